This is an optimization exercise on Yosys and OpenROAD, whose aim is small area, a short achievable clock period and few clock cycles per item, not a production implementation. RTL that was checked went through simulation tests only; none was proved equivalent to the original. Runs are listed by start time; runs that overlapped did not see each other's results, and the first one shown may already differ from the original design. The series may have gaps, and a smaller design here may also do less where the tests do not look. Function not checked in runs 2 to 4, 6, 7, 14, 17 to 20, 22, 25, 27, 30 and 31: the RTL went through the layout flow alone. Power figures rest on the tool's default switching activity, not on a simulated workload.

==> design.v <==
`default_nettype none
package lc4_pkg;
   localparam logic [15:0] RESET_PC = 16'h8200;
   localparam logic [3:0] OP_ARITH = 4'b0001;
   localparam logic [3:0] OP_LOGIC = 4'b0101;
   localparam logic [3:0] OP_CONST = 4'b1001;
   function automatic logic insn_writes_rd(input logic [15:0] insn);
      case (insn[15:12])
         OP_ARITH: insn_writes_rd = insn[5] || (insn[4:3] != 2'b11);
         OP_LOGIC: insn_writes_rd = 1'b1;
         OP_CONST: insn_writes_rd = 1'b1;
         default:  insn_writes_rd = 1'b0;
      endcase
   endfunction
endpackage
`default_nettype wire
`timescale 1ns/1ps
`default_nettype none
module lc4_mul_csa (
   input  logic [15:0] a,
   input  logic [15:0] b,
   output logic [15:0] s,
   output logic [15:0] c
);
   logic one0, two0, neg0;
   logic pp0_0;
   logic pp0_1;
   logic pp0_2;
   logic pp0_3;
   logic pp0_4;
   logic pp0_5;
   logic pp0_6;
   logic pp0_7;
   logic pp0_8;
   logic pp0_9;
   logic pp0_10;
   logic pp0_11;
   logic pp0_12;
   logic pp0_13;
   logic pp0_14;
   logic pp0_15;
   logic one1, two1, neg1;
   logic pp1_0;
   logic pp1_1;
   logic pp1_2;
   logic pp1_3;
   logic pp1_4;
   logic pp1_5;
   logic pp1_6;
   logic pp1_7;
   logic pp1_8;
   logic pp1_9;
   logic pp1_10;
   logic pp1_11;
   logic pp1_12;
   logic pp1_13;
   logic one2, two2, neg2;
   logic pp2_0;
   logic pp2_1;
   logic pp2_2;
   logic pp2_3;
   logic pp2_4;
   logic pp2_5;
   logic pp2_6;
   logic pp2_7;
   logic pp2_8;
   logic pp2_9;
   logic pp2_10;
   logic pp2_11;
   logic one3, two3, neg3;
   logic pp3_0;
   logic pp3_1;
   logic pp3_2;
   logic pp3_3;
   logic pp3_4;
   logic pp3_5;
   logic pp3_6;
   logic pp3_7;
   logic pp3_8;
   logic pp3_9;
   logic one4, two4, neg4;
   logic pp4_0;
   logic pp4_1;
   logic pp4_2;
   logic pp4_3;
   logic pp4_4;
   logic pp4_5;
   logic pp4_6;
   logic pp4_7;
   logic one5, two5, neg5;
   logic pp5_0;
   logic pp5_1;
   logic pp5_2;
   logic pp5_3;
   logic pp5_4;
   logic pp5_5;
   logic one6, two6, neg6;
   logic pp6_0;
   logic pp6_1;
   logic pp6_2;
   logic pp6_3;
   logic one7, two7, neg7;
   logic pp7_0;
   logic pp7_1;
   logic hs0, hc0;
   logic hs1, hc1;
   logic fs2, fc2;
   logic hs3, hc3;
   logic fs4, fc4;
   logic hs5, hc5;
   logic fs6, fc6;
   logic fs7, fc7;
   logic hs8, hc8;
   logic fs9, fc9;
   logic fs10, fc10;
   logic hs11, hc11;
   logic hs12, hc12;
   logic hs13, hc13;
   logic fs14, fc14;
   logic hs15, hc15;
   logic fs16, fc16;
   logic hs17, hc17;
   logic fs18, fc18;
   logic fs19, fc19;
   logic fs20, fc20;
   logic fs21, fc21;
   logic fs22, fc22;
   logic fs23, fc23;
   logic fs24, fc24;
   logic fs25, fc25;
   logic fs26, fc26;
   logic fs27, fc27;
   logic fs28, fc28;
   logic fs29, fc29;
   logic hs30, hc30;
   logic hs31, hc31;
   logic fs32, fc32;
   logic fs33, fc33;
   logic fs34, fc34;
   logic fs35, fc35;
   logic fs36, fc36;
   logic fs37, fc37;
   logic fs38, fc38;
   logic fs39, fc39;
   logic fs40, fc40;
   logic fs41, fc41;
   logic hs42, hc42;
   logic hs43, hc43;
   logic fs44, fc44;
   logic fs45, fc45;
   logic fs46, fc46;
   logic fs47, fc47;
   logic fs48, fc48;
   logic fs49, fc49;
   logic fs50, fc50;
   logic fs51, fc51;
   logic fs52, fc52;
   logic fs53, fc53;
   logic fs54, fc54;
   logic fs55, fc55;
   assign one0 = b[0] ^ 1'b0;
   assign two0 = (b[1] & ~b[0] & ~1'b0) | (~b[1] & b[0] & 1'b0);
   assign neg0 = b[1];
   assign pp0_0 = (one0 & a[0]) ^ neg0;
   assign pp0_1 = ((one0 & a[1]) | (two0 & a[0])) ^ neg0;
   assign pp0_2 = ((one0 & a[2]) | (two0 & a[1])) ^ neg0;
   assign pp0_3 = ((one0 & a[3]) | (two0 & a[2])) ^ neg0;
   assign pp0_4 = ((one0 & a[4]) | (two0 & a[3])) ^ neg0;
   assign pp0_5 = ((one0 & a[5]) | (two0 & a[4])) ^ neg0;
   assign pp0_6 = ((one0 & a[6]) | (two0 & a[5])) ^ neg0;
   assign pp0_7 = ((one0 & a[7]) | (two0 & a[6])) ^ neg0;
   assign pp0_8 = ((one0 & a[8]) | (two0 & a[7])) ^ neg0;
   assign pp0_9 = ((one0 & a[9]) | (two0 & a[8])) ^ neg0;
   assign pp0_10 = ((one0 & a[10]) | (two0 & a[9])) ^ neg0;
   assign pp0_11 = ((one0 & a[11]) | (two0 & a[10])) ^ neg0;
   assign pp0_12 = ((one0 & a[12]) | (two0 & a[11])) ^ neg0;
   assign pp0_13 = ((one0 & a[13]) | (two0 & a[12])) ^ neg0;
   assign pp0_14 = ((one0 & a[14]) | (two0 & a[13])) ^ neg0;
   assign pp0_15 = ((one0 & a[15]) | (two0 & a[14])) ^ neg0;
   assign one1 = b[2] ^ b[1];
   assign two1 = (b[3] & ~b[2] & ~b[1]) | (~b[3] & b[2] & b[1]);
   assign neg1 = b[3];
   assign pp1_0 = (one1 & a[0]) ^ neg1;
   assign pp1_1 = ((one1 & a[1]) | (two1 & a[0])) ^ neg1;
   assign pp1_2 = ((one1 & a[2]) | (two1 & a[1])) ^ neg1;
   assign pp1_3 = ((one1 & a[3]) | (two1 & a[2])) ^ neg1;
   assign pp1_4 = ((one1 & a[4]) | (two1 & a[3])) ^ neg1;
   assign pp1_5 = ((one1 & a[5]) | (two1 & a[4])) ^ neg1;
   assign pp1_6 = ((one1 & a[6]) | (two1 & a[5])) ^ neg1;
   assign pp1_7 = ((one1 & a[7]) | (two1 & a[6])) ^ neg1;
   assign pp1_8 = ((one1 & a[8]) | (two1 & a[7])) ^ neg1;
   assign pp1_9 = ((one1 & a[9]) | (two1 & a[8])) ^ neg1;
   assign pp1_10 = ((one1 & a[10]) | (two1 & a[9])) ^ neg1;
   assign pp1_11 = ((one1 & a[11]) | (two1 & a[10])) ^ neg1;
   assign pp1_12 = ((one1 & a[12]) | (two1 & a[11])) ^ neg1;
   assign pp1_13 = ((one1 & a[13]) | (two1 & a[12])) ^ neg1;
   assign one2 = b[4] ^ b[3];
   assign two2 = (b[5] & ~b[4] & ~b[3]) | (~b[5] & b[4] & b[3]);
   assign neg2 = b[5];
   assign pp2_0 = (one2 & a[0]) ^ neg2;
   assign pp2_1 = ((one2 & a[1]) | (two2 & a[0])) ^ neg2;
   assign pp2_2 = ((one2 & a[2]) | (two2 & a[1])) ^ neg2;
   assign pp2_3 = ((one2 & a[3]) | (two2 & a[2])) ^ neg2;
   assign pp2_4 = ((one2 & a[4]) | (two2 & a[3])) ^ neg2;
   assign pp2_5 = ((one2 & a[5]) | (two2 & a[4])) ^ neg2;
   assign pp2_6 = ((one2 & a[6]) | (two2 & a[5])) ^ neg2;
   assign pp2_7 = ((one2 & a[7]) | (two2 & a[6])) ^ neg2;
   assign pp2_8 = ((one2 & a[8]) | (two2 & a[7])) ^ neg2;
   assign pp2_9 = ((one2 & a[9]) | (two2 & a[8])) ^ neg2;
   assign pp2_10 = ((one2 & a[10]) | (two2 & a[9])) ^ neg2;
   assign pp2_11 = ((one2 & a[11]) | (two2 & a[10])) ^ neg2;
   assign one3 = b[6] ^ b[5];
   assign two3 = (b[7] & ~b[6] & ~b[5]) | (~b[7] & b[6] & b[5]);
   assign neg3 = b[7];
   assign pp3_0 = (one3 & a[0]) ^ neg3;
   assign pp3_1 = ((one3 & a[1]) | (two3 & a[0])) ^ neg3;
   assign pp3_2 = ((one3 & a[2]) | (two3 & a[1])) ^ neg3;
   assign pp3_3 = ((one3 & a[3]) | (two3 & a[2])) ^ neg3;
   assign pp3_4 = ((one3 & a[4]) | (two3 & a[3])) ^ neg3;
   assign pp3_5 = ((one3 & a[5]) | (two3 & a[4])) ^ neg3;
   assign pp3_6 = ((one3 & a[6]) | (two3 & a[5])) ^ neg3;
   assign pp3_7 = ((one3 & a[7]) | (two3 & a[6])) ^ neg3;
   assign pp3_8 = ((one3 & a[8]) | (two3 & a[7])) ^ neg3;
   assign pp3_9 = ((one3 & a[9]) | (two3 & a[8])) ^ neg3;
   assign one4 = b[8] ^ b[7];
   assign two4 = (b[9] & ~b[8] & ~b[7]) | (~b[9] & b[8] & b[7]);
   assign neg4 = b[9];
   assign pp4_0 = (one4 & a[0]) ^ neg4;
   assign pp4_1 = ((one4 & a[1]) | (two4 & a[0])) ^ neg4;
   assign pp4_2 = ((one4 & a[2]) | (two4 & a[1])) ^ neg4;
   assign pp4_3 = ((one4 & a[3]) | (two4 & a[2])) ^ neg4;
   assign pp4_4 = ((one4 & a[4]) | (two4 & a[3])) ^ neg4;
   assign pp4_5 = ((one4 & a[5]) | (two4 & a[4])) ^ neg4;
   assign pp4_6 = ((one4 & a[6]) | (two4 & a[5])) ^ neg4;
   assign pp4_7 = ((one4 & a[7]) | (two4 & a[6])) ^ neg4;
   assign one5 = b[10] ^ b[9];
   assign two5 = (b[11] & ~b[10] & ~b[9]) | (~b[11] & b[10] & b[9]);
   assign neg5 = b[11];
   assign pp5_0 = (one5 & a[0]) ^ neg5;
   assign pp5_1 = ((one5 & a[1]) | (two5 & a[0])) ^ neg5;
   assign pp5_2 = ((one5 & a[2]) | (two5 & a[1])) ^ neg5;
   assign pp5_3 = ((one5 & a[3]) | (two5 & a[2])) ^ neg5;
   assign pp5_4 = ((one5 & a[4]) | (two5 & a[3])) ^ neg5;
   assign pp5_5 = ((one5 & a[5]) | (two5 & a[4])) ^ neg5;
   assign one6 = b[12] ^ b[11];
   assign two6 = (b[13] & ~b[12] & ~b[11]) | (~b[13] & b[12] & b[11]);
   assign neg6 = b[13];
   assign pp6_0 = (one6 & a[0]) ^ neg6;
   assign pp6_1 = ((one6 & a[1]) | (two6 & a[0])) ^ neg6;
   assign pp6_2 = ((one6 & a[2]) | (two6 & a[1])) ^ neg6;
   assign pp6_3 = ((one6 & a[3]) | (two6 & a[2])) ^ neg6;
   assign one7 = b[14] ^ b[13];
   assign two7 = (b[15] & ~b[14] & ~b[13]) | (~b[15] & b[14] & b[13]);
   assign neg7 = b[15];
   assign pp7_0 = (one7 & a[0]) ^ neg7;
   assign pp7_1 = ((one7 & a[1]) | (two7 & a[0])) ^ neg7;
   assign hs0 = pp0_10 ^ pp1_8;
   assign hc0 = pp0_10 & pp1_8;
   assign hs1 = pp0_11 ^ pp1_9;
   assign hc1 = pp0_11 & pp1_9;
   assign fs2 = pp0_12 ^ pp1_10 ^ pp2_8;
   assign fc2 = (pp0_12 & pp1_10) | (pp0_12 & pp2_8) | (pp1_10 & pp2_8);
   assign hs3 = pp3_6 ^ pp4_4;
   assign hc3 = pp3_6 & pp4_4;
   assign fs4 = pp0_13 ^ pp1_11 ^ pp2_9;
   assign fc4 = (pp0_13 & pp1_11) | (pp0_13 & pp2_9) | (pp1_11 & pp2_9);
   assign hs5 = pp3_7 ^ pp4_5;
   assign hc5 = pp3_7 & pp4_5;
   assign fs6 = pp0_14 ^ pp1_12 ^ pp2_10;
   assign fc6 = (pp0_14 & pp1_12) | (pp0_14 & pp2_10) | (pp1_12 & pp2_10);
   assign fs7 = pp3_8 ^ pp4_6 ^ pp5_4;
   assign fc7 = (pp3_8 & pp4_6) | (pp3_8 & pp5_4) | (pp4_6 & pp5_4);
   assign hs8 = pp6_2 ^ pp7_0;
   assign hc8 = pp6_2 & pp7_0;
   assign fs9 = pp0_15 ^ pp1_13 ^ pp2_11;
   assign fc9 = (pp0_15 & pp1_13) | (pp0_15 & pp2_11) | (pp1_13 & pp2_11);
   assign fs10 = pp3_9 ^ pp4_7 ^ pp5_5;
   assign fc10 = (pp3_9 & pp4_7) | (pp3_9 & pp5_5) | (pp4_7 & pp5_5);
   assign hs11 = pp6_3 ^ pp7_1;
   assign hc11 = pp6_3 & pp7_1;
   assign hs12 = pp0_6 ^ pp1_4;
   assign hc12 = pp0_6 & pp1_4;
   assign hs13 = pp0_7 ^ pp1_5;
   assign hc13 = pp0_7 & pp1_5;
   assign fs14 = pp0_8 ^ pp1_6 ^ pp2_4;
   assign fc14 = (pp0_8 & pp1_6) | (pp0_8 & pp2_4) | (pp1_6 & pp2_4);
   assign hs15 = pp3_2 ^ pp4_0;
   assign hc15 = pp3_2 & pp4_0;
   assign fs16 = pp0_9 ^ pp1_7 ^ pp2_5;
   assign fc16 = (pp0_9 & pp1_7) | (pp0_9 & pp2_5) | (pp1_7 & pp2_5);
   assign hs17 = pp3_3 ^ pp4_1;
   assign hc17 = pp3_3 & pp4_1;
   assign fs18 = hs0 ^ pp2_6 ^ pp3_4;
   assign fc18 = (hs0 & pp2_6) | (hs0 & pp3_4) | (pp2_6 & pp3_4);
   assign fs19 = pp4_2 ^ pp5_0 ^ neg5;
   assign fc19 = (pp4_2 & pp5_0) | (pp4_2 & neg5) | (pp5_0 & neg5);
   assign fs20 = hc0 ^ hs1 ^ pp2_7;
   assign fc20 = (hc0 & hs1) | (hc0 & pp2_7) | (hs1 & pp2_7);
   assign fs21 = pp3_5 ^ pp4_3 ^ pp5_1;
   assign fc21 = (pp3_5 & pp4_3) | (pp3_5 & pp5_1) | (pp4_3 & pp5_1);
   assign fs22 = hc1 ^ fs2 ^ hs3;
   assign fc22 = (hc1 & fs2) | (hc1 & hs3) | (fs2 & hs3);
   assign fs23 = pp5_2 ^ pp6_0 ^ neg6;
   assign fc23 = (pp5_2 & pp6_0) | (pp5_2 & neg6) | (pp6_0 & neg6);
   assign fs24 = fc2 ^ hc3 ^ fs4;
   assign fc24 = (fc2 & hc3) | (fc2 & fs4) | (hc3 & fs4);
   assign fs25 = hs5 ^ pp5_3 ^ pp6_1;
   assign fc25 = (hs5 & pp5_3) | (hs5 & pp6_1) | (pp5_3 & pp6_1);
   assign fs26 = fc4 ^ hc5 ^ fs6;
   assign fc26 = (fc4 & hc5) | (fc4 & fs6) | (hc5 & fs6);
   assign fs27 = fs7 ^ hs8 ^ neg7;
   assign fc27 = (fs7 & hs8) | (fs7 & neg7) | (hs8 & neg7);
   assign fs28 = fc6 ^ fc7 ^ hc8;
   assign fc28 = (fc6 & fc7) | (fc6 & hc8) | (fc7 & hc8);
   assign fs29 = fs9 ^ fs10 ^ hs11;
   assign fc29 = (fs9 & fs10) | (fs9 & hs11) | (fs10 & hs11);
   assign hs30 = pp0_4 ^ pp1_2;
   assign hc30 = pp0_4 & pp1_2;
   assign hs31 = pp0_5 ^ pp1_3;
   assign hc31 = pp0_5 & pp1_3;
   assign fs32 = hs12 ^ pp2_2 ^ pp3_0;
   assign fc32 = (hs12 & pp2_2) | (hs12 & pp3_0) | (pp2_2 & pp3_0);
   assign fs33 = hc12 ^ hs13 ^ pp2_3;
   assign fc33 = (hc12 & hs13) | (hc12 & pp2_3) | (hs13 & pp2_3);
   assign fs34 = hc13 ^ fs14 ^ hs15;
   assign fc34 = (hc13 & fs14) | (hc13 & hs15) | (fs14 & hs15);
   assign fs35 = fc14 ^ hc15 ^ fs16;
   assign fc35 = (fc14 & hc15) | (fc14 & fs16) | (hc15 & fs16);
   assign fs36 = fc16 ^ hc17 ^ fs18;
   assign fc36 = (fc16 & hc17) | (fc16 & fs18) | (hc17 & fs18);
   assign fs37 = fc18 ^ fc19 ^ fs20;
   assign fc37 = (fc18 & fc19) | (fc18 & fs20) | (fc19 & fs20);
   assign fs38 = fc20 ^ fc21 ^ fs22;
   assign fc38 = (fc20 & fc21) | (fc20 & fs22) | (fc21 & fs22);
   assign fs39 = fc22 ^ fc23 ^ fs24;
   assign fc39 = (fc22 & fc23) | (fc22 & fs24) | (fc23 & fs24);
   assign fs40 = fc24 ^ fc25 ^ fs26;
   assign fc40 = (fc24 & fc25) | (fc24 & fs26) | (fc25 & fs26);
   assign fs41 = fc26 ^ fc27 ^ fs28;
   assign fc41 = (fc26 & fc27) | (fc26 & fs28) | (fc27 & fs28);
   assign hs42 = pp0_2 ^ pp1_0;
   assign hc42 = pp0_2 & pp1_0;
   assign hs43 = pp0_3 ^ pp1_1;
   assign hc43 = pp0_3 & pp1_1;
   assign fs44 = hs30 ^ pp2_0 ^ neg2;
   assign fc44 = (hs30 & pp2_0) | (hs30 & neg2) | (pp2_0 & neg2);
   assign fs45 = hc30 ^ hs31 ^ pp2_1;
   assign fc45 = (hc30 & hs31) | (hc30 & pp2_1) | (hs31 & pp2_1);
   assign fs46 = hc31 ^ fs32 ^ neg3;
   assign fc46 = (hc31 & fs32) | (hc31 & neg3) | (fs32 & neg3);
   assign fs47 = fc32 ^ fs33 ^ pp3_1;
   assign fc47 = (fc32 & fs33) | (fc32 & pp3_1) | (fs33 & pp3_1);
   assign fs48 = fc33 ^ fs34 ^ neg4;
   assign fc48 = (fc33 & fs34) | (fc33 & neg4) | (fs34 & neg4);
   assign fs49 = fc34 ^ fs35 ^ hs17;
   assign fc49 = (fc34 & fs35) | (fc34 & hs17) | (fs35 & hs17);
   assign fs50 = fc35 ^ fs36 ^ fs19;
   assign fc50 = (fc35 & fs36) | (fc35 & fs19) | (fs36 & fs19);
   assign fs51 = fc36 ^ fs37 ^ fs21;
   assign fc51 = (fc36 & fs37) | (fc36 & fs21) | (fs37 & fs21);
   assign fs52 = fc37 ^ fs38 ^ fs23;
   assign fc52 = (fc37 & fs38) | (fc37 & fs23) | (fs38 & fs23);
   assign fs53 = fc38 ^ fs39 ^ fs25;
   assign fc53 = (fc38 & fs39) | (fc38 & fs25) | (fs39 & fs25);
   assign fs54 = fc39 ^ fs40 ^ fs27;
   assign fc54 = (fc39 & fs40) | (fc39 & fs27) | (fs40 & fs27);
   assign fs55 = fc40 ^ fs41 ^ fs29;
   assign fc55 = (fc40 & fs41) | (fc40 & fs29) | (fs41 & fs29);
   assign s[0] = pp0_0;
   assign c[0] = neg0;
   assign s[1] = pp0_1;
   assign c[1] = 1'b0;
   assign s[2] = hs42;
   assign c[2] = neg1;
   assign s[3] = hc42;
   assign c[3] = hs43;
   assign s[4] = hc43;
   assign c[4] = fs44;
   assign s[5] = fc44;
   assign c[5] = fs45;
   assign s[6] = fc45;
   assign c[6] = fs46;
   assign s[7] = fc46;
   assign c[7] = fs47;
   assign s[8] = fc47;
   assign c[8] = fs48;
   assign s[9] = fc48;
   assign c[9] = fs49;
   assign s[10] = fc49;
   assign c[10] = fs50;
   assign s[11] = fc50;
   assign c[11] = fs51;
   assign s[12] = fc51;
   assign c[12] = fs52;
   assign s[13] = fc52;
   assign c[13] = fs53;
   assign s[14] = fc53;
   assign c[14] = fs54;
   assign s[15] = fc54;
   assign c[15] = fs55;
endmodule
`default_nettype wire
`timescale 1ns/1ps
`default_nettype none
module lc4_ooo_core (
   input  logic        gwe,
   input  logic        rst_n,
   output logic [15:0] imem_addr,
   input  logic [15:0] imem_out,
   output logic        commit_valid,
   output logic [15:0] commit_pc,
   output logic [15:0] commit_insn,
   output logic [15:0] commit_value,
   output logic        commit_we,
   output logic [2:0]  commit_reg,
   output logic [2:0]  commit_nzp
);
   logic [15:0] pc_f;
   logic        x_valid, x_we, x_mulph;
   logic [15:0] x_insn, x_a, x_b;
   logic        c_valid, c_we, c_zero;
   logic [15:0] c_pc, c_insn, c_value;
   logic [15:0] rf [8];
   logic [7:0]  rf_ok;
   logic        x_is_mul, stall, sub, x_wr;
   logic [15:0] sum, res, mul_s, mul_c;
   assign x_is_mul = (x_insn[15:12] == lc4_pkg::OP_ARITH) && !x_insn[5] &&
                     (x_insn[4:3] == 2'b01);
   assign stall    = x_valid && x_is_mul && !x_mulph;    
   assign sub      = !x_mulph && (x_insn[15:12] == lc4_pkg::OP_ARITH) && !x_insn[5] &&
                     (x_insn[4:3] == 2'b10);
   assign sum      = x_a + (x_b ^ {16{sub}}) + {15'd0, sub};
   lc4_mul_csa i_mul (.a(x_a), .b(x_b), .s(mul_s), .c(mul_c));
   always_comb begin
      if (x_insn[15:12] == lc4_pkg::OP_LOGIC)
         case ({x_insn[5], x_insn[4:3]} & {1'b1, {2{!x_insn[5]}}})
            3'b000:  res = x_a & x_b;
            3'b001:  res = ~x_a;
            3'b010:  res = x_a | x_b;
            3'b011:  res = x_a ^ x_b;
            default: res = x_a & x_b;
         endcase
      else if (x_insn[15:12] == lc4_pkg::OP_CONST && !x_mulph)
         res = x_b;
      else
         res = sum;
   end
   assign x_wr = x_valid && x_we && !stall;
   logic [2:0]  f_rs, f_rt;
   logic [15:0] rf_a, rf_b, f_imm, a_next, b_next;
   logic        f_imm_sel, byp_a, byp_b;
   assign imem_addr = pc_f;
   assign f_rs      = imem_out[8:6];
   assign f_rt      = imem_out[2:0];
   assign rf_a      = rf_ok[f_rs] ? rf[f_rs] : 16'h0000;
   assign rf_b      = rf_ok[f_rt] ? rf[f_rt] : 16'h0000;
   assign byp_a     = x_wr && (x_insn[11:9] == f_rs);
   assign byp_b     = x_wr && (x_insn[11:9] == f_rt);
   assign f_imm_sel = (imem_out[15:12] == lc4_pkg::OP_CONST) ||
                      (imem_out[5] && (imem_out[15:12] == lc4_pkg::OP_ARITH ||
                                       imem_out[15:12] == lc4_pkg::OP_LOGIC));
   assign f_imm     = (imem_out[15:12] == lc4_pkg::OP_CONST) ?
                      {{7{imem_out[8]}}, imem_out[8:0]} : {{11{imem_out[4]}}, imem_out[4:0]};
   assign a_next    = byp_a ? res : rf_a;
   assign b_next    = f_imm_sel ? f_imm : (byp_b ? res : rf_b);
   always_ff @(posedge gwe or negedge rst_n) begin
      if (!rst_n) begin
         pc_f    <= lc4_pkg::RESET_PC;
         c_pc    <= lc4_pkg::RESET_PC;
         x_valid <= 1'b0;
         x_mulph <= 1'b0;
         c_valid <= 1'b0;
         rf_ok   <= '0;
      end else begin
         pc_f    <= pc_f + {15'd0, !stall};
         c_pc    <= c_pc + {15'd0, c_valid};
         x_valid <= 1'b1;
         x_mulph <= stall;
         c_valid <= x_valid && !stall;
         if (x_wr)
            rf_ok[x_insn[11:9]] <= 1'b1;
      end
   end
   always_ff @(posedge gwe) begin
      if (stall) begin
         x_a <= mul_s;
         x_b <= mul_c;
      end else begin
         x_insn <= imem_out;
         x_we   <= lc4_pkg::insn_writes_rd(imem_out);
         x_a    <= a_next;
         x_b    <= b_next;
      end
      c_insn  <= x_insn;
      c_we    <= x_we;
      c_value <= res;
      c_zero  <= (res == 16'h0000);
      if (x_wr)
         rf[x_insn[11:9]] <= res;
   end
   assign commit_valid = c_valid;
   assign commit_pc    = c_pc;
   assign commit_insn  = c_insn;
   assign commit_value = c_value;
   assign commit_we    = c_we;
   assign commit_reg   = c_insn[11:9];
   assign commit_nzp   = {c_value[15], c_zero, !c_value[15] && !c_zero};
endmodule
`default_nettype wire
==> run.sh <==
#!/bin/bash
# synth_recipe.tcl (not shown) runs the flow's synth.tcl, then flattens the netlist and writes it again
# the make line also repeats each setting of config.mk as NAME=value (left out here)
make -C /OpenROAD-flow-scripts/flow DESIGN_CONFIG=/design/flow/config.mk WORK_HOME=/design/flow/orfs CLKGATE_MAP_FILE= SYNTH_SCRIPT=/design/flow/synth_recipe.tcl finish
==> config.mk <==
export PLATFORM = sky130hd
export DESIGN_NAME = lc4_ooo_core
export DESIGN_NICKNAME = lc4_ooo_core
export VERILOG_FILES = /design/flow/design.v
export SDC_FILE = /design/flow/constraint.sdc
export NUM_CORES = 4
export LEC_CHECK = 0
export CAP_MARGIN = 20
export CORE_MARGIN = 2
export CORE_UTILIZATION = 40
export SLEW_MARGIN = 20
==> constraint.sdc <==
create_clock -name core_clock -period 9.0 [get_ports {gwe}]
set_input_delay 1.8000 -clock core_clock [delete_from_list [all_inputs] [get_ports {gwe}]]
set_output_delay 1.8000 -clock core_clock [all_outputs]
set_load 0.01 [all_outputs]
==> results.txt, run 1 <==
status -> timing/DRC/antenna clean
Crit Path Class -> flip-flop to flip-flop
Post-CTS Setup Bufs -> 0
worst vdd ir -> 0.215 mV
met3 GRT Util -> 0.0493
CTS HTree Levels -> 1
Mapped Nets -> 1747
met2 GRT Util -> 0.371
area grow syn2layout -> 14.4%
area leader, netlist -> edfxtp_1
skew final -> 0.0597 ns
Worst Tran Pin Value -> 1.16 ns
final setup fails -> 0
Worst-Skew Late Latency -> 0.58 ns
Layout Nets -> 1783
fillcell total -> 3840
Ports -> 90
Post-Synthesis Cells -> 1627
core area -> 0.0409 mm²
f_max -> 180 MHz
Die W -> 208 µm
number of distinct library cells after synthesis -> 83
Root Driver -> clkbuf_16
final WL -> 53.0 mm
clock-pin slew on the worst setup and hold paths -> 0.06 ns
fin crit share -> 0.616
DR vias -> 13500
PwrDens -> 259 mW/mm²
Worst Path Arrival -> 6.04 ns
Fin Hold WS -> 0.341 ns
CTS tree -> built
Max Root-Sink Buffers -> 3
Crit Path Max Fanout -> 24
setup TNS -> 0 ns
first-pass GRT wire length -> 80.1 mm
die height -> 208 µm
commonest register cell after synthesis -> edfxtp_1
Yosys top cell area share -> 0.262
number of global-route vias before repair -> 12900
most frequent cells in the layout -> 182 x a21oi_1, 145 x edfxtp_1, 132 x nor2_1
Avg Inst Size Synth -> 10.2 µm²
WP data required -> 9.49 ns
Post-Syn Area -> 0.0166 mm²
most used routing layer in global routing -> met2
starting density of the core -> 0.406
initial antenna violation count -> 0
synthesized flop and latch total -> 254
Synth area leaders -> edfxtp_1 26%, mux4_2 9.2%, dfxtp_1 8.0%
Num CTS Buffers -> 28
CTS resizes -> 0
post-detail-place hpwl -> 35.7 mm
share of layout cells above drive strength 1 -> 0.118
RSZ-0062 raised after global routing -> false
die area -> 0.0432 mm²
Post-synth EDFFs -> 145
all-layer global routing usage -> 0.241
Rel. slew slack -> 0.230
crit path capture type -> flip-flop
Num Clock Sinks -> 254
Max Cap Violations -> 0
yosys warns -> 1
via density per instance -> 6.07
Final Max Slew Viols -> 0
register area share after synthesis -> 0.407
largest net degree at the start of global routing -> 58
Fin. Hold Viols -> 0
ys async rst share -> 0.169
diode count -> 0
Worst setup SP type -> flip-flop
WL/cell -> 23.9 µm
Routed Antenna Nets -> 0
row count -> 74
Hold-fix buffers, CTS -> 0
Period minus WS final -> 5.54 ns
First DRT Iteration DRCs -> 1402
GR Util met1 -> 0.338
GRT overflow -> 0
drt drc -> 0
1st-pass router iterations -> 6
most common cell after layout, fill and taps aside -> a21oi_1
LEAKAGE -> 7.04 nW
I/O Buffers -> 89
Hold Path Class -> flip-flop to flip-flop
Final Core Density -> 0.464
placer's final routability congestion estimate -> 0.932
cell type report:
cell class | instances | area [µm²] | area share
multi-input combinational | 1159 | 9080 | 0.478
clock buffer | 37 | 764 | 0.0402
inverter | 80 | 300 | 0.0158
timing repair buffer | 140 | 1250 | 0.0658
tap | 532 | 666 | 0.0350
clock inverter | 15 | 183 | 0.00961
sequential | 254 | 6760 | 0.356
sequential cells by signal, indices dropped and copies added, names as in the netlist:
register,count
x_we,1
x_b,16
rf_ok,8
x_valid,1
rf,128
c_insn,16
c_zero,1
x_insn,16
c_pc,16
c_value,16
x_mulph,1
c_valid,1
c_we,1
pc_f,16
x_a,16
per-layer routing:
metal	vias up	wire length [µm]	part of all wire
met2	592	23900	0.45
li1	6099	-	-
met4	0	1990	0.038
met5	-	0	0
met3	104	4710	0.089
met1	6655	22400	0.42
power breakdown:
part | leakage, nW | switching [mW] | internal, mW
clock | 0.452 | 0.472 | 0.686
combinational | 4.15 | 1.37 | 0.851
sequential | 2.44 | 0.127 | 1.42
kinds of logic (layout without fill, tap and decap cells):
| group | Yosys count | in the layout | share of synthesized area |
|---|---|---|---|
| and+or+nand+nor | 398 | 398 | 0.112 |
| buffers and inverters | 214 | 272 | 0.0498 |
| adders and majority gates | 105 | 105 | 0.0940 |
| muxes | 112 | 112 | 0.119 |
| xor gates and xnor gates | 88 | 88 | 0.0464 |
| AOI/OAI and AO/OA | 455 | 455 | 0.172 |
| other | 1 | 1 | 0.000226 |
| DFF | 254 | 254 | 0.407 |
cells in the mapped netlist (5+ instances only):
master / number
o31ai_1: 6
o311a_1: 5
a221oi_1: 10
a2bb2oi_1: 8
a31oi_1: 19
clkbuf_1: 97
o221ai_1: 25
mux2i_1: 43
nand2_1: 120
a21oi_1: 183
a22oi_1: 12
o22ai_1: 33
and3_1: 7
buf_1: 30
xnor2_1: 58
dfrtp_1: 39
nor2_1: 132
o211ai_1: 16
nand4_1: 13
nor2b_1: 11
edfxtp_1: 145
and2_1: 8
dfxtp_1: 66
o21ai_0: 65
nand3_1: 26
ha_1: 68
xor2_1: 30
buf_4: 6
a21boi_0: 8
fa_1: 34
or3_1: 5
mux4_2: 68
a211oi_1: 9
nor3_1: 44
inv_1: 75
a311oi_1: 5
o21a_1: 10
a21o_1: 13
critical path, stage by stage, from the launching register on:
cell	delay, ns
edfxtp_1	0.74
or4_4	0.69
or2_1	0.56
xnor2_1	0.29
fa_1	0.47
a211oi_1	0.39
o211ai_1	0.25
nand2_1	0.12
xor2_1	0.15
o221ai_1	0.53
or4_1	0.61
or4b_1	0.49
nor4_2	0.20
worst paths after layout:
check	end	startpoint	slack [ns]	cells past startpoint
max in group asynchronous	c_pc[4]	rst_n	7.35	1
min in group asynchronous	pc_f[12]	rst_n	1.22	1
setup reg to reg	c_zero	x_insn[3]	3.46	12
hold / removal	c_insn[0]	x_insn[0]	0.34	0
setup / recovery	c_zero	x_insn[3]	3.46	12
hold reg to reg	c_insn[0]	x_insn[0]	0.34	0
per-stage QoR:
stage / cell area, µm² / setup WS [ns] / total power [mW] / cells
6_report: 19000 / 3.46 / 4.92 / 2217
5_1_grt: 19000 / 3.27 / 5.22 / 2217
4_1_cts: 19000 / 3.57 / 4.89 / 2216
3_5_place_dp: 18000 / 3.55 / 3.71 / 2164
3_3_place_gp: 18000 / 3.54 / 3.69 / 2164
2_1_floorplan: 16600 / 4.53 / 2.84 / 1627
Testbench counts, summed over its fixed seeds: cycles 17,582, items 16,000.
==> run 2: changes to the inputs <==
--- a/design.v
+++ b/design.v
@@ -424,22 +424,15 @@
    logic [7:0]  rf_ok;
-   logic        x_is_mul, stall, sub, x_wr;
+   logic        x_sub, x_and, x_or, x_xor, x_mul;
+   logic        stall, x_wr;
    logic [15:0] sum, res, mul_s, mul_c;
-   assign x_is_mul = (x_insn[15:12] == lc4_pkg::OP_ARITH) && !x_insn[5] &&
-                     (x_insn[4:3] == 2'b01);
-   assign stall    = x_valid && x_is_mul && !x_mulph;    
-   assign sub      = !x_mulph && (x_insn[15:12] == lc4_pkg::OP_ARITH) && !x_insn[5] &&
-                     (x_insn[4:3] == 2'b10);
-   assign sum      = x_a + (x_b ^ {16{sub}}) + {15'd0, sub};
+   assign stall = x_valid && x_mul && !x_mulph;    
+   assign sum   = x_a + (x_b ^ {16{x_sub}}) + {15'd0, x_sub};
    lc4_mul_csa i_mul (.a(x_a), .b(x_b), .s(mul_s), .c(mul_c));
    always_comb begin
-      if (x_insn[15:12] == lc4_pkg::OP_LOGIC)
-         case ({x_insn[5], x_insn[4:3]} & {1'b1, {2{!x_insn[5]}}})
-            3'b000:  res = x_a & x_b;
-            3'b001:  res = ~x_a;
-            3'b010:  res = x_a | x_b;
-            3'b011:  res = x_a ^ x_b;
-            default: res = x_a & x_b;
-         endcase
-      else if (x_insn[15:12] == lc4_pkg::OP_CONST && !x_mulph)
-         res = x_b;
+      if (x_and)
+         res = x_a & x_b;
+      else if (x_or)
+         res = x_a | x_b;
+      else if (x_xor)
+         res = x_a ^ x_b;
       else
@@ -448,17 +441,23 @@
    assign x_wr = x_valid && x_we && !stall;
-   logic [2:0]  f_rs, f_rt;
+   logic [3:0]  f_op;
+   logic [2:0]  f_rs, f_rt, f_fn;
    logic [15:0] rf_a, rf_b, f_imm, a_next, b_next;
-   logic        f_imm_sel, byp_a, byp_b;
+   logic        f_arith, f_logic, f_const, f_imm_sel, f_not, byp_a, byp_b, use_a;
    assign imem_addr = pc_f;
+   assign f_op      = imem_out[15:12];
+   assign f_fn      = imem_out[5:3];
    assign f_rs      = imem_out[8:6];
    assign f_rt      = imem_out[2:0];
-   assign rf_a      = rf_ok[f_rs] ? rf[f_rs] : 16'h0000;
+   assign f_arith   = (f_op == lc4_pkg::OP_ARITH);
+   assign f_logic   = (f_op == lc4_pkg::OP_LOGIC);
+   assign f_const   = (f_op == lc4_pkg::OP_CONST);
+   assign f_not     = f_logic && (f_fn == 3'b001);
+   assign f_imm_sel = f_const || f_not || (f_fn[2] && (f_arith || f_logic));
+   assign f_imm     = f_const ? {{7{imem_out[8]}}, imem_out[8:0]} :
+                      f_not   ? 16'hffff : {{11{imem_out[4]}}, imem_out[4:0]};
+   assign use_a     = !f_const;
+   assign rf_a      = (use_a && rf_ok[f_rs]) ? rf[f_rs] : 16'h0000;
    assign rf_b      = rf_ok[f_rt] ? rf[f_rt] : 16'h0000;
-   assign byp_a     = x_wr && (x_insn[11:9] == f_rs);
+   assign byp_a     = use_a && x_wr && (x_insn[11:9] == f_rs);
    assign byp_b     = x_wr && (x_insn[11:9] == f_rt);
-   assign f_imm_sel = (imem_out[15:12] == lc4_pkg::OP_CONST) ||
-                      (imem_out[5] && (imem_out[15:12] == lc4_pkg::OP_ARITH ||
-                                       imem_out[15:12] == lc4_pkg::OP_LOGIC));
-   assign f_imm     = (imem_out[15:12] == lc4_pkg::OP_CONST) ?
-                      {{7{imem_out[8]}}, imem_out[8:0]} : {{11{imem_out[4]}}, imem_out[4:0]};
    assign a_next    = byp_a ? res : rf_a;
@@ -490,2 +489,7 @@
          x_we   <= lc4_pkg::insn_writes_rd(imem_out);
+         x_sub  <= f_arith && (f_fn == 3'b010);
+         x_mul  <= f_arith && (f_fn == 3'b001);
+         x_and  <= f_logic && (f_fn == 3'b000 || f_fn[2]);
+         x_or   <= f_logic && (f_fn == 3'b010);
+         x_xor  <= f_logic && (f_fn == 3'b011 || f_fn == 3'b001);
          x_a    <= a_next;
--- a/config.mk
+++ b/config.mk
@@ -10,2 +10,3 @@
 export CORE_UTILIZATION = 40
+export SETUP_SLACK_MARGIN = 3
 export SLEW_MARGIN = 20
==> run 2 against run 1 <==
Net effect: global-route usage down 2.6 points; die area down 3.7%; area after synthesis is 3.8% lower; maximum frequency rose by 22%; utilization down 0.31 points; critical path depth decreased by 1; largest cell class unchanged; register-to-register slack better by 1.0 ns; still clean; clock-buffer cell count decreased by 3.
==> results.txt, run 2 <==
final setup fails -> 0 (unchanged)
placer's final routability congestion estimate -> 0.990 (was 0.932)
delay of the slowest critical-path stage -> 1.01 ns (was 0.74 ns)
starting density of the core -> 0.403 (was 0.406)
WP data required -> 9.46 ns (was 9.49 ns)
R2R Setup Slk -> 4.47 ns (was 3.46 ns)
worst path cell trace -> xor2_1 > and2_1 > a221oi_1 > fa_1 > fa_1 > inv_1 > fa_1 > inv_1 > fa_1 > nor2_1 > nor3_1 (was or4_4 > or2_1 > xnor2_1 > fa_1 > a211oi_1 > o211ai_1 > nand2_1 > xor2_1 > o221ai_1 > or4_1 > or4b_1 > nor4_2)
CP Buf/Inv Count -> 2 (was 0)
combinational power share -> 0.416 (was 0.451)
Crit-path slowest cell -> dfxtp_2 (was edfxtp_1)
number of global-route vias before repair -> 11500 (was 12900)
yosys warns -> 1 (unchanged)
WL met2 -> 20.7 mm (was 23.9 mm)
skew final -> 0.0222 ns (was 0.0597 ns)
fin crit share -> 0.503 (was 0.616)
Top Layer Used -> met4 (unchanged)
Crit. Startpoint -> x_b[1] (was x_insn[3])
fillcell total -> 3667 (was 3840)
Synth area leaders -> edfxtp_1 28%, mux4_2 9.6%, dfxtp_1 8.3% (was edfxtp_1 26%, mux4_2 9.2%, dfxtp_1 8.0%)
f_max -> 221 MHz (was 180 MHz)
LEAKAGE -> 6.85 nW (was 7.04 nW)
Commonest cells post-synth -> 150 x edfxtp_1, 145 x nor2_1, 93 x a21oi_1, 89 x nand2_1, 78 x clkbuf_1 (was 183 x a21oi_1, 145 x edfxtp_1, 132 x nor2_1, 120 x nand2_1, 97 x clkbuf_1)
area grow syn2layout -> 14.3% (was 14.4%)
max reg flops -> 128 (unchanged)
first-pass GRT wire length -> 69.3 mm (was 80.1 mm)
Cell Int Power -> 2.92 mW (was 2.95 mW)
core area -> 0.0396 mm² (was 0.0409 mm²)
CTS HTree Levels -> 1 (unchanged)
Final Max Slew Viols -> 0 (unchanged)
Ports -> 90 (unchanged)
diode count -> 0 (unchanged)
Critical Path Most Common Cell -> fa_1
number of cells after detailed placement -> 1998 (was 2164)
via density per instance -> 5.76 (was 6.07)
Root Driver -> clkbuf_16 (unchanged)
Max Root-Sink Buffers -> 3 (unchanged)
Num CTS Buffers -> 29 (was 28)
area leader, netlist -> edfxtp_1 (unchanged)
Worst setup SP type -> flip-flop (unchanged)
Period minus WS final -> 4.53 ns (was 5.54 ns)
clock-pin slew on the worst setup and hold paths -> 0.07 ns (was 0.06 ns)
largest net degree at the start of global routing -> 61 (was 58)
Post-Synthesis Cells -> 1466 (was 1627)
Clock power frac -> 0.245 (was 0.236)
all-layer global routing usage -> 0.215 (was 0.241)
Layout Nets -> 1625 (was 1783)
number of distinct library cells after synthesis -> 78 (was 83)
Post-Syn Area -> 0.0160 mm² (was 0.0166 mm²)
RSZ-0062 raised after global routing -> false (unchanged)
synthesized flop and latch total -> 259 (was 254)
worst vdd ir -> 0.204 mV (was 0.215 mV)
commonest register cell after synthesis -> edfxtp_1 (unchanged)
Crit Path Max Fanout -> 60 (was 24)
switching pwr -> 1.81 mW (was 1.97 mW)
WL/cell -> 21.8 µm (was 23.9 µm)
Hold Path Class -> flip-flop to flip-flop (unchanged)
ys async rst share -> 0.166 (was 0.169)
most common cell after layout, fill and taps aside -> edfxtp_1 (was a21oi_1)
row count -> 73 (was 74)
share of layout cells above drive strength 1 -> 0.137 (was 0.118)
Metal-1 WL -> 20.1 mm (was 22.4 mm)
final WL -> 44.7 mm (was 53.0 mm)
initial antenna violation count -> 0 (unchanged)
Die W -> 204 µm (was 208 µm)
crit path capture type -> flip-flop (unchanged)
setup TNS -> 0 ns (unchanged)
GRT overflow -> 0 (unchanged)
Num Clock Sinks -> 259 (was 254)
Hold Path Stages -> 0 (unchanged)
critical path's top delay family -> adder cells (was simple AND/OR/NAND/NOR gates)
Max Cap Violations -> 0 (unchanged)
Avg Inst Size Synth -> 10.9 µm² (was 10.2 µm²)
Fin. Hold Viols -> 0 (unchanged)
Crit Path Class -> flip-flop to flip-flop (unchanged)
die height -> 204 µm (was 208 µm)
post-detail-place hpwl -> 30.7 mm (was 35.7 mm)
Worst Path Arrival -> 4.99 ns (was 6.04 ns)
I/O Buffers -> 89 (unchanged)
count leader, synth -> edfxtp_1 (was a21oi_1)
WL met3 -> 2.77 mm (was 4.71 mm)
Worst-Skew Late Latency -> 0.56 ns (was 0.58 ns)
drt drc -> 0 (unchanged)
CTS resizes -> 0 (unchanged)
Worst Tran Pin Value -> 1.06 ns (was 1.16 ns)
1st-pass router iterations -> 5 (was 6)
CTS tree -> built (unchanged)
Min-Delay Startpoint -> x_insn[5] (was x_insn[0])
Mapped Nets -> 1586 (was 1747)
Hold-fix buffers, CTS -> 0 (unchanged)
PwrDens -> 259 mW/mm² (about the same)
First DRT Iteration DRCs -> 1074 (was 1402)
most frequent cells in the layout -> 150 x edfxtp_1, 145 x nor2_1, 92 x a21oi_1 (was 182 x a21oi_1, 145 x edfxtp_1, 132 x nor2_1)
Post-synth EDFFs -> 150 (was 145)
DR vias -> 11800 (was 13500)
WHS Endpoint -> c_insn[5] (was c_insn[0])
Routed Antenna Nets -> 0 (unchanged)
Rel. slew slack -> 0.292 (was 0.230)
r2r startpoint -> x_b[1] (was x_insn[3])
Reg2Reg Depth -> 11 (was 12)
Final Power -> 4.73 mW (was 4.92 mW)
RR Endpoint -> x_b[13] (was c_zero)
Finished Layout Cells -> 2053 (was 2217)
register area share after synthesis -> 0.432 (was 0.407)
Seq pwr share -> 0.339 (was 0.313)
die area -> 0.0416 mm² (was 0.0432 mm²)
status -> timing/DRC/antenna clean (unchanged)
Net Sw Frac -> 0.382 (was 0.400)
Yosys top cell area share -> 0.282 (was 0.262)
Post-CTS Setup Bufs -> 0 (unchanged)
==> run 2: cell families (layout without fill, tap and decap cells) <==
family          count (synthesis)  after routing  synth area share
compound gates                373            373             0.154
xor+xnor                       97             97            0.0536
fa+ha+maj                     104            104            0.0970
buf+inv                       198            260            0.0496
flops                         259            259             0.432
mux                           108            108             0.123
other cells                     1              1          0.000235
simple gates                  326            326            0.0908
==> run 2: area by class of cell <==
| class | instances | area, µm² | area share |
|---|---|---|---|
| clock buffer | 34 | 764 | 0.0418 |
| clock inverter | 20 | 168 | 0.00917 |
| inverter | 78 | 293 | 0.0160 |
| multi-input combinational | 1009 | 8330 | 0.455 |
| sequential | 259 | 6910 | 0.378 |
| tap | 525 | 657 | 0.0359 |
| timing repair buffer | 128 | 1170 | 0.0639 |
==> run 2: worst max-delay path by stage <==
| stage | end | slack [ns] | cells past startpoint |
|---|---|---|---|
| 5_1_grt | x_b[13] | 4.16 | 11 |
| 6_report | x_b[13] | 4.47 | 11 |
| 2_1_floorplan | x_b[12] | 4.98 | 16 |
| 3_5_place_dp | x_a[13] | 4.48 | 8 |
| 3_3_place_gp | x_a[13] | 4.56 | 8 |
| 4_1_cts | x_b[13] | 4.53 | 11 |
==> run 2: power by group through the flow <==
stage	Clock (mW)	Sequential, mW	Combinational, mW
floorplan	0	1.58	1.24
global placement	0	1.62	1.91
detailed placement	0	1.62	1.93
CTS	1.18	1.60	1.94
global route	1.23	1.62	2.15
finish	1.16	1.60	1.97
==> run 2: per-stage QoR <==
stage	area, µm²	utilization	hold slack [ns]	setup slack [ns]
global route	18300	0.461	0.345	4.16
finish	18300	0.461	0.338	4.47
CTS	18300	0.461	0.337	4.53
floorplan	16000	-	0.323	4.98
global placement	17300	0.437	0.324	4.56
detailed placement	17300	0.437	0.327	4.48
==> run 2: layer usage <==
layer / up-vias / track usage
met4: 0 / 0.0541
met3: 71 / 0.0247
li1: 5497 / -
met2: 426 / 0.351
met1: 5838 / 0.307
met5: - / 0
==> run 3: changes to the inputs <==
--- a/config.mk
+++ b/config.mk
@@ -10,3 +10,3 @@
 export CORE_UTILIZATION = 40
-export SETUP_SLACK_MARGIN = 3
+export SETUP_SLACK_MARGIN = 5
 export SLEW_MARGIN = 20
==> run 3 against run 2 <==
Net effect: still clean; global-route usage rose by 0.44 points; synthesized cell count did not move; die area did not move; via count rose by 1.6%; critical path type unchanged; largest power group unchanged.
==> results.txt, run 3 <==
status -> timing/DRC/antenna clean (unchanged)
Final Power -> 4.86 mW (was 4.73 mW)
Post-synth EDFFs -> 150 (unchanged)
crit path capture type -> flip-flop (unchanged)
number of cells after detailed placement -> 1999 (was 1998)
fin crit share -> 0.435 (was 0.503)
Fin. Hold Viols -> 0 (unchanged)
share of layout cells above drive strength 1 -> 0.155 (was 0.137)
Die W -> 204 µm (unchanged)
drt drc -> 0 (unchanged)
Crit Path Max Fanout -> 12 (was 60)
Finished Layout Cells -> 2056 (was 2053)
via density per instance -> 5.84 (was 5.76)
Worst Tran Pin Value -> 1.05 ns (was 1.06 ns)
PwrDens -> 263 mW/mm² (was 259 mW/mm²)
I/O Buffers -> 89 (unchanged)
DR vias -> 12000 (was 11800)
Max Cap Violations -> 0 (unchanged)
largest net degree at the start of global routing -> 61 (unchanged)
1st-pass router iterations -> 7 (was 5)
RSZ-0062 raised after global routing -> true (was false)
Post-Synthesis Cells -> 1466 (unchanged)
count leader, synth -> edfxtp_1 (unchanged)
Routed Antenna Nets -> 0 (unchanged)
setup TNS -> 0 ns (unchanged)
max reg flops -> 128 (unchanged)
synthesized flop and latch total -> 259 (unchanged)
Avg Inst Size Synth -> 10.9 µm² (unchanged)
all-layer global routing usage -> 0.220 (was 0.215)
worst vdd ir -> 0.198 mV (was 0.204 mV)
First DRT Iteration DRCs -> 1071 (was 1074)
Layout Nets -> 1628 (was 1625)
Post-Syn Area -> 0.0160 mm² (unchanged)
Num Clock Sinks -> 259 (unchanged)
CTS tree -> built (unchanged)
final setup fails -> 0 (unchanged)
diode count -> 0 (unchanged)
most frequent cells in the layout -> 150 x edfxtp_1, 143 x nor2_1, 91 x a21oi_1 (was 150 x edfxtp_1, 145 x nor2_1, 92 x a21oi_1)
row count -> 73 (unchanged)
number of distinct library cells after synthesis -> 78 (unchanged)
Commonest cells post-synth -> 150 x edfxtp_1, 145 x nor2_1, 93 x a21oi_1, 89 x nand2_1, 78 x clkbuf_1 (unchanged)
die area -> 0.0416 mm² (unchanged)
Worst setup SP type -> flip-flop (unchanged)
Mapped Nets -> 1586 (unchanged)
first-pass GRT wire length -> 70.4 mm (was 69.3 mm)
Post-CTS Setup Bufs -> 0 (unchanged)
Synth area leaders -> edfxtp_1 28%, mux4_2 9.6%, dfxtp_1 8.3% (unchanged)
final WL -> 46.0 mm (was 44.7 mm)
ys async rst share -> 0.166 (unchanged)
post-detail-place hpwl -> 31.1 mm (was 30.7 mm)
die height -> 204 µm (unchanged)
core area -> 0.0396 mm² (unchanged)
yosys warns -> 1 (unchanged)
number of global-route vias before repair -> 11700 (was 11500)
starting density of the core -> 0.403 (unchanged)
Hold-fix buffers, CTS -> 0 (unchanged)
Yosys top cell area share -> 0.282 (unchanged)
clock-pin slew on the worst setup and hold paths -> 0.06 ns (was 0.07 ns)
Ports -> 90 (unchanged)
area leader, netlist -> edfxtp_1 (unchanged)
register area share after synthesis -> 0.432 (unchanged)
Worst Path Arrival -> 4.29 ns (was 4.99 ns)
f_max -> 256 MHz (was 221 MHz)
GRT overflow -> 0 (unchanged)
WL/cell -> 22.4 µm (was 21.8 µm)
placer's final routability congestion estimate -> 0.905 (was 0.990)
Num CTS Buffers -> 29 (unchanged)
Worst-Skew Late Latency -> 0.57 ns (was 0.56 ns)
Period minus WS final -> 3.91 ns (was 4.53 ns)
Root Driver -> clkbuf_16 (unchanged)
Hold Path Class -> flip-flop to flip-flop (unchanged)
skew final -> 0.0399 ns (was 0.0222 ns)
Final Max Slew Viols -> 0 (unchanged)
LEAKAGE -> 6.95 nW (was 6.85 nW)
Max Root-Sink Buffers -> 3 (unchanged)
most common cell after layout, fill and taps aside -> edfxtp_1 (unchanged)
commonest register cell after synthesis -> edfxtp_1 (unchanged)
Rel. slew slack -> 0.297 (was 0.292)
WP data required -> 9.38 ns (was 9.46 ns)
Crit Path Class -> flip-flop to flip-flop (unchanged)
area grow syn2layout -> 15.6% (was 14.3%)
CTS HTree Levels -> 1 (unchanged)
initial antenna violation count -> 1 (was 0)
run 3: cell counts after synthesis:
Identical to the previous run, type by type.
run 3: metrics by stage:
step	setup WS [ns]	util	hold WS, ns	area, µm²
floorplan	5.07	-	0.323	16000
global placement	4.59	0.437	0.325	17300
detailed placement	4.56	0.437	0.327	17300
CTS	5.00	0.463	0.338	18300
global route	4.91	0.466	0.342	18500
finish	5.09	0.466	0.338	18500
run 3: critical path, cell delays in order (launching register included):
cell and delay, ns:
dfxtp_1 0.69, nand2_1 0.16, a21oi_1 0.17, nor2_1 0.05, a221oi_1 0.33, fa_1 0.48, inv_1 0.08, fa_1 0.42
fa_1 0.39, xnor2_1 0.20, xnor2_1 0.17, xnor2_1 0.16, xnor2_2 0.30, a22oi_1 0.14
run 3: repair_timing:
action	in CTS	in global routing
setup endpoints to repair	10	7
resized for setup	15	18
cloned	0	3
run 3: cells by family after synthesis:
| kind of cell | share of synthesized area |
|---|---|
| multiplexers | 0.123 |
| other | 0.000235 |
| adder cells (fa/ha/maj) | 0.0970 |
| flip-flops | 0.432 |
| AO/OA/AOI/OAI | 0.154 |
| AND/OR/NAND/NOR | 0.0908 |
| buffers and inverters | 0.0496 |
| XOR/XNOR | 0.0536 |
run 3: final cells by class:
| type | instances | area (µm²) |
|---|---|---|
| fill | 3702 | 21100 |
| multi-input combinational | 1009 | 8370 |
| sequential | 259 | 6930 |
| timing repair buffer | 131 | 1270 |
| clock buffer | 35 | 778 |
| tap | 525 | 657 |
| inverter | 78 | 293 |
| clock inverter | 19 | 198 |
run 3: path summary, 6_finish.rpt:
check,from,to,slack [ns],cells past startpoint
worst max-delay path,x_a[10],x_b[15],5.09,13
worst min-delay path,x_insn[7],c_insn[7],0.34,0
worst max register to register,x_a[10],x_b[15],5.09,13
worst min register to register,x_insn[7],c_insn[7],0.34,0
max in group asynchronous,rst_n,c_pc[9],7.35,1
min in group asynchronous,rst_n,rf_ok[3],1.23,1
run 3: power by group:
group	switching, mW	leakage, nW	internal (mW)	total, mW
Sequential	0.147	2.51	1.45	1.60
Combinational	1.22	3.96	0.845	2.07
Clock	0.482	0.480	0.706	1.19
run 3: metal layers:
metal,GRT usage,vias to the layer above,part of all wire
met1,0.314,6005,0.44
met5,0,-,0.00017
li1,-,5505,-
met4,0.0675,2,0.031
met3,0.0289,85,0.060
met2,0.348,419,0.46
==> run 4: changes to the inputs <==
==> flow/run.sh (new file) <==
#!/bin/bash
# Standard layout (standard.sh), with plain buffers on the ports and a
# tighter setup repair target. Each tool's output goes to a log in this folder.
set -euo pipefail
bash standard.sh BUFFER_PORTS_ARGS="-buffer_cell sky130_fd_sc_hd__buf_2" SETUP_SLACK_MARGIN=6 finish > flow_make.log 2>&1
==> standard.sh (new file) <==
#!/bin/bash
# synth_recipe.tcl (not shown) runs the flow's synth.tcl, then flattens the netlist and writes it again
# the make line also repeats each setting of config.mk as NAME=value (left out here)
make -C /OpenROAD-flow-scripts/flow DESIGN_CONFIG=/design/flow/config.mk WORK_HOME=/design/flow/orfs CLKGATE_MAP_FILE= SYNTH_SCRIPT=/design/flow/synth_recipe.tcl "${@:-finish}"
--- a/config.mk
+++ b/config.mk
@@ -10,3 +10,2 @@
 export CORE_UTILIZATION = 40
-export SETUP_SLACK_MARGIN = 5
 export SLEW_MARGIN = 20
removed: run.sh
==> run 4 against run 3 <==
Net effect: hold slack worse by 0.0019 ns; clock-buffer cell count shrank 2; largest power group unchanged; utilization rose by 4.7 points; maximum frequency is 10% higher; non-clock buffer count rose by 119; synthesized cell count unchanged; via count is 6.6% higher; clock skew grew 0.0080 ns; worst setup slack gained 0.36 ns; clock power hardly changed; final cell count up 5.8%.
==> results.txt, run 4 <==
status -> timing/DRC/antenna clean (unchanged)
all-layer global routing usage -> 0.229 (was 0.220)
Crit. Startpoint -> x_b[3] (was x_a[10])
max reg flops -> 128 (unchanged)
Crit Path Max Fanout -> 7 (was 12)
count leader, synth -> edfxtp_1 (unchanged)
Worst-Skew Late Latency -> 0.58 ns (was 0.57 ns)
R2R Setup Slk -> 5.45 ns (was 5.09 ns)
combinational power share -> 0.478 (was 0.426)
Max Root-Sink Buffers -> 3 (unchanged)
drt drc -> 0 (unchanged)
number of cells after detailed placement -> 1992 (was 1999)
largest net degree at the start of global routing -> 44 (was 61)
synthesized flop and latch total -> 259 (unchanged)
WP data required -> 9.47 ns (was 9.38 ns)
area leader, netlist -> edfxtp_1 (unchanged)
Rel. slew slack -> 0.426 (was 0.297)
Clock power frac -> 0.222 (was 0.245)
Period minus WS final -> 3.55 ns (was 3.91 ns)
PwrDens -> 262 mW/mm² (was 263 mW/mm²)
f_max -> 282 MHz (was 256 MHz)
Ports -> 90 (unchanged)
Fin. Hold Viols -> 0 (unchanged)
Yosys top cell area share -> 0.282 (unchanged)
DR vias -> 12800 (was 12000)
Num CTS Buffers -> 28 (was 29)
1st-pass router iterations -> 6 (was 7)
initial antenna violation count -> 2 (was 1)
First DRT Iteration DRCs -> 1225 (was 1071)
Num Clock Sinks -> 259 (unchanged)
most common cell after layout, fill and taps aside -> edfxtp_1 (unchanged)
most frequent cells in the layout -> 150 x edfxtp_1, 135 x nor2_1, 105 x buf_4 (was 150 x edfxtp_1, 143 x nor2_1, 91 x a21oi_1)
RR Endpoint -> x_b[14] (was x_b[15])
placed inst area -> 0.0171 mm² (was 0.0173 mm²)
placer's final routability congestion estimate -> 0.918 (was 0.905)
via density per instance -> 5.89 (was 5.84)
Synth area leaders -> edfxtp_1 28%, mux4_2 9.6%, dfxtp_1 8.3% (unchanged)
Post-Synthesis Cells -> 1466 (unchanged)
switching pwr -> 2.05 mW (was 1.85 mW)
Max Cap Violations -> 0 (unchanged)
starting density of the core -> 0.403 (unchanged)
Finished Layout Cells -> 2176 (was 2056)
final setup fails -> 0 (unchanged)
Final Power -> 5.32 mW (was 4.86 mW)
Cell Int Power -> 3.27 mW (was 3.00 mW)
Hold-fix buffers, CTS -> 0 (unchanged)
fin crit share -> 0.395 (was 0.435)
final worst slack -> 5.45 ns (was 5.09 ns)
core area -> 0.0396 mm² (unchanged)
crit path capture type -> flip-flop (unchanged)
LEAKAGE -> 7.92 nW (was 6.95 nW)
Hold Path Stages -> 0 (unchanged)
Post-Syn Area -> 0.0160 mm² (unchanged)
Final Max Slew Viols -> 0 (unchanged)
r2r startpoint -> x_b[3] (was x_a[10])
final WL -> 49.1 mm (was 46.0 mm)
area grow syn2layout -> 27.2% (was 15.6%)
Layout Nets -> 1748 (was 1628)
row count -> 73 (unchanged)
WHS Endpoint -> c_insn[15] (was c_insn[7])
clock-pin slew on the worst setup and hold paths -> 0.06 ns (about the same)
first-pass GRT wire length -> 73.2 mm (was 70.4 mm)
Final Cell Area -> 0.0203 mm² (was 0.0185 mm²)
Seq pwr share -> 0.301 (was 0.329)
Setup WS pre-CTS -> 4.61 ns (was 4.56 ns)
yosys warns -> 1 (unchanged)
Routed Antenna Nets -> 0 (unchanged)
number of global-route vias before repair -> 12200 (was 11700)
Die W -> 204 µm (unchanged)
Reg2Reg Depth -> 14 (was 13)
skew final -> 0.0479 ns (was 0.0399 ns)
setup TNS -> 0 ns (unchanged)
commonest register cell after synthesis -> edfxtp_1 (unchanged)
number of distinct library cells after synthesis -> 78 (unchanged)
Crit Path Class -> flip-flop to flip-flop (unchanged)
CTS tree -> built (unchanged)
die height -> 204 µm (unchanged)
Post-synth EDFFs -> 150 (unchanged)
WL/cell -> 22.5 µm (was 22.4 µm)
Root Driver -> clkbuf_16 (unchanged)
GRT overflow -> 0 (unchanged)
Worst Tran Pin Value -> 0.857 ns (was 1.05 ns)
Min-Delay Startpoint -> x_insn[15] (was x_insn[7])
ys async rst share -> 0.166 (unchanged)
post-detail-place hpwl -> 31.2 mm (was 31.1 mm)
die area -> 0.0416 mm² (unchanged)
Mapped Nets -> 1586 (unchanged)
Hold Path Class -> flip-flop to flip-flop (unchanged)
Worst setup SP type -> flip-flop (unchanged)
Net Sw Frac -> 0.385 (was 0.382)
I/O Buffers -> 89 (unchanged)
RSZ-0062 raised after global routing -> true (unchanged)
Worst Path Arrival -> 4.02 ns (was 4.29 ns)
register area share after synthesis -> 0.432 (unchanged)
share of layout cells above drive strength 1 -> 0.341 (was 0.155)
worst vdd ir -> 0.181 mV (was 0.198 mV)
fillcell total -> 3480 (was 3702)
Avg Inst Size Synth -> 10.9 µm² (unchanged)
CTS HTree Levels -> 1 (unchanged)
Commonest cells post-synth -> 150 x edfxtp_1, 145 x nor2_1, 93 x a21oi_1, 89 x nand2_1, 78 x clkbuf_1 (unchanged)
run 4: cell counts after synthesis:
No cell type changed its count.
run 4: worst max-delay path: stages, from the launching register on:
cell      delay (ns)
dfxtp_4         0.38
buf_12          0.14
buf_6           0.10
o22ai_2         0.07
a21oi_1         0.13
nor2_1          0.07
a221oi_2        0.25
fa_1            0.48
inv_2           0.07
fa_1            0.41
fa_2            0.54
inv_2           0.04
fa_2            0.55
nor2_2          0.05
nor3_2          0.15
run 4: cell families after synthesis:
kind of cell,count (synthesis),share of synthesized area
fa+ha+maj,104,0.0970
other cells,1,0.000235
compound gates,373,0.154
xor+xnor,97,0.0536
mux,108,0.123
buf+inv,198,0.0496
flops,259,0.432
simple gates,326,0.0908
run 4: worst max-delay path by stage:
stage | endpoint | slack (ns) | cells after the start
CTS | x_b[12] | 5.46 | 14
detailed placement | x_b[14] | 4.61 | 8
global placement | x_b[6] | 4.62 | 9
finish | x_b[14] | 5.45 | 14
floorplan | x_b[12] | 5.45 | 16
global route | x_b[14] | 5.32 | 14
run 4: power by group through the flow:
stage,combinational (mW),clock [mW],sequential (mW)
2_1_floorplan,1.29,0,1.58
3_3_place_gp,1.92,0,1.61
3_5_place_dp,1.93,0,1.62
4_1_cts,2.30,1.20,1.60
5_1_grt,2.71,1.24,1.62
6_report,2.54,1.18,1.60
run 4: metrics by stage:
stage	util	hold WS (ns)
after global placement	0.431	0.324
after floorplan	-	0.323
after global routing	0.513	0.348
after CTS	0.494	0.340
after detailed placement	0.431	0.328
final	0.513	0.336
run 4: area by class of cell:
class	instances	area (µm²)	share of cell area
Tap cell	525	657	0.0323
Timing Repair Buffer	250	2290	0.113
Antenna cell	1	2.50	0.000123
Inverter	78	302	0.0148
Sequential cell	259	6960	0.342
Clock inverter	19	234	0.0115
Clock buffer	33	729	0.0359
Multi-Input combinational cell	1011	9160	0.450
run 4: per-layer routing:
layer  part of all wire  track usage
met5                  0            0
met4              0.032       0.0761
met3              0.079       0.0367
met2               0.47        0.367
met1               0.42        0.318
run 4: repair_timing:
item,4_1_cts,5_1_grt
setup buffers,76,43
pin swaps,47,60
setup endpoints to repair,155,109
cloned,10,2
gates resized for setup,158,98
endpoints found under the hold margin,0,0
==> run 5: changes to the inputs <==
--- a/design.v
+++ b/design.v
@@ -20,3 +20,5 @@
    input  logic [15:0] a,
-   input  logic [15:0] b,
+   input  logic [7:0]  one,    
+   input  logic [7:0]  two,    
+   input  logic [7:0]  neg,    
    output logic [15:0] s,
@@ -160,5 +162,5 @@
    logic fs55, fc55;
-   assign one0 = b[0] ^ 1'b0;
-   assign two0 = (b[1] & ~b[0] & ~1'b0) | (~b[1] & b[0] & 1'b0);
-   assign neg0 = b[1];
+   assign one0 = one[0];
+   assign two0 = two[0];
+   assign neg0 = neg[0];
    assign pp0_0 = (one0 & a[0]) ^ neg0;
@@ -179,5 +181,5 @@
    assign pp0_15 = ((one0 & a[15]) | (two0 & a[14])) ^ neg0;
-   assign one1 = b[2] ^ b[1];
-   assign two1 = (b[3] & ~b[2] & ~b[1]) | (~b[3] & b[2] & b[1]);
-   assign neg1 = b[3];
+   assign one1 = one[1];
+   assign two1 = two[1];
+   assign neg1 = neg[1];
    assign pp1_0 = (one1 & a[0]) ^ neg1;
@@ -196,5 +198,5 @@
    assign pp1_13 = ((one1 & a[13]) | (two1 & a[12])) ^ neg1;
-   assign one2 = b[4] ^ b[3];
-   assign two2 = (b[5] & ~b[4] & ~b[3]) | (~b[5] & b[4] & b[3]);
-   assign neg2 = b[5];
+   assign one2 = one[2];
+   assign two2 = two[2];
+   assign neg2 = neg[2];
    assign pp2_0 = (one2 & a[0]) ^ neg2;
@@ -211,5 +213,5 @@
    assign pp2_11 = ((one2 & a[11]) | (two2 & a[10])) ^ neg2;
-   assign one3 = b[6] ^ b[5];
-   assign two3 = (b[7] & ~b[6] & ~b[5]) | (~b[7] & b[6] & b[5]);
-   assign neg3 = b[7];
+   assign one3 = one[3];
+   assign two3 = two[3];
+   assign neg3 = neg[3];
    assign pp3_0 = (one3 & a[0]) ^ neg3;
@@ -224,5 +226,5 @@
    assign pp3_9 = ((one3 & a[9]) | (two3 & a[8])) ^ neg3;
-   assign one4 = b[8] ^ b[7];
-   assign two4 = (b[9] & ~b[8] & ~b[7]) | (~b[9] & b[8] & b[7]);
-   assign neg4 = b[9];
+   assign one4 = one[4];
+   assign two4 = two[4];
+   assign neg4 = neg[4];
    assign pp4_0 = (one4 & a[0]) ^ neg4;
@@ -235,5 +237,5 @@
    assign pp4_7 = ((one4 & a[7]) | (two4 & a[6])) ^ neg4;
-   assign one5 = b[10] ^ b[9];
-   assign two5 = (b[11] & ~b[10] & ~b[9]) | (~b[11] & b[10] & b[9]);
-   assign neg5 = b[11];
+   assign one5 = one[5];
+   assign two5 = two[5];
+   assign neg5 = neg[5];
    assign pp5_0 = (one5 & a[0]) ^ neg5;
@@ -244,5 +246,5 @@
    assign pp5_5 = ((one5 & a[5]) | (two5 & a[4])) ^ neg5;
-   assign one6 = b[12] ^ b[11];
-   assign two6 = (b[13] & ~b[12] & ~b[11]) | (~b[13] & b[12] & b[11]);
-   assign neg6 = b[13];
+   assign one6 = one[6];
+   assign two6 = two[6];
+   assign neg6 = neg[6];
    assign pp6_0 = (one6 & a[0]) ^ neg6;
@@ -251,5 +253,5 @@
    assign pp6_3 = ((one6 & a[3]) | (two6 & a[2])) ^ neg6;
-   assign one7 = b[14] ^ b[13];
-   assign two7 = (b[15] & ~b[14] & ~b[13]) | (~b[15] & b[14] & b[13]);
-   assign neg7 = b[15];
+   assign one7 = one[7];
+   assign two7 = two[7];
+   assign neg7 = neg[7];
    assign pp7_0 = (one7 & a[0]) ^ neg7;
@@ -401,2 +403,17 @@
 endmodule
+module lc4_booth (
+   input  logic [15:0] b,
+   output logic [7:0]  one,
+   output logic [7:0]  two,
+   output logic [7:0]  neg
+);
+   logic [16:0] bx;
+   assign bx = {b, 1'b0};
+   always_comb
+      for (int j = 0; j < 8; j++) begin
+         one[j] = bx[2*j+1] ^ bx[2*j];
+         two[j] = (bx[2*j+2] & ~bx[2*j+1] & ~bx[2*j]) | (~bx[2*j+2] & bx[2*j+1] & bx[2*j]);
+         neg[j] = bx[2*j+2];
+      end
+endmodule
 `default_nettype wire
@@ -418,4 +435,7 @@
    logic [15:0] pc_f;
+   logic        d_valid;
+   logic [15:0] d_insn;
    logic        x_valid, x_we, x_mulph;
    logic [15:0] x_insn, x_a, x_b;
+   logic [7:0]  x_one, x_two, x_neg;    
    logic        c_valid, c_we, c_zero;
@@ -429,3 +449,3 @@
    assign sum   = x_a + (x_b ^ {16{x_sub}}) + {15'd0, x_sub};
-   lc4_mul_csa i_mul (.a(x_a), .b(x_b), .s(mul_s), .c(mul_c));
+   lc4_mul_csa i_mul (.a(x_a), .one(x_one), .two(x_two), .neg(x_neg), .s(mul_s), .c(mul_c));
    always_comb begin
@@ -441,25 +461,28 @@
    assign x_wr = x_valid && x_we && !stall;
-   logic [3:0]  f_op;
-   logic [2:0]  f_rs, f_rt, f_fn;
-   logic [15:0] rf_a, rf_b, f_imm, a_next, b_next;
-   logic        f_arith, f_logic, f_const, f_imm_sel, f_not, byp_a, byp_b, use_a;
-   assign imem_addr = pc_f;
-   assign f_op      = imem_out[15:12];
-   assign f_fn      = imem_out[5:3];
-   assign f_rs      = imem_out[8:6];
-   assign f_rt      = imem_out[2:0];
-   assign f_arith   = (f_op == lc4_pkg::OP_ARITH);
-   assign f_logic   = (f_op == lc4_pkg::OP_LOGIC);
-   assign f_const   = (f_op == lc4_pkg::OP_CONST);
-   assign f_not     = f_logic && (f_fn == 3'b001);
-   assign f_imm_sel = f_const || f_not || (f_fn[2] && (f_arith || f_logic));
-   assign f_imm     = f_const ? {{7{imem_out[8]}}, imem_out[8:0]} :
-                      f_not   ? 16'hffff : {{11{imem_out[4]}}, imem_out[4:0]};
-   assign use_a     = !f_const;
-   assign rf_a      = (use_a && rf_ok[f_rs]) ? rf[f_rs] : 16'h0000;
-   assign rf_b      = rf_ok[f_rt] ? rf[f_rt] : 16'h0000;
-   assign byp_a     = use_a && x_wr && (x_insn[11:9] == f_rs);
-   assign byp_b     = x_wr && (x_insn[11:9] == f_rt);
+   logic [3:0]  d_op;
+   logic [2:0]  d_rs, d_rt, d_fn;
+   logic [15:0] rf_a, rf_b, d_imm, a_next, b_next;
+   logic [7:0]  b_one, b_two, b_neg;
+   logic        d_arith, d_logic, d_const, d_imm_sel, d_not, byp_a, byp_b, use_a, d_mul;
+   assign d_op      = d_insn[15:12];
+   assign d_fn      = d_insn[5:3];
+   assign d_rs      = d_insn[8:6];
+   assign d_rt      = d_insn[2:0];
+   assign d_arith   = (d_op == lc4_pkg::OP_ARITH);
+   assign d_logic   = (d_op == lc4_pkg::OP_LOGIC);
+   assign d_const   = (d_op == lc4_pkg::OP_CONST);
+   assign d_not     = d_logic && (d_fn == 3'b001);
+   assign d_mul     = d_arith && (d_fn == 3'b001);
+   assign d_imm_sel = d_const || d_not || (d_fn[2] && (d_arith || d_logic));
+   assign d_imm     = d_const ? {{7{d_insn[8]}}, d_insn[8:0]} :
+                      d_not   ? 16'hffff : {{11{d_insn[4]}}, d_insn[4:0]};
+   assign use_a     = !d_const;
+   assign rf_a      = (use_a && rf_ok[d_rs]) ? rf[d_rs] : 16'h0000;
+   assign rf_b      = rf_ok[d_rt] ? rf[d_rt] : 16'h0000;
+   assign byp_a     = use_a && x_wr && (x_insn[11:9] == d_rs);
+   assign byp_b     = x_wr && (x_insn[11:9] == d_rt);
    assign a_next    = byp_a ? res : rf_a;
-   assign b_next    = f_imm_sel ? f_imm : (byp_b ? res : rf_b);
+   assign b_next    = d_imm_sel ? d_imm : (byp_b ? res : rf_b);
+   lc4_booth i_booth (.b(b_next), .one(b_one), .two(b_two), .neg(b_neg));
+   assign imem_addr = pc_f;
    always_ff @(posedge gwe or negedge rst_n) begin
@@ -468,2 +491,3 @@
          c_pc    <= lc4_pkg::RESET_PC;
+         d_valid <= 1'b0;
          x_valid <= 1'b0;
@@ -473,5 +497,7 @@
       end else begin
-         pc_f    <= pc_f + {15'd0, !stall};
+         pc_f    <= pc_f + {15'd0, !(d_valid && d_mul && !stall)};
          c_pc    <= c_pc + {15'd0, c_valid};
-         x_valid <= 1'b1;
+         d_valid <= 1'b1;
+         if (!stall)
+            x_valid <= d_valid;
          x_mulph <= stall;
@@ -483,2 +509,6 @@
    always_ff @(posedge gwe) begin
+      d_insn <= imem_out;
+      x_one  <= b_one;
+      x_two  <= b_two;
+      x_neg  <= b_neg;
       if (stall) begin
@@ -487,9 +517,9 @@
       end else begin
-         x_insn <= imem_out;
-         x_we   <= lc4_pkg::insn_writes_rd(imem_out);
-         x_sub  <= f_arith && (f_fn == 3'b010);
-         x_mul  <= f_arith && (f_fn == 3'b001);
-         x_and  <= f_logic && (f_fn == 3'b000 || f_fn[2]);
-         x_or   <= f_logic && (f_fn == 3'b010);
-         x_xor  <= f_logic && (f_fn == 3'b011 || f_fn == 3'b001);
+         x_insn <= d_insn;
+         x_we   <= lc4_pkg::insn_writes_rd(d_insn);
+         x_sub  <= d_arith && (d_fn == 3'b010);
+         x_mul  <= d_mul;
+         x_and  <= d_logic && (d_fn == 3'b000 || d_fn[2]);
+         x_or   <= d_logic && (d_fn == 3'b010);
+         x_xor  <= d_logic && (d_fn == 3'b011 || d_fn == 3'b001);
          x_a    <= a_next;
==> run.sh (new file) <==
#!/bin/bash
# synth_recipe.tcl (not shown) runs the flow's synth.tcl, then flattens the netlist and writes it again
# the make line also repeats each setting of config.mk as NAME=value (left out here)
make -C /OpenROAD-flow-scripts/flow DESIGN_CONFIG=/design/flow/config.mk WORK_HOME=/design/flow/orfs CLKGATE_MAP_FILE= SYNTH_SCRIPT=/design/flow/synth_recipe.tcl finish
--- a/config.mk
+++ b/config.mk
@@ -10,2 +10,3 @@
 export CORE_UTILIZATION = 40
+export SETUP_SLACK_MARGIN = 5
 export SLEW_MARGIN = 20
removed: flow/run.sh
removed: standard.sh
==> run 5 against run 4 <==
Net effect: first-iteration DRC count decreased by 9.7%; critical path depth decreased by 1; highest routed layer unchanged; via count decreased by 13%; register-to-register slack got worse by 0.20 ns; still clean; largest power group is now registers; clock skew decreased by 0.019 ns.
==> results.txt, run 5 <==
yosys warns -> 2 (was 1)
Final Max Slew Viols -> 0 (unchanged)
Num Clock Sinks -> 300 (was 259)
Synth area leaders -> edfxtp_1 27%, dfxtp_1 13%, mux4_2 9.3% (was edfxtp_1 28%, mux4_2 9.6%, dfxtp_1 8.3%)
fin crit share -> 0.417 (was 0.395)
Worst Path Arrival -> 4.18 ns (was 4.02 ns)
crit path capture type -> flip-flop (unchanged)
Post-Synthesis Cells -> 1366 (was 1466)
Final Cell Area -> 0.0190 mm² (was 0.0203 mm²)
status -> timing/DRC/antenna clean (unchanged)
Cell Int Power -> 3.25 mW (was 3.27 mW)
Fin Hold WS -> 0.339 ns (was 0.336 ns)
placer's final routability congestion estimate -> 0.943 (was 0.918)
Post-Syn Area -> 0.0164 mm² (was 0.0160 mm²)
Hold-fix buffers, CTS -> 0 (unchanged)
Crit Path Class -> flip-flop to flip-flop (unchanged)
Critical Path Most Common Cell -> xnor2_1
WP data required -> 9.43 ns (was 9.47 ns)
CTS HTree Levels -> 1 (unchanged)
most common cell after layout, fill and taps aside -> edfxtp_1 (unchanged)
Setup WS pre-CTS -> 4.99 ns (was 4.61 ns)
f_max -> 267 MHz (was 282 MHz)
Num CTS Buffers -> 31 (was 28)
Rel. slew slack -> 0.251 (was 0.426)
clock-pin slew on the worst setup and hold paths -> 0.07 ns (was 0.06 ns)
row count -> 74 (was 73)
final worst slack -> 5.25 ns (was 5.45 ns)
Layout Nets -> 1557 (was 1748)
Crit Path Max Fanout -> 12 (was 7)
Clock power frac -> 0.275 (was 0.222)
1st-pass router iterations -> 5 (was 6)
final WL -> 42.7 mm (was 49.1 mm)
Crit. Startpoint -> x_one[2] (was x_b[3])
CTS tree -> built (unchanged)
number of global-route vias before repair -> 11200 (was 12200)
Avg Inst Size Synth -> 12.0 µm² (was 10.9 µm²)
Root Driver -> clkbuf_16 (unchanged)
WL/cell -> 21.4 µm (was 22.5 µm)
most frequent cells in the layout -> 150 x edfxtp_1, 99 x dfxtp_1, 92 x xnor2_1 (was 150 x edfxtp_1, 135 x nor2_1, 105 x buf_4)
setup TNS -> 0 ns (unchanged)
Fin. Hold Viols -> 0 (unchanged)
share of layout cells above drive strength 1 -> 0.142 (was 0.341)
Max Root-Sink Buffers -> 3 (unchanged)
largest net degree at the start of global routing -> 58 (was 44)
multi-input logic area -> 0.00800 mm² (was 0.00916 mm²)
Mapped Nets -> 1488 (was 1586)
Routed Antenna Nets -> 0 (unchanged)
Seq pwr share -> 0.382 (was 0.301)
drt drc -> 0 (unchanged)
delay of the slowest critical-path stage -> 0.63 ns (was 0.55 ns)
DR vias -> 11100 (was 12800)
max reg flops -> 128 (unchanged)
Ports -> 90 (unchanged)
skew final -> 0.0285 ns (was 0.0479 ns)
final setup fails -> 0 (unchanged)
Commonest cells post-synth -> 150 x edfxtp_1, 106 x dfxtp_1, 92 x xnor2_1, 88 x nor2_1, 85 x inv_1 (was 150 x edfxtp_1, 145 x nor2_1, 93 x a21oi_1, 89 x nand2_1, 78 x clkbuf_1)
Worst setup SP type -> flip-flop (unchanged)
Reg area -> 0.00774 mm² (was 0.00696 mm²)
Crit-path slowest cell -> dfxtp_1 (was fa_2)
diode count -> 0 (was 1)
area leader, netlist -> edfxtp_1 (unchanged)
area grow syn2layout -> 15.4% (was 27.2%)
GRT overflow -> 0 (unchanged)
Yosys top cell area share -> 0.274 (was 0.282)
number of distinct library cells after synthesis -> 81 (was 78)
starting density of the core -> 0.404 (was 0.403)
fillcell total -> 3661 (was 3480)
Period minus WS final -> 3.75 ns (was 3.55 ns)
count leader, synth -> edfxtp_1 (unchanged)
Reg2Reg Depth -> 13 (was 14)
Worst-Skew Late Latency -> 0.59 ns (was 0.58 ns)
RSZ-0062 raised after global routing -> false (was true)
Hold Path Class -> flip-flop to flip-flop (unchanged)
Post-synth EDFFs -> 150 (unchanged)
post-detail-place hpwl -> 29.7 mm (was 31.2 mm)
first-pass GRT wire length -> 66.6 mm (was 73.2 mm)
LEAKAGE -> 7.25 nW (was 7.92 nW)
worst vdd ir -> 0.180 mV (was 0.181 mV)
I/O Buffers -> 89 (unchanged)
CP Capture Point -> x_b[15] (was x_b[14])
Die W -> 207 µm (was 204 µm)
ys async rst share -> 0.147 (was 0.166)
commonest register cell after synthesis -> edfxtp_1 (unchanged)
synthesized flop and latch total -> 300 (was 259)
PwrDens -> 261 mW/mm² (was 262 mW/mm²)
die area -> 0.0427 mm² (was 0.0416 mm²)
RR Endpoint -> x_b[15] (was x_b[14])
Net Sw Frac -> 0.343 (was 0.385)
Worst Tran Pin Value -> 1.12 ns (was 0.857 ns)
register area share after synthesis -> 0.471 (was 0.432)
via density per instance -> 5.57 (was 5.89)
worst path cell trace -> a22oi_1 > xnor2_1 > fa_1 > inv_1 > fa_1 > fa_1 > xor2_1 > xnor2_1 > xnor2_1 > xnor2_1 > xnor2_1 > a21oi_1 > o31ai_1 (was buf_12 > buf_6 > o22ai_2 > a21oi_1 > nor2_1 > a221oi_2 > fa_1 > inv_2 > fa_1 > fa_2 > inv_2 > fa_2 > nor2_2 > nor3_2)
Max Cap Violations -> 0 (unchanged)
initial antenna violation count -> 0 (was 2)
die height -> 207 µm (was 204 µm)
r2r startpoint -> x_one[2] (was x_b[3])
combinational power share -> 0.343 (was 0.478)
all-layer global routing usage -> 0.205 (was 0.229)
core area -> 0.0406 mm² (was 0.0396 mm²)
First DRT Iteration DRCs -> 1106 (was 1225)
placed inst area -> 0.0178 mm² (was 0.0171 mm²)
switching pwr -> 1.70 mW (was 2.05 mW)
R2R Setup Slk -> 5.25 ns (was 5.45 ns)
[run 5: worst min path at each step]
stage / depth (start not counted) / endpoint / startpoint / slack [ns]
finish: 0 / c_insn[6] / x_insn[6] / 0.34
global route: 0 / c_insn[6] / x_insn[6] / 0.34
CTS: 0 / c_insn[6] / x_insn[6] / 0.34
detailed placement: 0 / c_insn[3] / x_insn[3] / 0.33
global placement: 0 / c_insn[7] / x_insn[7] / 0.33
floorplan: 0 / c_insn[0] / x_insn[0] / 0.32
[run 5: routing by layer]
metal,up-vias,part of all wire,track usage
met2,362,0.47,0.336
met1,5554,0.45,0.290
li1,5117,-,-
met5,-,0,0
met4,0,0.021,0.0472
met3,62,0.053,0.0275
[run 5: logic make-up after synthesis]
kind of cell	after synthesis	share of synthesized area
adders and majority gates	104	0.0948
xor gates and xnor gates	144	0.0777
AOI/OAI and AO/OA	250	0.107
and+or+nand+nor	277	0.0796
buffers and inverters	172	0.0437
DFF	300	0.471
muxes	118	0.126
other	1	0.000228
[run 5: power groups by stage]
stage               Clock [mW]  Sequential (mW)  Combinational, mW
floorplan                    0             1.81               1.18
global placement             0             1.91               1.66
detailed placement           0             1.91               1.69
CTS                       1.38             1.89               1.71
global route              1.44             1.91               1.92
finish                    1.36             1.89               1.69
[run 5: layout make-up]
| cell class | instances | share of cell area |
|---|---|---|
| sequential | 300 | 0.408 |
| clock inverter | 15 | 0.0113 |
| multi-input combinational | 894 | 0.422 |
| tap | 532 | 0.0351 |
| timing repair buffer | 120 | 0.0591 |
| inverter | 88 | 0.0174 |
| clock buffer | 43 | 0.0465 |
[run 5: what timing repair did]
item                       4_1_cts  5_1_grt
setup buffers                    4        0
cloned                           0        0
pin swaps                        1        0
gates resized for setup          0        5
setup endpoints to repair        2        1
[run 5: stage by stage]
| step | cells | total power [mW] | utilization |
|---|---|---|---|
| floorplan | 1366 | 3.00 | - |
| global placement | 1930 | 3.58 | 0.438 |
| detailed placement | 1930 | 3.60 | 0.438 |
| CTS | 1992 | 4.98 | 0.466 |
| global route | 1992 | 5.27 | 0.466 |
| finish | 1992 | 4.95 | 0.466 |
[run 5: worst max-delay path: cells and delay by family (launching register included)]
family | cells | cell delay (ns)
fa+ha+maj | 3 | 1.48
xor+xnor | 6 | 0.99
flops | 1 | 0.63
compound gates | 3 | 0.44
buf+inv | 1 | 0.06
Testbench counts for the RTL of run 5, summed over its fixed seeds: cycles 17,590, items 16,000.
==> run 6: changes to the inputs <==
--- a/design.v
+++ b/design.v
@@ -24,3 +24,4 @@
    output logic [15:0] s,
-   output logic [15:0] c
+   output logic [15:0] c,
+   output logic [15:0] t
 );
@@ -148,16 +149,2 @@
    logic fs41, fc41;
-   logic hs42, hc42;
-   logic hs43, hc43;
-   logic fs44, fc44;
-   logic fs45, fc45;
-   logic fs46, fc46;
-   logic fs47, fc47;
-   logic fs48, fc48;
-   logic fs49, fc49;
-   logic fs50, fc50;
-   logic fs51, fc51;
-   logic fs52, fc52;
-   logic fs53, fc53;
-   logic fs54, fc54;
-   logic fs55, fc55;
    assign one0 = one[0];
@@ -342,62 +329,50 @@
    assign fc41 = (fc26 & fc27) | (fc26 & fs28) | (fc27 & fs28);
-   assign hs42 = pp0_2 ^ pp1_0;
-   assign hc42 = pp0_2 & pp1_0;
-   assign hs43 = pp0_3 ^ pp1_1;
-   assign hc43 = pp0_3 & pp1_1;
-   assign fs44 = hs30 ^ pp2_0 ^ neg2;
-   assign fc44 = (hs30 & pp2_0) | (hs30 & neg2) | (pp2_0 & neg2);
-   assign fs45 = hc30 ^ hs31 ^ pp2_1;
-   assign fc45 = (hc30 & hs31) | (hc30 & pp2_1) | (hs31 & pp2_1);
-   assign fs46 = hc31 ^ fs32 ^ neg3;
-   assign fc46 = (hc31 & fs32) | (hc31 & neg3) | (fs32 & neg3);
-   assign fs47 = fc32 ^ fs33 ^ pp3_1;
-   assign fc47 = (fc32 & fs33) | (fc32 & pp3_1) | (fs33 & pp3_1);
-   assign fs48 = fc33 ^ fs34 ^ neg4;
-   assign fc48 = (fc33 & fs34) | (fc33 & neg4) | (fs34 & neg4);
-   assign fs49 = fc34 ^ fs35 ^ hs17;
-   assign fc49 = (fc34 & fs35) | (fc34 & hs17) | (fs35 & hs17);
-   assign fs50 = fc35 ^ fs36 ^ fs19;
-   assign fc50 = (fc35 & fs36) | (fc35 & fs19) | (fs36 & fs19);
-   assign fs51 = fc36 ^ fs37 ^ fs21;
-   assign fc51 = (fc36 & fs37) | (fc36 & fs21) | (fs37 & fs21);
-   assign fs52 = fc37 ^ fs38 ^ fs23;
-   assign fc52 = (fc37 & fs38) | (fc37 & fs23) | (fs38 & fs23);
-   assign fs53 = fc38 ^ fs39 ^ fs25;
-   assign fc53 = (fc38 & fs39) | (fc38 & fs25) | (fs39 & fs25);
-   assign fs54 = fc39 ^ fs40 ^ fs27;
-   assign fc54 = (fc39 & fs40) | (fc39 & fs27) | (fs40 & fs27);
-   assign fs55 = fc40 ^ fs41 ^ fs29;
-   assign fc55 = (fc40 & fs41) | (fc40 & fs29) | (fs41 & fs29);
    assign s[0] = pp0_0;
    assign c[0] = neg0;
+   assign t[0] = 1'b0;
    assign s[1] = pp0_1;
    assign c[1] = 1'b0;
-   assign s[2] = hs42;
-   assign c[2] = neg1;
-   assign s[3] = hc42;
-   assign c[3] = hs43;
-   assign s[4] = hc43;
-   assign c[4] = fs44;
-   assign s[5] = fc44;
-   assign c[5] = fs45;
-   assign s[6] = fc45;
-   assign c[6] = fs46;
-   assign s[7] = fc46;
-   assign c[7] = fs47;
-   assign s[8] = fc47;
-   assign c[8] = fs48;
-   assign s[9] = fc48;
-   assign c[9] = fs49;
-   assign s[10] = fc49;
-   assign c[10] = fs50;
-   assign s[11] = fc50;
-   assign c[11] = fs51;
-   assign s[12] = fc51;
-   assign c[12] = fs52;
-   assign s[13] = fc52;
-   assign c[13] = fs53;
-   assign s[14] = fc53;
-   assign c[14] = fs54;
-   assign s[15] = fc54;
-   assign c[15] = fs55;
+   assign t[1] = 1'b0;
+   assign s[2] = pp0_2;
+   assign c[2] = pp1_0;
+   assign t[2] = neg1;
+   assign s[3] = pp0_3;
+   assign c[3] = pp1_1;
+   assign t[3] = 1'b0;
+   assign s[4] = hs30;
+   assign c[4] = pp2_0;
+   assign t[4] = neg2;
+   assign s[5] = hc30;
+   assign c[5] = hs31;
+   assign t[5] = pp2_1;
+   assign s[6] = hc31;
+   assign c[6] = fs32;
+   assign t[6] = neg3;
+   assign s[7] = fc32;
+   assign c[7] = fs33;
+   assign t[7] = pp3_1;
+   assign s[8] = fc33;
+   assign c[8] = fs34;
+   assign t[8] = neg4;
+   assign s[9] = fc34;
+   assign c[9] = fs35;
+   assign t[9] = hs17;
+   assign s[10] = fc35;
+   assign c[10] = fs36;
+   assign t[10] = fs19;
+   assign s[11] = fc36;
+   assign c[11] = fs37;
+   assign t[11] = fs21;
+   assign s[12] = fc37;
+   assign c[12] = fs38;
+   assign t[12] = fs23;
+   assign s[13] = fc38;
+   assign c[13] = fs39;
+   assign t[13] = fs25;
+   assign s[14] = fc39;
+   assign c[14] = fs40;
+   assign t[14] = fs27;
+   assign s[15] = fc40;
+   assign c[15] = fs41;
+   assign t[15] = fs29;
 endmodule
@@ -446,8 +421,14 @@
    logic        stall, x_wr;
-   logic [15:0] sum, res, mul_s, mul_c;
+   logic [15:0] sum, res, mul_s, mul_c, mul_t, m3_s, m3_c, mul_sum;
    assign stall = x_valid && x_mul && !x_mulph;    
    assign sum   = x_a + (x_b ^ {16{x_sub}}) + {15'd0, x_sub};
-   lc4_mul_csa i_mul (.a(x_a), .one(x_one), .two(x_two), .neg(x_neg), .s(mul_s), .c(mul_c));
+   lc4_mul_csa i_mul (.a(x_a), .one(x_one), .two(x_two), .neg(x_neg), .s(mul_s), .c(mul_c),
+                      .t(mul_t));
+   assign m3_s    = x_a ^ x_b ^ c_value;
+   assign m3_c    = (x_a & x_b) | (x_a & c_value) | (x_b & c_value);
+   assign mul_sum = m3_s + {m3_c[14:0], 1'b0};
    always_comb begin
-      if (x_and)
+      if (x_mulph)
+         res = mul_sum;
+      else if (x_and)
          res = x_a & x_b;
@@ -529,3 +510,3 @@
       c_we    <= x_we;
-      c_value <= res;
+      c_value <= stall ? mul_t : res;
       c_zero  <= (res == 16'h0000);
==> flow/run.sh (new file) <==
#!/bin/bash
# Standard layout (standard.sh), with plain buffers on the ports and a
# tighter setup repair target. Each tool's output goes to a log in this folder.
set -euo pipefail
bash standard.sh BUFFER_PORTS_ARGS="-buffer_cell sky130_fd_sc_hd__buf_2" SETUP_SLACK_MARGIN=5.5 finish > flow_make.log 2>&1
==> standard.sh (new file) <==
#!/bin/bash
# synth_recipe.tcl (not shown) runs the flow's synth.tcl, then flattens the netlist and writes it again
# the make line also repeats each setting of config.mk as NAME=value (left out here)
make -C /OpenROAD-flow-scripts/flow DESIGN_CONFIG=/design/flow/config.mk WORK_HOME=/design/flow/orfs CLKGATE_MAP_FILE= SYNTH_SCRIPT=/design/flow/synth_recipe.tcl "${@:-finish}"
--- a/config.mk
+++ b/config.mk
@@ -10,3 +10,2 @@
 export CORE_UTILIZATION = 40
-export SETUP_SLACK_MARGIN = 5
 export SLEW_MARGIN = 20
removed: run.sh
==> run 6 against run 5 <==
Net effect: still clean on timing, DRC and antenna; combinational power is 26% higher; final cell count is 12% higher; hold slack lost 0.0059 ns; global-route usage grew 0.68 points; critical path depth down 2; wire length increased by 11%; clock skew decreased by 0.0085 ns; sequential power about the same; cell area rose by 7.8%; worst setup slack improved by 0.22 ns; critical endpoint is now c_zero; largest power group is now combinational cells.
==> results.txt, run 6 <==
post-synthesis mux area share -> 0.112 (was 0.126)
delay of the slowest critical-path stage -> 0.52 ns (was 0.63 ns)
Final Max Slew Viols -> 0 (unchanged)
Routed Antenna Nets -> 0 (unchanged)
Hold Path Class -> flip-flop to flip-flop (unchanged)
count leader, synth -> edfxtp_1 (unchanged)
GRT overflow -> 0 (unchanged)
WL/cell -> 21.3 µm (was 21.4 µm)
post-detail-place hpwl -> 32.8 mm (was 29.7 mm)
Mapped Nets -> 1639 (was 1488)
drt drc -> 0 (unchanged)
largest family of logic cells by synthesized area -> compound AO/OA/AOI/OAI gates (was multiplexers)
die area -> 0.0456 mm² (was 0.0427 mm²)
Compound-Gate Fraction of Synth Area -> 0.129 (was 0.107)
fillcell total -> 3935 (was 3661)
max reg flops -> 128 (unchanged)
share of layout cells above drive strength 1 -> 0.250 (was 0.142)
Ports -> 90 (unchanged)
Max Root-Sink Buffers -> 3 (unchanged)
number of cells after detailed placement -> 2110 (was 1930)
Period minus WS final -> 3.53 ns (was 3.75 ns)
largest net degree at the start of global routing -> 45 (was 58)
area grow syn2layout -> 16.5% (was 15.4%)
Num Clock Sinks -> 300 (unchanged)
Crit-path slowest cell -> or4_4 (was dfxtp_1)
starting density of the core -> 0.406 (was 0.404)
RSZ-0062 raised after global routing -> true (was false)
combinational power share -> 0.387 (was 0.343)
Die W -> 213 µm (was 207 µm)
Yosys top cell area share -> 0.257 (was 0.274)
clock-pin slew on the worst setup and hold paths -> 0.07 ns (about the same)
yosys warns -> 2 (unchanged)
Finished Layout Cells -> 2222 (was 1992)
first-pass GRT wire length -> 73.0 mm (was 66.6 mm)
all-layer global routing usage -> 0.212 (was 0.205)
placer's final routability congestion estimate -> 0.886 (was 0.943)
Root Driver -> clkbuf_16 (unchanged)
f_max -> 283 MHz (was 267 MHz)
Final Core Density -> 0.473 (was 0.466)
Avg Inst Size Synth -> 11.7 µm² (was 12.0 µm²)
worst vdd ir -> 0.120 mV (was 0.180 mV)
most common cell after layout, fill and taps aside -> edfxtp_1 (unchanged)
Cell Int Power -> 3.47 mW (was 3.25 mW)
status -> timing/DRC/antenna clean (unchanged)
CTS HTree Levels -> 2 (was 1)
Crit Path Max Fanout -> 14 (was 12)
commonest register cell after synthesis -> edfxtp_1 (unchanged)
1st-pass router iterations -> 5 (unchanged)
most frequent cells in the layout -> 150 x edfxtp_1, 101 x xnor2_1, 94 x nand2_1 (was 150 x edfxtp_1, 99 x dfxtp_1, 92 x xnor2_1)
row count -> 76 (was 74)
Seq pwr share -> 0.345 (was 0.382)
I/O Buffers -> 89 (unchanged)
Worst Tran Pin Value -> 1.00 ns (was 1.12 ns)
setup TNS -> 0 ns (unchanged)
die height -> 213 µm (was 207 µm)
Rel. slew slack -> 0.330 (was 0.251)
fin crit share -> 0.392 (was 0.417)
ys async rst share -> 0.147 (unchanged)
Num CTS Buffers -> 35 (was 31)
Post-Syn Area -> 0.0175 mm² (was 0.0164 mm²)
Post-synth EDFFs -> 150 (unchanged)
register area share after synthesis -> 0.441 (was 0.471)
area leader, netlist -> edfxtp_1 (unchanged)
Synth area leaders -> edfxtp_1 26%, dfxtp_1 12%, mux4_2 8.5% (was edfxtp_1 27%, dfxtp_1 13%, mux4_2 9.3%)
PwrDens -> 270 mW/mm² (was 261 mW/mm²)
DR vias -> 12400 (was 11100)
switching pwr -> 2.04 mW (was 1.70 mW)
area share of xor/xnor cells in the synthesized design -> 0.0764 (was 0.0777)
number of global-route vias before repair -> 12400 (was 11200)
worst path cell trace -> buf_6 > fa_1 > ha_4 > o21a_1 > o21ai_0 > or3b_2 > a32oi_2 > o21a_2 > clkinvlp_4 > or4_4 > nor4_2 (was a22oi_1 > xnor2_1 > fa_1 > inv_1 > fa_1 > fa_1 > xor2_1 > xnor2_1 > xnor2_1 > xnor2_1 > xnor2_1 > a21oi_1 > o31ai_1)
Worst setup SP type -> flip-flop (unchanged)
Max Cap Violations -> 0 (unchanged)
core area -> 0.0432 mm² (was 0.0406 mm²)
number of distinct library cells after synthesis -> 101 (was 81)
Post-Synthesis Cells -> 1499 (was 1366)
via density per instance -> 5.57 (about the same)
synthesized flop and latch total -> 300 (unchanged)
final setup fails -> 0 (unchanged)
Layout Nets -> 1751 (was 1557)
simple-gate share of the synthesized area -> 0.0897 (was 0.0796)
WP data required -> 9.46 ns (was 9.43 ns)
Clock power frac -> 0.267 (was 0.275)
Commonest cells post-synth -> 150 x edfxtp_1, 106 x dfxtp_1, 101 x xnor2_1, 94 x nand2_1, 92 x inv_1 (was 150 x edfxtp_1, 106 x dfxtp_1, 92 x xnor2_1, 88 x nor2_1, 85 x inv_1)
skew final -> 0.0200 ns (was 0.0285 ns)
First DRT Iteration DRCs -> 1206 (was 1106)
Final Power -> 5.51 mW (was 4.95 mW)
area share of fa/ha/maj cells after synthesis -> 0.104 (was 0.0948)
LEAKAGE -> 8.08 nW (was 7.25 nW)
Worst-Skew Late Latency -> 0.56 ns (was 0.59 ns)
Fin. Hold Viols -> 0 (unchanged)
initial antenna violation count -> 1 (was 0)
Worst Path Arrival -> 3.99 ns (was 4.18 ns)
Crit Path Class -> flip-flop to flip-flop (unchanged)
diode count -> 0 (unchanged)
final WL -> 47.4 mm (was 42.7 mm)
Net Sw Frac -> 0.370 (was 0.343)
crit path capture type -> flip-flop (unchanged)
CTS tree -> built (unchanged)
run 6: cell types whose count changed after synthesis, moves of 9 or more:
cell / change
buf_2: -10
mux2i_1: +10
o21ai_0: +23
xnor2_1: +9
a221oi_1: -12
clkbuf_1: +11
nand2_1: +17
ha_1: +12
o221ai_1: +18
mux2_2: -18
run 6: through the flow:
step / setup slack (ns) / instance area (µm²) / hold WS [ns]
final: 5.47 / 20400 / 0.333
after global routing: 5.35 / 20400 / 0.333
after CTS: 5.46 / 20100 / 0.333
after detailed placement: 4.77 / 18500 / 0.328
after global placement: 4.83 / 18500 / 0.325
after floorplan: 5.50 / 17600 / 0.323
run 6: repair_timing:
item,CTS,global route
endpoints found under the setup margin,129,54
setup buffers,26,23
hold buffers,0,0
pin swaps,12,16
resized for setup,43,38
run 6: power groups by stage:
stage          clock network, mW  logic, mW  registers [mW]
6_report                    1.47       2.13            1.90
5_1_grt                     1.57       2.35            1.93
4_1_cts                     1.51       2.02            1.90
3_5_place_dp                   0       1.87            1.94
3_3_place_gp                   0       1.85            1.94
2_1_floorplan                  0       1.40            1.84
run 6: path summary, 6_finish.rpt:
| kind | startpoint | to | slack (ns) | cells past startpoint |
|---|---|---|---|---|
| worst max-delay path | x_a[7] | c_zero | 5.47 | 11 |
| worst min register to register | x_insn[1] | c_insn[1] | 0.33 | 0 |
| max in group asynchronous | rst_n | c_pc[2] | 7.34 | 1 |
| worst min-delay path | x_insn[1] | c_insn[1] | 0.33 | 0 |
| worst max register to register | x_a[7] | c_zero | 5.47 | 11 |
| min in group asynchronous | rst_n | rf_ok[1] | 1.24 | 1 |
run 6: worst max-delay path, delay by kind of cell (launching register included):
family	cells	cell delay, ns
adder cells (fa/ha/maj)	2	0.84
buffers and inverters	2	0.34
flip-flops	1	0.32
AND/OR/NAND/NOR	3	1.18
AO/OA/AOI/OAI	4	0.76
run 6: area by class of cell:
class	instances	area, µm²	area share
multi-input cells	1012	9300	0.455
flip-flops and latches	300	7770	0.380
inverters	94	362	0.0177
clock inverters	19	235	0.0115
repair buffers	168	1070	0.0525
clock buffers	44	961	0.0470
well taps	585	732	0.0358
run 6: per-layer routing:
metal | vias up | share of wire | global-route usage
li1 | 5731 | - | -
met2 | 384 | 0.47 | 0.339
met4 | 0 | 0.020 | 0.0599
met3 | 65 | 0.059 | 0.0406
met1 | 6207 | 0.45 | 0.294
met5 | - | 0 | 0
run 6: logic make-up after synthesis:
family / after synthesis
multiplexers: 110
AND/OR/NAND/NOR: 318
other: 1
buffers and inverters: 187
XOR/XNOR: 153
adder cells (fa/ha/maj): 122
AO/OA/AOI/OAI: 308
flip-flops: 300
==> run 7: changes to the inputs <==
--- a/design.v
+++ b/design.v
@@ -414,3 +414,2 @@
    logic [15:0] x_insn, x_a, x_b;
-   logic [7:0]  x_one, x_two, x_neg;    
    logic        c_valid, c_we, c_zero;
@@ -424,2 +423,4 @@
    assign sum   = x_a + (x_b ^ {16{x_sub}}) + {15'd0, x_sub};
+   logic [7:0]  x_one, x_two, x_neg;    
+   lc4_booth i_booth (.b(x_b), .one(x_one), .two(x_two), .neg(x_neg));
    lc4_mul_csa i_mul (.a(x_a), .one(x_one), .two(x_two), .neg(x_neg), .s(mul_s), .c(mul_c),
@@ -445,3 +446,2 @@
    logic [15:0] rf_a, rf_b, d_imm, a_next, b_next;
-   logic [7:0]  b_one, b_two, b_neg;
    logic        d_arith, d_logic, d_const, d_imm_sel, d_not, byp_a, byp_b, use_a, d_mul;
@@ -466,3 +466,2 @@
    assign b_next    = d_imm_sel ? d_imm : (byp_b ? res : rf_b);
-   lc4_booth i_booth (.b(b_next), .one(b_one), .two(b_two), .neg(b_neg));
    assign imem_addr = pc_f;
@@ -491,5 +490,2 @@
       d_insn <= imem_out;
-      x_one  <= b_one;
-      x_two  <= b_two;
-      x_neg  <= b_neg;
       if (stall) begin
==> run 7 against run 6 <==
Net effect: largest cell class unchanged; flip-flop and latch count down 24; area after synthesis is 0.61% lower; critical endpoint unchanged; wire length rose by 6.9%; worst setup slack got worse by 0.073 ns.
==> results.txt, run 7 <==
CTS HTree Levels -> 1 (was 2)
final WL -> 50.7 mm (was 47.4 mm)
largest net degree at the start of global routing -> 64 (was 45)
register area share after synthesis -> 0.416 (was 0.441)
share of layout cells above drive strength 1 -> 0.216 (was 0.250)
Layout Nets -> 1818 (was 1751)
most common cell after layout, fill and taps aside -> edfxtp_1 (unchanged)
most frequent cells in the layout -> 150 x edfxtp_1, 121 x nor2_1, 104 x nand2_1 (was 150 x edfxtp_1, 101 x xnor2_1, 94 x nand2_1)
Hold Path Stages -> 0 (unchanged)
Reg2Reg Depth -> 11 (unchanged)
First DRT Iteration DRCs -> 1437 (was 1206)
setup TNS -> 0 ns (unchanged)
WL/cell -> 22.1 µm (was 21.3 µm)
clock-pin slew on the worst setup and hold paths -> 0.06 ns (was 0.07 ns)
Mapped Nets -> 1762 (was 1639)
Worst Tran Pin Value -> 1.06 ns (was 1.00 ns)
met3 GRT Util -> 0.0260 (was 0.0406)
count leader, synth -> edfxtp_1 (unchanged)
f_max -> 277 MHz (was 283 MHz)
Post-Syn Area -> 0.0174 mm² (was 0.0175 mm²)
placer's final routability congestion estimate -> 0.926 (was 0.886)
Synth area leaders -> edfxtp_1 26%, dfxtp_1 9.4%, mux4_2 8.8% (was edfxtp_1 26%, dfxtp_1 12%, mux4_2 8.5%)
Seq pwr share -> 0.342 (was 0.345)
post-detail-place hpwl -> 34.4 mm (was 32.8 mm)
Clock power frac -> 0.250 (was 0.267)
Crit-path slowest cell -> mux2i_1 (was or4_4)
Die W -> 213 µm (about the same)
yosys warns -> 2 (unchanged)
synthesized flop and latch total -> 276 (was 300)
Net Sw Frac -> 0.381 (was 0.370)
GR Util met1 -> 0.313 (was 0.294)
Final Max Slew Viols -> 0 (unchanged)
I/O Buffers -> 89 (unchanged)
starting density of the core -> 0.405 (was 0.406)
Post-synth EDFFs -> 150 (unchanged)
diode count -> 0 (unchanged)
Max Root-Sink Buffers -> 3 (unchanged)
multi-input logic area -> 0.00949 mm² (was 0.00930 mm²)
worst vdd ir -> 0.157 mV (was 0.120 mV)
switching pwr -> 1.89 mW (was 2.04 mW)
DR vias -> 13600 (was 12400)
Num Clock Sinks -> 276 (was 300)
most used routing layer in global routing -> met2 (unchanged)
PwrDens -> 247 mW/mm² (was 270 mW/mm²)
skew final -> 0.0153 ns (was 0.0200 ns)
Rel. slew slack -> 0.294 (was 0.330)
die area -> 0.0453 mm² (was 0.0456 mm²)
Routed Antenna Nets -> 0 (unchanged)
worst path cell trace -> buf_4 > mux2_4 > fa_1 > mux2_1 > o21ai_1 > o21ai_0 > mux2i_1 > nand4_1 > nor4b_2 > nand4_1 > nor4b_2 (was buf_6 > fa_1 > ha_4 > o21a_1 > o21ai_0 > or3b_2 > a32oi_2 > o21a_2 > clkinvlp_4 > or4_4 > nor4_2)
Setup WS pre-CTS -> 4.93 ns (was 4.77 ns)
number of global-route vias before repair -> 13100 (was 12400)
Hold-fix buffers, CTS -> 0 (unchanged)
Worst setup SP type -> flip-flop (unchanged)
combinational power share -> 0.409 (was 0.387)
Fin. Hold Viols -> 0 (unchanged)
Hold Path Class -> flip-flop to flip-flop (unchanged)
Worst-Skew Late Latency -> 0.58 ns (was 0.56 ns)
number of distinct library cells after synthesis -> 88 (was 101)
Max Cap Violations -> 0 (unchanged)
Final Cell Area -> 0.0201 mm² (was 0.0204 mm²)
die height -> 213 µm (about the same)
Reg area -> 0.00729 mm² (was 0.00777 mm²)
ys async rst share -> 0.159 (was 0.147)
via density per instance -> 5.92 (was 5.57)
Crit Path Class -> flip-flop to flip-flop (unchanged)
core area -> 0.0431 mm² (was 0.0432 mm²)
Crit Path Max Fanout -> 23 (was 14)
placed inst area -> 0.0184 mm² (was 0.0185 mm²)
Min-Delay Startpoint -> x_insn[4] (was x_insn[1])
Num CTS Buffers -> 31 (was 35)
CTS tree -> built (unchanged)
Commonest cells post-synth -> 150 x edfxtp_1, 125 x nor2_1, 108 x nand2_1, 100 x a21oi_1, 86 x clkbuf_1 (was 150 x edfxtp_1, 106 x dfxtp_1, 101 x xnor2_1, 94 x nand2_1, 92 x inv_1)
commonest register cell after synthesis -> edfxtp_1 (unchanged)
first-pass GRT wire length -> 77.5 mm (was 73.0 mm)
max reg flops -> 128 (unchanged)
area grow syn2layout -> 15.3% (was 16.5%)
Cell Int Power -> 3.07 mW (was 3.47 mW)
Worst Path Arrival -> 4.09 ns (was 3.99 ns)
drt drc -> 0 (unchanged)
Period minus WS final -> 3.60 ns (was 3.53 ns)
Yosys top cell area share -> 0.258 (was 0.257)
Finished Layout Cells -> 2290 (was 2222)
1st-pass router iterations -> 6 (was 5)
Ports -> 90 (unchanged)
all-layer global routing usage -> 0.221 (was 0.212)
Root Driver -> clkbuf_16 (unchanged)
final setup fails -> 0 (unchanged)
Avg Inst Size Synth -> 10.7 µm² (was 11.7 µm²)
LEAKAGE -> 7.95 nW (was 8.08 nW)
delay of the slowest critical-path stage -> 0.57 ns (was 0.52 ns)
initial antenna violation count -> 1 (unchanged)
GRT overflow -> 0 (unchanged)
fin crit share -> 0.401 (was 0.392)
final worst slack -> 5.40 ns (was 5.47 ns)
fillcell total -> 3922 (was 3935)
RSZ-0062 raised after global routing -> true (unchanged)
number of cells after detailed placement -> 2204 (was 2110)
met2 GRT Util -> 0.358 (was 0.339)
r2r startpoint -> x_a[0] (was x_a[7])
Post-Synthesis Cells -> 1624 (was 1499)
crit path capture type -> flip-flop (unchanged)
area leader, netlist -> edfxtp_1 (unchanged)
WP data required -> 9.49 ns (was 9.46 ns)
Crit. Startpoint -> x_a[0] (was x_a[7])
row count -> 76 (unchanged)
status -> timing/DRC/antenna clean (unchanged)
[run 7: what timing repair did]
item | CTS | global route
cloned | 1 | 6
endpoints found under the hold margin | 0 | 0
resized for setup | 41 | 50
setup buffers | 11 | 10
endpoints found under the setup margin | 91 | 81
pin swaps | 8 | 11
[run 7: final cells by class]
| class | instances | share of cell area |
|---|---|---|
| timing repair buffer | 154 | 0.0623 |
| inverter | 91 | 0.0174 |
| multi-input combinational | 1126 | 0.472 |
| tap | 585 | 0.0364 |
| clock inverter | 21 | 0.00878 |
| sequential | 276 | 0.362 |
| clock buffer | 37 | 0.0409 |
[run 7: critical path: cells and delay by family, from the launching register on]
kind / cells / cell delay (ns)
adder cells (fa/ha/maj): 1 / 0.42
flip-flops: 1 / 0.36
multiplexers: 3 / 1.12
buffers and inverters: 1 / 0.35
AND/OR/NAND/NOR: 4 / 1.04
AO/OA/AOI/OAI: 2 / 0.19
[run 7: through the flow]
step	hold slack (ns)	util	power, mW
after floorplan	0.323	-	2.96
after global placement	0.325	0.427	3.51
after detailed placement	0.329	0.427	3.53
after CTS	0.340	0.457	4.86
after global routing	0.351	0.467	5.25
final	0.339	0.467	4.96
[run 7: metal layers]
metal  wire length [µm]  share of wire
met5                  0              0
met4               1480          0.029
met3               3990          0.079
met2              23500           0.46
met1              21600           0.43
[run 7: power by group through the flow]
stage / registers, mW / clock network, mW / logic [mW]
4_1_cts: 1.68 / 1.26 / 1.92
3_5_place_dp: 1.71 / 0 / 1.82
5_1_grt: 1.71 / 1.32 / 2.22
2_1_floorplan: 1.68 / 0 / 1.28
6_report: 1.69 / 1.24 / 2.03
3_3_place_gp: 1.70 / 0 / 1.81
[run 7: cell families after synthesis]
family          synth area share
fa+ha+maj                  0.103
simple gates               0.106
xor+xnor                  0.0491
flops                      0.416
compound gates             0.157
other cells             0.000215
buf+inv                   0.0509
mux                        0.118
[run 7: worst paths after layout]
path,endpoint,slack (ns)
max,c_zero,5.40
min,c_insn[4],0.34
max reg2reg,c_zero,5.40
min reg2reg,c_insn[4],0.34
max in group asynchronous,c_pc[8],7.36
min in group asynchronous,rf_ok[5],1.22
==> run 8: changes to the inputs <==
==> design.v: back to that of run 5 <==
==> flow/run.sh (replaced) <==
#!/bin/bash
# Standard layout (standard.sh), with plain buffers on the ports and a
# tighter setup repair target. Each tool's output goes to a log in this folder.
set -euo pipefail
bash standard.sh BUFFER_PORTS_ARGS="-buffer_cell sky130_fd_sc_hd__buf_2" SETUP_SLACK_MARGIN=6 finish > flow_make.log 2>&1
==> run 8 against run 7 <==
Net effect: total power grew 6.3%; highest routed layer unchanged; maximum frequency grew 11%; clock-buffer cell count grew 1; sequential share of layout area grew 2.7 points; still clean on timing, DRC and antenna; non-clock buffer count grew 33.
==> results.txt, run 8 <==
status -> timing/DRC/antenna clean (unchanged)
placed inst area -> 0.0174 mm² (was 0.0184 mm²)
fillcell total -> 3477 (was 3922)
Rel. slew slack -> 0.290 (was 0.294)
synthesized flop and latch total -> 300 (was 276)
yosys warns -> 2 (unchanged)
Layout Nets -> 1625 (was 1818)
Cell Int Power -> 3.42 mW (was 3.07 mW)
Period minus WS final -> 3.25 ns (was 3.60 ns)
most frequent cells in the layout -> 150 x edfxtp_1, 89 x xnor2_1, 84 x buf_2 (was 150 x edfxtp_1, 121 x nor2_1, 104 x nand2_1)
Post-Syn Area -> 0.0164 mm² (was 0.0174 mm²)
first-pass GRT wire length -> 66.4 mm (was 77.5 mm)
via density per instance -> 5.61 (was 5.92)
clock-pin slew on the worst setup and hold paths -> 0.06 ns (about the same)
most common cell after layout, fill and taps aside -> edfxtp_1 (unchanged)
die area -> 0.0427 mm² (was 0.0453 mm²)
Num CTS Buffers -> 31 (unchanged)
LEAKAGE -> 7.81 nW (was 7.95 nW)
Fin. Hold Viols -> 0 (unchanged)
number of distinct library cells after synthesis -> 81 (was 88)
1st-pass router iterations -> 7 (was 6)
Die W -> 207 µm (was 213 µm)
Root Driver -> clkbuf_16 (unchanged)
Yosys top cell area share -> 0.274 (was 0.258)
starting density of the core -> 0.404 (was 0.405)
crit path capture type -> flip-flop (unchanged)
final setup fails -> 0 (unchanged)
largest net degree at the start of global routing -> 58 (was 64)
Max Cap Violations -> 0 (unchanged)
Commonest cells post-synth -> 150 x edfxtp_1, 106 x dfxtp_1, 92 x xnor2_1, 88 x nor2_1, 85 x inv_1 (was 150 x edfxtp_1, 125 x nor2_1, 108 x nand2_1, 100 x a21oi_1, 86 x clkbuf_1)
Reg2Reg Depth -> 12 (was 11)
Ports -> 90 (unchanged)
area leader, netlist -> edfxtp_1 (unchanged)
final WL -> 43.7 mm (was 50.7 mm)
ys async rst share -> 0.147 (was 0.159)
Final Max Slew Viols -> 0 (unchanged)
skew final -> 0.0257 ns (was 0.0153 ns)
register area share after synthesis -> 0.471 (was 0.416)
worst vdd ir -> 0.165 mV (was 0.157 mV)
initial antenna violation count -> 0 (was 1)
diode count -> 0 (unchanged)
drt drc -> 0 (unchanged)
multi-input logic area -> 0.00879 mm² (was 0.00949 mm²)
post-detail-place hpwl -> 28.6 mm (was 34.4 mm)
Worst Tran Pin Value -> 1.06 ns (about the same)
Hold-fix buffers, CTS -> 0 (unchanged)
Synth area leaders -> edfxtp_1 27%, dfxtp_1 13%, mux4_2 9.3% (was edfxtp_1 26%, dfxtp_1 9.4%, mux4_2 8.8%)
Clock power frac -> 0.265 (was 0.250)
Num Clock Sinks -> 300 (was 276)
Max Root-Sink Buffers -> 3 (unchanged)
count leader, synth -> edfxtp_1 (unchanged)
Post-Synthesis Cells -> 1366 (was 1624)
number of global-route vias before repair -> 11300 (was 13100)
Crit Path Class -> flip-flop to flip-flop (unchanged)
core area -> 0.0406 mm² (was 0.0431 mm²)
share of layout cells above drive strength 1 -> 0.321 (was 0.216)
Final Power -> 5.27 mW (was 4.96 mW)
Final Cell Area -> 0.0200 mm² (was 0.0201 mm²)
WL/cell -> 21.2 µm (was 22.1 µm)
commonest register cell after synthesis -> edfxtp_1 (unchanged)
die height -> 207 µm (was 213 µm)
f_max -> 307 MHz (was 277 MHz)
Worst setup SP type -> flip-flop (unchanged)
row count -> 74 (was 76)
PwrDens -> 263 mW/mm² (was 247 mW/mm²)
setup TNS -> 0 ns (unchanged)
Crit Path Max Fanout -> 4 (was 23)
Seq pwr share -> 0.356 (was 0.342)
DR vias -> 11600 (was 13600)
I/O Buffers -> 89 (unchanged)
combinational power share -> 0.378 (was 0.409)
Net Sw Frac -> 0.351 (was 0.381)
CTS HTree Levels -> 1 (unchanged)
placer's final routability congestion estimate -> 0.898 (was 0.926)
First DRT Iteration DRCs -> 1262 (was 1437)
Reg area -> 0.00781 mm² (was 0.00729 mm²)
Worst-Skew Late Latency -> 0.58 ns (about the same)
CTS tree -> built (unchanged)
Post-synth EDFFs -> 150 (unchanged)
all-layer global routing usage -> 0.203 (was 0.221)
Hold Path Stages -> 0 (unchanged)
Hold Path Class -> flip-flop to flip-flop (unchanged)
area grow syn2layout -> 22.1% (was 15.3%)
WP data required -> 9.47 ns (was 9.49 ns)
max reg flops -> 128 (unchanged)
Worst Path Arrival -> 3.72 ns (was 4.09 ns)
fin crit share -> 0.362 (was 0.401)
RSZ-0062 raised after global routing -> true (unchanged)
Mapped Nets -> 1488 (was 1762)
Avg Inst Size Synth -> 12.0 µm² (was 10.7 µm²)
Routed Antenna Nets -> 0 (unchanged)
switching pwr -> 1.85 mW (was 1.89 mW)
GRT overflow -> 0 (unchanged)
## run 8: cell types whose count changed in the layout (fill, tap and decap cells not counted), moves of 20 or more
cell	change
a21oi_1	-51
a22oi_1	+31
buf_4	+36
ha_1	-21
mux2_2	+20
mux2i_1	-21
nand2_1	-30
nor2_1	-38
o21ai_0	-55
o221ai_1	-31
o22ai_1	-40
xnor2_1	+41
## run 8: cells by family after synthesis
kind of cell / synth area share
buffers and inverters: 0.0437
and+or+nand+nor: 0.0796
adders and majority gates: 0.0948
xor gates and xnor gates: 0.0777
DFF: 0.471
muxes: 0.126
other: 0.000228
AOI/OAI and AO/OA: 0.107
## run 8: what timing repair did
item | CTS | global route
gates resized for setup | 111 | 96
endpoints found under the setup margin | 177 | 104
pin swaps | 26 | 41
setup buffers | 38 | 33
cloned | 0 | 1
## run 8: worst max-delay path, stage by stage (launching register included)
cell	delay, ns
dfxtp_4	0.39
buf_4	0.15
a22oi_2	0.14
xor2_1	0.11
fa_1	0.51
inv_1	0.05
fa_1	0.47
inv_1	0.05
fa_1	0.50
inv_1	0.05
fa_1	0.37
nor2_1	0.29
nor2_1	0.06
## run 8: cell type report
cell class                      instances  area share
Multi-Input combinational cell        895       0.438
Sequential cell                       300       0.390
Timing Repair Buffer                  187      0.0659
Clock buffer                           38      0.0410
Tap cell                              532      0.0332
Inverter                               88      0.0167
Clock inverter                         20      0.0150
## run 8: power groups by stage
| stage | clock network, mW | registers, mW | logic [mW] |
|---|---|---|---|
| after global routing | 1.48 | 1.90 | 2.21 |
| after floorplan | 0 | 1.82 | 1.22 |
| after detailed placement | 0 | 1.90 | 1.64 |
| final | 1.40 | 1.88 | 1.99 |
| after CTS | 1.43 | 1.87 | 1.82 |
| after global placement | 0 | 1.90 | 1.61 |
## run 8: metal layers
| metal | wire length (µm) | vias up | global-route usage | part of all wire |
|---|---|---|---|---|
| met2 | 21100 | 404 | 0.343 | 0.48 |
| met4 | 1220 | 0 | 0.0554 | 0.028 |
| met1 | 18900 | 5819 | 0.280 | 0.43 |
| li1 | - | 5257 | - | - |
| met3 | 2440 | 71 | 0.0204 | 0.056 |
| met5 | 0 | - | 0 | 0 |
## run 8: final timing paths
| kind | from | endpoint | slack, ns |
|---|---|---|---|
| min in group asynchronous | rst_n | rf_ok[1] | 1.21 |
| min | x_insn[5] | c_insn[5] | 0.34 |
| max in group asynchronous | rst_n | c_pc[6] | 7.34 |
| max | x_two[1] | x_a[13] | 5.75 |
| max reg2reg | x_two[1] | x_a[13] | 5.75 |
| min reg2reg | x_insn[5] | c_insn[5] | 0.34 |
## run 8: stage by stage
step           instances  worst slack, ns   util  hold WS (ns)
3_3_place_gp        1930             5.15  0.429         0.326
6_report            2060             5.75  0.493         0.340
3_5_place_dp        1930             4.98  0.429         0.327
2_1_floorplan       1366             5.90      -         0.323
4_1_cts             2026             5.75  0.474         0.341
5_1_grt             2060             5.62  0.493         0.345
Testbench counts for the RTL of run 8, summed over its fixed seeds: cycles 17,590, items 16,000.
==> run 9: changes to the inputs <==
==> flow/run.sh (replaced) <==
#!/bin/bash
# Standard layout (standard.sh), with plain buffers on the ports and a
# tighter setup repair target. Each tool's output goes to a log in this folder.
set -euo pipefail
bash standard.sh BUFFER_PORTS_ARGS="-buffer_cell sky130_fd_sc_hd__buf_2" SETUP_SLACK_MARGIN=5.5 finish > flow_make.log 2>&1
==> run 9 against run 8 <==
Net effect: still clean; sequential share of layout area is 2.5 points higher; combinational power is 15% lower; synthesized cell count did not move; cell area down 6.2%; hold slack about the same; non-clock buffer count fell by 49; maximum frequency shrank 3.8%; worst setup slack worse by 0.13 ns; total power fell by 6.5%; die area did not move; critical path type unchanged; largest power group is now registers; highest routed layer unchanged.
==> results.txt, run 9 <==
status -> timing/DRC/antenna clean (unchanged)
Num Clock Sinks -> 300 (unchanged)
worst path cell trace -> buf_4 > a22oi_1 > xor2_1 > fa_1 > inv_1 > fa_1 > inv_1 > fa_1 > inv_1 > fa_1 > nor2_2 > nor2_1 (was buf_4 > a22oi_2 > xor2_1 > fa_1 > inv_1 > fa_1 > inv_1 > fa_1 > inv_1 > fa_1 > nor2_1 > nor2_1)
Max Cap Violations -> 0 (unchanged)
crit path capture type -> flip-flop (unchanged)
Post-Synthesis Cells -> 1366 (unchanged)
Hold Path Stages -> 0 (unchanged)
area leader, netlist -> edfxtp_1 (unchanged)
RSZ-0062 raised after global routing -> false (was true)
Period minus WS final -> 3.38 ns (was 3.25 ns)
Ports -> 90 (unchanged)
fin crit share -> 0.376 (was 0.362)
I/O Buffers -> 89 (unchanged)
first-pass GRT wire length -> 66.5 mm (was 66.4 mm)
diode count -> 0 (unchanged)
DR vias -> 11300 (was 11600)
PwrDens -> 262 mW/mm² (was 263 mW/mm²)
r2r startpoint -> x_two[1] (unchanged)
placer's final routability congestion estimate -> 0.915 (was 0.898)
max reg flops -> 128 (unchanged)
row count -> 74 (unchanged)
Commonest cells post-synth -> 150 x edfxtp_1, 106 x dfxtp_1, 92 x xnor2_1, 88 x nor2_1, 85 x inv_1 (unchanged)
Critical Path Most Common Cell -> fa_1 (unchanged)
number of cells after detailed placement -> 1932 (was 1930)
post-detail-place hpwl -> 29.3 mm (was 28.6 mm)
Fin. Hold Viols -> 0 (unchanged)
count leader, synth -> edfxtp_1 (unchanged)
final WL -> 43.0 mm (was 43.7 mm)
Root Driver -> clkbuf_16 (unchanged)
area grow syn2layout -> 14.5% (was 22.1%)
drt drc -> 0 (unchanged)
Clock power frac -> 0.276 (was 0.265)
Finished Layout Cells -> 2013 (was 2060)
LEAKAGE -> 7.43 nW (was 7.81 nW)
register area share after synthesis -> 0.471 (unchanged)
Post-Syn Area -> 0.0164 mm² (unchanged)
Crit-path slowest cell -> fa_1 (unchanged)
yosys warns -> 2 (unchanged)
Hold Path Class -> flip-flop to flip-flop (unchanged)
GRT overflow -> 0 (unchanged)
number of global-route vias before repair -> 11100 (was 11300)
f_max -> 296 MHz (was 307 MHz)
CTS HTree Levels -> 2 (was 1)
share of layout cells above drive strength 1 -> 0.240 (was 0.321)
1st-pass router iterations -> 6 (was 7)
WL/cell -> 21.4 µm (was 21.2 µm)
largest net degree at the start of global routing -> 57 (was 58)
combinational power share -> 0.343 (was 0.378)
Rel. slew slack -> 0.352 (was 0.290)
Routed Antenna Nets -> 0 (unchanged)
Top Layer Used -> met4 (unchanged)
clock-pin slew on the worst setup and hold paths -> 0.06 ns (about the same)
core area -> 0.0406 mm² (unchanged)
most frequent cells in the layout -> 150 x edfxtp_1, 91 x xnor2_1, 91 x buf_2 (was 150 x edfxtp_1, 89 x xnor2_1, 84 x buf_2)
CP Buf/Inv Count -> 4 (unchanged)
all-layer global routing usage -> 0.204 (was 0.203)
Crit Path Max Fanout -> 6 (was 4)
Mapped Nets -> 1488 (unchanged)
fillcell total -> 3648 (was 3477)
RR Endpoint -> x_a[13] (unchanged)
Seq pwr share -> 0.382 (was 0.356)
setup TNS -> 0 ns (unchanged)
Worst-Skew Late Latency -> 0.53 ns (was 0.58 ns)
Worst Tran Pin Value -> 0.973 ns (was 1.06 ns)
WL met2 -> 20.4 mm (was 21.1 mm)
most common cell after layout, fill and taps aside -> edfxtp_1 (unchanged)
Die W -> 207 µm (unchanged)
final setup fails -> 0 (unchanged)
Num CTS Buffers -> 34 (was 31)
Avg Inst Size Synth -> 12.0 µm² (unchanged)
initial antenna violation count -> 0 (unchanged)
R2R Setup Slk -> 5.62 ns (was 5.75 ns)
Reg2Reg Depth -> 12 (unchanged)
critical path's top delay family -> adder cells (unchanged)
die area -> 0.0427 mm² (unchanged)
via density per instance -> 5.60 (was 5.61)
CTS tree -> built (unchanged)
worst vdd ir -> 0.136 mV (was 0.165 mV)
WP data required -> 9.41 ns (was 9.47 ns)
Synth area leaders -> edfxtp_1 27%, dfxtp_1 13%, mux4_2 9.3% (unchanged)
Post-synth EDFFs -> 150 (unchanged)
delay of the slowest critical-path stage -> 0.53 ns (was 0.51 ns)
number of distinct library cells after synthesis -> 81 (unchanged)
Metal-1 WL -> 19.1 mm (was 18.9 mm)
Min-Delay Startpoint -> x_insn[15] (was x_insn[5])
die height -> 207 µm (unchanged)
Net Sw Frac -> 0.352 (was 0.351)
Worst setup SP type -> flip-flop (unchanged)
synthesized flop and latch total -> 300 (unchanged)
Cell Int Power -> 3.19 mW (was 3.42 mW)
Max Root-Sink Buffers -> 3 (unchanged)
WHS Endpoint -> c_insn[15] (was c_insn[5])
switching pwr -> 1.73 mW (was 1.85 mW)
WL met3 -> 2.24 mm (was 2.44 mm)
Crit Path Class -> flip-flop to flip-flop (unchanged)
starting density of the core -> 0.404 (unchanged)
Layout Nets -> 1578 (was 1625)
commonest register cell after synthesis -> edfxtp_1 (unchanged)
ys async rst share -> 0.147 (unchanged)
Worst Path Arrival -> 3.80 ns (was 3.72 ns)
Yosys top cell area share -> 0.274 (unchanged)
First DRT Iteration DRCs -> 982 (was 1262)
Final Max Slew Viols -> 0 (unchanged)
skew final -> 0.0210 ns (was 0.0257 ns)
Hold-fix buffers, CTS -> 0 (unchanged)
[run 9: cell types whose count changed in the layout (fill, tap and decap cells not counted), sizes merged]
| cell | before | now |
|---|---|---|
| and2 | 14 | 13 |
| buf | 185 | 137 |
| bufinv | 7 | 1 |
| clkbuf | 39 | 50 |
| clkdlybuf4s18 | 1 | 0 |
| clkinv | 10 | 8 |
| clkinvlp | 4 | 2 |
| inv | 87 | 89 |
[run 9: what timing repair did]
action | CTS | global route
endpoints found under the setup margin | 51 | 27
resized for setup | 31 | 30
pin swaps | 2 | 14
setup buffers | 4 | 16
[run 9: layout make-up]
type,count,area [µm²],area share
multi-input cells,894,8100,0.431
flip-flops and latches,300,7800,0.415
clock buffers,49,988,0.0526
repair buffers,138,808,0.0430
well taps,532,666,0.0354
inverters,88,334,0.0178
clock inverters,12,109,0.00579
[run 9: metrics by stage]
step	instance area (µm²)	hold slack (ns)	util	power (mW)	setup WS, ns
6_report	18800	0.339	0.463	4.93	5.62
2_1_floorplan	16400	0.323	-	3.00	5.51
3_5_place_dp	17400	0.329	0.428	3.52	4.97
3_3_place_gp	17400	0.326	0.428	3.49	5.04
5_1_grt	18800	0.347	0.463	5.27	5.50
4_1_cts	18600	0.342	0.457	4.92	5.52
[run 9: worst max-delay path by stage]
| stage | startpoint | end | depth (start not counted) |
|---|---|---|---|
| 3_3_place_gp | x_sub | x_one[6] | 10 |
| 3_5_place_dp | x_sub | x_one[6] | 10 |
| 5_1_grt | x_two[1] | x_b[13] | 10 |
| 2_1_floorplan | x_one[1] | x_b[15] | 14 |
| 4_1_cts | x_neg[0] | x_b[15] | 12 |
| 6_report | x_two[1] | x_a[13] | 12 |
[run 9: layer usage]
metal | up-vias | global-route usage
li1 | 5159 | -
met1 | 5737 | 0.291
met2 | 321 | 0.324
met3 | 65 | 0.0273
met4 | 0 | 0.0661
met5 | - | 0
[run 9: power groups by stage]
stage | Sequential, mW | Combinational (mW) | Clock [mW]
5_1_grt | 1.90 | 1.92 | 1.45
2_1_floorplan | 1.81 | 1.19 | 0
6_report | 1.88 | 1.69 | 1.36
4_1_cts | 1.88 | 1.64 | 1.39
3_3_place_gp | 1.90 | 1.59 | 0
3_5_place_dp | 1.90 | 1.62 | 0
[run 9: logic make-up (layout without fill, tap and decap cells)]
logic type,after synthesis,in the layout,synth area share
AOI/OAI and AO/OA,250,250,0.107
xor gates and xnor gates,144,144,0.0777
adders and majority gates,104,104,0.0948
buffers and inverters,172,287,0.0437
DFF,300,300,0.471
muxes,118,118,0.126
other,1,1,0.000228
and+or+nand+nor,277,277,0.0796
==> run 10: changes to the inputs <==
--- a/config.mk
+++ b/config.mk
@@ -10,2 +10,3 @@
 export CORE_UTILIZATION = 40
+export CTS_BUF_LIST = sky130_fd_sc_hd__clkbuf_4 sky130_fd_sc_hd__clkbuf_8
 export SLEW_MARGIN = 20
==> run 10 against run 9 <==
Net effect: first-iteration DRC count is 12% lower; register-to-register slack worse by 0.02 ns; via count is 0.14% lower; final cell count is 1.0% higher; global-route usage is 0.15 points higher; hold slack worse by 0.0047 ns; sequential share of layout area is 0.38 points higher; maximum frequency is 0.49% lower; clock skew is 0.0084 ns higher; non-clock buffer count is 9 lower; cell area is 0.96% lower; critical endpoint is now x_b[12]; largest power group unchanged.
==> results.txt, run 10 <==
Hold-fix buffers, CTS -> 0 (unchanged)
CTS tree -> built (unchanged)
area grow syn2layout -> 13.4% (was 14.5%)
first-pass GRT wire length -> 66.6 mm (was 66.5 mm)
largest family of logic cells by synthesized area -> multiplexers (unchanged)
Die W -> 207 µm (unchanged)
most frequent cells in the layout -> 150 x edfxtp_1, 91 x xnor2_1, 89 x buf_2 (was 150 x edfxtp_1, 91 x xnor2_1, 91 x buf_2)
ys async rst share -> 0.147 (unchanged)
diode count -> 0 (unchanged)
1st-pass router iterations -> 7 (was 6)
max reg flops -> 128 (unchanged)
Yosys top cell area share -> 0.274 (unchanged)
Layout Nets -> 1585 (was 1578)
Commonest cells post-synth -> 150 x edfxtp_1, 106 x dfxtp_1, 92 x xnor2_1, 88 x nor2_1, 85 x inv_1 (unchanged)
Mapped Nets -> 1488 (unchanged)
Fin. Hold Viols -> 0 (unchanged)
Hold Path Class -> flip-flop to flip-flop (unchanged)
Crit Path Max Fanout -> 6 (unchanged)
Avg Inst Size Synth -> 12.0 µm² (unchanged)
placed inst area -> 0.0174 mm² (unchanged)
skew final -> 0.0294 ns (was 0.0210 ns)
Compound-Gate Fraction of Synth Area -> 0.107 (unchanged)
number of global-route vias before repair -> 11200 (was 11100)
area share of fa/ha/maj cells after synthesis -> 0.0948 (unchanged)
row count -> 74 (unchanged)
Routed Antenna Nets -> 0 (unchanged)
simple-gate share of the synthesized area -> 0.0796 (unchanged)
clock-pin slew on the worst setup and hold paths -> 0.06 ns (about the same)
core area -> 0.0406 mm² (unchanged)
First DRT Iteration DRCs -> 869 (was 982)
count leader, synth -> edfxtp_1 (unchanged)
worst vdd ir -> 0.141 mV (was 0.136 mV)
yosys warns -> 2 (unchanged)
Worst setup SP type -> flip-flop (unchanged)
Max Root-Sink Buffers -> 3 (unchanged)
WL/cell -> 21.0 µm (was 21.4 µm)
Worst Path Arrival -> 3.87 ns (was 3.80 ns)
PwrDens -> 254 mW/mm² (was 262 mW/mm²)
crit path capture type -> flip-flop (unchanged)
Num Clock Sinks -> 300 (unchanged)
commonest register cell after synthesis -> edfxtp_1 (unchanged)
Final Max Slew Viols -> 0 (unchanged)
starting density of the core -> 0.404 (unchanged)
register area share after synthesis -> 0.471 (unchanged)
Fin Hold WS -> 0.335 ns (was 0.339 ns)
Period minus WS final -> 3.40 ns (was 3.38 ns)
Post-Syn Area -> 0.0164 mm² (unchanged)
setup TNS -> 0 ns (unchanged)
status -> timing/DRC/antenna clean (unchanged)
share of layout cells above drive strength 1 -> 0.251 (was 0.240)
post-synthesis mux area share -> 0.126 (unchanged)
all-layer global routing usage -> 0.206 (was 0.204)
drt drc -> 0 (unchanged)
via density per instance -> 5.54 (was 5.60)
fin crit share -> 0.378 (was 0.376)
initial antenna violation count -> 0 (unchanged)
area share of xor/xnor cells in the synthesized design -> 0.0777 (unchanged)
Post-synth EDFFs -> 150 (unchanged)
I/O Buffers -> 89 (unchanged)
placer's final routability congestion estimate -> 0.915 (unchanged)
final WL -> 42.8 mm (was 43.0 mm)
Worst Tran Pin Value -> 1.00 ns (was 0.973 ns)
WP data required -> 9.47 ns (was 9.41 ns)
post-detail-place hpwl -> 29.3 mm (unchanged)
DR vias -> 11300 (about the same)
Post-Synthesis Cells -> 1366 (unchanged)
Worst-Skew Late Latency -> 0.61 ns (was 0.53 ns)
RSZ-0062 raised after global routing -> true (was false)
area leader, netlist -> edfxtp_1 (unchanged)
Synth area leaders -> edfxtp_1 27%, dfxtp_1 13%, mux4_2 9.3% (unchanged)
number of distinct library cells after synthesis -> 81 (unchanged)
Ports -> 90 (unchanged)
final setup fails -> 0 (unchanged)
CTS HTree Levels -> 2 (unchanged)
f_max -> 294 MHz (was 296 MHz)
GRT overflow -> 0 (unchanged)
Crit Path Class -> flip-flop to flip-flop (unchanged)
synthesized flop and latch total -> 300 (unchanged)
LEAKAGE -> 7.39 nW (was 7.43 nW)
Final Cell Area -> 0.0186 mm² (was 0.0188 mm²)
most common cell after layout, fill and taps aside -> edfxtp_1 (unchanged)
largest net degree at the start of global routing -> 57 (unchanged)
die area -> 0.0427 mm² (unchanged)
Num CTS Buffers -> 50 (was 34)
die height -> 207 µm (unchanged)
Rel. slew slack -> 0.331 (was 0.352)
Root Driver -> clkbuf_8 (was clkbuf_16)
Max Cap Violations -> 0 (unchanged)
[run 10: per-layer routing]
metal | track usage | wire length (µm) | vias up
met5 | 0 | 0 | -
met4 | 0.0781 | 1170 | 0
met3 | 0.0334 | 2310 | 65
met2 | 0.324 | 20200 | 326
met1 | 0.286 | 19100 | 5702
li1 | - | - | 5173
[run 10: kinds of logic (layout without fill, tap and decap cells)]
kind of cell,after synthesis,after routing
flops,300,300
simple gates,277,277
compound gates,250,250
buf+inv,172,308
xor+xnor,144,144
mux,118,118
fa+ha+maj,104,104
other cells,1,1
[run 10: critical path: stages (launching register included)]
cell and delay, ns:
dfxtp_4 0.37, buf_4 0.14, a22oi_1 0.18, xor2_1 0.13, fa_1 0.51, inv_1 0.05
fa_1 0.51, inv_1 0.07, fa_1 0.54, inv_1 0.05, fa_1 0.44, nor2_1 0.21
a21oi_1 0.06
[run 10: power breakdown]
group	internal, mW	leakage (nW)	total [mW]	switching (mW)
clock network	0.642	0.528	1.19	0.544
registers	1.67	2.86	1.89	0.216
logic	0.712	4.00	1.66	0.945
total	3.02	7.39	4.73	1.70
[run 10: through the flow]
step / utilization / worst slack [ns] / instances / power [mW]
6_report: 0.458 / 5.60 / 2034 / 4.73
4_1_cts: 0.454 / 5.51 / 2027 / 4.74
2_1_floorplan: - / 5.51 / 1366 / 3.00
5_1_grt: 0.458 / 5.43 / 2034 / 5.08
3_3_place_gp: 0.428 / 5.04 / 1932 / 3.49
3_5_place_dp: 0.428 / 4.97 / 1932 / 3.52
[run 10: area by class of cell]
class	instances	area, µm²
Clock buffer	74	900
Clock inverter	17	92.6
Fill cell	3683	22000
Inverter	88	330
Multi-Input combinational cell	894	8100
Sequential cell	300	7800
Tap cell	532	666
Timing Repair Buffer	129	746
[run 10: repair_timing]
action                                  CTS  global route
pin swaps                                 1            12
endpoints found under the setup margin   51            28
setup buffers                             4             7
gates resized for setup                  30            26
[run 10: path summary, 6_finish.rpt]
path,to,startpoint,slack (ns),depth (start not counted)
worst min-delay path,c_insn[3],x_insn[3],0.33,0
worst min register to register,c_insn[3],x_insn[3],0.33,0
min in group asynchronous,rf_ok[7],rst_n,1.20,1
worst max-delay path,x_b[12],x_two[1],5.60,12
worst max register to register,x_b[12],x_two[1],5.60,12
max in group asynchronous,c_pc[5],rst_n,7.40,1
==> run 11: changes to the inputs <==
--- a/config.mk
+++ b/config.mk
@@ -10,3 +10,4 @@
 export CORE_UTILIZATION = 40
-export CTS_BUF_LIST = sky130_fd_sc_hd__clkbuf_4 sky130_fd_sc_hd__clkbuf_8
+export CTS_CLUSTER_DIAMETER = 150
+export CTS_CLUSTER_SIZE = 30
 export SLEW_MARGIN = 20
==> run 11 against run 10 <==
Net effect: clock-buffer cell count fell by 53; cell area shrank 2.9%; wire length fell by 0.85%; sequential power barely moved; first-iteration DRC count rose by 16%; largest power group unchanged.
==> results.txt, run 11 <==
Crit Path Class -> flip-flop to flip-flop (unchanged)
Rel. slew slack -> 0.340 (was 0.331)
core area -> 0.0406 mm² (unchanged)
RSZ-0062 raised after global routing -> true (unchanged)
setup TNS -> 0 ns (unchanged)
share of layout cells above drive strength 1 -> 0.221 (was 0.251)
Hold Path Stages -> 0 (unchanged)
Max Root-Sink Buffers -> 3 (unchanged)
Period minus WS final -> 3.36 ns (was 3.40 ns)
area grow syn2layout -> 10.1% (was 13.4%)
1st-pass router iterations -> 5 (was 7)
DR vias -> 11000 (was 11300)
initial antenna violation count -> 0 (unchanged)
die height -> 207 µm (unchanged)
Post-Synthesis Cells -> 1366 (unchanged)
count leader, synth -> edfxtp_1 (unchanged)
placer's final routability congestion estimate -> 0.915 (unchanged)
Final Cell Area -> 0.0181 mm² (was 0.0186 mm²)
WL/cell -> 21.5 µm (was 21.0 µm)
post-detail-place hpwl -> 29.3 mm (unchanged)
CTS HTree Levels -> 1 (was 2)
Max Cap Violations -> 0 (unchanged)
via density per instance -> 5.59 (was 5.54)
row count -> 74 (unchanged)
Worst Tran Pin Value -> 0.989 ns (was 1.00 ns)
crit path capture type -> flip-flop (unchanged)
LEAKAGE -> 7.06 nW (was 7.39 nW)
final setup fails -> 0 (unchanged)
Finished Layout Cells -> 1972 (was 2034)
yosys warns -> 2 (unchanged)
Synth area leaders -> edfxtp_1 27%, dfxtp_1 13%, mux4_2 9.3% (unchanged)
final worst slack -> 5.64 ns (was 5.60 ns)
PwrDens -> 236 mW/mm² (was 254 mW/mm²)
final WL -> 42.4 mm (was 42.8 mm)
area leader, netlist -> edfxtp_1 (unchanged)
skew final -> 0.0288 ns (was 0.0294 ns)
Mapped Nets -> 1488 (unchanged)
Die W -> 207 µm (unchanged)
First DRT Iteration DRCs -> 1010 (was 869)
number of distinct library cells after synthesis -> 81 (unchanged)
Ports -> 90 (unchanged)
max reg flops -> 128 (unchanged)
most common cell after layout, fill and taps aside -> edfxtp_1 (unchanged)
Fin. Hold Viols -> 0 (unchanged)
clock-pin slew on the worst setup and hold paths -> 0.12 ns (was 0.06 ns)
die area -> 0.0427 mm² (unchanged)
Post-Syn Area -> 0.0164 mm² (unchanged)
Final Power -> 4.28 mW (was 4.73 mW)
Worst setup SP type -> flip-flop (unchanged)
WP data required -> 9.42 ns (was 9.47 ns)
commonest register cell after synthesis -> edfxtp_1 (unchanged)
Num CTS Buffers -> 13 (was 50)
Layout Nets -> 1555 (was 1585)
Hold Path Class -> flip-flop to flip-flop (unchanged)
Reg2Reg Depth -> 12 (unchanged)
worst vdd ir -> 0.114 mV (was 0.141 mV)
f_max -> 298 MHz (was 294 MHz)
Worst-Skew Late Latency -> 0.52 ns (was 0.61 ns)
Setup WS pre-CTS -> 4.97 ns (unchanged)
placed inst area -> 0.0174 mm² (unchanged)
Final Max Slew Viols -> 0 (unchanged)
Crit Path Max Fanout -> 5 (was 6)
I/O Buffers -> 89 (unchanged)
fillcell total -> 3709 (was 3683)
synthesized flop and latch total -> 300 (unchanged)
register area share after synthesis -> 0.471 (unchanged)
number of global-route vias before repair -> 10900 (was 11200)
drt drc -> 0 (unchanged)
starting density of the core -> 0.404 (unchanged)
fin crit share -> 0.373 (was 0.378)
Avg Inst Size Synth -> 12.0 µm² (unchanged)
all-layer global routing usage -> 0.200 (was 0.206)
Routed Antenna Nets -> 0 (unchanged)
largest net degree at the start of global routing -> 57 (unchanged)
first-pass GRT wire length -> 65.4 mm (was 66.6 mm)
GRT overflow -> 0 (unchanged)
Post-synth EDFFs -> 150 (unchanged)
Num Clock Sinks -> 300 (unchanged)
diode count -> 0 (unchanged)
Root Driver -> clkbuf_16 (was clkbuf_8)
number of cells after detailed placement -> 1932 (unchanged)
most frequent cells in the layout -> 150 x edfxtp_1, 91 x xnor2_1, 90 x buf_2 (was 150 x edfxtp_1, 91 x xnor2_1, 89 x buf_2)
Commonest cells post-synth -> 150 x edfxtp_1, 106 x dfxtp_1, 92 x xnor2_1, 88 x nor2_1, 85 x inv_1 (unchanged)
status -> timing/DRC/antenna clean (unchanged)
ys async rst share -> 0.147 (unchanged)
CTS tree -> built (unchanged)
Worst Path Arrival -> 3.77 ns (was 3.87 ns)
Yosys top cell area share -> 0.274 (unchanged)
-- run 11: cell types whose count changed in the layout (fill, tap and decap cells not counted), moves of 4 or more --
cell | before | now
clkbuf_8 | 55 | 0
clkbuf_4 | 19 | 1
clkbuf_16 | 0 | 13
clkbuf_1 | 0 | 8
clkinv_1 | 8 | 1
clkinv_2 | 7 | 0
buf_4 | 40 | 45
dfxtp_2 | 15 | 11
dfxtp_4 | 12 | 16
-- run 11: where the power goes --
group | leakage [nW] | internal (mW) | switching [mW]
logic | 4.03 | 0.723 | 0.966
registers | 2.86 | 1.67 | 0.212
clock network | 0.174 | 0.280 | 0.427
total | 7.06 | 2.67 | 1.60
-- run 11: cell families (layout without fill, tap and decap cells) --
| family | after synthesis | count (layout) | share of synthesized area |
|---|---|---|---|
| compound gates | 250 | 250 | 0.107 |
| xor+xnor | 144 | 144 | 0.0777 |
| fa+ha+maj | 104 | 104 | 0.0948 |
| buf+inv | 172 | 246 | 0.0437 |
| flops | 300 | 300 | 0.471 |
| mux | 118 | 118 | 0.126 |
| other cells | 1 | 1 | 0.000228 |
| simple gates | 277 | 277 | 0.0796 |
-- run 11: cell type report --
class / count / area, µm² / share of cell area
inverters: 88 / 334 / 0.0185
clock inverters: 1 / 8.76 / 0.000484
clock buffers: 21 / 355 / 0.0197
repair buffers: 136 / 796 / 0.0440
well taps: 532 / 666 / 0.0368
flip-flops and latches: 300 / 7810 / 0.432
multi-input cells: 894 / 8110 / 0.449
-- run 11: what timing repair did --
item | 4_1_cts | 5_1_grt
setup buffers | 5 | 13
setup endpoints to repair | 52 | 28
hold buffers | 0 | 0
gates cloned | 0 | 0
pin swaps | 1 | 9
resized for setup | 27 | 39
-- run 11: path summary, 6_finish.rpt --
check                           startpoint   endpoint  slack, ns
worst min register to register   x_insn[3]  c_insn[3]       0.35
min in group asynchronous            rst_n   rf_ok[4]       1.28
max in group asynchronous            rst_n   c_pc[15]       7.33
worst min-delay path             x_insn[3]  c_insn[3]       0.35
worst max-delay path               x_a[11]    x_a[13]       5.64
worst max register to register     x_a[11]    x_a[13]       5.64
-- run 11: layer usage --
| layer | track usage | routed length [µm] | vias up | share of wire |
|---|---|---|---|---|
| met3 | 0.0207 | 2040 | 45 | 0.048 |
| li1 | - | - | 5091 | - |
| met2 | 0.321 | 20300 | 291 | 0.48 |
| met5 | 0 | 0 | - | 0 |
| met1 | 0.289 | 19000 | 5601 | 0.45 |
| met4 | 0.0548 | 1060 | 0 | 0.025 |
-- run 11: worst max-delay path: stages, from the launching register on --
cell	delay, ns
dfxtp_4	0.39
buf_4	0.13
a22oi_1	0.21
xor2_1	0.13
fa_1	0.49
inv_1	0.05
fa_1	0.51
inv_1	0.07
fa_1	0.53
inv_1	0.05
fa_1	0.43
nor2_4	0.20
nor2_1	0.05
-- run 11: metrics by stage --
| stage | utilization | hold slack, ns |
|---|---|---|
| 6_report | 0.445 | 0.347 |
| 5_1_grt | 0.445 | 0.353 |
| 4_1_cts | 0.439 | 0.351 |
| 3_5_place_dp | 0.428 | 0.329 |
| 3_3_place_gp | 0.428 | 0.326 |
| 2_1_floorplan | - | 0.323 |
==> run 12: changes to the inputs <==
--- a/config.mk
+++ b/config.mk
@@ -7,2 +7,3 @@
 export LEC_CHECK = 0
+export ABC_AREA = 1
 export CAP_MARGIN = 20
@@ -10,4 +11,2 @@
 export CORE_UTILIZATION = 40
-export CTS_CLUSTER_DIAMETER = 150
-export CTS_CLUSTER_SIZE = 30
 export SLEW_MARGIN = 20
==> run 12 against run 11 <==
Net effect: clock skew fell by 0.0052 ns; first-iteration DRC count increased by 39%; largest power group unchanged; critical endpoint is now x_b[12]; cell area grew 6.5%; die area is 3.2% higher; clock-buffer cell count is 24 higher; sequential power down 7%; sequential share of layout area is 2.9 points lower.
==> results.txt, run 12 <==
status -> timing/DRC/antenna clean (unchanged)
LEAKAGE -> 8.55 nW (was 7.06 nW)
Period minus WS final -> 3.44 ns (was 3.36 ns)
Fin. Hold Viols -> 0 (unchanged)
Yosys top cell area share -> 0.266 (was 0.274)
Avg Inst Size Synth -> 8.77 µm² (was 12.0 µm²)
Post-synth EDFFs -> 150 (unchanged)
CP Buf/Inv Count -> 5 (was 4)
skew final -> 0.0236 ns (was 0.0288 ns)
Post-Synthesis Cells -> 1933 (was 1366)
starting density of the core -> 0.405 (was 0.404)
CTS tree -> built (unchanged)
max reg flops -> 128 (unchanged)
Layout Nets -> 2127 (was 1555)
area share of xor/xnor cells in the synthesized design -> 0.0692 (was 0.0777)
largest family of logic cells by synthesized area -> simple AND/OR/NAND/NOR gates (was multiplexers)
most frequent cells in the layout -> 356 x nand2_1, 196 x inv_1, 162 x o21ai_0 (was 150 x edfxtp_1, 91 x xnor2_1, 90 x buf_2)
via density per instance -> 5.35 (was 5.59)
Worst-Skew Late Latency -> 0.52 ns (about the same)
number of global-route vias before repair -> 13300 (was 10900)
Reg area -> 0.00775 mm² (was 0.00781 mm²)
multi-input logic area -> 0.00797 mm² (was 0.00811 mm²)
share of layout cells above drive strength 1 -> 0.156 (was 0.221)
critical path's top delay family -> adder cells (unchanged)
GRT overflow -> 0 (unchanged)
delay of the slowest critical-path stage -> 0.50 ns (was 0.53 ns)
Rel. slew slack -> 0.377 (was 0.340)
Crit-path slowest cell -> fa_1 (unchanged)
all-layer global routing usage -> 0.229 (was 0.200)
placer's final routability congestion estimate -> 0.929 (was 0.915)
Routed Antenna Nets -> 0 (unchanged)
Root Driver -> clkbuf_16 (unchanged)
post-synthesis mux area share -> 0.00133 (was 0.126)
Crit Path Max Fanout -> 4 (was 5)
first-pass GRT wire length -> 77.5 mm (was 65.4 mm)
PwrDens -> 238 mW/mm² (was 236 mW/mm²)
ys async rst share -> 0.147 (unchanged)
post-detail-place hpwl -> 34.2 mm (was 29.3 mm)
die area -> 0.0441 mm² (was 0.0427 mm²)
Post-Syn Area -> 0.0170 mm² (was 0.0164 mm²)
Die W -> 210 µm (was 207 µm)
Max Cap Violations -> 0 (unchanged)
Reg2Reg Depth -> 13 (was 12)
Critical Path Most Common Cell -> fa_1 (unchanged)
Final Core Density -> 0.460 (was 0.445)
initial antenna violation count -> 1 (was 0)
Synth area leaders -> edfxtp_1 27%, dfxtp_1 13%, nand2_1 8.0% (was edfxtp_1 27%, dfxtp_1 13%, mux4_2 9.3%)
most common cell after layout, fill and taps aside -> nand2_1 (was edfxtp_1)
Fin Hold WS -> 0.339 ns (was 0.347 ns)
f_max -> 290 MHz (was 298 MHz)
Hold Path Stages -> 0 (unchanged)
area grow syn2layout -> 13.5% (was 10.1%)
Num CTS Buffers -> 34 (was 13)
fin crit share -> 0.383 (was 0.373)
die height -> 210 µm (was 207 µm)
area share of fa/ha/maj cells after synthesis -> 0.0918 (was 0.0948)
drt drc -> 0 (unchanged)
CP Depth -> 13 (was 12)
register area share after synthesis -> 0.456 (was 0.471)
crit path capture type -> flip-flop (unchanged)
area leader, netlist -> edfxtp_1 (unchanged)
worst vdd ir -> 0.157 mV (was 0.114 mV)
1st-pass router iterations -> 6 (was 5)
core area -> 0.0419 mm² (was 0.0406 mm²)
Final Max Slew Viols -> 0 (unchanged)
WP data required -> 9.37 ns (was 9.42 ns)
Hold Path Class -> flip-flop to flip-flop (unchanged)
setup TNS -> 0 ns (unchanged)
First DRT Iteration DRCs -> 1401 (was 1010)
number of distinct library cells after synthesis -> 57 (was 81)
CTS HTree Levels -> 2 (was 1)
I/O Buffers -> 89 (unchanged)
simple-gate share of the synthesized area -> 0.154 (was 0.0796)
Worst setup SP type -> flip-flop (unchanged)
WL/cell -> 19.8 µm (was 21.5 µm)
yosys warns -> 2 (unchanged)
row count -> 75 (was 74)
clock-pin slew on the worst setup and hold paths -> 0.06 ns (was 0.12 ns)
final setup fails -> 0 (unchanged)
Ports -> 90 (unchanged)
count leader, synth -> nand2_1 (was edfxtp_1)
Mapped Nets -> 2055 (was 1488)
Num Clock Sinks -> 300 (unchanged)
Worst Tran Pin Value -> 0.933 ns (was 0.989 ns)
Commonest cells post-synth -> 363 x nand2_1, 210 x inv_1, 164 x o21ai_0, 150 x edfxtp_1, 136 x a21oi_1 (was 150 x edfxtp_1, 106 x dfxtp_1, 92 x xnor2_1, 88 x nor2_1, 85 x inv_1)
Crit Path Class -> flip-flop to flip-flop (unchanged)
largest net degree at the start of global routing -> 91 (was 57)
RSZ-0062 raised after global routing -> true (unchanged)
Max Root-Sink Buffers -> 3 (unchanged)
diode count -> 0 (unchanged)
Worst Path Arrival -> 3.82 ns (was 3.77 ns)
fillcell total -> 4046 (was 3709)
final WL -> 50.7 mm (was 42.4 mm)
synthesized flop and latch total -> 300 (unchanged)
commonest register cell after synthesis -> edfxtp_1 (unchanged)
worst path cell trace -> clkinvlp_4 > buf_6 > o22ai_2 > xor2_1 > fa_1 > inv_1 > fa_1 > inv_1 > fa_1 > inv_1 > fa_1 > nor2_1 > a31oi_1 (was buf_4 > a22oi_1 > xor2_1 > fa_1 > inv_1 > fa_1 > inv_1 > fa_1 > inv_1 > fa_1 > nor2_4 > nor2_1)
Compound-Gate Fraction of Synth Area -> 0.146 (was 0.107)
DR vias -> 13700 (was 11000)
## run 12: cell count changes after synthesis, moves of 22 or more
cell	previous run	this run
nand2_1	77	363
o21ai_0	20	164
inv_1	85	210
a21oi_1	58	136
xnor2_1	92	19
mux4_2	68	0
xor2_1	51	115
a22oi_1	64	1
o22ai_1	4	66
nand3_1	23	72
nor2_1	88	119
mux2i_1	25	0
mux2_2	24	2
## run 12: area by class of cell
type / instances / share of cell area
multi-input combinational: 1298 / 0.414
sequential: 300 / 0.403
clock buffer: 45 / 0.0511
inverter: 237 / 0.0479
timing repair buffer: 134 / 0.0420
tap: 539 / 0.0350
clock inverter: 14 / 0.00734
## run 12: cell families after synthesis
| logic type | count (synthesis) |
|---|---|
| other | 1 |
| xor gates and xnor gates | 134 |
| AOI/OAI and AO/OA | 438 |
| buffers and inverters | 335 |
| DFF | 300 |
| and+or+nand+nor | 619 |
| muxes | 2 |
| adders and majority gates | 104 |
## run 12: worst reg2reg max path, delay by kind of cell (launching register included)
family,cells,cell delay (ns)
flops,1,0.35
buf+inv,5,0.58
compound gates,2,0.22
fa+ha+maj,4,1.93
simple gates,1,0.13
xor+xnor,1,0.11
## run 12: path summary, 6_finish.rpt
check / startpoint / endpoint / slack, ns
max reg2reg: x_one[0] / x_b[12] / 5.56
min reg2reg: x_insn[0] / c_insn[0] / 0.34
max in group asynchronous: rst_n / pc_f[2] / 7.31
min in group asynchronous: rst_n / rf_ok[0] / 1.27
min: x_insn[0] / c_insn[0] / 0.34
max: x_one[0] / x_b[12] / 5.56
## run 12: per-layer routing
metal	up-vias	GRT usage	share of wire	routed length (µm)
li1	6564	-	-	-
met1	6596	0.309	0.43	21800
met2	485	0.378	0.47	23900
met3	93	0.0325	0.068	3460
met4	0	0.0787	0.031	1570
met5	-	0	0	0
## run 12: stage by stage
step / std cells / cell area [µm²] / total power [mW] / worst slack (ns)
floorplan: 1933 / 17000 / 2.65 / 5.56
global placement: 2484 / 17800 / 3.11 / 5.17
detailed placement: 2484 / 17800 / 3.12 / 5.16
CTS: 2562 / 19100 / 4.56 / 5.45
global route: 2567 / 19200 / 4.83 / 5.43
finish: 2567 / 19200 / 4.58 / 5.56
## run 12: timing repair
item	in CTS	in global routing
setup endpoints to repair	8	15
hold buffers	0	0
setup buffers	19	5
gates resized for setup	33	27
pin swaps	9	20
## run 12: power breakdown
group | internal (mW) | switching (mW)
clock network | 0.829 | 0.553
registers | 1.63 | 0.118
logic | 0.510 | 0.942
total | 2.96 | 1.61
==> run 13: changes to the inputs <==
--- a/config.mk
+++ b/config.mk
@@ -7,3 +7,2 @@
 export LEC_CHECK = 0
-export ABC_AREA = 1
 export CAP_MARGIN = 20
@@ -11,2 +10,4 @@
 export CORE_UTILIZATION = 40
+export CTS_CLUSTER_DIAMETER = 120
+export CTS_CLUSTER_SIZE = 22
 export SLEW_MARGIN = 20
==> run 13 against run 12 <==
Net effect: sequential power grew 8%; hold slack gained 0.0099 ns; clock skew shrank 0.0039 ns.
==> results.txt, run 13 <==
status -> timing/DRC/antenna clean (unchanged)
Crit Path Class -> flip-flop to flip-flop (unchanged)
placed inst area -> 0.0174 mm² (was 0.0178 mm²)
placer's final routability congestion estimate -> 0.915 (was 0.929)
area grow syn2layout -> 11.0% (was 13.5%)
Fin. Hold Viols -> 0 (unchanged)
synthesized flop and latch total -> 300 (unchanged)
Period minus WS final -> 3.39 ns (was 3.44 ns)
Post-Syn Area -> 0.0164 mm² (was 0.0170 mm²)
Crit Path Max Fanout -> 6 (was 4)
1st-pass router iterations -> 5 (was 6)
met2 GRT Util -> 0.321 (was 0.378)
largest net degree at the start of global routing -> 57 (was 91)
row count -> 74 (was 75)
I/O Buffers -> 89 (unchanged)
initial antenna violation count -> 0 (was 1)
LEAKAGE -> 7.15 nW (was 8.55 nW)
most common cell after layout, fill and taps aside -> edfxtp_1 (was nand2_1)
number of global-route vias before repair -> 11000 (was 13300)
Rel. slew slack -> 0.353 (was 0.377)
Final Power -> 4.39 mW (was 4.58 mW)
drt drc -> 0 (unchanged)
Final Cell Area -> 0.0182 mm² (was 0.0192 mm²)
most frequent cells in the layout -> 150 x edfxtp_1, 91 x xnor2_1, 90 x buf_2 (was 356 x nand2_1, 196 x inv_1, 162 x o21ai_0)
fin crit share -> 0.376 (was 0.383)
First DRT Iteration DRCs -> 896 (was 1401)
f_max -> 295 MHz (was 290 MHz)
commonest register cell after synthesis -> edfxtp_1 (unchanged)
Hold Path Class -> flip-flop to flip-flop (unchanged)
met3 GRT Util -> 0.0245 (was 0.0325)
number of cells after detailed placement -> 1932 (was 2484)
Fin Hold WS -> 0.349 ns (was 0.339 ns)
PwrDens -> 241 mW/mm² (was 238 mW/mm²)
first-pass GRT wire length -> 65.7 mm (was 77.5 mm)
skew final -> 0.0197 ns (was 0.0236 ns)
RSZ-0062 raised after global routing -> true (unchanged)
count leader, synth -> edfxtp_1 (was nand2_1)
max reg flops -> 128 (unchanged)
setup TNS -> 0 ns (unchanged)
Final Max Slew Viols -> 0 (unchanged)
crit path capture type -> flip-flop (unchanged)
WP data required -> 9.39 ns (was 9.37 ns)
Routed Antenna Nets -> 0 (unchanged)
Die W -> 207 µm (was 210 µm)
starting density of the core -> 0.404 (was 0.405)
GR Util met1 -> 0.288 (was 0.309)
core area -> 0.0406 mm² (was 0.0419 mm²)
Root Driver -> clkbuf_16 (unchanged)
final WL -> 42.4 mm (was 50.7 mm)
WL/cell -> 21.4 µm (was 19.8 µm)
Layout Nets -> 1561 (was 2127)
die area -> 0.0427 mm² (was 0.0441 mm²)
final setup fails -> 0 (unchanged)
register area share after synthesis -> 0.471 (was 0.456)
Worst-Skew Late Latency -> 0.52 ns (about the same)
Worst Path Arrival -> 3.77 ns (was 3.82 ns)
Max Root-Sink Buffers -> 3 (unchanged)
CTS HTree Levels -> 1 (was 2)
share of layout cells above drive strength 1 -> 0.223 (was 0.156)
post-detail-place hpwl -> 29.3 mm (was 34.2 mm)
all-layer global routing usage -> 0.201 (was 0.229)
Commonest cells post-synth -> 150 x edfxtp_1, 106 x dfxtp_1, 92 x xnor2_1, 88 x nor2_1, 85 x inv_1 (was 363 x nand2_1, 210 x inv_1, 164 x o21ai_0, 150 x edfxtp_1, 136 x a21oi_1)
number of distinct library cells after synthesis -> 81 (was 57)
ys async rst share -> 0.147 (unchanged)
Post-synth EDFFs -> 150 (unchanged)
area leader, netlist -> edfxtp_1 (unchanged)
Mapped Nets -> 1488 (was 2055)
yosys warns -> 2 (unchanged)
R2R Setup Slk -> 5.61 ns (was 5.56 ns)
fillcell total -> 3692 (was 4046)
Worst setup SP type -> flip-flop (unchanged)
Worst Tran Pin Value -> 0.969 ns (was 0.933 ns)
GRT overflow -> 0 (unchanged)
Post-Synthesis Cells -> 1366 (was 1933)
die height -> 207 µm (was 210 µm)
Yosys top cell area share -> 0.274 (was 0.266)
DR vias -> 11100 (was 13700)
Num CTS Buffers -> 17 (was 34)
diode count -> 0 (unchanged)
Synth area leaders -> edfxtp_1 27%, dfxtp_1 13%, mux4_2 9.3% (was edfxtp_1 27%, dfxtp_1 13%, nand2_1 8.0%)
most used routing layer in global routing -> met2 (unchanged)
clock-pin slew on the worst setup and hold paths -> 0.09 ns (was 0.06 ns)
via density per instance -> 5.60 (was 5.35)
Finished Layout Cells -> 1982 (was 2567)
worst vdd ir -> 0.192 mV (was 0.157 mV)
CTS tree -> built (unchanged)
Ports -> 90 (unchanged)
Avg Inst Size Synth -> 12.0 µm² (was 8.77 µm²)
Max Cap Violations -> 0 (unchanged)
Num Clock Sinks -> 300 (unchanged)
-- run 13: cell count changes after synthesis, sizes merged, moves of 19 or more --
| cell | before | now |
|---|---|---|
| a21oi | 141 | 59 |
| nand3 | 76 | 23 |
| nand2 | 385 | 77 |
| xnor2 | 19 | 92 |
| mux2i | 0 | 26 |
| buf | 58 | 39 |
| mux4 | 0 | 68 |
| nor2 | 120 | 88 |
| a22oi | 1 | 64 |
| xor2 | 115 | 51 |
| o21ai | 180 | 24 |
| inv | 231 | 87 |
| mux2 | 2 | 24 |
| o22ai | 66 | 5 |
-- run 13: worst paths after layout --
kind / startpoint / endpoint / depth (start not counted)
setup / recovery: x_two[1] / x_b[12] / 12
hold / removal: x_insn[3] / c_insn[3] / 0
setup reg to reg: x_two[1] / x_b[12] / 12
hold reg to reg: x_insn[3] / c_insn[3] / 0
max in group asynchronous: rst_n / c_pc[15] / 1
min in group asynchronous: rst_n / rf_ok[7] / 1
-- run 13: cell type report --
| class | instances | area (µm²) | area share |
|---|---|---|---|
| multi-input cells | 894 | 8100 | 0.444 |
| flip-flops and latches | 300 | 7800 | 0.428 |
| repair buffers | 138 | 811 | 0.0445 |
| well taps | 532 | 666 | 0.0365 |
| clock buffers | 29 | 513 | 0.0281 |
| inverters | 88 | 330 | 0.0181 |
| clock inverters | 1 | 8.76 | 0.000480 |
-- run 13: per-layer routing --
metal,vias up,part of all wire
met2,318,0.48
met4,0,0.025
li1,5098,-
met5,-,0
met1,5638,0.44
met3,50,0.054
-- run 13: repair_timing --
item / in CTS / in global routing
endpoints found under the setup margin: 53 / 28
pin swaps: 1 / 11
endpoints found under the hold margin: 0 / 0
gates resized for setup: 30 / 31
setup buffers: 4 / 16
gates cloned: 0 / 0
hold buffers: 0 / 0
-- run 13: where the power goes --
part / leakage, nW / internal, mW / switching, mW
Sequential: 2.86 / 1.67 / 0.213
Combinational: 4.05 / 0.722 / 0.952
Clock: 0.250 / 0.395 / 0.444
Total: 7.15 / 2.78 / 1.61
-- run 13: worst max-delay path: stages (launching register included) --
cell     delay, ns
dfxtp_4       0.38
buf_4         0.14
a22oi_1       0.18
xor2_1        0.13
fa_1          0.51
inv_1         0.05
fa_1          0.51
inv_1         0.07
fa_1          0.53
inv_1         0.05
fa_1          0.44
nor2_1        0.20
a21oi_1       0.06
-- run 13: metrics by stage --
stage / utilization / setup WS, ns
3_5_place_dp: 0.428 / 4.97
4_1_cts: 0.443 / 5.50
2_1_floorplan: - / 5.51
5_1_grt: 0.449 / 5.47
3_3_place_gp: 0.428 / 5.04
6_report: 0.449 / 5.61
-- run 13: kinds of logic (layout without fill, tap and decap cells) --
kind of cell | count (synthesis) | after routing | share of synthesized area
xor gates and xnor gates | 144 | 144 | 0.0777
DFF | 300 | 300 | 0.471
buffers and inverters | 172 | 256 | 0.0437
and+or+nand+nor | 277 | 277 | 0.0796
adders and majority gates | 104 | 104 | 0.0948
muxes | 118 | 118 | 0.126
other | 1 | 1 | 0.000228
AOI/OAI and AO/OA | 250 | 250 | 0.107
==> run 14: changes to the inputs <==
--- a/design.v
+++ b/design.v
@@ -439,3 +439,4 @@
    logic [15:0] x_insn, x_a, x_b;
-   logic [7:0]  x_one, x_two, x_neg;    
+   logic [7:0]  x_one, x_two;           
+   logic [7:0]  x_neg;                  
    logic        c_valid, c_we, c_zero;
@@ -449,2 +450,3 @@
    assign sum   = x_a + (x_b ^ {16{x_sub}}) + {15'd0, x_sub};
+   assign x_neg = {x_b[15], x_b[13], x_b[11], x_b[9], x_b[7], x_b[5], x_b[3], x_b[1]};
    lc4_mul_csa i_mul (.a(x_a), .one(x_one), .two(x_two), .neg(x_neg), .s(mul_s), .c(mul_c));
@@ -464,3 +466,3 @@
    logic [15:0] rf_a, rf_b, d_imm, a_next, b_next;
-   logic [7:0]  b_one, b_two, b_neg;
+   logic [7:0]  b_one, b_two, b_neg;    
    logic        d_arith, d_logic, d_const, d_imm_sel, d_not, byp_a, byp_b, use_a, d_mul;
@@ -512,3 +514,2 @@
       x_two  <= b_two;
-      x_neg  <= b_neg;
       if (stall) begin
==> run 14 against run 13 <==
Net effect: largest power group unchanged; utilization increased by 0.30 points; maximum frequency down 6.2%; wire length fell by 2.8%; still clean; clock power barely moved; clock-buffer cell count decreased by 2; die area decreased by 3.0%; area after synthesis down 3.1%; via count is 3.8% lower; hold slack got worse by 0.0032 ns; combinational power is 4% higher.
==> results.txt, run 14 <==
status -> timing/DRC/antenna clean (unchanged)
Final Power -> 4.40 mW (was 4.39 mW)
CTS HTree Levels -> 1 (unchanged)
count leader, synth -> edfxtp_1 (unchanged)
WL/cell -> 21.5 µm (was 21.4 µm)
register area share after synthesis -> 0.476 (was 0.471)
Final Core Density -> 0.452 (was 0.449)
die height -> 204 µm (was 207 µm)
Synth area leaders -> edfxtp_1 28%, dfxtp_1 12%, mux4_2 9.6% (was edfxtp_1 27%, dfxtp_1 13%, mux4_2 9.3%)
WP data required -> 9.43 ns (was 9.39 ns)
Crit Path Max Fanout -> 8 (was 6)
diode count -> 0 (unchanged)
Die W -> 204 µm (was 207 µm)
Post-Syn Area -> 0.0159 mm² (was 0.0164 mm²)
fillcell total -> 3622 (was 3692)
RSZ-0062 raised after global routing -> true (unchanged)
final WL -> 41.3 mm (was 42.4 mm)
Avg Inst Size Synth -> 12.2 µm² (was 12.0 µm²)
worst vdd ir -> 0.116 mV (was 0.192 mV)
final setup fails -> 0 (unchanged)
number of cells after detailed placement -> 1870 (was 1932)
Worst-Skew Late Latency -> 0.52 ns (about the same)
ys async rst share -> 0.151 (was 0.147)
Num CTS Buffers -> 17 (unchanged)
Fin Hold WS -> 0.345 ns (was 0.349 ns)
Commonest cells post-synth -> 150 x edfxtp_1, 110 x xnor2_1, 98 x dfxtp_1, 77 x inv_1, 77 x nor2_1 (was 150 x edfxtp_1, 106 x dfxtp_1, 92 x xnor2_1, 88 x nor2_1, 85 x inv_1)
Max Cap Violations -> 0 (unchanged)
GRT overflow -> 0 (unchanged)
Final Cell Area -> 0.0179 mm² (was 0.0182 mm²)
Seq pwr share -> 0.418 (was 0.428)
commonest register cell after synthesis -> edfxtp_1 (unchanged)
first-pass GRT wire length -> 63.8 mm (was 65.7 mm)
LEAKAGE -> 7.00 nW (was 7.15 nW)
Mapped Nets -> 1428 (was 1488)
Period minus WS final -> 3.61 ns (was 3.39 ns)
number of distinct library cells after synthesis -> 75 (was 81)
final worst slack -> 5.39 ns (was 5.61 ns)
Hold-fix buffers, CTS -> 0 (unchanged)
DR vias -> 10700 (was 11100)
row count -> 73 (was 74)
number of global-route vias before repair -> 10700 (was 11000)
Final Max Slew Viols -> 0 (unchanged)
Worst setup SP type -> flip-flop (unchanged)
1st-pass router iterations -> 5 (unchanged)
most common cell after layout, fill and taps aside -> edfxtp_1 (unchanged)
largest net degree at the start of global routing -> 52 (was 57)
combinational power share -> 0.392 (was 0.381)
Rel. slew slack -> 0.295 (was 0.353)
share of layout cells above drive strength 1 -> 0.230 (was 0.223)
area grow syn2layout -> 12.2% (was 11.0%)
post-detail-place hpwl -> 28.5 mm (was 29.3 mm)
First DRT Iteration DRCs -> 904 (was 896)
Routed Antenna Nets -> 0 (unchanged)
Cell Int Power -> 2.78 mW (about the same)
Num Clock Sinks -> 292 (was 300)
Max Root-Sink Buffers -> 3 (unchanged)
CTS tree -> built (unchanged)
synthesized flop and latch total -> 292 (was 300)
die area -> 0.0414 mm² (was 0.0427 mm²)
crit path capture type -> flip-flop (unchanged)
clock-pin slew on the worst setup and hold paths -> 0.10 ns (was 0.09 ns)
switching pwr -> 1.63 mW (was 1.61 mW)
Post-Synthesis Cells -> 1306 (was 1366)
Net Sw Frac -> 0.370 (was 0.366)
Clock power frac -> 0.190 (was 0.191)
PwrDens -> 247 mW/mm² (was 241 mW/mm²)
I/O Buffers -> 89 (unchanged)
Layout Nets -> 1504 (was 1561)
placer's final routability congestion estimate -> 0.848 (was 0.915)
Finished Layout Cells -> 1918 (was 1982)
Post-synth EDFFs -> 150 (unchanged)
all-layer global routing usage -> 0.199 (was 0.201)
fin crit share -> 0.401 (was 0.376)
Setup WS pre-CTS -> 4.68 ns (was 4.97 ns)
Worst Path Arrival -> 4.04 ns (was 3.77 ns)
initial antenna violation count -> 0 (unchanged)
setup TNS -> 0 ns (unchanged)
via density per instance -> 5.57 (was 5.60)
Worst Tran Pin Value -> 1.06 ns (was 0.969 ns)
Fin. Hold Viols -> 0 (unchanged)
Ports -> 90 (unchanged)
Crit Path Class -> flip-flop to flip-flop (unchanged)
Yosys top cell area share -> 0.283 (was 0.274)
Root Driver -> clkbuf_16 (unchanged)
skew final -> 0.0216 ns (was 0.0197 ns)
core area -> 0.0395 mm² (was 0.0406 mm²)
most frequent cells in the layout -> 150 x edfxtp_1, 110 x xnor2_1, 88 x buf_2 (was 150 x edfxtp_1, 91 x xnor2_1, 90 x buf_2)
yosys warns -> 2 (unchanged)
area leader, netlist -> edfxtp_1 (unchanged)
placed inst area -> 0.0170 mm² (was 0.0174 mm²)
f_max -> 277 MHz (was 295 MHz)
drt drc -> 0 (unchanged)
Hold Path Class -> flip-flop to flip-flop (unchanged)
max reg flops -> 128 (unchanged)
starting density of the core -> 0.403 (was 0.404)
[run 14: changes by cell type in the layout (fill, tap and decap cells not counted), sizes merged, moves of 6 or more]
cell and change:
xnor2 +18, a21oi -16, xor2 -13, and2 -10, nor2 -10, nand2 -9, dfxtp -8, a211oi -6
nand3 +6, nand4 -6
[run 14: what timing repair did]
action                                  CTS  global route
cloned                                    0             0
endpoints found under the setup margin   78            18
gates resized for setup                  34            30
pin swaps                                 5             3
setup buffers                             8            10
[run 14: worst paths after layout]
path	from	endpoint	slack [ns]	cells past startpoint
worst max register to register	x_sub	c_zero	5.39	11
min in group asynchronous	rst_n	rf_ok[4]	1.26	1
worst min register to register	x_insn[6]	c_insn[6]	0.35	0
worst max-delay path	x_sub	c_zero	5.39	11
max in group asynchronous	rst_n	c_pc[9]	7.35	1
worst min-delay path	x_insn[6]	c_insn[6]	0.35	0
[run 14: cell type report]
class	instances	area [µm²]	area share
clock inverter	3	55.1	0.00308
sequential	292	7630	0.427
clock buffer	27	463	0.0259
timing repair buffer	138	843	0.0472
inverter	82	310	0.0174
tap	525	657	0.0368
multi-input combinational	851	7900	0.442
[run 14: critical path, cell delays in order (launching register included)]
cell,delay [ns]
edfxtp_1,0.41
buf_4,0.16
xor2_1,0.16
ha_1,0.45
or4b_1,0.49
a211o_1,0.28
o211ai_4,0.10
nor2_4,0.06
or4b_1,0.47
or3_4,0.34
or4_4,0.45
nor4_2,0.14
[run 14: per-layer routing]
| metal | vias to the layer above | track usage | routed length (µm) |
|---|---|---|---|
| li1 | 4910 | - | - |
| met5 | - | 0 | 0 |
| met3 | 58 | 0.0224 | 1840 |
| met2 | 268 | 0.337 | 20000 |
| met1 | 5444 | 0.277 | 18600 |
| met4 | 0 | 0.0446 | 766 |
[run 14: power groups by stage]
stage | Combinational (mW) | Sequential, mW | Clock, mW
detailed placement | 1.64 | 1.86 | 0
global route | 1.94 | 1.86 | 0.904
CTS | 1.68 | 1.83 | 0.864
finish | 1.73 | 1.84 | 0.836
global placement | 1.60 | 1.85 | 0
floorplan | 1.19 | 1.77 | 0
[run 14: logic make-up (layout without fill, tap and decap cells)]
| logic type | Yosys count | after routing | share of synthesized area |
|---|---|---|---|
| flip-flops | 292 | 292 | 0.476 |
| buffers and inverters | 163 | 250 | 0.0398 |
| XOR/XNOR | 148 | 148 | 0.0814 |
| AO/OA/AOI/OAI | 228 | 228 | 0.102 |
| other | 1 | 1 | 0.000236 |
| adder cells (fa/ha/maj) | 104 | 104 | 0.0978 |
| multiplexers | 113 | 113 | 0.126 |
| AND/OR/NAND/NOR | 257 | 257 | 0.0774 |
==> run 15: changes to the inputs <==
--- a/design.v
+++ b/design.v
@@ -439,4 +439,3 @@
    logic [15:0] x_insn, x_a, x_b;
-   logic [7:0]  x_one, x_two;           
-   logic [7:0]  x_neg;                  
+   logic [7:0]  x_one, x_two, x_neg;    
    logic        c_valid, c_we, c_zero;
@@ -450,3 +449,2 @@
    assign sum   = x_a + (x_b ^ {16{x_sub}}) + {15'd0, x_sub};
-   assign x_neg = {x_b[15], x_b[13], x_b[11], x_b[9], x_b[7], x_b[5], x_b[3], x_b[1]};
    lc4_mul_csa i_mul (.a(x_a), .one(x_one), .two(x_two), .neg(x_neg), .s(mul_s), .c(mul_c));
@@ -466,3 +464,3 @@
    logic [15:0] rf_a, rf_b, d_imm, a_next, b_next;
-   logic [7:0]  b_one, b_two, b_neg;    
+   logic [7:0]  b_one, b_two, b_neg;
    logic        d_arith, d_logic, d_const, d_imm_sel, d_not, byp_a, byp_b, use_a, d_mul;
@@ -514,2 +512,3 @@
       x_two  <= b_two;
+      x_neg  <= b_neg;
       if (stall) begin
--- a/config.mk
+++ b/config.mk
@@ -9,5 +9,6 @@
 export CORE_MARGIN = 2
-export CORE_UTILIZATION = 40
+export CORE_UTILIZATION = 55
 export CTS_CLUSTER_DIAMETER = 120
 export CTS_CLUSTER_SIZE = 22
+export PLACE_DENSITY = 0.72
 export SLEW_MARGIN = 20
==> run 15 against run 14 <==
Net effect: still clean on timing, DRC and antenna; total power shrank 0.32%; global-route usage grew 6.3 points; synthesized cell count grew 4.6%; area after synthesis grew 3.2%; clock-buffer cell count grew 1; maximum frequency grew 5.6%; cell area grew 0.99%; clock power shrank 3.9%; sequential power grew 2%; non-clock buffer count is the same; combinational power is essentially flat; flip-flop and latch count grew 8; critical endpoint is now x_two[5]; largest cell class unchanged; largest power group unchanged.
==> results.txt, run 15 <==
first-pass GRT wire length -> 62.8 mm (was 63.8 mm)
starting density of the core -> 0.556 (was 0.403)
Min-Delay Startpoint -> x_insn[0] (was x_insn[6])
WP data required -> 9.45 ns (was 9.43 ns)
Final Max Slew Viols -> 0 (unchanged)
GRT overflow -> 0 (unchanged)
PwrDens -> 243 mW/mm² (was 247 mW/mm²)
post-detail-place hpwl -> 28.4 mm (was 28.5 mm)
Mapped Nets -> 1488 (was 1428)
Rel. slew slack -> 0.234 (was 0.295)
Fin. Hold Viols -> 0 (unchanged)
max reg flops -> 128 (unchanged)
row count -> 63 (was 73)
Root Driver -> clkbuf_16 (unchanged)
Layout Nets -> 1561 (was 1504)
skew final -> 0.0182 ns (was 0.0216 ns)
Routed Antenna Nets -> 0 (unchanged)
clock-pin slew on the worst setup and hold paths -> 0.10 ns (about the same)
placer's final routability congestion estimate -> 0.974 (was 0.848)
Commonest cells post-synth -> 150 x edfxtp_1, 106 x dfxtp_1, 92 x xnor2_1, 88 x nor2_1, 85 x inv_1 (was 150 x edfxtp_1, 110 x xnor2_1, 98 x dfxtp_1, 77 x inv_1, 77 x nor2_1)
number of cells after detailed placement -> 1790 (was 1870)
Die W -> 177 µm (was 204 µm)
Num CTS Buffers -> 17 (unchanged)
via density per instance -> 6.15 (was 5.57)
status -> timing/DRC/antenna clean (unchanged)
Period minus WS final -> 3.42 ns (was 3.61 ns)
Hold Path Class -> flip-flop to flip-flop (unchanged)
CTS HTree Levels -> 1 (unchanged)
WL met2 -> 19.7 mm (was 20.0 mm)
I/O Buffers -> 89 (unchanged)
WL/cell -> 22.4 µm (was 21.5 µm)
combinational power share -> 0.388 (was 0.392)
Post-Synthesis Cells -> 1366 (was 1306)
Avg Inst Size Synth -> 12.0 µm² (was 12.2 µm²)
fin crit share -> 0.380 (was 0.401)
Yosys top cell area share -> 0.274 (was 0.283)
diode count -> 0 (unchanged)
die height -> 177 µm (was 204 µm)
Worst-Skew Late Latency -> 0.52 ns (about the same)
core area -> 0.0296 mm² (was 0.0395 mm²)
area grow syn2layout -> 9.82% (was 12.2%)
worst path cell trace -> buf_4 > buf_12 > buf_4 > xor2_1 > ha_1 > nand2_1 > o21ai_2 > mux2_2 > nor4_2 > a31oi_2 > or3_1 > mux2i_1 (was buf_4 > xor2_1 > ha_1 > or4b_1 > a211o_1 > o211ai_4 > nor2_4 > or4b_1 > or3_4 > or4_4 > nor4_2)
Num Clock Sinks -> 300 (was 292)
CP Buf/Inv Count -> 3 (was 1)
Max Cap Violations -> 0 (unchanged)
Cell Int Power -> 2.77 mW (was 2.78 mW)
delay of the slowest critical-path stage -> 0.44 ns (was 0.49 ns)
Clock power frac -> 0.183 (was 0.190)
count leader, synth -> edfxtp_1 (unchanged)
Metal-1 WL -> 17.9 mm (was 18.6 mm)
Crit-path slowest cell -> or3_1 (was or4b_1)
Crit Path Max Fanout -> 7 (was 8)
final setup fails -> 0 (unchanged)
r2r startpoint -> x_sub (unchanged)
all-layer global routing usage -> 0.262 (was 0.199)
Crit Path Class -> flip-flop to flip-flop (unchanged)
Post-synth EDFFs -> 150 (unchanged)
LEAKAGE -> 7.15 nW (was 7.00 nW)
Seq pwr share -> 0.429 (was 0.418)
Synth area leaders -> edfxtp_1 27%, dfxtp_1 13%, mux4_2 9.3% (was edfxtp_1 28%, dfxtp_1 12%, mux4_2 9.6%)
crit path capture type -> flip-flop (unchanged)
Reg2Reg Depth -> 12 (was 11)
ys async rst share -> 0.147 (was 0.151)
share of layout cells above drive strength 1 -> 0.223 (was 0.230)
RSZ-0062 raised after global routing -> true (unchanged)
largest net degree at the start of global routing -> 50 (was 52)
Net Sw Frac -> 0.370 (about the same)
Post-Syn Area -> 0.0164 mm² (was 0.0159 mm²)
critical path's top delay family -> simple AND/OR/NAND/NOR gates (unchanged)
initial antenna violation count -> 0 (unchanged)
WL met3 -> 2.61 mm (was 1.84 mm)
most frequent cells in the layout -> 150 x edfxtp_1, 90 x xnor2_1, 89 x buf_2 (was 150 x edfxtp_1, 110 x xnor2_1, 88 x buf_2)
drt drc -> 0 (unchanged)
1st-pass router iterations -> 6 (was 5)
Hold Path Stages -> 0 (unchanged)
WHS Endpoint -> c_insn[0] (was c_insn[6])
Finished Layout Cells -> 1840 (was 1918)
Worst Tran Pin Value -> 1.15 ns (was 1.06 ns)
R2R Setup Slk -> 5.58 ns (was 5.39 ns)
register area share after synthesis -> 0.471 (was 0.476)
die area -> 0.0313 mm² (was 0.0414 mm²)
Fin Hold WS -> 0.332 ns (was 0.345 ns)
DR vias -> 11300 (was 10700)
Hold-fix buffers, CTS -> 0 (unchanged)
Top Layer Used -> met4 (unchanged)
Worst setup SP type -> flip-flop (unchanged)
worst vdd ir -> 0.228 mV (was 0.116 mV)
switching pwr -> 1.62 mW (was 1.63 mW)
number of global-route vias before repair -> 10900 (was 10700)
most common cell after layout, fill and taps aside -> edfxtp_1 (unchanged)
area leader, netlist -> edfxtp_1 (unchanged)
setup TNS -> 0 ns (unchanged)
commonest register cell after synthesis -> edfxtp_1 (unchanged)
final WL -> 41.1 mm (was 41.3 mm)
Ports -> 90 (unchanged)
number of distinct library cells after synthesis -> 81 (was 75)
Max Root-Sink Buffers -> 3 (unchanged)
CTS tree -> built (unchanged)
fillcell total -> 2343 (was 3622)
Worst Path Arrival -> 3.87 ns (was 4.04 ns)
f_max -> 292 MHz (was 277 MHz)
First DRT Iteration DRCs -> 1464 (was 904)
RR Endpoint -> x_two[5] (was c_zero)
synthesized flop and latch total -> 300 (was 292)
Critical Path Most Common Cell -> buf_4 (was or4b_1)
yosys warns -> 2 (unchanged)
run 15: final cells by class:
| class | count | area, µm² | share of cell area |
|---|---|---|---|
| flip-flops and latches | 300 | 7800 | 0.433 |
| inverters | 88 | 330 | 0.0183 |
| clock buffers | 28 | 467 | 0.0259 |
| well taps | 390 | 488 | 0.0271 |
| clock inverters | 2 | 17.5 | 0.000971 |
| multi-input cells | 894 | 8110 | 0.449 |
| repair buffers | 138 | 826 | 0.0458 |
run 15: metrics by stage:
step / cell area, µm² / setup slack [ns] / total power, mW / util
after floorplan: 16400 / 5.51 / 3.00 / -
after global placement: 17200 / 5.07 / 3.45 / 0.582
after detailed placement: 17200 / 4.96 / 3.53 / 0.582
after CTS: 17800 / 5.50 / 4.34 / 0.602
after global routing: 18000 / 5.37 / 4.67 / 0.610
final: 18000 / 5.58 / 4.39 / 0.610
run 15: how the worst max path moves through the flow:
stage	from	end	slack, ns	cells past startpoint
floorplan	x_one[1]	x_b[15]	5.51	14
global placement	x_sub	x_one[6]	5.07	10
detailed placement	x_sub	x_two[1]	4.96	10
CTS	x_sub	x_two[5]	5.50	12
global route	x_sub	x_two[5]	5.37	12
finish	x_sub	x_two[5]	5.58	12
run 15: routing by layer:
layer,global-route usage,vias up
li1,-,5113
met4,0.0634,0
met5,0,-
met2,0.429,452
met3,0.0279,57
met1,0.380,5690
run 15: power groups by stage:
stage | sequential (mW) | clock [mW] | combinational (mW)
after floorplan | 1.81 | 0 | 1.19
after global placement | 1.90 | 0 | 1.55
after detailed placement | 1.90 | 0 | 1.63
after CTS | 1.88 | 0.816 | 1.65
after global routing | 1.90 | 0.864 | 1.90
final | 1.88 | 0.803 | 1.70
run 15: kinds of logic (layout without fill, tap and decap cells):
| kind of cell | after synthesis | count (layout) | synth area share |
|---|---|---|---|
| AOI/OAI and AO/OA | 250 | 250 | 0.107 |
| buffers and inverters | 172 | 256 | 0.0437 |
| DFF | 300 | 300 | 0.471 |
| muxes | 118 | 118 | 0.126 |
| other | 1 | 1 | 0.000228 |
| and+or+nand+nor | 277 | 277 | 0.0796 |
| adders and majority gates | 104 | 104 | 0.0948 |
| xor gates and xnor gates | 144 | 144 | 0.0777 |
run 15: repair_timing:
item	CTS	global route
resized for setup	28	32
endpoints found under the hold margin	0	0
pin swaps	1	9
setup buffers	5	15
endpoints found under the setup margin	50	17
Testbench counts for the RTL of run 15, summed over its fixed seeds: cycles 17,590, items 16,000.
==> run 16: changes to the inputs <==
==> flow/run.sh (replaced) <==
#!/bin/bash
# Standard layout (standard.sh), with plain buffers on the ports and a
# tighter setup repair target. Each tool's output goes to a log in this folder.
set -euo pipefail
bash standard.sh BUFFER_PORTS_ARGS="-buffer_cell sky130_fd_sc_hd__buf_1" SETUP_SLACK_MARGIN=5.5 finish > flow_make.log 2>&1
--- a/config.mk
+++ b/config.mk
@@ -9,6 +9,5 @@
 export CORE_MARGIN = 2
-export CORE_UTILIZATION = 55
+export CORE_UTILIZATION = 40
 export CTS_CLUSTER_DIAMETER = 120
 export CTS_CLUSTER_SIZE = 22
-export PLACE_DENSITY = 0.72
 export SLEW_MARGIN = 20
==> run 16 against run 15 <==
Net effect: clock power hardly changed; sequential power is essentially flat; hold slack improved by 0.0084 ns; via count shrank 2.2%; sequential share of layout area barely moved; largest power group unchanged; still clean; total power is 1.0% lower; final cell count rose by 7.4%; global-route usage decreased by 6.3 points; register-to-register slack better by 0.04 ns.
==> results.txt, run 16 <==
Fin. Hold Viols -> 0 (unchanged)
CTS tree -> built (unchanged)
worst path cell trace -> a22oi_1 > xor2_1 > fa_1 > inv_1 > fa_1 > inv_1 > fa_1 > inv_1 > fa_1 > nor2_1 > a21oi_1 (was buf_4 > buf_12 > buf_4 > xor2_1 > ha_1 > nand2_1 > o21ai_2 > mux2_2 > nor4_2 > a31oi_2 > or3_1 > mux2i_1)
1st-pass router iterations -> 6 (unchanged)
Rel. slew slack -> 0.361 (was 0.234)
synthesized flop and latch total -> 300 (unchanged)
Num CTS Buffers -> 17 (unchanged)
Critical Path Most Common Cell -> fa_1 (was buf_4)
diode count -> 0 (unchanged)
all-layer global routing usage -> 0.199 (was 0.262)
final setup fails -> 0 (unchanged)
count leader, synth -> edfxtp_1 (unchanged)
Fin Hold WS -> 0.341 ns (was 0.332 ns)
Avg Inst Size Synth -> 12.0 µm² (unchanged)
Final Max Slew Viols -> 0 (unchanged)
delay of the slowest critical-path stage -> 0.54 ns (was 0.44 ns)
WL/cell -> 21.1 µm (was 22.4 µm)
Hold Path Class -> flip-flop to flip-flop (unchanged)
R2R Setup Slk -> 5.63 ns (was 5.58 ns)
WP data required -> 9.39 ns (was 9.45 ns)
Setup WS pre-CTS -> 5.06 ns (was 4.96 ns)
fillcell total -> 3723 (was 2343)
Yosys top cell area share -> 0.274 (unchanged)
most common cell after layout, fill and taps aside -> edfxtp_1 (unchanged)
post-detail-place hpwl -> 29.3 mm (was 28.4 mm)
area grow syn2layout -> 9.79% (was 9.82%)
Synth area leaders -> edfxtp_1 27%, dfxtp_1 13%, mux4_2 9.3% (unchanged)
Final Core Density -> 0.444 (was 0.610)
r2r startpoint -> x_a[7] (was x_sub)
LEAKAGE -> 6.81 nW (was 7.15 nW)
drt drc -> 0 (unchanged)
Post-Syn Area -> 0.0164 mm² (unchanged)
Reg2Reg Depth -> 11 (was 12)
final WL -> 41.7 mm (was 41.1 mm)
clock-pin slew on the worst setup and hold paths -> 0.10 ns (about the same)
Post-Synthesis Cells -> 1366 (unchanged)
status -> timing/DRC/antenna clean (unchanged)
Period minus WS final -> 3.37 ns (was 3.42 ns)
Max Root-Sink Buffers -> 3 (unchanged)
Min-Delay Startpoint -> x_insn[5] (was x_insn[0])
Ports -> 90 (unchanged)
die height -> 207 µm (was 177 µm)
Crit-path slowest cell -> fa_1 (was or3_1)
Crit Path Max Fanout -> 13 (was 7)
Worst-Skew Late Latency -> 0.53 ns (was 0.52 ns)
register area share after synthesis -> 0.471 (unchanged)
most frequent cells in the layout -> 150 x edfxtp_1, 92 x xnor2_1, 88 x buf_1 (was 150 x edfxtp_1, 90 x xnor2_1, 89 x buf_2)
Num Clock Sinks -> 300 (unchanged)
Die W -> 207 µm (was 177 µm)
commonest register cell after synthesis -> edfxtp_1 (unchanged)
core area -> 0.0406 mm² (was 0.0296 mm²)
Hold-fix buffers, CTS -> 0 (unchanged)
critical path's top delay family -> adder cells (was simple AND/OR/NAND/NOR gates)
starting density of the core -> 0.404 (was 0.556)
first-pass GRT wire length -> 65.0 mm (was 62.8 mm)
Post-synth EDFFs -> 150 (unchanged)
number of distinct library cells after synthesis -> 81 (unchanged)
setup TNS -> 0 ns (unchanged)
final worst slack -> 5.63 ns (was 5.58 ns)
Max Cap Violations -> 0 (unchanged)
Worst setup SP type -> flip-flop (unchanged)
via density per instance -> 5.60 (was 6.15)
RSZ-0062 raised after global routing -> true (unchanged)
DR vias -> 11100 (was 11300)
skew final -> 0.0219 ns (was 0.0182 ns)
Layout Nets -> 1555 (was 1561)
Finished Layout Cells -> 1976 (was 1840)
CTS HTree Levels -> 1 (unchanged)
Mapped Nets -> 1488 (unchanged)
share of layout cells above drive strength 1 -> 0.154 (was 0.223)
Worst Tran Pin Value -> 0.956 ns (was 1.15 ns)
PwrDens -> 241 mW/mm² (was 243 mW/mm²)
max reg flops -> 128 (unchanged)
crit path capture type -> flip-flop (unchanged)
Crit Path Class -> flip-flop to flip-flop (unchanged)
largest net degree at the start of global routing -> 57 (was 50)
First DRT Iteration DRCs -> 1083 (was 1464)
area leader, netlist -> edfxtp_1 (unchanged)
number of cells after detailed placement -> 1932 (was 1790)
RR Endpoint -> x_b[12] (was x_two[5])
row count -> 74 (was 63)
Worst Path Arrival -> 3.77 ns (was 3.87 ns)
GRT overflow -> 0 (unchanged)
Root Driver -> clkbuf_16 (unchanged)
yosys warns -> 2 (unchanged)
WHS Endpoint -> c_insn[5] (was c_insn[0])
Commonest cells post-synth -> 150 x edfxtp_1, 106 x dfxtp_1, 92 x xnor2_1, 88 x nor2_1, 85 x inv_1 (unchanged)
placer's final routability congestion estimate -> 0.911 (was 0.974)
I/O Buffers -> 89 (unchanged)
ys async rst share -> 0.147 (unchanged)
fin crit share -> 0.375 (was 0.380)
number of global-route vias before repair -> 10800 (was 10900)
Routed Antenna Nets -> 0 (unchanged)
Hold Path Stages -> 0 (unchanged)
die area -> 0.0427 mm² (was 0.0313 mm²)
f_max -> 296 MHz (was 292 MHz)
initial antenna violation count -> 0 (unchanged)
worst vdd ir -> 0.128 mV (was 0.228 mV)
CP Buf/Inv Count -> 3 (unchanged)
## run 16: cell counts after synthesis
Identical to the previous run, type by type.
## run 16: how the worst max path moves through the flow
stage / start / endpoint / slack (ns) / depth (start not counted)
2_1_floorplan: x_one[1] / x_b[15] / 5.51 / 14
3_3_place_gp: x_sub / x_one[6] / 5.21 / 10
3_5_place_dp: x_sub / x_two[1] / 5.06 / 10
4_1_cts: x_neg[1] / x_b[15] / 5.50 / 12
5_1_grt: x_a[8] / x_b[12] / 5.45 / 11
6_report: x_a[7] / x_b[12] / 5.63 / 11
## run 16: through the flow
stage,power (mW),cell area [µm²]
after floorplan,3.00,16400
after global placement,3.47,17300
after detailed placement,3.52,17300
after CTS,4.36,17900
after global routing,4.67,18000
final,4.35,18000
## run 16: report_power, final
| group | total [mW] | switching (mW) | internal [mW] |
|---|---|---|---|
| registers | 1.90 | 0.228 | 1.67 |
| logic | 1.64 | 0.946 | 0.699 |
| clock network | 0.806 | 0.443 | 0.362 |
| total | 4.35 | 1.62 | 2.73 |
## run 16: worst register-to-register path: stages (launching register included)
cell and delay, ns:
dfxtp_4 0.47, a22oi_1 0.12, xor2_1 0.17, fa_1 0.54
inv_1 0.05, fa_1 0.52, inv_1 0.07, fa_1 0.53
inv_1 0.06, fa_1 0.47, nor2_1 0.19, a21oi_1 0.06
## run 16: layer usage
metal	GRT usage	wire, µm
met5	0	0
met4	0.0538	1060
met3	0.0207	2090
met2	0.320	19600
met1	0.288	19000
## run 16: what timing repair did
action / CTS / global route
gates resized for setup: 30 / 20
endpoints found under the setup margin: 50 / 20
pin swaps: 1 / 5
setup buffers: 5 / 9
## run 16: cell families after synthesis
family | Yosys count | share of synthesized area
buf+inv | 172 | 0.0437
flops | 300 | 0.471
other cells | 1 | 0.000228
mux | 118 | 0.126
simple gates | 277 | 0.0796
xor+xnor | 144 | 0.0777
compound gates | 250 | 0.107
fa+ha+maj | 104 | 0.0948
## run 16: area by class of cell
type | count | area (µm²) | area share
tap | 532 | 666 | 0.0369
multi-input combinational | 894 | 8080 | 0.448
inverter | 88 | 334 | 0.0185
timing repair buffer | 132 | 671 | 0.0372
clock buffer | 28 | 467 | 0.0259
sequential | 300 | 7800 | 0.432
clock inverter | 2 | 17.5 | 0.000971
==> run 17: changes to the inputs <==
--- a/design.v
+++ b/design.v
@@ -443,3 +443,2 @@
    logic [15:0] rf [8];
-   logic [7:0]  rf_ok;
    logic        x_sub, x_and, x_or, x_xor, x_mul;
@@ -479,4 +478,4 @@
    assign use_a     = !d_const;
-   assign rf_a      = (use_a && rf_ok[d_rs]) ? rf[d_rs] : 16'h0000;
-   assign rf_b      = rf_ok[d_rt] ? rf[d_rt] : 16'h0000;
+   assign rf_a      = use_a ? rf[d_rs] : 16'h0000;
+   assign rf_b      = rf[d_rt];
    assign byp_a     = use_a && x_wr && (x_insn[11:9] == d_rs);
@@ -495,3 +494,2 @@
          c_valid <= 1'b0;
-         rf_ok   <= '0;
       end else begin
@@ -504,4 +502,2 @@
          c_valid <= x_valid && !stall;
-         if (x_wr)
-            rf_ok[x_insn[11:9]] <= 1'b1;
       end
@@ -531,4 +527,5 @@
       c_zero  <= (res == 16'h0000);
-      if (x_wr)
-         rf[x_insn[11:9]] <= res;
+      for (int i = 0; i < 8; i++)
+         if (!rst_n || (x_wr && x_insn[11:9] == i[2:0]))
+            rf[i] <= res & {16{rst_n}};
    end
==> flow/run.sh (replaced) <==
#!/bin/bash
# Standard layout (standard.sh), with plain buffers on the ports and a
# tighter setup repair target. Each tool's output goes to a log in this folder.
set -euo pipefail
bash standard.sh BUFFER_PORTS_ARGS="-buffer_cell sky130_fd_sc_hd__buf_2" SETUP_SLACK_MARGIN=5.5 finish > flow_make.log 2>&1
==> run 17 against run 16 <==
Net effect: register-to-register slack worse by 0.06 ns; utilization is 0.46 points higher; area after synthesis fell by 1.2%; combinational power rose by 93%; total power grew 41%; highest routed layer is now met5; critical path type unchanged; critical path depth unchanged; clock skew is essentially flat; flip-flop and latch count shrank 8.
==> results.txt, run 17 <==
status -> timing/DRC/antenna clean (unchanged)
Routed Antenna Nets -> 0 (unchanged)
clock-pin slew on the worst setup and hold paths -> 0.10 ns (about the same)
Max Cap Violations -> 0 (unchanged)
Root Driver -> clkbuf_16 (unchanged)
via density per instance -> 5.69 (was 5.60)
most common cell after layout, fill and taps aside -> edfxtp_1 (unchanged)
Rel. slew slack -> 0.372 (was 0.361)
Final Core Density -> 0.448 (was 0.444)
Commonest cells post-synth -> 150 x edfxtp_1, 106 x dfxtp_1, 97 x nand2_1, 95 x inv_1, 91 x xnor2_1 (was 150 x edfxtp_1, 106 x dfxtp_1, 92 x xnor2_1, 88 x nor2_1, 85 x inv_1)
GR Util met1 -> 0.311 (was 0.288)
Post-synth EDFFs -> 150 (unchanged)
final setup fails -> 0 (unchanged)
share of layout cells above drive strength 1 -> 0.157 (was 0.154)
largest net degree at the start of global routing -> 61 (was 57)
CTS HTree Levels -> 1 (unchanged)
Post-Syn Area -> 0.0162 mm² (was 0.0164 mm²)
LEAKAGE -> 7.27 nW (was 6.81 nW)
Crit Path Max Fanout -> 17 (was 13)
commonest register cell after synthesis -> edfxtp_1 (unchanged)
diode count -> 0 (unchanged)
drt drc -> 0 (unchanged)
Avg Inst Size Synth -> 10.8 µm² (was 12.0 µm²)
Final Power -> 6.12 mW (was 4.35 mW)
yosys warns -> 3 (was 2)
First DRT Iteration DRCs -> 1029 (was 1083)
post-detail-place hpwl -> 32.9 mm (was 29.3 mm)
number of cells after detailed placement -> 2052 (was 1932)
Worst setup SP type -> flip-flop (unchanged)
row count -> 73 (was 74)
Ports -> 90 (unchanged)
Crit Path Class -> flip-flop to flip-flop (unchanged)
starting density of the core -> 0.407 (was 0.404)
Layout Nets -> 1672 (was 1555)
Num Clock Sinks -> 292 (was 300)
Worst Tran Pin Value -> 0.934 ns (was 0.956 ns)
all-layer global routing usage -> 0.220 (was 0.199)
I/O Buffers -> 89 (unchanged)
first-pass GRT wire length -> 70.1 mm (was 65.0 mm)
core area -> 0.0399 mm² (was 0.0406 mm²)
placer's final routability congestion estimate -> 0.933 (was 0.911)
Hold Path Class -> flip-flop to flip-flop (unchanged)
Fin. Hold Viols -> 0 (unchanged)
die area -> 0.0422 mm² (was 0.0427 mm²)
Period minus WS final -> 3.44 ns (was 3.37 ns)
Yosys top cell area share -> 0.278 (was 0.274)
RSZ-0062 raised after global routing -> true (unchanged)
PwrDens -> 342 mW/mm² (was 241 mW/mm²)
Final Max Slew Viols -> 0 (unchanged)
met3 GRT Util -> 0.0276 (was 0.0207)
Worst-Skew Late Latency -> 0.53 ns (about the same)
fillcell total -> 3703 (was 3723)
WL/cell -> 22.3 µm (was 21.1 µm)
Num CTS Buffers -> 17 (unchanged)
most frequent cells in the layout -> 150 x edfxtp_1, 97 x nand2_1, 95 x inv_1 (was 150 x edfxtp_1, 92 x xnor2_1, 88 x buf_1)
number of distinct library cells after synthesis -> 88 (was 81)
Worst Path Arrival -> 3.85 ns (was 3.77 ns)
DR vias -> 11900 (was 11100)
fin crit share -> 0.382 (was 0.375)
synthesized flop and latch total -> 292 (was 300)
ys async rst share -> 0.123 (was 0.147)
initial antenna violation count -> 1 (was 0)
count leader, synth -> edfxtp_1 (unchanged)
Synth area leaders -> edfxtp_1 28%, dfxtp_1 13%, ha_1 5.2% (was edfxtp_1 27%, dfxtp_1 13%, mux4_2 9.3%)
Post-Synthesis Cells -> 1504 (was 1366)
Max Root-Sink Buffers -> 3 (unchanged)
crit path capture type -> flip-flop (unchanged)
register area share after synthesis -> 0.464 (was 0.471)
Mapped Nets -> 1623 (was 1488)
f_max -> 291 MHz (was 296 MHz)
most used routing layer in global routing -> met2 (unchanged)
number of global-route vias before repair -> 11400 (was 10800)
skew final -> 0.0222 ns (was 0.0219 ns)
CTS tree -> built (unchanged)
worst vdd ir -> 0.204 mV (was 0.128 mV)
met2 GRT Util -> 0.356 (was 0.320)
Reg area -> 0.00758 mm² (was 0.00780 mm²)
area leader, netlist -> edfxtp_1 (unchanged)
1st-pass router iterations -> 5 (was 6)
final WL -> 46.5 mm (was 41.7 mm)
WP data required -> 9.41 ns (was 9.39 ns)
setup TNS -> 0 ns (unchanged)
area grow syn2layout -> 10.3% (was 9.79%)
Die W -> 205 µm (was 207 µm)
GRT overflow -> 0 (unchanged)
die height -> 205 µm (was 207 µm)
multi-input logic area -> 0.00805 mm² (was 0.00808 mm²)
max reg flops -> 128 (unchanged)
Finished Layout Cells -> 2089 (was 1976)
run 17: critical path, cell delays in order, from the launching register on:
cell and delay (ns):
dfxtp_2 0.68, xnor2_1 0.17, fa_1 0.51, inv_1 0.06
fa_1 0.51, fa_1 0.44, xnor2_1 0.20, xnor2_1 0.11
xnor2_1 0.22, xnor2_1 0.11, xnor2_1 0.23, a22oi_1 0.09
run 17: per-stage QoR:
| step | instance area, µm² | setup slack, ns | hold slack, ns |
|---|---|---|---|
| after floorplan | 16200 | 5.53 | 0.323 |
| after global placement | 17200 | 5.11 | 0.327 |
| after detailed placement | 17200 | 5.02 | 0.327 |
| after CTS | 17800 | 5.45 | 0.349 |
| after global routing | 17900 | 5.30 | 0.351 |
| final | 17900 | 5.56 | 0.346 |
run 17: final timing paths:
kind	to	cells past startpoint	startpoint	slack [ns]
max	x_b[15]	11	x_neg[0]	5.56
min	c_insn[7]	0	x_insn[7]	0.35
max reg2reg	x_b[15]	11	x_neg[0]	5.56
min reg2reg	c_insn[7]	0	x_insn[7]	0.35
max in group asynchronous	c_pc[12]	2	rst_n	7.05
min in group asynchronous	pc_f[12]	2	rst_n	1.44
run 17: layout make-up:
type                       count  area share
multi-input combinational   1020       0.450
clock buffer                  28      0.0266
sequential                   292       0.424
clock inverter                 2     0.00140
inverter                      97      0.0203
timing repair buffer         125      0.0409
tap                          525      0.0367
run 17: metal layers:
metal  part of all wire  wire, µm
met5            0.00028        13
met4              0.028      1310
met3              0.061      2840
met2               0.47     21900
met1               0.44     20500
run 17: cells by family (layout without fill, tap and decap cells):
group           Yosys count  after routing  share of synthesized area
compound gates          361            361                      0.151
xor+xnor                145            145                     0.0791
fa+ha+maj               101            101                     0.0936
buf+inv                 192            252                     0.0475
flops                   292            292                      0.464
mux                      66             66                     0.0578
other cells               1              1                   0.000231
simple gates            346            346                      0.107
run 17: repair_timing:
action,4_1_cts,5_1_grt
endpoints found under the setup margin,96,64
resized for setup,18,30
setup buffers,2,5
hold buffers,0,0
pin swaps,0,2
run 17: where the power goes:
part / total, mW / leakage (nW) / switching [mW] / internal (mW)
logic: 3.16 / 4.13 / 1.79 / 1.37
clock network: 0.823 / 0.240 / 0.450 / 0.373
registers: 2.14 / 2.90 / 0.342 / 1.80
total: 6.12 / 7.27 / 2.58 / 3.54
==> run 18: changes to the inputs <==
--- a/design.v
+++ b/design.v
@@ -24,3 +24,4 @@
    output logic [15:0] s,
-   output logic [15:0] c
+   output logic [15:0] c,
+   output logic [15:0] t
 );
@@ -148,16 +149,2 @@
    logic fs41, fc41;
-   logic hs42, hc42;
-   logic hs43, hc43;
-   logic fs44, fc44;
-   logic fs45, fc45;
-   logic fs46, fc46;
-   logic fs47, fc47;
-   logic fs48, fc48;
-   logic fs49, fc49;
-   logic fs50, fc50;
-   logic fs51, fc51;
-   logic fs52, fc52;
-   logic fs53, fc53;
-   logic fs54, fc54;
-   logic fs55, fc55;
    assign one0 = one[0];
@@ -342,62 +329,50 @@
    assign fc41 = (fc26 & fc27) | (fc26 & fs28) | (fc27 & fs28);
-   assign hs42 = pp0_2 ^ pp1_0;
-   assign hc42 = pp0_2 & pp1_0;
-   assign hs43 = pp0_3 ^ pp1_1;
-   assign hc43 = pp0_3 & pp1_1;
-   assign fs44 = hs30 ^ pp2_0 ^ neg2;
-   assign fc44 = (hs30 & pp2_0) | (hs30 & neg2) | (pp2_0 & neg2);
-   assign fs45 = hc30 ^ hs31 ^ pp2_1;
-   assign fc45 = (hc30 & hs31) | (hc30 & pp2_1) | (hs31 & pp2_1);
-   assign fs46 = hc31 ^ fs32 ^ neg3;
-   assign fc46 = (hc31 & fs32) | (hc31 & neg3) | (fs32 & neg3);
-   assign fs47 = fc32 ^ fs33 ^ pp3_1;
-   assign fc47 = (fc32 & fs33) | (fc32 & pp3_1) | (fs33 & pp3_1);
-   assign fs48 = fc33 ^ fs34 ^ neg4;
-   assign fc48 = (fc33 & fs34) | (fc33 & neg4) | (fs34 & neg4);
-   assign fs49 = fc34 ^ fs35 ^ hs17;
-   assign fc49 = (fc34 & fs35) | (fc34 & hs17) | (fs35 & hs17);
-   assign fs50 = fc35 ^ fs36 ^ fs19;
-   assign fc50 = (fc35 & fs36) | (fc35 & fs19) | (fs36 & fs19);
-   assign fs51 = fc36 ^ fs37 ^ fs21;
-   assign fc51 = (fc36 & fs37) | (fc36 & fs21) | (fs37 & fs21);
-   assign fs52 = fc37 ^ fs38 ^ fs23;
-   assign fc52 = (fc37 & fs38) | (fc37 & fs23) | (fs38 & fs23);
-   assign fs53 = fc38 ^ fs39 ^ fs25;
-   assign fc53 = (fc38 & fs39) | (fc38 & fs25) | (fs39 & fs25);
-   assign fs54 = fc39 ^ fs40 ^ fs27;
-   assign fc54 = (fc39 & fs40) | (fc39 & fs27) | (fs40 & fs27);
-   assign fs55 = fc40 ^ fs41 ^ fs29;
-   assign fc55 = (fc40 & fs41) | (fc40 & fs29) | (fs41 & fs29);
    assign s[0] = pp0_0;
    assign c[0] = neg0;
+   assign t[0] = 1'b0;
    assign s[1] = pp0_1;
    assign c[1] = 1'b0;
-   assign s[2] = hs42;
-   assign c[2] = neg1;
-   assign s[3] = hc42;
-   assign c[3] = hs43;
-   assign s[4] = hc43;
-   assign c[4] = fs44;
-   assign s[5] = fc44;
-   assign c[5] = fs45;
-   assign s[6] = fc45;
-   assign c[6] = fs46;
-   assign s[7] = fc46;
-   assign c[7] = fs47;
-   assign s[8] = fc47;
-   assign c[8] = fs48;
-   assign s[9] = fc48;
-   assign c[9] = fs49;
-   assign s[10] = fc49;
-   assign c[10] = fs50;
-   assign s[11] = fc50;
-   assign c[11] = fs51;
-   assign s[12] = fc51;
-   assign c[12] = fs52;
-   assign s[13] = fc52;
-   assign c[13] = fs53;
-   assign s[14] = fc53;
-   assign c[14] = fs54;
-   assign s[15] = fc54;
-   assign c[15] = fs55;
+   assign t[1] = 1'b0;
+   assign s[2] = pp0_2;
+   assign c[2] = pp1_0;
+   assign t[2] = neg1;
+   assign s[3] = pp0_3;
+   assign c[3] = pp1_1;
+   assign t[3] = 1'b0;
+   assign s[4] = hs30;
+   assign c[4] = pp2_0;
+   assign t[4] = neg2;
+   assign s[5] = hc30;
+   assign c[5] = hs31;
+   assign t[5] = pp2_1;
+   assign s[6] = hc31;
+   assign c[6] = fs32;
+   assign t[6] = neg3;
+   assign s[7] = fc32;
+   assign c[7] = fs33;
+   assign t[7] = pp3_1;
+   assign s[8] = fc33;
+   assign c[8] = fs34;
+   assign t[8] = neg4;
+   assign s[9] = fc34;
+   assign c[9] = fs35;
+   assign t[9] = hs17;
+   assign s[10] = fc35;
+   assign c[10] = fs36;
+   assign t[10] = fs19;
+   assign s[11] = fc36;
+   assign c[11] = fs37;
+   assign t[11] = fs21;
+   assign s[12] = fc37;
+   assign c[12] = fs38;
+   assign t[12] = fs23;
+   assign s[13] = fc38;
+   assign c[13] = fs39;
+   assign t[13] = fs25;
+   assign s[14] = fc39;
+   assign c[14] = fs40;
+   assign t[14] = fs27;
+   assign s[15] = fc40;
+   assign c[15] = fs41;
+   assign t[15] = fs29;
 endmodule
@@ -445,8 +420,14 @@
    logic        stall, x_wr;
-   logic [15:0] sum, res, mul_s, mul_c;
+   logic [15:0] sum, res, mul_s, mul_c, mul_t, m3_s, m3_c, mul_sum;
    assign stall = x_valid && x_mul && !x_mulph;    
    assign sum   = x_a + (x_b ^ {16{x_sub}}) + {15'd0, x_sub};
-   lc4_mul_csa i_mul (.a(x_a), .one(x_one), .two(x_two), .neg(x_neg), .s(mul_s), .c(mul_c));
+   lc4_mul_csa i_mul (.a(x_a), .one(x_one), .two(x_two), .neg(x_neg), .s(mul_s), .c(mul_c),
+                      .t(mul_t));
+   assign m3_s    = x_a ^ x_b ^ c_value;
+   assign m3_c    = (x_a & x_b) | (x_a & c_value) | (x_b & c_value);
+   assign mul_sum = m3_s + {m3_c[14:0], 1'b0};
    always_comb begin
-      if (x_and)
+      if (x_mulph)
+         res = mul_sum;
+      else if (x_and)
          res = x_a & x_b;
@@ -465,2 +446,3 @@
    logic        d_arith, d_logic, d_const, d_imm_sel, d_not, byp_a, byp_b, use_a, d_mul;
+   logic        d_we, dstall, move, f_mul, f_wait, pc_inc;
    assign d_op      = d_insn[15:12];
@@ -478,4 +460,10 @@
    assign use_a     = !d_const;
-   assign rf_a      = use_a ? rf[d_rs] : 16'h0000;
-   assign rf_b      = rf[d_rt];
+   always_comb begin
+      rf_a = 16'h0000;
+      rf_b = 16'h0000;
+      for (int i = 0; i < 8; i++) begin
+         rf_a = rf_a | (rf[i] & {16{use_a && d_rs == i[2:0]}});
+         rf_b = rf_b | (rf[i] & {16{d_rt == i[2:0]}});
+      end
+   end
    assign byp_a     = use_a && x_wr && (x_insn[11:9] == d_rs);
@@ -484,4 +472,11 @@
    assign b_next    = d_imm_sel ? d_imm : (byp_b ? res : rf_b);
-   lc4_booth i_booth (.b(b_next), .one(b_one), .two(b_two), .neg(b_neg));
+   assign d_we      = lc4_pkg::insn_writes_rd(d_insn);
+   lc4_booth i_booth (.b(rf_b), .one(b_one), .two(b_two), .neg(b_neg));
+   assign dstall = d_valid && d_mul && byp_b;
+   assign move   = !stall && !dstall;             
    assign imem_addr = pc_f;
+   assign f_mul     = (imem_out[15:12] == lc4_pkg::OP_ARITH) && (imem_out[5:3] == 3'b001);
+   assign f_wait    = f_mul && d_valid && d_we && (imem_out[2:0] == d_insn[11:9]);
+   assign pc_inc    = move  ? !(d_valid && d_mul) && !f_wait :
+                      stall ? !(d_valid && d_mul && d_rt == x_insn[11:9]) : 1'b1;
    always_ff @(posedge gwe or negedge rst_n) begin
@@ -495,3 +490,3 @@
       end else begin
-         pc_f    <= pc_f + {15'd0, !(d_valid && d_mul && !stall)};
+         pc_f    <= pc_f + {15'd0, pc_inc};
          c_pc    <= c_pc + {15'd0, c_valid};
@@ -499,3 +494,3 @@
          if (!stall)
-            x_valid <= d_valid;
+            x_valid <= d_valid && !dstall;
          x_mulph <= stall;
@@ -514,3 +509,3 @@
          x_insn <= d_insn;
-         x_we   <= lc4_pkg::insn_writes_rd(d_insn);
+         x_we   <= d_we;
          x_sub  <= d_arith && (d_fn == 3'b010);
@@ -525,3 +520,3 @@
       c_we    <= x_we;
-      c_value <= res;
+      c_value <= stall ? mul_t : res;
       c_zero  <= (res == 16'h0000);
==> flow/run.sh (replaced) <==
#!/bin/bash
# Standard layout (standard.sh), with plain buffers on the ports and a
# tighter setup repair target. Each tool's output goes to a log in this folder.
set -euo pipefail
bash standard.sh BUFFER_PORTS_ARGS="-buffer_cell sky130_fd_sc_hd__buf_1" SETUP_SLACK_MARGIN=5.5 finish > flow_make.log 2>&1
==> run 18 against run 17 <==
Net effect: still clean; sequential power grew 3%; area after synthesis grew 3.2%; hold slack gained 0.0016 ns; via count is 7.4% higher; final cell count is 3.9% higher; maximum frequency shrank 0.91%; die area increased by 3.1%; total power up 8.3%; largest cell class unchanged; largest power group unchanged; highest routed layer is now met4.
==> results.txt, run 18 <==
status -> timing/DRC/antenna clean (unchanged)
Fin Hold WS -> 0.347 ns (was 0.346 ns)
core area -> 0.0411 mm² (was 0.0399 mm²)
PwrDens -> 352 mW/mm² (was 342 mW/mm²)
post-detail-place hpwl -> 33.0 mm (was 32.9 mm)
first-pass GRT wire length -> 73.5 mm (was 70.1 mm)
Post-Synthesis Cells -> 1561 (was 1504)
yosys warns -> 3 (unchanged)
Yosys top cell area share -> 0.269 (was 0.278)
placer's final routability congestion estimate -> 0.950 (was 0.933)
Crit Path Class -> flip-flop to flip-flop (unchanged)
Num CTS Buffers -> 17 (unchanged)
Max Cap Violations -> 0 (unchanged)
area leader, netlist -> edfxtp_1 (unchanged)
Worst Path Arrival -> 3.92 ns (was 3.85 ns)
die area -> 0.0435 mm² (was 0.0422 mm²)
Synth area leaders -> edfxtp_1 27%, dfxtp_1 13%, ha_1 5.8% (was edfxtp_1 28%, dfxtp_1 13%, ha_1 5.2%)
initial antenna violation count -> 0 (was 1)
diode count -> 0 (unchanged)
Routed Antenna Nets -> 0 (unchanged)
Fin. Hold Viols -> 0 (unchanged)
1st-pass router iterations -> 5 (unchanged)
worst vdd ir -> 0.142 mV (was 0.204 mV)
drt drc -> 0 (unchanged)
DR vias -> 12800 (was 11900)
Worst setup SP type -> flip-flop (unchanged)
starting density of the core -> 0.407 (about the same)
number of distinct library cells after synthesis -> 84 (was 88)
CTS tree -> built (unchanged)
Period minus WS final -> 3.47 ns (was 3.44 ns)
skew final -> 0.0271 ns (was 0.0222 ns)
Post-Syn Area -> 0.0167 mm² (was 0.0162 mm²)
via density per instance -> 5.88 (was 5.69)
most common cell after layout, fill and taps aside -> edfxtp_1 (unchanged)
WL/cell -> 22.3 µm (about the same)
Commonest cells post-synth -> 150 x edfxtp_1, 128 x a22oi_1, 110 x nor2_1, 106 x dfxtp_1, 99 x xnor2_1 (was 150 x edfxtp_1, 106 x dfxtp_1, 97 x nand2_1, 95 x inv_1, 91 x xnor2_1)
RSZ-0062 raised after global routing -> true (unchanged)
clock-pin slew on the worst setup and hold paths -> 0.09 ns (was 0.10 ns)
Worst-Skew Late Latency -> 0.54 ns (was 0.53 ns)
Avg Inst Size Synth -> 10.7 µm² (was 10.8 µm²)
register area share after synthesis -> 0.450 (was 0.464)
fillcell total -> 3855 (was 3703)
commonest register cell after synthesis -> edfxtp_1 (unchanged)
crit path capture type -> flip-flop (unchanged)
Mapped Nets -> 1697 (was 1623)
Setup WS pre-CTS -> 4.73 ns (was 5.02 ns)
Rel. slew slack -> 0.195 (was 0.372)
GRT overflow -> 0 (unchanged)
die height -> 209 µm (was 205 µm)
LEAKAGE -> 7.25 nW (was 7.27 nW)
f_max -> 288 MHz (was 291 MHz)
Crit Path Max Fanout -> 7 (was 17)
number of global-route vias before repair -> 12600 (was 11400)
worst path cell trace -> buf_12 > xor2_2 > ha_1 > and3_4 > a221o_2 > or4_4 > o211ai_1 > mux2i_1 > nor4_4 > buf_6 > a211o_1 > a22oi_2 (was xnor2_1 > fa_1 > inv_1 > fa_1 > fa_1 > xnor2_1 > xnor2_1 > xnor2_1 > xnor2_1 > xnor2_1 > a22oi_1)
delay of the slowest critical-path stage -> 0.47 ns (was 0.68 ns)
ys async rst share -> 0.123 (unchanged)
Ports -> 90 (unchanged)
final worst slack -> 5.53 ns (was 5.56 ns)
Num Clock Sinks -> 292 (unchanged)
Max Root-Sink Buffers -> 3 (unchanged)
CTS HTree Levels -> 1 (unchanged)
WP data required -> 9.45 ns (was 9.41 ns)
final setup fails -> 0 (unchanged)
all-layer global routing usage -> 0.217 (was 0.220)
final WL -> 48.4 mm (was 46.5 mm)
Crit-path slowest cell -> edfxtp_1 (was dfxtp_2)
largest net degree at the start of global routing -> 69 (was 61)
First DRT Iteration DRCs -> 1195 (was 1029)
Root Driver -> clkbuf_16 (unchanged)
Hold Path Class -> flip-flop to flip-flop (unchanged)
setup TNS -> 0 ns (unchanged)
I/O Buffers -> 89 (unchanged)
Die W -> 209 µm (was 205 µm)
count leader, synth -> edfxtp_1 (unchanged)
synthesized flop and latch total -> 292 (unchanged)
area grow syn2layout -> 12.5% (was 10.3%)
Hold-fix buffers, CTS -> 0 (unchanged)
max reg flops -> 128 (unchanged)
Worst Tran Pin Value -> 1.21 ns (was 0.934 ns)
row count -> 74 (was 73)
Layout Nets -> 1764 (was 1672)
fin crit share -> 0.385 (was 0.382)
Post-synth EDFFs -> 150 (unchanged)
share of layout cells above drive strength 1 -> 0.135 (was 0.157)
most frequent cells in the layout -> 150 x edfxtp_1, 123 x a22oi_1, 99 x nor2_1 (was 150 x edfxtp_1, 97 x nand2_1, 95 x inv_1)
Final Max Slew Viols -> 0 (unchanged)
==> run 18: cell families (layout without fill, tap and decap cells) <==
kind of cell             after synthesis  in the layout  synth area share
AND/OR/NAND/NOR                      368            368             0.108
adder cells (fa/ha/maj)              118            118             0.106
multiplexers                          63             63            0.0469
XOR/XNOR                             157            157            0.0821
flip-flops                           292            292             0.450
buffers and inverters                173            251            0.0438
other                                  1              1          0.000224
AO/OA/AOI/OAI                        389            389             0.162
==> run 18: through the flow <==
stage / total power [mW] / cell area, µm² / instances / util
after global placement: 5.32 / 17600 / 2115 / 0.429
after global routing: 7.13 / 18800 / 2171 / 0.458
after CTS: 6.33 / 18300 / 2156 / 0.446
after floorplan: 4.43 / 16800 / 1561 / -
after detailed placement: 5.38 / 17600 / 2115 / 0.429
final: 6.63 / 18800 / 2171 / 0.458
==> run 18: area by class of cell <==
type | count | area (µm²) | area share
flip-flops and latches | 292 | 7560 | 0.401
clock buffers | 27 | 463 | 0.0246
multi-input cells | 1096 | 8990 | 0.478
repair buffers | 148 | 846 | 0.0449
clock inverters | 3 | 30.0 | 0.00159
inverters | 73 | 274 | 0.0145
well taps | 532 | 666 | 0.0353
==> run 18: worst paths after layout <==
check | to | from | slack, ns | cells after the start
min reg2reg | c_insn[7] | x_insn[7] | 0.35 | 0
max | x_b[15] | x_sub | 5.53 | 12
min | c_insn[7] | x_insn[7] | 0.35 | 0
max in group asynchronous | d_valid | rst_n | 7.17 | 2
min in group asynchronous | pc_f[1] | rst_n | 1.40 | 2
max reg2reg | x_b[15] | x_sub | 5.53 | 12
==> run 18: critical path: cells and delay by family, from the launching register on <==
family | cells | cell delay [ns]
adders and majority gates | 1 | 0.35
and+or+nand+nor | 3 | 0.68
DFF | 1 | 0.47
AOI/OAI and AO/OA | 4 | 1.03
buffers and inverters | 2 | 0.34
xor gates and xnor gates | 1 | 0.18
muxes | 1 | 0.33
==> run 18: layer usage <==
layer	GRT usage	wire [µm]
met1	0.297	21000
met2	0.352	22600
met3	0.0311	3310
met4	0.0783	1540
met5	0	0
==> run 18: what timing repair did <==
item | CTS | global route
setup endpoints to repair | 107 | 92
pin swaps | 7 | 30
gates cloned | 0 | 1
resized for setup | 28 | 77
setup buffers | 11 | 14
==> run 18: where the power goes <==
group	internal, mW	leakage, nW	total [mW]	switching (mW)
Sequential	1.83	2.90	2.20	0.376
Clock	0.364	0.237	0.814	0.450
Combinational	1.57	4.12	3.62	2.04
==> run 19: changes to the inputs <==
--- a/design.v
+++ b/design.v
@@ -490,4 +490,6 @@
       end else begin
-         pc_f    <= pc_f + {15'd0, pc_inc};
-         c_pc    <= c_pc + {15'd0, c_valid};
+         if (pc_inc)
+            pc_f <= pc_f + 16'd1;
+         if (c_valid)
+            c_pc <= c_pc + 16'd1;
          d_valid <= 1'b1;
==> flow/run.sh (replaced) <==
#!/bin/bash
# Standard layout (standard.sh), with plain buffers on the ports and a
# tighter setup repair target. Each tool's output goes to a log in this folder.
set -euo pipefail
bash standard.sh BUFFER_PORTS_ARGS="-buffer_cell sky130_fd_sc_hd__buf_1" SETUP_SLACK_MARGIN=6 finish > flow_make.log 2>&1
==> run 19 against run 18 <==
Net effect: synthesized cell count decreased by 2.6%; area after synthesis decreased by 1.5%; total power increased by 9.5%; critical path depth decreased by 1; register-to-register slack got worse by 0.02 ns; hold slack got worse by 0.018 ns; worst setup slack got worse by 0.022 ns; combinational power increased by 15%; utilization increased by 1.1 points; clock-buffer cell count increased by 1; wire length increased by 0.66%; via count decreased by 1.1%; critical path type unchanged.
==> results.txt, run 19 <==
status -> timing/DRC/antenna clean (unchanged)
Max Cap Violations -> 0 (unchanged)
number of cells after detailed placement -> 2081 (was 2115)
Post-Syn Area -> 0.0165 mm² (was 0.0167 mm²)
worst path cell trace -> fa_1 > ha_1 > a211o_1 > a21oi_2 > o21ai_2 > a21oi_2 > xnor2_1 > a221o_1 > or3b_1 > or4_4 > nor4_4 (was buf_12 > xor2_2 > ha_1 > and3_4 > a221o_2 > or4_4 > o211ai_1 > mux2i_1 > nor4_4 > buf_6 > a211o_1 > a22oi_2)
register area share after synthesis -> 0.457 (was 0.450)
Synth area leaders -> edfxtp_1 27%, dfxtp_1 13%, ha_1 5.8% (unchanged)
I/O Buffers -> 89 (unchanged)
Crit-path slowest cell -> fa_1 (was edfxtp_1)
Rel. slew slack -> 0.221 (was 0.195)
Finished Layout Cells -> 2165 (was 2171)
1st-pass router iterations -> 6 (was 5)
all-layer global routing usage -> 0.221 (was 0.217)
Worst Path Arrival -> 3.93 ns (was 3.92 ns)
initial antenna violation count -> 0 (unchanged)
Worst setup SP type -> flip-flop (unchanged)
GRT overflow -> 0 (unchanged)
area leader, netlist -> edfxtp_1 (unchanged)
Final Max Slew Viols -> 0 (unchanged)
multi-input logic area -> 0.00896 mm² (was 0.00899 mm²)
most common cell after layout, fill and taps aside -> edfxtp_1 (unchanged)
Die W -> 207 µm (was 209 µm)
final WL -> 48.7 mm (was 48.4 mm)
post-detail-place hpwl -> 32.7 mm (was 33.0 mm)
drt drc -> 0 (unchanged)
Worst Tran Pin Value -> 1.17 ns (was 1.21 ns)
Commonest cells post-synth -> 150 x edfxtp_1, 125 x a22oi_1, 106 x dfxtp_1, 106 x nor2_1, 100 x xnor2_1 (was 150 x edfxtp_1, 128 x a22oi_1, 110 x nor2_1, 106 x dfxtp_1, 99 x xnor2_1)
LEAKAGE -> 7.33 nW (was 7.25 nW)
WP data required -> 9.44 ns (was 9.45 ns)
Hold Path Class -> flip-flop to flip-flop (unchanged)
ys async rst share -> 0.123 (unchanged)
CP Buf/Inv Count -> 0 (was 2)
worst vdd ir -> 0.148 mV (was 0.142 mV)
most used routing layer in global routing -> met2 (unchanged)
most frequent cells in the layout -> 150 x edfxtp_1, 125 x a22oi_1, 98 x xnor2_1 (was 150 x edfxtp_1, 123 x a22oi_1, 99 x nor2_1)
First DRT Iteration DRCs -> 1381 (was 1195)
CP Depth -> 11 (was 12)
Reg area -> 0.00758 mm² (was 0.00756 mm²)
delay of the slowest critical-path stage -> 0.49 ns (was 0.47 ns)
crit path capture type -> flip-flop (unchanged)
Post-Synthesis Cells -> 1521 (was 1561)
DR vias -> 12600 (was 12800)
Max Root-Sink Buffers -> 3 (unchanged)
placer's final routability congestion estimate -> 0.893 (was 0.950)
Critical Path Most Common Cell -> a21oi_2
Reg2Reg Depth -> 11 (was 12)
CTS tree -> built (unchanged)
GR Util met1 -> 0.323 (was 0.297)
Num CTS Buffers -> 17 (unchanged)
Hold-fix buffers, CTS -> 0 (unchanged)
clock-pin slew on the worst setup and hold paths -> 0.10 ns (was 0.09 ns)
Worst-Skew Late Latency -> 0.53 ns (was 0.54 ns)
Ports -> 90 (unchanged)
row count -> 74 (unchanged)
via density per instance -> 5.83 (was 5.88)
Fin. Hold Viols -> 0 (unchanged)
share of layout cells above drive strength 1 -> 0.175 (was 0.135)
setup TNS -> 0 ns (unchanged)
Crit Path Max Fanout -> 3 (was 7)
Yosys top cell area share -> 0.273 (was 0.269)
PwrDens -> 380 mW/mm² (was 352 mW/mm²)
starting density of the core -> 0.405 (was 0.407)
final setup fails -> 0 (unchanged)
max reg flops -> 128 (unchanged)
WL/cell -> 22.5 µm (was 22.3 µm)
die height -> 207 µm (was 209 µm)
Routed Antenna Nets -> 0 (unchanged)
synthesized flop and latch total -> 292 (unchanged)
commonest register cell after synthesis -> edfxtp_1 (unchanged)
Avg Inst Size Synth -> 10.8 µm² (was 10.7 µm²)
met2 GRT Util -> 0.347 (was 0.352)
core area -> 0.0407 mm² (was 0.0411 mm²)
CTS HTree Levels -> 1 (unchanged)
largest net degree at the start of global routing -> 76 (was 69)
count leader, synth -> edfxtp_1 (unchanged)
first-pass GRT wire length -> 74.6 mm (was 73.5 mm)
skew final -> 0.0244 ns (was 0.0271 ns)
Mapped Nets -> 1655 (was 1697)
critical path's top delay family -> compound AO/OA/AOI/OAI gates (unchanged)
Num Clock Sinks -> 292 (unchanged)
Hold Path Stages -> 0 (unchanged)
Crit Path Class -> flip-flop to flip-flop (unchanged)
yosys warns -> 3 (unchanged)
number of distinct library cells after synthesis -> 75 (was 84)
number of global-route vias before repair -> 12300 (was 12600)
fin crit share -> 0.388 (was 0.385)
die area -> 0.0429 mm² (was 0.0435 mm²)
Layout Nets -> 1756 (was 1764)
area grow syn2layout -> 15.9% (was 12.5%)
f_max -> 286 MHz (was 288 MHz)
met3 GRT Util -> 0.0277 (was 0.0311)
diode count -> 0 (unchanged)
Post-synth EDFFs -> 150 (unchanged)
fillcell total -> 3754 (was 3855)
Period minus WS final -> 3.49 ns (was 3.47 ns)
Root Driver -> clkbuf_16 (unchanged)
RSZ-0062 raised after global routing -> true (unchanged)
run 19: cell count changes in the layout (fill, tap and decap cells not counted), sizes merged, moves of 5 or more:
cell,change
o22ai,-6
a22o,-5
mux4,+6
and2,-5
a221oi,+8
mux2i,-13
nand3,-13
xor2,+12
a21oi,-6
nand2,+14
or4,-6
buf,+27
run 19: worst paths after layout:
kind / start / to / slack [ns]
min in group asynchronous: rst_n / c_pc[7] / 1.30
worst min-delay path: x_insn[0] / c_insn[0] / 0.33
worst min register to register: x_insn[0] / c_insn[0] / 0.33
max in group asynchronous: rst_n / pc_f[9] / 7.32
worst max register to register: c_value[2] / c_zero / 5.51
worst max-delay path: c_value[2] / c_zero / 5.51
run 19: through the flow:
step	power (mW)	setup slack [ns]	cell area (µm²)	hold WS [ns]	util
floorplan	4.81	5.44	16600	0.323	-
CTS	6.95	5.50	18600	0.332	0.458
global route	7.79	5.36	19100	0.347	0.469
detailed placement	5.79	4.79	17500	0.327	0.430
global placement	5.73	4.89	17500	0.326	0.430
finish	7.26	5.51	19100	0.330	0.469
run 19: routing by layer:
layer / up-vias / share of wire
met2: 516 / 0.47
li1: 5720 / -
met5: - / 0
met4: 0 / 0.017
met1: 6324 / 0.45
met3: 66 / 0.070
run 19: worst register-to-register path, delay by kind of cell, from the launching register on:
kind	cells	cell delay [ns]
and+or+nand+nor	3	1.02
xor gates and xnor gates	1	0.08
DFF	1	0.36
AOI/OAI and AO/OA	5	1.15
adders and majority gates	2	0.82
run 19: layout make-up:
class                      count  share of cell area
tap                          532              0.0348
clock buffer                  28              0.0244
sequential                   292               0.397
timing repair buffer         173              0.0582
inverter                      76              0.0155
clock inverter                 2             0.00131
multi-input combinational   1062               0.469
run 19: what timing repair did:
item / CTS / global route
pin swaps: 33 / 43
setup buffers: 35 / 19
cloned: 0 / 0
endpoints found under the hold margin: 0 / 0
setup endpoints to repair: 211 / 171
resized for setup: 90 / 73
run 19: cell families after synthesis:
family / share of synthesized area
xor gates and xnor gates: 0.0903
DFF: 0.457
adders and majority gates: 0.106
and+or+nand+nor: 0.0984
other: 0.000227
buffers and inverters: 0.0395
AOI/OAI and AO/OA: 0.158
muxes: 0.0505
run 19: power by group:
group	total, mW	leakage (nW)	switching (mW)	internal (mW)
sequential	2.30	2.89	0.415	1.88
combinational	4.15	4.21	2.27	1.88
clock	0.810	0.234	0.445	0.365
total	7.26	7.33	3.13	4.13
==> run 20: changes to the inputs <==
--- a/design.v
+++ b/design.v
@@ -24,4 +24,3 @@
    output logic [15:0] s,
-   output logic [15:0] c,
-   output logic [15:0] t
+   output logic [15:0] c
 );
@@ -149,2 +148,16 @@
    logic fs41, fc41;
+   logic hs42, hc42;
+   logic hs43, hc43;
+   logic fs44, fc44;
+   logic fs45, fc45;
+   logic fs46, fc46;
+   logic fs47, fc47;
+   logic fs48, fc48;
+   logic fs49, fc49;
+   logic fs50, fc50;
+   logic fs51, fc51;
+   logic fs52, fc52;
+   logic fs53, fc53;
+   logic fs54, fc54;
+   logic fs55, fc55;
    assign one0 = one[0];
@@ -329,50 +342,62 @@
    assign fc41 = (fc26 & fc27) | (fc26 & fs28) | (fc27 & fs28);
+   assign hs42 = pp0_2 ^ pp1_0;
+   assign hc42 = pp0_2 & pp1_0;
+   assign hs43 = pp0_3 ^ pp1_1;
+   assign hc43 = pp0_3 & pp1_1;
+   assign fs44 = hs30 ^ pp2_0 ^ neg2;
+   assign fc44 = (hs30 & pp2_0) | (hs30 & neg2) | (pp2_0 & neg2);
+   assign fs45 = hc30 ^ hs31 ^ pp2_1;
+   assign fc45 = (hc30 & hs31) | (hc30 & pp2_1) | (hs31 & pp2_1);
+   assign fs46 = hc31 ^ fs32 ^ neg3;
+   assign fc46 = (hc31 & fs32) | (hc31 & neg3) | (fs32 & neg3);
+   assign fs47 = fc32 ^ fs33 ^ pp3_1;
+   assign fc47 = (fc32 & fs33) | (fc32 & pp3_1) | (fs33 & pp3_1);
+   assign fs48 = fc33 ^ fs34 ^ neg4;
+   assign fc48 = (fc33 & fs34) | (fc33 & neg4) | (fs34 & neg4);
+   assign fs49 = fc34 ^ fs35 ^ hs17;
+   assign fc49 = (fc34 & fs35) | (fc34 & hs17) | (fs35 & hs17);
+   assign fs50 = fc35 ^ fs36 ^ fs19;
+   assign fc50 = (fc35 & fs36) | (fc35 & fs19) | (fs36 & fs19);
+   assign fs51 = fc36 ^ fs37 ^ fs21;
+   assign fc51 = (fc36 & fs37) | (fc36 & fs21) | (fs37 & fs21);
+   assign fs52 = fc37 ^ fs38 ^ fs23;
+   assign fc52 = (fc37 & fs38) | (fc37 & fs23) | (fs38 & fs23);
+   assign fs53 = fc38 ^ fs39 ^ fs25;
+   assign fc53 = (fc38 & fs39) | (fc38 & fs25) | (fs39 & fs25);
+   assign fs54 = fc39 ^ fs40 ^ fs27;
+   assign fc54 = (fc39 & fs40) | (fc39 & fs27) | (fs40 & fs27);
+   assign fs55 = fc40 ^ fs41 ^ fs29;
+   assign fc55 = (fc40 & fs41) | (fc40 & fs29) | (fs41 & fs29);
    assign s[0] = pp0_0;
    assign c[0] = neg0;
-   assign t[0] = 1'b0;
    assign s[1] = pp0_1;
    assign c[1] = 1'b0;
-   assign t[1] = 1'b0;
-   assign s[2] = pp0_2;
-   assign c[2] = pp1_0;
-   assign t[2] = neg1;
-   assign s[3] = pp0_3;
-   assign c[3] = pp1_1;
-   assign t[3] = 1'b0;
-   assign s[4] = hs30;
-   assign c[4] = pp2_0;
-   assign t[4] = neg2;
-   assign s[5] = hc30;
-   assign c[5] = hs31;
-   assign t[5] = pp2_1;
-   assign s[6] = hc31;
-   assign c[6] = fs32;
-   assign t[6] = neg3;
-   assign s[7] = fc32;
-   assign c[7] = fs33;
-   assign t[7] = pp3_1;
-   assign s[8] = fc33;
-   assign c[8] = fs34;
-   assign t[8] = neg4;
-   assign s[9] = fc34;
-   assign c[9] = fs35;
-   assign t[9] = hs17;
-   assign s[10] = fc35;
-   assign c[10] = fs36;
-   assign t[10] = fs19;
-   assign s[11] = fc36;
-   assign c[11] = fs37;
-   assign t[11] = fs21;
-   assign s[12] = fc37;
-   assign c[12] = fs38;
-   assign t[12] = fs23;
-   assign s[13] = fc38;
-   assign c[13] = fs39;
-   assign t[13] = fs25;
-   assign s[14] = fc39;
-   assign c[14] = fs40;
-   assign t[14] = fs27;
-   assign s[15] = fc40;
-   assign c[15] = fs41;
-   assign t[15] = fs29;
+   assign s[2] = hs42;
+   assign c[2] = neg1;
+   assign s[3] = hc42;
+   assign c[3] = hs43;
+   assign s[4] = hc43;
+   assign c[4] = fs44;
+   assign s[5] = fc44;
+   assign c[5] = fs45;
+   assign s[6] = fc45;
+   assign c[6] = fs46;
+   assign s[7] = fc46;
+   assign c[7] = fs47;
+   assign s[8] = fc47;
+   assign c[8] = fs48;
+   assign s[9] = fc48;
+   assign c[9] = fs49;
+   assign s[10] = fc49;
+   assign c[10] = fs50;
+   assign s[11] = fc50;
+   assign c[11] = fs51;
+   assign s[12] = fc51;
+   assign c[12] = fs52;
+   assign s[13] = fc52;
+   assign c[13] = fs53;
+   assign s[14] = fc53;
+   assign c[14] = fs54;
+   assign s[15] = fc54;
+   assign c[15] = fs55;
 endmodule
@@ -420,14 +445,8 @@
    logic        stall, x_wr;
-   logic [15:0] sum, res, mul_s, mul_c, mul_t, m3_s, m3_c, mul_sum;
+   logic [15:0] sum, res, mul_s, mul_c;
    assign stall = x_valid && x_mul && !x_mulph;    
    assign sum   = x_a + (x_b ^ {16{x_sub}}) + {15'd0, x_sub};
-   lc4_mul_csa i_mul (.a(x_a), .one(x_one), .two(x_two), .neg(x_neg), .s(mul_s), .c(mul_c),
-                      .t(mul_t));
-   assign m3_s    = x_a ^ x_b ^ c_value;
-   assign m3_c    = (x_a & x_b) | (x_a & c_value) | (x_b & c_value);
-   assign mul_sum = m3_s + {m3_c[14:0], 1'b0};
+   lc4_mul_csa i_mul (.a(x_a), .one(x_one), .two(x_two), .neg(x_neg), .s(mul_s), .c(mul_c));
    always_comb begin
-      if (x_mulph)
-         res = mul_sum;
-      else if (x_and)
+      if (x_and)
          res = x_a & x_b;
@@ -446,3 +465,2 @@
    logic        d_arith, d_logic, d_const, d_imm_sel, d_not, byp_a, byp_b, use_a, d_mul;
-   logic        d_we, dstall, move, f_mul, f_wait, pc_inc;
    assign d_op      = d_insn[15:12];
@@ -472,11 +490,4 @@
    assign b_next    = d_imm_sel ? d_imm : (byp_b ? res : rf_b);
-   assign d_we      = lc4_pkg::insn_writes_rd(d_insn);
-   lc4_booth i_booth (.b(rf_b), .one(b_one), .two(b_two), .neg(b_neg));
-   assign dstall = d_valid && d_mul && byp_b;
-   assign move   = !stall && !dstall;             
+   lc4_booth i_booth (.b(b_next), .one(b_one), .two(b_two), .neg(b_neg));
    assign imem_addr = pc_f;
-   assign f_mul     = (imem_out[15:12] == lc4_pkg::OP_ARITH) && (imem_out[5:3] == 3'b001);
-   assign f_wait    = f_mul && d_valid && d_we && (imem_out[2:0] == d_insn[11:9]);
-   assign pc_inc    = move  ? !(d_valid && d_mul) && !f_wait :
-                      stall ? !(d_valid && d_mul && d_rt == x_insn[11:9]) : 1'b1;
    always_ff @(posedge gwe or negedge rst_n) begin
@@ -490,9 +501,7 @@
       end else begin
-         if (pc_inc)
-            pc_f <= pc_f + 16'd1;
-         if (c_valid)
-            c_pc <= c_pc + 16'd1;
+         pc_f    <= pc_f + {15'd0, !(d_valid && d_mul && !stall)};
+         c_pc    <= c_pc + {15'd0, c_valid};
          d_valid <= 1'b1;
          if (!stall)
-            x_valid <= d_valid && !dstall;
+            x_valid <= d_valid;
          x_mulph <= stall;
@@ -511,3 +520,3 @@
          x_insn <= d_insn;
-         x_we   <= d_we;
+         x_we   <= lc4_pkg::insn_writes_rd(d_insn);
          x_sub  <= d_arith && (d_fn == 3'b010);
@@ -522,3 +531,3 @@
       c_we    <= x_we;
-      c_value <= stall ? mul_t : res;
+      c_value <= res;
       c_zero  <= (res == 16'h0000);
==> flow/run.sh (replaced) <==
#!/bin/bash
# Standard layout (standard.sh), with plain buffers on the ports and a
# tighter setup repair target. Each tool's output goes to a log in this folder.
set -euo pipefail
bash standard.sh BUFFER_PORTS_ARGS="-buffer_cell sky130_fd_sc_hd__buf_1" SETUP_SLACK_MARGIN=5.5 finish > flow_make.log 2>&1
==> run 20 against run 19 <==
Net effect: final cell count shrank 6.9%; total power shrank 9.9%; worst setup slack lost 0.018 ns; combinational power shrank 16%; die area shrank 3.6%; synthesized cell count shrank 5.7%; clock skew shrank 0.0030 ns; maximum frequency shrank 0.50%; critical path type is now input port to flip-flop; critical endpoint is now rf[0][8]; largest cell class unchanged; largest power group unchanged; highest routed layer unchanged.
==> results.txt, run 20 <==
most common cell after layout, fill and taps aside -> edfxtp_1 (unchanged)
1st-pass router iterations -> 5 (was 6)
ys async rst share -> 0.123 (unchanged)
drt drc -> 0 (unchanged)
yosys warns -> 3 (unchanged)
Crit Path Max Fanout -> 52 (was 3)
Final Max Slew Viols -> 0 (unchanged)
First DRT Iteration DRCs -> 1127 (was 1381)
die height -> 203 µm (was 207 µm)
fillcell total -> 3625 (was 3754)
count leader, synth -> edfxtp_1 (unchanged)
synthesized flop and latch total -> 292 (unchanged)
area grow syn2layout -> 10.3% (was 15.9%)
diode count -> 0 (unchanged)
area leader, netlist -> edfxtp_1 (unchanged)
worst vdd ir -> 0.277 mV (was 0.148 mV)
number of global-route vias before repair -> 11300 (was 12300)
first-pass GRT wire length -> 70.2 mm (was 74.6 mm)
I/O Buffers -> 89 (unchanged)
Ports -> 90 (unchanged)
die area -> 0.0413 mm² (was 0.0429 mm²)
number of distinct library cells after synthesis -> 81 (was 75)
Max Root-Sink Buffers -> 3 (unchanged)
crit path capture type -> flip-flop (unchanged)
Num Clock Sinks -> 292 (unchanged)
PwrDens -> 373 mW/mm² (was 380 mW/mm²)
skew final -> 0.0214 ns (was 0.0244 ns)
Finished Layout Cells -> 2016 (was 2165)
GRT overflow -> 0 (unchanged)
Worst-Skew Late Latency -> 0.53 ns (about the same)
WL/cell -> 23.3 µm (was 22.5 µm)
Routed Antenna Nets -> 0 (unchanged)
Yosys top cell area share -> 0.284 (was 0.273)
CTS HTree Levels -> 1 (unchanged)
f_max -> 285 MHz (was 286 MHz)
Post-Syn Area -> 0.0159 mm² (was 0.0165 mm²)
setup TNS -> 0 ns (unchanged)
Rel. slew slack -> 0.280 (was 0.221)
R2R Setup Slk -> 5.52 ns (was 5.51 ns)
CTS tree -> built (unchanged)
Die W -> 203 µm (was 207 µm)
via density per instance -> 5.85 (was 5.83)
max reg flops -> 128 (unchanged)
placer's final routability congestion estimate -> 0.939 (was 0.893)
Layout Nets -> 1607 (was 1756)
fin crit share -> 0.390 (was 0.388)
core area -> 0.0389 mm² (was 0.0407 mm²)
Post-Synthesis Cells -> 1435 (was 1521)
Avg Inst Size Synth -> 11.1 µm² (was 10.8 µm²)
post-detail-place hpwl -> 32.6 mm (was 32.7 mm)
Root Driver -> clkbuf_16 (unchanged)
commonest register cell after synthesis -> edfxtp_1 (unchanged)
final WL -> 47.0 mm (was 48.7 mm)
clock-pin slew on the worst setup and hold paths -> 0.09 ns (was 0.10 ns)
LEAKAGE -> 6.77 nW (was 7.33 nW)
Commonest cells post-synth -> 150 x edfxtp_1, 120 x a22oi_1, 106 x dfxtp_1, 101 x nor2_1, 92 x xnor2_1 (was 150 x edfxtp_1, 125 x a22oi_1, 106 x dfxtp_1, 106 x nor2_1, 100 x xnor2_1)
share of layout cells above drive strength 1 -> 0.114 (was 0.175)
Fin. Hold Viols -> 0 (unchanged)
Mapped Nets -> 1554 (was 1655)
largest net degree at the start of global routing -> 78 (was 76)
all-layer global routing usage -> 0.224 (was 0.221)
Worst Tran Pin Value -> 1.07 ns (was 1.17 ns)
final setup fails -> 0 (unchanged)
DR vias -> 11800 (was 12600)
Crit Path Class -> input port to flip-flop (was flip-flop to flip-flop)
Worst setup SP type -> input port (was flip-flop)
Num CTS Buffers -> 17 (unchanged)
row count -> 72 (was 74)
Hold Path Class -> flip-flop to flip-flop (unchanged)
Synth area leaders -> edfxtp_1 28%, dfxtp_1 13%, a22oi_1 5.7% (was edfxtp_1 27%, dfxtp_1 13%, ha_1 5.8%)
WP data required -> 9.23 ns (was 9.44 ns)
starting density of the core -> 0.408 (was 0.405)
Period minus WS final -> 3.51 ns (was 3.49 ns)
status -> timing/DRC/antenna clean (unchanged)
Worst Path Arrival -> 3.74 ns (was 3.93 ns)
initial antenna violation count -> 0 (unchanged)
number of cells after detailed placement -> 1978 (was 2081)
most frequent cells in the layout -> 150 x edfxtp_1, 118 x a22oi_1, 94 x nor2_1 (was 150 x edfxtp_1, 125 x a22oi_1, 98 x xnor2_1)
RSZ-0062 raised after global routing -> true (unchanged)
Max Cap Violations -> 0 (unchanged)
Post-synth EDFFs -> 150 (unchanged)
register area share after synthesis -> 0.474 (was 0.457)
[run 20: cell types whose count changed after synthesis, moves of 10 or more]
cell | previous run | this run
nand2_1 | 97 | 75
clkbuf_1 | 70 | 60
nand4_1 | 20 | 10
a21oi_1 | 67 | 54
o21ai_0 | 39 | 29
mux2i_1 | 21 | 34
nand3_1 | 22 | 37
a211oi_1 | 20 | 9
buf_2 | 4 | 15
a221oi_1 | 24 | 13
xor2_1 | 70 | 57
[run 20: worst max-delay path, cell delays in order]
cell      delay [ns]
clkbuf_2        0.07
buf_4           0.52
clkinv_1        0.53
nor4_2          0.78
[run 20: routing by layer]
metal	wire (µm)	track usage	up-vias
met5	0	0	-
met4	1570	0.0727	0
met3	3610	0.0377	110
met2	22100	0.361	492
met1	19700	0.308	5885
li1	-	-	5307
[run 20: through the flow]
step	total power [mW]	instance area [µm²]	hold slack, ns	worst slack (ns)	util
3_5_place_dp	5.64	16700	0.327	4.64	0.430
4_1_cts	6.47	17300	0.346	5.21	0.445
5_1_grt	7.02	17500	0.361	5.29	0.450
3_3_place_gp	5.58	16700	0.325	4.83	0.430
2_1_floorplan	4.44	15900	0.323	5.51	-
6_report	6.54	17500	0.345	5.49	0.450
[run 20: cell type report]
cell class,instances,area [µm²],area share
sequential,292,7580,0.433
timing repair buffer,123,594,0.0339
inverter,84,315,0.0180
tap,518,648,0.0370
clock buffer,27,463,0.0264
multi-input combinational,970,7890,0.450
clock inverter,2,25.0,0.00143
[run 20: logic make-up (layout without fill, tap and decap cells)]
| logic type | count (synthesis) | after routing | synth area share |
|---|---|---|---|
| AND/OR/NAND/NOR | 329 | 329 | 0.103 |
| AO/OA/AOI/OAI | 327 | 327 | 0.148 |
| flip-flops | 292 | 292 | 0.474 |
| buffers and inverters | 173 | 236 | 0.0447 |
| XOR/XNOR | 149 | 149 | 0.0822 |
| adder cells (fa/ha/maj) | 101 | 101 | 0.0957 |
| multiplexers | 63 | 63 | 0.0521 |
| other | 1 | 1 | 0.000236 |
[run 20: timing repair]
action	in CTS	in global routing
cloned	0	0
hold buffers	0	0
gates resized for setup	32	30
endpoints found under the setup margin	128	94
setup buffers	3	6
pin swaps	1	4
[run 20: final timing paths]
| path | depth (start not counted) | endpoint | startpoint |
|---|---|---|---|
| min reg2reg | 0 | c_insn[1] | x_insn[1] |
| min | 0 | c_insn[1] | x_insn[1] |
| max in group asynchronous | 2 | x_valid | rst_n |
| min in group asynchronous | 2 | pc_f[10] | rst_n |
| max | 4 | rf[0][8] | rst_n |
| max reg2reg | 12 | x_b[15] | x_neg[2] |
[run 20: where the power goes]
group / internal [mW] / total (mW) / leakage (nW) / switching (mW)
registers: 1.86 / 2.24 / 2.90 / 0.388
clock network: 0.363 / 0.802 / 0.233 / 0.438
logic: 1.48 / 3.49 / 3.64 / 2.02
total: 3.70 / 6.54 / 6.77 / 2.84
==> run 21: changes to the inputs <==
--- a/design.v
+++ b/design.v
@@ -443,2 +443,3 @@
    logic [15:0] rf [8];
+   logic [7:0]  rf_ok;
    logic        x_sub, x_and, x_or, x_xor, x_mul;
@@ -482,4 +483,4 @@
       for (int i = 0; i < 8; i++) begin
-         rf_a = rf_a | (rf[i] & {16{use_a && d_rs == i[2:0]}});
-         rf_b = rf_b | (rf[i] & {16{d_rt == i[2:0]}});
+         rf_a = rf_a | (rf[i] & {16{use_a && rf_ok[i] && d_rs == i[2:0]}});
+         rf_b = rf_b | (rf[i] & {16{rf_ok[i] && d_rt == i[2:0]}});
       end
@@ -500,5 +501,8 @@
          c_valid <= 1'b0;
+         rf_ok   <= '0;
       end else begin
-         pc_f    <= pc_f + {15'd0, !(d_valid && d_mul && !stall)};
-         c_pc    <= c_pc + {15'd0, c_valid};
+         if (!(d_valid && d_mul && !stall))
+            pc_f <= pc_f + 16'd1;
+         if (c_valid)
+            c_pc <= c_pc + 16'd1;
          d_valid <= 1'b1;
@@ -508,2 +512,4 @@
          c_valid <= x_valid && !stall;
+         if (x_wr)
+            rf_ok[x_insn[11:9]] <= 1'b1;
       end
@@ -533,5 +539,4 @@
       c_zero  <= (res == 16'h0000);
-      for (int i = 0; i < 8; i++)
-         if (!rst_n || (x_wr && x_insn[11:9] == i[2:0]))
-            rf[i] <= res & {16{rst_n}};
+      if (x_wr)
+         rf[x_insn[11:9]] <= res;
    end
==> run 21 against run 20 <==
Net effect: still clean; clock skew hardly changed; clock power is 1% higher; maximum frequency is 1.3% higher; die area is 0.65% higher; critical endpoint is now x_b[15]; largest cell class is now sequential cells.
==> results.txt, run 21 <==
Worst setup SP type -> flip-flop (was input port)
delay of the slowest critical-path stage -> 0.56 ns (was 0.78 ns)
CTS tree -> built (unchanged)
DR vias -> 11900 (was 11800)
status -> timing/DRC/antenna clean (unchanged)
initial antenna violation count -> 2 (was 0)
share of layout cells above drive strength 1 -> 0.0872 (was 0.114)
1st-pass router iterations -> 5 (unchanged)
WHS Endpoint -> c_insn[5] (was c_insn[1])
Routed Antenna Nets -> 0 (unchanged)
fin crit share -> 0.385 (was 0.390)
diode count -> 0 (unchanged)
row count -> 73 (was 72)
most common cell after layout, fill and taps aside -> a22oi_1 (was edfxtp_1)
Commonest cells post-synth -> 159 x a22oi_1, 150 x edfxtp_1, 106 x dfxtp_1, 99 x xnor2_1, 90 x nand2_1 (was 150 x edfxtp_1, 120 x a22oi_1, 106 x dfxtp_1, 101 x nor2_1, 92 x xnor2_1)
RR Endpoint -> x_b[15] (unchanged)
CTS HTree Levels -> 1 (unchanged)
Critical Path Most Common Cell -> xnor2_1
post-detail-place hpwl -> 32.5 mm (was 32.6 mm)
first-pass GRT wire length -> 71.6 mm (was 70.2 mm)
placer's final routability congestion estimate -> 0.925 (was 0.939)
Post-Synthesis Cells -> 1462 (was 1435)
setup TNS -> 0 ns (unchanged)
Worst Tran Pin Value -> 1.08 ns (was 1.07 ns)
Reg2Reg Depth -> 13 (was 12)
Hold-fix buffers, CTS -> 0 (unchanged)
area leader, netlist -> edfxtp_1 (unchanged)
crit path capture type -> flip-flop (unchanged)
Num Clock Sinks -> 300 (was 292)
commonest register cell after synthesis -> edfxtp_1 (unchanged)
Post-Syn Area -> 0.0160 mm² (was 0.0159 mm²)
most frequent cells in the layout -> 159 x a22oi_1, 150 x edfxtp_1, 99 x xnor2_1 (was 150 x edfxtp_1, 118 x a22oi_1, 94 x nor2_1)
Worst Path Arrival -> 3.92 ns (was 3.74 ns)
PwrDens -> 234 mW/mm² (was 373 mW/mm²)
skew final -> 0.0216 ns (was 0.0214 ns)
Final Max Slew Viols -> 0 (unchanged)
First DRT Iteration DRCs -> 1267 (was 1127)
Yosys top cell area share -> 0.282 (was 0.284)
Period minus WS final -> 3.46 ns (was 3.51 ns)
clock-pin slew on the worst setup and hold paths -> 0.10 ns (was 0.09 ns)
Mapped Nets -> 1582 (was 1554)
largest net degree at the start of global routing -> 65 (was 78)
WL/cell -> 23.1 µm (was 23.3 µm)
Synth area leaders -> edfxtp_1 28%, dfxtp_1 13%, a22oi_1 7.5% (was edfxtp_1 28%, dfxtp_1 13%, a22oi_1 5.7%)
die height -> 204 µm (was 203 µm)
Crit-path slowest cell -> fa_1 (was nor4_2)
worst vdd ir -> 0.207 mV (was 0.277 mV)
R2R Setup Slk -> 5.54 ns (was 5.52 ns)
all-layer global routing usage -> 0.226 (was 0.224)
Setup WS pre-CTS -> 5.16 ns (was 4.64 ns)
final setup fails -> 0 (unchanged)
Fin. Hold Viols -> 0 (unchanged)
multi-input logic area -> 0.00759 mm² (was 0.00789 mm²)
I/O Buffers -> 89 (unchanged)
yosys warns -> 2 (was 3)
Min-Delay Startpoint -> x_insn[5] (was x_insn[1])
GRT overflow -> 0 (unchanged)
final WL -> 47.1 mm (was 47.0 mm)
register area share after synthesis -> 0.484 (was 0.474)
Layout Nets -> 1622 (was 1607)
Hold Path Class -> flip-flop to flip-flop (unchanged)
Max Cap Violations -> 0 (unchanged)
Root Driver -> clkbuf_16 (unchanged)
Rel. slew slack -> 0.280 (about the same)
core area -> 0.0395 mm² (was 0.0389 mm²)
Reg area -> 0.00777 mm² (was 0.00758 mm²)
ys async rst share -> 0.147 (was 0.123)
drt drc -> 0 (unchanged)
LEAKAGE -> 6.55 nW (was 6.77 nW)
Max Root-Sink Buffers -> 3 (unchanged)
Hold Path Stages -> 0 (unchanged)
Avg Inst Size Synth -> 10.9 µm² (was 11.1 µm²)
f_max -> 289 MHz (was 285 MHz)
Die W -> 204 µm (was 203 µm)
via density per instance -> 5.84 (was 5.85)
max reg flops -> 128 (unchanged)
r2r startpoint -> x_a[10] (was x_neg[2])
WP data required -> 9.45 ns (was 9.23 ns)
Post-synth EDFFs -> 150 (unchanged)
Crit Path Max Fanout -> 9 (was 52)
starting density of the core -> 0.404 (was 0.408)
synthesized flop and latch total -> 300 (was 292)
Worst-Skew Late Latency -> 0.52 ns (was 0.53 ns)
worst path cell trace -> a22oi_1 > xnor2_1 > fa_1 > inv_1 > fa_1 > fa_1 > xor2_1 > xnor2_1 > xnor2_1 > xnor2_1 > xnor2_1 > nor2_1 > a31oi_1 (was clkbuf_2 > buf_4 > clkinv_1 > nor4_2)
RSZ-0062 raised after global routing -> true (unchanged)
area grow syn2layout -> 8.96% (was 10.3%)
Num CTS Buffers -> 17 (unchanged)
count leader, synth -> a22oi_1 (was edfxtp_1)
Crit Path Class -> flip-flop to flip-flop (was input port to flip-flop)
number of distinct library cells after synthesis -> 83 (was 81)
final worst slack -> 5.54 ns (was 5.49 ns)
fillcell total -> 3732 (was 3625)
Ports -> 90 (unchanged)
die area -> 0.0416 mm² (was 0.0413 mm²)
number of global-route vias before repair -> 11600 (was 11300)
-- run 21: cell type report --
| type | count | share of cell area |
|---|---|---|
| clock inverters | 2 | 0.00101 |
| repair buffers | 119 | 0.0330 |
| flip-flops and latches | 300 | 0.446 |
| inverters | 89 | 0.0192 |
| clock buffers | 28 | 0.0268 |
| multi-input cells | 975 | 0.436 |
| well taps | 525 | 0.0377 |
-- run 21: cell families after synthesis --
kind of cell / synth area share
other cells: 0.000235
simple gates: 0.103
flops: 0.484
buf+inv: 0.0478
compound gates: 0.169
mux: 0.0177
fa+ha+maj: 0.0958
xor+xnor: 0.0822
-- run 21: what timing repair did --
item                                    in CTS  in global routing
pin swaps                                    0                  2
setup buffers                                2                  0
gates resized for setup                     19                 19
endpoints found under the setup margin      36                 22
-- run 21: worst max path at each step --
stage	start	endpoint	slack, ns
4_1_cts	x_neg[0]	x_b[15]	5.50
5_1_grt	x_one[2]	x_b[15]	5.28
2_1_floorplan	x_neg[2]	x_b[15]	5.51
3_5_place_dp	x_sub	c_zero	5.16
6_report	x_a[10]	x_b[15]	5.54
3_3_place_gp	x_sub	c_zero	5.24
-- run 21: power breakdown --
part | switching [mW] | internal (mW)
combinational | 0.850 | 0.567
sequential | 0.212 | 1.64
clock | 0.449 | 0.362
-- run 21: metal layers --
metal	up-vias	track usage	wire length, µm
met5	-	0	13
met4	2	0.0730	1550
met3	98	0.0314	3620
met1	5917	0.318	20300
li1	5376	-	-
met2	503	0.359	21600
-- run 21: worst max-delay path: cells and delay by family, from the launching register on --
kind | cells | cell delay [ns]
adders and majority gates | 3 | 1.52
and+or+nand+nor | 1 | 0.05
AOI/OAI and AO/OA | 2 | 0.29
buffers and inverters | 1 | 0.06
DFF | 1 | 0.46
xor gates and xnor gates | 6 | 1.02
-- run 21: per-stage QoR --
stage / hold WS [ns] / total power, mW / utilization / instance area (µm²) / cells
after floorplan: 0.323 / 2.77 / - / 16000 / 1462
after global placement: 0.326 / 3.24 / 0.425 / 16800 / 2006
after detailed placement: 0.327 / 3.27 / 0.425 / 16800 / 2006
after CTS: 0.347 / 4.08 / 0.439 / 17400 / 2038
after global routing: 0.355 / 4.33 / 0.440 / 17400 / 2038
final: 0.338 / 4.08 / 0.440 / 17400 / 2038
Testbench counts for the RTL of run 21, summed over its fixed seeds: cycles 17,590, items 16,000.
==> run 22: changes to the inputs <==
--- a/design.v
+++ b/design.v
@@ -435,3 +435,2 @@
    logic [15:0] pc_f;
-   logic        d_valid;
    logic [15:0] d_insn;
@@ -493,2 +492,3 @@
    assign imem_addr = pc_f;
+   assign d_insn    = imem_out;
    always_ff @(posedge gwe or negedge rst_n) begin
@@ -497,3 +497,2 @@
          c_pc    <= lc4_pkg::RESET_PC;
-         d_valid <= 1'b0;
          x_valid <= 1'b0;
@@ -503,3 +502,3 @@
       end else begin
-         if (!(d_valid && d_mul && !stall))
+         if (!stall)
             pc_f <= pc_f + 16'd1;
@@ -507,5 +506,4 @@
             c_pc <= c_pc + 16'd1;
-         d_valid <= 1'b1;
          if (!stall)
-            x_valid <= d_valid;
+            x_valid <= 1'b1;
          x_mulph <= stall;
@@ -517,3 +515,2 @@
    always_ff @(posedge gwe) begin
-      d_insn <= imem_out;
       x_one  <= b_one;
==> run 22 against run 21 <==
Net effect: largest power group unchanged; still clean on timing, DRC and antenna; combinational power increased by 15%; worst setup slack got worse by 0.016 ns; total power increased by 2.8%; maximum frequency decreased by 0.46%; clock-buffer cell count decreased by 1; largest cell class is now multi-input gates.
==> results.txt, run 22 <==
status -> timing/DRC/antenna clean (unchanged)
Worst Path Arrival -> 3.84 ns (was 3.92 ns)
Crit. Startpoint -> imem_out[14] (was x_a[10])
Routed Antenna Nets -> 0 (unchanged)
LEAKAGE -> 6.58 nW (was 6.55 nW)
Num CTS Buffers -> 17 (unchanged)
Period minus WS final -> 3.48 ns (was 3.46 ns)
RSZ-0062 raised after global routing -> true (unchanged)
synthesized flop and latch total -> 283 (was 300)
Max Root-Sink Buffers -> 3 (unchanged)
ys async rst share -> 0.152 (was 0.147)
Worst setup SP type -> input port (was flip-flop)
clock-pin slew on the worst setup and hold paths -> 0.09 ns (was 0.10 ns)
largest net degree at the start of global routing -> 67 (was 65)
Yosys top cell area share -> 0.292 (was 0.282)
area grow syn2layout -> 13.9% (was 8.96%)
diode count -> 0 (unchanged)
Seq pwr share -> 0.420 (was 0.454)
yosys warns -> 2 (unchanged)
final WL -> 45.1 mm (was 47.1 mm)
Cell Int Power -> 2.61 mW (was 2.57 mW)
fin crit share -> 0.387 (was 0.385)
post-detail-place hpwl -> 30.3 mm (was 32.5 mm)
WL/cell -> 22.4 µm (was 23.1 µm)
core area -> 0.0378 mm² (was 0.0395 mm²)
commonest register cell after synthesis -> edfxtp_1 (unchanged)
Root Driver -> clkbuf_16 (unchanged)
worst path cell trace -> buf_1 > and4bb_4 > nor3_2 > buf_4 > a22o_1 > a221oi_1 > nand3_1 > mux2i_1 > a21oi_1 (was a22oi_1 > xnor2_1 > fa_1 > inv_1 > fa_1 > fa_1 > xor2_1 > xnor2_1 > xnor2_1 > xnor2_1 > xnor2_1 > nor2_1 > a31oi_1)
Fin Hold WS -> 0.348 ns (was 0.338 ns)
Synth area leaders -> edfxtp_1 29%, dfxtp_1 12%, a22oi_1 7.8% (was edfxtp_1 28%, dfxtp_1 13%, a22oi_1 7.5%)
number of distinct library cells after synthesis -> 77 (was 83)
Hold Path Stages -> 0 (unchanged)
Max Cap Violations -> 0 (unchanged)
setup TNS -> 0 ns (unchanged)
WP data required -> 9.36 ns (was 9.45 ns)
area share of fa/ha/maj cells after synthesis -> 0.0993 (was 0.0958)
combinational power share -> 0.391 (was 0.347)
area leader, netlist -> edfxtp_1 (unchanged)
skew final -> 0.0429 ns (was 0.0216 ns)
delay of the slowest critical-path stage -> 0.48 ns (was 0.56 ns)
initial antenna violation count -> 0 (was 2)
Die W -> 200 µm (was 204 µm)
first-pass GRT wire length -> 68.2 mm (was 71.6 mm)
count leader, synth -> a22oi_1 (unchanged)
simple-gate share of the synthesized area -> 0.102 (was 0.103)
die area -> 0.0401 mm² (was 0.0416 mm²)
max reg flops -> 128 (unchanged)
r2r startpoint -> x_one[2] (was x_a[10])
1st-pass router iterations -> 6 (was 5)
WHS Endpoint -> c_insn[0] (was c_insn[5])
DR vias -> 11800 (was 11900)
Final Max Slew Viols -> 0 (unchanged)
Fin. Hold Viols -> 0 (unchanged)
most common cell after layout, fill and taps aside -> a22oi_1 (unchanged)
drt drc -> 0 (unchanged)
placer's final routability congestion estimate -> 0.911 (was 0.925)
via density per instance -> 5.83 (was 5.84)
register area share after synthesis -> 0.479 (was 0.484)
CTS tree -> built (unchanged)
Ports -> 90 (unchanged)
Post-Syn Area -> 0.0154 mm² (was 0.0160 mm²)
largest family of logic cells by synthesized area -> compound AO/OA/AOI/OAI gates (unchanged)
CP Buf/Inv Count -> 2 (was 1)
all-layer global routing usage -> 0.216 (was 0.226)
Worst-Skew Late Latency -> 0.53 ns (was 0.52 ns)
share of layout cells above drive strength 1 -> 0.132 (was 0.0872)
Net Sw Frac -> 0.378 (was 0.370)
number of global-route vias before repair -> 11500 (was 11600)
f_max -> 287 MHz (was 289 MHz)
switching pwr -> 1.59 mW (was 1.51 mW)
I/O Buffers -> 89 (unchanged)
Compound-Gate Fraction of Synth Area -> 0.173 (was 0.169)
Crit Path Max Fanout -> 16 (was 9)
row count -> 71 (was 73)
die height -> 200 µm (was 204 µm)
Reg2Reg Depth -> 12 (was 13)
Num Clock Sinks -> 283 (was 300)
Post-synth EDFFs -> 150 (unchanged)
Rel. slew slack -> 0.394 (was 0.280)
Layout Nets -> 1614 (was 1622)
CP Depth -> 9 (was 13)
Commonest cells post-synth -> 161 x a22oi_1, 150 x edfxtp_1, 97 x xnor2_1, 90 x dfxtp_1 (was 159 x a22oi_1, 150 x edfxtp_1, 106 x dfxtp_1, 99 x xnor2_1, 90 x nand2_1)
Crit Path Class -> input port to flip-flop (was flip-flop to flip-flop)
worst vdd ir -> 0.156 mV (was 0.207 mV)
area share of xor/xnor cells in the synthesized design -> 0.0862 (was 0.0822)
post-synthesis mux area share -> 0.0132 (was 0.0177)
most frequent cells in the layout -> 156 x a22oi_1, 150 x edfxtp_1, 95 x xnor2_1 (was 159 x a22oi_1, 150 x edfxtp_1, 99 x xnor2_1)
Worst Tran Pin Value -> 0.906 ns (was 1.08 ns)
Min-Delay Startpoint -> x_insn[0] (was x_insn[5])
Crit-path slowest cell -> and4bb_4 (was fa_1)
Mapped Nets -> 1546 (was 1582)
R2R Setup Slk -> 5.60 ns (was 5.54 ns)
starting density of the core -> 0.408 (was 0.404)
RR Endpoint -> x_b[15] (unchanged)
crit path capture type -> flip-flop (unchanged)
Clock power frac -> 0.190 (was 0.199)
CTS HTree Levels -> 1 (unchanged)
Post-Synthesis Cells -> 1426 (was 1462)
Hold-fix buffers, CTS -> 0 (unchanged)
GRT overflow -> 0 (unchanged)
First DRT Iteration DRCs -> 1349 (was 1267)
critical path's top delay family -> simple AND/OR/NAND/NOR gates (was adder cells)
final setup fails -> 0 (unchanged)
PwrDens -> 239 mW/mm² (was 234 mW/mm²)
Avg Inst Size Synth -> 10.8 µm² (was 10.9 µm²)
Hold Path Class -> flip-flop to flip-flop (unchanged)
==> run 22: changes by cell type after synthesis, sizes merged, moves of 7 or more <==
| cell | previous run | this run |
|---|---|---|
| dfxtp | 106 | 90 |
| o21ai | 53 | 37 |
| nand2 | 91 | 81 |
| clkbuf | 71 | 85 |
| buf | 27 | 16 |
| nand2b | 18 | 11 |
==> run 22: repair_timing <==
item,in CTS,in global routing
pin swaps,4,11
gates cloned,1,1
resized for setup,39,74
endpoints found under the setup margin,117,57
setup buffers,17,14
==> run 22: power groups by stage <==
| stage | Combinational, mW | Sequential (mW) | Clock, mW |
|---|---|---|---|
| 2_1_floorplan | 1.03 | 1.72 | 0 |
| 3_3_place_gp | 1.46 | 1.78 | 0 |
| 3_5_place_dp | 1.49 | 1.78 | 0 |
| 4_1_cts | 1.52 | 1.75 | 0.819 |
| 5_1_grt | 1.82 | 1.78 | 0.870 |
| 6_report | 1.64 | 1.76 | 0.796 |
==> run 22: how the worst max path moves through the flow <==
stage                          end  slack, ns
after floorplan           x_two[6]       5.50
after global placement    x_two[4]       4.25
after detailed placement  x_two[1]       4.19
after CTS                  x_b[15]       5.42
after global routing        c_zero       5.39
final                       x_a[1]       5.52
==> run 22: layout make-up <==
type | instances | area [µm²]
clock buffers | 27 | 463
clock inverters | 3 | 36.3
fillers | 3513 | 20300
inverters | 85 | 319
multi-input cells | 958 | 7780
flip-flops and latches | 283 | 7440
well taps | 511 | 639
repair buffers | 149 | 892
==> run 22: kinds of logic after synthesis <==
logic type,after synthesis
buffers and inverters,186
AO/OA/AOI/OAI,372
adder cells (fa/ha/maj),102
XOR/XNOR,150
other,1
AND/OR/NAND/NOR,312
multiplexers,20
flip-flops,283
==> run 22: routing by layer <==
layer	vias up	track usage	routed length, µm
li1	5347	-	-
met1	5807	0.298	19300
met2	501	0.360	21400
met3	105	0.0218	3060
met4	0	0.0672	1450
met5	-	0	0
==> run 22: per-stage QoR <==
stage                     power (mW)  utilization  area [µm²]  setup slack [ns]  instances
final                           4.20        0.464       17600              5.52       2016
after global routing            4.47        0.464       17600              5.39       2016
after CTS                       4.09        0.453       17100              5.42       2001
after detailed placement        3.27        0.433       16400              4.19       1953
after global placement          3.24        0.433       16400              4.25       1953
after floorplan                 2.74            -       15600              5.50       1426
==> run 23: changes to the inputs <==
--- a/design.v
+++ b/design.v
@@ -435,2 +435,3 @@
    logic [15:0] pc_f;
+   logic        d_valid;
    logic [15:0] d_insn;
@@ -492,3 +493,2 @@
    assign imem_addr = pc_f;
-   assign d_insn    = imem_out;
    always_ff @(posedge gwe or negedge rst_n) begin
@@ -497,2 +497,3 @@
          c_pc    <= lc4_pkg::RESET_PC;
+         d_valid <= 1'b0;
          x_valid <= 1'b0;
@@ -502,3 +503,3 @@
       end else begin
-         if (!stall)
+         if (!(d_valid && d_mul && !stall))
             pc_f <= pc_f + 16'd1;
@@ -506,4 +507,5 @@
             c_pc <= c_pc + 16'd1;
+         d_valid <= 1'b1;
          if (!stall)
-            x_valid <= 1'b1;
+            x_valid <= d_valid;
          x_mulph <= stall;
@@ -515,2 +517,3 @@
    always_ff @(posedge gwe) begin
+      d_insn <= imem_out;
       x_one  <= b_one;
==> flow/run.sh (replaced) <==
#!/bin/bash
# Standard layout (standard.sh), with plain buffers on the ports and a
# tighter setup repair target. Each tool's output goes to a log in this folder.
set -euo pipefail
bash standard.sh BUFFER_PORTS_ARGS="-buffer_cell sky130_fd_sc_hd__buf_1" SETUP_SLACK_MARGIN=5.95 finish > flow_make.log 2>&1
==> run 23 against run 22 <==
Net effect: non-clock buffer count rose by 34; combinational power barely moved; first-iteration DRC count fell by 15%; largest cell class unchanged; highest routed layer is now met5.
==> results.txt, run 23 <==
simple-gate share of the synthesized area -> 0.103 (was 0.102)
First DRT Iteration DRCs -> 1141 (was 1349)
f_max -> 316 MHz (was 287 MHz)
yosys warns -> 2 (unchanged)
Finished Layout Cells -> 2102 (was 2016)
Num CTS Buffers -> 17 (unchanged)
delay of the slowest critical-path stage -> 0.60 ns (was 0.48 ns)
Worst Tran Pin Value -> 1.12 ns (was 0.906 ns)
Final Max Slew Viols -> 0 (unchanged)
most frequent cells in the layout -> 151 x a22oi_1, 150 x edfxtp_1, 98 x xnor2_1 (was 156 x a22oi_1, 150 x edfxtp_1, 95 x xnor2_1)
final WL -> 49.2 mm (was 45.1 mm)
Hold-fix buffers, CTS -> 0 (unchanged)
Cell Int Power -> 2.70 mW (was 2.61 mW)
1st-pass router iterations -> 6 (unchanged)
Critical Path Most Common Cell -> fa_1
Ports -> 90 (unchanged)
DR vias -> 12300 (was 11800)
Post-Syn Area -> 0.0160 mm² (was 0.0154 mm²)
number of cells after detailed placement -> 2006 (was 1953)
worst vdd ir -> 0.173 mV (was 0.156 mV)
Num Clock Sinks -> 300 (was 283)
area share of fa/ha/maj cells after synthesis -> 0.0958 (was 0.0993)
Crit Path Class -> flip-flop to flip-flop (was input port to flip-flop)
Seq pwr share -> 0.431 (was 0.420)
Worst setup SP type -> flip-flop (was input port)
skew final -> 0.0235 ns (was 0.0429 ns)
final worst slack -> 5.84 ns (was 5.52 ns)
largest net degree at the start of global routing -> 59 (was 67)
Mapped Nets -> 1582 (was 1546)
Die W -> 204 µm (was 200 µm)
fin crit share -> 0.351 (was 0.387)
all-layer global routing usage -> 0.229 (was 0.216)
placer's final routability congestion estimate -> 0.924 (was 0.911)
CTS HTree Levels -> 1 (unchanged)
I/O Buffers -> 89 (unchanged)
Net Sw Frac -> 0.370 (was 0.378)
die height -> 204 µm (was 200 µm)
ys async rst share -> 0.147 (was 0.152)
diode count -> 0 (unchanged)
Min-Delay Startpoint -> x_insn[14] (was x_insn[0])
Max Cap Violations -> 0 (unchanged)
Fin. Hold Viols -> 0 (unchanged)
Compound-Gate Fraction of Synth Area -> 0.169 (was 0.173)
Rel. slew slack -> 0.249 (was 0.394)
Period minus WS final -> 3.16 ns (was 3.48 ns)
Post-Synthesis Cells -> 1462 (was 1426)
r2r startpoint -> x_a[4] (was x_one[2])
most common cell after layout, fill and taps aside -> a22oi_1 (unchanged)
Crit Path Max Fanout -> 15 (was 16)
Routed Antenna Nets -> 0 (unchanged)
Clock power frac -> 0.188 (was 0.190)
WL/cell -> 23.4 µm (was 22.4 µm)
switching pwr -> 1.59 mW (about the same)
area leader, netlist -> edfxtp_1 (unchanged)
Post-synth EDFFs -> 150 (unchanged)
first-pass GRT wire length -> 72.3 mm (was 68.2 mm)
PwrDens -> 230 mW/mm² (was 239 mW/mm²)
setup TNS -> 0 ns (unchanged)
Root Driver -> clkbuf_16 (unchanged)
WP data required -> 9.37 ns (was 9.36 ns)
Yosys top cell area share -> 0.282 (was 0.292)
Setup WS pre-CTS -> 5.06 ns (was 4.19 ns)
Hold Path Class -> flip-flop to flip-flop (unchanged)
register area share after synthesis -> 0.484 (was 0.479)
fillcell total -> 3564 (was 3513)
Worst-Skew Late Latency -> 0.53 ns (about the same)
number of global-route vias before repair -> 11700 (was 11500)
Worst Path Arrival -> 3.53 ns (was 3.84 ns)
Synth area leaders -> edfxtp_1 28%, dfxtp_1 13%, a22oi_1 7.5% (was edfxtp_1 29%, dfxtp_1 12%, a22oi_1 7.8%)
Avg Inst Size Synth -> 10.9 µm² (was 10.8 µm²)
post-synthesis mux area share -> 0.0177 (was 0.0132)
combinational power share -> 0.381 (was 0.391)
status -> timing/DRC/antenna clean (unchanged)
RSZ-0062 raised after global routing -> true (unchanged)
core area -> 0.0395 mm² (was 0.0378 mm²)
worst path cell trace -> a22oi_1 > xnor2_1 > ha_1 > fa_1 > inv_1 > fa_1 > inv_1 > fa_1 > nor2_1 > a21oi_1 (was buf_1 > and4bb_4 > nor3_2 > buf_4 > a22o_1 > a221oi_1 > nand3_1 > mux2i_1 > a21oi_1)
Crit-path slowest cell -> dfxtp_2 (was and4bb_4)
initial antenna violation count -> 2 (was 0)
GRT overflow -> 0 (unchanged)
number of distinct library cells after synthesis -> 83 (was 77)
row count -> 73 (was 71)
crit path capture type -> flip-flop (unchanged)
clock-pin slew on the worst setup and hold paths -> 0.11 ns (was 0.09 ns)
max reg flops -> 128 (unchanged)
commonest register cell after synthesis -> edfxtp_1 (unchanged)
share of layout cells above drive strength 1 -> 0.178 (was 0.132)
synthesized flop and latch total -> 300 (was 283)
area share of xor/xnor cells in the synthesized design -> 0.0822 (was 0.0862)
LEAKAGE -> 6.93 nW (was 6.58 nW)
Max Root-Sink Buffers -> 3 (unchanged)
post-detail-place hpwl -> 32.6 mm (was 30.3 mm)
final setup fails -> 0 (unchanged)
area grow syn2layout -> 16.4% (was 13.9%)
count leader, synth -> a22oi_1 (unchanged)
drt drc -> 0 (unchanged)
starting density of the core -> 0.404 (was 0.408)
Crit. Startpoint -> x_a[4] (was imem_out[14])
Commonest cells post-synth -> 159 x a22oi_1, 150 x edfxtp_1, 106 x dfxtp_1, 99 x xnor2_1, 90 x nand2_1 (was 161 x a22oi_1, 150 x edfxtp_1, 97 x xnor2_1, 90 x dfxtp_1)
Layout Nets -> 1686 (was 1614)
CTS tree -> built (unchanged)
via density per instance -> 5.84 (was 5.83)
die area -> 0.0416 mm² (was 0.0401 mm²)
largest family of logic cells by synthesized area -> compound AO/OA/AOI/OAI gates (unchanged)
## run 23: power by group through the flow
stage / clock network [mW] / registers, mW / logic (mW)
CTS: 0.825 / 1.84 / 1.48
finish: 0.805 / 1.85 / 1.63
detailed placement: 0 / 1.88 / 1.37
global placement: 0 / 1.88 / 1.36
global route: 0.871 / 1.87 / 1.78
floorplan: 0 / 1.79 / 0.998
## run 23: layout make-up
| type | instances | area, µm² | share of cell area |
|---|---|---|---|
| Timing Repair Buffer | 183 | 1100 | 0.0591 |
| Clock buffer | 28 | 467 | 0.0251 |
| Tap cell | 525 | 657 | 0.0353 |
| Inverter | 89 | 343 | 0.0184 |
| Clock inverter | 2 | 17.5 | 0.000942 |
| Sequential cell | 300 | 7800 | 0.419 |
| Multi-Input combinational cell | 975 | 8220 | 0.442 |
## run 23: what timing repair did
item	4_1_cts	5_1_grt
gates resized for setup	78	93
pin swaps	26	40
setup buffers	28	37
gates cloned	0	1
endpoints found under the setup margin	169	60
## run 23: routing by layer
layer | wire length (µm) | part of all wire | track usage
met4 | 1470 | 0.030 | 0.0766
met1 | 21000 | 0.43 | 0.324
met5 | 4 | 0.000081 | 0
met3 | 3800 | 0.077 | 0.0290
met2 | 22900 | 0.47 | 0.365
## run 23: path summary, 6_finish.rpt
| check | endpoint | slack (ns) | cells past startpoint |
|---|---|---|---|
| setup / recovery | x_a[13] | 5.84 | 10 |
| hold / removal | c_insn[14] | 0.34 | 0 |
| setup reg to reg | x_a[13] | 5.84 | 10 |
| hold reg to reg | c_insn[14] | 0.34 | 0 |
| max in group asynchronous | c_valid | 7.22 | 2 |
| min in group asynchronous | rf_ok[4] | 1.34 | 2 |
## run 23: cells by family (layout without fill, tap and decap cells)
logic type	after synthesis	after routing
mux	27	27
buf+inv	187	302
fa+ha+maj	102	102
other cells	1	1
flops	300	300
xor+xnor	150	150
compound gates	370	370
simple gates	325	325
## run 23: worst max-delay path: cells and delay by family, from the launching register on
kind,cells,cell delay (ns)
fa+ha+maj,4,1.79
simple gates,1,0.14
xor+xnor,1,0.16
buf+inv,2,0.11
flops,1,0.60
compound gates,2,0.22
## run 23: stage by stage
step           hold WS [ns]  area (µm²)  utilization  total power [mW]
6_report              0.337       18600        0.470              4.28
5_1_grt               0.351       18600        0.470              4.52
4_1_cts               0.344       17800        0.450              4.14
3_5_place_dp          0.327       16800        0.426              3.25
3_3_place_gp          0.326       16800        0.426              3.24
2_1_floorplan         0.323       16100            -              2.79
Testbench counts for the RTL of run 23, summed over its fixed seeds: cycles 17,590, items 16,000.
==> run 24: changes to the inputs <==
==> flow/run.sh (replaced) <==
#!/bin/bash
# Standard layout (standard.sh), with plain buffers on the ports and a
# tighter setup repair target. Each tool's output goes to a log in this folder.
set -euo pipefail
bash standard.sh BUFFER_PORTS_ARGS="-buffer_cell sky130_fd_sc_hd__buf_1" SETUP_SLACK_MARGIN=5.7 finish > flow_make.log 2>&1
==> run 24 against run 23 <==
Net effect: largest cell class is now sequential cells; combinational power is 7% lower; total power is 3.0% lower; critical path type unchanged; non-clock buffer count is 51 lower; critical endpoint is now x_b[15]; still clean on timing, DRC and antenna.
==> results.txt, run 24 <==
Die W -> 204 µm (unchanged)
max reg flops -> 128 (unchanged)
Rel. slew slack -> 0.290 (was 0.249)
Critical Path Most Common Cell -> xnor2_1 (was fa_1)
1st-pass router iterations -> 6 (unchanged)
Worst Tran Pin Value -> 1.06 ns (was 1.12 ns)
GRT overflow -> 0 (unchanged)
final worst slack -> 5.72 ns (was 5.84 ns)
placed inst area -> 0.0168 mm² (about the same)
PwrDens -> 234 mW/mm² (was 230 mW/mm²)
Reg2Reg Depth -> 13 (was 10)
Worst setup SP type -> flip-flop (unchanged)
area leader, netlist -> edfxtp_1 (unchanged)
Hold-fix buffers, CTS -> 0 (unchanged)
Crit-path slowest cell -> fa_1 (was dfxtp_2)
WL/cell -> 22.8 µm (was 23.4 µm)
commonest register cell after synthesis -> edfxtp_1 (unchanged)
I/O Buffers -> 89 (unchanged)
post-detail-place hpwl -> 32.3 mm (was 32.6 mm)
yosys warns -> 2 (unchanged)
fillcell total -> 3654 (was 3564)
fin crit share -> 0.365 (was 0.351)
initial antenna violation count -> 0 (was 2)
largest net degree at the start of global routing -> 68 (was 59)
share of layout cells above drive strength 1 -> 0.119 (was 0.178)
CTS HTree Levels -> 1 (unchanged)
Worst Path Arrival -> 3.72 ns (was 3.53 ns)
Routed Antenna Nets -> 0 (unchanged)
First DRT Iteration DRCs -> 1182 (was 1141)
DR vias -> 11900 (was 12300)
Period minus WS final -> 3.28 ns (was 3.16 ns)
Avg Inst Size Synth -> 10.9 µm² (unchanged)
clock-pin slew on the worst setup and hold paths -> 0.11 ns (about the same)
most frequent cells in the layout -> 153 x a22oi_1, 150 x edfxtp_1, 96 x xnor2_1 (was 151 x a22oi_1, 150 x edfxtp_1, 98 x xnor2_1)
die area -> 0.0416 mm² (unchanged)
Layout Nets -> 1635 (was 1686)
area grow syn2layout -> 11.0% (was 16.4%)
via density per instance -> 5.80 (was 5.84)
final WL -> 46.7 mm (was 49.2 mm)
Worst-Skew Late Latency -> 0.53 ns (about the same)
Num CTS Buffers -> 17 (unchanged)
final setup fails -> 0 (unchanged)
placer's final routability congestion estimate -> 0.941 (was 0.924)
Num Clock Sinks -> 300 (unchanged)
number of distinct library cells after synthesis -> 83 (unchanged)
Max Root-Sink Buffers -> 3 (unchanged)
all-layer global routing usage -> 0.221 (was 0.229)
row count -> 73 (unchanged)
delay of the slowest critical-path stage -> 0.55 ns (was 0.60 ns)
RSZ-0062 raised after global routing -> true (unchanged)
crit path capture type -> flip-flop (unchanged)
diode count -> 0 (unchanged)
Crit Path Max Fanout -> 8 (was 15)
CTS tree -> built (unchanged)
Post-Syn Area -> 0.0160 mm² (unchanged)
worst vdd ir -> 0.203 mV (was 0.173 mV)
synthesized flop and latch total -> 300 (unchanged)
WP data required -> 9.43 ns (was 9.37 ns)
core area -> 0.0395 mm² (unchanged)
Final Power -> 4.16 mW (was 4.28 mW)
first-pass GRT wire length -> 69.8 mm (was 72.3 mm)
Max Cap Violations -> 0 (unchanged)
most common cell after layout, fill and taps aside -> a22oi_1 (unchanged)
Final Cell Area -> 0.0177 mm² (was 0.0186 mm²)
Post-synth EDFFs -> 150 (unchanged)
Yosys top cell area share -> 0.282 (unchanged)
number of global-route vias before repair -> 11500 (was 11700)
register area share after synthesis -> 0.484 (unchanged)
Ports -> 90 (unchanged)
Hold Path Stages -> 0 (unchanged)
Commonest cells post-synth -> 159 x a22oi_1, 150 x edfxtp_1, 106 x dfxtp_1, 99 x xnor2_1, 90 x nand2_1 (unchanged)
Post-Synthesis Cells -> 1462 (unchanged)
Setup WS pre-CTS -> 5.19 ns (was 5.06 ns)
Synth area leaders -> edfxtp_1 28%, dfxtp_1 13%, a22oi_1 7.5% (unchanged)
Mapped Nets -> 1582 (unchanged)
f_max -> 305 MHz (was 316 MHz)
Crit Path Class -> flip-flop to flip-flop (unchanged)
count leader, synth -> a22oi_1 (unchanged)
Final Max Slew Viols -> 0 (unchanged)
drt drc -> 0 (unchanged)
status -> timing/DRC/antenna clean (unchanged)
setup TNS -> 0 ns (unchanged)
ys async rst share -> 0.147 (unchanged)
die height -> 204 µm (unchanged)
starting density of the core -> 0.404 (unchanged)
Hold Path Class -> flip-flop to flip-flop (unchanged)
Root Driver -> clkbuf_16 (unchanged)
worst path cell trace -> a22oi_2 > xnor2_2 > fa_1 > inv_1 > fa_1 > fa_2 > xor2_2 > xnor2_1 > xnor2_1 > xnor2_1 > xnor2_1 > nor2_1 > a31oi_1 (was a22oi_1 > xnor2_1 > ha_1 > fa_1 > inv_1 > fa_1 > inv_1 > fa_1 > nor2_1 > a21oi_1)
Fin. Hold Viols -> 0 (unchanged)
LEAKAGE -> 6.65 nW (was 6.93 nW)
skew final -> 0.0367 ns (was 0.0235 ns)
## run 24: area by class of cell
cell class                      count  area [µm²]  area share
Inverter                           89         334      0.0188
Clock buffer                       28         467      0.0263
Multi-Input combinational cell    975        7780       0.439
Timing Repair Buffer              132         686      0.0386
Clock inverter                      2        17.5    0.000987
Sequential cell                   300        7800       0.440
Tap cell                          525         657      0.0370
## run 24: kinds of logic after synthesis
| group | count (synthesis) | share of synthesized area |
|---|---|---|
| adders and majority gates | 102 | 0.0958 |
| muxes | 27 | 0.0177 |
| buffers and inverters | 187 | 0.0478 |
| other | 1 | 0.000235 |
| AOI/OAI and AO/OA | 370 | 0.169 |
| DFF | 300 | 0.484 |
| and+or+nand+nor | 325 | 0.103 |
| xor gates and xnor gates | 150 | 0.0822 |
## run 24: repair_timing
item / in CTS / in global routing
pin swaps: 5 / 28
gates cloned: 0 / 0
gates resized for setup: 42 / 49
setup buffers: 8 / 13
endpoints found under the setup margin: 109 / 46
## run 24: critical path, delay by kind of cell, from the launching register on
kind	cells	cell delay [ns]
fa+ha+maj	3	1.39
xor+xnor	6	0.92
flops	1	0.40
compound gates	2	0.38
simple gates	1	0.06
buf+inv	1	0.05
## run 24: routing by layer
metal	vias up	part of all wire	global-route usage
met1	5872	0.44	0.311
met2	533	0.45	0.350
met4	0	0.035	0.0740
li1	5391	-	-
met5	-	0	0
met3	105	0.075	0.0330
## run 24: final timing paths
kind | start | to | slack (ns)
setup / recovery | x_two[0] | x_b[15] | 5.72
hold / removal | x_insn[14] | c_insn[14] | 0.35
setup reg to reg | x_two[0] | x_b[15] | 5.72
hold reg to reg | x_insn[14] | c_insn[14] | 0.35
max in group asynchronous | rst_n | c_pc[1] | 7.26
min in group asynchronous | rst_n | pc_f[10] | 1.30
## run 24: per-stage QoR
step,hold slack [ns],std cells,utilization
2_1_floorplan,0.323,1462,-
3_3_place_gp,0.326,2000,0.424
3_5_place_dp,0.329,2000,0.424
4_1_cts,0.349,2038,0.441
5_1_grt,0.355,2051,0.449
6_report,0.345,2051,0.449
## run 24: power breakdown
group          switching (mW)  leakage (nW)  internal, mW  total [mW]
Clock                   0.440         0.232         0.362       0.802
Combinational           0.890          3.56         0.620        1.51
Sequential              0.200          2.86          1.65        1.85
Total                    1.53          6.65          2.63        4.16
==> run 25: changes to the inputs <==
--- a/design.v
+++ b/design.v
@@ -435,3 +435,2 @@
    logic [15:0] pc_f;
-   logic        d_valid;
    logic [15:0] d_insn;
@@ -493,2 +492,3 @@
    assign imem_addr = pc_f;
+   assign d_insn    = imem_out;
    always_ff @(posedge gwe or negedge rst_n) begin
@@ -497,3 +497,2 @@
          c_pc    <= lc4_pkg::RESET_PC;
-         d_valid <= 1'b0;
          x_valid <= 1'b0;
@@ -503,3 +502,3 @@
       end else begin
-         if (!(d_valid && d_mul && !stall))
+         if (!stall)
             pc_f <= pc_f + 16'd1;
@@ -507,5 +506,4 @@
             c_pc <= c_pc + 16'd1;
-         d_valid <= 1'b1;
          if (!stall)
-            x_valid <= d_valid;
+            x_valid <= 1'b1;
          x_mulph <= stall;
@@ -517,3 +515,2 @@
    always_ff @(posedge gwe) begin
-      d_insn <= imem_out;
       x_one  <= b_one;
==> flow/run.sh (replaced) <==
#!/bin/bash
# Standard layout (standard.sh), with plain buffers on the ports and a
# tighter setup repair target. Each tool's output goes to a log in this folder.
set -euo pipefail
bash standard.sh BUFFER_PORTS_ARGS="-buffer_cell sky130_fd_sc_hd__buf_4" SETUP_SLACK_MARGIN=5.7 finish > flow_make.log 2>&1
==> run 25 against run 24 <==
Net effect: clock-buffer cell count is 2 lower; synthesized cell count is 2.5% lower; clock skew is 0.014 ns lower; global-route usage is 0.78 points higher; sequential share of layout area is 3.1 points lower; largest power group is now combinational cells; total power is 5.7% higher; critical path depth is 1 lower; non-clock buffer count is 33 higher; clock power is 3.0% higher.
==> results.txt, run 25 <==
I/O Buffers -> 89 (unchanged)
WL met2 -> 22.7 mm (was 21.2 mm)
Die W -> 200 µm (was 204 µm)
Root Driver -> clkbuf_16 (unchanged)
Ports -> 90 (unchanged)
Post-synth EDFFs -> 150 (unchanged)
Post-Syn Area -> 0.0154 mm² (was 0.0160 mm²)
diode count -> 0 (unchanged)
skew final -> 0.0226 ns (was 0.0367 ns)
most common cell after layout, fill and taps aside -> buf_4 (was a22oi_1)
die height -> 200 µm (was 204 µm)
First DRT Iteration DRCs -> 1280 (was 1182)
row count -> 71 (was 73)
initial antenna violation count -> 0 (unchanged)
area grow syn2layout -> 18.1% (was 11.0%)
most frequent cells in the layout -> 151 x buf_4, 150 x edfxtp_1, 147 x a22oi_1 (was 153 x a22oi_1, 150 x edfxtp_1, 96 x xnor2_1)
Avg Inst Size Synth -> 10.8 µm² (was 10.9 µm²)
WL/cell -> 23.6 µm (was 22.8 µm)
first-pass GRT wire length -> 71.6 mm (was 69.8 mm)
fin crit share -> 0.373 (was 0.365)
Routed Antenna Nets -> 0 (unchanged)
Final Max Slew Viols -> 0 (unchanged)
Final Core Density -> 0.481 (was 0.449)
GRT overflow -> 0 (unchanged)
starting density of the core -> 0.408 (was 0.404)
Hold Path Class -> flip-flop to flip-flop (unchanged)
Fin. Hold Viols -> 0 (unchanged)
Commonest cells post-synth -> 161 x a22oi_1, 150 x edfxtp_1, 97 x xnor2_1, 90 x dfxtp_1 (was 159 x a22oi_1, 150 x edfxtp_1, 106 x dfxtp_1, 99 x xnor2_1, 90 x nand2_1)
Worst Path Arrival -> 3.75 ns (was 3.72 ns)
share of layout cells above drive strength 1 -> 0.221 (was 0.119)
RSZ-0062 raised after global routing -> true (unchanged)
WL met3 -> 3.79 mm (was 3.49 mm)
Rel. slew slack -> 0.415 (was 0.290)
Fin Hold WS -> 0.347 ns (was 0.345 ns)
Metal-1 WL -> 20.2 mm (was 20.4 mm)
DR vias -> 12100 (was 11900)
Worst setup SP type -> flip-flop (unchanged)
Crit Path Class -> flip-flop to flip-flop (unchanged)
drt drc -> 0 (unchanged)
area leader, netlist -> edfxtp_1 (unchanged)
Finished Layout Cells -> 2033 (was 2051)
commonest register cell after synthesis -> edfxtp_1 (unchanged)
Worst Tran Pin Value -> 0.878 ns (was 1.06 ns)
status -> timing/DRC/antenna clean (unchanged)
number of global-route vias before repair -> 11500 (about the same)
WP data required -> 9.39 ns (was 9.43 ns)
Max Cap Violations -> 0 (unchanged)
Synth area leaders -> edfxtp_1 29%, dfxtp_1 12%, a22oi_1 7.8% (was edfxtp_1 28%, dfxtp_1 13%, a22oi_1 7.5%)
yosys warns -> 2 (unchanged)
Max Root-Sink Buffers -> 3 (unchanged)
CTS tree -> built (unchanged)
PwrDens -> 241 mW/mm² (was 234 mW/mm²)
max reg flops -> 128 (unchanged)
1st-pass router iterations -> 6 (unchanged)
LEAKAGE -> 7.04 nW (was 6.65 nW)
post-detail-place hpwl -> 31.1 mm (was 32.3 mm)
Top Layer Used -> met4 (unchanged)
Num Clock Sinks -> 283 (was 300)
Period minus WS final -> 3.36 ns (was 3.28 ns)
Post-Synthesis Cells -> 1426 (was 1462)
Num CTS Buffers -> 17 (unchanged)
Hold-fix buffers, CTS -> 0 (unchanged)
Layout Nets -> 1631 (was 1635)
die area -> 0.0401 mm² (was 0.0416 mm²)
final WL -> 47.9 mm (was 46.7 mm)
via density per instance -> 5.93 (was 5.80)
ys async rst share -> 0.152 (was 0.147)
number of cells after detailed placement -> 1955 (was 2000)
all-layer global routing usage -> 0.229 (was 0.221)
Mapped Nets -> 1546 (was 1582)
synthesized flop and latch total -> 283 (was 300)
Crit Path Max Fanout -> 8 (unchanged)
Worst-Skew Late Latency -> 0.53 ns (about the same)
clock-pin slew on the worst setup and hold paths -> 0.10 ns (was 0.11 ns)
register area share after synthesis -> 0.479 (was 0.484)
worst vdd ir -> 0.137 mV (was 0.203 mV)
largest net degree at the start of global routing -> 45 (was 68)
placer's final routability congestion estimate -> 0.914 (was 0.941)
setup TNS -> 0 ns (unchanged)
final setup fails -> 0 (unchanged)
f_max -> 298 MHz (was 305 MHz)
crit path capture type -> flip-flop (unchanged)
count leader, synth -> a22oi_1 (unchanged)
number of distinct library cells after synthesis -> 77 (was 83)
Yosys top cell area share -> 0.292 (was 0.282)
CTS HTree Levels -> 1 (unchanged)
core area -> 0.0378 mm² (was 0.0395 mm²)
-- run 25: changes by cell type in the layout (fill, tap and decap cells not counted), sizes merged, moves of 7 or more --
| cell | change |
|---|---|
| buf | +33 |
| dfxtp | -16 |
| nand2 | -10 |
| nand2b | -7 |
| o21ai | -16 |
-- run 25: kinds of logic (layout without fill, tap and decap cells) --
kind of cell / count (synthesis) / count (layout) / share of synthesized area
AOI/OAI and AO/OA: 372 / 372 / 0.173
and+or+nand+nor: 312 / 314 / 0.102
DFF: 283 / 283 / 0.479
buffers and inverters: 186 / 280 / 0.0474
xor gates and xnor gates: 150 / 150 / 0.0862
adders and majority gates: 102 / 102 / 0.0993
muxes: 20 / 20 / 0.0132
other: 1 / 1 / 0.000243
-- run 25: final timing paths --
check / slack (ns) / start / depth (start not counted) / endpoint
min in group asynchronous: 1.24 / rst_n / 1 / rf_ok[7]
min: 0.35 / x_insn[12] / 0 / c_insn[12]
max in group asynchronous: 7.34 / rst_n / 1 / c_pc[9]
min reg2reg: 0.35 / x_insn[12] / 0 / c_insn[12]
max: 5.64 / x_two[1] / 12 / x_b[15]
max reg2reg: 5.64 / x_two[1] / 12 / x_b[15]
-- run 25: per-stage QoR --
stage / power [mW] / instance area (µm²) / setup slack, ns
global placement: 3.34 / 16800 / 4.63
floorplan: 2.76 / 15800 / 5.57
detailed placement: 3.35 / 16800 / 4.62
finish: 4.40 / 18200 / 5.64
global route: 4.63 / 18200 / 5.59
CTS: 4.26 / 17800 / 5.66
-- run 25: power breakdown --
part	internal, mW	switching, mW
Clock	0.365	0.461
Sequential	1.57	0.196
Combinational	0.783	1.02
Total	2.72	1.67
-- run 25: routing by layer --
layer  track usage  vias up
li1              -     5372
met5             0        -
met1         0.319     5973
met2         0.373      614
met4        0.0709        0
met3        0.0286      102
-- run 25: area by class of cell --
type                            count  area, µm²
Fill cell                        3526      19600
Multi-Input combinational cell    959       7980
Sequential cell                   283       7440
Timing Repair Buffer              165       1330
Tap cell                          511        639
Clock buffer                       26        459
Inverter                           85        319
Clock inverter                      4       41.3
-- run 25: timing repair --
action | in CTS | in global routing
gates resized for setup | 72 | 69
setup buffers | 28 | 18
cloned | 2 | 0
pin swaps | 18 | 36
setup endpoints to repair | 133 | 74
-- run 25: critical path, cell delays in order (launching register included) --
cell and delay (ns):
dfxtp_4 0.47, a22oi_2 0.12, xnor2_2 0.16, fa_1 0.56
inv_1 0.06, fa_1 0.48, fa_2 0.38, xnor2_2 0.15
xnor2_1 0.19, xnor2_1 0.11, xnor2_1 0.24, xnor2_2 0.18
a2bb2oi_2 0.10
==> run 26: changes to the inputs <==
--- a/design.v
+++ b/design.v
@@ -435,2 +435,3 @@
    logic [15:0] pc_f;
+   logic        d_valid;
    logic [15:0] d_insn;
@@ -492,3 +493,2 @@
    assign imem_addr = pc_f;
-   assign d_insn    = imem_out;
    always_ff @(posedge gwe or negedge rst_n) begin
@@ -497,2 +497,3 @@
          c_pc    <= lc4_pkg::RESET_PC;
+         d_valid <= 1'b0;
          x_valid <= 1'b0;
@@ -502,3 +503,3 @@
       end else begin
-         if (!stall)
+         if (!(d_valid && d_mul && !stall))
             pc_f <= pc_f + 16'd1;
@@ -506,4 +507,5 @@
             c_pc <= c_pc + 16'd1;
+         d_valid <= 1'b1;
          if (!stall)
-            x_valid <= 1'b1;
+            x_valid <= d_valid;
          x_mulph <= stall;
@@ -515,2 +517,3 @@
    always_ff @(posedge gwe) begin
+      d_insn <= imem_out;
       x_one  <= b_one;
==> flow/run.sh (replaced) <==
#!/bin/bash
# Standard layout (standard.sh), with plain buffers on the ports and a
# tighter setup repair target. Each tool's output goes to a log in this folder.
set -euo pipefail
bash standard.sh BUFFER_PORTS_ARGS="-buffer_cell sky130_fd_sc_hd__buf_1" SETUP_SLACK_MARGIN=5.7 finish > flow_make.log 2>&1
--- a/config.mk
+++ b/config.mk
@@ -10,4 +10,4 @@
 export CORE_UTILIZATION = 40
-export CTS_CLUSTER_DIAMETER = 120
-export CTS_CLUSTER_SIZE = 22
+export CTS_CLUSTER_DIAMETER = 130
+export CTS_CLUSTER_SIZE = 26
 export SLEW_MARGIN = 20
==> run 26 against run 25 <==
Net effect: still clean on timing, DRC and antenna; non-clock buffer count shrank 17; sequential share of layout area increased by 3.0 points; final cell count is 1.5% higher; total power is 5.9% lower; via count decreased by 1.2%; synthesized cell count increased by 2.5%; critical path type unchanged; die area up 3.6%; wire length shrank 2.5%; maximum frequency up 1.9%; cell area down 2.3%; largest cell class is now sequential cells; global-route usage is 0.82 points lower.
==> results.txt, run 26 <==
status -> timing/DRC/antenna clean (unchanged)
Clock power frac -> 0.180 (was 0.188)
drt drc -> 0 (unchanged)
Post-Syn Area -> 0.0160 mm² (was 0.0154 mm²)
R2R Setup Slk -> 5.70 ns (was 5.64 ns)
area leader, netlist -> edfxtp_1 (unchanged)
Post-Synthesis Cells -> 1462 (was 1426)
GRT overflow -> 0 (unchanged)
fillcell total -> 3668 (was 3526)
Final Max Slew Viols -> 0 (unchanged)
via density per instance -> 5.78 (was 5.93)
1st-pass router iterations -> 5 (was 6)
Min-Delay Startpoint -> x_insn[12] (unchanged)
Finished Layout Cells -> 2063 (was 2033)
Layout Nets -> 1649 (was 1631)
Seq pwr share -> 0.444 (was 0.402)
diode count -> 0 (unchanged)
count leader, synth -> a22oi_1 (unchanged)
I/O Buffers -> 89 (unchanged)
final WL -> 46.7 mm (was 47.9 mm)
PwrDens -> 232 mW/mm² (was 241 mW/mm²)
initial antenna violation count -> 1 (was 0)
yosys warns -> 2 (unchanged)
switching pwr -> 1.53 mW (was 1.67 mW)
Num CTS Buffers -> 15 (was 17)
WP data required -> 9.37 ns (was 9.39 ns)
Rel. slew slack -> 0.284 (was 0.415)
First DRT Iteration DRCs -> 1164 (was 1280)
CTS HTree Levels -> 1 (unchanged)
Max Root-Sink Buffers -> 3 (unchanged)
Worst Tran Pin Value -> 1.07 ns (was 0.878 ns)
all-layer global routing usage -> 0.221 (was 0.229)
die height -> 204 µm (was 200 µm)
Hold Path Stages -> 0 (unchanged)
Critical Path Most Common Cell -> fa_1
clock-pin slew on the worst setup and hold paths -> 0.11 ns (was 0.10 ns)
synthesized flop and latch total -> 300 (was 283)
final setup fails -> 0 (unchanged)
worst vdd ir -> 0.145 mV (was 0.137 mV)
setup TNS -> 0 ns (unchanged)
WL/cell -> 22.7 µm (was 23.6 µm)
Commonest cells post-synth -> 159 x a22oi_1, 150 x edfxtp_1, 106 x dfxtp_1, 99 x xnor2_1, 90 x nand2_1 (was 161 x a22oi_1, 150 x edfxtp_1, 97 x xnor2_1, 90 x dfxtp_1)
Worst Path Arrival -> 3.67 ns (was 3.75 ns)
post-detail-place hpwl -> 32.3 mm (was 31.1 mm)
row count -> 73 (was 71)
die area -> 0.0416 mm² (was 0.0401 mm²)
Worst setup SP type -> flip-flop (unchanged)
Net Sw Frac -> 0.370 (was 0.381)
Hold Path Class -> flip-flop to flip-flop (unchanged)
worst path cell trace -> buf_4 > a22oi_2 > xor2_1 > fa_1 > inv_1 > fa_1 > inv_1 > fa_1 > inv_1 > fa_1 > nor2_2 > a21oi_1 (was a22oi_2 > xnor2_2 > fa_1 > inv_1 > fa_1 > fa_2 > xnor2_2 > xnor2_1 > xnor2_1 > xnor2_1 > xnor2_2 > a2bb2oi_2)
CTS tree -> built (unchanged)
combinational power share -> 0.376 (was 0.410)
max reg flops -> 128 (unchanged)
Cell Int Power -> 2.61 mW (was 2.72 mW)
commonest register cell after synthesis -> edfxtp_1 (unchanged)
number of distinct library cells after synthesis -> 83 (was 77)
fin crit share -> 0.366 (was 0.373)
RSZ-0062 raised after global routing -> true (unchanged)
Post-synth EDFFs -> 150 (unchanged)
Mapped Nets -> 1582 (was 1546)
crit path capture type -> flip-flop (unchanged)
skew final -> 0.0167 ns (was 0.0226 ns)
Yosys top cell area share -> 0.282 (was 0.292)
Max Cap Violations -> 0 (unchanged)
f_max -> 303 MHz (was 298 MHz)
delay of the slowest critical-path stage -> 0.54 ns (was 0.56 ns)
register area share after synthesis -> 0.484 (was 0.479)
Avg Inst Size Synth -> 10.9 µm² (was 10.8 µm²)
share of layout cells above drive strength 1 -> 0.128 (was 0.221)
Fin. Hold Viols -> 0 (unchanged)
area grow syn2layout -> 11.3% (was 18.1%)
largest net degree at the start of global routing -> 68 (was 45)
Num Clock Sinks -> 300 (was 283)
WHS Endpoint -> c_insn[12] (unchanged)
Worst-Skew Late Latency -> 0.51 ns (was 0.53 ns)
Crit Path Class -> flip-flop to flip-flop (unchanged)
Routed Antenna Nets -> 0 (unchanged)
RR Endpoint -> x_b[12] (was x_b[15])
number of cells after detailed placement -> 2000 (was 1955)
Reg2Reg Depth -> 12 (unchanged)
ys async rst share -> 0.147 (was 0.152)
most frequent cells in the layout -> 150 x a22oi_1, 150 x edfxtp_1, 95 x xnor2_1 (was 151 x buf_4, 150 x edfxtp_1, 147 x a22oi_1)
LEAKAGE -> 6.72 nW (was 7.04 nW)
Die W -> 204 µm (was 200 µm)
first-pass GRT wire length -> 69.9 mm (was 71.6 mm)
Period minus WS final -> 3.30 ns (was 3.36 ns)
placer's final routability congestion estimate -> 0.941 (was 0.914)
Root Driver -> clkbuf_16 (unchanged)
Crit-path slowest cell -> fa_1 (unchanged)
Synth area leaders -> edfxtp_1 28%, dfxtp_1 13%, a22oi_1 7.5% (was edfxtp_1 29%, dfxtp_1 12%, a22oi_1 7.8%)
r2r startpoint -> x_a[9] (was x_two[1])
Crit Path Max Fanout -> 6 (was 8)
starting density of the core -> 0.404 (was 0.408)
Ports -> 90 (unchanged)
DR vias -> 11900 (was 12100)
number of global-route vias before repair -> 11500 (about the same)
core area -> 0.0395 mm² (was 0.0378 mm²)
-- run 26: cell types whose count changed after synthesis, moves of 6 or more --
cell and delta:
a211oi_1 -6, a31oi_1 -6, o21ai_0 -6, dfxtp_1 +16, and3_1 -6, clkbuf_1 -14, nand2_1 +9, nand2b_1 +7
o21ai_1 +18, a21oi_1 -8, buf_2 +11
-- run 26: per-layer routing --
metal / up-vias / wire, µm / track usage
li1: 5414 / - / -
met1: 5929 / 20500 / 0.311
met2: 486 / 21400 / 0.348
met3: 93 / 3300 / 0.0303
met4: 0 / 1510 / 0.0785
met5: - / 0 / 0
-- run 26: how the worst max path moves through the flow --
stage             start        to  slack [ns]  depth (start not counted)
6_report         x_a[9]   x_b[12]        5.70                         12
4_1_cts         x_a[10]   x_b[15]        5.56                         13
3_3_place_gp      x_sub  x_one[1]        5.21                         10
5_1_grt        x_two[0]   x_b[15]        5.57                         13
3_5_place_dp   x_neg[0]   x_b[15]        5.19                         12
2_1_floorplan  x_one[0]   x_b[15]        5.69                         15
-- run 26: cells by family after synthesis --
family | count (synthesis) | synth area share
compound gates | 370 | 0.169
xor+xnor | 150 | 0.0822
fa+ha+maj | 102 | 0.0958
buf+inv | 187 | 0.0478
flops | 300 | 0.484
mux | 27 | 0.0177
other cells | 1 | 0.000235
simple gates | 325 | 0.103
-- run 26: worst max-delay path: cells and delay by family, from the launching register on --
| family | cells | cell delay (ns) |
|---|---|---|
| adder cells (fa/ha/maj) | 4 | 2.00 |
| flip-flops | 1 | 0.38 |
| buffers and inverters | 4 | 0.33 |
| AO/OA/AOI/OAI | 2 | 0.21 |
| XOR/XNOR | 1 | 0.12 |
| AND/OR/NAND/NOR | 1 | 0.11 |
-- run 26: layout make-up --
cell class	instances	area, µm²	area share
Clock inverter	2	25.0	0.00141
Multi-Input combinational cell	975	7770	0.437
Timing Repair Buffer	148	797	0.0448
Tap cell	525	657	0.0369
Sequential cell	300	7800	0.438
Clock buffer	24	409	0.0230
Inverter	89	334	0.0188
-- run 26: repair_timing --
item,CTS,global route
hold buffers,0,0
pin swaps,6,27
setup buffers,12,25
resized for setup,44,48
setup endpoints to repair,109,42
-- run 26: power groups by stage --
stage                     clock (mW)  sequential, mW  combinational [mW]
after CTS                      0.768            1.84                1.46
final                          0.747            1.84                1.55
after detailed placement           0            1.87                1.41
after global placement             0            1.87                1.40
after global routing           0.815            1.86                1.71
after floorplan                    0            1.79               0.986
-- run 26: metrics by stage --
step / util / total power [mW] / setup slack (ns) / instance area, µm² / hold slack [ns]
after floorplan: - / 2.78 / 5.69 / 16000 / 0.323
after global placement: 0.424 / 3.27 / 5.21 / 16800 / 0.326
after detailed placement: 0.424 / 3.29 / 5.19 / 16800 / 0.329
after CTS: 0.440 / 4.07 / 5.56 / 17400 / 0.352
after global routing: 0.450 / 4.38 / 5.57 / 17800 / 0.353
final: 0.450 / 4.14 / 5.70 / 17800 / 0.350
Testbench counts for the RTL of run 26, summed over its fixed seeds: cycles 17,590, items 16,000.
==> run 27: changes to the inputs <==
--- a/design.v
+++ b/design.v
@@ -24,3 +24,4 @@
    output logic [15:0] s,
-   output logic [15:0] c
+   output logic [15:0] c,
+   output logic [15:0] t
 );
@@ -148,16 +149,2 @@
    logic fs41, fc41;
-   logic hs42, hc42;
-   logic hs43, hc43;
-   logic fs44, fc44;
-   logic fs45, fc45;
-   logic fs46, fc46;
-   logic fs47, fc47;
-   logic fs48, fc48;
-   logic fs49, fc49;
-   logic fs50, fc50;
-   logic fs51, fc51;
-   logic fs52, fc52;
-   logic fs53, fc53;
-   logic fs54, fc54;
-   logic fs55, fc55;
    assign one0 = one[0];
@@ -342,62 +329,50 @@
    assign fc41 = (fc26 & fc27) | (fc26 & fs28) | (fc27 & fs28);
-   assign hs42 = pp0_2 ^ pp1_0;
-   assign hc42 = pp0_2 & pp1_0;
-   assign hs43 = pp0_3 ^ pp1_1;
-   assign hc43 = pp0_3 & pp1_1;
-   assign fs44 = hs30 ^ pp2_0 ^ neg2;
-   assign fc44 = (hs30 & pp2_0) | (hs30 & neg2) | (pp2_0 & neg2);
-   assign fs45 = hc30 ^ hs31 ^ pp2_1;
-   assign fc45 = (hc30 & hs31) | (hc30 & pp2_1) | (hs31 & pp2_1);
-   assign fs46 = hc31 ^ fs32 ^ neg3;
-   assign fc46 = (hc31 & fs32) | (hc31 & neg3) | (fs32 & neg3);
-   assign fs47 = fc32 ^ fs33 ^ pp3_1;
-   assign fc47 = (fc32 & fs33) | (fc32 & pp3_1) | (fs33 & pp3_1);
-   assign fs48 = fc33 ^ fs34 ^ neg4;
-   assign fc48 = (fc33 & fs34) | (fc33 & neg4) | (fs34 & neg4);
-   assign fs49 = fc34 ^ fs35 ^ hs17;
-   assign fc49 = (fc34 & fs35) | (fc34 & hs17) | (fs35 & hs17);
-   assign fs50 = fc35 ^ fs36 ^ fs19;
-   assign fc50 = (fc35 & fs36) | (fc35 & fs19) | (fs36 & fs19);
-   assign fs51 = fc36 ^ fs37 ^ fs21;
-   assign fc51 = (fc36 & fs37) | (fc36 & fs21) | (fs37 & fs21);
-   assign fs52 = fc37 ^ fs38 ^ fs23;
-   assign fc52 = (fc37 & fs38) | (fc37 & fs23) | (fs38 & fs23);
-   assign fs53 = fc38 ^ fs39 ^ fs25;
-   assign fc53 = (fc38 & fs39) | (fc38 & fs25) | (fs39 & fs25);
-   assign fs54 = fc39 ^ fs40 ^ fs27;
-   assign fc54 = (fc39 & fs40) | (fc39 & fs27) | (fs40 & fs27);
-   assign fs55 = fc40 ^ fs41 ^ fs29;
-   assign fc55 = (fc40 & fs41) | (fc40 & fs29) | (fs41 & fs29);
    assign s[0] = pp0_0;
    assign c[0] = neg0;
+   assign t[0] = 1'b0;
    assign s[1] = pp0_1;
    assign c[1] = 1'b0;
-   assign s[2] = hs42;
-   assign c[2] = neg1;
-   assign s[3] = hc42;
-   assign c[3] = hs43;
-   assign s[4] = hc43;
-   assign c[4] = fs44;
-   assign s[5] = fc44;
-   assign c[5] = fs45;
-   assign s[6] = fc45;
-   assign c[6] = fs46;
-   assign s[7] = fc46;
-   assign c[7] = fs47;
-   assign s[8] = fc47;
-   assign c[8] = fs48;
-   assign s[9] = fc48;
-   assign c[9] = fs49;
-   assign s[10] = fc49;
-   assign c[10] = fs50;
-   assign s[11] = fc50;
-   assign c[11] = fs51;
-   assign s[12] = fc51;
-   assign c[12] = fs52;
-   assign s[13] = fc52;
-   assign c[13] = fs53;
-   assign s[14] = fc53;
-   assign c[14] = fs54;
-   assign s[15] = fc54;
-   assign c[15] = fs55;
+   assign t[1] = 1'b0;
+   assign s[2] = pp0_2;
+   assign c[2] = pp1_0;
+   assign t[2] = neg1;
+   assign s[3] = pp0_3;
+   assign c[3] = pp1_1;
+   assign t[3] = 1'b0;
+   assign s[4] = hs30;
+   assign c[4] = pp2_0;
+   assign t[4] = neg2;
+   assign s[5] = hc30;
+   assign c[5] = hs31;
+   assign t[5] = pp2_1;
+   assign s[6] = hc31;
+   assign c[6] = fs32;
+   assign t[6] = neg3;
+   assign s[7] = fc32;
+   assign c[7] = fs33;
+   assign t[7] = pp3_1;
+   assign s[8] = fc33;
+   assign c[8] = fs34;
+   assign t[8] = neg4;
+   assign s[9] = fc34;
+   assign c[9] = fs35;
+   assign t[9] = hs17;
+   assign s[10] = fc35;
+   assign c[10] = fs36;
+   assign t[10] = fs19;
+   assign s[11] = fc36;
+   assign c[11] = fs37;
+   assign t[11] = fs21;
+   assign s[12] = fc37;
+   assign c[12] = fs38;
+   assign t[12] = fs23;
+   assign s[13] = fc38;
+   assign c[13] = fs39;
+   assign t[13] = fs25;
+   assign s[14] = fc39;
+   assign c[14] = fs40;
+   assign t[14] = fs27;
+   assign s[15] = fc40;
+   assign c[15] = fs41;
+   assign t[15] = fs29;
 endmodule
@@ -446,8 +421,14 @@
    logic        stall, x_wr;
-   logic [15:0] sum, res, mul_s, mul_c;
+   logic [15:0] sum, res, mul_s, mul_c, mul_t, m3_s, m3_c, mul_sum;
    assign stall = x_valid && x_mul && !x_mulph;    
-   assign sum   = x_a + (x_b ^ {16{x_sub}}) + {15'd0, x_sub};
-   lc4_mul_csa i_mul (.a(x_a), .one(x_one), .two(x_two), .neg(x_neg), .s(mul_s), .c(mul_c));
+   assign sum   = x_a + x_b + {15'd0, x_sub};
+   lc4_mul_csa i_mul (.a(x_a), .one(x_one), .two(x_two), .neg(x_neg), .s(mul_s), .c(mul_c),
+                      .t(mul_t));
+   assign m3_s    = x_a ^ x_b ^ c_value;
+   assign m3_c    = (x_a & x_b) | (x_a & c_value) | (x_b & c_value);
+   assign mul_sum = m3_s + {m3_c[14:0], 1'b0};
    always_comb begin
-      if (x_and)
+      if (x_mulph)
+         res = mul_sum;
+      else if (x_and)
          res = x_a & x_b;
@@ -463,3 +444,4 @@
    logic [2:0]  d_rs, d_rt, d_fn;
-   logic [15:0] rf_a, rf_b, d_imm, a_next, b_next;
+   logic [15:0] rf_a, rf_b, d_imm, a_next, b_val, b_next;
+   logic        d_sub;
    logic [7:0]  b_one, b_two, b_neg;
@@ -490,4 +472,6 @@
    assign a_next    = byp_a ? res : rf_a;
-   assign b_next    = d_imm_sel ? d_imm : (byp_b ? res : rf_b);
-   lc4_booth i_booth (.b(b_next), .one(b_one), .two(b_two), .neg(b_neg));
+   assign d_sub     = d_arith && (d_fn == 3'b010);
+   assign b_val     = byp_b ? res : rf_b;
+   assign b_next    = d_imm_sel ? d_imm : (b_val ^ {16{d_sub}});
+   lc4_booth i_booth (.b(b_val), .one(b_one), .two(b_two), .neg(b_neg));
    assign imem_addr = pc_f;
@@ -527,3 +511,3 @@
          x_we   <= lc4_pkg::insn_writes_rd(d_insn);
-         x_sub  <= d_arith && (d_fn == 3'b010);
+         x_sub  <= d_sub;
          x_mul  <= d_mul;
@@ -537,3 +521,3 @@
       c_we    <= x_we;
-      c_value <= res;
+      c_value <= stall ? mul_t : res;
       c_zero  <= (res == 16'h0000);
==> flow/run.sh (replaced) <==
#!/bin/bash
# Standard layout (standard.sh), with plain buffers on the ports and a
# tighter setup repair target. Each tool's output goes to a log in this folder.
set -euo pipefail
bash standard.sh BUFFER_PORTS_ARGS="-buffer_cell sky130_fd_sc_hd__buf_1" SETUP_SLACK_MARGIN=6 finish > flow_make.log 2>&1
--- a/config.mk
+++ b/config.mk
@@ -10,4 +10,4 @@
 export CORE_UTILIZATION = 40
-export CTS_CLUSTER_DIAMETER = 130
-export CTS_CLUSTER_SIZE = 26
+export CTS_CLUSTER_DIAMETER = 120
+export CTS_CLUSTER_SIZE = 22
 export SLEW_MARGIN = 20
==> run 27 against run 26 <==
Net effect: still clean on timing, DRC and antenna; hold slack worse by 0.0029 ns; via count is 9.7% higher; utilization is 2.9 points higher; sequential power hardly changed; flip-flop and latch count stayed put; global-route usage is 0.25 points higher; clock-buffer cell count is 4 higher; final cell count is 7.9% higher; critical path type unchanged; largest cell class is now multi-input gates.
==> results.txt, run 27 <==
status -> timing/DRC/antenna clean (unchanged)
most frequent cells in the layout -> 160 x a22oi_1, 150 x edfxtp_1, 107 x xnor2_1 (was 150 x a22oi_1, 150 x edfxtp_1, 95 x xnor2_1)
Seq pwr share -> 0.402 (was 0.444)
starting density of the core -> 0.404 (about the same)
Crit Path Class -> flip-flop to flip-flop (unchanged)
Reg2Reg Depth -> 14 (was 12)
r2r startpoint -> x_a[6] (was x_a[9])
Yosys top cell area share -> 0.273 (was 0.282)
register area share after synthesis -> 0.468 (was 0.484)
first-pass GRT wire length -> 75.3 mm (was 69.9 mm)
skew final -> 0.0279 ns (was 0.0167 ns)
Root Driver -> clkbuf_16 (unchanged)
largest net degree at the start of global routing -> 81 (was 68)
row count -> 74 (was 73)
placed inst area -> 0.0175 mm² (was 0.0168 mm²)
Final Cell Area -> 0.0195 mm² (was 0.0178 mm²)
initial antenna violation count -> 0 (was 1)
Crit Path Max Fanout -> 4 (was 6)
Worst-Skew Late Latency -> 0.52 ns (was 0.51 ns)
Layout Nets -> 1805 (was 1649)
Worst setup SP type -> flip-flop (unchanged)
CTS tree -> built (unchanged)
Num CTS Buffers -> 17 (was 15)
Post-Synthesis Cells -> 1552 (was 1462)
commonest register cell after synthesis -> edfxtp_1 (unchanged)
core area -> 0.0408 mm² (was 0.0395 mm²)
post-detail-place hpwl -> 33.1 mm (was 32.3 mm)
Num Clock Sinks -> 300 (unchanged)
Cell Int Power -> 2.88 mW (was 2.61 mW)
RR Endpoint -> x_b[12] (unchanged)
crit path capture type -> flip-flop (unchanged)
RSZ-0062 raised after global routing -> true (unchanged)
count leader, synth -> a22oi_1 (unchanged)
First DRT Iteration DRCs -> 1365 (was 1164)
WL/cell -> 22.5 µm (was 22.7 µm)
Commonest cells post-synth -> 162 x a22oi_1, 150 x edfxtp_1, 109 x xnor2_1, 106 x dfxtp_1, 104 x nor2_1 (was 159 x a22oi_1, 150 x edfxtp_1, 106 x dfxtp_1, 99 x xnor2_1, 90 x nand2_1)
via density per instance -> 5.87 (was 5.78)
WP data required -> 9.40 ns (was 9.37 ns)
yosys warns -> 2 (unchanged)
number of global-route vias before repair -> 12700 (was 11500)
worst vdd ir -> 0.117 mV (was 0.145 mV)
Worst Tran Pin Value -> 1.15 ns (was 1.07 ns)
Period minus WS final -> 3.46 ns (was 3.30 ns)
area grow syn2layout -> 18.4% (was 11.3%)
Max Root-Sink Buffers -> 3 (unchanged)
number of distinct library cells after synthesis -> 87 (was 83)
die height -> 207 µm (was 204 µm)
clock-pin slew on the worst setup and hold paths -> 0.10 ns (was 0.11 ns)
all-layer global routing usage -> 0.223 (was 0.221)
Worst Path Arrival -> 3.87 ns (was 3.67 ns)
GRT overflow -> 0 (unchanged)
synthesized flop and latch total -> 300 (unchanged)
die area -> 0.0429 mm² (was 0.0416 mm²)
PwrDens -> 236 mW/mm² (was 232 mW/mm²)
Die W -> 207 µm (was 204 µm)
Fin. Hold Viols -> 0 (unchanged)
Mapped Nets -> 1673 (was 1582)
ys async rst share -> 0.147 (unchanged)
Final Max Slew Viols -> 0 (unchanged)
final setup fails -> 0 (unchanged)
Rel. slew slack -> 0.223 (was 0.284)
I/O Buffers -> 89 (unchanged)
Clock power frac -> 0.173 (was 0.180)
R2R Setup Slk -> 5.54 ns (was 5.70 ns)
switching pwr -> 1.74 mW (was 1.53 mW)
final WL -> 50.1 mm (was 46.7 mm)
diode count -> 0 (unchanged)
Ports -> 90 (unchanged)
drt drc -> 0 (unchanged)
Routed Antenna Nets -> 0 (unchanged)
CTS HTree Levels -> 1 (unchanged)
1st-pass router iterations -> 6 (was 5)
Post-synth EDFFs -> 150 (unchanged)
DR vias -> 13100 (was 11900)
Max Cap Violations -> 0 (unchanged)
WHS Endpoint -> c_insn[4] (was c_insn[12])
Hold Path Stages -> 0 (unchanged)
Net Sw Frac -> 0.377 (was 0.370)
Finished Layout Cells -> 2227 (was 2063)
Hold Path Class -> flip-flop to flip-flop (unchanged)
Crit. Startpoint -> x_a[6] (was x_a[9])
Synth area leaders -> edfxtp_1 27%, dfxtp_1 13%, a22oi_1 7.4% (was edfxtp_1 28%, dfxtp_1 13%, a22oi_1 7.5%)
max reg flops -> 128 (unchanged)
placer's final routability congestion estimate -> 0.877 (was 0.941)
Avg Inst Size Synth -> 10.6 µm² (was 10.9 µm²)
number of cells after detailed placement -> 2105 (was 2000)
most common cell after layout, fill and taps aside -> a22oi_1
setup TNS -> 0 ns (unchanged)
area leader, netlist -> edfxtp_1 (unchanged)
Post-Syn Area -> 0.0165 mm² (was 0.0160 mm²)
share of layout cells above drive strength 1 -> 0.194 (was 0.128)
combinational power share -> 0.425 (was 0.376)
fin crit share -> 0.385 (was 0.366)
f_max -> 289 MHz (was 303 MHz)
LEAKAGE -> 7.33 nW (was 6.72 nW)
Min-Delay Startpoint -> x_insn[4] (was x_insn[12])
==> run 27: cell count changes after synthesis, sizes merged, moves of 8 or more <==
cell	change
and3	+8
nand2	+9
nand3	+11
nand4	-8
nor2	+21
xnor2	+10
==> run 27: worst max path at each step <==
stage               slack, ns      end  cells past startpoint
floorplan                5.80  x_b[13]                     13
global placement         4.99  x_b[15]                     13
detailed placement       4.81  x_b[15]                     11
CTS                      5.58   c_zero                     12
global route             5.43   c_zero                     12
finish                   5.54  x_b[12]                     14
==> run 27: area by class of cell <==
| class | instances | area [µm²] |
|---|---|---|
| repair buffers | 211 | 1470 |
| well taps | 532 | 666 |
| multi-input cells | 1062 | 8770 |
| clock buffers | 28 | 467 |
| fillers | 3649 | 21300 |
| inverters | 92 | 367 |
| flip-flops and latches | 300 | 7790 |
| clock inverters | 2 | 17.5 |
==> run 27: logic make-up (layout without fill, tap and decap cells) <==
family | Yosys count | after routing | share of synthesized area
AOI/OAI and AO/OA | 407 | 407 | 0.181
and+or+nand+nor | 371 | 371 | 0.111
DFF | 300 | 300 | 0.468
buffers and inverters | 190 | 333 | 0.0454
xor gates and xnor gates | 153 | 153 | 0.0811
adders and majority gates | 103 | 103 | 0.0967
muxes | 27 | 27 | 0.0171
other | 1 | 1 | 0.000227
==> run 27: repair_timing <==
| action | CTS | global route |
|---|---|---|
| setup buffers | 55 | 35 |
| gates cloned | 1 | 1 |
| pin swaps | 43 | 41 |
| hold buffers | 0 | 0 |
| resized for setup | 131 | 85 |
| endpoints found under the setup margin | 196 | 125 |
==> run 27: power by group through the flow <==
stage	registers (mW)	logic, mW	clock network (mW)
floorplan	1.80	1.13	0
global placement	1.89	1.51	0
detailed placement	1.90	1.53	0
CTS	1.85	1.77	0.824
global route	1.88	2.13	0.862
finish	1.86	1.96	0.800
==> run 27: per-stage QoR <==
stage / setup slack, ns / hold WS (ns) / total power, mW / utilization
floorplan: 5.80 / 0.323 / 2.93 / -
global placement: 4.99 / 0.327 / 3.40 / 0.429
detailed placement: 4.81 / 0.328 / 3.43 / 0.429
CTS: 5.58 / 0.349 / 4.45 / 0.463
global route: 5.43 / 0.355 / 4.86 / 0.479
finish: 5.54 / 0.347 / 4.62 / 0.479
==> run 27: per-layer routing <==
| layer | global-route usage | wire [µm] | vias to the layer above |
|---|---|---|---|
| li1 | - | - | 5932 |
| met1 | 0.311 | 21800 | 6576 |
| met2 | 0.370 | 24200 | 493 |
| met3 | 0.0221 | 3010 | 74 |
| met4 | 0.0648 | 1060 | 0 |
| met5 | 0 | 0 | - |
==> run 27: critical path, cell delays in order, from the launching register on <==
cell	delay, ns
dfxtp_4	0.36
fa_1	0.57
ha_4	0.21
a21o_4	0.22
a2111o_1	0.38
buf_4	0.14
a221o_1	0.35
a21oi_2	0.16
xnor2_1	0.14
a22oi_2	0.08
buf_6	0.16
buf_6	0.12
a21oi_4	0.19
mux2i_1	0.21
nor2_1	0.05
==> run 28: changes to the inputs <==
--- a/design.v
+++ b/design.v
@@ -24,4 +24,3 @@
    output logic [15:0] s,
-   output logic [15:0] c,
-   output logic [15:0] t
+   output logic [15:0] c
 );
@@ -149,2 +148,16 @@
    logic fs41, fc41;
+   logic hs42, hc42;
+   logic hs43, hc43;
+   logic fs44, fc44;
+   logic fs45, fc45;
+   logic fs46, fc46;
+   logic fs47, fc47;
+   logic fs48, fc48;
+   logic fs49, fc49;
+   logic fs50, fc50;
+   logic fs51, fc51;
+   logic fs52, fc52;
+   logic fs53, fc53;
+   logic fs54, fc54;
+   logic fs55, fc55;
    assign one0 = one[0];
@@ -329,50 +342,62 @@
    assign fc41 = (fc26 & fc27) | (fc26 & fs28) | (fc27 & fs28);
+   assign hs42 = pp0_2 ^ pp1_0;
+   assign hc42 = pp0_2 & pp1_0;
+   assign hs43 = pp0_3 ^ pp1_1;
+   assign hc43 = pp0_3 & pp1_1;
+   assign fs44 = hs30 ^ pp2_0 ^ neg2;
+   assign fc44 = (hs30 & pp2_0) | (hs30 & neg2) | (pp2_0 & neg2);
+   assign fs45 = hc30 ^ hs31 ^ pp2_1;
+   assign fc45 = (hc30 & hs31) | (hc30 & pp2_1) | (hs31 & pp2_1);
+   assign fs46 = hc31 ^ fs32 ^ neg3;
+   assign fc46 = (hc31 & fs32) | (hc31 & neg3) | (fs32 & neg3);
+   assign fs47 = fc32 ^ fs33 ^ pp3_1;
+   assign fc47 = (fc32 & fs33) | (fc32 & pp3_1) | (fs33 & pp3_1);
+   assign fs48 = fc33 ^ fs34 ^ neg4;
+   assign fc48 = (fc33 & fs34) | (fc33 & neg4) | (fs34 & neg4);
+   assign fs49 = fc34 ^ fs35 ^ hs17;
+   assign fc49 = (fc34 & fs35) | (fc34 & hs17) | (fs35 & hs17);
+   assign fs50 = fc35 ^ fs36 ^ fs19;
+   assign fc50 = (fc35 & fs36) | (fc35 & fs19) | (fs36 & fs19);
+   assign fs51 = fc36 ^ fs37 ^ fs21;
+   assign fc51 = (fc36 & fs37) | (fc36 & fs21) | (fs37 & fs21);
+   assign fs52 = fc37 ^ fs38 ^ fs23;
+   assign fc52 = (fc37 & fs38) | (fc37 & fs23) | (fs38 & fs23);
+   assign fs53 = fc38 ^ fs39 ^ fs25;
+   assign fc53 = (fc38 & fs39) | (fc38 & fs25) | (fs39 & fs25);
+   assign fs54 = fc39 ^ fs40 ^ fs27;
+   assign fc54 = (fc39 & fs40) | (fc39 & fs27) | (fs40 & fs27);
+   assign fs55 = fc40 ^ fs41 ^ fs29;
+   assign fc55 = (fc40 & fs41) | (fc40 & fs29) | (fs41 & fs29);
    assign s[0] = pp0_0;
    assign c[0] = neg0;
-   assign t[0] = 1'b0;
    assign s[1] = pp0_1;
    assign c[1] = 1'b0;
-   assign t[1] = 1'b0;
-   assign s[2] = pp0_2;
-   assign c[2] = pp1_0;
-   assign t[2] = neg1;
-   assign s[3] = pp0_3;
-   assign c[3] = pp1_1;
-   assign t[3] = 1'b0;
-   assign s[4] = hs30;
-   assign c[4] = pp2_0;
-   assign t[4] = neg2;
-   assign s[5] = hc30;
-   assign c[5] = hs31;
-   assign t[5] = pp2_1;
-   assign s[6] = hc31;
-   assign c[6] = fs32;
-   assign t[6] = neg3;
-   assign s[7] = fc32;
-   assign c[7] = fs33;
-   assign t[7] = pp3_1;
-   assign s[8] = fc33;
-   assign c[8] = fs34;
-   assign t[8] = neg4;
-   assign s[9] = fc34;
-   assign c[9] = fs35;
-   assign t[9] = hs17;
-   assign s[10] = fc35;
-   assign c[10] = fs36;
-   assign t[10] = fs19;
-   assign s[11] = fc36;
-   assign c[11] = fs37;
-   assign t[11] = fs21;
-   assign s[12] = fc37;
-   assign c[12] = fs38;
-   assign t[12] = fs23;
-   assign s[13] = fc38;
-   assign c[13] = fs39;
-   assign t[13] = fs25;
-   assign s[14] = fc39;
-   assign c[14] = fs40;
-   assign t[14] = fs27;
-   assign s[15] = fc40;
-   assign c[15] = fs41;
-   assign t[15] = fs29;
+   assign s[2] = hs42;
+   assign c[2] = neg1;
+   assign s[3] = hc42;
+   assign c[3] = hs43;
+   assign s[4] = hc43;
+   assign c[4] = fs44;
+   assign s[5] = fc44;
+   assign c[5] = fs45;
+   assign s[6] = fc45;
+   assign c[6] = fs46;
+   assign s[7] = fc46;
+   assign c[7] = fs47;
+   assign s[8] = fc47;
+   assign c[8] = fs48;
+   assign s[9] = fc48;
+   assign c[9] = fs49;
+   assign s[10] = fc49;
+   assign c[10] = fs50;
+   assign s[11] = fc50;
+   assign c[11] = fs51;
+   assign s[12] = fc51;
+   assign c[12] = fs52;
+   assign s[13] = fc52;
+   assign c[13] = fs53;
+   assign s[14] = fc53;
+   assign c[14] = fs54;
+   assign s[15] = fc54;
+   assign c[15] = fs55;
 endmodule
@@ -421,14 +446,8 @@
    logic        stall, x_wr;
-   logic [15:0] sum, res, mul_s, mul_c, mul_t, m3_s, m3_c, mul_sum;
+   logic [15:0] sum, res, mul_s, mul_c;
    assign stall = x_valid && x_mul && !x_mulph;    
    assign sum   = x_a + x_b + {15'd0, x_sub};
-   lc4_mul_csa i_mul (.a(x_a), .one(x_one), .two(x_two), .neg(x_neg), .s(mul_s), .c(mul_c),
-                      .t(mul_t));
-   assign m3_s    = x_a ^ x_b ^ c_value;
-   assign m3_c    = (x_a & x_b) | (x_a & c_value) | (x_b & c_value);
-   assign mul_sum = m3_s + {m3_c[14:0], 1'b0};
+   lc4_mul_csa i_mul (.a(x_a), .one(x_one), .two(x_two), .neg(x_neg), .s(mul_s), .c(mul_c));
    always_comb begin
-      if (x_mulph)
-         res = mul_sum;
-      else if (x_and)
+      if (x_and)
          res = x_a & x_b;
@@ -521,3 +540,3 @@
       c_we    <= x_we;
-      c_value <= stall ? mul_t : res;
+      c_value <= res;
       c_zero  <= (res == 16'h0000);
==> flow/run.sh (replaced) <==
#!/bin/bash
# Standard layout (standard.sh), with plain buffers on the ports and a
# tighter setup repair target. Each tool's output goes to a log in this folder.
set -euo pipefail
bash standard.sh BUFFER_PORTS_ARGS="-buffer_cell sky130_fd_sc_hd__buf_1" SETUP_SLACK_MARGIN=5.7 finish > flow_make.log 2>&1
==> run 28 against run 27 <==
Net effect: sequential power about the same; critical endpoint unchanged; utilization down 2.5 points; total power down 12%; final cell count down 9.0%; combinational power down 28%; still clean; hold slack better by 0.0015 ns; die area down 6.0%; clock power up 1%; wire length down 7.4%; worst setup slack better by 0.16 ns; global-route usage up 0.088 points; largest cell class is now sequential cells; cell area down 11%.
==> results.txt, run 28 <==
status -> timing/DRC/antenna clean (unchanged)
count leader, synth -> a22oi_1 (unchanged)
CTS tree -> built (unchanged)
WP data required -> 9.44 ns (was 9.40 ns)
core area -> 0.0385 mm² (was 0.0408 mm²)
drt drc -> 0 (unchanged)
Final Core Density -> 0.453 (was 0.479)
Yosys top cell area share -> 0.291 (was 0.273)
Mapped Nets -> 1522 (was 1673)
final setup fails -> 0 (unchanged)
LEAKAGE -> 6.44 nW (was 7.33 nW)
Crit Path Class -> flip-flop to flip-flop (unchanged)
Max Root-Sink Buffers -> 3 (unchanged)
area leader, netlist -> edfxtp_1 (unchanged)
row count -> 72 (was 74)
most common cell after layout, fill and taps aside -> a22oi_1 (unchanged)
Routed Antenna Nets -> 0 (unchanged)
Finished Layout Cells -> 2026 (was 2227)
Final Cell Area -> 0.0174 mm² (was 0.0195 mm²)
setup TNS -> 0 ns (unchanged)
Num CTS Buffers -> 17 (unchanged)
number of distinct library cells after synthesis -> 72 (was 87)
diode count -> 0 (unchanged)
first-pass GRT wire length -> 70.2 mm (was 75.3 mm)
Period minus WS final -> 3.30 ns (was 3.46 ns)
Post-Syn Area -> 0.0155 mm² (was 0.0165 mm²)
Avg Inst Size Synth -> 10.9 µm² (was 10.6 µm²)
I/O Buffers -> 89 (unchanged)
via density per instance -> 5.86 (was 5.87)
Crit Path Max Fanout -> 7 (was 4)
Post-Synthesis Cells -> 1419 (was 1552)
die height -> 201 µm (was 207 µm)
CTS HTree Levels -> 1 (unchanged)
initial antenna violation count -> 0 (unchanged)
max reg flops -> 128 (unchanged)
all-layer global routing usage -> 0.224 (was 0.223)
final WL -> 46.4 mm (was 50.1 mm)
skew final -> 0.0310 ns (was 0.0279 ns)
Final Max Slew Viols -> 0 (unchanged)
First DRT Iteration DRCs -> 1347 (was 1365)
Crit-path slowest cell -> fa_1 (unchanged)
Crit. Startpoint -> x_one[2] (was x_a[6])
register area share after synthesis -> 0.499 (was 0.468)
fin crit share -> 0.367 (was 0.385)
GRT overflow -> 0 (unchanged)
most frequent cells in the layout -> 165 x a22oi_1, 150 x edfxtp_1, 106 x xnor2_1 (was 160 x a22oi_1, 150 x edfxtp_1, 107 x xnor2_1)
RSZ-0062 raised after global routing -> true (unchanged)
commonest register cell after synthesis -> edfxtp_1 (unchanged)
Worst Path Arrival -> 3.74 ns (was 3.87 ns)
Post-synth EDFFs -> 150 (unchanged)
area grow syn2layout -> 12.5% (was 18.4%)
worst path cell trace -> a22oi_2 > xor2_2 > fa_1 > inv_1 > fa_1 > inv_2 > fa_1 > inv_2 > fa_1 > o21ai_1 > nor3_1 (was fa_1 > ha_4 > a21o_4 > a2111o_1 > buf_4 > a221o_1 > a21oi_2 > xnor2_1 > a22oi_2 > buf_6 > buf_6 > a21oi_4 > mux2i_1 > nor2_1)
1st-pass router iterations -> 5 (was 6)
placer's final routability congestion estimate -> 0.915 (was 0.877)
DR vias -> 11900 (was 13100)
WL/cell -> 22.9 µm (was 22.5 µm)
Max Cap Violations -> 0 (unchanged)
synthesized flop and latch total -> 300 (unchanged)
Root Driver -> clkbuf_16 (unchanged)
clock-pin slew on the worst setup and hold paths -> 0.09 ns (was 0.10 ns)
Fin. Hold Viols -> 0 (unchanged)
die area -> 0.0403 mm² (was 0.0429 mm²)
Critical Path Most Common Cell -> fa_1 (was buf_6)
worst vdd ir -> 0.172 mV (was 0.117 mV)
crit path capture type -> flip-flop (unchanged)
placed inst area -> 0.0164 mm² (was 0.0175 mm²)
yosys warns -> 2 (unchanged)
share of layout cells above drive strength 1 -> 0.126 (was 0.194)
ys async rst share -> 0.147 (unchanged)
PwrDens -> 232 mW/mm² (was 236 mW/mm²)
f_max -> 303 MHz (was 289 MHz)
Commonest cells post-synth -> 173 x a22oi_1, 150 x edfxtp_1, 106 x dfxtp_1, 106 x xnor2_1, 90 x inv_1 (was 162 x a22oi_1, 150 x edfxtp_1, 109 x xnor2_1, 106 x dfxtp_1, 104 x nor2_1)
Num Clock Sinks -> 300 (unchanged)
largest net degree at the start of global routing -> 45 (was 81)
Ports -> 90 (unchanged)
Synth area leaders -> edfxtp_1 29%, dfxtp_1 14%, a22oi_1 8.4% (was edfxtp_1 27%, dfxtp_1 13%, a22oi_1 7.4%)
post-detail-place hpwl -> 31.1 mm (was 33.1 mm)
Hold Path Class -> flip-flop to flip-flop (unchanged)
R2R Setup Slk -> 5.70 ns (was 5.54 ns)
Layout Nets -> 1600 (was 1805)
number of global-route vias before repair -> 11500 (was 12700)
starting density of the core -> 0.403 (was 0.404)
Worst Tran Pin Value -> 1.09 ns (was 1.15 ns)
Die W -> 201 µm (was 207 µm)
r2r startpoint -> x_one[2] (was x_a[6])
Worst setup SP type -> flip-flop (unchanged)
Min-Delay Startpoint -> x_insn[12] (was x_insn[4])
Rel. slew slack -> 0.272 (was 0.223)
Worst-Skew Late Latency -> 0.53 ns (was 0.52 ns)
number of cells after detailed placement -> 1957 (was 2105)
delay of the slowest critical-path stage -> 0.57 ns (about the same)
[run 28: cell types whose count changed after synthesis, sizes merged, moves of 8 or more]
cell and delta:
nor2 -31, nand2 -17, nand4 +14, nand3 -13, ha -12, a22oi +10
o21ai -10, a21o -8, a221oi -8, buf -8, clkbuf +8
[run 28: worst max-delay path: cells and delay by family, from the launching register on]
family | cells | cell delay, ns
compound gates | 2 | 0.28
xor+xnor | 1 | 0.11
fa+ha+maj | 4 | 2.14
buf+inv | 3 | 0.14
flops | 1 | 0.40
simple gates | 1 | 0.17
[run 28: timing repair]
item | CTS | global route
endpoints found under the hold margin | 0 | 0
hold buffers | 0 | 0
gates resized for setup | 61 | 27
setup buffers | 18 | 21
setup endpoints to repair | 66 | 29
gates cloned | 0 | 0
pin swaps | 11 | 12
[run 28: stage by stage]
step / hold slack, ns / setup slack [ns] / power [mW]
global route: 0.356 / 5.55 / 4.31
detailed placement: 0.327 / 5.08 / 3.16
CTS: 0.350 / 5.68 / 4.02
floorplan: 0.323 / 5.70 / 2.70
finish: 0.349 / 5.70 / 4.05
global placement: 0.326 / 5.16 / 3.14
[run 28: final timing paths]
| check | endpoint | depth (start not counted) |
|---|---|---|
| worst max-delay path | x_b[12] | 11 |
| worst min-delay path | c_insn[12] | 0 |
| worst max register to register | x_b[12] | 11 |
| worst min register to register | c_insn[12] | 0 |
| max in group asynchronous | c_pc[13] | 2 |
| min in group asynchronous | rf_ok[2] | 2 |
[run 28: layer usage]
| layer | vias to the layer above | share of wire | global-route usage |
|---|---|---|---|
| met4 | 0 | 0.037 | 0.0876 |
| li1 | 5312 | - | - |
| met5 | - | 0 | 0 |
| met2 | 593 | 0.46 | 0.358 |
| met3 | 110 | 0.070 | 0.0338 |
| met1 | 5867 | 0.43 | 0.308 |
[run 28: where the power goes]
part / internal, mW / total, mW / switching, mW
combinational: 0.582 / 1.41 / 0.829
sequential: 1.64 / 1.83 / 0.193
clock: 0.361 / 0.810 / 0.449
[run 28: cell type report]
type / instances / area, µm²
Inverter: 91 / 345
Clock inverter: 3 / 20.0
Multi-Input combinational cell: 930 / 7310
Clock buffer: 27 / 463
Tap cell: 518 / 648
Fill cell: 3570 / 21000
Sequential cell: 300 / 7810
Timing Repair Buffer: 157 / 846
[run 28: cell families after synthesis]
logic type,Yosys count,share of synthesized area
AOI/OAI and AO/OA,351,0.162
xor gates and xnor gates,143,0.0808
adders and majority gates,85,0.0856
buffers and inverters,189,0.0479
DFF,300,0.499
muxes,29,0.0191
other,1,0.000242
and+or+nand+nor,321,0.106
Testbench counts for the RTL of run 28, summed over its fixed seeds: cycles 17,590, items 16,000.
==> run 29: changes to the inputs <==
==> flow/run.sh (replaced) <==
#!/bin/bash
# Standard layout (standard.sh), with plain buffers on the ports and a
# tighter setup repair target. Each tool's output goes to a log in this folder.
set -euo pipefail
bash standard.sh BUFFER_PORTS_ARGS="-buffer_cell sky130_fd_sc_hd__buf_1" SETUP_SLACK_MARGIN=5.85 finish > flow_make.log 2>&1
==> run 29 against run 28 <==
Net effect: synthesized cell count is the same; sequential power is essentially flat; worst setup slack gained 0.0046 ns; highest routed layer unchanged.
==> results.txt, run 29 <==
status -> timing/DRC/antenna clean (unchanged)
Root Driver -> clkbuf_16 (unchanged)
Worst Path Arrival -> 3.70 ns (was 3.74 ns)
Final Core Density -> 0.462 (was 0.453)
skew final -> 0.0183 ns (was 0.0310 ns)
worst vdd ir -> 0.170 mV (was 0.172 mV)
Post-Syn Area -> 0.0155 mm² (unchanged)
clock-pin slew on the worst setup and hold paths -> 0.10 ns (was 0.09 ns)
Ports -> 90 (unchanged)
synthesized flop and latch total -> 300 (unchanged)
Setup WS pre-CTS -> 4.91 ns (was 5.08 ns)
setup TNS -> 0 ns (unchanged)
yosys warns -> 2 (unchanged)
count leader, synth -> a22oi_1 (unchanged)
GR Util met1 -> 0.311 (was 0.308)
First DRT Iteration DRCs -> 1272 (was 1347)
WP data required -> 9.40 ns (was 9.44 ns)
post-detail-place hpwl -> 30.9 mm (was 31.1 mm)
share of layout cells above drive strength 1 -> 0.160 (was 0.126)
most frequent cells in the layout -> 156 x a22oi_1, 150 x edfxtp_1, 102 x xnor2_1 (was 165 x a22oi_1, 150 x edfxtp_1, 106 x xnor2_1)
row count -> 72 (unchanged)
first-pass GRT wire length -> 70.1 mm (was 70.2 mm)
Max Cap Violations -> 0 (unchanged)
largest net degree at the start of global routing -> 64 (was 45)
Die W -> 201 µm (unchanged)
Rel. slew slack -> 0.278 (was 0.272)
crit path capture type -> flip-flop (unchanged)
fillcell total -> 3580 (was 3570)
met3 GRT Util -> 0.0273 (was 0.0338)
1st-pass router iterations -> 6 (was 5)
final setup fails -> 0 (unchanged)
f_max -> 303 MHz (about the same)
area grow syn2layout -> 14.5% (was 12.5%)
most common cell after layout, fill and taps aside -> a22oi_1 (unchanged)
I/O Buffers -> 89 (unchanged)
Max Root-Sink Buffers -> 3 (unchanged)
Post-Synthesis Cells -> 1419 (unchanged)
most used routing layer in global routing -> met2 (unchanged)
final WL -> 46.7 mm (was 46.4 mm)
register area share after synthesis -> 0.499 (unchanged)
WL/cell -> 22.8 µm (was 22.9 µm)
GRT overflow -> 0 (unchanged)
die height -> 201 µm (unchanged)
Num Clock Sinks -> 300 (unchanged)
LEAKAGE -> 6.58 nW (was 6.44 nW)
Fin. Hold Viols -> 0 (unchanged)
Synth area leaders -> edfxtp_1 29%, dfxtp_1 14%, a22oi_1 8.4% (unchanged)
Yosys top cell area share -> 0.291 (unchanged)
Worst-Skew Late Latency -> 0.52 ns (was 0.53 ns)
placer's final routability congestion estimate -> 0.900 (was 0.915)
Num CTS Buffers -> 17 (unchanged)
Avg Inst Size Synth -> 10.9 µm² (unchanged)
core area -> 0.0385 mm² (unchanged)
Final Max Slew Viols -> 0 (unchanged)
Layout Nets -> 1619 (was 1600)
final worst slack -> 5.70 ns (about the same)
Hold Path Class -> flip-flop to flip-flop (unchanged)
number of distinct library cells after synthesis -> 72 (unchanged)
Worst Tran Pin Value -> 1.08 ns (was 1.09 ns)
number of global-route vias before repair -> 11600 (was 11500)
commonest register cell after synthesis -> edfxtp_1 (unchanged)
area leader, netlist -> edfxtp_1 (unchanged)
fin crit share -> 0.367 (about the same)
multi-input logic area -> 0.00745 mm² (was 0.00731 mm²)
starting density of the core -> 0.403 (unchanged)
Mapped Nets -> 1522 (unchanged)
DR vias -> 11800 (was 11900)
PwrDens -> 234 mW/mm² (was 232 mW/mm²)
drt drc -> 0 (unchanged)
Post-synth EDFFs -> 150 (unchanged)
ys async rst share -> 0.147 (unchanged)
die area -> 0.0403 mm² (unchanged)
Crit Path Class -> flip-flop to flip-flop (unchanged)
Worst setup SP type -> flip-flop (unchanged)
initial antenna violation count -> 0 (unchanged)
CTS HTree Levels -> 1 (unchanged)
max reg flops -> 128 (unchanged)
Crit Path Max Fanout -> 5 (was 7)
via density per instance -> 5.79 (was 5.86)
all-layer global routing usage -> 0.225 (was 0.224)
Commonest cells post-synth -> 173 x a22oi_1, 150 x edfxtp_1, 106 x dfxtp_1, 106 x xnor2_1, 90 x inv_1 (unchanged)
diode count -> 0 (unchanged)
met2 GRT Util -> 0.361 (was 0.358)
Period minus WS final -> 3.30 ns (about the same)
Routed Antenna Nets -> 0 (unchanged)
RSZ-0062 raised after global routing -> true (unchanged)
Reg area -> 0.00782 mm² (was 0.00781 mm²)
CTS tree -> built (unchanged)
==> run 29: changes by cell type in the layout (fill, tap and decap cells not counted), sizes merged <==
cell      delta
clkinvlp     -1
buf         +19
clkinv       +1
inv          -1
==> run 29: critical path, cell delays in order (launching register included) <==
cell     delay [ns]
dfxtp_4        0.38
buf_4          0.17
a22oi_2        0.16
xnor2_2        0.10
fa_1           0.56
inv_2          0.04
fa_1           0.49
fa_2           0.37
xnor2_2        0.16
xnor2_2        0.14
xnor2_1        0.21
xnor2_1        0.16
xnor2_1        0.16
a32oi_1        0.07
==> run 29: cell families after synthesis <==
| family | share of synthesized area |
|---|---|
| adder cells (fa/ha/maj) | 0.0856 |
| multiplexers | 0.0191 |
| buffers and inverters | 0.0479 |
| AND/OR/NAND/NOR | 0.106 |
| other | 0.000242 |
| flip-flops | 0.499 |
| XOR/XNOR | 0.0808 |
| AO/OA/AOI/OAI | 0.162 |
==> run 29: where the power goes <==
group | leakage, nW | switching (mW) | internal [mW]
Clock | 0.227 | 0.444 | 0.359
Sequential | 2.86 | 0.184 | 1.64
Combinational | 3.49 | 0.883 | 0.646
Total | 6.58 | 1.51 | 2.65
==> run 29: path summary, 6_finish.rpt <==
kind	startpoint	to	slack (ns)	depth (start not counted)
min in group asynchronous	rst_n	rf_ok[7]	1.35	2
max reg2reg	x_two[2]	x_b[15]	5.70	13
max in group asynchronous	rst_n	c_pc[4]	7.25	2
min reg2reg	x_insn[14]	c_insn[14]	0.34	0
max	x_two[2]	x_b[15]	5.70	13
min	x_insn[14]	c_insn[14]	0.34	0
==> run 29: metrics by stage <==
step                      area [µm²]  hold slack (ns)  cells  power [mW]
after floorplan                15600            0.323   1419        2.72
after global placement         16400            0.326   1956        3.13
after detailed placement       16400            0.327   1956        3.16
after CTS                      17300            0.347   2010        4.05
after global routing           17800            0.353   2044        4.39
final                          17800            0.344   2044        4.16
==> run 29: timing repair <==
| action | 4_1_cts | 5_1_grt |
|---|---|---|
| gates resized for setup | 69 | 62 |
| hold buffers | 0 | 0 |
| setup endpoints to repair | 126 | 43 |
| pin swaps | 14 | 33 |
| setup buffers | 25 | 34 |
==> run 29: final cells by class <==
cell class / count / share of cell area
well taps: 518 / 0.0365
clock inverters: 2 / 0.000705
multi-input cells: 930 / 0.419
flip-flops and latches: 300 / 0.440
repair buffers: 176 / 0.0576
clock buffers: 27 / 0.0261
inverters: 91 / 0.0192
==> run 29: metal layers <==
metal,part of all wire,vias to the layer above
met4,0.040,0
met5,0,-
met2,0.47,504
met1,0.43,5874
met3,0.060,129
li1,-,5335
==> run 30: changes to the inputs <==
--- a/design.v
+++ b/design.v
@@ -115,11 +115,11 @@
    logic hs8, hc8;
-   logic fs9, fc9;
-   logic fs10, fc10;
-   logic hs11, hc11;
+   logic hs9, hc9;
+   logic hs10, hc10;
+   logic fs11, fc11;
    logic hs12, hc12;
-   logic hs13, hc13;
-   logic fs14, fc14;
-   logic hs15, hc15;
+   logic fs13, fc13;
+   logic hs14, hc14;
+   logic fs15, fc15;
    logic fs16, fc16;
-   logic hs17, hc17;
+   logic fs17, fc17;
    logic fs18, fc18;
@@ -131,4 +131,4 @@
    logic fs24, fc24;
-   logic fs25, fc25;
-   logic fs26, fc26;
+   logic hs25, hc25;
+   logic hs26, hc26;
    logic fs27, fc27;
@@ -136,4 +136,4 @@
    logic fs29, fc29;
-   logic hs30, hc30;
-   logic hs31, hc31;
+   logic fs30, fc30;
+   logic fs31, fc31;
    logic fs32, fc32;
@@ -142,4 +142,4 @@
    logic fs35, fc35;
-   logic fs36, fc36;
-   logic fs37, fc37;
+   logic hs36, hc36;
+   logic hs37, hc37;
    logic fs38, fc38;
@@ -148,4 +148,4 @@
    logic fs41, fc41;
-   logic hs42, hc42;
-   logic hs43, hc43;
+   logic fs42, fc42;
+   logic fs43, fc43;
    logic fs44, fc44;
@@ -155,9 +155,3 @@
    logic fs48, fc48;
-   logic fs49, fc49;
-   logic fs50, fc50;
-   logic fs51, fc51;
-   logic fs52, fc52;
-   logic fs53, fc53;
-   logic fs54, fc54;
-   logic fs55, fc55;
+   logic top;
    assign one0 = one[0];
@@ -276,96 +270,83 @@
    assign hc8 = pp6_2 & pp7_0;
-   assign fs9 = pp0_15 ^ pp1_13 ^ pp2_11;
-   assign fc9 = (pp0_15 & pp1_13) | (pp0_15 & pp2_11) | (pp1_13 & pp2_11);
-   assign fs10 = pp3_9 ^ pp4_7 ^ pp5_5;
-   assign fc10 = (pp3_9 & pp4_7) | (pp3_9 & pp5_5) | (pp4_7 & pp5_5);
-   assign hs11 = pp6_3 ^ pp7_1;
-   assign hc11 = pp6_3 & pp7_1;
-   assign hs12 = pp0_6 ^ pp1_4;
-   assign hc12 = pp0_6 & pp1_4;
-   assign hs13 = pp0_7 ^ pp1_5;
-   assign hc13 = pp0_7 & pp1_5;
-   assign fs14 = pp0_8 ^ pp1_6 ^ pp2_4;
-   assign fc14 = (pp0_8 & pp1_6) | (pp0_8 & pp2_4) | (pp1_6 & pp2_4);
-   assign hs15 = pp3_2 ^ pp4_0;
-   assign hc15 = pp3_2 & pp4_0;
-   assign fs16 = pp0_9 ^ pp1_7 ^ pp2_5;
-   assign fc16 = (pp0_9 & pp1_7) | (pp0_9 & pp2_5) | (pp1_7 & pp2_5);
-   assign hs17 = pp3_3 ^ pp4_1;
-   assign hc17 = pp3_3 & pp4_1;
-   assign fs18 = hs0 ^ pp2_6 ^ pp3_4;
-   assign fc18 = (hs0 & pp2_6) | (hs0 & pp3_4) | (pp2_6 & pp3_4);
-   assign fs19 = pp4_2 ^ pp5_0 ^ neg5;
-   assign fc19 = (pp4_2 & pp5_0) | (pp4_2 & neg5) | (pp5_0 & neg5);
-   assign fs20 = hc0 ^ hs1 ^ pp2_7;
-   assign fc20 = (hc0 & hs1) | (hc0 & pp2_7) | (hs1 & pp2_7);
-   assign fs21 = pp3_5 ^ pp4_3 ^ pp5_1;
-   assign fc21 = (pp3_5 & pp4_3) | (pp3_5 & pp5_1) | (pp4_3 & pp5_1);
-   assign fs22 = hc1 ^ fs2 ^ hs3;
-   assign fc22 = (hc1 & fs2) | (hc1 & hs3) | (fs2 & hs3);
-   assign fs23 = pp5_2 ^ pp6_0 ^ neg6;
-   assign fc23 = (pp5_2 & pp6_0) | (pp5_2 & neg6) | (pp6_0 & neg6);
-   assign fs24 = fc2 ^ hc3 ^ fs4;
-   assign fc24 = (fc2 & hc3) | (fc2 & fs4) | (hc3 & fs4);
-   assign fs25 = hs5 ^ pp5_3 ^ pp6_1;
-   assign fc25 = (hs5 & pp5_3) | (hs5 & pp6_1) | (pp5_3 & pp6_1);
-   assign fs26 = fc4 ^ hc5 ^ fs6;
-   assign fc26 = (fc4 & hc5) | (fc4 & fs6) | (hc5 & fs6);
-   assign fs27 = fs7 ^ hs8 ^ neg7;
-   assign fc27 = (fs7 & hs8) | (fs7 & neg7) | (hs8 & neg7);
-   assign fs28 = fc6 ^ fc7 ^ hc8;
-   assign fc28 = (fc6 & fc7) | (fc6 & hc8) | (fc7 & hc8);
-   assign fs29 = fs9 ^ fs10 ^ hs11;
-   assign fc29 = (fs9 & fs10) | (fs9 & hs11) | (fs10 & hs11);
-   assign hs30 = pp0_4 ^ pp1_2;
-   assign hc30 = pp0_4 & pp1_2;
-   assign hs31 = pp0_5 ^ pp1_3;
-   assign hc31 = pp0_5 & pp1_3;
-   assign fs32 = hs12 ^ pp2_2 ^ pp3_0;
-   assign fc32 = (hs12 & pp2_2) | (hs12 & pp3_0) | (pp2_2 & pp3_0);
-   assign fs33 = hc12 ^ hs13 ^ pp2_3;
-   assign fc33 = (hc12 & hs13) | (hc12 & pp2_3) | (hs13 & pp2_3);
-   assign fs34 = hc13 ^ fs14 ^ hs15;
-   assign fc34 = (hc13 & fs14) | (hc13 & hs15) | (fs14 & hs15);
-   assign fs35 = fc14 ^ hc15 ^ fs16;
-   assign fc35 = (fc14 & hc15) | (fc14 & fs16) | (hc15 & fs16);
-   assign fs36 = fc16 ^ hc17 ^ fs18;
-   assign fc36 = (fc16 & hc17) | (fc16 & fs18) | (hc17 & fs18);
-   assign fs37 = fc18 ^ fc19 ^ fs20;
-   assign fc37 = (fc18 & fc19) | (fc18 & fs20) | (fc19 & fs20);
-   assign fs38 = fc20 ^ fc21 ^ fs22;
-   assign fc38 = (fc20 & fc21) | (fc20 & fs22) | (fc21 & fs22);
-   assign fs39 = fc22 ^ fc23 ^ fs24;
-   assign fc39 = (fc22 & fc23) | (fc22 & fs24) | (fc23 & fs24);
-   assign fs40 = fc24 ^ fc25 ^ fs26;
-   assign fc40 = (fc24 & fc25) | (fc24 & fs26) | (fc25 & fs26);
-   assign fs41 = fc26 ^ fc27 ^ fs28;
-   assign fc41 = (fc26 & fc27) | (fc26 & fs28) | (fc27 & fs28);
-   assign hs42 = pp0_2 ^ pp1_0;
-   assign hc42 = pp0_2 & pp1_0;
-   assign hs43 = pp0_3 ^ pp1_1;
-   assign hc43 = pp0_3 & pp1_1;
-   assign fs44 = hs30 ^ pp2_0 ^ neg2;
-   assign fc44 = (hs30 & pp2_0) | (hs30 & neg2) | (pp2_0 & neg2);
-   assign fs45 = hc30 ^ hs31 ^ pp2_1;
-   assign fc45 = (hc30 & hs31) | (hc30 & pp2_1) | (hs31 & pp2_1);
-   assign fs46 = hc31 ^ fs32 ^ neg3;
-   assign fc46 = (hc31 & fs32) | (hc31 & neg3) | (fs32 & neg3);
-   assign fs47 = fc32 ^ fs33 ^ pp3_1;
-   assign fc47 = (fc32 & fs33) | (fc32 & pp3_1) | (fs33 & pp3_1);
-   assign fs48 = fc33 ^ fs34 ^ neg4;
-   assign fc48 = (fc33 & fs34) | (fc33 & neg4) | (fs34 & neg4);
-   assign fs49 = fc34 ^ fs35 ^ hs17;
-   assign fc49 = (fc34 & fs35) | (fc34 & hs17) | (fs35 & hs17);
-   assign fs50 = fc35 ^ fs36 ^ fs19;
-   assign fc50 = (fc35 & fs36) | (fc35 & fs19) | (fs36 & fs19);
-   assign fs51 = fc36 ^ fs37 ^ fs21;
-   assign fc51 = (fc36 & fs37) | (fc36 & fs21) | (fs37 & fs21);
-   assign fs52 = fc37 ^ fs38 ^ fs23;
-   assign fc52 = (fc37 & fs38) | (fc37 & fs23) | (fs38 & fs23);
-   assign fs53 = fc38 ^ fs39 ^ fs25;
-   assign fc53 = (fc38 & fs39) | (fc38 & fs25) | (fs39 & fs25);
-   assign fs54 = fc39 ^ fs40 ^ fs27;
-   assign fc54 = (fc39 & fs40) | (fc39 & fs27) | (fs40 & fs27);
-   assign fs55 = fc40 ^ fs41 ^ fs29;
-   assign fc55 = (fc40 & fs41) | (fc40 & fs29) | (fs41 & fs29);
+   assign hs9 = pp0_6 ^ pp1_4;
+   assign hc9 = pp0_6 & pp1_4;
+   assign hs10 = pp0_7 ^ pp1_5;
+   assign hc10 = pp0_7 & pp1_5;
+   assign fs11 = pp0_8 ^ pp1_6 ^ pp2_4;
+   assign fc11 = (pp0_8 & pp1_6) | (pp0_8 & pp2_4) | (pp1_6 & pp2_4);
+   assign hs12 = pp3_2 ^ pp4_0;
+   assign hc12 = pp3_2 & pp4_0;
+   assign fs13 = pp0_9 ^ pp1_7 ^ pp2_5;
+   assign fc13 = (pp0_9 & pp1_7) | (pp0_9 & pp2_5) | (pp1_7 & pp2_5);
+   assign hs14 = pp3_3 ^ pp4_1;
+   assign hc14 = pp3_3 & pp4_1;
+   assign fs15 = hs0 ^ pp2_6 ^ pp3_4;
+   assign fc15 = (hs0 & pp2_6) | (hs0 & pp3_4) | (pp2_6 & pp3_4);
+   assign fs16 = pp4_2 ^ pp5_0 ^ neg5;
+   assign fc16 = (pp4_2 & pp5_0) | (pp4_2 & neg5) | (pp5_0 & neg5);
+   assign fs17 = hc0 ^ hs1 ^ pp2_7;
+   assign fc17 = (hc0 & hs1) | (hc0 & pp2_7) | (hs1 & pp2_7);
+   assign fs18 = pp3_5 ^ pp4_3 ^ pp5_1;
+   assign fc18 = (pp3_5 & pp4_3) | (pp3_5 & pp5_1) | (pp4_3 & pp5_1);
+   assign fs19 = hc1 ^ fs2 ^ hs3;
+   assign fc19 = (hc1 & fs2) | (hc1 & hs3) | (fs2 & hs3);
+   assign fs20 = pp5_2 ^ pp6_0 ^ neg6;
+   assign fc20 = (pp5_2 & pp6_0) | (pp5_2 & neg6) | (pp6_0 & neg6);
+   assign fs21 = fc2 ^ hc3 ^ fs4;
+   assign fc21 = (fc2 & hc3) | (fc2 & fs4) | (hc3 & fs4);
+   assign fs22 = hs5 ^ pp5_3 ^ pp6_1;
+   assign fc22 = (hs5 & pp5_3) | (hs5 & pp6_1) | (pp5_3 & pp6_1);
+   assign fs23 = fc4 ^ hc5 ^ fs6;
+   assign fc23 = (fc4 & hc5) | (fc4 & fs6) | (hc5 & fs6);
+   assign fs24 = fs7 ^ hs8 ^ neg7;
+   assign fc24 = (fs7 & hs8) | (fs7 & neg7) | (hs8 & neg7);
+   assign hs25 = pp0_4 ^ pp1_2;
+   assign hc25 = pp0_4 & pp1_2;
+   assign hs26 = pp0_5 ^ pp1_3;
+   assign hc26 = pp0_5 & pp1_3;
+   assign fs27 = hs9 ^ pp2_2 ^ pp3_0;
+   assign fc27 = (hs9 & pp2_2) | (hs9 & pp3_0) | (pp2_2 & pp3_0);
+   assign fs28 = hc9 ^ hs10 ^ pp2_3;
+   assign fc28 = (hc9 & hs10) | (hc9 & pp2_3) | (hs10 & pp2_3);
+   assign fs29 = hc10 ^ fs11 ^ hs12;
+   assign fc29 = (hc10 & fs11) | (hc10 & hs12) | (fs11 & hs12);
+   assign fs30 = fc11 ^ hc12 ^ fs13;
+   assign fc30 = (fc11 & hc12) | (fc11 & fs13) | (hc12 & fs13);
+   assign fs31 = fc13 ^ hc14 ^ fs15;
+   assign fc31 = (fc13 & hc14) | (fc13 & fs15) | (hc14 & fs15);
+   assign fs32 = fc15 ^ fc16 ^ fs17;
+   assign fc32 = (fc15 & fc16) | (fc15 & fs17) | (fc16 & fs17);
+   assign fs33 = fc17 ^ fc18 ^ fs19;
+   assign fc33 = (fc17 & fc18) | (fc17 & fs19) | (fc18 & fs19);
+   assign fs34 = fc19 ^ fc20 ^ fs21;
+   assign fc34 = (fc19 & fc20) | (fc19 & fs21) | (fc20 & fs21);
+   assign fs35 = fc21 ^ fc22 ^ fs23;
+   assign fc35 = (fc21 & fc22) | (fc21 & fs23) | (fc22 & fs23);
+   assign hs36 = pp0_2 ^ pp1_0;
+   assign hc36 = pp0_2 & pp1_0;
+   assign hs37 = pp0_3 ^ pp1_1;
+   assign hc37 = pp0_3 & pp1_1;
+   assign fs38 = hs25 ^ pp2_0 ^ neg2;
+   assign fc38 = (hs25 & pp2_0) | (hs25 & neg2) | (pp2_0 & neg2);
+   assign fs39 = hc25 ^ hs26 ^ pp2_1;
+   assign fc39 = (hc25 & hs26) | (hc25 & pp2_1) | (hs26 & pp2_1);
+   assign fs40 = hc26 ^ fs27 ^ neg3;
+   assign fc40 = (hc26 & fs27) | (hc26 & neg3) | (fs27 & neg3);
+   assign fs41 = fc27 ^ fs28 ^ pp3_1;
+   assign fc41 = (fc27 & fs28) | (fc27 & pp3_1) | (fs28 & pp3_1);
+   assign fs42 = fc28 ^ fs29 ^ neg4;
+   assign fc42 = (fc28 & fs29) | (fc28 & neg4) | (fs29 & neg4);
+   assign fs43 = fc29 ^ fs30 ^ hs14;
+   assign fc43 = (fc29 & fs30) | (fc29 & hs14) | (fs30 & hs14);
+   assign fs44 = fc30 ^ fs31 ^ fs16;
+   assign fc44 = (fc30 & fs31) | (fc30 & fs16) | (fs31 & fs16);
+   assign fs45 = fc31 ^ fs32 ^ fs18;
+   assign fc45 = (fc31 & fs32) | (fc31 & fs18) | (fs32 & fs18);
+   assign fs46 = fc32 ^ fs33 ^ fs20;
+   assign fc46 = (fc32 & fs33) | (fc32 & fs20) | (fs33 & fs20);
+   assign fs47 = fc33 ^ fs34 ^ fs22;
+   assign fc47 = (fc33 & fs34) | (fc33 & fs22) | (fs34 & fs22);
+   assign fs48 = fc34 ^ fs35 ^ fs24;
+   assign fc48 = (fc34 & fs35) | (fc34 & fs24) | (fs35 & fs24);
+   assign top = pp0_15 ^ pp1_13 ^ pp2_11 ^ pp3_9 ^ pp4_7 ^ pp5_5 ^ pp6_3 ^ pp7_1 ^ fc6 ^ fc7 ^ hc8 ^ fc23 ^ fc24 ^ fc35;
    assign s[0] = pp0_0;
@@ -374,30 +355,30 @@
    assign c[1] = 1'b0;
-   assign s[2] = hs42;
+   assign s[2] = hs36;
    assign c[2] = neg1;
-   assign s[3] = hc42;
-   assign c[3] = hs43;
-   assign s[4] = hc43;
-   assign c[4] = fs44;
-   assign s[5] = fc44;
-   assign c[5] = fs45;
-   assign s[6] = fc45;
-   assign c[6] = fs46;
-   assign s[7] = fc46;
-   assign c[7] = fs47;
-   assign s[8] = fc47;
-   assign c[8] = fs48;
-   assign s[9] = fc48;
-   assign c[9] = fs49;
-   assign s[10] = fc49;
-   assign c[10] = fs50;
-   assign s[11] = fc50;
-   assign c[11] = fs51;
-   assign s[12] = fc51;
-   assign c[12] = fs52;
-   assign s[13] = fc52;
-   assign c[13] = fs53;
-   assign s[14] = fc53;
-   assign c[14] = fs54;
-   assign s[15] = fc54;
-   assign c[15] = fs55;
+   assign s[3] = hc36;
+   assign c[3] = hs37;
+   assign s[4] = hc37;
+   assign c[4] = fs38;
+   assign s[5] = fc38;
+   assign c[5] = fs39;
+   assign s[6] = fc39;
+   assign c[6] = fs40;
+   assign s[7] = fc40;
+   assign c[7] = fs41;
+   assign s[8] = fc41;
+   assign c[8] = fs42;
+   assign s[9] = fc42;
+   assign c[9] = fs43;
+   assign s[10] = fc43;
+   assign c[10] = fs44;
+   assign s[11] = fc44;
+   assign c[11] = fs45;
+   assign s[12] = fc45;
+   assign c[12] = fs46;
+   assign s[13] = fc46;
+   assign c[13] = fs47;
+   assign s[14] = fc47;
+   assign c[14] = fs48;
+   assign s[15] = fc48;
+   assign c[15] = top;
 endmodule
==> flow/run.sh (replaced) <==
#!/bin/bash
# Standard layout (standard.sh), with plain buffers on the ports and a
# tighter setup repair target. Each tool's output goes to a log in this folder.
set -euo pipefail
bash standard.sh BUFFER_PORTS_ARGS="-buffer_cell sky130_fd_sc_hd__buf_1" SETUP_SLACK_MARGIN=5.7 finish > flow_make.log 2>&1
==> run 30 against run 29 <==
Net effect: critical path type unchanged; final cell count down 0.93%; critical endpoint is now x_b[14]; utilization down 0.92 points; sequential power about the same; critical path depth down 2; non-clock buffer count down 31; highest routed layer unchanged; register-to-register slack worse by 0.34 ns; wire length down 0.71%; via count down 0.55%; area after synthesis up 0.71%; first-iteration DRC count down 1.3%; cell area down 1.8%; largest cell class unchanged; sequential share of layout area up 0.65 points.
==> results.txt, run 30 <==
status -> timing/DRC/antenna clean (unchanged)
most common cell after layout, fill and taps aside -> a22oi_1 (unchanged)
Synth area leaders -> edfxtp_1 29%, dfxtp_1 14%, a22oi_1 7.9% (was edfxtp_1 29%, dfxtp_1 14%, a22oi_1 8.4%)
WP data required -> 9.47 ns (was 9.40 ns)
Period minus WS final -> 3.64 ns (was 3.30 ns)
starting density of the core -> 0.405 (was 0.403)
Num CTS Buffers -> 17 (unchanged)
area share of xor/xnor cells in the synthesized design -> 0.0774 (was 0.0808)
number of global-route vias before repair -> 11500 (was 11600)
WL/cell -> 22.9 µm (was 22.8 µm)
clock-pin slew on the worst setup and hold paths -> 0.11 ns (was 0.10 ns)
fin crit share -> 0.404 (was 0.367)
worst vdd ir -> 0.195 mV (was 0.170 mV)
Hold Path Stages -> 0 (unchanged)
final WL -> 46.4 mm (was 46.7 mm)
Worst-Skew Late Latency -> 0.52 ns (about the same)
Reg2Reg Depth -> 11 (was 13)
Worst Path Arrival -> 4.11 ns (was 3.70 ns)
LEAKAGE -> 6.46 nW (was 6.58 nW)
Root Driver -> clkbuf_16 (unchanged)
Worst Tran Pin Value -> 1.12 ns (was 1.08 ns)
skew final -> 0.0210 ns (was 0.0183 ns)
Commonest cells post-synth -> 164 x a22oi_1, 150 x edfxtp_1, 106 x dfxtp_1, 97 x xnor2_1, 92 x inv_1 (was 173 x a22oi_1, 150 x edfxtp_1, 106 x dfxtp_1, 106 x xnor2_1, 90 x inv_1)
setup TNS -> 0 ns (unchanged)
die height -> 202 µm (was 201 µm)
GRT overflow -> 0 (unchanged)
area share of fa/ha/maj cells after synthesis -> 0.0849 (was 0.0856)
placed inst area -> 0.0166 mm² (was 0.0164 mm²)
RSZ-0062 raised after global routing -> true (unchanged)
PwrDens -> 239 mW/mm² (was 234 mW/mm²)
drt drc -> 0 (unchanged)
final setup fails -> 0 (unchanged)
Avg Inst Size Synth -> 11.0 µm² (was 10.9 µm²)
Final Max Slew Viols -> 0 (unchanged)
post-synthesis mux area share -> 0.0195 (was 0.0191)
CTS tree -> built (unchanged)
yosys warns -> 2 (unchanged)
ys async rst share -> 0.147 (unchanged)
Final Power -> 4.17 mW (was 4.16 mW)
all-layer global routing usage -> 0.224 (was 0.225)
CTS HTree Levels -> 1 (unchanged)
die area -> 0.0406 mm² (was 0.0403 mm²)
Ports -> 90 (unchanged)
Reg area -> 0.00780 mm² (was 0.00782 mm²)
post-detail-place hpwl -> 31.8 mm (was 30.9 mm)
diode count -> 0 (unchanged)
I/O Buffers -> 89 (unchanged)
Worst setup SP type -> flip-flop (unchanged)
commonest register cell after synthesis -> edfxtp_1 (unchanged)
multi-input logic area -> 0.00741 mm² (was 0.00745 mm²)
Num Clock Sinks -> 300 (unchanged)
Post-Syn Area -> 0.0156 mm² (was 0.0155 mm²)
Post-Synthesis Cells -> 1425 (was 1419)
Mapped Nets -> 1528 (was 1522)
placer's final routability congestion estimate -> 0.908 (was 0.900)
share of layout cells above drive strength 1 -> 0.117 (was 0.160)
max reg flops -> 128 (unchanged)
Post-synth EDFFs -> 150 (unchanged)
synthesized flop and latch total -> 300 (unchanged)
crit path capture type -> flip-flop (unchanged)
Max Cap Violations -> 0 (unchanged)
Hold Path Class -> flip-flop to flip-flop (unchanged)
fillcell total -> 3686 (was 3580)
number of distinct library cells after synthesis -> 82 (was 72)
Yosys top cell area share -> 0.289 (was 0.291)
Die W -> 202 µm (was 201 µm)
First DRT Iteration DRCs -> 1255 (was 1272)
largest family of logic cells by synthesized area -> compound AO/OA/AOI/OAI gates (unchanged)
Rel. slew slack -> 0.253 (was 0.278)
area grow syn2layout -> 11.7% (was 14.5%)
Crit Path Class -> flip-flop to flip-flop (unchanged)
most frequent cells in the layout -> 157 x a22oi_1, 150 x edfxtp_1, 95 x xnor2_1 (was 156 x a22oi_1, 150 x edfxtp_1, 102 x xnor2_1)
first-pass GRT wire length -> 70.0 mm (was 70.1 mm)
DR vias -> 11800 (about the same)
Critical Path Most Common Cell -> fa_1
1st-pass router iterations -> 5 (was 6)
Compound-Gate Fraction of Synth Area -> 0.161 (was 0.162)
core area -> 0.0386 mm² (was 0.0385 mm²)
register area share after synthesis -> 0.495 (was 0.499)
Fin. Hold Viols -> 0 (unchanged)
count leader, synth -> a22oi_1 (unchanged)
Crit-path slowest cell -> fa_2 (was fa_1)
delay of the slowest critical-path stage -> 0.53 ns (was 0.56 ns)
area leader, netlist -> edfxtp_1 (unchanged)
via density per instance -> 5.82 (was 5.79)
simple-gate share of the synthesized area -> 0.112 (was 0.106)
initial antenna violation count -> 0 (unchanged)
Routed Antenna Nets -> 0 (unchanged)
Final Cell Area -> 0.0174 mm² (was 0.0178 mm²)
Crit Path Max Fanout -> 11 (was 5)
row count -> 72 (unchanged)
Max Root-Sink Buffers -> 3 (unchanged)
Layout Nets -> 1599 (was 1619)
worst path cell trace -> a22oi_2 > xor2_1 > fa_1 > fa_1 > fa_2 > inv_1 > fa_1 > nor2_2 > or4_1 > a31o_2 > nand3_1 (was buf_4 > a22oi_2 > xnor2_2 > fa_1 > inv_2 > fa_1 > fa_2 > xnor2_2 > xnor2_2 > xnor2_1 > xnor2_1 > xnor2_1 > a32oi_1)
f_max -> 275 MHz (was 303 MHz)
largest net degree at the start of global routing -> 47 (was 64)
Hold-fix buffers, CTS -> 0 (unchanged)
## run 30: changes by cell type after synthesis, sizes merged, moves of 7 or more
cell,change
clkbuf,-19
buf,+14
a22oi,-9
nand3,+9
o21ai,-9
xnor2,-9
and3,+7
nand4,-7
## run 30: critical path: cells and delay by family, from the launching register on
kind                     cells  cell delay, ns
adder cells (fa/ha/maj)      4            1.92
AND/OR/NAND/NOR              3            0.59
flip-flops                   1            0.40
AO/OA/AOI/OAI                2            0.40
XOR/XNOR                     1            0.24
buffers and inverters        1            0.05
## run 30: power by group
group          switching [mW]  leakage [nW]  internal, mW  total (mW)
registers               0.183          2.86          1.65        1.83
clock network           0.452         0.232         0.363       0.814
logic                   0.906          3.38         0.616        1.52
## run 30: per-layer routing
metal / share of wire / up-vias / wire [µm] / GRT usage
met5: 0 / - / 0 / 0
met4: 0.030 / 0 / 1370 / 0.0727
met3: 0.064 / 87 / 2990 / 0.0277
met2: 0.48 / 491 / 22000 / 0.365
met1: 0.43 / 5865 / 20000 / 0.311
li1: - / 5334 / - / -
## run 30: cell type report
type                            count  share of cell area
Sequential cell                   300               0.447
Multi-Input combinational cell    938               0.425
Timing Repair Buffer              145              0.0434
Tap cell                          518              0.0372
Clock buffer                       28              0.0268
Inverter                           94              0.0202
Clock inverter                      2             0.00100
## run 30: cells by family (layout without fill, tap and decap cells)
logic type      count (synthesis)  count (layout)
buf+inv                       187             269
flops                         300             300
xor+xnor                      138             138
mux                            29              29
other cells                     1               1
simple gates                  337             337
compound gates                348             348
fa+ha+maj                      85              85
## run 30: what timing repair did
action	in CTS	in global routing
gates cloned	0	0
resized for setup	48	17
setup endpoints to repair	22	31
pin swaps	6	12
setup buffers	11	15
## run 30: through the flow
stage                     setup slack [ns]  hold slack (ns)  utilization  instances
after floorplan                       5.38            0.323            -       1425
after global placement                5.06            0.325        0.430       1969
after detailed placement              4.95            0.327        0.430       1969
after CTS                             5.39            0.350        0.448       2010
after global routing                  5.25            0.357        0.452       2025
final                                 5.36            0.343        0.452       2025
## run 30: worst paths after layout
path / from / endpoint / slack (ns)
max: x_one[1] / x_b[14] / 5.36
min: x_insn[5] / c_insn[5] / 0.34
max reg2reg: x_one[1] / x_b[14] / 5.36
min reg2reg: x_insn[5] / c_insn[5] / 0.34
max in group asynchronous: rst_n / pc_f[12] / 7.24
min in group asynchronous: rst_n / rf_ok[1] / 1.35
==> run 31: changes to the inputs <==
==> flow/run.sh (replaced) <==
#!/bin/bash
# Standard layout (standard.sh), with plain buffers on the ports and a
# tighter setup repair target. Each tool's output goes to a log in this folder.
set -euo pipefail
bash standard.sh BUFFER_PORTS_ARGS="-buffer_cell sky130_fd_sc_hd__buf_1" SETUP_SLACK_MARGIN=5.95 finish > flow_make.log 2>&1
==> run 31 against run 30 <==
Net effect: via count is 2.1% higher; area after synthesis stayed put; largest cell class unchanged; critical path type unchanged; synthesized cell count stayed put; hold slack better by 0.0039 ns; combinational power is 7% higher.
==> results.txt, run 31 <==
Hold-fix buffers, CTS -> 0 (unchanged)
Hold Path Class -> flip-flop to flip-flop (unchanged)
initial antenna violation count -> 0 (unchanged)
Max Root-Sink Buffers -> 3 (unchanged)
Final Core Density -> 0.460 (was 0.452)
starting density of the core -> 0.405 (unchanged)
register area share after synthesis -> 0.495 (unchanged)
Synth area leaders -> edfxtp_1 29%, dfxtp_1 14%, a22oi_1 7.9% (unchanged)
PwrDens -> 241 mW/mm² (was 239 mW/mm²)
Compound-Gate Fraction of Synth Area -> 0.161 (unchanged)
Ports -> 90 (unchanged)
Post-synth EDFFs -> 150 (unchanged)
row count -> 72 (unchanged)
final setup fails -> 0 (unchanged)
Worst Tran Pin Value -> 1.10 ns (was 1.12 ns)
Worst-Skew Late Latency -> 0.53 ns (was 0.52 ns)
area share of fa/ha/maj cells after synthesis -> 0.0849 (unchanged)
Post-Synthesis Cells -> 1425 (unchanged)
DR vias -> 12000 (was 11800)
count leader, synth -> a22oi_1 (unchanged)
Max Cap Violations -> 0 (unchanged)
Reg2Reg Depth -> 11 (unchanged)
Worst Path Arrival -> 4.10 ns (was 4.11 ns)
all-layer global routing usage -> 0.231 (was 0.224)
most frequent cells in the layout -> 151 x a22oi_1, 150 x edfxtp_1, 95 x xnor2_1 (was 157 x a22oi_1, 150 x edfxtp_1, 95 x xnor2_1)
WL/cell -> 23.5 µm (was 22.9 µm)
first-pass GRT wire length -> 72.0 mm (was 70.0 mm)
Fin Hold WS -> 0.347 ns (was 0.343 ns)
number of distinct library cells after synthesis -> 82 (unchanged)
skew final -> 0.0174 ns (was 0.0210 ns)
largest net degree at the start of global routing -> 55 (was 47)
diode count -> 0 (unchanged)
post-detail-place hpwl -> 32.0 mm (was 31.8 mm)
WP data required -> 9.48 ns (was 9.47 ns)
combinational power share -> 0.379 (was 0.365)
Crit Path Class -> flip-flop to flip-flop (unchanged)
Root Driver -> clkbuf_16 (unchanged)
Post-Syn Area -> 0.0156 mm² (unchanged)
status -> timing/DRC/antenna clean (unchanged)
via density per instance -> 5.91 (was 5.82)
Net Sw Frac -> 0.374 (was 0.370)
die area -> 0.0406 mm² (unchanged)
I/O Buffers -> 89 (unchanged)
RSZ-0062 raised after global routing -> true (unchanged)
fillcell total -> 3608 (was 3686)
Clock power frac -> 0.191 (was 0.195)
simple-gate share of the synthesized area -> 0.112 (unchanged)
switching pwr -> 1.60 mW (was 1.54 mW)
ys async rst share -> 0.147 (unchanged)
synthesized flop and latch total -> 300 (unchanged)
max reg flops -> 128 (unchanged)
setup TNS -> 0 ns (unchanged)
critical path's top delay family -> adder cells (unchanged)
share of layout cells above drive strength 1 -> 0.150 (was 0.117)
final WL -> 47.7 mm (was 46.4 mm)
CP Depth -> 11 (unchanged)
Die W -> 202 µm (unchanged)
Period minus WS final -> 3.62 ns (was 3.64 ns)
Setup WS pre-CTS -> 5.02 ns (was 4.95 ns)
f_max -> 276 MHz (was 275 MHz)
drt drc -> 0 (unchanged)
Final Cell Area -> 0.0178 mm² (was 0.0174 mm²)
fin crit share -> 0.402 (was 0.404)
Cell Int Power -> 2.68 mW (was 2.63 mW)
delay of the slowest critical-path stage -> 0.49 ns (was 0.53 ns)
Fin. Hold Viols -> 0 (unchanged)
Layout Nets -> 1607 (was 1599)
Crit-path slowest cell -> fa_1 (was fa_2)
LEAKAGE -> 6.54 nW (was 6.46 nW)
worst vdd ir -> 0.188 mV (was 0.195 mV)
number of cells after detailed placement -> 1970 (was 1969)
1st-pass router iterations -> 5 (unchanged)
Num CTS Buffers -> 17 (unchanged)
Hold Path Stages -> 0 (unchanged)
Crit Path Max Fanout -> 7 (was 11)
CTS tree -> built (unchanged)
core area -> 0.0386 mm² (unchanged)
clock-pin slew on the worst setup and hold paths -> 0.11 ns (about the same)
placed inst area -> 0.0166 mm² (about the same)
Critical Path Most Common Cell -> fa_1 (unchanged)
crit path capture type -> flip-flop (unchanged)
worst path cell trace -> a22oi_2 > xor2_1 > fa_1 > fa_1 > fa_1 > inv_1 > fa_1 > nor2_2 > or4_1 > a31o_2 > nand3_1 (was a22oi_2 > xor2_1 > fa_1 > fa_1 > fa_2 > inv_1 > fa_1 > nor2_2 > or4_1 > a31o_2 > nand3_1)
Avg Inst Size Synth -> 11.0 µm² (unchanged)
Mapped Nets -> 1528 (unchanged)
Final Power -> 4.28 mW (was 4.17 mW)
final worst slack -> 5.38 ns (was 5.36 ns)
Num Clock Sinks -> 300 (unchanged)
most common cell after layout, fill and taps aside -> a22oi_1 (unchanged)
Commonest cells post-synth -> 164 x a22oi_1, 150 x edfxtp_1, 106 x dfxtp_1, 97 x xnor2_1, 92 x inv_1 (unchanged)
post-synthesis mux area share -> 0.0195 (unchanged)
Finished Layout Cells -> 2033 (was 2025)
area grow syn2layout -> 13.7% (was 11.7%)
Worst setup SP type -> flip-flop (unchanged)
Final Max Slew Viols -> 0 (unchanged)
largest family of logic cells by synthesized area -> compound AO/OA/AOI/OAI gates (unchanged)
CTS HTree Levels -> 1 (unchanged)
R2R Setup Slk -> 5.38 ns (was 5.36 ns)
Routed Antenna Nets -> 0 (unchanged)
area share of xor/xnor cells in the synthesized design -> 0.0774 (unchanged)
CP Buf/Inv Count -> 1 (unchanged)
Seq pwr share -> 0.431 (was 0.439)
GRT overflow -> 0 (unchanged)
placer's final routability congestion estimate -> 0.959 (was 0.908)
number of global-route vias before repair -> 11800 (was 11500)
Rel. slew slack -> 0.265 (was 0.253)
die height -> 202 µm (unchanged)
Yosys top cell area share -> 0.289 (unchanged)
area leader, netlist -> edfxtp_1 (unchanged)
yosys warns -> 2 (unchanged)
commonest register cell after synthesis -> edfxtp_1 (unchanged)
First DRT Iteration DRCs -> 1373 (was 1255)
run 31: cell counts after synthesis:
Identical to the previous run, type by type.
run 31: worst paths after layout:
kind                       startpoint   endpoint
max in group asynchronous       rst_n    c_valid
hold / removal              x_insn[4]  c_insn[4]
setup reg to reg              x_a[11]    x_b[14]
setup / recovery              x_a[11]    x_b[14]
min in group asynchronous       rst_n   rf_ok[4]
hold reg to reg             x_insn[4]  c_insn[4]
run 31: layout make-up:
class | count | area, µm² | share of cell area
Clock buffer | 28 | 467 | 0.0263
Clock inverter | 2 | 17.5 | 0.000987
Inverter | 94 | 355 | 0.0200
Multi-Input combinational cell | 938 | 7560 | 0.426
Sequential cell | 300 | 7810 | 0.440
Tap cell | 518 | 648 | 0.0365
Timing Repair Buffer | 153 | 898 | 0.0506
run 31: kinds of logic (layout without fill, tap and decap cells):
group	count (synthesis)	in the layout
other	1	1
flip-flops	300	300
buffers and inverters	187	277
XOR/XNOR	138	138
adder cells (fa/ha/maj)	85	85
multiplexers	29	29
AO/OA/AOI/OAI	348	348
AND/OR/NAND/NOR	337	337
run 31: power groups by stage:
stage	sequential (mW)	clock (mW)	combinational, mW
2_1_floorplan	1.79	0	1.00
3_3_place_gp	1.86	0	1.43
3_5_place_dp	1.87	0	1.43
4_1_cts	1.84	0.837	1.55
5_1_grt	1.87	0.880	1.78
6_report	1.85	0.817	1.62
run 31: timing repair:
item | 4_1_cts | 5_1_grt
gates cloned | 1 | 0
pin swaps | 21 | 8
setup buffers | 23 | 9
hold endpoints to repair | 0 | 0
setup endpoints to repair | 91 | 47
resized for setup | 85 | 34
run 31: per-layer routing:
metal  wire, µm  GRT usage  share of wire
met1      19900      0.310           0.42
met2      22400      0.380           0.47
met3       3470     0.0368          0.073
met4       1990     0.0848          0.042
met5          0          0              0
==> run 32: changes to the inputs <==
==> design.v: back to that of run 28 <==
==> flow/run.sh (replaced) <==
#!/bin/bash
# Standard layout (standard.sh), with plain buffers on the ports and a
# tighter setup repair target. Each tool's output goes to a log in this folder.
set -euo pipefail
bash standard.sh BUFFER_PORTS_ARGS="-buffer_cell sky130_fd_sc_hd__buf_1" SETUP_SLACK_MARGIN=5.6 finish > flow_make.log 2>&1
==> run 32 against run 31 <==
Net effect: hold slack got worse by 0.0094 ns; flip-flop and latch count unchanged; wire length fell by 1.7%; utilization fell by 0.93 points; clock power about the same; synthesized cell count decreased by 0.42%; sequential share of layout area up 1.0 points; register-to-register slack better by 0.31 ns; total power is 5.4% lower; largest power group unchanged.
==> results.txt, run 32 <==
status -> timing/DRC/antenna clean (unchanged)
f_max -> 302 MHz (was 276 MHz)
number of global-route vias before repair -> 11200 (was 11800)
simple-gate share of the synthesized area -> 0.106 (was 0.112)
count leader, synth -> a22oi_1 (unchanged)
area leader, netlist -> edfxtp_1 (unchanged)
RSZ-0062 raised after global routing -> true (unchanged)
WL/cell -> 23.2 µm (was 23.5 µm)
skew final -> 0.0304 ns (was 0.0174 ns)
Hold Path Stages -> 0 (unchanged)
Crit Path Max Fanout -> 17 (was 7)
Post-Synthesis Cells -> 1419 (was 1425)
largest net degree at the start of global routing -> 64 (was 55)
ys async rst share -> 0.147 (unchanged)
placed inst area -> 0.0164 mm² (was 0.0166 mm²)
PwrDens -> 234 mW/mm² (was 241 mW/mm²)
Avg Inst Size Synth -> 10.9 µm² (was 11.0 µm²)
Worst setup SP type -> flip-flop (unchanged)
Final Max Slew Viols -> 0 (unchanged)
worst path cell trace -> o21bai_4 > o32a_4 > or3_1 > a21boi_1 > nor3_1 > o31a_2 > or4_1 > nor4_2 (was a22oi_2 > xor2_1 > fa_1 > fa_1 > fa_1 > inv_1 > fa_1 > nor2_2 > or4_1 > a31o_2 > nand3_1)
crit path capture type -> flip-flop (unchanged)
Reg2Reg Depth -> 8 (was 11)
post-synthesis mux area share -> 0.0191 (was 0.0195)
first-pass GRT wire length -> 69.8 mm (was 72.0 mm)
Rel. slew slack -> 0.272 (was 0.265)
synthesized flop and latch total -> 300 (unchanged)
Worst Path Arrival -> 3.75 ns (was 4.10 ns)
Routed Antenna Nets -> 0 (unchanged)
Crit Path Class -> flip-flop to flip-flop (unchanged)
most frequent cells in the layout -> 166 x a22oi_1, 150 x edfxtp_1, 105 x xnor2_1 (was 151 x a22oi_1, 150 x edfxtp_1, 95 x xnor2_1)
Num Clock Sinks -> 300 (unchanged)
r2r startpoint -> x_xor (was x_a[11])
Synth area leaders -> edfxtp_1 29%, dfxtp_1 14%, a22oi_1 8.4% (was edfxtp_1 29%, dfxtp_1 14%, a22oi_1 7.9%)
most common cell after layout, fill and taps aside -> a22oi_1 (unchanged)
row count -> 72 (unchanged)
starting density of the core -> 0.403 (was 0.405)
Mapped Nets -> 1522 (was 1528)
via density per instance -> 5.82 (was 5.91)
setup TNS -> 0 ns (unchanged)
Die W -> 201 µm (was 202 µm)
area grow syn2layout -> 12.0% (was 13.7%)
CP Buf/Inv Count -> 0 (was 1)
Setup WS pre-CTS -> 5.01 ns (was 5.02 ns)
Num CTS Buffers -> 17 (unchanged)
diode count -> 0 (unchanged)
Ports -> 90 (unchanged)
number of distinct library cells after synthesis -> 72 (was 82)
final WL -> 46.9 mm (was 47.7 mm)
final setup fails -> 0 (unchanged)
delay of the slowest critical-path stage -> 0.71 ns (was 0.49 ns)
initial antenna violation count -> 0 (unchanged)
commonest register cell after synthesis -> edfxtp_1 (unchanged)
Commonest cells post-synth -> 173 x a22oi_1, 150 x edfxtp_1, 106 x dfxtp_1, 106 x xnor2_1, 90 x inv_1 (was 164 x a22oi_1, 150 x edfxtp_1, 106 x dfxtp_1, 97 x xnor2_1, 92 x inv_1)
Min-Delay Startpoint -> x_insn[3] (was x_insn[4])
clock-pin slew on the worst setup and hold paths -> 0.10 ns (was 0.11 ns)
core area -> 0.0385 mm² (was 0.0386 mm²)
Yosys top cell area share -> 0.291 (was 0.289)
DR vias -> 11800 (was 12000)
all-layer global routing usage -> 0.225 (was 0.231)
First DRT Iteration DRCs -> 1507 (was 1373)
Max Cap Violations -> 0 (unchanged)
Fin. Hold Viols -> 0 (unchanged)
Post-synth EDFFs -> 150 (unchanged)
CTS HTree Levels -> 1 (unchanged)
WHS Endpoint -> c_insn[3] (was c_insn[4])
R2R Setup Slk -> 5.69 ns (was 5.38 ns)
Worst-Skew Late Latency -> 0.53 ns (about the same)
Period minus WS final -> 3.31 ns (was 3.62 ns)
CTS tree -> built (unchanged)
post-detail-place hpwl -> 31.4 mm (was 32.0 mm)
yosys warns -> 2 (unchanged)
Hold Path Class -> flip-flop to flip-flop (unchanged)
Crit-path slowest cell -> edfxtp_1 (was fa_1)
worst vdd ir -> 0.130 mV (was 0.188 mV)
die area -> 0.0403 mm² (was 0.0406 mm²)
max reg flops -> 128 (unchanged)
Post-Syn Area -> 0.0155 mm² (was 0.0156 mm²)
drt drc -> 0 (unchanged)
largest family of logic cells by synthesized area -> compound AO/OA/AOI/OAI gates (unchanged)
Layout Nets -> 1597 (was 1607)
Max Root-Sink Buffers -> 3 (unchanged)
final worst slack -> 5.69 ns (was 5.38 ns)
LEAKAGE -> 6.42 nW (was 6.54 nW)
I/O Buffers -> 89 (unchanged)
fin crit share -> 0.367 (was 0.402)
critical path's top delay family -> compound AO/OA/AOI/OAI gates (was adder cells)
die height -> 201 µm (was 202 µm)
Fin Hold WS -> 0.337 ns (was 0.347 ns)
Final Cell Area -> 0.0174 mm² (was 0.0178 mm²)
1st-pass router iterations -> 5 (unchanged)
area share of xor/xnor cells in the synthesized design -> 0.0808 (was 0.0774)
Worst Tran Pin Value -> 1.09 ns (was 1.10 ns)
register area share after synthesis -> 0.499 (was 0.495)
area share of fa/ha/maj cells after synthesis -> 0.0856 (was 0.0849)
GRT overflow -> 0 (unchanged)
WP data required -> 9.45 ns (was 9.48 ns)
placer's final routability congestion estimate -> 0.906 (was 0.959)
RR Endpoint -> c_zero (was x_b[14])
share of layout cells above drive strength 1 -> 0.118 (was 0.150)
Compound-Gate Fraction of Synth Area -> 0.162 (was 0.161)
Root Driver -> clkbuf_16 (unchanged)
-- run 32: changes by cell type after synthesis, moves of 5 or more --
cell      delta
nand4_1      +7
and3_1       -7
clkbuf_1    +19
o21a_1       -5
buf_2       -15
nor3_1       -5
o21ai_0      +8
xnor2_1      +9
nand3_1      -8
a22oi_1      +9
o211ai_1     +5
a221oi_1     -5
-- run 32: logic make-up (layout without fill, tap and decap cells) --
group | Yosys count | count (layout)
compound gates | 351 | 351
simple gates | 321 | 321
flops | 300 | 300
buf+inv | 189 | 275
xor+xnor | 143 | 143
fa+ha+maj | 85 | 85
mux | 29 | 29
other cells | 1 | 1
-- run 32: stage by stage --
stage,std cells,power (mW),utilization
5_1_grt,2023,4.29,0.451
6_report,2023,4.05,0.451
2_1_floorplan,1419,2.69,-
3_3_place_gp,1955,3.15,0.426
4_1_cts,1987,4.00,0.441
3_5_place_dp,1955,3.17,0.426
-- run 32: worst max path at each step --
stage / start / cells past startpoint / slack (ns) / to
after floorplan: x_neg[2] / 12 / 5.55 / x_b[15]
after global placement: x_a[1] / 11 / 5.18 / x_two[4]
after detailed placement: x_a[1] / 11 / 5.01 / x_two[4]
after CTS: x_a[7] / 11 / 5.60 / x_b[12]
after global routing: x_a[0] / 11 / 5.49 / c_zero
final: x_xor / 8 / 5.69 / c_zero
-- run 32: area by class of cell --
cell class                      count  area [µm²]
Sequential cell                   300        7820
Clock buffer                       28         467
Multi-Input combinational cell    930        7250
Fill cell                        3557       21100
Timing Repair Buffer              154         818
Tap cell                          518         648
Clock inverter                      2        17.5
Inverter                           91         342
-- run 32: worst reg2reg max path, delay by kind of cell, from the launching register on --
family	cells	cell delay (ns)
AOI/OAI and AO/OA	4	1.32
DFF	1	0.71
and+or+nand+nor	4	1.22
-- run 32: where the power goes --
| group | internal (mW) | leakage [nW] | switching, mW |
|---|---|---|---|
| combinational | 0.575 | 3.33 | 0.818 |
| clock | 0.363 | 0.232 | 0.451 |
| sequential | 1.64 | 2.86 | 0.206 |
-- run 32: layer usage --
layer	share of wire	GRT usage
met2	0.46	0.362
met4	0.033	0.0738
met3	0.073	0.0295
met5	0	0
met1	0.43	0.316
-- run 32: what timing repair did --
item	in CTS	in global routing
setup buffers	2	36
pin swaps	3	13
hold buffers	0	0
gates resized for setup	37	40
setup endpoints to repair	43	21
Testbench counts for the RTL of run 32, summed over its fixed seeds: cycles 17,590, items 16,000.
==> run 33: changes to the inputs <==
==> flow/run.sh (replaced) <==
#!/bin/bash
# Standard layout (standard.sh), with plain buffers on the ports and a
# tighter setup repair target. Each tool's output goes to a log in this folder.
set -euo pipefail
bash standard.sh BUFFER_PORTS_ARGS="-buffer_cell sky130_fd_sc_hd__buf_1" SETUP_SLACK_MARGIN=5.7 finish > flow_make.log 2>&1
--- a/config.mk
+++ b/config.mk
@@ -9,5 +9,5 @@
 export CORE_MARGIN = 2
-export CORE_UTILIZATION = 40
-export CTS_CLUSTER_DIAMETER = 120
-export CTS_CLUSTER_SIZE = 22
+export CORE_UTILIZATION = 45
+export CTS_CLUSTER_DIAMETER = 125
+export CTS_CLUSTER_SIZE = 25
 export SLEW_MARGIN = 20
==> run 33 against run 32 <==
Net effect: still clean; register-to-register slack better by 0.05 ns; maximum frequency up 1.6%; clock skew is 0.010 ns higher; critical path depth rose by 5; non-clock buffer count is 5 higher; wire length decreased by 0.84%; final cell count down 3.4%; first-iteration DRC count is 9.2% lower; flip-flop and latch count unchanged; area after synthesis unchanged; total power fell by 1.0%; critical path type unchanged; largest cell class unchanged.
==> results.txt, run 33 <==
CP Capture Point -> x_b[15] (was c_zero)
synthesized flop and latch total -> 300 (unchanged)
area grow syn2layout -> 11.7% (was 12.0%)
Layout Nets -> 1600 (was 1597)
Crit Path Class -> flip-flop to flip-flop (unchanged)
skew final -> 0.0409 ns (was 0.0304 ns)
combinational power share -> 0.358 (was 0.344)
RSZ-0062 raised after global routing -> true (unchanged)
Worst Path Arrival -> 3.66 ns (was 3.75 ns)
Critical Path Most Common Cell -> xnor2_1
Final Core Density -> 0.514 (was 0.451)
Post-Synthesis Cells -> 1419 (unchanged)
Crit. Startpoint -> x_two[1] (was x_xor)
1st-pass router iterations -> 5 (unchanged)
Num CTS Buffers -> 15 (was 17)
share of layout cells above drive strength 1 -> 0.125 (was 0.118)
WL met3 -> 3.14 mm (was 3.42 mm)
drt drc -> 0 (unchanged)
placer's final routability congestion estimate -> 0.921 (was 0.906)
clock-pin slew on the worst setup and hold paths -> 0.11 ns (was 0.10 ns)
Period minus WS final -> 3.25 ns (was 3.31 ns)
fin crit share -> 0.362 (was 0.367)
Hold Path Class -> flip-flop to flip-flop (unchanged)
switching pwr -> 1.46 mW (was 1.47 mW)
Avg Inst Size Synth -> 10.9 µm² (unchanged)
Fin Hold WS -> 0.344 ns (was 0.337 ns)
die height -> 190 µm (was 201 µm)
commonest register cell after synthesis -> edfxtp_1 (unchanged)
most common cell after layout, fill and taps aside -> a22oi_1 (unchanged)
first-pass GRT wire length -> 69.3 mm (was 69.8 mm)
I/O Buffers -> 89 (unchanged)
DR vias -> 11800 (about the same)
starting density of the core -> 0.460 (was 0.403)
Net Sw Frac -> 0.364 (about the same)
WP data required -> 9.40 ns (was 9.45 ns)
Reg2Reg Depth -> 13 (was 8)
final worst slack -> 5.75 ns (was 5.69 ns)
via density per instance -> 6.03 (was 5.82)
Max Cap Violations -> 0 (unchanged)
Crit Path Max Fanout -> 4 (was 17)
WL/cell -> 23.8 µm (was 23.2 µm)
Die W -> 190 µm (was 201 µm)
number of distinct library cells after synthesis -> 72 (unchanged)
LEAKAGE -> 6.44 nW (was 6.42 nW)
diode count -> 0 (unchanged)
all-layer global routing usage -> 0.253 (was 0.225)
Fin. Hold Viols -> 0 (unchanged)
row count -> 67 (was 72)
CTS HTree Levels -> 1 (unchanged)
GRT overflow -> 0 (unchanged)
Hold-fix buffers, CTS -> 0 (unchanged)
number of global-route vias before repair -> 11300 (was 11200)
CP Depth -> 13 (was 8)
f_max -> 307 MHz (was 302 MHz)
CTS tree -> built (unchanged)
largest net degree at the start of global routing -> 64 (unchanged)
worst path cell trace -> buf_6 > a22oi_2 > xnor2_2 > fa_1 > inv_1 > fa_1 > fa_2 > xnor2_2 > xnor2_1 > xnor2_1 > xnor2_1 > xnor2_1 > a32oi_1 (was o21bai_4 > o32a_4 > or3_1 > a21boi_1 > nor3_1 > o31a_2 > or4_1 > nor4_2)
setup TNS -> 0 ns (unchanged)
critical path's top delay family -> adder cells (was compound AO/OA/AOI/OAI gates)
final setup fails -> 0 (unchanged)
die area -> 0.0360 mm² (was 0.0403 mm²)
Rel. slew slack -> 0.261 (was 0.272)
Max Root-Sink Buffers -> 3 (unchanged)
CP Buf/Inv Count -> 2 (was 0)
Setup WS pre-CTS -> 4.94 ns (was 5.01 ns)
ys async rst share -> 0.147 (unchanged)
Post-synth EDFFs -> 150 (unchanged)
status -> timing/DRC/antenna clean (unchanged)
crit path capture type -> flip-flop (unchanged)
Worst setup SP type -> flip-flop (unchanged)
Root Driver -> clkbuf_16 (unchanged)
Seq pwr share -> 0.455 (was 0.456)
core area -> 0.0337 mm² (was 0.0385 mm²)
Num Clock Sinks -> 300 (unchanged)
Clock power frac -> 0.187 (was 0.201)
worst vdd ir -> 0.178 mV (was 0.130 mV)
Mapped Nets -> 1522 (unchanged)
post-detail-place hpwl -> 31.3 mm (was 31.4 mm)
Post-Syn Area -> 0.0155 mm² (unchanged)
Worst Tran Pin Value -> 1.10 ns (was 1.09 ns)
r2r startpoint -> x_two[1] (was x_xor)
Worst-Skew Late Latency -> 0.53 ns (about the same)
register area share after synthesis -> 0.499 (unchanged)
Top Layer Used -> met4 (unchanged)
initial antenna violation count -> 0 (unchanged)
final WL -> 46.5 mm (was 46.9 mm)
RR Endpoint -> x_b[15] (was c_zero)
Ports -> 90 (unchanged)
Final Power -> 4.01 mW (was 4.05 mW)
Cell Int Power -> 2.55 mW (was 2.58 mW)
most frequent cells in the layout -> 165 x a22oi_1, 150 x edfxtp_1, 102 x xnor2_1 (was 166 x a22oi_1, 150 x edfxtp_1, 105 x xnor2_1)
Crit-path slowest cell -> fa_1 (was edfxtp_1)
count leader, synth -> a22oi_1 (unchanged)
area leader, netlist -> edfxtp_1 (unchanged)
Routed Antenna Nets -> 0 (unchanged)
Final Max Slew Viols -> 0 (unchanged)
R2R Setup Slk -> 5.75 ns (was 5.69 ns)
yosys warns -> 2 (unchanged)
Synth area leaders -> edfxtp_1 29%, dfxtp_1 14%, a22oi_1 8.4% (unchanged)
max reg flops -> 128 (unchanged)
Metal-1 WL -> 20.0 mm (was 20.3 mm)
First DRT Iteration DRCs -> 1369 (was 1507)
WL met2 -> 22.0 mm (was 21.6 mm)
Yosys top cell area share -> 0.291 (unchanged)
Commonest cells post-synth -> 173 x a22oi_1, 150 x edfxtp_1, 106 x dfxtp_1, 106 x xnor2_1, 90 x inv_1 (unchanged)
PwrDens -> 232 mW/mm² (was 234 mW/mm²)
delay of the slowest critical-path stage -> 0.53 ns (was 0.71 ns)
run 33: repair_timing:
item	in CTS	in global routing
resized for setup	42	48
setup buffers	3	38
pin swaps	4	29
endpoints found under the setup margin	90	23
run 33: layout make-up:
type / count / area [µm²]
tap: 448 / 561
clock inverter: 1 / 8.76
inverter: 91 / 342
timing repair buffer: 159 / 888
fill: 3090 / 16400
multi-input combinational: 930 / 7290
clock buffer: 25 / 413
sequential: 300 / 7810
run 33: power by group through the flow:
stage	sequential [mW]	combinational, mW	clock, mW
floorplan	1.78	0.922	0
global placement	1.87	1.29	0
detailed placement	1.87	1.30	0
CTS	1.84	1.33	0.767
global route	1.84	1.58	0.811
finish	1.83	1.44	0.750
run 33: metal layers:
layer | vias to the layer above | track usage
met3 | 81 | 0.0310
met5 | - | 0
met2 | 482 | 0.419
met1 | 5908 | 0.352
li1 | 5311 | -
met4 | 0 | 0.0727
run 33: logic make-up after synthesis:
| group | after synthesis | share of synthesized area |
|---|---|---|
| AOI/OAI and AO/OA | 351 | 0.162 |
| xor gates and xnor gates | 143 | 0.0808 |
| adders and majority gates | 85 | 0.0856 |
| buffers and inverters | 189 | 0.0479 |
| DFF | 300 | 0.499 |
| muxes | 29 | 0.0191 |
| other | 1 | 0.000242 |
| and+or+nand+nor | 321 | 0.106 |
run 33: worst min path at each step:
stage | startpoint | endpoint | cells after the start
final | x_insn[8] | c_insn[8] | 0
after detailed placement | x_insn[13] | c_insn[13] | 0
after CTS | x_insn[8] | c_insn[8] | 0
after global routing | x_insn[3] | c_insn[3] | 0
after floorplan | x_insn[0] | c_insn[0] | 0
after global placement | x_insn[15] | c_insn[15] | 0
run 33: stage by stage:
step           cells  instance area [µm²]
2_1_floorplan   1419                15500
3_3_place_gp    1887                16300
3_5_place_dp    1887                16300
4_1_cts         1916                16900
5_1_grt         1954                17300
6_report        1954                17300
==> run 34: changes to the inputs <==
--- a/config.mk
+++ b/config.mk
@@ -9,3 +9,3 @@
 export CORE_MARGIN = 2
-export CORE_UTILIZATION = 45
+export CORE_UTILIZATION = 50
 export CTS_CLUSTER_DIAMETER = 125
==> run 34 against run 33 <==
Net effect: wire length decreased by 0.52%; area after synthesis unchanged; critical path type unchanged; via count increased by 0.82%; still clean on timing, DRC and antenna; largest power group unchanged; critical path depth decreased by 2; first-iteration DRC count increased by 15%; clock power increased by 0.8%; final cell count decreased by 2.9%; critical endpoint is now x_b[12]; worst setup slack got worse by 0.065 ns; total power about the same; register-to-register slack got worse by 0.07 ns; clock-buffer cell count unchanged.
==> results.txt, run 34 <==
Mapped Nets -> 1522 (unchanged)
Synth area leaders -> edfxtp_1 29%, dfxtp_1 14%, a22oi_1 8.4% (unchanged)
Worst-Skew Late Latency -> 0.53 ns (about the same)
clock-pin slew on the worst setup and hold paths -> 0.11 ns (about the same)
LEAKAGE -> 6.42 nW (was 6.44 nW)
placer's final routability congestion estimate -> 0.929 (was 0.921)
1st-pass router iterations -> 6 (was 5)
Avg Inst Size Synth -> 10.9 µm² (unchanged)
RSZ-0062 raised after global routing -> true (unchanged)
Max Root-Sink Buffers -> 3 (unchanged)
Critical Path Most Common Cell -> fa_1 (was xnor2_1)
GRT overflow -> 0 (unchanged)
fin crit share -> 0.369 (was 0.362)
Root Driver -> clkbuf_16 (unchanged)
crit path capture type -> flip-flop (unchanged)
Final Max Slew Viols -> 0 (unchanged)
status -> timing/DRC/antenna clean (unchanged)
Crit-path slowest cell -> fa_1 (unchanged)
die area -> 0.0324 mm² (was 0.0360 mm²)
skew final -> 0.0220 ns (was 0.0409 ns)
core area -> 0.0306 mm² (was 0.0337 mm²)
worst vdd ir -> 0.199 mV (was 0.178 mV)
area leader, netlist -> edfxtp_1 (unchanged)
Post-Syn Area -> 0.0155 mm² (unchanged)
CTS HTree Levels -> 1 (unchanged)
initial antenna violation count -> 1 (was 0)
WL/cell -> 24.4 µm (was 23.8 µm)
Crit Path Class -> flip-flop to flip-flop (unchanged)
Commonest cells post-synth -> 173 x a22oi_1, 150 x edfxtp_1, 106 x dfxtp_1, 106 x xnor2_1, 90 x inv_1 (unchanged)
I/O Buffers -> 89 (unchanged)
Yosys top cell area share -> 0.291 (unchanged)
starting density of the core -> 0.507 (was 0.460)
worst path cell trace -> a22oi_2 > xor2_1 > fa_1 > inv_1 > fa_1 > inv_1 > fa_1 > inv_1 > fa_1 > o21ai_0 > nor3_1 (was buf_6 > a22oi_2 > xnor2_2 > fa_1 > inv_1 > fa_1 > fa_2 > xnor2_2 > xnor2_1 > xnor2_1 > xnor2_1 > xnor2_1 > a32oi_1)
Hold Path Class -> flip-flop to flip-flop (unchanged)
number of global-route vias before repair -> 11200 (was 11300)
count leader, synth -> a22oi_1 (unchanged)
Num CTS Buffers -> 15 (unchanged)
Worst Path Arrival -> 3.77 ns (was 3.66 ns)
Die W -> 180 µm (was 190 µm)
row count -> 64 (was 67)
number of distinct library cells after synthesis -> 72 (unchanged)
register area share after synthesis -> 0.499 (unchanged)
Crit. Startpoint -> x_a[8] (was x_two[1])
fillcell total -> 2691 (was 3090)
Layout Nets -> 1596 (was 1600)
first-pass GRT wire length -> 68.6 mm (was 69.3 mm)
Fin. Hold Viols -> 0 (unchanged)
Finished Layout Cells -> 1898 (was 1954)
WP data required -> 9.45 ns (was 9.40 ns)
r2r startpoint -> x_a[8] (was x_two[1])
most common cell after layout, fill and taps aside -> a22oi_1 (unchanged)
all-layer global routing usage -> 0.277 (was 0.253)
final WL -> 46.2 mm (was 46.5 mm)
Net Sw Frac -> 0.366 (was 0.364)
Routed Antenna Nets -> 0 (unchanged)
Ports -> 90 (unchanged)
area grow syn2layout -> 11.2% (was 11.7%)
DR vias -> 11900 (was 11800)
commonest register cell after synthesis -> edfxtp_1 (unchanged)
CTS tree -> built (unchanged)
share of layout cells above drive strength 1 -> 0.123 (was 0.125)
largest net degree at the start of global routing -> 64 (unchanged)
setup TNS -> 0 ns (unchanged)
synthesized flop and latch total -> 300 (unchanged)
PwrDens -> 233 mW/mm² (was 232 mW/mm²)
Hold Path Stages -> 0 (unchanged)
Crit Path Max Fanout -> 4 (unchanged)
Fin Hold WS -> 0.349 ns (was 0.344 ns)
delay of the slowest critical-path stage -> 0.55 ns (was 0.53 ns)
f_max -> 301 MHz (was 307 MHz)
Worst setup SP type -> flip-flop (unchanged)
diode count -> 0 (unchanged)
combinational power share -> 0.354 (was 0.358)
Num Clock Sinks -> 300 (unchanged)
Rel. slew slack -> 0.318 (was 0.261)
ys async rst share -> 0.147 (unchanged)
yosys warns -> 2 (unchanged)
Reg2Reg Depth -> 11 (was 13)
Max Cap Violations -> 0 (unchanged)
via density per instance -> 6.26 (was 6.03)
Min-Delay Startpoint -> x_insn[15] (was x_insn[8])
Post-synth EDFFs -> 150 (unchanged)
Period minus WS final -> 3.32 ns (was 3.25 ns)
final setup fails -> 0 (unchanged)
number of cells after detailed placement -> 1837 (was 1887)
max reg flops -> 128 (unchanged)
most frequent cells in the layout -> 164 x a22oi_1, 150 x edfxtp_1, 102 x xnor2_1 (was 165 x a22oi_1, 150 x edfxtp_1, 102 x xnor2_1)
Post-Synthesis Cells -> 1419 (unchanged)
switching pwr -> 1.47 mW (was 1.46 mW)
drt drc -> 0 (unchanged)
die height -> 180 µm (was 190 µm)
First DRT Iteration DRCs -> 1579 (was 1369)
Seq pwr share -> 0.458 (was 0.455)
Clock power frac -> 0.188 (was 0.187)
R2R Setup Slk -> 5.68 ns (was 5.75 ns)
Worst Tran Pin Value -> 1.02 ns (was 1.10 ns)
Cell Int Power -> 2.54 mW (was 2.55 mW)
post-detail-place hpwl -> 31.3 mm (about the same)
## run 34: cell counts after synthesis
No cell type changed its count.
## run 34: cell type report
type / count / area, µm² / share of cell area
repair buffers: 155 / 831 / 0.0482
clock inverters: 1 / 8.76 / 0.000508
flip-flops and latches: 300 / 7820 / 0.453
clock buffers: 25 / 413 / 0.0239
multi-input cells: 930 / 7340 / 0.426
inverters: 91 / 342 / 0.0198
well taps: 396 / 495 / 0.0287
## run 34: kinds of logic (layout without fill, tap and decap cells)
kind of cell,count (synthesis),after routing,synth area share
mux,29,29,0.0191
xor+xnor,143,143,0.0808
other cells,1,1,0.000242
buf+inv,189,272,0.0479
compound gates,351,351,0.162
simple gates,321,321,0.106
flops,300,300,0.499
fa+ha+maj,85,85,0.0856
## run 34: power groups by stage
stage          combinational, mW  clock [mW]  sequential, mW
2_1_floorplan              0.922           0            1.78
3_3_place_gp                1.32           0            1.87
3_5_place_dp                1.32           0            1.87
4_1_cts                     1.38       0.773            1.84
5_1_grt                     1.58       0.819            1.85
6_report                    1.42       0.756            1.84
## run 34: what timing repair did
| item | CTS | global route |
|---|---|---|
| hold buffers | 0 | 0 |
| setup buffers | 18 | 17 |
| gates resized for setup | 53 | 35 |
| pin swaps | 9 | 14 |
| endpoints found under the setup margin | 80 | 22 |
## run 34: routing by layer
metal / vias to the layer above / wire length (µm) / global-route usage
li1: 5298 / - / -
met1: 5868 / 19200 / 0.387
met2: 609 / 21800 / 0.454
met3: 104 / 3930 / 0.0364
met4: 0 / 1350 / 0.0794
met5: - / 0 / 0
## run 34: final timing paths
check	to
setup / recovery	x_b[12]
hold / removal	c_insn[15]
setup reg to reg	x_b[12]
hold reg to reg	c_insn[15]
max in group asynchronous	d_valid
min in group asynchronous	rf_ok[5]
## run 34: critical path, delay by kind of cell, from the launching register on
family | cells | cell delay, ns
fa+ha+maj | 4 | 2.10
flops | 1 | 0.39
compound gates | 2 | 0.31
simple gates | 1 | 0.18
buf+inv | 3 | 0.16
xor+xnor | 1 | 0.12
## run 34: metrics by stage
step / power (mW) / util / instance area [µm²] / setup WS, ns
4_1_cts: 3.99 / 0.554 / 16900 / 5.70
2_1_floorplan: 2.70 / - / 15500 / 5.70
5_1_grt: 4.25 / 0.564 / 17200 / 5.53
3_3_place_gp: 3.18 / 0.532 / 16300 / 5.30
3_5_place_dp: 3.19 / 0.532 / 16300 / 5.15
6_report: 4.01 / 0.564 / 17200 / 5.68

==> re-timing with driven ports <==
The flow's constraints put no driver on any port. The routed layouts listed below were extracted and timed again, unchanged, in two steps. Step 1 sets driving cells, clkbuf_16 on the clock port and buf_2 on the other inputs (assumed; they add their load-dependent delay and slew). Step 2 times the ports against the registers' clock, not the clock port: input delays grow and output delays shrink by t, the midpoint of the rising clock arrivals with the driver on. a / b / c = ideal ports / drivers / drivers and shift; a / b = the first two.
run	shift t [ns]	slack for setup (ns)	worst data-port slew with drivers (ns)
run 1	0.610	3.457 / 3.457 / 3.457	0.05
run 2	0.590	4.473 / 4.473 / 4.394	0.05
run 3	0.597	5.088 / 5.088 / 4.698	0.05
run 4	0.609	5.448 / 5.448 / 5.372	0.07
run 5	0.623	5.250 / 5.250 / 5.250	0.05
run 6	0.604	5.468 / 5.468 / 5.468	0.05
run 7	0.626	5.395 / 5.395 / 5.395	0.04
run 8	0.625	5.746 / 5.746 / 5.746	0.05
run 9	0.570	5.619 / 5.619 / 5.619	0.05
run 10	0.637	5.602 / 5.602 / 5.602	0.05
run 11	0.557	5.643 / 5.643 / 5.643	0.05
run 12	0.567	5.557 / 5.557 / 5.557	0.05
run 13	0.557	5.613 / 5.613 / 5.613	0.05
run 14	0.563	5.390 / 5.390 / 5.390	0.05
run 15	0.555	5.581 / 5.581 / 5.581	0.04
run 16	0.568	5.625 / 5.625 / 5.625	0.05
run 17	0.573	5.563 / 5.563 / 5.481	0.05
run 18	0.574	5.532 / 5.532 / 5.127	0.05
run 19	0.566	5.509 / 5.509 / 5.454	0.05
run 20	0.569	5.492 / 5.520 / 4.951	0.05
run 21	0.568	5.536 / 5.536 / 5.536	0.05
run 22	0.557	5.520 / 5.540 / 4.983	0.05
run 23	0.564	5.839 / 5.839 / 5.839	0.05
run 24	0.572	5.717 / 5.717 / 5.717	0.05
run 25	0.574	5.642 / 5.642 / 5.192	0.05
run 26	0.558	5.704 / 5.704 / 5.704	0.05
run 27	0.563	5.537 / 5.537 / 5.537	0.05
run 28	0.572	5.695 / 5.695 / 5.695	0.05
run 29	0.567	5.700 / 5.700 / 5.700	0.05
run 30	0.564	5.360 / 5.360 / 5.360	0.05
run 31	0.579	5.382 / 5.382 / 5.382	0.05
run 32	0.569	5.693 / 5.693 / 5.693	0.05
run 33	0.564	5.746 / 5.746 / 5.746	0.05
run 34	0.571	5.681 / 5.681 / 5.681	0.04
After both steps every run listed still meets setup and hold. The setup slack of run 20, which loses most, moves by +0.028 ns with the drivers and by -0.541 ns with both steps.
